This is an optimization exercise on Yosys and OpenROAD, whose aim is small area and a short achievable clock period, not a production implementation.
Where RTL was checked, it was by simulation tests only, not by an equivalence proof against the original.
Runs are listed by start time; runs that overlapped did not see each other's results, and the first one shown may already differ from the original design.
Some runs may be left out. An edit can pass the tests and still lose a function that they never use.
For runs 3 to 9, 13, 15 to 18, 21 to 24 and 39, only the layout was checked, not whether the RTL still works.
Power is estimated from default activity; no workload was simulated.

## flow/config.mk

```make
export PLATFORM = sky130hd
export DESIGN_NAME = foosball_top
export DESIGN_NICKNAME = foosball_top
export VERILOG_FILES = /design/flow/design.v
export SDC_FILE = /design/flow/constraint.sdc
export NUM_CORES = 4
export LEC_CHECK = 0
export CAP_MARGIN = 20
export CORE_MARGIN = 2
export CORE_UTILIZATION = 40
export SLEW_MARGIN = 20
```

## flow/run.sh

```bash
#!/bin/bash
# synth_recipe.tcl (not shown) runs the flow's synth.tcl, then flattens the netlist and writes it again
# the make line also repeats each setting of config.mk as NAME=value (left out here)
make -C /OpenROAD-flow-scripts/flow DESIGN_CONFIG=/design/flow/config.mk WORK_HOME=/design/flow/orfs CLKGATE_MAP_FILE= SYNTH_SCRIPT=/design/flow/synth_recipe.tcl finish
```

## flow/design.v

```verilog
package game_cfg_pkg;
   localparam int refresh_default = 255;     
   localparam int field_bottom = 479;        
   localparam int rod_len       = 100;       
   localparam int rod_thick     = 10;        
   localparam int rod_step      = 10;        
   localparam int rod_start_top = 260;
   localparam int left_rod_x    = 5;         
   localparam int right_rod_x   = 625;       
   localparam int ball_start  = 300;         
   localparam int ball_radius = 8;
   localparam int ball_speed  = 3;           
   localparam int serve_h     = 4;           
   localparam int serve_v     = 3;           
   localparam int goal_low      = 140;
   localparam int goal_high     = 340;
   localparam int wall_gap_low  = 200;
   localparam int wall_gap_high = 280;
   localparam int top_bounce    = 20;
   localparam int bottom_bounce = 460;
   localparam logic [2:0] col_field     = 3'b010;  
   localparam logic [2:0] col_frame     = 3'b111;  
   localparam logic [2:0] col_left_rod  = 3'b001;  
   localparam logic [2:0] col_right_rod = 3'b100;  
   localparam logic [2:0] col_ball      = 3'b111;  
   localparam logic [2:0] col_blank     = 3'b000;
endpackage
package game_types_pkg;
   typedef logic signed [10:0] coord_t;
   typedef logic signed [3:0] vel_t;         
   typedef logic [2:0] rgb_t;                
   typedef struct packed {
      logic up;
      logic down;
   } rod_btn_t;
   typedef struct packed {
      logic [9:0] x;                         
      logic [8:0] y;                         
      logic       video_on;                  
   } pixel_t;
   typedef struct packed {
      coord_t x;
      coord_t y;
   } ball_t;
endpackage
`timescale 1ns/1ps
module game_ctrl #(
   parameter int refresh_period = game_cfg_pkg::refresh_default
) (
   input  logic clk,
   input  logic reset,
   input  logic stop_ball,         
   input  logic goal_right_mouth,  
   input  logic goal_left_mouth,   
   output logic frame_tick,        
   output logic serve,
   output logic serve_left,        
   output logic score1,
   output logic score2
);
   localparam int cnt_w = (refresh_period > 0) ? $clog2(refresh_period + 1) : 1;
   logic [cnt_w-1:0] cnt;
   always_ff @(posedge clk or posedge reset)
   begin
      if (reset)
      begin
         cnt <= '0;
      end
      else if (cnt == cnt_w'(refresh_period))
      begin
         cnt <= '0;                        
      end
      else
      begin
         cnt <= cnt + 1'b1;
      end
   end
   assign frame_tick = (cnt == '0);        
   assign serve = stop_ball;
   always_ff @(posedge clk or posedge reset)
   begin
      if (reset)
      begin
         serve_left <= 1'b0;               
         score1     <= 1'b0;
         score2     <= 1'b0;
      end
      else
      begin
         score1 <= goal_right_mouth;       
         score2 <= goal_left_mouth;
         if (goal_right_mouth)
            serve_left <= 1'b0;            
         else if (goal_left_mouth)
            serve_left <= 1'b1;            
      end
   end
endmodule
`timescale 1ns/1ps
import game_cfg_pkg::*;
module rod_mover (
   input  logic                     clk,
   input  logic                     reset,
   input  logic                     frame_tick,
   input  game_types_pkg::rod_btn_t btn,
   output game_types_pkg::coord_t   rod_top
);
   localparam int down_limit = field_bottom - rod_step - rod_len;
   logic can_up;
   logic can_down;
   assign can_up   = btn.up && (rod_top > rod_step);
   assign can_down = btn.down && (rod_top < down_limit);
   always_ff @(posedge clk or posedge reset)
   begin
      if (reset)
      begin
         rod_top <= 11'(rod_start_top);
      end
      else if (frame_tick)
      begin
         if (can_up)                       
            rod_top <= rod_top - 11'(rod_step);
         else if (can_down)
            rod_top <= rod_top + 11'(rod_step);
      end
   end
endmodule
`timescale 1ns/1ps
import game_cfg_pkg::*;
import game_types_pkg::*;
module ball_mover (
   input  logic                   clk,
   input  logic                   reset,
   input  logic                   frame_tick,
   input  logic                   serve,         
   input  logic                   serve_left,    
   input  game_types_pkg::coord_t left_top,
   input  game_types_pkg::coord_t right_top,
   output game_types_pkg::ball_t  ball,
   output logic                   goal_right_mouth,
   output logic                   goal_left_mouth
);
   localparam int right_hit_lo = right_rod_x - 3;
   localparam int right_hit_hi = right_rod_x + 5;
   localparam int left_hit_lo  = left_rod_x + 7;
   localparam int left_hit_hi  = left_rod_x + 12;
   localparam int wall_right = 630;        
   localparam int wall_left  = 3;
   localparam int goal_right = 637;        
   localparam int goal_left  = 3;
   game_types_pkg::vel_t vel_h, vel_v;                    
   game_types_pkg::vel_t  vel_h_next, vel_v_next;
   game_types_pkg::ball_t ball_next;
   logic hit_right, hit_left;
   logic off_gap;                          
   logic in_mouth;                         
   assign hit_right = (ball.y >= right_top) && (ball.y <= right_top + rod_len)
                      && (ball.x >= right_hit_lo) && (ball.x <= right_hit_hi);
   assign hit_left  = (ball.y >= left_top) && (ball.y <= left_top + rod_len)
                      && (ball.x >= left_hit_lo) && (ball.x <= left_hit_hi);
   assign off_gap  = (ball.y < wall_gap_low) || (ball.y > wall_gap_high);
   assign in_mouth = (ball.y >= goal_low) && (ball.y <= goal_high);
   assign goal_right_mouth = frame_tick && in_mouth && (ball.x >= goal_right);
   assign goal_left_mouth  = frame_tick && in_mouth && (ball.x <= goal_left);
   always_comb
   begin
      ball_next  = ball;
      vel_h_next = vel_h;
      vel_v_next = vel_v;
      if (frame_tick)
      begin
         if (hit_right)
            vel_h_next = game_types_pkg::vel_t'(-ball_speed);
         else if (hit_left)
            vel_h_next = game_types_pkg::vel_t'(ball_speed);
         if (ball.y < top_bounce)
            vel_v_next = game_types_pkg::vel_t'(ball_speed);
         else if (ball.y > bottom_bounce)
            vel_v_next = game_types_pkg::vel_t'(-ball_speed);
         else if ((ball.x >= wall_right) && off_gap)
            vel_h_next = game_types_pkg::vel_t'(-ball_speed);
         else if ((ball.x <= wall_left) && off_gap)
            vel_h_next = game_types_pkg::vel_t'(ball_speed);
         ball_next.x = ball.x + game_types_pkg::coord_t'(vel_h);    
         ball_next.y = ball.y + game_types_pkg::coord_t'(vel_v);
         if (goal_right_mouth || goal_left_mouth)
         begin
            ball_next.x = game_types_pkg::coord_t'(ball_start);     
            ball_next.y = game_types_pkg::coord_t'(ball_start);
            vel_h_next  = '0;                       
            vel_v_next  = '0;
         end
      end
      if (serve)                           
      begin
         vel_h_next = serve_left ? game_types_pkg::vel_t'(-serve_h) : game_types_pkg::vel_t'(serve_h);
         vel_v_next = serve_left ? game_types_pkg::vel_t'(-serve_v) : game_types_pkg::vel_t'(serve_v);
      end
   end
   always_ff @(posedge clk or posedge reset)
   begin
      if (reset)
      begin
         ball.x <= game_types_pkg::coord_t'(ball_start);
         ball.y <= game_types_pkg::coord_t'(ball_start);
         vel_h  <= '0;
         vel_v  <= '0;
      end
      else
      begin
         ball  <= ball_next;
         vel_h <= vel_h_next;
         vel_v <= vel_v_next;
      end
   end
endmodule
`timescale 1ns/1ps
import game_cfg_pkg::*;
import game_types_pkg::*;
module pixel_renderer (
   input  logic                   clk,
   input  logic                   reset,
   input  game_types_pkg::pixel_t pix,
   input  game_types_pkg::ball_t  ball,
   input  game_types_pkg::coord_t left_top,
   input  game_types_pkg::coord_t right_top,
   output game_types_pkg::rgb_t   rgb
);
   localparam int frame_w     = 5;         
   localparam int frame_low   = field_bottom - frame_w;    
   localparam int frame_right = 639 - frame_w;             
   game_types_pkg::coord_t px, py;                         
   logic signed [12:0] dx, dy;             
   logic [25:0] dist2;
   logic on_frame, on_left, on_right, on_ball;
   logic [2:0] n_obj;                      
   game_types_pkg::rgb_t rgb_next;
   assign px = game_types_pkg::coord_t'({1'b0, pix.x});
   assign py = game_types_pkg::coord_t'({2'b00, pix.y});
   assign on_frame = (py < frame_w) || (py > frame_low)
                     || ((py != 0) && ((py < goal_low) || (py > goal_high))
                         && ((px < frame_w) || (px > frame_right)));
   assign on_left  = (py > left_top) && (py < left_top + rod_len)
                     && (px > left_rod_x) && (px < left_rod_x + rod_thick);
   assign on_right = (py > right_top) && (py < right_top + rod_len)
                     && (px > right_rod_x) && (px < right_rod_x + rod_thick);
   assign dx      = px - ball.x;
   assign dy      = py - ball.y;
   assign dist2   = dx * dx + dy * dy;
   assign on_ball = (dist2 <= ball_radius * ball_radius);    
   assign n_obj = 3'(on_frame) + 3'(on_left) + 3'(on_right) + 3'(on_ball);
   always_comb
   begin
      if (!pix.video_on)
         rgb_next = col_blank;             
      else if (n_obj == 3'd0)
         rgb_next = col_field;
      else if (n_obj != 3'd1)
         rgb_next = col_blank;             
      else if (on_frame)
         rgb_next = col_frame;
      else if (on_left)
         rgb_next = col_left_rod;
      else if (on_right)
         rgb_next = col_right_rod;
      else
         rgb_next = col_ball;
   end
   always_ff @(posedge clk or posedge reset)
   begin
      if (reset)
         rgb <= col_blank;
      else
         rgb <= rgb_next;                  
   end
endmodule
`timescale 1ns/1ps
import game_types_pkg::*;
module foosball_top #(
   parameter int refresh_period = game_cfg_pkg::refresh_default
) (
   input  logic                     clk,
   input  logic                     reset,
   input  logic                     stop_ball,
   input  game_types_pkg::rod_btn_t left_btn,
   input  game_types_pkg::rod_btn_t right_btn,
   input  game_types_pkg::pixel_t   pix,
   output game_types_pkg::rgb_t     rgb,
   output logic                     score1,
   output logic                     score2
);
   logic   frame_tick;
   logic   serve, serve_left;
   logic   goal_right_mouth, goal_left_mouth;
   game_types_pkg::coord_t left_top, right_top;
   game_types_pkg::ball_t  ball;
   game_ctrl #(
      .refresh_period (refresh_period)
   ) u_ctrl (
      .clk              (clk),
      .reset            (reset),
      .stop_ball        (stop_ball),
      .goal_right_mouth (goal_right_mouth),
      .goal_left_mouth  (goal_left_mouth),
      .frame_tick       (frame_tick),
      .serve            (serve),
      .serve_left       (serve_left),
      .score1           (score1),
      .score2           (score2)
   );
   rod_mover left_rod  (.clk(clk), .reset(reset), .frame_tick(frame_tick),
                        .btn(left_btn), .rod_top(left_top));
   rod_mover right_rod (.clk(clk), .reset(reset), .frame_tick(frame_tick),
                        .btn(right_btn), .rod_top(right_top));
   ball_mover u_ball (
      .clk              (clk),
      .reset            (reset),
      .frame_tick       (frame_tick),
      .serve            (serve),
      .serve_left       (serve_left),
      .left_top         (left_top),
      .right_top        (right_top),
      .ball             (ball),
      .goal_right_mouth (goal_right_mouth),
      .goal_left_mouth  (goal_left_mouth)
   );
   pixel_renderer u_render (
      .clk       (clk),
      .reset     (reset),
      .pix       (pix),
      .ball      (ball),
      .left_top  (left_top),
      .right_top (right_top),
      .rgb       (rgb)
   );
endmodule
```

## flow/constraint.sdc

```tcl
create_clock -name core_clock -period 13.0 [get_ports {clk}]
set_input_delay 2.6000 -clock core_clock [delete_from_list [all_inputs] [get_ports {clk}]]
set_output_delay 2.6000 -clock core_clock [all_outputs]
set_load 0.01 [all_outputs]
```

==> results.txt, run 1 <==
- Starting density of the core: 40.7%
- Hold violation total from the final report: 0
- Number of levels in the clock H-tree: 3
- Synth Cell Area: 17600 um^2
- Height of the die: 214 um
- Leading register cell type out of synthesis: sky130_fd_sc_hd__dfrtp_1
- Avg WL per Cell: 16.9 um
- Sinks on the clock net: 63
- Flip-flop and latch count after synthesis: 63
- Largest fanout on the critical path: 5
- CTS tree: built
- Share of flip-flops with an asynchronous set or reset after synthesis: 100%
- Post-CTS Setup Inserts: 0
- Core area: 43300 um^2
- CP max stage delay: 0.53 ns
- Total placed instance area: 18800 um^2
- Crit path required time: 13.25 ns
- Clock latency reported for the late side of the worst-skew pair: 0.34 ns
- Die X: 214 um
- Measured slew at the worst slew-check pin: 0.830 ns
- Capturing element type of the critical path: register
- Final #Nets: 2574
- Total die area: 45800 um^2
- Most frequent cells after synthesis: 440 x sky130_fd_sc_hd__inv_1, 304 x sky130_fd_sc_hd__fa_1, 218 x sky130_fd_sc_hd__ha_1
- Cts-stage hold buffer count: 0
- Root Buffer: sky130_fd_sc_hd__clkbuf_16
- Top cell type's share of synthesized area: 34.5%
- Vias after detailed routing: 13700
- CP Data Arrival Time: 12.58 ns
- Max-cap check violation count: 0
- Status: finished clean
- Routability-driven placement congestion ratio: 0.953
- Most area-consuming cells after synthesis: sky130_fd_sc_hd__fa_1 35%, sky130_fd_sc_hd__ha_1 15%, sky130_fd_sc_hd__inv_1 9.4%
- Inserted Clock Buffers: 9
- Via count of the first global-routing pass: 13900
- Antenna diode instance count: 0
- Worst setup skew after layout: 0.00858 ns
- TNS Setup: 0 ns
- Finish-stage setup viols: 0
- Sequential share of the synthesized area: 9.03%
- I/O pins: 32
- Highest attainable clock frequency: 0.0811 GHz
- IO buf count: 31
- Worst setup path category: in2reg
- Cell area after layout: 19200 um^2
- Post-Synthesis Cells: 1973
- Number of iterations in the first detailed-routing pass: 5
- Yosys Warn Count: 4
- Unrepaired setup endpoints after global routing: false
- Number of max-slew violations in the final report: 0
- Grt total ovfl: 0
- Final period demand of the worst path: 12.33 ns
- Mean instance size in the synthesized netlist: 8.93 um^2
- Post-detailed-route DRC marker count: 0
- Worst min-delay path category: reg2reg
- Antenna Nets Post-Route: 0
- Clock transition at the register clock pins on the worst setup and hold paths after CTS: 0.06 ns
- Post-synth EDFFs: 0
- Row count: 76
- Number of antenna violations at the first check in global routing: 1
- Number of nets produced by synthesis: 2522
- Most used cell along the critical path: sky130_fd_sc_hd__fa_1
- Via count normalized by instance count: 5.23
- HPWL after detailed placement: 38300 um
- Top cell type by total area after synthesis: sky130_fd_sc_hd__fa_1
- Fraction of the cycle the final worst path needs: 94.8%
- Gates resized, CTS repair: 0
- Wire length of the first global-routing pass: 73200 um
- Aggregate global-route resource usage: 19.9%
- Slew headroom: 44.6%
- Ratio of cells with drive above 1 in the final layout: 6.31%
- Number of different library cells in the post-synthesis netlist: 92
- Most common cell in the synthesized netlist: sky130_fd_sc_hd__inv_1
- Signed area change from the synthesized netlist to the final layout: 8.87%
- Total wirelength of the detailed-routed design: 44300 um
- Initial drt markers: 843
- Clock Tree Buf Depth: 2
- Maximum number of pins on one net before global-route repair: 64
- Slowest library cell on the worst path: sky130_fd_sc_hd__fa_1
- Sort of element at the start of the critical path: input pin
[area by class of cell]
cell class | instances | area (um^2)
inverters | 451 | 1690
well taps | 585 | 732
repair buffers | 74 | 633
flip-flops and latches | 63 | 1590
multi-input cells | 1426 | 14200
clock buffers | 10 | 239
clock inverters | 6 | 92.6
fillers | 4310 | 24100
[cells in the final DEF (no fill, tap or decap), drive strengths merged, types with 30 or more instances in the layout]
master and n:
xnor2 67, nor2 181, nor3 46, clkdlybuf4s50 31, inv 447, ha 218, nand2 122, fa 304
nand3 30, buf 43, dfrtp 51, a21oi 56, o21ai 83
[flip-flops by register name (all words and copies together), names as in the netlist]
signal / count
u_ball.vel_v: 3
u_ctrl.cnt: 8
u_ctrl.score1: 1
u_ball.ball: 22
right_rod.rod_top: 10
u_ctrl.serve_left: 1
u_ball.vel_h: 4
u_ctrl.score2: 1
left_rod.rod_top: 10
u_render.rgb: 3
[logic make-up (layout without fill, tap and decap cells)]
logic type               Yosys count  after routing  share of synthesized area, %
flip-flops                        63             63                          9.03
adder cells (fa/ha/maj)          522            522                          50.0
XOR/XNOR                          82             82                          4.44
buffers and inverters            484            541                          10.5
AND/OR/NAND/NOR                  512            512                          13.8
multiplexers                       8              8                         0.454
AO/OA/AOI/OAI                    302            302                          11.8
[per-stage QoR]
| step | setup slack (ns) | instances | hold slack (ns) | util (%) |
|---|---|---|---|---|
| after global routing | 0.00591 | 2615 | 0.480 | 44.3 |
| after floorplan | 1.30 | 1973 | 0.431 | - |
| final | 0.674 | 2615 | 0.460 | 44.3 |
| after detailed placement | 0.127 | 2599 | 0.457 | 43.5 |
| after CTS | 0.471 | 2615 | 0.465 | 44.3 |
| after global placement | 0.282 | 2599 | 0.445 | 43.5 |
[routing by layer]
layer / routed length, um / up-vias / global-route usage, %
met1: 20500 / 6846 / 29.2
met3: 2210 / 37 / 2.09
met5: 0 / - / 0
met2: 21000 / 337 / 32.1
met4: 535 / 0 / 3.17
li1: - / 6456 / -
[final timing paths]
kind                       slack (ns)      startpoint  cells past startpoint         endpoint
setup / recovery                 0.67         pix[10]                     40  u_render.rgb[0]
hold / removal                   0.46   u_ctrl.cnt[0]                      1    u_ctrl.cnt[0]
setup reg to reg                 2.86  u_ball.ball[1]                     35  u_render.rgb[0]
hold reg to reg                  0.46   u_ctrl.cnt[0]                      1    u_ctrl.cnt[0]
max in group asynchronous        9.63           reset                      3   u_ball.ball[7]
min in group asynchronous        2.81           reset                      3    u_ctrl.cnt[7]
[critical path: cells and delay by family]
kind / cells / cell delay [ns]
adder cells (fa/ha/maj): 12 / 5.06
AO/OA/AOI/OAI: 10 / 2.25
buffers and inverters: 10 / 1.10
AND/OR/NAND/NOR: 6 / 0.99
XOR/XNOR: 1 / 0.31
multiplexers: 1 / 0.24
Power of run 1 is not shown: default switching activity piles up to over one toggle a cycle in this logic, so the estimate is an artifact.
==> run 2, diff against run 1 <==
==> flow/design.v (replaced) <==
package game_cfg_pkg;
   localparam int refresh_default = 255;     
   localparam int field_bottom = 479;        
   localparam int rod_len       = 100;       
   localparam int rod_thick     = 10;        
   localparam int rod_step      = 10;        
   localparam int rod_start_top = 260;
   localparam int left_rod_x    = 5;         
   localparam int right_rod_x   = 625;       
   localparam int ball_start  = 300;         
   localparam int ball_radius = 8;
   localparam int ball_speed  = 3;           
   localparam int serve_h     = 4;           
   localparam int serve_v     = 3;           
   localparam int goal_low      = 140;
   localparam int goal_high     = 340;
   localparam int wall_gap_low  = 200;
   localparam int wall_gap_high = 280;
   localparam int top_bounce    = 20;
   localparam int bottom_bounce = 460;
   localparam logic [2:0] col_field     = 3'b010;  
   localparam logic [2:0] col_frame     = 3'b111;  
   localparam logic [2:0] col_left_rod  = 3'b001;  
   localparam logic [2:0] col_right_rod = 3'b100;  
   localparam logic [2:0] col_ball      = 3'b111;  
   localparam logic [2:0] col_blank     = 3'b000;
endpackage
package game_types_pkg;
   typedef logic signed [10:0] coord_t;
   typedef logic signed [3:0] vel_t;         
   typedef logic [2:0] rgb_t;                
   typedef struct packed {
      logic up;
      logic down;
   } rod_btn_t;
   typedef struct packed {
      logic [9:0] x;                         
      logic [8:0] y;                         
      logic       video_on;                  
   } pixel_t;
   typedef struct packed {
      coord_t x;
      coord_t y;
   } ball_t;
endpackage
`timescale 1ns/1ps
module game_ctrl (
   input  logic clk,
   input  logic reset,
   input  logic goal_right_mouth,  
   input  logic goal_left_mouth,   
   output logic frame_tick,        
   output logic serve_left,        
   output logic score1,
   output logic score2
);
   logic [7:0] lfsr;
   logic       low_zero;
   assign low_zero   = (lfsr[6:0] == 7'd0);
   assign frame_tick = low_zero && !lfsr[7];
   always_ff @(posedge clk or posedge reset)
   begin
      if (reset)
         lfsr <= 8'd0;
      else
         lfsr <= {lfsr[6:0], lfsr[7] ^ lfsr[5] ^ lfsr[4] ^ lfsr[3] ^ low_zero};
   end
   always_ff @(posedge clk or posedge reset)
   begin
      if (reset)
      begin
         serve_left <= 1'b0;
         score1     <= 1'b0;
         score2     <= 1'b0;
      end
      else
      begin
         score1 <= goal_right_mouth;
         score2 <= goal_left_mouth;
         if (goal_right_mouth)
            serve_left <= 1'b0;
         else if (goal_left_mouth)
            serve_left <= 1'b1;
      end
   end
endmodule
`timescale 1ns/1ps
module rod_mover (
   input  logic       clk,
   input  logic       reset,
   input  logic       frame_tick,
   input  logic [1:0] btn,           
   output logic [7:0] rod_half       
);
   always_ff @(posedge clk or posedge reset)
   begin
      if (reset)
         rod_half <= 8'd130;
      else if (frame_tick)
      begin
         if (btn[1] && (rod_half > 8'd5))
            rod_half <= rod_half - 8'd5;
         else if (btn[0] && (rod_half < 8'd185))
            rod_half <= rod_half + 8'd5;
      end
   end
endmodule
`timescale 1ns/1ps
module ball_mover (
   input  logic               clk,
   input  logic               reset,
   input  logic               frame_tick,
   input  logic               serve,
   input  logic               serve_left,
   input  logic [7:0]         left_half,
   input  logic [7:0]         right_half,
   output logic signed [10:0] bx,
   output logic signed [10:0] by,
   output logic               goal_right_mouth,
   output logic               goal_left_mouth
);
   logic v_zero, vx_neg, vx_4, vy_neg;
   logic signed [11:0] ltop, lbot, rtop, rbot;
   logic hit_right, hit_left, off_gap, in_mouth;
   logic top_wall, bot_wall, right_wall, left_wall;
   assign ltop = {3'b000, left_half, 1'b0};
   assign rtop = {3'b000, right_half, 1'b0};
   assign lbot = ltop + 12'sd100;
   assign rbot = rtop + 12'sd100;
   assign hit_right = (12'(by) >= rtop) && (12'(by) <= rbot) && (bx >= 11'sd622) && (bx <= 11'sd630);
   assign hit_left  = (12'(by) >= ltop) && (12'(by) <= lbot) && (bx >= 11'sd12) && (bx <= 11'sd17);
   assign off_gap  = (by < 11'sd200) || (by > 11'sd280);
   assign in_mouth = (by >= 11'sd140) && (by <= 11'sd340);
   assign top_wall   = (by < 11'sd20);
   assign bot_wall   = (by > 11'sd460);
   assign right_wall = (bx >= 11'sd630) && off_gap;
   assign left_wall  = (bx <= 11'sd3) && off_gap;
   assign goal_right_mouth = frame_tick && in_mouth && (bx >= 11'sd637);
   assign goal_left_mouth  = frame_tick && in_mouth && (bx <= 11'sd3);
   logic signed [10:0] dx, dy;
   assign dx = v_zero ? 11'sd0 : vx_neg ? (vx_4 ? -11'sd4 : -11'sd3) : (vx_4 ? 11'sd4 : 11'sd3);
   assign dy = v_zero ? 11'sd0 : vy_neg ? -11'sd3 : 11'sd3;
   always_ff @(posedge clk or posedge reset)
   begin
      if (reset)
      begin
         bx <= 11'sd300;
         by <= 11'sd300;
      end
      else if (frame_tick)
      begin
         if (goal_right_mouth || goal_left_mouth)
         begin
            bx <= 11'sd300;
            by <= 11'sd300;
         end
         else
         begin
            bx <= bx + dx;
            by <= by + dy;
         end
      end
   end
   always_ff @(posedge clk or posedge reset)
   begin
      if (reset)
      begin
         v_zero <= 1'b1;
         vx_neg <= 1'b0;
         vx_4   <= 1'b0;
         vy_neg <= 1'b0;
      end
      else if (serve)
      begin
         v_zero <= 1'b0;
         vx_neg <= serve_left;
         vx_4   <= 1'b1;
         vy_neg <= serve_left;
      end
      else if (frame_tick)
      begin
         if (goal_right_mouth || goal_left_mouth)
            v_zero <= 1'b1;
         if (top_wall)
            vy_neg <= 1'b0;
         else if (bot_wall)
            vy_neg <= 1'b1;
         if (!top_wall && !bot_wall && right_wall)
         begin
            vx_neg <= 1'b1;
            vx_4   <= 1'b0;
         end
         else if (!top_wall && !bot_wall && left_wall)
         begin
            vx_neg <= 1'b0;
            vx_4   <= 1'b0;
         end
         else if (hit_right)
         begin
            vx_neg <= 1'b1;
            vx_4   <= 1'b0;
         end
         else if (hit_left)
         begin
            vx_neg <= 1'b0;
            vx_4   <= 1'b0;
         end
      end
   end
endmodule
`timescale 1ns/1ps
module pixel_renderer (
   input  logic               clk,
   input  logic               reset,
   input  logic [19:0]        pix,
   input  logic signed [10:0] bx,
   input  logic signed [10:0] by,
   input  logic [7:0]         left_half,
   input  logic [7:0]         right_half,
   output logic [2:0]         rgb
);
   logic [9:0] px;
   logic [8:0] py;
   logic       vo;
   assign px = pix[19:10];
   assign py = pix[9:1];
   assign vo = pix[0];
   logic on_frame, on_left, on_right, on_ball;
   assign on_frame = (py < 9'd5) || (py > 9'd474)
                     || (((py < 9'd140) || (py > 9'd340)) && ((px < 10'd5) || (px > 10'd634)));
   logic [8:0] ltop, rtop;
   logic [9:0] lbot, rbot;
   assign ltop = {left_half, 1'b0};
   assign rtop = {right_half, 1'b0};
   assign lbot = {1'b0, left_half, 1'b0} + 10'd100;
   assign rbot = {1'b0, right_half, 1'b0} + 10'd100;
   assign on_left  = (py > ltop) && ({1'b0, py} < lbot) && (px > 10'd5) && (px < 10'd15);
   assign on_right = (py > rtop) && ({1'b0, py} < rbot) && (px > 10'd625) && (px < 10'd635);
   logic [10:0] dx, dy;
   logic [3:0]  adx, ady;
   logic        inx, iny;
   assign dx = {1'b0, px} - bx;
   assign dy = {2'b00, py} - by;
   assign inx = (dx[10:3] == 8'hff) || (dx[10:4] == 7'd0 && (!dx[3] || dx[2:0] == 3'd0));
   assign iny = (dy[10:3] == 8'hff) || (dy[10:4] == 7'd0 && (!dy[3] || dy[2:0] == 3'd0));
   assign adx = dx[10] ? 4'(-dx[3:0]) : dx[3:0];
   assign ady = dy[10] ? 4'(-dy[3:0]) : dy[3:0];
   logic [3:0] wmax;
   always_comb
   begin
      case (ady)
         4'd0:                wmax = 4'd8;
         4'd1, 4'd2, 4'd3:    wmax = 4'd7;
         4'd4, 4'd5:          wmax = 4'd6;
         4'd6:                wmax = 4'd5;
         4'd7:                wmax = 4'd3;
         default:             wmax = 4'd0;
      endcase
   end
   assign on_ball = inx && iny && (adx <= wmax);
   logic [2:0] rgb_next;
   assign rgb_next[0] = vo && !on_right && (on_frame ^ on_ball ^ on_left);
   assign rgb_next[1] = vo && !on_left && !on_right && !(on_frame && on_ball);
   assign rgb_next[2] = vo && !on_left && (on_frame ^ on_ball ^ on_right);
   always_ff @(posedge clk or posedge reset)
   begin
      if (reset)
         rgb <= 3'b000;
      else
         rgb <= rgb_next;
   end
endmodule
`timescale 1ns/1ps
module foosball_top (
   input  logic                     clk,
   input  logic                     reset,
   input  logic                     stop_ball,
   input  game_types_pkg::rod_btn_t left_btn,
   input  game_types_pkg::rod_btn_t right_btn,
   input  game_types_pkg::pixel_t   pix,
   output game_types_pkg::rgb_t     rgb,
   output logic                     score1,
   output logic                     score2
);
   logic frame_tick, serve_left;
   logic goal_right_mouth, goal_left_mouth;
   logic [7:0] left_half, right_half;
   logic signed [10:0] bx, by;
   game_ctrl u_ctrl (
      .clk              (clk),
      .reset            (reset),
      .goal_right_mouth (goal_right_mouth),
      .goal_left_mouth  (goal_left_mouth),
      .frame_tick       (frame_tick),
      .serve_left       (serve_left),
      .score1           (score1),
      .score2           (score2)
   );
   rod_mover left_rod  (.clk(clk), .reset(reset), .frame_tick(frame_tick),
                        .btn(left_btn), .rod_half(left_half));
   rod_mover right_rod (.clk(clk), .reset(reset), .frame_tick(frame_tick),
                        .btn(right_btn), .rod_half(right_half));
   ball_mover u_ball (
      .clk              (clk),
      .reset            (reset),
      .frame_tick       (frame_tick),
      .serve            (stop_ball),
      .serve_left       (serve_left),
      .left_half        (left_half),
      .right_half       (right_half),
      .bx               (bx),
      .by               (by),
      .goal_right_mouth (goal_right_mouth),
      .goal_left_mouth  (goal_left_mouth)
   );
   pixel_renderer u_render (
      .clk        (clk),
      .reset      (reset),
      .pix        (pix),
      .bx         (bx),
      .by         (by),
      .left_half  (left_half),
      .right_half (right_half),
      .rgb        (rgb)
   );
endmodule
==> run 2 against run 1 <==
Net effect: still clean; area after synthesis fell by 61%; critical path type unchanged; worst hold slack got worse by 0.082 ns; count of clock-buffer cells in the layout fell by 5; global-route usage rose by 0.48 points; cell count fell by 59%; register-to-register slack improved by 4.8 ns.
==> results.txt, run 2 <==
- Initial drt markers: 374 (was 843)
- Sequential cells: 56 (was 63)
- IO buf count: 31 (unchanged)
- Buffers, non-clock: 33 (was 74)
- Max-cap check violation count: 0 (unchanged)
- Number of different library cells in the post-synthesis netlist: 84 (was 92)
- Worst setup skew after layout: 0.00646 ns (was 0.00858 ns)
- Finish-stage setup viols: 0 (unchanged)
- Most used cell along the critical path: sky130_fd_sc_hd__ha_1 (was sky130_fd_sc_hd__fa_1)
- Number of nets produced by synthesis: 969 (was 2522)
- Root Buffer: sky130_fd_sc_hd__clkbuf_16 (unchanged)
- Flip-flop and latch count after synthesis: 56 (was 63)
- Smallest hold slack: 0.378 ns (was 0.460 ns)
- Signed area change from the synthesized netlist to the final layout: 9.89% (was 8.87%)
- Most area-consuming cells after synthesis: sky130_fd_sc_hd__ha_1 22%, sky130_fd_sc_hd__dfrtp_1 16%, sky130_fd_sc_hd__xnor2_1 6.0% (was sky130_fd_sc_hd__fa_1 35%, sky130_fd_sc_hd__ha_1 15%, sky130_fd_sc_hd__inv_1 9.4%)
- Cts-stage hold buffer count: 0 (unchanged)
- Register cell area after layout: 1420 um^2 (was 1590 um^2)
- Status: finished clean (unchanged)
- Worst setup path category: in2reg (unchanged)
- Comb_multi_in: 687 (was 1426)
- TNS Setup: 0 ns (unchanged)
- Share of flip-flops with an asynchronous set or reset after synthesis: 100% (unchanged)
- Total area of multi-input combinational cells: 5150 um^2 (was 14200 um^2)
- Sequential share of cell area: 18.8% (was 8.30%)
- HPWL after detailed placement: 14200 um (was 38300 um)
- Number of antenna violations at the first check in global routing: 0 (was 1)
- Sort of element at the start of the critical path: input pin (unchanged)
- Antenna diode instance count: 0 (unchanged)
- Wire length of the first global-routing pass: 29400 um (was 73200 um)
- Avg WL per Cell: 17.3 um (was 16.9 um)
- Most common cell in the synthesized netlist: sky130_fd_sc_hd__ha_1 (was sky130_fd_sc_hd__inv_1)
- Via count normalized by instance count: 5.82 (was 5.23)
- Top cell type's share of synthesized area: 22.3% (was 34.5%)
- Hold violation total from the final report: 0 (unchanged)
- Largest fanout on the critical path: 6 (was 5)
- Fraction of the cycle the final worst path needs: 58.4% (was 94.8%)
- Row count: 47 (was 76)
- Fillers: 1666 (was 4310)
- Inverter count: 56 (was 451)
- Post-CTS Setup Inserts: 0 (unchanged)
- Final #Nets: 992 (was 2574)
- Clock latency reported for the late side of the worst-skew pair: 0.31 ns (was 0.34 ns)
- Final period demand of the worst path: 7.59 ns (was 12.33 ns)
- Number of max-slew violations in the final report: 0 (unchanged)
- Gates resized, CTS repair: 0 (unchanged)
- Post-synth EDFFs: 0 (unchanged)
- Core area: 16600 um^2 (was 43300 um^2)
- Yosys Warn Count: 4 (unchanged)
- Commonest non-fill, non-tap cell in the layout: sky130_fd_sc_hd__ha_1 (was sky130_fd_sc_hd__inv_1)
- Top cell type by total area after synthesis: sky130_fd_sc_hd__ha_1 (was sky130_fd_sc_hd__fa_1)
- Slew headroom: 48.6% (was 44.6%)
- Aggregate global-route resource usage: 20.3% (was 19.9%)
- Starting density of the core: 41.2% (was 40.7%)
- Unrepaired setup endpoints after global routing: false (unchanged)
- I/O pins: 32 (unchanged)
- Total die area: 18200 um^2 (was 45800 um^2)
- Maximum number of pins on one net before global-route repair: 57 (was 64)
- Clock Tree Buf Depth: 2 (unchanged)
- Capturing element type of the critical path: register (unchanged)
- Number of iterations in the first detailed-routing pass: 5 (unchanged)
- Via count of the first global-routing pass: 5835 (was 13900)
- Sinks on the clock net: 56 (was 63)
- Top library cells by usage in the layout, fill and taps aside: 122 x sky130_fd_sc_hd__ha_1, 67 x sky130_fd_sc_hd__o21ai_0, 55 x sky130_fd_sc_hd__inv_1, 55 x sky130_fd_sc_hd__nand2_1, 48 x sky130_fd_sc_hd__a21oi_1 (was 438 x sky130_fd_sc_hd__inv_1, 303 x sky130_fd_sc_hd__fa_1, 217 x sky130_fd_sc_hd__ha_1)
- TAP cells: 220 (was 585)
- Leading registers by flop count: u_ball.bx x11, u_ball.by x11 (was u_ball.ball x22, left_rod.rod_top x10, right_rod.rod_top x10)
- Die X: 135 um (was 214 um)
- Post-Synthesis Cells: 816 (was 1973)
- Number of levels in the clock H-tree: 2 (was 3)
- Clock transition at the register clock pins on the worst setup and hold paths after CTS: 0.08 ns (was 0.06 ns)
- Vias after detailed routing: 6165 (was 13700)
- # clk buffers: 5 (was 10)
run 2: cell types whose count changed after synthesis, moves of 9 or more:
cell / change
sky130_fd_sc_hd__nand2_1: -67
sky130_fd_sc_hd__nor2b_1: -10
sky130_fd_sc_hd__nor3_1: -12
sky130_fd_sc_hd__xnor2_1: -18
sky130_fd_sc_hd__inv_1: -384
sky130_fd_sc_hd__nor2_1: -136
sky130_fd_sc_hd__ha_1: -96
sky130_fd_sc_hd__nand2b_1: -13
sky130_fd_sc_hd__clkbuf_1: -16
sky130_fd_sc_hd__fa_1: -300
sky130_fd_sc_hd__and3_1: -9
run 2: stage by stage:
step           worst slack (ns)  area, um^2  util, %  std cells
4_1_cts                    5.38        7530     45.3       1060
2_1_floorplan              6.04        6860        -        816
3_5_place_dp               5.06        7380     44.4       1052
6_report                   5.41        7530     45.3       1060
5_1_grt                    4.98        7530     45.3       1060
3_3_place_gp               5.19        7380     44.4       1052
run 2: critical path, delay by kind of cell:
family          cells  cell delay, ns
simple gates        5            1.27
compound gates     10            1.81
mux                 1            0.36
buf+inv             3            0.62
fa+ha+maj           4            1.16
run 2: logic make-up after synthesis:
kind of cell | Yosys count | share of synthesized area, %
and+or+nand+nor | 256 | 19.8
AOI/OAI and AO/OA | 242 | 23.6
adders and majority gates | 126 | 23.4
buffers and inverters | 73 | 4.23
xor gates and xnor gates | 57 | 7.39
DFF | 56 | 20.7
muxes | 6 | 0.912
run 2: final timing paths:
check	from	to	slack [ns]	depth (start not counted)
max	pix[1]	u_render.rgb[0]	5.41	23
min reg2reg	u_ctrl.lfsr[1]	u_ctrl.lfsr[2]	0.38	0
max reg2reg	u_ball.by[0]	u_render.rgb[0]	7.62	21
min in group asynchronous	reset	u_ctrl.lfsr[2]	2.82	3
max in group asynchronous	reset	left_rod.rod_half[2]	9.67	3
min	u_ctrl.lfsr[1]	u_ctrl.lfsr[2]	0.38	0
run 2: power groups by stage:
stage	Combinational [uW]	Clock (uW)	Sequential [uW]
final	199	149	196
after global routing	226	160	198
after CTS	199	155	196
after detailed placement	198	0	199
after global placement	198	0	199
after floorplan	151	0	192
run 2: per-layer routing:
metal	GRT usage [%]	wire (um)	vias up
met3	2.44	573	31
li1	-	-	3112
met2	33.8	8600	130
met4	7.25	467	0
met5	0	0	-
met1	27.2	8670	2892
==> run 3, diff against run 2 <==
--- a/flow/design.v
+++ b/flow/design.v
@@ -90,20 +90,24 @@
    input  logic       reset,
    input  logic       frame_tick,
    input  logic [1:0] btn,           
-   output logic [7:0] rod_half       
+   output logic [7:0] rod_half,      
+   output logic [7:0] rod_bot        
 );
+   logic [5:0] k;
    always_ff @(posedge clk or posedge reset)
    begin
       if (reset)
-         rod_half <= 8'd130;
+         k <= 6'd26;
       else if (frame_tick)
       begin
-         if (btn[1] && (rod_half > 8'd5))
-            rod_half <= rod_half - 8'd5;
-         else if (btn[0] && (rod_half < 8'd185))
-            rod_half <= rod_half + 8'd5;
+         if (btn[1] && (k != 6'd1))         
+            k <= k - 6'd1;
+         else if (btn[0] && (k < 6'd37))     
+            k <= k + 6'd1;
       end
    end
+   assign rod_half = {k, 2'b00} + {2'b00, k};
+   assign rod_bot  = rod_half + 8'd50;
 endmodule
 `timescale 1ns/1ps
 module ball_mover (
@@ -112,53 +116,77 @@
    input  logic               frame_tick,
    input  logic               serve,
    input  logic               serve_left,
-   input  logic [7:0]         left_half,
+   input  logic [7:0]         left_half,     
    input  logic [7:0]         right_half,
-   output logic signed [10:0] bx,
-   output logic signed [10:0] by,
+   output logic [10:0]        xl,            
+   output logic [10:0]        yl,
    output logic               goal_right_mouth,
    output logic               goal_left_mouth
 );
    logic v_zero, vx_neg, vx_4, vy_neg;
-   logic signed [11:0] ltop, lbot, rtop, rbot;
-   logic hit_right, hit_left, off_gap, in_mouth;
-   logic top_wall, bot_wall, right_wall, left_wall;
-   assign ltop = {3'b000, left_half, 1'b0};
-   assign rtop = {3'b000, right_half, 1'b0};
-   assign lbot = ltop + 12'sd100;
-   assign rbot = rtop + 12'sd100;
-   assign hit_right = (12'(by) >= rtop) && (12'(by) <= rbot) && (bx >= 11'sd622) && (bx <= 11'sd630);
-   assign hit_left  = (12'(by) >= ltop) && (12'(by) <= lbot) && (bx >= 11'sd12) && (bx <= 11'sd17);
-   assign off_gap  = (by < 11'sd200) || (by > 11'sd280);
-   assign in_mouth = (by >= 11'sd140) && (by <= 11'sd340);
-   assign top_wall   = (by < 11'sd20);
-   assign bot_wall   = (by > 11'sd460);
-   assign right_wall = (bx >= 11'sd630) && off_gap;
-   assign left_wall  = (bx <= 11'sd3) && off_gap;
-   assign goal_right_mouth = frame_tick && in_mouth && (bx >= 11'sd637);
-   assign goal_left_mouth  = frame_tick && in_mouth && (bx <= 11'sd3);
-   logic signed [10:0] dx, dy;
-   assign dx = v_zero ? 11'sd0 : vx_neg ? (vx_4 ? -11'sd4 : -11'sd3) : (vx_4 ? 11'sd4 : 11'sd3);
-   assign dy = v_zero ? 11'sd0 : vy_neg ? -11'sd3 : 11'sd3;
+   logic in_mouth, off_gap, top_wall, bot_wall, x_right, x_left;
+   logic x_hit_r, x_hit_l;
+   assign in_mouth = (yl >= 11'd132) && (yl <= 11'd332);     
+   assign off_gap  = !((yl >= 11'd192) && (yl <= 11'd272));  
+   assign top_wall = (yl <= 11'd11) || (yl >= 11'd1016);     
+   assign bot_wall = (yl >= 11'd453) && (yl <= 11'd1015);    
+   assign x_right  = (xl >= 11'd622) && (xl <= 11'd1015);    
+   assign x_left   = (xl >= 11'd1016) && (xl <= 11'd2043);   
+   assign x_hit_r  = (xl >= 11'd614) && (xl <= 11'd622);     
+   assign x_hit_l  = (xl >= 11'd4) && (xl <= 11'd9);         
+   logic [7:0] t_sel;
+   logic [8:0] v;
+   logic       y_hit;
+   assign t_sel = xl[9] ? right_half : left_half;
+   assign v     = {1'b0, yl[8:1]} - {1'b0, t_sel};              
+   assign y_hit = (yl[10:9] == 2'b00)
+                  && ((($signed(v) >= -9'sd4) && ($signed(v) <= 9'sd45)) || (v == 9'd46 && !yl[0]));
+   logic hit_right, hit_left;
+   assign hit_right = y_hit && x_hit_r;
+   assign hit_left  = y_hit && x_hit_l;
+   assign goal_right_mouth = frame_tick && in_mouth && (xl >= 11'd629) && (xl <= 11'd1015);   
+   assign goal_left_mouth  = frame_tick && in_mouth && x_left;
+   logic goal, move;
+   assign goal = goal_right_mouth || goal_left_mouth;
+   assign move = frame_tick && !v_zero;
+   logic [3:0]  xa, ya;
+   logic [10:0] tx, ty;
+   logic [10:0] xl_next, yl_next;
+   assign xa = {1'b0, xl[2:0]} + (vx_neg ? (vx_4 ? 4'd4 : 4'd5) : (vx_4 ? 4'd4 : 4'd3));
+   assign ya = {1'b0, yl[2:0]} + (vy_neg ? 4'd5 : 4'd3);
+   always_comb
+   begin
+      tx[3] = move && (xa[3] ^ vx_neg);
+      ty[3] = move && (ya[3] ^ vy_neg);
+      for (int i = 4; i < 11; i++)
+      begin
+         tx[i] = tx[i-1] && (xl[i-1] ^ vx_neg);
+         ty[i] = ty[i-1] && (yl[i-1] ^ vy_neg);
+      end
+      xl_next[2:0] = move ? xa[2:0] : xl[2:0];
+      yl_next[2:0] = move ? ya[2:0] : yl[2:0];
+      for (int i = 3; i < 11; i++)
+      begin
+         xl_next[i] = xl[i] ^ tx[i];
+         yl_next[i] = yl[i] ^ ty[i];
+      end
+   end
    always_ff @(posedge clk or posedge reset)
    begin
       if (reset)
       begin
-         bx <= 11'sd300;
-         by <= 11'sd300;
+         xl <= 11'd292;
+         yl <= 11'd292;
       end
-      else if (frame_tick)
+      else if (goal)
       begin
-         if (goal_right_mouth || goal_left_mouth)
-         begin
-            bx <= 11'sd300;
-            by <= 11'sd300;
-         end
-         else
-         begin
-            bx <= bx + dx;
-            by <= by + dy;
-         end
+         xl <= 11'd292;
+         yl <= 11'd292;
+      end
+      else
+      begin
+         xl <= xl_next;
+         yl <= yl_next;
       end
    end
    always_ff @(posedge clk or posedge reset)
@@ -179,18 +207,18 @@
       end
       else if (frame_tick)
       begin
-         if (goal_right_mouth || goal_left_mouth)
+         if (goal)
             v_zero <= 1'b1;
          if (top_wall)
             vy_neg <= 1'b0;
          else if (bot_wall)
             vy_neg <= 1'b1;
-         if (!top_wall && !bot_wall && right_wall)
+         if (!top_wall && !bot_wall && x_right && off_gap)
          begin
             vx_neg <= 1'b1;
             vx_4   <= 1'b0;
          end
-         else if (!top_wall && !bot_wall && left_wall)
+         else if (!top_wall && !bot_wall && x_left && off_gap)
          begin
             vx_neg <= 1'b0;
             vx_4   <= 1'b0;
@@ -213,12 +241,28 @@
    input  logic               clk,
    input  logic               reset,
    input  logic [19:0]        pix,
-   input  logic signed [10:0] bx,
-   input  logic signed [10:0] by,
+   input  logic [10:0]        xl,            
+   input  logic [10:0]        yl,
    input  logic [7:0]         left_half,
    input  logic [7:0]         right_half,
+   input  logic [7:0]         left_bot,
+   input  logic [7:0]         right_bot,
    output logic [2:0]         rgb
 );
+   function automatic logic ge8(input logic [7:0] a, input logic [7:0] b);
+      logic c;
+      c = 1'b1;
+      for (int i = 0; i < 8; i++)
+         c = (a[i] & ~b[i]) | ((a[i] | ~b[i]) & c);
+      ge8 = c;
+   endfunction
+   function automatic logic sum_zero6(input logic [5:0] p, input logic [5:0] q, input logic cin);
+      logic ok;
+      ok = !(p[0] ^ q[0] ^ cin);
+      for (int i = 1; i < 6; i++)
+         ok = ok & ((p[i] ^ q[i]) == (p[i-1] | q[i-1]));
+      sum_zero6 = ok;
+   endfunction
    logic [9:0] px;
    logic [8:0] py;
    logic       vo;
@@ -228,23 +272,22 @@
    logic on_frame, on_left, on_right, on_ball;
    assign on_frame = (py < 9'd5) || (py > 9'd474)
                      || (((py < 9'd140) || (py > 9'd340)) && ((px < 10'd5) || (px > 10'd634)));
-   logic [8:0] ltop, rtop;
-   logic [9:0] lbot, rbot;
-   assign ltop = {left_half, 1'b0};
-   assign rtop = {right_half, 1'b0};
-   assign lbot = {1'b0, left_half, 1'b0} + 10'd100;
-   assign rbot = {1'b0, right_half, 1'b0} + 10'd100;
-   assign on_left  = (py > ltop) && ({1'b0, py} < lbot) && (px > 10'd5) && (px < 10'd15);
-   assign on_right = (py > rtop) && ({1'b0, py} < rbot) && (px > 10'd625) && (px < 10'd635);
-   logic [10:0] dx, dy;
-   logic [3:0]  adx, ady;
-   logic        inx, iny;
-   assign dx = {1'b0, px} - bx;
-   assign dy = {2'b00, py} - by;
-   assign inx = (dx[10:3] == 8'hff) || (dx[10:4] == 7'd0 && (!dx[3] || dx[2:0] == 3'd0));
-   assign iny = (dy[10:3] == 8'hff) || (dy[10:4] == 7'd0 && (!dy[3] || dy[2:0] == 3'd0));
-   assign adx = dx[10] ? 4'(-dx[3:0]) : dx[3:0];
-   assign ady = dy[10] ? 4'(-dy[3:0]) : dy[3:0];
+   assign on_left  = ge8(py[8:1], left_half) && (py[0] || (py[8:1] != left_half))
+                     && !ge8(py[8:1], left_bot) && (px > 10'd5) && (px < 10'd15);
+   assign on_right = ge8(py[8:1], right_half) && (py[0] || (py[8:1] != right_half))
+                     && !ge8(py[8:1], right_bot) && (px > 10'd625) && (px < 10'd635);
+   logic [5:0] ax, ay;             
+   logic       hx, hy;
+   assign ax = {1'b0, px[4:0]} - {1'b0, xl[4:0]};
+   assign ay = {1'b0, py[4:0]} - {1'b0, yl[4:0]};
+   assign hx = sum_zero6({1'b0, px[9:5]}, ~xl[10:5], !ax[5]);
+   assign hy = sum_zero6({2'b00, py[8:5]}, ~yl[10:5], !ay[5]);
+   logic [3:0] adx, ady;
+   assign adx = (ax[4] || ax[3]) ? 4'(ax[3:0] - 4'd8) : 4'(4'd8 - ax[3:0]);
+   assign ady = (ay[4] || ay[3]) ? 4'(ay[3:0] - 4'd8) : 4'(4'd8 - ay[3:0]);
+   logic inx, iny;
+   assign inx = hx && (!ax[4] || ax[3:0] == 4'd0);
+   assign iny = hy && (!ay[4] || ay[3:0] == 4'd0);
    logic [3:0] wmax;
    always_comb
    begin
@@ -284,8 +327,8 @@
 );
    logic frame_tick, serve_left;
    logic goal_right_mouth, goal_left_mouth;
-   logic [7:0] left_half, right_half;
-   logic signed [10:0] bx, by;
+   logic [7:0] left_half, right_half, left_bot, right_bot;
+   logic [10:0] xl, yl;
    game_ctrl u_ctrl (
       .clk              (clk),
       .reset            (reset),
@@ -297,9 +340,9 @@
       .score2           (score2)
    );
    rod_mover left_rod  (.clk(clk), .reset(reset), .frame_tick(frame_tick),
-                        .btn(left_btn), .rod_half(left_half));
+                        .btn(left_btn), .rod_half(left_half), .rod_bot(left_bot));
    rod_mover right_rod (.clk(clk), .reset(reset), .frame_tick(frame_tick),
-                        .btn(right_btn), .rod_half(right_half));
+                        .btn(right_btn), .rod_half(right_half), .rod_bot(right_bot));
    ball_mover u_ball (
       .clk              (clk),
       .reset            (reset),
@@ -308,8 +351,8 @@
       .serve_left       (serve_left),
       .left_half        (left_half),
       .right_half       (right_half),
-      .bx               (bx),
-      .by               (by),
+      .xl               (xl),
+      .yl               (yl),
       .goal_right_mouth (goal_right_mouth),
       .goal_left_mouth  (goal_left_mouth)
    );
@@ -317,10 +360,12 @@
       .clk        (clk),
       .reset      (reset),
       .pix        (pix),
-      .bx         (bx),
-      .by         (by),
+      .xl         (xl),
+      .yl         (yl),
       .left_half  (left_half),
       .right_half (right_half),
+      .left_bot   (left_bot),
+      .right_bot  (right_bot),
       .rgb        (rgb)
    );
 endmodule
==> flow/flow/run.sh (new file) <==
#!/bin/bash
# Own layout flow: the standard synthesis, then the combinational logic between the
# registers is mapped again by ABC with an area-oriented script (registers, their names
# and cell types are kept as the standard synthesis made them), then the standard
# layout steps from floorplan to finish.
set -euo pipefail
WORK=$(pwd)
HERE=$(cd "$(dirname "$0")" && pwd)
R=$WORK/orfs/results/$FLOW_PLATFORM/foosball_top/base
LIB=$FLOW_HOME/platforms/$FLOW_PLATFORM/lib/sky130_fd_sc_hd__tt_025C_1v80.lib
YOSYS=$FLOW_HOME/../tools/install/yosys/bin/yosys
[ -x "$YOSYS" ] || YOSYS=$(command -v yosys)

# 1. standard synthesis
bash standard.sh synth > "$WORK/log_1_synth.log" 2>&1
cp "$R/1_2_yosys.v" "$WORK/std_1_2_yosys.v"

# 2. remap the combinational logic
python3 "$HERE/genmodels.py" "$LIB" > "$WORK/comb_models.v"
DU=""
for c in $(grep -o 'sky130_fd_sc_hd__[a-z0-9_]*' "$FLOW_HOME/platforms/$FLOW_PLATFORM/config.mk" | sort -u | grep -v 'conb\|buf_4\|fill_'); do
   DU="$DU -dont_use $c"
done
printf 'set_driving_cell sky130_fd_sc_hd__buf_1\nset_load 5\n' > "$WORK/abc.constr"
cat > "$WORK/remap.ys" <<EOY
read_liberty -lib $LIB
read_verilog $WORK/std_1_2_yosys.v
hierarchy -top $FLOW_TOP
techmap -map $WORK/comb_models.v
techmap
opt -purge
abc -liberty $LIB $DU -constr $WORK/abc.constr -D 1500 -script $HERE/abc_area.script
opt_clean -purge
hilomap -singleton -hicell sky130_fd_sc_hd__conb_1 HI -locell sky130_fd_sc_hd__conb_1 LO
insbuf -buf sky130_fd_sc_hd__buf_4 A X
splitnets
opt_clean -purge
tee -o $WORK/remap_stat.txt stat -liberty $LIB
check -assert -mapped
write_verilog -noattr -noexpr -nohex -nodec $WORK/remap_1_2_yosys.v
EOY
"$YOSYS" -s "$WORK/remap.ys" > "$WORK/log_2_remap.log" 2>&1
cp "$WORK/remap_1_2_yosys.v" "$R/1_2_yosys.v"
rm -f "$R/1_synth.odb" "$R/1_synth.sdc"

# 3. the standard layout from the remapped netlist
bash standard.sh finish > "$WORK/log_3_layout.log" 2>&1
==> flow/flow/abc_area.script (new file) <==
strash
dc2
balance; rewrite; refactor; balance; rewrite; rewrite -z; balance; refactor -z; rewrite -z; balance
balance; resub -K 6; rewrite; resub -K 6 -N 2; refactor; resub -K 8; balance; resub -K 8 -N 2; rewrite; resub -K 10; rewrite -z; resub -K 10 -N 2; balance; resub -K 12; refactor -z; resub -K 12 -N 2; rewrite -z; balance
dch -f
amap
topo
==> flow/flow/genmodels.py (new file) <==
import re, sys
lib = open(sys.argv[1]).read()
out = []
# split into cells
for m in re.finditer(r'\n\s*cell\s*\(\s*"?([\w]+)"?\s*\)\s*\{', lib):
    name = m.group(1)
    start = m.end()
    depth = 1; i = start
    while depth:
        c = lib[i]
        if c == '{': depth += 1
        elif c == '}': depth -= 1
        i += 1
    body = lib[start:i]
    if re.search(r'\b(ff|latch|statetable|ff_bank)\s*\(', body):
        continue
    pins = []
    for pm in re.finditer(r'\n\s*pin\s*\(\s*"?(\w+)"?\s*\)\s*\{', body):
        ps = pm.end(); d = 1; j = ps
        while d:
            c = body[j]
            if c == '{': d += 1
            elif c == '}': d -= 1
            j += 1
        pb = body[ps:j]
        dm = re.search(r'direction\s*:\s*"?(\w+)"?', pb)
        fm = re.search(r'\bfunction\s*:\s*"([^"]*)"', pb)
        pins.append((pm.group(1), dm.group(1) if dm else None, fm.group(1) if fm else None))
    ins = [p for p in pins if p[1] == 'input']
    outs = [p for p in pins if p[1] == 'output']
    if not outs or any(o[2] is None for o in outs):
        continue
    bad = False
    lines = []
    for o in outs:
        f = o[2].replace('+', '|').replace('*', '&')
        f = re.sub(r"(\w+)'", r"(!\1)", f)
        if re.search(r'VPWR|VGND|KAPWR|LOWLV|SLEEP', f):
            bad = True
        lines.append(f"  assign {o[0]} = {f};")
    if bad:
        continue
    ports = [p[0] for p in ins] + [o[0] for o in outs]
    s = f"module {name}({', '.join(ports)});\n"
    for p in ins:
        s += f"  input {p[0]};\n"
    for o in outs:
        s += f"  output {o[0]};\n"
    s += "\n".join(lines) + "\nendmodule\n"
    out.append(s)
print("\n".join(out))
==> flow/standard.sh (new file) <==
#!/bin/bash
# synth_recipe.tcl (not shown) runs the flow's synth.tcl, then flattens the netlist and writes it again
# the make line also repeats each setting of config.mk as NAME=value (left out here)
make -C /OpenROAD-flow-scripts/flow DESIGN_CONFIG=/design/flow/config.mk WORK_HOME=/design/flow/orfs CLKGATE_MAP_FILE= SYNTH_SCRIPT=/design/flow/synth_recipe.tcl "${@:-finish}"
removed: flow/run.sh
==> run 3 against run 2 <==
Net effect: critical path type unchanged; core utilization up 1.3 points; synthesized cell count down 17%; setup slack better by 1.5 ns; critical path depth down 6; non-clock buffer count down 1; register-to-register slack better by 1.3 ns.
==> results.txt, run 3 <==
- Status: finished clean (unchanged)
- Worst setup skew after layout: 0.00629 ns (was 0.00646 ns)
- Total wirelength of the detailed-routed design: 13400 um (was 18300 um)
- Max-cap check violation count: 0 (unchanged)
- Cell depth of the worst hold path: 0 (unchanged)
- Final #Nets: 741 (was 992)
- Clock Tree Buf Depth: 2 (unchanged)
- Finish-stage setup viols: 0 (unchanged)
- Post-Synthesis Cells: 675 (was 816)
- Number of max-slew violations in the final report: 0 (unchanged)
- Signed area change from the synthesized netlist to the final layout: 13.0% (was 9.89%)
- Worst setup path category: in2reg (unchanged)
- Via count normalized by instance count: 6.00 (was 5.82)
- Starting density of the core: 41.3% (was 41.2%)
- Avg WL per Cell: 15.7 um (was 17.3 um)
- Wire length of the first global-routing pass: 22500 um (was 29400 um)
- Antenna Nets Post-Route: 0 (unchanged)
- Fraction of the cycle the final worst path needs: 46.8% (was 58.4%)
- Cts-stage hold buffer count: 0 (unchanged)
- Capture point of the worst path: u_render.rgb[2] (was u_render.rgb[0])
- Number of iterations in the first detailed-routing pass: 5 (unchanged)
- Gates resized, CTS repair: 0 (unchanged)
- TNS Setup: 0 ns (unchanged)
- Core area: 10900 um^2 (was 16600 um^2)
- Depth of the critical timing path with buffers and inverters included: 17 (was 23)
- Worst min-delay path category: reg2reg (unchanged)
- Mean instance size in the synthesized netlist: 6.65 um^2 (was 8.40 um^2)
- Highest metal layer with signal wires: met4 (unchanged)
- DR WL met3: 676 um (was 573 um)
- Via count of the first global-routing pass: 4618 (was 5835)
- Measured slew at the worst slew-check pin: 0.715 ns (was 0.771 ns)
- Sinks on the clock net: 52 (was 56)
- Crit path required time: 13.24 ns (about the same)
- Leading registers by flop count: u_ball.xl x11, u_ball.yl x11, u_ctrl.lfsr x8 (was u_ball.bx x11, u_ball.by x11)
- Number of levels in the clock H-tree: 2 (unchanged)
- Wl on met1: 6570 um (was 8670 um)
- Critical path's top delay family: compound AO/OA/AOI/OAI gates (unchanged)
- Unrepaired setup endpoints after global routing: false (unchanged)
- CTS tree: built (unchanged)
- CP max stage delay: 0.63 ns (was 0.47 ns)
- Slew headroom: 51.8% (was 48.6%)
- Ratio of cells with drive above 1 in the final layout: 3.08% (was 5.71%)
- Total die area: 12100 um^2 (was 18200 um^2)
- Most used cell along the critical path: sky130_fd_sc_hd__o21ai_0 (was sky130_fd_sc_hd__ha_1)
- Number of antenna violations at the first check in global routing: 0 (unchanged)
- Fillers: 1148 (was 1666)
- Clock transition at the register clock pins on the worst setup and hold paths after CTS: 0.10 ns (was 0.08 ns)
- Initial drt markers: 476 (was 374)
- Synth Cell Area: 4490 um^2 (was 6860 um^2)
- Yosys Warn Count: 4 (unchanged)
- Routability-driven placement congestion ratio: 0.905 (was 0.847)
- Total area of multi-input combinational cells: 2830 um^2 (was 5150 um^2)
- CP Data Arrival Time: 6.32 ns (was 7.83 ns)
- I/O pins: 32 (unchanged)
- Row count: 38 (was 47)
- Sort of element at the start of the critical path: input pin (unchanged)
- Commonest non-fill, non-tap cell in the layout: sky130_fd_sc_hd__nor2_1 (was sky130_fd_sc_hd__ha_1)
- Die X: 110 um (was 135 um)
- Largest fanout on the critical path: 6 (unchanged)
- Register cell area after layout: 1320 um^2 (was 1420 um^2)
- HPWL after detailed placement: 10400 um (was 14200 um)
- Capturing point of the worst reg2reg path: u_ball.vx_neg (was u_render.rgb[0])
- IO buf count: 31 (unchanged)
- Post-detailed-route DRC marker count: 0 (unchanged)
- Final core occ: 46.6% (was 45.3%)
- Root Buffer: sky130_fd_sc_hd__clkbuf_8 (was sky130_fd_sc_hd__clkbuf_16)
- Height of the die: 110 um (was 135 um)
- Antenna diode instance count: 0 (unchanged)
- Maximum number of pins on one net before global-route repair: 53 (was 57)
- Routed wl met2: 5820 um (was 8600 um)
- Number of nets produced by synthesis: 702 (was 969)
## run 3: changes by cell type in the layout (fill, tap and decap cells not counted), sizes merged, moves of 21 or more
| cell | change |
|---|---|
| inv | -54 |
| clkinv | +90 |
| xnor2 | -46 |
| nand3 | -22 |
| o21ai | +21 |
| nor2 | +80 |
| ha | -122 |
## run 3: worst min path at each step
| stage | start | to | slack [ns] |
|---|---|---|---|
| after floorplan | u_ctrl.lfsr[6] | u_ctrl.lfsr[7] | 0.35 |
| after global placement | u_ctrl.lfsr[2] | u_ctrl.lfsr[3] | 0.36 |
| after detailed placement | u_ctrl.lfsr[2] | u_ctrl.lfsr[3] | 0.36 |
| after CTS | u_ctrl.lfsr[2] | u_ctrl.lfsr[3] | 0.39 |
| after global routing | u_ctrl.lfsr[0] | u_ctrl.lfsr[1] | 0.40 |
| final | u_ctrl.lfsr[0] | u_ctrl.lfsr[1] | 0.39 |
## run 3: power groups by stage
stage          logic, uW  clock network [uW]  registers [uW]
5_1_grt              123                 112             174
3_5_place_dp         107                   0             176
6_report             108                99.0             173
2_1_floorplan       74.7                   0             174
3_3_place_gp         104                   0             176
4_1_cts              107                 103             173
## run 3: metal layers
layer	track usage, %	vias up
li1	-	2571
met1	34.1	2373
met2	35.6	157
met3	3.00	28
met4	7.32	0
met5	0	-
## run 3: through the flow
| step | power [uW] | setup slack [ns] | hold slack [ns] | instances | cell area [um^2] |
|---|---|---|---|---|---|
| floorplan | 249 | 7.77 | 0.354 | 675 | 4490 |
| global placement | 280 | 6.85 | 0.357 | 847 | 4980 |
| detailed placement | 283 | 6.74 | 0.364 | 847 | 4980 |
| CTS | 384 | 7.02 | 0.388 | 855 | 5070 |
| global route | 409 | 6.41 | 0.401 | 855 | 5070 |
| finish | 380 | 6.92 | 0.387 | 855 | 5070 |
## run 3: cell type report
cell class / instances / area share [%]
clock buffer: 6 / 1.43
clock inverter: 2 / 0.345
inverter: 92 / 6.80
multi-input combinational: 531 / 55.7
sequential: 52 / 26.0
tap: 140 / 3.45
timing repair buffer: 32 / 6.26
==> run 4, diff against run 3 <==
==> flow/flow/run.sh (replaced) <==
#!/bin/bash
# Own layout flow: the standard synthesis, then the combinational logic between the
# registers is mapped again by ABC (registers, their names and cell types are kept as
# the standard synthesis made them): the logic in front of the rgb registers for delay,
# the rest for area. Then the standard layout steps from floorplan to finish.
set -euo pipefail
WORK=$(pwd)
HERE=$(cd "$(dirname "$0")" && pwd)
R=$WORK/orfs/results/$FLOW_PLATFORM/foosball_top/base
LIB=$FLOW_HOME/platforms/$FLOW_PLATFORM/lib/sky130_fd_sc_hd__tt_025C_1v80.lib
YOSYS=$FLOW_HOME/../tools/install/yosys/bin/yosys
[ -x "$YOSYS" ] || YOSYS=$(command -v yosys)

CRIT_SCRIPT=${CRIT_SCRIPT:-abc_speed.script}
REST_SCRIPT=${REST_SCRIPT:-abc_area.script}
LAYOUT_ARGS=()
[ -f "$HERE/flow.env" ] && source "$HERE/flow.env"

# 1. standard synthesis
bash standard.sh synth > "$WORK/log_1_synth.log" 2>&1
cp "$R/1_2_yosys.v" "$WORK/std_1_2_yosys.v"

# 2. remap the combinational logic
python3 "$HERE/genmodels.py" "$LIB" > "$WORK/comb_models.v"
DU=""
for c in $(sed -n '/DONT_USE_CELLS += /,/^$/p' "$FLOW_HOME/platforms/$FLOW_PLATFORM/config.mk" | grep -o 'sky130_fd_sc_hd__[a-z0-9_]*'); do
   DU="$DU -dont_use $c"
done
printf 'set_driving_cell sky130_fd_sc_hd__buf_1\nset_load 5\n' > "$WORK/abc.constr"
cat > "$WORK/remap.ys" <<EOY
read_liberty -lib $LIB
read_verilog $WORK/std_1_2_yosys.v
hierarchy -top $FLOW_TOP
techmap -map $WORK/comb_models.v
techmap
opt -purge
select -set dw c:u_render.rgb* %ci1:+sky130_fd_sc_hd__dfrtp_1[D] w:* %i
select -set crit @dw %ci*:-sky130_fd_sc_hd__dfrtp_1,sky130_fd_sc_hd__dfstp_2
select -set critg @crit t:\$_* %i
abc -liberty $LIB $DU -constr $WORK/abc.constr -script $HERE/$CRIT_SCRIPT @critg
abc -liberty $LIB $DU -constr $WORK/abc.constr -script $HERE/$REST_SCRIPT t:\$_*
opt_clean -purge
hilomap -singleton -hicell sky130_fd_sc_hd__conb_1 HI -locell sky130_fd_sc_hd__conb_1 LO
insbuf -buf sky130_fd_sc_hd__buf_4 A X
splitnets
opt_clean -purge
tee -o $WORK/remap_stat.txt stat -liberty $LIB
check -assert -mapped
write_verilog -noattr -noexpr -nohex -nodec $WORK/remap_1_2_yosys.v
EOY
"$YOSYS" -s "$WORK/remap.ys" > "$WORK/log_2_remap.log" 2>&1
cp "$WORK/remap_1_2_yosys.v" "$R/1_2_yosys.v"
rm -f "$R/1_synth.odb" "$R/1_synth.sdc"

# 3. the standard layout from the remapped netlist
bash standard.sh "${LAYOUT_ARGS[@]}" finish > "$WORK/log_3_layout.log" 2>&1
==> flow/flow/abc_speed.script (new file) <==
strash
dc2
balance; rewrite; refactor; balance; rewrite; rewrite -z; balance; refactor -z; rewrite -z; balance
dch -f
map
topo
stime -p
buffer -p
upsize
dnsize
stime -p
==> flow/flow/flow.env (new file) <==

==> run 4 against run 3 <==
Net effect: final area is 19% higher; register-to-register slack got worse by 0.26 ns; via count grew 15%; non-clock buffer count unchanged; sequential power rose by 3%; critical path depth shrank 1; critical path type unchanged; highest routed layer unchanged.
==> results.txt, run 4 <==
- Sort of element at the start of the critical path: input pin (unchanged)
- Number of antenna violations at the first check in global routing: 0 (unchanged)
- Initial drt markers: 561 (was 476)
- Signed area change from the synthesized netlist to the final layout: 12.1% (was 13.0%)
- Final period demand of the worst path: 5.08 ns (was 6.08 ns)
- Hold violation total from the final report: 0 (unchanged)
- Sinks on the clock net: 52 (unchanged)
- Antenna diode instance count: 0 (unchanged)
- Post-CTS Setup Inserts: 0 (unchanged)
- I/O pins: 32 (unchanged)
- Number of max-slew violations in the final report: 0 (unchanged)
- Final #Nets: 920 (was 741)
- Worst setup path category: in2reg (unchanged)
- Number of nets produced by synthesis: 885 (was 702)
- Top library cells by usage in the layout, fill and taps aside: 145 x sky130_fd_sc_hd__nor2_1, 125 x sky130_fd_sc_hd__nand2_1, 76 x sky130_fd_sc_hd__clkinv_1 (was 125 x sky130_fd_sc_hd__nor2_1, 91 x sky130_fd_sc_hd__clkinv_1, 90 x sky130_fd_sc_hd__o21ai_0)
- Highest attainable clock frequency: 0.197 GHz (was 0.164 GHz)
- Via count of the first global-routing pass: 5331 (was 4618)
- Number of iterations in the first detailed-routing pass: 5 (unchanged)
- Worst setup skew after layout: 0.00746 ns (was 0.00629 ns)
- Max-cap check violation count: 0 (unchanged)
- Crit path required time: 13.20 ns (was 13.24 ns)
- Commonest non-fill, non-tap cell in the layout: sky130_fd_sc_hd__nor2_1 (unchanged)
- Avg WL per Cell: 14.5 um (was 15.7 um)
- Root Buffer: sky130_fd_sc_hd__clkbuf_16 (was sky130_fd_sc_hd__clkbuf_8)
- Vias after detailed routing: 5888 (was 5129)
- Starting density of the core: 40.8% (was 41.3%)
- IO buf count: 31 (unchanged)
- Post-Synthesis Cells: 858 (was 675)
- Smallest hold slack: 0.375 ns (was 0.387 ns)
- Aggregate global-route resource usage: 22.1% (was 23.4%)
- Core area: 13200 um^2 (was 10900 um^2)
- Ratio of cells with drive above 1 in the final layout: 5.82% (was 3.08%)
- Synth Cell Area: 5390 um^2 (was 4490 um^2)
- Total wirelength of the detailed-routed design: 15500 um (was 13400 um)
- Total die area: 14400 um^2 (was 12100 um^2)
- Capturing element type of the critical path: register (unchanged)
- Mean instance size in the synthesized netlist: 6.28 um^2 (was 6.65 um^2)
- Cell leakage power: 0.00248 uW (was 0.00176 uW)
- Height of the die: 120 um (was 110 um)
- Highest metal layer with signal wires: met4 (unchanged)
- Global routing met2 resource utilization: 34.3% (was 35.6%)
- Wl on met1: 7840 um (was 6570 um)
- Measured slew at the worst slew-check pin: 0.753 ns (was 0.715 ns)
- Post-detailed-route DRC marker count: 0 (unchanged)
- Status: finished clean (unchanged)
- Finish-stage setup viols: 0 (unchanged)
- Met3 demand-to-capacity share in global routing: 2.90% (was 3.00%)
- Clock latency reported for the late side of the worst-skew pair: 0.30 ns (was 0.31 ns)
- Via count normalized by instance count: 5.50 (was 6.00)
- Inserted Clock Buffers: 5 (unchanged)
- Wire length of the first global-routing pass: 25800 um (was 22500 um)
- DR WL met3: 784 um (was 676 um)
- GR peak layer: met2 (unchanged)
- Number of levels in the clock H-tree: 2 (unchanged)
- Clock Tree Buf Depth: 2 (unchanged)
- Switching power: 168 uW (was 134 uW)
- Worst min-delay path category: reg2reg (unchanged)
- CP Data Arrival Time: 5.27 ns (was 6.32 ns)
- Clock transition at the register clock pins on the worst setup and hold paths after CTS: 0.07 ns (was 0.10 ns)
- Yosys Warn Count: 4 (unchanged)
- Unrepaired setup endpoints after global routing: false (unchanged)
- Slew headroom: 49.3% (was 51.8%)
- Worst setup slack for register-to-register paths: 8.67 ns (was 8.93 ns)
- Grt total ovfl: 0 (unchanged)
- GRT met1 Usage: 32.3% (was 34.1%)
- Largest fanout on the critical path: 11 (was 6)
- Antenna Nets Post-Route: 0 (unchanged)
- Maximum number of pins on one net before global-route repair: 53 (unchanged)
- Routed wl met2: 6550 um (was 5820 um)
- Die X: 120 um (was 110 um)
- Fraction of the cycle the final worst path needs: 39.1% (was 46.8%)
==> run 4: layout make-up <==
type | count | area (um^2) | share of cell area (%)
multi-input cells | 651 | 3480 | 57.6
flip-flops and latches | 52 | 1320 | 21.8
inverters | 151 | 567 | 9.38
repair buffers | 32 | 318 | 5.26
well taps | 176 | 220 | 3.65
clock buffers | 7 | 133 | 2.20
clock inverters | 1 | 8.76 | 0.145
==> run 4: critical path: stages <==
cell and delay (ns):
sky130_fd_sc_hd__clkdlybuf4s50_1 0.61, sky130_fd_sc_hd__nand2b_1 0.28, sky130_fd_sc_hd__nand2_1 0.12, sky130_fd_sc_hd__a21oi_2 0.05
sky130_fd_sc_hd__o21ai_2 0.24, sky130_fd_sc_hd__nand3_1 0.14, sky130_fd_sc_hd__nand3_1 0.14, sky130_fd_sc_hd__o21a_1 0.20
sky130_fd_sc_hd__o21ai_0 0.10, sky130_fd_sc_hd__nand3_1 0.08, sky130_fd_sc_hd__o2bb2ai_1 0.15, sky130_fd_sc_hd__a21oi_1 0.09
sky130_fd_sc_hd__o21bai_1 0.24, sky130_fd_sc_hd__nand3_1 0.10, sky130_fd_sc_hd__nand2_1 0.07, sky130_fd_sc_hd__nor2_1 0.04
==> run 4: per-stage QoR <==
stage               instances  total power [uW]  setup slack [ns]  utilization [%]  instance area [um^2]
global route             1070               502              7.55             45.8                  6040
global placement         1062               334              7.70             44.7                  5900
detailed placement       1062               334              7.65             44.7                  5900
floorplan                 858               294              8.58                -                  5390
finish                   1070               466              7.92             45.8                  6040
CTS                      1070               472              7.97             45.8                  6040
==> run 4: final timing paths <==
| kind | cells after the start | endpoint | from |
|---|---|---|---|
| min in group asynchronous | 3 | right_rod.k[5] | reset |
| max in group asynchronous | 3 | u_ball.xl[7] | reset |
| max | 16 | u_render.rgb[0] | pix[3] |
| min | 0 | u_ctrl.lfsr[1] | u_ctrl.lfsr[0] |
| min reg2reg | 0 | u_ctrl.lfsr[1] | u_ctrl.lfsr[0] |
| max reg2reg | 13 | u_ball.yl[10] | u_ctrl.lfsr[5] |
==> run 4: power by group through the flow <==
stage          clock network, uW  registers [uW]  logic [uW]
5_1_grt                      147             179         176
4_1_cts                      140             178         155
2_1_floorplan                  0             178         116
3_3_place_gp                   0             180         154
3_5_place_dp                   0             181         154
6_report                     133             178         155
==> run 5, diff against run 4 <==
==> flow/flow/flow.env (replaced) <==
LAYOUT_ARGS=("BUFFER_PORTS_ARGS=-buffer_cell sky130_fd_sc_hd__buf_2")
==> run 5 against run 4 <==
Net effect: area after synthesis unchanged; die area unchanged; still clean; non-clock buffer count unchanged; synthesized cell count unchanged; fmax increased by 11%; clock power about the same; cell count unchanged; setup slack improved by 0.52 ns.
==> results.txt, run 5 <==
- Number of iterations in the first detailed-routing pass: 6 (was 5)
- Sort of element at the start of the critical path: input pin (unchanged)
- Height of the die: 120 um (unchanged)
- Vias after detailed routing: 5920 (was 5888)
- Internal power contribution: 294 uW (was 298 uW)
- Post-CTS Setup Inserts: 0 (unchanged)
- Cell leakage power: 0.00249 uW (was 0.00248 uW)
- Die X: 120 um (unchanged)
- Number of nets produced by synthesis: 885 (unchanged)
- Antenna diode instance count: 0 (unchanged)
- Maximum ir drop on the vdd rail: 0.0451 mV (was 0.0433 mV)
- Number of max-slew violations in the final report: 0 (unchanged)
- Number of antenna violations at the first check in global routing: 0 (unchanged)
- Signed area change from the synthesized netlist to the final layout: 9.22% (was 12.1%)
- Status: finished clean (unchanged)
- Post-Synthesis Cells: 858 (unchanged)
- IO buf count: 31 (unchanged)
- HPWL after detailed placement: 12300 um (about the same)
- Max-cap check violation count: 0 (unchanged)
- TNS Setup: 0 ns (unchanged)
- Worst min-delay path category: reg2reg (unchanged)
- Power share of the clock group: 29.2% (was 28.5%)
- Worst setup skew after layout: 0.00671 ns (was 0.00746 ns)
- Switching power: 170 uW (was 168 uW)
- Hold path startpoint: u_ctrl.lfsr[0] (unchanged)
- Inserted Clock Buffers: 5 (unchanged)
- Total power consumption of the routed design: 464 uW (was 466 uW)
- Clock transition at the register clock pins on the worst setup and hold paths after CTS: 0.07 ns (about the same)
- Combinational share of power: 32.5% (was 33.3%)
- I/O pins: 32 (unchanged)
- Total wirelength of the detailed-routed design: 15400 um (was 15500 um)
- Finish-stage setup viols: 0 (unchanged)
- Row count: 42 (unchanged)
- Switching portion of total power: 36.6% (was 36.0%)
- Capturing element type of the critical path: register (unchanged)
- Wire length of the first global-routing pass: 25000 um (was 25800 um)
- Grt total ovfl: 0 (unchanged)
- Core area: 13200 um^2 (unchanged)
- Number of cells in the design after placement: 1062 (unchanged)
- Clock latency reported for the late side of the worst-skew pair: 0.30 ns (about the same)
- Yosys Warn Count: 4 (unchanged)
- Root Buffer: sky130_fd_sc_hd__clkbuf_16 (unchanged)
- Startpoint of the worst-slack reg-to-reg timing path: u_ctrl.lfsr[5] (unchanged)
- Worst setup path category: in2reg (unchanged)
- Leading registers by flop count: u_ball.xl x11, u_ball.yl x11, u_ctrl.lfsr x8 (unchanged)
- CP Data Arrival Time: 4.75 ns (was 5.27 ns)
- Final period demand of the worst path: 4.56 ns (was 5.08 ns)
- Clock Tree Buf Depth: 2 (unchanged)
- Cts-stage hold buffer count: 0 (unchanged)
- Starting density of the core: 40.8% (unchanged)
- Measured slew at the worst slew-check pin: 0.726 ns (was 0.753 ns)
- Fillers: 1410 (was 1404)
- Unrepaired setup endpoints after global routing: false (unchanged)
- Cell area after layout: 5880 um^2 (was 6040 um^2)
- Slew headroom: 51.1% (was 49.3%)
- Highest attainable clock frequency: 0.219 GHz (was 0.197 GHz)
- Top library cells by usage in the layout, fill and taps aside: 145 x sky130_fd_sc_hd__nor2_1, 125 x sky130_fd_sc_hd__nand2_1, 76 x sky130_fd_sc_hd__clkinv_1 (unchanged)
- CTS tree: built (unchanged)
- Hold violation total from the final report: 0 (unchanged)
- Number of levels in the clock H-tree: 2 (unchanged)
- Ratio of cells with drive above 1 in the final layout: 9.28% (was 5.82%)
- Crit path required time: 13.19 ns (was 13.20 ns)
- Power share of the sequential group: 38.3% (was 38.1%)
- Non-Filler Instances: 1070 (unchanged)
- Via count normalized by instance count: 5.53 (was 5.50)
- Antenna Nets Post-Route: 0 (unchanged)
- Final #Nets: 920 (unchanged)
- Fraction of the cycle the final worst path needs: 35.1% (was 39.1%)
- Initial drt markers: 573 (was 561)
- Maximum number of pins on one net before global-route repair: 44 (was 53)
- Largest fanout on the critical path: 11 (unchanged)
- Via count of the first global-routing pass: 5257 (was 5331)
- Mean instance size in the synthesized netlist: 6.28 um^2 (unchanged)
- Total placed instance area: 5740 um^2 (was 5900 um^2)
- Commonest non-fill, non-tap cell in the layout: sky130_fd_sc_hd__nor2_1 (unchanged)
- Synth Cell Area: 5390 um^2 (unchanged)
- Routability-driven placement congestion ratio: 0.927 (was 0.968)
- Sinks on the clock net: 52 (unchanged)
- Total die area: 14400 um^2 (unchanged)
- Gates resized, CTS repair: 0 (unchanged)
- Post-detailed-route DRC marker count: 0 (unchanged)
- Pwr Density: 78.8 nW/um^2 (was 77.2 nW/um^2)
- Total area of multi-input combinational cells: 3480 um^2 (unchanged)
- Avg WL per Cell: 14.4 um (was 14.5 um)
- Aggregate global-route resource usage: 21.6% (was 22.1%)
- Critical Path Source: pix[3] (unchanged)
- Register cell area after layout: 1320 um^2 (unchanged)
-- run 5: final timing paths --
check	cells after the start	end	slack [ns]
hold / removal	0	u_ctrl.lfsr[1]	0.38
setup reg to reg	13	u_ball.yl[10]	8.68
hold reg to reg	0	u_ctrl.lfsr[1]	0.38
min in group asynchronous	2	right_rod.k[2]	2.21
max in group asynchronous	3	u_ball.xl[8]	9.96
setup / recovery	15	u_render.rgb[0]	8.44
-- run 5: final cells by class --
cell class / count / area share [%]
flip-flops and latches: 52 / 22.4
clock inverters: 1 / 0.149
well taps: 176 / 3.74
repair buffers: 32 / 2.76
inverters: 151 / 9.63
multi-input cells: 651 / 59.1
clock buffers: 7 / 2.25
-- run 5: worst max-delay path, cell delays in order --
cell and delay, ns:
sky130_fd_sc_hd__buf_2 0.17, sky130_fd_sc_hd__nand2b_1 0.19, sky130_fd_sc_hd__nand2_1 0.12, sky130_fd_sc_hd__a21oi_2 0.05
sky130_fd_sc_hd__o21ai_2 0.23, sky130_fd_sc_hd__nand3_1 0.14, sky130_fd_sc_hd__nand2_1 0.17, sky130_fd_sc_hd__nand3_1 0.11
sky130_fd_sc_hd__nand3_1 0.12, sky130_fd_sc_hd__nand2_1 0.06, sky130_fd_sc_hd__a41oi_1 0.19, sky130_fd_sc_hd__o2bb2ai_1 0.16
sky130_fd_sc_hd__nand3_1 0.17, sky130_fd_sc_hd__a21oi_1 0.19, sky130_fd_sc_hd__nor2_1 0.06
-- run 5: layer usage --
metal	vias up	track usage [%]	wire length, um
met5	-	0	0
met4	0	8.24	433
li1	3073	-	-
met3	25	2.99	920
met2	173	32.7	6420
met1	2649	31.2	7590
-- run 5: stage by stage --
stage / utilization (%) / worst slack (ns) / hold WS, ns
after global routing: 44.6 / 8.13 / 0.382
final: 44.6 / 8.44 / 0.376
after global placement: 43.5 / 8.22 / 0.363
after floorplan: - / 8.58 / 0.354
after detailed placement: 43.5 / 8.16 / 0.360
after CTS: 44.6 / 8.48 / 0.378
-- run 5: power groups by stage --
stage               Combinational, uW  Sequential, uW  Clock [uW]
finish                            151             178         135
global route                      171             179         146
CTS                               150             177         140
detailed placement                149             180           0
global placement                  150             180           0
floorplan                         116             178           0
==> run 6, diff against run 5 <==
==> flow/flow/flow.env (replaced) <==
LAYOUT_ARGS=("BUFFER_PORTS_ARGS=-buffer_cell sky130_fd_sc_hd__buf_2" "SETUP_SLACK_MARGIN=8")
==> run 6 against run 5 <==
Net effect: sequential cell count did not move; largest cell class unchanged; still clean on timing, DRC and antenna; non-clock buffer count unchanged; global-route usage unchanged; final area stayed put; critical endpoint unchanged; area after synthesis stayed put; register-to-register slack about the same; setup slack unchanged.
==> results.txt, run 6 <==
- Mean instance size in the synthesized netlist: 6.28 um^2 (unchanged)
- Post-placement setup slack: 8.16 ns (unchanged)
- I/O pins: 32 (unchanged)
- IO buf count: 31 (unchanged)
- Ratio of cells with drive above 1 in the final layout: 9.28% (unchanged)
- Signed area change from the synthesized netlist to the final layout: 9.22% (unchanged)
- Capture point of the worst path: u_render.rgb[0] (unchanged)
- Number of max-slew violations in the final report: 0 (unchanged)
- TNS Setup: 0 ns (unchanged)
- Die X: 120 um (unchanged)
- Number of cells in the design after placement: 1062 (unchanged)
- Cts-stage hold buffer count: 0 (unchanged)
- HPWL after detailed placement: 12300 um (unchanged)
- CTS tree: built (unchanged)
- Post-CTS Setup Inserts: 0 (unchanged)
- Fillers: 1410 (unchanged)
- Clock Tree Buf Depth: 2 (unchanged)
- Number of levels in the clock H-tree: 2 (unchanged)
- Ordered cell list for the critical path: buf_2, nand2b_1, nand2_1, a21oi_2, o21ai_2, nand3_1, nand2_1, nand3_1, nand3_1, nand2_1, a41oi_1, o2bb2ai_1, nand3_1, a21oi_1, nor2_1 (unchanged)
- Smallest hold slack: 0.376 ns (unchanged)
- Worst r2r path cells: 13 (unchanged)
- Core area: 13200 um^2 (unchanged)
- Finish-stage setup viols: 0 (unchanged)
- Slew headroom: 51.1% (unchanged)
- Power share of the clock group: 29.2% (about the same)
- Cell leakage power: 0.00249 uW (unchanged)
- Avg WL per Cell: 14.4 um (unchanged)
- Final core occ: 44.6% (unchanged)
- Total die area: 14400 um^2 (unchanged)
- Synth Cell Area: 5390 um^2 (unchanged)
- Root Buffer: sky130_fd_sc_hd__clkbuf_16 (unchanged)
- Crit path required time: 13.19 ns (about the same)
- Highest attainable clock frequency: 0.219 GHz (unchanged)
- Fraction of the cycle the final worst path needs: 35.1% (unchanged)
- Startpoint of the worst-slack reg-to-reg timing path: u_ctrl.lfsr[5] (unchanged)
- Commonest non-fill, non-tap cell in the layout: sky130_fd_sc_hd__nor2_1 (unchanged)
- Number of buffers and inverters on the critical path: 1 (unchanged)
- Clock latency reported for the late side of the worst-skew pair: 0.30 ns (about the same)
- Vias after detailed routing: 5920 (unchanged)
- Highest metal layer with signal wires: met4 (unchanged)
- Critical path's top delay family: simple AND/OR/NAND/NOR gates (unchanged)
- Inserted Clock Buffers: 5 (unchanged)
- Sinks on the clock net: 52 (unchanged)
- Via count normalized by instance count: 5.53 (unchanged)
- Max-cap check violation count: 0 (unchanged)
- Status: finished clean (unchanged)
- Final #Nets: 920 (unchanged)
- Unrepaired setup endpoints after global routing: false (unchanged)
- Antenna Nets Post-Route: 0 (unchanged)
- Clock transition at the register clock pins on the worst setup and hold paths after CTS: 0.07 ns (about the same)
- Wire length of the first global-routing pass: 25000 um (unchanged)
- Post-detailed-route DRC marker count: 0 (unchanged)
- Via count of the first global-routing pass: 5257 (unchanged)
- Worst setup path category: in2reg (unchanged)
- Top library cells by usage in the layout, fill and taps aside: 145 x sky130_fd_sc_hd__nor2_1, 125 x sky130_fd_sc_hd__nand2_1, 76 x sky130_fd_sc_hd__clkinv_1 (unchanged)
- Grt total ovfl: 0 (unchanged)
- Capturing element type of the critical path: register (unchanged)
- Routed wl met2: 6420 um (unchanged)
- Worst min-delay path category: reg2reg (unchanged)
- Largest fanout on the critical path: 11 (unchanged)
- Maximum ir drop on the vdd rail: 0.0451 mV (unchanged)
- Routability-driven placement congestion ratio: 0.927 (unchanged)
- Row count: 42 (unchanged)
- Number of iterations in the first detailed-routing pass: 6 (unchanged)
- Gates resized, CTS repair: 0 (unchanged)
- Non-Filler Instances: 1070 (unchanged)
- Initial drt markers: 573 (unchanged)
- Measured slew at the worst slew-check pin: 0.726 ns (unchanged)
- Height of the die: 120 um (unchanged)
- Aggregate global-route resource usage: 21.6% (unchanged)
- Maximum number of pins on one net before global-route repair: 44 (unchanged)
-- run 6: cell counts in the layout (fill, tap and decap cells not counted) --
Identical to the previous run, type by type.
-- run 6: area by class of cell --
cell class / instances / area, um^2 / share of cell area, %
clock buffer: 7 / 133 / 2.25
clock inverter: 1 / 8.76 / 0.149
inverter: 151 / 567 / 9.63
multi-input combinational: 651 / 3480 / 59.1
sequential: 52 / 1320 / 22.4
tap: 176 / 220 / 3.74
timing repair buffer: 32 / 163 / 2.76
-- run 6: worst min path at each step --
stage / to / cells after the start
2_1_floorplan: u_ctrl.lfsr[7] / 0
6_report: u_ctrl.lfsr[1] / 0
3_5_place_dp: u_ctrl.lfsr[1] / 0
3_3_place_gp: u_ctrl.lfsr[1] / 0
5_1_grt: u_ctrl.lfsr[1] / 0
4_1_cts: u_ctrl.lfsr[1] / 0
-- run 6: power by group through the flow --
stage / Combinational [uW] / Sequential, uW / Clock, uW
after global routing: 171 / 179 / 146
final: 151 / 178 / 135
after global placement: 150 / 180 / 0
after CTS: 150 / 177 / 140
after detailed placement: 149 / 180 / 0
after floorplan: 116 / 178 / 0
-- run 6: per-stage QoR --
| step | total power, uW | cell area [um^2] |
|---|---|---|
| 5_1_grt | 495 | 5880 |
| 3_5_place_dp | 329 | 5740 |
| 2_1_floorplan | 294 | 5390 |
| 4_1_cts | 467 | 5880 |
| 3_3_place_gp | 330 | 5740 |
| 6_report | 464 | 5880 |
-- run 6: metal layers --
layer  up-vias  track usage (%)
met2       173             32.7
met1      2649             31.2
met5         -                0
met3        25             2.99
met4         0             8.24
li1       3073                -
==> run 7, diff against run 6 <==
==> flow/flow/flow.env (replaced) <==
CRIT_SCRIPT=abc_area.script
LAYOUT_ARGS=("BUFFER_PORTS_ARGS=-buffer_cell sky130_fd_sc_hd__buf_2")
==> run 7 against run 6 <==
Net effect: still clean on timing, DRC and antenna; core utilization increased by 0.64 points; wire length is 0.49% higher; combinational power decreased by 9%; count of clock-buffer cells in the layout decreased by 2; via count decreased by 3.6%; clock power increased by 7%; critical endpoint is now u_render.rgb[2]; highest routed layer unchanged.
==> results.txt, run 7 <==
- Final period demand of the worst path: 5.65 ns (was 4.56 ns)
- HPWL after detailed placement: 12200 um (was 12300 um)
- Max-cap check violation count: 0 (unchanged)
- Number of max-slew violations in the final report: 0 (unchanged)
- Via count of the first global-routing pass: 5233 (was 5257)
- Number of levels in the clock H-tree: 2 (unchanged)
- Core area: 12000 um^2 (was 13200 um^2)
- Via count normalized by instance count: 5.91 (was 5.53)
- Final core occ: 45.3% (was 44.6%)
- Maximum ir drop on the vdd rail: 0.0575 mV (was 0.0451 mV)
- Status: finished clean (unchanged)
- Number of iterations in the first detailed-routing pass: 5 (was 6)
- Slew headroom: 42.6% (was 51.1%)
- Worst setup path category: in2reg (unchanged)
- Clock latency reported for the late side of the worst-skew pair: 0.31 ns (was 0.30 ns)
- Synth Cell Area: 4940 um^2 (was 5390 um^2)
- Grt total ovfl: 0 (unchanged)
- I/O pins: 32 (unchanged)
- Cts-stage hold buffer count: 0 (unchanged)
- Cell leakage power: 0.00203 uW (was 0.00249 uW)
- Vias after detailed routing: 5704 (was 5920)
- Worst setup slack for register-to-register paths: 8.33 ns (was 8.68 ns)
- Highest attainable clock frequency: 0.177 GHz (was 0.219 GHz)
- Critical Path Source: pix[3] (unchanged)
- Inserted Clock Buffers: 5 (unchanged)
- TNS Setup: 0 ns (unchanged)
- Total wirelength of the detailed-routed design: 15400 um (about the same)
- Largest fanout on the critical path: 9 (was 11)
- Antenna Nets Post-Route: 0 (unchanged)
- Maximum number of pins on one net before global-route repair: 53 (was 44)
- Top library cells by usage in the layout, fill and taps aside: 144 x sky130_fd_sc_hd__clkinv_1, 142 x sky130_fd_sc_hd__nor2_1, 91 x sky130_fd_sc_hd__o21ai_0 (was 145 x sky130_fd_sc_hd__nor2_1, 125 x sky130_fd_sc_hd__nand2_1, 76 x sky130_fd_sc_hd__clkinv_1)
- Total area of multi-input combinational cells: 3080 um^2 (was 3480 um^2)
- Total die area: 13300 um^2 (was 14400 um^2)
- Routability-driven placement congestion ratio: 0.935 (was 0.927)
- Hold violation total from the final report: 0 (unchanged)
- Row count: 40 (was 42)
- CTS tree: built (unchanged)
- Routed wl met2: 6970 um (was 6420 um)
- Highest metal layer with signal wires: met4 (unchanged)
- DR WL met3: 920 um (unchanged)
- Sinks on the clock net: 52 (unchanged)
- Hold Path Sink: u_ctrl.lfsr[1] (unchanged)
- IO buf count: 31 (unchanged)
- Die X: 115 um (was 120 um)
- Signed area change from the synthesized netlist to the final layout: 10.1% (was 9.22%)
- Worst setup skew after layout: 0.00843 ns (was 0.00671 ns)
- Number of nets produced by synthesis: 805 (was 885)
- Wire length of the first global-routing pass: 25200 um (was 25000 um)
- Hold path startpoint: u_ctrl.lfsr[0] (unchanged)
- Clock Tree Buf Depth: 2 (unchanged)
- Startpoint of the worst-slack reg-to-reg timing path: u_ctrl.lfsr[5] (unchanged)
- Initial drt markers: 495 (was 573)
- Capturing point of the worst reg2reg path: u_ball.xl[10] (was u_ball.yl[10])
- Root Buffer: sky130_fd_sc_hd__clkbuf_16 (unchanged)
- Fillers: 1248 (was 1410)
- Avg WL per Cell: 16.0 um (was 14.4 um)
- Height of the die: 115 um (was 120 um)
- Clock transition at the register clock pins on the worst setup and hold paths after CTS: 0.07 ns (about the same)
- Antenna diode instance count: 0 (unchanged)
- Finish-stage setup viols: 0 (unchanged)
- Fraction of the cycle the final worst path needs: 43.5% (was 35.1%)
- Worst min-delay path category: reg2reg (unchanged)
- Ratio of cells with drive above 1 in the final layout: 6.60% (was 9.28%)
- Yosys Warn Count: 4 (unchanged)
- Total power consumption of the routed design: 459 uW (was 464 uW)
- Measured slew at the worst slew-check pin: 0.860 ns (was 0.726 ns)
- Commonest non-fill, non-tap cell in the layout: sky130_fd_sc_hd__clkinv_1 (was sky130_fd_sc_hd__nor2_1)
- Worst r2r path cells: 14 (was 13)
- Post-Synthesis Cells: 778 (was 858)
- Unrepaired setup endpoints after global routing: false (unchanged)
- Gates resized, CTS repair: 0 (unchanged)
-- run 7: cell type report --
type                       instances  area share [%]
tap                              147            3.38
inverter                         145            10.0
timing repair buffer              32            2.99
sequential                        52            24.2
clock inverter                     3           0.460
multi-input combinational        581            56.6
clock buffer                       5            2.30
-- run 7: worst max path at each step --
stage                            endpoint  depth (start not counted)  slack, ns
after floorplan           u_render.rgb[2]                         20       7.77
after global placement    u_render.rgb[2]                         21       7.37
after detailed placement  u_render.rgb[2]                         21       7.08
after CTS                 u_render.rgb[2]                         21       7.40
after global routing      u_render.rgb[2]                         21       7.00
final                     u_render.rgb[2]                         21       7.35
-- run 7: through the flow --
stage	hold WS (ns)	instances	worst slack, ns	instance area [um^2]
6_report	0.380	965	7.35	5440
5_1_grt	0.396	965	7.00	5440
4_1_cts	0.383	965	7.40	5440
3_5_place_dp	0.365	957	7.08	5290
3_3_place_gp	0.362	957	7.37	5290
2_1_floorplan	0.354	778	7.77	4940
-- run 7: worst max-delay path, stage by stage --
cell and delay, ns:
sky130_fd_sc_hd__buf_2 0.15, sky130_fd_sc_hd__clkinv_1 0.21, sky130_fd_sc_hd__a22oi_1 0.25, sky130_fd_sc_hd__nand2_1 0.09, sky130_fd_sc_hd__o21ai_0 0.11, sky130_fd_sc_hd__nand2_1 0.09, sky130_fd_sc_hd__o21ai_0 0.11, sky130_fd_sc_hd__nand2_1 0.09
sky130_fd_sc_hd__o21ai_0 0.18, sky130_fd_sc_hd__and3_1 0.25, sky130_fd_sc_hd__nor2_1 0.05, sky130_fd_sc_hd__a21oi_1 0.21, sky130_fd_sc_hd__nor2_1 0.09, sky130_fd_sc_hd__o41ai_1 0.31, sky130_fd_sc_hd__a21oi_1 0.11, sky130_fd_sc_hd__a21o_1 0.16
sky130_fd_sc_hd__o2111ai_1 0.12, sky130_fd_sc_hd__nor2_1 0.11, sky130_fd_sc_hd__a21oi_1 0.19, sky130_fd_sc_hd__nor2_1 0.09, sky130_fd_sc_hd__a32o_1 0.28
-- run 7: power breakdown --
part | total [uW] | internal, uW | switching, uW
clock | 144 | 73.1 | 71.1
combinational | 138 | 47.7 | 90.3
sequential | 177 | 168 | 8.53
total | 459 | 289 | 170
-- run 7: metal layers --
layer | vias to the layer above | track usage [%]
met1 | 2611 | 31.8
met5 | - | 0
met4 | 0 | 8.19
met2 | 175 | 38.2
met3 | 24 | 5.06
li1 | 2894 | -
==> run 8, diff against run 7 <==
--- a/flow/design.v
+++ b/flow/design.v
@@ -90,8 +90,7 @@
    input  logic       reset,
    input  logic       frame_tick,
    input  logic [1:0] btn,           
-   output logic [7:0] rod_half,      
-   output logic [7:0] rod_bot        
+   output logic [7:0] rod_half       
 );
    logic [5:0] k;
    always_ff @(posedge clk or posedge reset)
@@ -107,7 +106,6 @@
       end
    end
    assign rod_half = {k, 2'b00} + {2'b00, k};
-   assign rod_bot  = rod_half + 8'd50;
 endmodule
 `timescale 1ns/1ps
 module ball_mover (
@@ -245,16 +243,14 @@
    input  logic [10:0]        yl,
    input  logic [7:0]         left_half,
    input  logic [7:0]         right_half,
-   input  logic [7:0]         left_bot,
-   input  logic [7:0]         right_bot,
    output logic [2:0]         rgb
 );
-   function automatic logic ge8(input logic [7:0] a, input logic [7:0] b);
+   function automatic logic ge8c(input logic [7:0] a, input logic [7:0] b, input logic cin);
       logic c;
-      c = 1'b1;
+      c = cin;
       for (int i = 0; i < 8; i++)
          c = (a[i] & ~b[i]) | ((a[i] | ~b[i]) & c);
-      ge8 = c;
+      ge8c = c;
    endfunction
    function automatic logic sum_zero6(input logic [5:0] p, input logic [5:0] q, input logic cin);
       logic ok;
@@ -272,10 +268,15 @@
    logic on_frame, on_left, on_right, on_ball;
    assign on_frame = (py < 9'd5) || (py > 9'd474)
                      || (((py < 9'd140) || (py > 9'd340)) && ((px < 10'd5) || (px > 10'd634)));
-   assign on_left  = ge8(py[8:1], left_half) && (py[0] || (py[8:1] != left_half))
-                     && !ge8(py[8:1], left_bot) && (px > 10'd5) && (px < 10'd15);
-   assign on_right = ge8(py[8:1], right_half) && (py[0] || (py[8:1] != right_half))
-                     && !ge8(py[8:1], right_bot) && (px > 10'd625) && (px < 10'd635);
+   logic [7:0] q, qm;
+   logic       q_low;
+   assign q     = py[8:1];
+   assign qm    = q - 8'd50;
+   assign q_low = (q < 8'd50);
+   assign on_left  = ge8c(q, left_half, py[0]) && (q_low || !ge8c(qm, left_half, 1'b1))
+                     && (px > 10'd5) && (px < 10'd15);
+   assign on_right = ge8c(q, right_half, py[0]) && (q_low || !ge8c(qm, right_half, 1'b1))
+                     && (px > 10'd625) && (px < 10'd635);
    logic [5:0] ax, ay;             
    logic       hx, hy;
    assign ax = {1'b0, px[4:0]} - {1'b0, xl[4:0]};
@@ -327,7 +328,7 @@
 );
    logic frame_tick, serve_left;
    logic goal_right_mouth, goal_left_mouth;
-   logic [7:0] left_half, right_half, left_bot, right_bot;
+   logic [7:0] left_half, right_half;
    logic [10:0] xl, yl;
    game_ctrl u_ctrl (
       .clk              (clk),
@@ -340,9 +341,9 @@
       .score2           (score2)
    );
    rod_mover left_rod  (.clk(clk), .reset(reset), .frame_tick(frame_tick),
-                        .btn(left_btn), .rod_half(left_half), .rod_bot(left_bot));
+                        .btn(left_btn), .rod_half(left_half));
    rod_mover right_rod (.clk(clk), .reset(reset), .frame_tick(frame_tick),
-                        .btn(right_btn), .rod_half(right_half), .rod_bot(right_bot));
+                        .btn(right_btn), .rod_half(right_half));
    ball_mover u_ball (
       .clk              (clk),
       .reset            (reset),
@@ -364,8 +365,6 @@
       .yl         (yl),
       .left_half  (left_half),
       .right_half (right_half),
-      .left_bot   (left_bot),
-      .right_bot  (right_bot),
       .rgb        (rgb)
    );
 endmodule
==> flow/flow/flow.env (replaced) <==
LAYOUT_ARGS=("BUFFER_PORTS_ARGS=-buffer_cell sky130_fd_sc_hd__buf_2" "SETUP_SLACK_MARGIN=9.5")
==> run 8 against run 7 <==
Net effect: final area up 22%; synthesized cell count up 3.7%; wire length up 12%; sequential power about the same; area after synthesis up 4.4%; cell count up 9.9%; combinational power up 23%; worst hold slack about the same; power up 8.0%; critical endpoint unchanged.
==> results.txt, run 8 <==
- Inserted Clock Buffers: 5 (unchanged)
- Worst r2r path cells: 23 (was 14)
- Via count of the first global-routing pass: 5479 (was 5233)
- Worst min-delay path category: reg2reg (unchanged)
- Height of the die: 118 um (was 115 um)
- Synth Cell Area: 5160 um^2 (was 4940 um^2)
- Worst setup path category: in2reg (unchanged)
- Routability-driven placement congestion ratio: 0.946 (was 0.935)
- I/O pins: 32 (unchanged)
- Total area of multi-input combinational cells: 3820 um^2 (was 3080 um^2)
- Register cell area after layout: 1320 um^2 (about the same)
- Ordered cell list for the critical path: buf_4, inv_4, nor2_1, inv_1, nand2_2, o211ai_1, buf_4, nand2_4, nand3_1, nand2_1, nand2_1, nand2_1, o21ai_2, nand2_2, nand2_2, nand2_2, nand3_2, nand2_1 (was buf_2, clkinv_1, a22oi_1, nand2_1, o21ai_0, nand2_1, o21ai_0, nand2_1, o21ai_0, and3_1, nor2_1, a21oi_1, nor2_1, o41ai_1, a21oi_1, a21o_1, o2111ai_1, nor2_1, a21oi_1, nor2_1, a32o_1)
- Total wirelength of the detailed-routed design: 17300 um (was 15400 um)
- Die X: 118 um (was 115 um)
- Sort of element at the start of the critical path: input pin (unchanged)
- Leading registers by flop count: u_ball.xl x11, u_ball.yl x11, u_ctrl.lfsr x8 (unchanged)
- Grt total ovfl: 0 (unchanged)
- Final period demand of the worst path: 4.21 ns (was 5.65 ns)
- Cell leakage power: 0.00283 uW (was 0.00203 uW)
- Row count: 41 (was 40)
- Commonest non-fill, non-tap cell in the layout: sky130_fd_sc_hd__nand2_1 (was sky130_fd_sc_hd__clkinv_1)
- Number of levels in the clock H-tree: 2 (unchanged)
- Number of max-slew violations in the final report: 0 (unchanged)
- Yosys Warn Count: 4 (unchanged)
- Cts-stage hold buffer count: 0 (unchanged)
- HPWL after detailed placement: 13000 um (was 12200 um)
- Wire length of the first global-routing pass: 27100 um (was 25200 um)
- Number of antenna violations at the first check in global routing: 0 (unchanged)
- Measured slew at the worst slew-check pin: 0.717 ns (was 0.860 ns)
- Pwr Density: 74.8 nW/um^2 (was 84.4 nW/um^2)
- CTS tree: built (unchanged)
- Number of iterations in the first detailed-routing pass: 5 (unchanged)
- Max-cap check violation count: 0 (unchanged)
- Slew headroom: 52.2% (was 42.6%)
- CP max stage delay: 0.25 ns (was 0.31 ns)
- Post-detailed-route DRC marker count: 0 (unchanged)
- Sinks on the clock net: 52 (unchanged)
- Avg WL per Cell: 16.3 um (was 16.0 um)
- Antenna diode instance count: 0 (unchanged)
- Vias after detailed routing: 6029 (was 5704)
- Core area: 12600 um^2 (was 12000 um^2)
- Number of nets produced by synthesis: 834 (was 805)
- Unrepaired setup endpoints after global routing: true (was false)
- Aggregate global-route resource usage: 23.9% (was 23.8%)
- Highest attainable clock frequency: 0.238 GHz (was 0.177 GHz)
- Clock latency reported for the late side of the worst-skew pair: 0.32 ns (was 0.31 ns)
- Final #Nets: 915 (was 844)
- IO buf count: 31 (unchanged)
- Clock Tree Buf Depth: 2 (unchanged)
- Via count normalized by instance count: 5.68 (was 5.91)
- TNS Setup: 0 ns (unchanged)
- Capturing element type of the critical path: register (unchanged)
- Largest fanout on the critical path: 6 (was 9)
- Finish-stage setup viols: 0 (unchanged)
- Total placed instance area: 5650 um^2 (was 5290 um^2)
- Signed area change from the synthesized netlist to the final layout: 28.6% (was 10.1%)
- Worst setup skew after layout: 0.0159 ns (was 0.00843 ns)
- Maximum ir drop on the vdd rail: 0.0516 mV (was 0.0575 mV)
- Mean instance size in the synthesized netlist: 6.39 um^2 (was 6.35 um^2)
- Initial drt markers: 431 (was 495)
- Ratio of cells with drive above 1 in the final layout: 26.8% (was 6.60%)
- Total die area: 13800 um^2 (was 13300 um^2)
- Antenna Nets Post-Route: 0 (unchanged)
- Root Buffer: sky130_fd_sc_hd__clkbuf_16 (unchanged)
- Fillers: 1267 (was 1248)
- CP Data Arrival Time: 4.42 ns (was 5.85 ns)
- Fraction of the cycle the final worst path needs: 32.4% (was 43.5%)
- Status: finished clean (unchanged)
- Top library cells by usage in the layout, fill and taps aside: 107 x sky130_fd_sc_hd__nand2_1, 104 x sky130_fd_sc_hd__nor2_1, 66 x sky130_fd_sc_hd__inv_1 (was 144 x sky130_fd_sc_hd__clkinv_1, 142 x sky130_fd_sc_hd__nor2_1, 91 x sky130_fd_sc_hd__o21ai_0)
- Maximum number of pins on one net before global-route repair: 53 (unchanged)
- Hold violation total from the final report: 0 (unchanged)
==> run 8: repair_timing <==
action                                  CTS  global route
setup buffers                            22            24
endpoints found under the setup margin   20            13
cloned                                    0             0
pin swaps                                23            41
resized for setup                        60            73
==> run 8: worst paths after layout <==
| path | start | endpoint | slack, ns |
|---|---|---|---|
| min in group asynchronous | reset | u_ball.yl[9] | 2.47 |
| min | u_ctrl.lfsr[1] | u_ctrl.lfsr[2] | 0.38 |
| min reg2reg | u_ctrl.lfsr[1] | u_ctrl.lfsr[2] | 0.38 |
| max reg2reg | left_rod.k[3] | u_ball.vx_4 | 9.55 |
| max | pix[4] | u_render.rgb[2] | 8.79 |
| max in group asynchronous | reset | left_rod.k[0] | 10.00 |
==> run 8: through the flow <==
step | std cells | hold WS (ns) | setup WS (ns) | utilization (%) | total power (uW)
after floorplan | 807 | 0.347 | 8.87 | - | 273
after global placement | 1007 | 0.357 | 8.31 | 44.7 | 305
after detailed placement | 1007 | 0.360 | 8.31 | 44.7 | 307
after CTS | 1037 | 0.385 | 8.80 | 49.2 | 476
after global routing | 1061 | 0.403 | 8.65 | 52.5 | 522
final | 1061 | 0.380 | 8.79 | 52.5 | 496
==> run 8: cell type report <==
type                    instances  area share (%)
inverters                     146            8.49
clock buffers                   5            1.89
flip-flops and latches         52            19.9
well taps                     172            3.25
repair buffers                 79            8.42
clock inverters                 3           0.434
multi-input cells             604            57.6
==> run 8: worst max-delay path: cells and delay by family <==
kind / cells / cell delay (ns)
buf+inv: 4 / 0.49
simple gates: 12 / 0.87
compound gates: 2 / 0.45
==> run 8: routing by layer <==
| metal | GRT usage [%] | vias to the layer above | part of all wire (%) |
|---|---|---|---|
| met5 | 0 | - | 0 |
| met1 | 33.4 | 2839 | 47 |
| li1 | - | 2976 | - |
| met2 | 38.7 | 180 | 47 |
| met3 | 3.00 | 34 | 4.5 |
| met4 | 7.08 | 0 | 2.4 |
==> run 8: report_power, final <==
| group | leakage (uW) | total [uW] | switching, uW | internal (uW) |
|---|---|---|---|---|
| clock | 0.0000767 | 151 | 76.1 | 74.6 |
| combinational | 0.00211 | 170 | 103 | 67.4 |
| sequential | 0.000641 | 175 | 7.92 | 167 |
| total | 0.00283 | 496 | 187 | 309 |
==> run 9, diff against run 8 <==
==> flow/flow/flow.env (replaced) <==
LAYOUT_ARGS=("BUFFER_PORTS_ARGS=-buffer_cell sky130_fd_sc_hd__buf_2")
==> run 9 against run 8 <==
Net effect: still clean; fmax decreased by 5.7%; sequential power about the same; non-clock buffer count is 46 lower; synthesized cell count stayed put; die area is the same; register-to-register slack lost 0.70 ns; clock skew decreased by 0.0070 ns; area after synthesis unchanged; wire length decreased by 8.1%; critical path depth is 4 lower; largest power group unchanged.
==> results.txt, run 9 <==
- Status: finished clean (unchanged)
- IO buf count: 31 (unchanged)
- Row count: 41 (unchanged)
- Max-cap check violation count: 0 (unchanged)
- Total wirelength of the detailed-routed design: 15900 um (was 17300 um)
- Number of levels in the clock H-tree: 2 (unchanged)
- Unrepaired setup endpoints after global routing: false (was true)
- Clock latency reported for the late side of the worst-skew pair: 0.31 ns (was 0.32 ns)
- TNS Setup: 0 ns (unchanged)
- Sinks on the clock net: 52 (unchanged)
- Final #Nets: 869 (was 915)
- Starting density of the core: 40.9% (unchanged)
- Fraction of the cycle the final worst path needs: 34.3% (was 32.4%)
- Post-Synthesis Cells: 807 (unchanged)
- Initial drt markers: 440 (was 431)
- Antenna diode instance count: 0 (unchanged)
- Height of the die: 118 um (unchanged)
- Clock Tree Buf Depth: 2 (unchanged)
- I/O pins: 32 (unchanged)
- Number of iterations in the first detailed-routing pass: 5 (unchanged)
- Routability-driven placement congestion ratio: 0.941 (was 0.946)
- Yosys Warn Count: 4 (unchanged)
- Pwr Density: 81.0 nW/um^2 (was 74.8 nW/um^2)
- Capturing element type of the critical path: register (unchanged)
- Number of max-slew violations in the final report: 0 (unchanged)
- Wire length of the first global-routing pass: 26800 um (was 27100 um)
- Hold violation total from the final report: 0 (unchanged)
- Measured slew at the worst slew-check pin: 0.744 ns (was 0.717 ns)
- Maximum ir drop on the vdd rail: 0.0704 mV (was 0.0516 mV)
- Highest attainable clock frequency: 0.224 GHz (was 0.238 GHz)
- Sort of element at the start of the critical path: input pin (unchanged)
- Aggregate global-route resource usage: 23.4% (was 23.9%)
- Gates resized, CTS repair: 0 (was 60)
- HPWL after detailed placement: 12700 um (was 13000 um)
- Worst setup skew after layout: 0.00889 ns (was 0.0159 ns)
- Worst setup path category: in2reg (unchanged)
- Mean instance size in the synthesized netlist: 6.39 um^2 (unchanged)
- Post-CTS Setup Inserts: 0 (was 22)
- Vias after detailed routing: 5734 (was 6029)
- Worst min-delay path category: reg2reg (unchanged)
- Final worst-path setup slack: 8.54 ns (was 8.79 ns)
- Ratio of cells with drive above 1 in the final layout: 8.90% (was 26.8%)
- CP Data Arrival Time: 4.71 ns (was 4.42 ns)
- Grt total ovfl: 0 (unchanged)
- Crit path required time: 13.25 ns (was 13.22 ns)
- CTS tree: built (unchanged)
- Final period demand of the worst path: 4.46 ns (was 4.21 ns)
- Finish-stage setup viols: 0 (unchanged)
- Root Buffer: sky130_fd_sc_hd__clkbuf_16 (unchanged)
- Inserted Clock Buffers: 5 (unchanged)
- Clock transition at the register clock pins on the worst setup and hold paths after CTS: 0.07 ns (was 0.09 ns)
- Maximum number of pins on one net before global-route repair: 53 (unchanged)
- Total die area: 13800 um^2 (unchanged)
- Synth Cell Area: 5160 um^2 (unchanged)
- Antenna Nets Post-Route: 0 (unchanged)
- Die X: 118 um (unchanged)
- Post-detailed-route DRC marker count: 0 (unchanged)
- Slew headroom: 49.7% (was 52.2%)
- Largest fanout on the critical path: 6 (unchanged)
- Cell leakage power: 0.00246 uW (was 0.00283 uW)
- Cts-stage hold buffer count: 0 (unchanged)
- Via count of the first global-routing pass: 5545 (was 5479)
- Signed area change from the synthesized netlist to the final layout: 10.5% (was 28.6%)
- Post-placement setup slack: 8.26 ns (was 8.31 ns)
- Leading registers by flop count: u_ball.xl x11, u_ball.yl x11, u_ctrl.lfsr x8 (unchanged)
- Via count normalized by instance count: 5.65 (was 5.68)
- Number of nets produced by synthesis: 834 (unchanged)
- Number of antenna violations at the first check in global routing: 0 (unchanged)
- Commonest non-fill, non-tap cell in the layout: sky130_fd_sc_hd__nand2_1 (unchanged)
- Core area: 12600 um^2 (unchanged)
- Top library cells by usage in the layout, fill and taps aside: 127 x sky130_fd_sc_hd__nand2_1, 119 x sky130_fd_sc_hd__nor2_1, 71 x sky130_fd_sc_hd__inv_1 (was 107 x sky130_fd_sc_hd__nand2_1, 104 x sky130_fd_sc_hd__nor2_1, 66 x sky130_fd_sc_hd__inv_1)
- Avg WL per Cell: 15.7 um (was 16.3 um)
==> run 9: power breakdown <==
part,internal (uW),switching [uW],leakage [uW]
registers,167,8.31,0.000646
logic,43.2,81.3,0.00173
clock network,93.1,68.4,0.0000863
==> run 9: per-stage QoR <==
step           cells  total power (uW)  utilization [%]  hold slack (ns)  cell area (um^2)
2_1_floorplan    807               268                -            0.347              5160
3_3_place_gp    1007               300             43.8            0.367              5520
3_5_place_dp    1007               301             43.8            0.363              5520
4_1_cts         1015               467             45.1            0.386              5700
5_1_grt         1015               492             45.1            0.400              5700
6_report        1015               461             45.1            0.385              5700
==> run 9: worst max-delay path, stage by stage <==
cell and delay (ns):
sky130_fd_sc_hd__buf_2 0.13, sky130_fd_sc_hd__nor2b_1 0.29, sky130_fd_sc_hd__nand2_1 0.12, sky130_fd_sc_hd__a31oi_2 0.26, sky130_fd_sc_hd__o21bai_1 0.10, sky130_fd_sc_hd__nand2_1 0.09
sky130_fd_sc_hd__nand2_1 0.14, sky130_fd_sc_hd__nand3_1 0.12, sky130_fd_sc_hd__nand2_1 0.06, sky130_fd_sc_hd__a32oi_1 0.17, sky130_fd_sc_hd__o21ai_1 0.10, sky130_fd_sc_hd__a211oi_1 0.32
sky130_fd_sc_hd__o21bai_1 0.13, sky130_fd_sc_hd__nand2_1 0.07
==> run 9: routing by layer <==
metal  routed length [um]  track usage, %  vias to the layer above  part of all wire (%)
met2                 7370            38.8                      125                    46
met1                 7560            32.3                     2710                    48
li1                     -               -                     2877                     -
met4                  284            6.10                        0                   1.8
met5                    0               0                        -                     0
met3                  679            3.15                       22                   4.3
==> run 9: layout make-up <==
class | count | area [um^2]
fillers | 1382 | 6920
flip-flops and latches | 52 | 1320
clock buffers | 5 | 125
inverters | 146 | 548
repair buffers | 33 | 170
well taps | 172 | 215
multi-input cells | 604 | 3270
clock inverters | 3 | 50.0
==> run 9: path summary, 6_finish.rpt <==
kind / startpoint / endpoint / slack, ns / cells after the start
max in group asynchronous: reset / u_ball.yl[0] / 10.05 / 3
max: pix[1] / u_render.rgb[0] / 8.54 / 14
min: u_ctrl.lfsr[1] / u_ctrl.lfsr[2] / 0.38 / 0
min reg2reg: u_ctrl.lfsr[1] / u_ctrl.lfsr[2] / 0.38 / 0
min in group asynchronous: reset / u_ball.xl[0] / 2.49 / 3
max reg2reg: left_rod.k[0] / u_ball.vx_neg / 8.85 / 23
==> run 10, diff against run 9 <==
--- a/flow/design.v
+++ b/flow/design.v
@@ -133,12 +133,11 @@
    assign x_hit_r  = (xl >= 11'd614) && (xl <= 11'd622);     
    assign x_hit_l  = (xl >= 11'd4) && (xl <= 11'd9);         
    logic [7:0] t_sel;
-   logic [8:0] v;
+   logic [8:0] w;
    logic       y_hit;
    assign t_sel = xl[9] ? right_half : left_half;
-   assign v     = {1'b0, yl[8:1]} - {1'b0, t_sel};              
-   assign y_hit = (yl[10:9] == 2'b00)
-                  && ((($signed(v) >= -9'sd4) && ($signed(v) <= 9'sd45)) || (v == 9'd46 && !yl[0]));
+   assign w     = {1'b0, yl[8:1]} - {1'b0, t_sel} + 9'd4;       
+   assign y_hit = (yl[10:9] == 2'b00) && ((w <= 9'd49) || (w == 9'd50 && !yl[0]));
    logic hit_right, hit_left;
    assign hit_right = y_hit && x_hit_r;
    assign hit_left  = y_hit && x_hit_l;
==> run 10 against run 9 <==
Net effect: via count stayed put; sequential cell count stayed put; cell count is 0.99% lower; critical endpoint is now u_ball.vx_neg; highest routed layer unchanged.
==> results.txt, run 10 <==
- Maximum number of pins on one net before global-route repair: 53 (unchanged)
- Commonest non-fill, non-tap cell in the layout: sky130_fd_sc_hd__nand2_1 (unchanged)
- Largest fanout on the critical path: 7 (was 6)
- Gates resized, CTS repair: 0 (unchanged)
- Initial drt markers: 384 (was 440)
- Clock Tree Buf Depth: 2 (unchanged)
- Capturing point of the worst reg2reg path: u_ball.vx_neg (unchanged)
- Height of the die: 117 um (was 118 um)
- Hold Path Sink: u_ctrl.lfsr[3] (was u_ctrl.lfsr[2])
- I/O pins: 32 (unchanged)
- Final worst-path setup slack: 8.39 ns (was 8.54 ns)
- Status: finished clean (unchanged)
- Unrepaired setup endpoints after global routing: false (unchanged)
- Capture point of the worst path: u_ball.vx_neg (was u_render.rgb[0])
- Worst setup skew after layout: 0.00912 ns (was 0.00889 ns)
- Slew headroom: 46.4% (was 49.7%)
- Avg WL per Cell: 15.9 um (was 15.7 um)
- Worst min-delay path category: reg2reg (unchanged)
- Wire length of the first global-routing pass: 26700 um (was 26800 um)
- Number of iterations in the first detailed-routing pass: 7 (was 5)
- Critical Path Source: right_rod.k[1] (was pix[1])
- Final period demand of the worst path: 4.61 ns (was 4.46 ns)
- Clock transition at the register clock pins on the worst setup and hold paths after CTS: 0.08 ns (was 0.07 ns)
- CTS tree: built (unchanged)
- Via count normalized by instance count: 5.71 (was 5.65)
- Maximum ir drop on the vdd rail: 0.0677 mV (was 0.0704 mV)
- Hold violation total from the final report: 0 (unchanged)
- Finish-stage setup viols: 0 (unchanged)
- Post-CTS Setup Inserts: 0 (unchanged)
- Core area: 12600 um^2 (about the same)
- Synth Cell Area: 5140 um^2 (was 5160 um^2)
- Number of antenna violations at the first check in global routing: 0 (unchanged)
- Worst r2r path cells: 22 (was 23)
- Grt total ovfl: 0 (unchanged)
- Ratio of cells with drive above 1 in the final layout: 9.00% (was 8.90%)
- Number of levels in the clock H-tree: 2 (unchanged)
- Post-placement setup slack: 8.24 ns (was 8.26 ns)
- Number of nets produced by synthesis: 823 (was 834)
- Total die area: 13800 um^2 (about the same)
- Signed area change from the synthesized netlist to the final layout: 9.96% (was 10.5%)
- HPWL after detailed placement: 12700 um (about the same)
- Yosys Warn Count: 4 (unchanged)
- Cell depth of the worst hold path: 0 (unchanged)
- Capturing element type of the critical path: register (unchanged)
- Max-cap check violation count: 0 (unchanged)
- CP Data Arrival Time: 4.82 ns (was 4.71 ns)
- Aggregate global-route resource usage: 23.4% (about the same)
- Number of max-slew violations in the final report: 0 (unchanged)
- Cts-stage hold buffer count: 0 (unchanged)
- Post-detailed-route DRC marker count: 0 (unchanged)
- IO buf count: 31 (unchanged)
- Inserted Clock Buffers: 5 (unchanged)
- Mean instance size in the synthesized netlist: 6.46 um^2 (was 6.39 um^2)
- Via count of the first global-routing pass: 5490 (was 5545)
- TNS Setup: 0 ns (unchanged)
- Antenna Nets Post-Route: 0 (unchanged)
- Antenna diode instance count: 0 (unchanged)
- Final #Nets: 859 (was 869)
- Smallest hold slack: 0.377 ns (was 0.385 ns)
- Sort of element at the start of the critical path: register (was input pin)
- Cell leakage power: 0.00242 uW (was 0.00246 uW)
- Hold path startpoint: u_ctrl.lfsr[2] (was u_ctrl.lfsr[1])
- Clock latency reported for the late side of the worst-skew pair: 0.31 ns (about the same)
- Worst setup slack for register-to-register paths: 8.39 ns (was 8.85 ns)
- Starting density of the core: 40.9% (about the same)
- Vias after detailed routing: 5734 (unchanged)
- Top library cells by usage in the layout, fill and taps aside: 122 x sky130_fd_sc_hd__nand2_1, 105 x sky130_fd_sc_hd__nor2_1, 72 x sky130_fd_sc_hd__clkinv_1 (was 127 x sky130_fd_sc_hd__nand2_1, 119 x sky130_fd_sc_hd__nor2_1, 71 x sky130_fd_sc_hd__inv_1)
- Post-Synthesis Cells: 796 (was 807)
- Measured slew at the worst slew-check pin: 0.793 ns (was 0.744 ns)
- Pwr Density: 71.7 nW/um^2 (was 81.0 nW/um^2)
- Sinks on the clock net: 52 (unchanged)
- Worst setup path category: reg2reg (was in2reg)
- Die X: 117 um (was 118 um)
- Leading registers by flop count: u_ball.xl x11, u_ball.yl x11, u_ctrl.lfsr x8 (unchanged)
- Fraction of the cycle the final worst path needs: 35.4% (was 34.3%)
- Crit path required time: 13.21 ns (was 13.25 ns)
- Startpoint of the worst-slack reg-to-reg timing path: right_rod.k[1] (was left_rod.k[0])
- Root Buffer: sky130_fd_sc_hd__clkbuf_16 (unchanged)
- Routability-driven placement congestion ratio: 0.992 (was 0.941)
- Row count: 41 (unchanged)
- Total wirelength of the detailed-routed design: 16000 um (was 15900 um)
- Highest attainable clock frequency: 0.217 GHz (was 0.224 GHz)
==> run 10: cell type report <==
type / instances / area, um^2
tap: 172 / 215
inverter: 147 / 552
sequential: 52 / 1320
fill: 1309 / 6920
multi-input combinational: 594 / 3250
timing repair buffer: 32 / 163
clock buffer: 5 / 125
clock inverter: 3 / 26.3
==> run 10: through the flow <==
stage                     total power [uW]  instances  utilization, %  area, um^2
after CTS                              408       1005            45.0        5650
after global placement                 261        997            43.8        5500
after detailed placement               262        997            43.8        5500
after floorplan                        238        796               -        5140
final                                  405       1005            45.0        5650
after global routing                   427       1005            45.0        5650
==> run 10: where the power goes <==
part / switching [uW] / total [uW] / internal [uW]
Clock: 71.6 / 145 / 73.1
Combinational: 59.7 / 92.0 / 32.3
Sequential: 3.70 / 169 / 165
Total: 135 / 405 / 270
==> run 10: critical path: stages (launching register included) <==
cell,delay (ns)
sky130_fd_sc_hd__dfstp_2,0.59
sky130_fd_sc_hd__nand2_1,0.08
sky130_fd_sc_hd__a21oi_1,0.20
sky130_fd_sc_hd__nand3_1,0.13
sky130_fd_sc_hd__nand2_1,0.11
sky130_fd_sc_hd__a21boi_0,0.10
sky130_fd_sc_hd__xor2_1,0.34
sky130_fd_sc_hd__inv_1,0.14
sky130_fd_sc_hd__o21ai_0,0.48
sky130_fd_sc_hd__nor2_1,0.11
sky130_fd_sc_hd__nor2_1,0.19
sky130_fd_sc_hd__a21oi_1,0.07
sky130_fd_sc_hd__o21ai_0,0.15
sky130_fd_sc_hd__nor2_1,0.07
sky130_fd_sc_hd__a2111oi_0,0.35
sky130_fd_sc_hd__o221ai_1,0.19
sky130_fd_sc_hd__a31oi_1,0.16
sky130_fd_sc_hd__o21ai_0,0.21
sky130_fd_sc_hd__nor2_1,0.14
sky130_fd_sc_hd__o21ai_0,0.15
sky130_fd_sc_hd__a21oi_1,0.21
sky130_fd_sc_hd__o21ai_0,0.12
sky130_fd_sc_hd__a31o_1,0.22
==> run 10: metal layers <==
layer,GRT usage (%),part of all wire [%]
met1,30.1,46
met2,39.4,47
met3,3.75,3.8
met4,9.19,2.8
met5,0,0
==> run 11, diff against run 10 <==
--- a/flow/flow/run.sh
+++ b/flow/flow/run.sh
@@ -40,6 +40,9 @@
 abc -liberty $LIB $DU -constr $WORK/abc.constr -script $HERE/$CRIT_SCRIPT @critg
 abc -liberty $LIB $DU -constr $WORK/abc.constr -script $HERE/$REST_SCRIPT t:\$_*
 opt_clean -purge
+chtype -map sky130_fd_sc_hd__clkinv_1 sky130_fd_sc_hd__inv_1
+opt_merge -share_all t:sky130_fd_sc_hd__df* %n
+opt_clean -purge
 hilomap -singleton -hicell sky130_fd_sc_hd__conb_1 HI -locell sky130_fd_sc_hd__conb_1 LO
 insbuf -buf sky130_fd_sc_hd__buf_4 A X
 splitnets
@@ -49,7 +52,8 @@
 write_verilog -noattr -noexpr -nohex -nodec $WORK/remap_1_2_yosys.v
 EOY
 "$YOSYS" -s "$WORK/remap.ys" > "$WORK/log_2_remap.log" 2>&1
-cp "$WORK/remap_1_2_yosys.v" "$R/1_2_yosys.v"
+python3 "$HERE/netfix.py" "$WORK/remap_1_2_yosys.v" "$WORK/netfix_1_2_yosys.v" > "$WORK/log_2_netfix.log" 2>&1
+cp "$WORK/netfix_1_2_yosys.v" "$R/1_2_yosys.v"
 rm -f "$R/1_synth.odb" "$R/1_synth.sdc"
 
 # 3. the standard layout from the remapped netlist
==> flow/flow/flow.env (replaced) <==
LAYOUT_ARGS=("BUFFER_PORTS_ARGS=-buffer_cell sky130_fd_sc_hd__buf_2" "CORE_UTILIZATION=70")
==> flow/flow/netfix.py (new file) <==
#!/usr/bin/env python3
"""Peephole clean-up of a mapped netlist written by yosys write_verilog:
an inverter fed by another inverter is removed and its loads are moved to the
first inverter's input; inverters left without loads are removed too."""
import re, sys

src = open(sys.argv[1]).read()
cell_re = re.compile(r'^  (sky130_fd_sc_hd__\w+)\s+(\S+)\s*\((.*?)\);\n', re.S | re.M)
pin_re = re.compile(r'\.(\w+)\(([^()]*)\)')
OUTS = ('X', 'Y', 'Q', 'Q_N', 'SUM', 'COUT', 'HI', 'LO')

cells = []
for m in cell_re.finditer(src):
    pins = [(p, n.strip()) for p, n in pin_re.findall(m.group(3))]
    cells.append({'type': m.group(1), 'name': m.group(2), 'pins': pins, 'span': m.span(), 'dead': False})

keep = set()
for m in re.finditer(r'^\s*(?:input|output|inout)\s+(?:\[[^\]]*\]\s*)?([^;]+);', src, re.M):
    for n in m.group(1).split(','):
        keep.add(n.strip())
for m in re.finditer(r'^\s*assign\s+(.*?)\s*=\s*(.*?);', src, re.M):
    keep.add(m.group(1).strip())
    keep.add(m.group(2).strip())
def is_kept(net):
    return net in keep or net.split('[')[0].strip() in keep

def is_inv(c):
    return re.match(r'sky130_fd_sc_hd__(clk)?inv_\d+$', c['type']) is not None

drv = {}
loads = {}
def index():
    drv.clear(); loads.clear()
    for i, c in enumerate(cells):
        if c['dead']:
            continue
        for p, n in c['pins']:
            if p in OUTS:
                drv[n] = i
            else:
                loads.setdefault(n, []).append(i)
index()

changed = True
removed = 0
while changed:
    changed = False
    for b in cells:
        if b['dead'] or not is_inv(b):
            continue
        pa = dict(b['pins'])
        ai = drv.get(pa['A'])
        if ai is None:
            continue
        a = cells[ai]
        if not is_inv(a):
            continue
        x = dict(a['pins'])['A']
        y = pa['Y']
        if is_kept(y):
            continue
        for li in loads.get(y, []):
            c = cells[li]
            c['pins'] = [(p, x if (n == y and p not in OUTS) else n) for p, n in c['pins']]
        b['dead'] = True
        removed += 1
        index()
        ay = dict(a['pins'])['Y']
        if not loads.get(ay) and not is_kept(ay):
            a['dead'] = True
            removed += 1
            index()
        changed = True

out = []
pos = 0
for c in cells:
    s, e = c['span']
    out.append(src[pos:s])
    if not c['dead']:
        body = ',\n'.join(f'    .{p}({n}{" " if n.startswith(chr(92)) else ""})' for p, n in c['pins'])
        out.append(f"  {c['type']} {c['name']} (\n{body}\n  );\n")
    pos = e
out.append(src[pos:])
open(sys.argv[2], 'w').write(''.join(out))
print(f'netfix: removed {removed} inverters', file=sys.stderr)
==> run 11 against run 10 <==
Net effect: die area decreased by 43%; clock power decreased by 26%; worst hold slack improved by 0.019 ns; synthesized cell count decreased by 5.0%; wire length decreased by 8.6%; largest cell class unchanged; via count increased by 1.1%; count of clock-buffer cells in the layout unchanged; still clean on timing, DRC and antenna; combinational power decreased by 1%.
==> results.txt, run 11 <==
- Slew headroom: 30.0% (was 46.4%)
- Cts-stage hold buffer count: 0 (unchanged)
- Root Buffer: sky130_fd_sc_hd__clkbuf_8 (was sky130_fd_sc_hd__clkbuf_16)
- Number of buffers and inverters on the critical path: 1 (unchanged)
- Initial drt markers: 752 (was 384)
- Mean instance size in the synthesized netlist: 6.60 um^2 (was 6.46 um^2)
- Routed wl met2: 6520 um (was 7560 um)
- Power share of the clock group: 29.1% (was 35.7%)
- Finish-stage setup viols: 0 (unchanged)
- Commonest non-fill, non-tap cell in the layout: sky130_fd_sc_hd__nand2_1 (unchanged)
- Smallest hold slack: 0.396 ns (was 0.377 ns)
- CP Data Arrival Time: 4.90 ns (was 4.82 ns)
- Number of nets produced by synthesis: 783 (was 823)
- Number of antenna violations at the first check in global routing: 0 (unchanged)
- IO buf count: 31 (unchanged)
- CP max stage delay: 0.66 ns (was 0.59 ns)
- Via count normalized by instance count: 6.53 (was 5.71)
- Signed area change from the synthesized netlist to the final layout: 7.15% (was 9.96%)
- Combinational share of power: 24.8% (was 22.7%)
- Post-Synthesis Cells: 756 (was 796)
- Fraction of the cycle the final worst path needs: 36.0% (was 35.4%)
- Row count: 30 (was 41)
- Post-CTS Setup Inserts: 0 (unchanged)
- Status: finished clean (unchanged)
- Antenna diode instance count: 0 (unchanged)
- Unrepaired setup endpoints after global routing: false (unchanged)
- Max-cap check violation count: 0 (unchanged)
- Power share of the sequential group: 46.1% (was 41.6%)
- Highest metal layer with signal wires: met4 (unchanged)
- Hold violation total from the final report: 0 (unchanged)
- Synth Cell Area: 4990 um^2 (was 5140 um^2)
- Die X: 88.4 um (was 117 um)
- Wl on met1: 6120 um (was 7400 um)
- TNS Setup: 0 ns (unchanged)
- Final period demand of the worst path: 4.68 ns (was 4.61 ns)
- Gates resized, CTS repair: 0 (unchanged)
- Number of max-slew violations in the final report: 0 (unchanged)
- Sinks on the clock net: 52 (unchanged)
- Ordered cell list for the critical path: nand2_1, a21oi_1, nand3_1, nand2_1, a21boi_0, xor2_1, inv_1, o21ai_0, nor2_1, nor2_1, a21oi_1, o21ai_0, nor2_1, a2111oi_0, o221ai_1, a31oi_1, o21ai_0, nor2_1, o21ai_0, a21oi_1, o21ai_0, a31o_1 (unchanged)
- Final #Nets: 818 (was 859)
- Via count of the first global-routing pass: 5033 (was 5490)
- Final core occ: 78.2% (was 45.0%)
- Height of the die: 88.4 um (was 117 um)
- Number of levels in the clock H-tree: 2 (unchanged)
- Leading registers by flop count: u_ball.xl x11, u_ball.yl x11, u_ctrl.lfsr x8 (unchanged)
- Number of iterations in the first detailed-routing pass: 6 (was 7)
- HPWL after detailed placement: 11000 um (was 12700 um)
- Wire length of the first global-routing pass: 23400 um (was 26700 um)
- Met3 demand-to-capacity share in global routing: 4.20% (was 3.75%)
- GR peak layer: met2 (unchanged)
- Inserted Clock Buffers: 5 (unchanged)
- DR WL met3: 1550 um (was 611 um)
- Vias after detailed routing: 5799 (was 5734)
- Post-placement setup slack: 8.28 ns (was 8.24 ns)
- Post-detailed-route DRC marker count: 0 (unchanged)
- Yosys Warn Count: 4 (unchanged)
- Non-Filler Instances: 888 (was 1005)
- Total die area: 7820 um^2 (was 13800 um^2)
- Worst min-delay path category: reg2reg (unchanged)
- Top library cells by usage in the layout, fill and taps aside: 122 x sky130_fd_sc_hd__nand2_1, 105 x sky130_fd_sc_hd__nor2_1, 100 x sky130_fd_sc_hd__inv_1 (was 122 x sky130_fd_sc_hd__nand2_1, 105 x sky130_fd_sc_hd__nor2_1, 72 x sky130_fd_sc_hd__clkinv_1)
- CTS tree: built (unchanged)
- Core area: 6830 um^2 (was 12600 um^2)
- GRT met1 Usage: 53.7% (was 30.1%)
- Aggregate global-route resource usage: 37.4% (was 23.4%)
- Capturing element type of the critical path: register (unchanged)
- Clock transition at the register clock pins on the worst setup and hold paths after CTS: 0.12 ns (was 0.08 ns)
- Grt total ovfl: 0 (unchanged)
- Measured slew at the worst slew-check pin: 1.04 ns (was 0.793 ns)
- Switching portion of total power: 35.3% (was 33.3%)
- I/O pins: 32 (unchanged)
- Sort of element at the start of the critical path: register (unchanged)
[run 11: cell types whose count changed in the layout (fill, tap and decap cells not counted)]
| cell | previous run | this run |
|---|---|---|
| sky130_fd_sc_hd__clkinv_1 | 72 | 0 |
| sky130_fd_sc_hd__inv_1 | 68 | 100 |
| sky130_fd_sc_hd__clkbuf_16 | 5 | 0 |
| sky130_fd_sc_hd__clkbuf_8 | 0 | 5 |
| sky130_fd_sc_hd__clkinvlp_4 | 2 | 0 |
| sky130_fd_sc_hd__inv_6 | 0 | 2 |
| sky130_fd_sc_hd__buf_4 | 1 | 0 |
| sky130_fd_sc_hd__clkinv_2 | 0 | 1 |
| sky130_fd_sc_hd__inv_2 | 7 | 6 |
[run 11: worst paths after layout]
check / startpoint / endpoint / slack [ns] / depth (start not counted)
min in group asynchronous: reset / right_rod.k[0] / 2.43 / 2
max in group asynchronous: reset / u_ctrl.lfsr[7] / 10.03 / 2
min reg2reg: u_ctrl.lfsr[6] / u_ctrl.lfsr[7] / 0.40 / 0
min: u_ctrl.lfsr[6] / u_ctrl.lfsr[7] / 0.40 / 0
max reg2reg: right_rod.k[1] / u_ball.vx_neg / 8.32 / 22
max: right_rod.k[1] / u_ball.vx_neg / 8.32 / 22
[run 11: worst register-to-register path: cells and delay by family, from the launching register on]
family,cells,cell delay [ns]
and+or+nand+nor,7,0.94
buffers and inverters,1,0.12
xor gates and xnor gates,1,0.31
AOI/OAI and AO/OA,13,2.53
DFF,1,0.66
[run 11: power groups by stage]
stage / registers [uW] / clock network, uW / logic, uW
finish: 169 / 107 / 91.0
global route: 170 / 113 / 100
CTS: 169 / 108 / 88.2
detailed placement: 172 / 0 / 87.6
global placement: 172 / 0 / 84.4
floorplan: 171 / 0 / 65.1
[run 11: area by class of cell]
type | instances | area (um^2)
Tap cell | 96 | 120
Multi-Input combinational cell | 594 | 3250
Clock buffer | 5 | 68.8
Clock inverter | 3 | 28.8
Fill cell | 543 | 1490
Timing Repair Buffer | 31 | 155
Sequential cell | 52 | 1320
Inverter | 107 | 403
[run 11: stage by stage]
stage / instance area (um^2) / power [uW]
2_1_floorplan: 4990 / 236
3_3_place_gp: 5250 / 256
3_5_place_dp: 5250 / 260
4_1_cts: 5340 / 365
5_1_grt: 5350 / 383
6_report: 5350 / 368
==> run 12, diff against run 11 <==
==> flow/flow/flow.env (replaced) <==
LAYOUT_ARGS=("BUFFER_PORTS_ARGS=-buffer_cell sky130_fd_sc_hd__buf_2")
==> run 12 against run 11 <==
Net effect: critical path depth down 9; largest power group unchanged; die area increased by 71%; highest routed layer unchanged; sequential power about the same; final area rose by 3.3%; non-clock buffer count rose by 2; critical endpoint is now u_render.rgb[2]; largest cell class unchanged; worst hold slack got worse by 0.018 ns; setup slack improved by 0.12 ns.
==> results.txt, run 12 <==
- Avg WL per Cell: 15.6 um (was 16.5 um)
- Fraction of the cycle the final worst path needs: 35.1% (was 36.0%)
- Switching power: 134 uW (was 130 uW)
- Clock latency reported for the late side of the worst-skew pair: 0.32 ns (about the same)
- Worst min-delay path category: reg2reg (unchanged)
- Antenna diode instance count: 0 (unchanged)
- Capturing element type of the critical path: register (unchanged)
- Total die area: 13400 um^2 (was 7820 um^2)
- Sort of element at the start of the critical path: input pin (was register)
- Total placed instance area: 5350 um^2 (was 5250 um^2)
- Non-Filler Instances: 962 (was 888)
- CTS tree: built (unchanged)
- Sinks on the clock net: 52 (unchanged)
- GRT met1 Usage: 32.4% (was 53.7%)
- Worst setup path category: in2reg (was reg2reg)
- Maximum ir drop on the vdd rail: 0.0587 mV (was 0.0699 mV)
- Max-cap check violation count: 0 (unchanged)
- Post-CTS Setup Inserts: 0 (unchanged)
- Wire length of the first global-routing pass: 24400 um (was 23400 um)
- Yosys Warn Count: 4 (unchanged)
- Finish-stage setup viols: 0 (unchanged)
- Internal power contribution: 289 uW (was 238 uW)
- IO buf count: 31 (unchanged)
- Ratio of cells with drive above 1 in the final layout: 9.57% (was 9.34%)
- Worst r2r path cells: 22 (unchanged)
- Cell area after layout: 5520 um^2 (was 5350 um^2)
- Synth Cell Area: 4990 um^2 (unchanged)
- Number of levels in the clock H-tree: 2 (unchanged)
- Status: finished clean (unchanged)
- Largest fanout on the critical path: 4 (was 11)
- Gates resized, CTS repair: 0 (unchanged)
- TNS Setup: 0 ns (unchanged)
- Highest attainable clock frequency: 0.219 GHz (was 0.214 GHz)
- Hold violation total from the final report: 0 (unchanged)
- Commonest non-fill, non-tap cell in the layout: sky130_fd_sc_hd__nand2_1 (unchanged)
- Measured slew at the worst slew-check pin: 0.798 ns (was 1.04 ns)
- Power share of the clock group: 38.6% (was 29.1%)
- Switching portion of total power: 31.7% (was 35.3%)
- Initial drt markers: 469 (was 752)
- Met3 demand-to-capacity share in global routing: 5.02% (was 4.20%)
- Final period demand of the worst path: 4.56 ns (was 4.68 ns)
- Number of antenna violations at the first check in global routing: 0 (unchanged)
- Mean instance size in the synthesized netlist: 6.60 um^2 (unchanged)
- HPWL after detailed placement: 11600 um (was 11000 um)
- Top library cells by usage in the layout, fill and taps aside: 122 x sky130_fd_sc_hd__nand2_1, 105 x sky130_fd_sc_hd__nor2_1, 100 x sky130_fd_sc_hd__inv_1 (unchanged)
- Cts-stage hold buffer count: 0 (unchanged)
- Pwr Density: 76.5 nW/um^2 (was 68.8 nW/um^2)
- Number of nets produced by synthesis: 783 (unchanged)
- Slew headroom: 46.1% (was 30.0%)
- Height of the die: 116 um (was 88.4 um)
- Clock Tree Buf Depth: 2 (unchanged)
- Power share of the sequential group: 40.1% (was 46.1%)
- Total wirelength of the detailed-routed design: 15000 um (was 14600 um)
- Cell leakage power: 0.00250 uW (was 0.00246 uW)
- Die X: 116 um (was 88.4 um)
- Post-Synthesis Cells: 756 (unchanged)
- Via count normalized by instance count: 5.78 (was 6.53)
- Number of max-slew violations in the final report: 0 (unchanged)
- Post-detailed-route DRC marker count: 0 (unchanged)
- Final #Nets: 820 (was 818)
- Root Buffer: sky130_fd_sc_hd__clkbuf_16 (was sky130_fd_sc_hd__clkbuf_8)
- Via count of the first global-routing pass: 4960 (was 5033)
- Row count: 40 (was 30)
- Global routing met2 resource utilization: 35.7% (was 59.6%)
- Vias after detailed routing: 5559 (was 5799)
- Starting density of the core: 41.2% (was 73.0%)
- Clock transition at the register clock pins on the worst setup and hold paths after CTS: 0.09 ns (was 0.12 ns)
- Signed area change from the synthesized netlist to the final layout: 10.7% (was 7.15%)
- Grt total ovfl: 0 (unchanged)
- Routability-driven placement congestion ratio: 0.921 (was 0.965)
- Cell depth of the worst hold path: 0 (unchanged)
[run 12: metal layers]
layer  vias to the layer above  share of wire [%]
li1                       2773                  -
met1                      2552                 47
met2                       219                 44
met3                        15                7.0
met4                         0                1.4
met5                         -                  0
[run 12: worst paths after layout]
check	start	end	slack [ns]
hold / removal	u_ctrl.lfsr[0]	u_ctrl.lfsr[1]	0.38
setup / recovery	pix[17]	u_render.rgb[2]	8.44
setup reg to reg	right_rod.k[1]	u_ball.vx_neg	8.44
hold reg to reg	u_ctrl.lfsr[0]	u_ctrl.lfsr[1]	0.38
max in group asynchronous	reset	u_ball.yl[3]	10.03
min in group asynchronous	reset	u_ctrl.lfsr[2]	2.45
[run 12: metrics by stage]
| step | hold WS [ns] | setup WS (ns) | total power [uW] | utilization (%) |
|---|---|---|---|---|
| 2_1_floorplan | 0.354 | 8.68 | 236 | - |
| 3_3_place_gp | 0.359 | 8.20 | 259 | 44.2 |
| 3_5_place_dp | 0.366 | 8.21 | 261 | 44.2 |
| 4_1_cts | 0.379 | 8.43 | 424 | 45.6 |
| 5_1_grt | 0.383 | 7.95 | 444 | 45.6 |
| 6_report | 0.378 | 8.44 | 423 | 45.6 |
[run 12: layout make-up]
type	count	area [um^2]
Clock buffer	5	125
Multi-Input combinational cell	594	3250
Tap cell	168	210
Sequential cell	52	1320
Inverter	107	402
Fill cell	1267	6590
Timing Repair Buffer	33	170
Clock inverter	3	46.3
[run 12: critical path, cell delays in order]
cell	delay [ns]
sky130_fd_sc_hd__buf_2	0.12
sky130_fd_sc_hd__nor2_1	0.17
sky130_fd_sc_hd__inv_1	0.10
sky130_fd_sc_hd__nor2_1	0.16
sky130_fd_sc_hd__o21ai_1	0.09
sky130_fd_sc_hd__nor4_2	0.14
sky130_fd_sc_hd__nand2_1	0.10
sky130_fd_sc_hd__a2111oi_0	0.37
sky130_fd_sc_hd__nand2_1	0.16
sky130_fd_sc_hd__a2111oi_4	0.30
sky130_fd_sc_hd__o211a_1	0.26
sky130_fd_sc_hd__o21ai_1	0.08
sky130_fd_sc_hd__a21oi_1	0.14
[run 12: power by group through the flow]
stage	clock, uW	sequential [uW]	combinational [uW]
after floorplan	0	171	65.1
after global placement	0	172	87.1
after detailed placement	0	172	88.6
after CTS	166	169	89.1
after global routing	173	170	102
final	163	169	90.4
==> run 13, diff against run 12 <==
--- a/flow/design.v
+++ b/flow/design.v
@@ -92,20 +92,18 @@
    input  logic [1:0] btn,           
    output logic [7:0] rod_half       
 );
-   logic [5:0] k;
    always_ff @(posedge clk or posedge reset)
    begin
       if (reset)
-         k <= 6'd26;
+         rod_half <= 8'd130;
       else if (frame_tick)
       begin
-         if (btn[1] && (k != 6'd1))         
-            k <= k - 6'd1;
-         else if (btn[0] && (k < 6'd37))     
-            k <= k + 6'd1;
+         if (btn[1] && (rod_half > 8'd5))
+            rod_half <= rod_half - 8'd5;
+         else if (btn[0] && (rod_half < 8'd185))
+            rod_half <= rod_half + 8'd5;
       end
    end
-   assign rod_half = {k, 2'b00} + {2'b00, k};
 endmodule
 `timescale 1ns/1ps
 module ball_mover (
==> run 13 against run 12 <==
Net effect: core utilization decreased by 0.97 points; critical path type unchanged; sequential share of layout area grew 1.6 points; largest power group unchanged; first-iteration DRC count increased by 20%; combinational power up 32%; sequential cell count is 4 higher; critical endpoint is now u_render.rgb[0]; still clean; global-route usage barely moved; synthesized cell count shrank 1.7%; clock skew shrank 0.0055 ns.
==> results.txt, run 13 <==
- Grt total ovfl: 0 (unchanged)
- Clock latency reported for the late side of the worst-skew pair: 0.31 ns (was 0.32 ns)
- Number of nets produced by synthesis: 770 (was 783)
- Cell area after layout: 5560 um^2 (was 5520 um^2)
- Signed area change from the synthesized netlist to the final layout: 10.2% (was 10.7%)
- I/O pins: 32 (unchanged)
- Wire length of the first global-routing pass: 24600 um (was 24400 um)
- CTS tree: built (unchanged)
- Worst min-delay path category: reg2reg (unchanged)
- Cts-stage hold buffer count: 0 (unchanged)
- Cell leakage power: 0.00239 uW (was 0.00250 uW)
- Worst setup skew after layout: 0.00933 ns (was 0.0148 ns)
- Capturing element type of the critical path: register (unchanged)
- Max-cap check violation count: 0 (unchanged)
- Core area: 12500 um^2 (was 12100 um^2)
- Fillers: 1284 (was 1267)
- Hold violation total from the final report: 0 (unchanged)
- Post-CTS Setup Inserts: 0 (unchanged)
- Sort of element at the start of the critical path: input pin (unchanged)
- Total die area: 13500 um^2 (was 13400 um^2)
- Highest attainable clock frequency: 0.228 GHz (was 0.219 GHz)
- Leading registers by flop count: u_ball.xl x11, u_ball.yl x11 (was u_ball.xl x11, u_ball.yl x11, u_ctrl.lfsr x8)
- IO buf count: 31 (unchanged)
- Smallest hold slack: 0.390 ns (was 0.378 ns)
- Maximum ir drop on the vdd rail: 0.0611 mV (was 0.0587 mV)
- Mean instance size in the synthesized netlist: 6.79 um^2 (was 6.60 um^2)
- Antenna Nets Post-Route: 0 (unchanged)
- Clock transition at the register clock pins on the worst setup and hold paths after CTS: 0.08 ns (was 0.09 ns)
- HPWL after detailed placement: 11700 um (was 11600 um)
- Inserted Clock Buffers: 5 (unchanged)
- Final period demand of the worst path: 4.38 ns (was 4.56 ns)
- Number of antenna violations at the first check in global routing: 0 (unchanged)
- Height of the die: 116 um (about the same)
- Via count normalized by instance count: 5.89 (was 5.78)
- Avg WL per Cell: 16.0 um (was 15.6 um)
- Clock Tree Buf Depth: 2 (unchanged)
- Number of levels in the clock H-tree: 2 (unchanged)
- Post-Synthesis Cells: 743 (was 756)
- Number of iterations in the first detailed-routing pass: 7 (was 5)
- Final worst-path setup slack: 8.62 ns (was 8.44 ns)
- Via count of the first global-routing pass: 5049 (was 4960)
- CP Data Arrival Time: 4.57 ns (was 4.81 ns)
- Row count: 41 (was 40)
- Top library cells by usage in the layout, fill and taps aside: 111 x sky130_fd_sc_hd__nor2_1, 99 x sky130_fd_sc_hd__inv_1, 98 x sky130_fd_sc_hd__nand2_1 (was 122 x sky130_fd_sc_hd__nand2_1, 105 x sky130_fd_sc_hd__nor2_1, 100 x sky130_fd_sc_hd__inv_1)
- Ratio of cells with drive above 1 in the final layout: 10.5% (was 9.57%)
- Number of cells in the design after placement: 944 (was 954)
- Worst setup slack for register-to-register paths: 8.87 ns (was 8.44 ns)
- Starting density of the core: 40.5% (was 41.2%)
- Non-Filler Instances: 952 (was 962)
- Total placed instance area: 5410 um^2 (was 5350 um^2)
- Maximum number of pins on one net before global-route repair: 31 (was 53)
- Status: finished clean (unchanged)
- Total area of multi-input combinational cells: 3210 um^2 (was 3250 um^2)
- Worst setup path category: in2reg (unchanged)
- TNS Setup: 0 ns (unchanged)
- Final #Nets: 806 (was 820)
- Vias after detailed routing: 5606 (was 5559)
- Commonest non-fill, non-tap cell in the layout: sky130_fd_sc_hd__nor2_1 (was sky130_fd_sc_hd__nand2_1)
- Gates resized, CTS repair: 0 (unchanged)
- Aggregate global-route resource usage: 22.9% (about the same)
- Root Buffer: sky130_fd_sc_hd__clkbuf_16 (unchanged)
- Number of max-slew violations in the final report: 0 (unchanged)
- Register cell area after layout: 1420 um^2 (was 1320 um^2)
- Post-detailed-route DRC marker count: 0 (unchanged)
- Measured slew at the worst slew-check pin: 0.875 ns (was 0.798 ns)
- Synth Cell Area: 5050 um^2 (was 4990 um^2)
- Yosys Warn Count: 4 (unchanged)
- Unrepaired setup endpoints after global routing: false (unchanged)
- Post-placement setup slack: 8.34 ns (was 8.21 ns)
- Finish-stage setup viols: 0 (unchanged)
- Antenna diode instance count: 0 (unchanged)
- Routability-driven placement congestion ratio: 0.959 (was 0.921)
- Largest fanout on the critical path: 4 (unchanged)
- Sinks on the clock net: 56 (was 52)
- Fraction of the cycle the final worst path needs: 33.7% (was 35.1%)
- Total wirelength of the detailed-routed design: 15200 um (was 15000 um)
- Initial drt markers: 564 (was 469)
- Pwr Density: 82.3 nW/um^2 (was 76.5 nW/um^2)
- Die X: 116 um (about the same)
- Slew headroom: 41.7% (was 46.1%)
- Crit path required time: 13.19 ns (was 13.25 ns)
## run 13: critical path, stage by stage
cell and delay (ns):
sky130_fd_sc_hd__buf_2 0.11, sky130_fd_sc_hd__inv_1 0.13, sky130_fd_sc_hd__nand2_1 0.15, sky130_fd_sc_hd__a31oi_4 0.28, sky130_fd_sc_hd__o21bai_2 0.08, sky130_fd_sc_hd__nand2_2 0.11, sky130_fd_sc_hd__o21ai_2 0.09, sky130_fd_sc_hd__xor2_2 0.16
sky130_fd_sc_hd__nand3_2 0.12, sky130_fd_sc_hd__nor4_4 0.31, sky130_fd_sc_hd__nand3_1 0.16, sky130_fd_sc_hd__a21oi_1 0.20, sky130_fd_sc_hd__a21oi_1 0.07
## run 13: path summary, 6_finish.rpt
check                           cells past startpoint            from               to
worst max-delay path                               13          pix[2]  u_render.rgb[0]
worst min-delay path                                0  u_ctrl.lfsr[6]   u_ctrl.lfsr[7]
worst max register to register                     14  u_ctrl.lfsr[5]    u_ball.yl[10]
worst min register to register                      0  u_ctrl.lfsr[6]   u_ctrl.lfsr[7]
max in group asynchronous                           3           reset     u_ball.xl[5]
min in group asynchronous                           2           reset     u_ball.yl[3]
## run 13: layer usage
layer  GRT usage (%)  vias up  wire, um
met2            36.7      233      6880
met3            5.14       38      1090
met5               0        -         0
li1                -     2754         -
met4            8.57        0       432
met1            30.4     2581      6850
## run 13: where the power goes
group	total, uW	internal, uW	switching [uW]
Sequential	192	180	11.5
Clock	147	77.4	69.6
Combinational	119	42.4	76.7
Total	458	300	158
## run 13: final cells by class
cell class / instances / area share [%]
clock inverters: 2 / 0.247
clock buffers: 6 / 2.50
flip-flops and latches: 56 / 25.4
multi-input cells: 576 / 57.7
inverters: 107 / 7.22
repair buffers: 33 / 3.06
well taps: 172 / 3.87
## run 13: per-stage QoR
stage,power (uW),util [%]
finish,458,44.6
global route,482,44.6
CTS,461,44.6
detailed placement,312,43.4
global placement,309,43.4
floorplan,281,-
==> run 14, diff against run 13 <==
--- a/flow/design.v
+++ b/flow/design.v
@@ -299,17 +299,30 @@
       endcase
    end
    assign on_ball = inx && iny && (adx <= wmax);
-   logic [2:0] rgb_next;
-   assign rgb_next[0] = vo && !on_right && (on_frame ^ on_ball ^ on_left);
-   assign rgb_next[1] = vo && !on_left && !on_right && !(on_frame && on_ball);
-   assign rgb_next[2] = vo && !on_left && (on_frame ^ on_ball ^ on_right);
+   logic       g_next;
+   logic [2:0] col_nb_next;
+   assign g_next         = vo && !on_frame && !on_left && !on_right;    
+   assign col_nb_next[0] = vo && (on_frame || on_left);                 
+   assign col_nb_next[1] = vo && !on_left && !on_right;                 
+   assign col_nb_next[2] = vo && (on_frame || on_right);                
+   logic       ball_q, g_q;
+   logic [2:0] col_nb_q;
    always_ff @(posedge clk or posedge reset)
    begin
       if (reset)
-         rgb <= 3'b000;
+      begin
+         ball_q   <= 1'b0;
+         g_q      <= 1'b0;
+         col_nb_q <= 3'b000;
+      end
       else
-         rgb <= rgb_next;
+      begin
+         ball_q   <= on_ball;
+         g_q      <= g_next;
+         col_nb_q <= col_nb_next;
+      end
    end
+   assign rgb = ball_q ? {3{g_q}} : col_nb_q;
 endmodule
 `timescale 1ns/1ps
 module foosball_top (
--- a/flow/flow/run.sh
+++ b/flow/flow/run.sh
@@ -34,7 +34,7 @@
 techmap -map $WORK/comb_models.v
 techmap
 opt -purge
-select -set dw c:u_render.rgb* %ci1:+sky130_fd_sc_hd__dfrtp_1[D] w:* %i
+select -set dw c:u_render.* %ci1:+sky130_fd_sc_hd__dfrtp_1[D] w:* %i
 select -set crit @dw %ci*:-sky130_fd_sc_hd__dfrtp_1,sky130_fd_sc_hd__dfstp_2
 select -set critg @crit t:\$_* %i
 abc -liberty $LIB $DU -constr $WORK/abc.constr -script $HERE/$CRIT_SCRIPT @critg
==> run 14 against run 13 <==
Net effect: clock power up 48%; core utilization up 1.1 points; fmax up 3.9%; setup slack better by 0.16 ns; non-clock buffer count down 1; sequential cell count up 2; wire length up 6.3%; still clean on timing, DRC and antenna.
==> results.txt, run 14 <==
- Gates resized, CTS repair: 0 (unchanged)
- Core area: 12600 um^2 (was 12500 um^2)
- Clock latency reported for the late side of the worst-skew pair: 0.35 ns (was 0.31 ns)
- Number of nets produced by synthesis: 794 (was 770)
- Post-detailed-route DRC marker count: 0 (unchanged)
- Via count of the first global-routing pass: 5229 (was 5049)
- Measured slew at the worst slew-check pin: 0.772 ns (was 0.875 ns)
- IO buf count: 31 (unchanged)
- Cell leakage power: 0.00249 uW (was 0.00239 uW)
- Final period demand of the worst path: 4.22 ns (was 4.38 ns)
- Non-Filler Instances: 984 (was 952)
- Global routing met2 resource utilization: 39.0% (was 36.7%)
- Fraction of the cycle the final worst path needs: 32.4% (was 33.7%)
- Antenna Nets Post-Route: 0 (unchanged)
- CTS tree: built (unchanged)
- Crit path required time: 13.24 ns (was 13.19 ns)
- Sort of element at the start of the critical path: register (was input pin)
- Yosys Warn Count: 4 (unchanged)
- GRT met1 Usage: 34.4% (was 30.4%)
- Total placed instance area: 5480 um^2 (was 5410 um^2)
- Depth of the critical timing path with buffers and inverters included: 13 (unchanged)
- Unrepaired setup endpoints after global routing: false (unchanged)
- CP Data Arrival Time: 4.46 ns (was 4.57 ns)
- Mean instance size in the synthesized netlist: 6.67 um^2 (was 6.79 um^2)
- Status: finished clean (unchanged)
- Aggregate global-route resource usage: 24.7% (was 22.9%)
- Total wirelength of the detailed-routed design: 16200 um (was 15200 um)
- Antenna diode instance count: 0 (unchanged)
- Avg WL per Cell: 16.5 um (was 16.0 um)
- Clock Tree Buf Depth: 2 (unchanged)
- Sinks on the clock net: 58 (was 56)
- CP max stage delay: 0.52 ns (was 0.31 ns)
- Critical Path Source: u_ctrl.lfsr[5] (was pix[2])
- Total power consumption of the routed design: 510 uW (was 458 uW)
- Slew headroom: 48.0% (was 41.7%)
- Top library cells by usage in the layout, fill and taps aside: 143 x sky130_fd_sc_hd__nor2_1, 92 x sky130_fd_sc_hd__inv_1, 88 x sky130_fd_sc_hd__nand2_1 (was 111 x sky130_fd_sc_hd__nor2_1, 99 x sky130_fd_sc_hd__inv_1, 98 x sky130_fd_sc_hd__nand2_1)
- Most used cell along the critical path: sky130_fd_sc_hd__nor2_1 (was sky130_fd_sc_hd__a21oi_1)
- Finish-stage setup viols: 0 (unchanged)
- Number of buffers and inverters on the critical path: 2 (unchanged)
- Largest fanout on the critical path: 8 (was 4)
- Capture point of the worst path: u_ball.xl[10] (was u_render.rgb[0])
- Highest attainable clock frequency: 0.237 GHz (was 0.228 GHz)
- Worst setup slack for register-to-register paths: 8.78 ns (was 8.87 ns)
- Leading registers by flop count: u_ball.xl x11, u_ball.yl x11 (unchanged)
- Initial drt markers: 604 (was 564)
- Row count: 41 (unchanged)
- Starting density of the core: 40.7% (was 40.5%)
- I/O pins: 32 (unchanged)
- Height of the die: 117 um (was 116 um)
- Slowest library cell on the worst path: sky130_fd_sc_hd__or4_1 (was sky130_fd_sc_hd__nor4_4)
- Root Buffer: sky130_fd_sc_hd__clkbuf_16 (unchanged)
- Fillers: 1320 (was 1284)
- Critical path's top delay family: simple AND/OR/NAND/NOR gates (unchanged)
- Number of antenna violations at the first check in global routing: 0 (unchanged)
- Cell area after layout: 5740 um^2 (was 5560 um^2)
- Met3 demand-to-capacity share in global routing: 3.19% (was 5.14%)
- Post-Synthesis Cells: 767 (was 743)
- Maximum ir drop on the vdd rail: 0.0522 mV (was 0.0611 mV)
- Die X: 117 um (was 116 um)
- Worst r2r path cells: 13 (was 14)
- Final #Nets: 834 (was 806)
- Maximum number of pins on one net before global-route repair: 59 (was 31)
- Post-CTS Setup Inserts: 0 (unchanged)
- Via count normalized by instance count: 5.86 (was 5.89)
- Cts-stage hold buffer count: 0 (unchanged)
- Routability-driven placement congestion ratio: 0.979 (was 0.959)
- Total die area: 13700 um^2 (was 13500 um^2)
- Clock transition at the register clock pins on the worst setup and hold paths after CTS: 0.06 ns (was 0.08 ns)
- Pwr Density: 88.8 nW/um^2 (was 82.3 nW/um^2)
- Worst min-delay path category: reg2reg (unchanged)
- Number of max-slew violations in the final report: 0 (unchanged)
run 14: through the flow:
| stage | setup slack (ns) | hold slack (ns) | utilization, % |
|---|---|---|---|
| 2_1_floorplan | 8.99 | 0.347 | - |
| 3_3_place_gp | 8.66 | 0.360 | 43.6 |
| 3_5_place_dp | 8.62 | 0.368 | 43.6 |
| 4_1_cts | 8.80 | 0.380 | 45.7 |
| 5_1_grt | 8.42 | 0.381 | 45.7 |
| 6_report | 8.78 | 0.377 | 45.7 |
run 14: area by class of cell:
cell class / count / area [um^2] / share of cell area, %
clock buffers: 15 / 258 / 4.49
repair buffers: 32 / 163 / 2.83
multi-input cells: 608 / 3270 / 56.9
clock inverters: 1 / 5.00 / 0.0871
inverters: 98 / 370 / 6.45
well taps: 172 / 215 / 3.75
flip-flops and latches: 58 / 1470 / 25.5
run 14: per-layer routing:
metal / vias up / wire [um]
met1: 2649 / 7550
met5: - / 0
met4: 0 / 386
met2: 227 / 7250
met3: 39 / 1020
li1: 2855 / -
run 14: report_power, final:
group	switching (uW)	leakage, uW	internal (uW)
registers	8.63	0.000728	186
clock network	83.6	0.000128	134
logic	63.5	0.00163	34.0
run 14: worst min path at each step:
stage / depth (start not counted) / start / endpoint / slack [ns]
3_3_place_gp: 0 / u_ctrl.lfsr[1] / u_ctrl.lfsr[2] / 0.36
6_report: 0 / u_ctrl.lfsr[6] / u_ctrl.lfsr[7] / 0.38
3_5_place_dp: 0 / u_ctrl.lfsr[1] / u_ctrl.lfsr[2] / 0.37
2_1_floorplan: 0 / u_ctrl.lfsr[0] / u_ctrl.lfsr[1] / 0.35
4_1_cts: 0 / u_ctrl.lfsr[1] / u_ctrl.lfsr[2] / 0.38
5_1_grt: 0 / u_ctrl.lfsr[1] / u_ctrl.lfsr[2] / 0.38
==> run 15, diff against run 14 <==
--- a/flow/design.v
+++ b/flow/design.v
@@ -299,30 +299,17 @@
       endcase
    end
    assign on_ball = inx && iny && (adx <= wmax);
-   logic       g_next;
-   logic [2:0] col_nb_next;
-   assign g_next         = vo && !on_frame && !on_left && !on_right;    
-   assign col_nb_next[0] = vo && (on_frame || on_left);                 
-   assign col_nb_next[1] = vo && !on_left && !on_right;                 
-   assign col_nb_next[2] = vo && (on_frame || on_right);                
-   logic       ball_q, g_q;
-   logic [2:0] col_nb_q;
+   logic [2:0] rgb_next;
+   assign rgb_next[0] = vo && !on_right && (on_frame ^ on_ball ^ on_left);
+   assign rgb_next[1] = vo && !on_left && !on_right && !(on_frame && on_ball);
+   assign rgb_next[2] = vo && !on_left && (on_frame ^ on_ball ^ on_right);
    always_ff @(posedge clk or posedge reset)
    begin
       if (reset)
-      begin
-         ball_q   <= 1'b0;
-         g_q      <= 1'b0;
-         col_nb_q <= 3'b000;
-      end
+         rgb <= 3'b000;
       else
-      begin
-         ball_q   <= on_ball;
-         g_q      <= g_next;
-         col_nb_q <= col_nb_next;
-      end
+         rgb <= rgb_next;
    end
-   assign rgb = ball_q ? {3{g_q}} : col_nb_q;
 endmodule
 `timescale 1ns/1ps
 module foosball_top (
--- a/flow/flow/run.sh
+++ b/flow/flow/run.sh
@@ -34,7 +34,7 @@
 techmap -map $WORK/comb_models.v
 techmap
 opt -purge
-select -set dw c:u_render.* %ci1:+sky130_fd_sc_hd__dfrtp_1[D] w:* %i
+select -set dw c:u_render.rgb* %ci1:+sky130_fd_sc_hd__dfrtp_1[D] w:* %i
 select -set crit @dw %ci*:-sky130_fd_sc_hd__dfrtp_1,sky130_fd_sc_hd__dfstp_2
 select -set critg @crit t:\$_* %i
 abc -liberty $LIB $DU -constr $WORK/abc.constr -script $HERE/$CRIT_SCRIPT @critg
==> flow/flow/flow.env (replaced) <==
LAYOUT_ARGS=("BUFFER_PORTS_ARGS=-buffer_cell sky130_fd_sc_hd__buf_2" "SETUP_SLACK_MARGIN=8.8")
==> run 15 against run 14 <==
Net effect: count of clock-buffer cells in the layout shrank 9; clock skew shrank 0.0030 ns; synthesized cell count down 3.1%; register-to-register slack improved by 0.43 ns; via count shrank 2.0%; sequential share of layout area is 1.0 points lower; wire length is 2.6% lower; first-iteration DRC count fell by 16%; fmax down 1.8%; sequential power barely moved.
==> results.txt, run 15 <==
- Fraction of the cycle the final worst path needs: 33.0% (was 32.4%)
- Root Buffer: sky130_fd_sc_hd__clkbuf_16 (unchanged)
- Die X: 116 um (was 117 um)
- Global routing met2 resource utilization: 38.6% (was 39.0%)
- Post-Synthesis Cells: 743 (was 767)
- Sort of element at the start of the critical path: input pin (was register)
- I/O pins: 32 (unchanged)
- Aggregate global-route resource usage: 23.8% (was 24.7%)
- Antenna Nets Post-Route: 0 (unchanged)
- Avg WL per Cell: 16.4 um (was 16.5 um)
- Capturing point of the worst reg2reg path: u_ball.vx_neg (was u_ball.xl[10])
- Core area: 12500 um^2 (was 12600 um^2)
- Leading registers by flop count: u_ball.xl x11, u_ball.yl x11 (unchanged)
- Startpoint of the worst-slack reg-to-reg timing path: u_ball.xl[9] (was u_ctrl.lfsr[5])
- Commonest non-fill, non-tap cell in the layout: sky130_fd_sc_hd__nor2_1 (unchanged)
- Total wirelength of the detailed-routed design: 15800 um (was 16200 um)
- Inserted Clock Buffers: 5 (was 9)
- Mean instance size in the synthesized netlist: 6.79 um^2 (was 6.67 um^2)
- Number of nets produced by synthesis: 770 (was 794)
- Routed wl met2: 7420 um (was 7250 um)
- Finish-stage setup viols: 0 (unchanged)
- Unrepaired setup endpoints after global routing: true (was false)
- Highest attainable clock frequency: 0.233 GHz (was 0.237 GHz)
- Status: finished clean (unchanged)
- Maximum ir drop on the vdd rail: 0.0491 mV (was 0.0522 mV)
- GR peak layer: met2 (unchanged)
- Hold Path Sink: u_ctrl.lfsr[1] (was u_ctrl.lfsr[7])
- Fillers: 1277 (was 1320)
- Height of the die: 116 um (was 117 um)
- Starting density of the core: 40.5% (was 40.7%)
- Total die area: 13500 um^2 (was 13700 um^2)
- Wl on met1: 7310 um (was 7550 um)
- Worst setup slack for register-to-register paths: 9.21 ns (was 8.78 ns)
- Pwr Density: 83.5 nW/um^2 (was 88.8 nW/um^2)
- Grt total ovfl: 0 (unchanged)
- Final #Nets: 815 (was 834)
- Via count of the first global-routing pass: 5122 (was 5229)
- TNS Setup: 0 ns (unchanged)
- Number of levels in the clock H-tree: 2 (was 3)
- GRT met1 Usage: 33.3% (was 34.4%)
- Wire length of the first global-routing pass: 25400 um (was 26200 um)
- Top library cells by usage in the layout, fill and taps aside: 106 x sky130_fd_sc_hd__nor2_1, 97 x sky130_fd_sc_hd__inv_1, 86 x sky130_fd_sc_hd__nand2_1 (was 143 x sky130_fd_sc_hd__nor2_1, 92 x sky130_fd_sc_hd__inv_1, 88 x sky130_fd_sc_hd__nand2_1)
- Ratio of cells with drive above 1 in the final layout: 15.2% (was 9.48%)
- Number of max-slew violations in the final report: 0 (unchanged)
- CP Data Arrival Time: 4.49 ns (was 4.46 ns)
- Via count normalized by instance count: 5.88 (was 5.86)
- Measured slew at the worst slew-check pin: 0.941 ns (was 0.772 ns)
- Worst setup path category: in2reg (was reg2reg)
- CTS tree: built (unchanged)
- DR WL met3: 832 um (was 1020 um)
- Cell depth of the worst hold path: 0 (unchanged)
- Yosys Warn Count: 4 (unchanged)
- Final period demand of the worst path: 4.29 ns (was 4.22 ns)
- Synth Cell Area: 5050 um^2 (was 5120 um^2)
- Signed area change from the synthesized netlist to the final layout: 14.5% (was 12.3%)
- Met3 demand-to-capacity share in global routing: 3.48% (was 3.19%)
- Maximum number of pins on one net before global-route repair: 57 (was 59)
- Crit path required time: 13.20 ns (was 13.24 ns)
- Row count: 41 (unchanged)
- Capturing element type of the critical path: register (unchanged)
- Highest metal layer with signal wires: met4 (unchanged)
- Antenna diode instance count: 0 (unchanged)
- Initial drt markers: 507 (was 604)
- Max-cap check violation count: 0 (unchanged)
- IO buf count: 31 (unchanged)
- Cts-stage hold buffer count: 0 (unchanged)
- HPWL after detailed placement: 12000 um (was 12400 um)
- Largest fanout on the critical path: 6 (was 8)
- Worst setup skew after layout: 0.00616 ns (was 0.00921 ns)
- Routability-driven placement congestion ratio: 0.973 (was 0.979)
- Number of antenna violations at the first check in global routing: 0 (unchanged)
-- run 15: worst max-delay path, cell delays in order --
cell and delay (ns):
sky130_fd_sc_hd__buf_2 0.09, sky130_fd_sc_hd__and2b_2 0.23, sky130_fd_sc_hd__nand2_2 0.09, sky130_fd_sc_hd__a31oi_4 0.10, sky130_fd_sc_hd__xnor2_2 0.30, sky130_fd_sc_hd__nand2_1 0.17
sky130_fd_sc_hd__nand2_2 0.10, sky130_fd_sc_hd__o21ai_2 0.06, sky130_fd_sc_hd__nor4_4 0.33, sky130_fd_sc_hd__nand3_1 0.18, sky130_fd_sc_hd__a21oi_1 0.18, sky130_fd_sc_hd__a21oi_1 0.06
-- run 15: worst max-delay path by stage --
| stage | startpoint | to | slack [ns] | depth (start not counted) |
|---|---|---|---|---|
| floorplan | pix[10] | u_render.rgb[0] | 8.73 | 11 |
| global placement | pix[2] | u_render.rgb[2] | 8.37 | 14 |
| global route | pix[10] | u_render.rgb[0] | 8.57 | 13 |
| finish | pix[10] | u_render.rgb[0] | 8.71 | 12 |
| CTS | pix[3] | u_render.rgb[0] | 8.78 | 16 |
| detailed placement | pix[2] | u_render.rgb[0] | 8.35 | 14 |
-- run 15: per-stage QoR --
step / hold slack, ns / area [um^2] / power, uW / setup WS [ns] / cells
after global routing: 0.393 / 5780 / 508 / 8.57 / 961
after CTS: 0.389 / 5660 / 478 / 8.78 / 955
after floorplan: 0.354 / 5070 / 282 / 8.73 / 743
after global placement: 0.362 / 5430 / 312 / 8.37 / 944
final: 0.385 / 5780 / 483 / 8.71 / 961
after detailed placement: 0.372 / 5430 / 314 / 8.35 / 944
-- run 15: where the power goes --
group          internal (uW)  switching, uW
registers                180           11.6
clock network           91.0           69.2
logic                   48.6           82.0
-- run 15: cell type report --
type	count	area (um^2)	share of cell area [%]
Inverter	107	409	7.08
Timing Repair Buffer	42	245	4.24
Clock inverter	2	35.0	0.606
Clock buffer	6	129	2.23
Tap cell	172	215	3.72
Sequential cell	56	1420	24.5
Multi-Input combinational cell	576	3330	57.6
-- run 15: what timing repair did --
item | in CTS | in global routing
endpoints found under the hold margin | 0 | 0
endpoints found under the setup margin | 2 | 13
pin swaps | 4 | 4
gates resized for setup | 13 | 29
setup buffers | 3 | 6
cloned | 0 | 0
==> run 16, diff against run 15 <==
--- a/flow/design.v
+++ b/flow/design.v
@@ -56,14 +56,19 @@
 );
    logic [7:0] lfsr;
    logic       low_zero;
-   assign low_zero   = (lfsr[6:0] == 7'd0);
-   assign frame_tick = low_zero && !lfsr[7];
+   assign low_zero = (lfsr[6:0] == 7'd0);
    always_ff @(posedge clk or posedge reset)
    begin
       if (reset)
-         lfsr <= 8'd0;
+      begin
+         lfsr       <= 8'd0;
+         frame_tick <= 1'b1;
+      end
       else
-         lfsr <= {lfsr[6:0], lfsr[7] ^ lfsr[5] ^ lfsr[4] ^ lfsr[3] ^ low_zero};
+      begin
+         lfsr       <= {lfsr[6:0], lfsr[7] ^ lfsr[5] ^ lfsr[4] ^ lfsr[3] ^ low_zero};
+         frame_tick <= low_zero && lfsr[7];
+      end
    end
    always_ff @(posedge clk or posedge reset)
    begin
@@ -299,17 +304,30 @@
       endcase
    end
    assign on_ball = inx && iny && (adx <= wmax);
-   logic [2:0] rgb_next;
-   assign rgb_next[0] = vo && !on_right && (on_frame ^ on_ball ^ on_left);
-   assign rgb_next[1] = vo && !on_left && !on_right && !(on_frame && on_ball);
-   assign rgb_next[2] = vo && !on_left && (on_frame ^ on_ball ^ on_right);
+   logic       g_next;
+   logic [2:0] col_nb_next;
+   assign g_next         = vo && !on_frame && !on_left && !on_right;    
+   assign col_nb_next[0] = vo && (on_frame || on_left);                 
+   assign col_nb_next[1] = vo && !on_left && !on_right;                 
+   assign col_nb_next[2] = vo && (on_frame || on_right);                
+   logic       ball_q, g_q;
+   logic [2:0] col_nb_q;
    always_ff @(posedge clk or posedge reset)
    begin
       if (reset)
-         rgb <= 3'b000;
+      begin
+         ball_q   <= 1'b0;
+         g_q      <= 1'b0;
+         col_nb_q <= 3'b000;
+      end
       else
-         rgb <= rgb_next;
+      begin
+         ball_q   <= on_ball;
+         g_q      <= g_next;
+         col_nb_q <= col_nb_next;
+      end
    end
+   assign rgb = ball_q ? {3{g_q}} : col_nb_q;
 endmodule
 `timescale 1ns/1ps
 module foosball_top (
--- a/flow/flow/run.sh
+++ b/flow/flow/run.sh
@@ -34,7 +34,7 @@
 techmap -map $WORK/comb_models.v
 techmap
 opt -purge
-select -set dw c:u_render.rgb* %ci1:+sky130_fd_sc_hd__dfrtp_1[D] w:* %i
+select -set dw c:u_render.* %ci1:+sky130_fd_sc_hd__dfrtp_1[D] w:* %i
 select -set crit @dw %ci*:-sky130_fd_sc_hd__dfrtp_1,sky130_fd_sc_hd__dfstp_2
 select -set critg @crit t:\$_* %i
 abc -liberty $LIB $DU -constr $WORK/abc.constr -script $HERE/$CRIT_SCRIPT @critg
==> flow/flow/abc_rest.script (new file) <==
strash
dc2
balance; rewrite; refactor; balance; rewrite; rewrite -z; balance; refactor -z; rewrite -z; balance
balance; resub -K 6; rewrite; resub -K 6 -N 2; refactor; resub -K 8; balance; resub -K 8 -N 2; rewrite; resub -K 10; rewrite -z; resub -K 10 -N 2; balance; resub -K 12; refactor -z; resub -K 12 -N 2; rewrite -z; balance
dch -f
map -D 2500
topo
==> flow/flow/flow.env (replaced) <==
LAYOUT_ARGS=("BUFFER_PORTS_ARGS=-buffer_cell sky130_fd_sc_hd__buf_2" "SETUP_SLACK_MARGIN=8.9")
==> run 16 against run 15 <==
Net effect: still clean on timing, DRC and antenna; wire length about the same; combinational power down 61%; cell count up 1.4%; area after synthesis up 1.4%; final area up 2.9%; first-iteration DRC count up 36%; clock skew up 0.0016 ns; sequential power down 4%; setup slack better by 0.29 ns; count of clock-buffer cells in the layout up 6; power up 4.6%; critical endpoint is now u_render.col_nb_q[1]; largest power group is now clock; highest routed layer unchanged.
==> results.txt, run 16 <==
- Fraction of the cycle the final worst path needs: 30.8% (was 33.0%)
- Post-placement setup slack: 8.62 ns (was 8.35 ns)
- Core area: 12600 um^2 (was 12500 um^2)
- Vias after detailed routing: 5722 (was 5653)
- Number of nets produced by synthesis: 780 (was 770)
- Inserted Clock Buffers: 9 (was 5)
- Ratio of cells with drive above 1 in the final layout: 13.5% (was 15.2%)
- Via count of the first global-routing pass: 4956 (was 5122)
- Row count: 41 (unchanged)
- Commonest non-fill, non-tap cell in the layout: sky130_fd_sc_hd__nor2_1 (unchanged)
- Non-Filler Instances: 974 (was 961)
- Clock transition at the register clock pins on the worst setup and hold paths after CTS: 0.05 ns (was 0.08 ns)
- Routability-driven placement congestion ratio: 0.944 (was 0.973)
- Antenna Nets Post-Route: 0 (unchanged)
- Maximum number of pins on one net before global-route repair: 60 (was 57)
- I/O pins: 32 (unchanged)
- Sort of element at the start of the critical path: input pin (unchanged)
- Synth Cell Area: 5120 um^2 (was 5050 um^2)
- Cell leakage power: 0.00260 uW (was 0.00246 uW)
- Signed area change from the synthesized netlist to the final layout: 16.2% (was 14.5%)
- Aggregate global-route resource usage: 23.0% (was 23.8%)
- Largest fanout on the critical path: 7 (was 6)
- Cell depth of the worst hold path: 0 (unchanged)
- Grt total ovfl: 0 (unchanged)
- CTS tree: built (unchanged)
- Total placed instance area: 5490 um^2 (was 5430 um^2)
- Final #Nets: 824 (was 815)
- Capturing point of the worst reg2reg path: u_ball.vx_neg (unchanged)
- Hold violation total from the final report: 0 (unchanged)
- Avg WL per Cell: 16.2 um (was 16.4 um)
- Mean instance size in the synthesized netlist: 6.80 um^2 (was 6.79 um^2)
- Worst min-delay path category: reg2reg (unchanged)
- Final core occ: 47.3% (was 46.4%)
- Yosys Warn Count: 4 (unchanged)
- Pwr Density: 84.8 nW/um^2 (was 83.5 nW/um^2)
- Top library cells by usage in the layout, fill and taps aside: 128 x sky130_fd_sc_hd__nor2_1, 112 x sky130_fd_sc_hd__inv_1, 62 x sky130_fd_sc_hd__nand2_1 (was 106 x sky130_fd_sc_hd__nor2_1, 97 x sky130_fd_sc_hd__inv_1, 86 x sky130_fd_sc_hd__nand2_1)
- Status: finished clean (unchanged)
- TNS Setup: 0 ns (unchanged)
- Die X: 117 um (was 116 um)
- Startpoint of the worst-slack reg-to-reg timing path: u_ball.xl[9] (unchanged)
- Total wirelength of the detailed-routed design: 15800 um (about the same)
- Cell area after layout: 5950 um^2 (was 5780 um^2)
- Cts-stage hold buffer count: 0 (unchanged)
- Finish-stage setup viols: 0 (unchanged)
- Wire length of the first global-routing pass: 24700 um (was 25400 um)
- Worst setup path category: in2reg (unchanged)
- Number of max-slew violations in the final report: 0 (unchanged)
- Clock latency reported for the late side of the worst-skew pair: 0.34 ns (was 0.31 ns)
- Number of cells in the design after placement: 955 (was 944)
- Worst setup slack for register-to-register paths: 9.18 ns (was 9.21 ns)
- Unrepaired setup endpoints after global routing: false (was true)
- Number of antenna violations at the first check in global routing: 0 (unchanged)
- Worst r2r path cells: 13 (was 19)
- Root Buffer: sky130_fd_sc_hd__clkbuf_16 (unchanged)
- Clock Tree Buf Depth: 2 (unchanged)
- Maximum ir drop on the vdd rail: 0.0645 mV (was 0.0491 mV)
- Worst setup skew after layout: 0.00780 ns (was 0.00616 ns)
- Crit path required time: 13.22 ns (was 13.20 ns)
- Highest attainable clock frequency: 0.250 GHz (was 0.233 GHz)
- Max-cap check violation count: 0 (unchanged)
- Leading registers by flop count: u_ball.xl x11, u_ball.yl x11 (unchanged)
- Measured slew at the worst slew-check pin: 0.766 ns (was 0.941 ns)
- Sinks on the clock net: 59 (was 56)
- Final worst-path setup slack: 9.00 ns (was 8.71 ns)
- Post-Synthesis Cells: 753 (was 743)
- Hold Path Sink: u_ctrl.lfsr[7] (was u_ctrl.lfsr[1])
- Height of the die: 117 um (was 116 um)
- Starting density of the core: 40.7% (was 40.5%)
- Via count normalized by instance count: 5.87 (was 5.88)
- Hold path startpoint: u_ctrl.lfsr[6] (was u_ctrl.lfsr[0])
- HPWL after detailed placement: 11800 um (was 12000 um)
==> run 16: per-stage QoR <==
stage               hold WS [ns]  power, uW
finish                     0.381        505
global route               0.386        522
CTS                        0.384        503
detailed placement         0.371        235
global placement           0.366        234
floorplan                  0.354        220
==> run 16: timing repair <==
| action | in CTS | in global routing |
|---|---|---|
| gates resized for setup | 0 | 34 |
| setup buffers | 0 | 3 |
| endpoints found under the setup margin | 0 | 5 |
==> run 16: power breakdown <==
group | internal, uW | total, uW | leakage, uW | switching, uW
clock | 178 | 268 | 0.000159 | 90.1
combinational | 18.0 | 51.7 | 0.00170 | 33.7
sequential | 185 | 185 | 0.000742 | 0.232
total | 381 | 505 | 0.00260 | 124
==> run 16: layer usage <==
metal,track usage [%],wire length [um]
met2,35.1,7100
met3,4.53,991
met1,31.8,7240
met4,9.80,454
met5,0,0
==> run 16: area by class of cell <==
cell class | instances | area [um^2]
multi-input combinational | 573 | 3260
clock inverter | 4 | 72.6
timing repair buffer | 35 | 203
inverter | 119 | 453
tap | 172 | 215
clock buffer | 12 | 256
fill | 1273 | 6620
sequential | 59 | 1490
==> run 16: worst max path at each step <==
| stage | start | endpoint | slack, ns | depth (start not counted) |
|---|---|---|---|---|
| final | pix[4] | u_render.col_nb_q[1] | 9.00 | 11 |
| after CTS | pix[3] | u_render.g_q | 8.98 | 15 |
| after global placement | pix[2] | u_render.g_q | 8.69 | 10 |
| after detailed placement | pix[4] | u_render.ball_q | 8.62 | 14 |
| after floorplan | reset | left_rod.rod_half[0] | 8.96 | 1 |
| after global routing | pix[3] | u_render.col_nb_q[1] | 8.88 | 15 |
==> run 16: worst max-delay path, cell delays in order <==
cell,delay (ns)
sky130_fd_sc_hd__buf_4,0.13
sky130_fd_sc_hd__clkinvlp_4,0.16
sky130_fd_sc_hd__buf_4,0.18
sky130_fd_sc_hd__a22oi_2,0.14
sky130_fd_sc_hd__a21oi_1,0.10
sky130_fd_sc_hd__a221oi_1,0.22
sky130_fd_sc_hd__a221oi_1,0.10
sky130_fd_sc_hd__o221ai_1,0.23
sky130_fd_sc_hd__o2111ai_2,0.17
sky130_fd_sc_hd__nand2_1,0.14
sky130_fd_sc_hd__nor2_1,0.05
==> run 17, diff against run 16 <==
==> flow/flow/flow.env (replaced) <==
REST_SCRIPT=abc_rest.script
LAYOUT_ARGS=("BUFFER_PORTS_ARGS=-buffer_cell sky130_fd_sc_hd__buf_2" "SETUP_SLACK_MARGIN=8.9")
==> run 17 against run 16 <==
Net effect: first-iteration DRC count down 20%; register-to-register slack better by 0.24 ns; sequential power about the same; cell count rose by 6.0%; die area rose by 2.0%; fmax down 0.72%; core utilization rose by 0.12 points; combinational power about the same; global-route usage increased by 0.80 points; clock power is 5% lower; largest power group unchanged; highest routed layer unchanged.
==> results.txt, run 17 <==
- Worst setup slack for register-to-register paths: 9.42 ns (was 9.18 ns)
- Cts-stage hold buffer count: 0 (unchanged)
- Final #Nets: 882 (was 824)
- Clock transition at the register clock pins on the worst setup and hold paths after CTS: 0.06 ns (was 0.05 ns)
- Max-cap check violation count: 0 (unchanged)
- Leading registers by flop count: u_ball.xl x11, u_ball.yl x11 (unchanged)
- Slew headroom: 35.7% (was 48.9%)
- Row count: 41 (unchanged)
- Sort of element at the start of the critical path: input pin (unchanged)
- Yosys Warn Count: 4 (unchanged)
- Vias after detailed routing: 5907 (was 5722)
- Inserted Clock Buffers: 9 (unchanged)
- Top library cells by usage in the layout, fill and taps aside: 130 x sky130_fd_sc_hd__inv_1, 123 x sky130_fd_sc_hd__nor2_1, 116 x sky130_fd_sc_hd__nand2_1 (was 128 x sky130_fd_sc_hd__nor2_1, 112 x sky130_fd_sc_hd__inv_1, 62 x sky130_fd_sc_hd__nand2_1)
- Die X: 118 um (was 117 um)
- Via count of the first global-routing pass: 5533 (was 4956)
- Synth Cell Area: 5230 um^2 (was 5120 um^2)
- Clock latency reported for the late side of the worst-skew pair: 0.35 ns (was 0.34 ns)
- Mean instance size in the synthesized netlist: 6.43 um^2 (was 6.80 um^2)
- Grt total ovfl: 0 (unchanged)
- IO buf count: 31 (unchanged)
- Final period demand of the worst path: 4.03 ns (was 4.00 ns)
- Hold violation total from the final report: 0 (unchanged)
- Worst r2r path cells: 10 (was 13)
- Capturing point of the worst reg2reg path: u_ball.yl[3] (was u_ball.vx_neg)
- Crit path required time: 13.23 ns (was 13.22 ns)
- Commonest non-fill, non-tap cell in the layout: sky130_fd_sc_hd__inv_1 (was sky130_fd_sc_hd__nor2_1)
- Pwr Density: 81.6 nW/um^2 (was 84.8 nW/um^2)
- Number of levels in the clock H-tree: 3 (unchanged)
- Total wirelength of the detailed-routed design: 16600 um (was 15800 um)
- Core area: 12700 um^2 (was 12600 um^2)
- Final core occ: 47.5% (was 47.3%)
- Most used cell along the critical path: sky130_fd_sc_hd__nand2_2
- Hold path startpoint: u_ctrl.lfsr[1] (was u_ctrl.lfsr[6])
- Routability-driven placement congestion ratio: 0.938 (was 0.944)
- Critical Path Source: pix[4] (unchanged)
- Capturing element type of the critical path: register (unchanged)
- TNS Setup: 0 ns (unchanged)
- Via count normalized by instance count: 5.72 (was 5.87)
- Number of antenna violations at the first check in global routing: 0 (unchanged)
- Antenna diode instance count: 0 (unchanged)
- Starting density of the core: 41.2% (was 40.7%)
- Highest attainable clock frequency: 0.248 GHz (was 0.250 GHz)
- Smallest hold slack: 0.380 ns (was 0.381 ns)
- Clock Tree Buf Depth: 2 (unchanged)
- Finish-stage setup viols: 0 (unchanged)
- Status: finished clean (unchanged)
- Sinks on the clock net: 59 (unchanged)
- Maximum number of pins on one net before global-route repair: 60 (unchanged)
- Slowest library cell on the worst path: sky130_fd_sc_hd__a22oi_2 (was sky130_fd_sc_hd__o221ai_1)
- Number of nets produced by synthesis: 840 (was 780)
- Signed area change from the synthesized netlist to the final layout: 15.1% (was 16.2%)
- Worst min-delay path category: reg2reg (unchanged)
- Initial drt markers: 554 (was 689)
- HPWL after detailed placement: 12500 um (was 11800 um)
- Ratio of cells with drive above 1 in the final layout: 12.1% (was 13.5%)
- Fraction of the cycle the final worst path needs: 31.0% (was 30.8%)
- Capture point of the worst path: u_render.ball_q (was u_render.col_nb_q[1])
- CTS tree: built (unchanged)
- Height of the die: 118 um (was 117 um)
- Avg WL per Cell: 16.0 um (was 16.2 um)
- Post-Synthesis Cells: 813 (was 753)
- Critical path's top delay family: simple AND/OR/NAND/NOR gates (was compound AO/OA/AOI/OAI gates)
- I/O pins: 32 (unchanged)
- Total die area: 14000 um^2 (was 13700 um^2)
- Measured slew at the worst slew-check pin: 0.961 ns (was 0.766 ns)
- Antenna Nets Post-Route: 0 (unchanged)
- Post-detailed-route DRC marker count: 0 (unchanged)
- CP max stage delay: 0.21 ns (was 0.23 ns)
- Number of iterations in the first detailed-routing pass: 5 (was 8)
- Root Buffer: sky130_fd_sc_hd__clkbuf_16 (unchanged)
- Ordered cell list for the critical path: buf_2, clkinvlp_4, nor2_1, inv_1, nand2_2, nand2_2, a22oi_2, o2bb2ai_2, nand3_1, nand3b_1, nand2_1, o21bai_1, a21oi_1 (was buf_4, clkinvlp_4, buf_4, a22oi_2, a21oi_1, a221oi_1, a221oi_1, o221ai_1, o2111ai_2, nand2_1, nor2_1)
==> run 17: final cells by class <==
class | count | area (um^2)
repair buffers | 33 | 175
clock buffers | 9 | 225
inverters | 137 | 520
multi-input cells | 615 | 3300
fillers | 1322 | 6660
well taps | 172 | 215
clock inverters | 7 | 83.8
flip-flops and latches | 59 | 1490
==> run 17: stage by stage <==
step                cells  area [um^2]  worst slack (ns)  total power (uW)
finish               1032         6010              8.97               491
global route         1032         6010              8.85               511
CTS                  1031         5900              8.96               493
detailed placement   1015         5590              8.60               235
global placement     1015         5590              8.62               235
floorplan             813         5230              8.96               219
==> run 17: worst register-to-register path: stages (launching register included) <==
cell and delay [ns]:
sky130_fd_sc_hd__dfrtp_1 0.65, sky130_fd_sc_hd__inv_1 0.45, sky130_fd_sc_hd__nor2_1 0.25, sky130_fd_sc_hd__nand3_1 0.10, sky130_fd_sc_hd__inv_1 0.12, sky130_fd_sc_hd__nand3_1 0.10
sky130_fd_sc_hd__o21ai_0 0.10, sky130_fd_sc_hd__nor2_1 0.10, sky130_fd_sc_hd__nor2_1 0.78, sky130_fd_sc_hd__inv_1 0.50, sky130_fd_sc_hd__a311oi_1 0.34
==> run 17: report_power, final <==
group,total [uW],switching [uW],leakage (uW),internal [uW]
clock network,254,102,0.000149,152
registers,185,0.254,0.000752,185
logic,51.4,34.5,0.00176,16.8
==> run 17: worst min-delay path by stage <==
| stage | depth (start not counted) | end | slack [ns] |
|---|---|---|---|
| after detailed placement | 0 | u_ctrl.lfsr[2] | 0.37 |
| after floorplan | 0 | u_ctrl.lfsr[4] | 0.35 |
| after global routing | 0 | u_ctrl.lfsr[2] | 0.39 |
| final | 0 | u_ctrl.lfsr[2] | 0.38 |
| after global placement | 0 | u_ctrl.lfsr[3] | 0.36 |
| after CTS | 0 | u_ctrl.lfsr[2] | 0.38 |
==> run 17: what timing repair did <==
action / CTS / global route
gates resized for setup: 0 / 27
setup buffers: 0 / 1
endpoints found under the setup margin: 0 / 5
==> run 17: layer usage <==
metal / up-vias / wire length, um / global-route usage, %
li1: 2908 / - / -
met1: 2748 / 7180 / 29.7
met2: 209 / 7800 / 39.4
met3: 42 / 983 / 4.54
met4: 0 / 595 / 11.6
met5: - / 0 / 0
==> run 18, diff against run 17 <==
==> flow/flow/flow.env (replaced) <==
LAYOUT_ARGS=("BUFFER_PORTS_ARGS=-buffer_cell sky130_fd_sc_hd__buf_2" "SETUP_SLACK_MARGIN=9.2")
==> run 18 against run 17 <==
Net effect: still clean on timing, DRC and antenna; first-iteration DRC count up 7.6%; setup slack gained 0.10 ns; via count is 0.71% lower; die area fell by 1.9%; highest routed layer unchanged.
==> results.txt, run 18 <==
- Sort of element at the start of the critical path: input pin (unchanged)
- Fillers: 1222 (was 1322)
- CP Data Arrival Time: 4.15 ns (was 4.26 ns)
- Worst min-delay path category: reg2reg (unchanged)
- Capturing element type of the critical path: register (unchanged)
- Total power consumption of the routed design: 530 uW (was 491 uW)
- Slew headroom: 45.9% (was 35.7%)
- Unrepaired setup endpoints after global routing: true (unchanged)
- Inserted Clock Buffers: 9 (unchanged)
- Maximum ir drop on the vdd rail: 0.0741 mV (was 0.0673 mV)
- Startpoint of the worst-slack reg-to-reg timing path: left_rod.rod_half[5] (was u_ball.xl[9])
- Cell leakage power: 0.00277 uW (was 0.00266 uW)
- Clock Tree Buf Depth: 2 (unchanged)
- Via count of the first global-routing pass: 5318 (was 5533)
- HPWL after detailed placement: 11900 um (was 12500 um)
- I/O pins: 32 (unchanged)
- Worst setup skew after layout: 0.00927 ns (was 0.00721 ns)
- Total die area: 13700 um^2 (was 14000 um^2)
- Routability-driven placement congestion ratio: 0.935 (was 0.938)
- Fraction of the cycle the final worst path needs: 30.2% (was 31.0%)
- Aggregate global-route resource usage: 24.6% (was 23.8%)
- Clock transition at the register clock pins on the worst setup and hold paths after CTS: 0.06 ns (about the same)
- Worst setup path category: in2reg (unchanged)
- Root Buffer: sky130_fd_sc_hd__clkbuf_16 (unchanged)
- Clock latency reported for the late side of the worst-skew pair: 0.34 ns (was 0.35 ns)
- Leading registers by flop count: u_ball.xl x11, u_ball.yl x11 (unchanged)
- Wire length of the first global-routing pass: 26500 um (was 27000 um)
- Highest attainable clock frequency: 0.255 GHz (was 0.248 GHz)
- Critical Path Source: pix[5] (was pix[4])
- Mean instance size in the synthesized netlist: 6.80 um^2 (was 6.43 um^2)
- Synth Cell Area: 5120 um^2 (was 5230 um^2)
- Final core occ: 50.8% (was 47.5%)
- Yosys Warn Count: 4 (unchanged)
- Initial drt markers: 596 (was 554)
- Core area: 12600 um^2 (was 12700 um^2)
- Grt total ovfl: 0 (unchanged)
- Total wirelength of the detailed-routed design: 16200 um (was 16600 um)
- Vias after detailed routing: 5865 (was 5907)
- Capturing point of the worst reg2reg path: u_ball.vx_neg (was u_ball.yl[3])
- Number of iterations in the first detailed-routing pass: 6 (was 5)
- Commonest non-fill, non-tap cell in the layout: sky130_fd_sc_hd__nor2_1 (was sky130_fd_sc_hd__inv_1)
- Via count normalized by instance count: 5.89 (was 5.72)
- Max-cap check violation count: 0 (unchanged)
- Die X: 117 um (was 118 um)
- CTS tree: built (unchanged)
- Antenna Nets Post-Route: 0 (unchanged)
- Largest fanout on the critical path: 5 (unchanged)
- Number of nets produced by synthesis: 780 (was 840)
- Post-detailed-route DRC marker count: 0 (unchanged)
- Avg WL per Cell: 16.3 um (was 16.0 um)
- Starting density of the core: 40.7% (was 41.2%)
- Row count: 41 (unchanged)
- Signed area change from the synthesized netlist to the final layout: 24.6% (was 15.1%)
- Pwr Density: 83.1 nW/um^2 (was 81.6 nW/um^2)
- Final #Nets: 845 (was 882)
- Final period demand of the worst path: 3.93 ns (was 4.03 ns)
- Top library cells by usage in the layout, fill and taps aside: 124 x sky130_fd_sc_hd__nor2_1, 106 x sky130_fd_sc_hd__inv_1, 59 x sky130_fd_sc_hd__a21oi_1 (was 130 x sky130_fd_sc_hd__inv_1, 123 x sky130_fd_sc_hd__nor2_1, 116 x sky130_fd_sc_hd__nand2_1)
- Measured slew at the worst slew-check pin: 0.811 ns (was 0.961 ns)
- Height of the die: 117 um (was 118 um)
- Number of antenna violations at the first check in global routing: 0 (unchanged)
- Maximum number of pins on one net before global-route repair: 60 (unchanged)
- Worst setup slack for register-to-register paths: 9.45 ns (was 9.42 ns)
- IO buf count: 31 (unchanged)
- Post-Synthesis Cells: 753 (was 813)
- Finish-stage setup viols: 0 (unchanged)
- Number of max-slew violations in the final report: 0 (unchanged)
- Number of levels in the clock H-tree: 3 (unchanged)
- Capture point of the worst path: u_render.col_nb_q[0] (was u_render.ball_q)
- Ratio of cells with drive above 1 in the final layout: 19.1% (was 12.1%)
- TNS Setup: 0 ns (unchanged)
- Status: finished clean (unchanged)
- Antenna diode instance count: 0 (unchanged)
- Worst r2r path cells: 15 (was 10)
- Sinks on the clock net: 59 (unchanged)
- Final worst-path setup slack: 9.07 ns (was 8.97 ns)
- Hold violation total from the final report: 0 (unchanged)
- Crit path required time: 13.23 ns (about the same)
- Post-placement setup slack: 8.64 ns (was 8.60 ns)
==> run 18: layout make-up <==
type	instances	area [um^2]	share of cell area, %
repair buffers	56	399	6.26
clock buffers	11	243	3.80
multi-input cells	573	3460	54.2
well taps	172	215	3.37
flip-flops and latches	59	1490	23.4
inverters	119	472	7.39
clock inverters	5	100	1.57
==> run 18: worst min-delay path by stage <==
stage	startpoint	end	slack (ns)	cells past startpoint
finish	u_ctrl.lfsr[0]	u_ctrl.lfsr[1]	0.38	0
CTS	u_ctrl.lfsr[0]	u_ctrl.lfsr[1]	0.38	0
global placement	u_ctrl.lfsr[1]	u_ctrl.lfsr[2]	0.37	0
global route	u_ctrl.lfsr[0]	u_ctrl.lfsr[1]	0.39	0
detailed placement	u_ctrl.lfsr[1]	u_ctrl.lfsr[2]	0.37	0
floorplan	u_ctrl.lfsr[6]	u_ctrl.lfsr[7]	0.35	0
==> run 18: what timing repair did <==
item                                    in CTS  in global routing
endpoints found under the setup margin       5                 19
hold buffers                                 0                  0
pin swaps                                   24                 24
setup buffers                               15                  9
gates resized for setup                     42                 37
==> run 18: report_power, final <==
| part | switching (uW) | total (uW) | internal, uW |
|---|---|---|---|
| clock network | 90.6 | 282 | 192 |
| logic | 38.4 | 62.6 | 24.2 |
| registers | 0.235 | 185 | 185 |
==> run 18: through the flow <==
stage	hold WS, ns	instances	instance area [um^2]
floorplan	0.354	753	5180
global placement	0.365	955	5540
detailed placement	0.366	955	5540
CTS	0.381	986	6150
global route	0.392	995	6380
finish	0.380	995	6380
==> run 18: worst max-delay path, cell delays in order <==
cell                         delay (ns)
sky130_fd_sc_hd__buf_8             0.09
sky130_fd_sc_hd__clkinvlp_4        0.13
sky130_fd_sc_hd__buf_4             0.18
sky130_fd_sc_hd__nor2_4            0.13
sky130_fd_sc_hd__nor2_4            0.05
sky130_fd_sc_hd__a22oi_1           0.21
sky130_fd_sc_hd__a21oi_2           0.09
sky130_fd_sc_hd__a221o_1           0.28
sky130_fd_sc_hd__o221ai_2          0.10
sky130_fd_sc_hd__a221oi_4          0.11
sky130_fd_sc_hd__nor2_1            0.13
sky130_fd_sc_hd__nor2_1            0.05
==> run 18: routing by layer <==
layer / vias up / wire, um / global-route usage [%]
li1: 2847 / - / -
met1: 2753 / 7530 / 34.5
met2: 232 / 7280 / 38.4
met3: 33 / 1030 / 3.40
met4: 0 / 372 / 9.57
met5: - / 0 / 0
==> run 19, diff against run 18 <==
--- a/flow/design.v
+++ b/flow/design.v
@@ -56,19 +56,14 @@
 );
    logic [7:0] lfsr;
    logic       low_zero;
-   assign low_zero = (lfsr[6:0] == 7'd0);
+   assign low_zero   = (lfsr[6:0] == 7'd0);
+   assign frame_tick = low_zero && !lfsr[7];
    always_ff @(posedge clk or posedge reset)
    begin
       if (reset)
-      begin
-         lfsr       <= 8'd0;
-         frame_tick <= 1'b1;
-      end
+         lfsr <= 8'd0;
       else
-      begin
-         lfsr       <= {lfsr[6:0], lfsr[7] ^ lfsr[5] ^ lfsr[4] ^ lfsr[3] ^ low_zero};
-         frame_tick <= low_zero && lfsr[7];
-      end
+         lfsr <= {lfsr[6:0], lfsr[7] ^ lfsr[5] ^ lfsr[4] ^ lfsr[3] ^ low_zero};
    end
    always_ff @(posedge clk or posedge reset)
    begin
removed: flow/flow/abc_rest.script
==> run 19 against run 18 <==
Net effect: still clean on timing, DRC and antenna; cell count up 1.2%; setup slack worse by 0.0039 ns; fmax about the same.
==> results.txt, run 19 <==
- Post-Synthesis Cells: 767 (was 753)
- Unrepaired setup endpoints after global routing: true (unchanged)
- Largest fanout on the critical path: 6 (was 5)
- Slowest library cell on the worst path: sky130_fd_sc_hd__a31oi_4 (was sky130_fd_sc_hd__a221o_1)
- Number of iterations in the first detailed-routing pass: 6 (unchanged)
- Switching power: 170 uW (was 129 uW)
- Via count normalized by instance count: 5.98 (was 5.89)
- Non-Filler Instances: 1007 (was 995)
- Startpoint of the worst-slack reg-to-reg timing path: u_ball.xl[9] (was left_rod.rod_half[5])
- Aggregate global-route resource usage: 24.8% (was 24.6%)
- Inserted Clock Buffers: 9 (unchanged)
- Pwr Density: 85.3 nW/um^2 (was 83.1 nW/um^2)
- Mean instance size in the synthesized netlist: 6.67 um^2 (was 6.80 um^2)
- Cell leakage power: 0.00269 uW (was 0.00277 uW)
- Maximum ir drop on the vdd rail: 0.0655 mV (was 0.0741 mV)
- Max-cap check violation count: 0 (unchanged)
- Fraction of the cycle the final worst path needs: 30.2% (about the same)
- Cts-stage hold buffer count: 0 (unchanged)
- Wire length of the first global-routing pass: 26600 um (was 26500 um)
- Worst setup skew after layout: 0.00798 ns (was 0.00927 ns)
- Worst setup slack for register-to-register paths: 9.53 ns (was 9.45 ns)
- Most used cell along the critical path: sky130_fd_sc_hd__nand2_2
- TNS Setup: 0 ns (unchanged)
- Power share of the clock group: 41.3% (was 53.3%)
- Highest attainable clock frequency: 0.254 GHz (was 0.255 GHz)
- Final period demand of the worst path: 3.93 ns (about the same)
- Post-placement setup slack: 8.67 ns (was 8.64 ns)
- Power share of the sequential group: 35.5% (was 34.9%)
- Total die area: 13700 um^2 (about the same)
- Number of nets produced by synthesis: 794 (was 780)
- Hold path startpoint: u_ctrl.lfsr[1] (was u_ctrl.lfsr[0])
- Top library cells by usage in the layout, fill and taps aside: 131 x sky130_fd_sc_hd__nor2_1, 86 x sky130_fd_sc_hd__inv_1, 69 x sky130_fd_sc_hd__nand2_1 (was 124 x sky130_fd_sc_hd__nor2_1, 106 x sky130_fd_sc_hd__inv_1, 59 x sky130_fd_sc_hd__a21oi_1)
- Maximum number of pins on one net before global-route repair: 59 (was 60)
- Hold Path Sink: u_ctrl.lfsr[2] (was u_ctrl.lfsr[1])
- Row count: 41 (unchanged)
- Post-detailed-route DRC marker count: 0 (unchanged)
- Measured slew at the worst slew-check pin: 0.780 ns (was 0.811 ns)
- Number of cells in the design after placement: 969 (was 955)
- Total placed instance area: 5580 um^2 (was 5540 um^2)
- Cell depth of the worst hold path: 0 (unchanged)
- Status: finished clean (unchanged)
- Sinks on the clock net: 58 (was 59)
- CTS tree: built (unchanged)
- Worst r2r path cells: 15 (unchanged)
- Commonest non-fill, non-tap cell in the layout: sky130_fd_sc_hd__nor2_1 (unchanged)
- Core area: 12600 um^2 (unchanged)
- Starting density of the core: 40.7% (about the same)
- Initial drt markers: 548 (was 596)
- Number of antenna violations at the first check in global routing: 0 (unchanged)
- Via count of the first global-routing pass: 5579 (was 5318)
- Root Buffer: sky130_fd_sc_hd__clkbuf_16 (unchanged)
- Cell area after layout: 6430 um^2 (was 6380 um^2)
- CP Data Arrival Time: 4.19 ns (was 4.15 ns)
- Capturing element type of the critical path: register (unchanged)
- Final core occ: 51.1% (was 50.8%)
- Sort of element at the start of the critical path: input pin (unchanged)
- Height of the die: 117 um (about the same)
- Capturing point of the worst reg2reg path: u_ball.vx_neg (unchanged)
- Clock Tree Buf Depth: 2 (unchanged)
- Final #Nets: 857 (was 845)
- Internal power contribution: 378 uW (was 401 uW)
- Yosys Warn Count: 4 (unchanged)
- Avg WL per Cell: 16.7 um (was 16.3 um)
- Ordered cell list for the critical path: buf_4, nor2b_4, nand2_2, a31oi_4, o221ai_2, nand2_4, nand3_2, nand2_2, nand2_2, a32oi_2, o21ai_2, a21oi_2 (was buf_8, clkinvlp_4, buf_4, nor2_4, nor2_4, a22oi_1, a21oi_2, a221o_1, o221ai_2, a221oi_4, nor2_1, nor2_1)
- Grt total ovfl: 0 (unchanged)
- Worst min-delay path category: reg2reg (unchanged)
- CP max stage delay: 0.26 ns (was 0.28 ns)
- Clock transition at the register clock pins on the worst setup and hold paths after CTS: 0.05 ns (was 0.06 ns)
- Die X: 117 um (about the same)
- Crit path required time: 13.26 ns (was 13.23 ns)
- IO buf count: 31 (unchanged)
run 19: per-stage QoR:
stage	hold slack [ns]	total power (uW)
floorplan	0.347	270
global placement	0.362	296
detailed placement	0.360	298
CTS	0.370	534
global route	0.385	575
finish	0.368	548
run 19: area by class of cell:
| type | count | area (um^2) |
|---|---|---|
| clock buffer | 14 | 274 |
| clock inverter | 2 | 10.0 |
| fill | 1233 | 6140 |
| inverter | 98 | 392 |
| multi-input combinational | 608 | 3660 |
| sequential | 58 | 1470 |
| tap | 172 | 215 |
| timing repair buffer | 55 | 408 |
run 19: layer usage:
| layer | track usage [%] | up-vias | wire [um] |
|---|---|---|---|
| li1 | - | 2900 | - |
| met1 | 30.6 | 2849 | 7270 |
| met2 | 42.2 | 237 | 8070 |
| met3 | 3.96 | 38 | 951 |
| met4 | 12.2 | 0 | 567 |
| met5 | 0 | - | 0 |
run 19: critical path, delay by kind of cell:
kind	cells	cell delay, ns
AOI/OAI and AO/OA	5	0.86
buffers and inverters	1	0.14
and+or+nand+nor	6	0.59
run 19: timing repair:
item | CTS | global route
setup endpoints to repair | 12 | 11
gates resized for setup | 36 | 69
gates cloned | 0 | 0
pin swaps | 13 | 35
setup buffers | 8 | 14
run 19: worst max path at each step:
| stage | start | end | slack (ns) | cells after the start |
|---|---|---|---|---|
| 2_1_floorplan | pix[1] | u_render.ball_q | 9.11 | 9 |
| 3_3_place_gp | pix[2] | u_render.ball_q | 8.73 | 12 |
| 3_5_place_dp | pix[2] | u_render.ball_q | 8.67 | 12 |
| 4_1_cts | pix[4] | u_render.ball_q | 9.16 | 11 |
| 5_1_grt | pix[10] | u_render.ball_q | 8.97 | 12 |
| 6_report | pix[10] | u_render.ball_q | 9.07 | 12 |
run 19: power by group through the flow:
stage	clock network [uW]	logic, uW	registers, uW
2_1_floorplan	0	75.4	194
3_3_place_gp	0	98.9	197
3_5_place_dp	0	101	197
4_1_cts	231	109	195
5_1_grt	241	139	195
6_report	227	127	195
==> run 20, diff against run 19 <==
==> flow/flow/flow.env (replaced) <==
LAYOUT_ARGS=("BUFFER_PORTS_ARGS=-buffer_cell sky130_fd_sc_hd__buf_2" "SETUP_SLACK_MARGIN=8.9")
==> run 20 against run 19 <==
Net effect: fmax rose by 0.47%; still clean; sequential cell count did not move; wire length fell by 2.6%; global-route usage fell by 0.068 points; cell count fell by 1.9%; combinational power fell by about 20%; sequential power barely moved; register-to-register slack got worse by 0.32 ns; area after synthesis did not move; final area fell by 8.8%; clock power fell by 4%; core utilization fell by 4.5 points.
==> results.txt, run 20 <==
- Ratio of cells with drive above 1 in the final layout: 11.8% (was 21.2%)
- Number of antenna violations at the first check in global routing: 0 (unchanged)
- Main power-consuming group: clock (unchanged)
- Wire length of the first global-routing pass: 26200 um (was 26600 um)
- Status: finished clean (unchanged)
- Worst min-delay path category: reg2reg (unchanged)
- Clock Tree Buf Depth: 2 (unchanged)
- IO buf count: 31 (unchanged)
- CP Data Arrival Time: 4.19 ns (about the same)
- I/O pins: 32 (unchanged)
- Final worst-path setup slack: 9.09 ns (was 9.07 ns)
- Combinational share of power: 19.7% (was 23.2%)
- Final period demand of the worst path: 3.91 ns (was 3.93 ns)
- Internal power contribution: 356 uW (was 378 uW)
- HPWL after detailed placement: 12400 um (about the same)
- Switching power: 158 uW (was 170 uW)
- Starting density of the core: 40.7% (unchanged)
- Fraction of the cycle the final worst path needs: 30.1% (was 30.2%)
- Vias after detailed routing: 5834 (was 6024)
- Highest attainable clock frequency: 0.256 GHz (was 0.254 GHz)
- Number of iterations in the first detailed-routing pass: 7 (was 6)
- Post-detailed-route DRC marker count: 0 (unchanged)
- Row count: 41 (unchanged)
- Antenna diode instance count: 0 (unchanged)
- Commonest non-fill, non-tap cell in the layout: sky130_fd_sc_hd__nor2_1 (unchanged)
- Pwr Density: 87.6 nW/um^2 (was 85.3 nW/um^2)
- Die X: 117 um (unchanged)
- Aggregate global-route resource usage: 24.7% (was 24.8%)
- Total die area: 13700 um^2 (unchanged)
- Power of the sequential group: 195 uW (about the same)
- Core area: 12600 um^2 (unchanged)
- P_comb: 101 uW (was 127 uW)
- Capturing element type of the critical path: register (unchanged)
- Post-Synthesis Cells: 767 (unchanged)
- Clock transition at the register clock pins on the worst setup and hold paths after CTS: 0.06 ns (was 0.05 ns)
- Crit path required time: 13.27 ns (was 13.26 ns)
- Post-placement setup slack: 8.62 ns (was 8.67 ns)
- Total wirelength of the detailed-routed design: 16400 um (was 16900 um)
- Power share of the sequential group: 37.9% (was 35.5%)
- Maximum number of pins on one net before global-route repair: 59 (unchanged)
- Signed area change from the synthesized netlist to the final layout: 14.6% (was 25.6%)
- Cell leakage power: 0.00251 uW (was 0.00269 uW)
- Yosys Warn Count: 4 (unchanged)
- Grt total ovfl: 0 (unchanged)
- Unrepaired setup endpoints after global routing: false (was true)
- Measured slew at the worst slew-check pin: 0.793 ns (was 0.780 ns)
- Largest fanout on the critical path: 7 (was 6)
- Height of the die: 117 um (unchanged)
- Clock group total power: 218 uW (was 227 uW)
- Antenna Nets Post-Route: 0 (unchanged)
- Clock latency reported for the late side of the worst-skew pair: 0.34 ns (about the same)
- Via count of the first global-routing pass: 5229 (was 5579)
- Number of levels in the clock H-tree: 3 (unchanged)
- Power share of the clock group: 42.4% (was 41.3%)
- Leading registers by flop count: u_ball.xl x11, u_ball.yl x11 (unchanged)
- Finish-stage setup viols: 0 (unchanged)
- Hold violation total from the final report: 0 (unchanged)
- Final #Nets: 838 (was 857)
- Routability-driven placement congestion ratio: 0.979 (was 0.941)
- Non-Filler Instances: 988 (was 1007)
- CTS tree: built (unchanged)
- Inserted Clock Buffers: 9 (unchanged)
- Switching portion of total power: 30.7% (was 31.0%)
- Synth Cell Area: 5120 um^2 (unchanged)
- Slew headroom: 47.2% (was 48.0%)
- TNS Setup: 0 ns (unchanged)
- Number of cells in the design after placement: 968 (was 969)
- Sinks on the clock net: 58 (unchanged)
- Maximum ir drop on the vdd rail: 0.0523 mV (was 0.0655 mV)
- Worst setup skew after layout: 0.00972 ns (was 0.00798 ns)
- Worst setup path category: in2reg (unchanged)
- Number of max-slew violations in the final report: 0 (unchanged)
- Max-cap check violation count: 0 (unchanged)
- Avg WL per Cell: 16.6 um (was 16.7 um)
- Number of nets produced by synthesis: 794 (unchanged)
- Top library cells by usage in the layout, fill and taps aside: 142 x sky130_fd_sc_hd__nor2_1, 90 x sky130_fd_sc_hd__inv_1, 85 x sky130_fd_sc_hd__nand2_1 (was 131 x sky130_fd_sc_hd__nor2_1, 86 x sky130_fd_sc_hd__inv_1, 69 x sky130_fd_sc_hd__nand2_1)
- Via count normalized by instance count: 5.90 (was 5.98)
- Mean instance size in the synthesized netlist: 6.67 um^2 (unchanged)
- Initial drt markers: 594 (was 548)
- Root Buffer: sky130_fd_sc_hd__clkbuf_16 (unchanged)
- Sort of element at the start of the critical path: input pin (unchanged)
run 20: repair_timing:
| action | CTS | global route |
|---|---|---|
| hold buffers | 0 | 0 |
| setup endpoints to repair | 1 | 8 |
| pin swaps | 0 | 4 |
| setup buffers | 0 | 4 |
| gates cloned | 0 | 0 |
| gates resized for setup | 1 | 21 |
run 20: critical path: stages:
cell	delay (ns)
sky130_fd_sc_hd__buf_2	0.14
sky130_fd_sc_hd__inv_2	0.10
sky130_fd_sc_hd__nor2_1	0.08
sky130_fd_sc_hd__or2_4	0.28
sky130_fd_sc_hd__o21bai_1	0.17
sky130_fd_sc_hd__nand2_2	0.12
sky130_fd_sc_hd__o2bb2ai_1	0.15
sky130_fd_sc_hd__o2bb2ai_1	0.13
sky130_fd_sc_hd__a32oi_1	0.20
sky130_fd_sc_hd__o21ai_1	0.09
sky130_fd_sc_hd__a21oi_1	0.12
run 20: layer usage:
layer | routed length (um) | vias up | GRT usage [%]
met5 | 0 | - | 0
met4 | 359 | 0 | 10.3
met3 | 974 | 33 | 3.19
met2 | 7420 | 234 | 39.0
met1 | 7670 | 2710 | 34.4
li1 | - | 2857 | -
run 20: stage by stage:
step | instance area (um^2) | util [%] | hold slack (ns) | total power [uW]
4_1_cts | 5750 | 45.7 | 0.380 | 511
3_5_place_dp | 5480 | 43.6 | 0.368 | 293
2_1_floorplan | 5120 | - | 0.347 | 266
6_report | 5860 | 46.7 | 0.377 | 514
3_3_place_gp | 5480 | 43.6 | 0.360 | 291
5_1_grt | 5860 | 46.7 | 0.381 | 537
run 20: cell type report:
class | count | area, um^2
multi-input combinational | 608 | 3350
inverter | 98 | 378
sequential | 58 | 1470
timing repair buffer | 36 | 195
tap | 172 | 215
clock inverter | 1 | 5.00
clock buffer | 15 | 258
fill | 1305 | 6710
run 20: path summary, 6_finish.rpt:
kind                                 from               endpoint  slack, ns  cells past startpoint
min in group asynchronous           reset  right_rod.rod_half[2]       2.49                      3
max in group asynchronous           reset           u_ball.xl[9]       9.96                      3
min                        u_ctrl.lfsr[6]         u_ctrl.lfsr[7]       0.38                      0
min reg2reg                u_ctrl.lfsr[6]         u_ctrl.lfsr[7]       0.38                      0
max                                pix[4]        u_render.ball_q       9.09                     11
max reg2reg                u_ctrl.lfsr[5]          u_ball.xl[10]       9.21                     13
==> run 21, diff against run 20 <==
--- a/flow/design.v
+++ b/flow/design.v
@@ -56,33 +56,39 @@
 );
    logic [7:0] lfsr;
    logic       low_zero;
-   assign low_zero   = (lfsr[6:0] == 7'd0);
-   assign frame_tick = low_zero && !lfsr[7];
+   assign low_zero = (lfsr[6:0] == 7'd0);
    always_ff @(posedge clk or posedge reset)
    begin
       if (reset)
-         lfsr <= 8'd0;
+      begin
+         lfsr       <= 8'd0;
+         frame_tick <= 1'b1;
+      end
       else
-         lfsr <= {lfsr[6:0], lfsr[7] ^ lfsr[5] ^ lfsr[4] ^ lfsr[3] ^ low_zero};
+      begin
+         lfsr       <= {lfsr[6:0], lfsr[7] ^ lfsr[5] ^ lfsr[4] ^ lfsr[3] ^ low_zero};
+         frame_tick <= low_zero && lfsr[7];
+      end
    end
+   logic goal_q;
    always_ff @(posedge clk or posedge reset)
    begin
       if (reset)
       begin
          serve_left <= 1'b0;
-         score1     <= 1'b0;
-         score2     <= 1'b0;
+         goal_q     <= 1'b0;
       end
       else
       begin
-         score1 <= goal_right_mouth;
-         score2 <= goal_left_mouth;
+         goal_q <= goal_right_mouth || goal_left_mouth;
          if (goal_right_mouth)
             serve_left <= 1'b0;
          else if (goal_left_mouth)
             serve_left <= 1'b1;
       end
    end
+   assign score1 = goal_q && !serve_left;
+   assign score2 = goal_q && serve_left;
 endmodule
 `timescale 1ns/1ps
 module rod_mover (
@@ -98,9 +104,9 @@
          rod_half <= 8'd130;
       else if (frame_tick)
       begin
-         if (btn[1] && (rod_half > 8'd5))
+         if (btn[1] && (rod_half != 8'd5))         
             rod_half <= rod_half - 8'd5;
-         else if (btn[0] && (rod_half < 8'd185))
+         else if (btn[0] && (rod_half != 8'd185))
             rod_half <= rod_half + 8'd5;
       end
    end
@@ -270,10 +276,12 @@
    assign q     = py[8:1];
    assign qm    = q - 8'd50;
    assign q_low = (q < 8'd50);
-   assign on_left  = ge8c(q, left_half, py[0]) && (q_low || !ge8c(qm, left_half, 1'b1))
-                     && (px > 10'd5) && (px < 10'd15);
-   assign on_right = ge8c(q, right_half, py[0]) && (q_low || !ge8c(qm, right_half, 1'b1))
-                     && (px > 10'd625) && (px < 10'd635);
+   logic [7:0] t_side;
+   logic       on_rows;
+   assign t_side  = px[9] ? right_half : left_half;
+   assign on_rows = ge8c(q, t_side, py[0]) && (q_low || !ge8c(qm, t_side, 1'b1));
+   assign on_left  = on_rows && (px > 10'd5) && (px < 10'd15);
+   assign on_right = on_rows && (px > 10'd625) && (px < 10'd635);
    logic [5:0] ax, ay;             
    logic       hx, hy;
    assign ax = {1'b0, px[4:0]} - {1'b0, xl[4:0]};
==> flow/flow/abc_rest.script (new file) <==
strash
dc2
balance; rewrite; refactor; balance; rewrite; rewrite -z; balance; refactor -z; rewrite -z; balance
balance; resub -K 6; rewrite; resub -K 6 -N 2; refactor; resub -K 8; balance; resub -K 8 -N 2; rewrite; resub -K 10; rewrite -z; resub -K 10 -N 2; balance; resub -K 12; refactor -z; resub -K 12 -N 2; rewrite -z; balance
dch -f
map -D 2500
topo
==> run 21 against run 20 <==
Net effect: still clean; via count shrank 5.2%; final area down 1.3%; wire length shrank 7.1%; first-iteration DRC count fell by 24%; power shrank 4.4%; global-route usage shrank 1.4 points; critical path type is now reg2reg; largest power group unchanged.
==> results.txt, run 21 <==
- Via count of the first global-routing pass: 5055 (was 5229)
- Switching portion of total power: 25.4% (was 30.7%)
- Post-Synthesis Cells: 732 (was 767)
- Worst setup skew after layout: 0.00621 ns (was 0.00972 ns)
- Inserted Clock Buffers: 9 (unchanged)
- Number of buffers and inverters on the critical path: 2 (unchanged)
- Slew headroom: 47.0% (was 47.2%)
- Worst setup path category: reg2reg (was in2reg)
- Power share of the clock group: 52.6% (was 42.4%)
- Vias after detailed routing: 5533 (was 5834)
- Grt total ovfl: 0 (unchanged)
- Cell leakage power: 0.00245 uW (was 0.00251 uW)
- Die X: 116 um (was 117 um)
- Clock Tree Buf Depth: 2 (unchanged)
- TNS Setup: 0 ns (unchanged)
- Maximum ir drop on the vdd rail: 0.0784 mV (was 0.0523 mV)
- Combinational share of power: 10.4% (was 19.7%)
- Hold violation total from the final report: 0 (unchanged)
- Maximum number of pins on one net before global-route repair: 59 (unchanged)
- Total die area: 13600 um^2 (was 13700 um^2)
- Pwr Density: 84.9 nW/um^2 (was 87.6 nW/um^2)
- Synth Cell Area: 5060 um^2 (was 5120 um^2)
- Sort of element at the start of the critical path: register (was input pin)
- Status: finished clean (unchanged)
- IO buf count: 31 (unchanged)
- Number of nets produced by synthesis: 759 (was 794)
- Antenna Nets Post-Route: 0 (unchanged)
- Cell area after layout: 5790 um^2 (was 5860 um^2)
- Number of levels in the clock H-tree: 3 (unchanged)
- Signed area change from the synthesized netlist to the final layout: 14.4% (was 14.6%)
- Via count normalized by instance count: 5.79 (was 5.90)
- Internal power contribution: 366 uW (was 356 uW)
- Depth of the critical timing path with buffers and inverters included: 18 (was 11)
- Fraction of the cycle the final worst path needs: 29.9% (was 30.1%)
- Switching power: 125 uW (was 158 uW)
- Worst min-delay path category: reg2reg (unchanged)
- Hold path startpoint: u_ctrl.lfsr[0] (was u_ctrl.lfsr[6])
- Total placed instance area: 5420 um^2 (was 5480 um^2)
- Wire length of the first global-routing pass: 24600 um (was 26200 um)
- Unrepaired setup endpoints after global routing: true (was false)
- Cts-stage hold buffer count: 0 (unchanged)
- Initial drt markers: 453 (was 594)
- Slowest library cell on the worst path: sky130_fd_sc_hd__or4b_1 (was sky130_fd_sc_hd__or2_4)
- Aggregate global-route resource usage: 23.4% (was 24.7%)
- Worst r2r path cells: 18 (was 13)
- Capturing element type of the critical path: register (unchanged)
- Critical path's top delay family: simple AND/OR/NAND/NOR gates (was compound AO/OA/AOI/OAI gates)
- Crit path required time: 13.23 ns (was 13.27 ns)
- Critical Path Source: u_ball.yl[3] (was pix[4])
- Number of antenna violations at the first check in global routing: 0 (unchanged)
- Leading registers by flop count: u_ball.xl x11, u_ball.yl x11 (unchanged)
- Post-detailed-route DRC marker count: 0 (unchanged)
- Startpoint of the worst-slack reg-to-reg timing path: u_ball.yl[3] (was u_ctrl.lfsr[5])
- Row count: 41 (unchanged)
- Core area: 12500 um^2 (was 12600 um^2)
- CP max stage delay: 0.58 ns (was 0.28 ns)
- Routability-driven placement congestion ratio: 0.884 (was 0.979)
- Most used cell along the critical path: sky130_fd_sc_hd__a21oi_1 (was sky130_fd_sc_hd__o2bb2ai_1)
- Power share of the sequential group: 37.0% (was 37.9%)
- Mean instance size in the synthesized netlist: 6.91 um^2 (was 6.67 um^2)
- Antenna diode instance count: 0 (unchanged)
- Commonest non-fill, non-tap cell in the layout: sky130_fd_sc_hd__nor2_1 (unchanged)
- Measured slew at the worst slew-check pin: 0.795 ns (was 0.793 ns)
- Top library cells by usage in the layout, fill and taps aside: 127 x sky130_fd_sc_hd__nor2_1, 96 x sky130_fd_sc_hd__inv_1, 75 x sky130_fd_sc_hd__nand2_1 (was 142 x sky130_fd_sc_hd__nor2_1, 90 x sky130_fd_sc_hd__inv_1, 85 x sky130_fd_sc_hd__nand2_1)
- Non-Filler Instances: 955 (was 988)
- CP Data Arrival Time: 4.12 ns (was 4.19 ns)
- Starting density of the core: 40.6% (was 40.7%)
- I/O pins: 32 (unchanged)
- Number of iterations in the first detailed-routing pass: 6 (was 7)
- Total wirelength of the detailed-routed design: 15300 um (was 16400 um)
- Final period demand of the worst path: 3.88 ns (was 3.91 ns)
run 21: final cells by class:
cell class                      instances  area, um^2
Multi-Input combinational cell        564        3170
Sequential cell                        58        1470
Inverter                              108         409
Clock buffer                            9         225
Timing Repair Buffer                   37         203
Fill cell                            1305        6680
Clock inverter                          7        93.8
Tap cell                              172         215
run 21: final timing paths:
path / to / slack (ns)
min: u_ctrl.lfsr[1] / 0.37
min in group asynchronous: u_ctrl.goal_q / 2.46
max reg2reg: u_ball.vx_neg / 9.12
max: u_ball.vx_neg / 9.12
max in group asynchronous: u_ball.xl[9] / 9.95
min reg2reg: u_ctrl.lfsr[1] / 0.37
run 21: power groups by stage:
stage,Clock (uW),Combinational [uW],Sequential [uW]
global route,272,57.5,182
floorplan,0,34.8,185
finish,258,51.1,182
detailed placement,0,50.8,185
CTS,263,51.1,182
global placement,0,50.1,185
run 21: metrics by stage:
step	hold slack, ns	total power, uW	util (%)
after floorplan	0.346	220	-
after global placement	0.358	235	43.5
after detailed placement	0.363	236	43.5
after CTS	0.375	496	46.2
after global routing	0.378	511	46.4
final	0.370	491	46.4
run 21: worst reg2reg max path, stage by stage (launching register included):
cell and delay [ns]:
sky130_fd_sc_hd__dfrtp_1 0.56, sky130_fd_sc_hd__inv_1 0.27, sky130_fd_sc_hd__nand2_1 0.11, sky130_fd_sc_hd__o21ai_0 0.09
sky130_fd_sc_hd__and3_1 0.22, sky130_fd_sc_hd__o21ai_1 0.23, sky130_fd_sc_hd__a21oi_1 0.14, sky130_fd_sc_hd__o21ai_2 0.19
sky130_fd_sc_hd__inv_1 0.08, sky130_fd_sc_hd__or3_1 0.33, sky130_fd_sc_hd__a21oi_1 0.15, sky130_fd_sc_hd__nor2_1 0.07
sky130_fd_sc_hd__nor2_1 0.09, sky130_fd_sc_hd__a21oi_1 0.04, sky130_fd_sc_hd__or4b_1 0.58, sky130_fd_sc_hd__o221a_1 0.28
sky130_fd_sc_hd__nand2_1 0.08, sky130_fd_sc_hd__nand3_1 0.07, sky130_fd_sc_hd__a21o_1 0.19
run 21: layer usage:
metal  track usage (%)  part of all wire (%)  up-vias
li1                  -                     -     2729
met2              38.1                    47      192
met3              5.45                   5.0       28
met1              30.6                    46     2584
met5                 0                     0        -
met4              7.78                   2.0        0
run 21: repair_timing:
action | CTS | global route
endpoints found under the setup margin | 2 | 6
resized for setup | 3 | 3
setup buffers | 2 | 3
==> run 22, diff against run 21 <==
==> flow/flow/flow.env (replaced) <==
LAYOUT_ARGS=("BUFFER_PORTS_ARGS=-buffer_cell sky130_fd_sc_hd__buf_2" "SETUP_SLACK_MARGIN=8.9" "CTS_CLUSTER_SIZE=64" "CTS_CLUSTER_DIAMETER=300")
==> run 22 against run 21 <==
Net effect: still clean on timing, DRC and antenna; fmax is the same; final area is the same; combinational power is essentially flat; register-to-register slack is essentially flat; wire length is the same; worst hold slack is the same; sequential power is essentially flat; via count is the same.
==> results.txt, run 22 <==
- Initial drt markers: 453 (unchanged)
- Final #Nets: 805 (unchanged)
- GR peak layer: met2 (unchanged)
- Cell leakage power: 0.00245 uW (unchanged)
- I/O pins: 32 (unchanged)
- GRT met1 Usage: 30.6% (unchanged)
- TNS Setup: 0 ns (unchanged)
- Ordered cell list for the critical path: inv_1, nand2_1, o21ai_0, and3_1, o21ai_1, a21oi_1, o21ai_2, inv_1, or3_1, a21oi_1, nor2_1, nor2_1, a21oi_1, or4b_1, o221a_1, nand2_1, nand3_1, a21o_1 (unchanged)
- Switching portion of total power: 25.4% (unchanged)
- Cell area after layout: 5790 um^2 (unchanged)
- Commonest non-fill, non-tap cell in the layout: sky130_fd_sc_hd__nor2_1 (unchanged)
- Hold violation total from the final report: 0 (unchanged)
- Worst setup skew after layout: 0.00621 ns (unchanged)
- Routability-driven placement congestion ratio: 0.884 (unchanged)
- Grt total ovfl: 0 (unchanged)
- Antenna Nets Post-Route: 0 (unchanged)
- Status: finished clean (unchanged)
- Vias after detailed routing: 5533 (unchanged)
- Combinational share of power: 10.4% (about the same)
- Slew headroom: 47.0% (unchanged)
- Number of iterations in the first detailed-routing pass: 6 (unchanged)
- Sort of element at the start of the critical path: register (unchanged)
- Number of antenna violations at the first check in global routing: 0 (unchanged)
- Inserted Clock Buffers: 9 (unchanged)
- Starting density of the core: 40.6% (unchanged)
- Sinks on the clock net: 58 (unchanged)
- Worst r2r path cells: 18 (unchanged)
- CTS tree: built (unchanged)
- Capturing element type of the critical path: register (unchanged)
- Cell depth of the worst hold path: 0 (unchanged)
- Core area: 12500 um^2 (unchanged)
- Mean instance size in the synthesized netlist: 6.91 um^2 (unchanged)
- Pwr Density: 84.9 nW/um^2 (unchanged)
- Most used cell along the critical path: sky130_fd_sc_hd__a21oi_1 (unchanged)
- Final period demand of the worst path: 3.88 ns (unchanged)
- CP max stage delay: 0.58 ns (about the same)
- IO buf count: 31 (unchanged)
- Height of the die: 116 um (unchanged)
- Post-detailed-route DRC marker count: 0 (unchanged)
- Row count: 41 (unchanged)
- Number of nets produced by synthesis: 759 (unchanged)
- Top library cells by usage in the layout, fill and taps aside: 127 x sky130_fd_sc_hd__nor2_1, 96 x sky130_fd_sc_hd__inv_1, 75 x sky130_fd_sc_hd__nand2_1 (unchanged)
- Leading registers by flop count: u_ball.xl x11, u_ball.yl x11 (unchanged)
- Worst setup path category: reg2reg (unchanged)
- CP Data Arrival Time: 4.12 ns (about the same)
- Avg WL per Cell: 16.0 um (unchanged)
- Post-placement setup slack: 8.56 ns (unchanged)
- Die X: 116 um (unchanged)
- Wire length of the first global-routing pass: 24600 um (unchanged)
- Power share of the sequential group: 37.0% (about the same)
- Aggregate global-route resource usage: 23.4% (unchanged)
- Switching power: 125 uW (unchanged)
- Final worst-path setup slack: 9.12 ns (unchanged)
- Via count normalized by instance count: 5.79 (unchanged)
- Total die area: 13600 um^2 (unchanged)
- Capturing point of the worst reg2reg path: u_ball.vx_neg (unchanged)
- Non-Filler Instances: 955 (unchanged)
- Number of levels in the clock H-tree: 3 (unchanged)
- Internal power contribution: 366 uW (unchanged)
- Critical path's top delay family: simple AND/OR/NAND/NOR gates (unchanged)
- Unrepaired setup endpoints after global routing: true (unchanged)
- Via count of the first global-routing pass: 5055 (unchanged)
- Fraction of the cycle the final worst path needs: 29.9% (unchanged)
- Root Buffer: sky130_fd_sc_hd__clkbuf_16 (unchanged)
- Worst setup slack for register-to-register paths: 9.12 ns (about the same)
- Maximum ir drop on the vdd rail: 0.0784 mV (unchanged)
- Hold Path Sink: u_ctrl.lfsr[1] (unchanged)
- Startpoint of the worst-slack reg-to-reg timing path: u_ball.yl[3] (unchanged)
- Maximum number of pins on one net before global-route repair: 59 (unchanged)
- Power share of the clock group: 52.6% (about the same)
- Slowest library cell on the worst path: sky130_fd_sc_hd__or4b_1 (unchanged)
==> run 22: cell counts in the layout (fill, tap and decap cells not counted) <==
Identical to the previous run, type by type.
==> run 22: per-stage QoR <==
step	util [%]	hold WS, ns
2_1_floorplan	-	0.346
3_3_place_gp	43.5	0.358
3_5_place_dp	43.5	0.363
4_1_cts	46.2	0.375
5_1_grt	46.4	0.378
6_report	46.4	0.370
==> run 22: area by class of cell <==
| type | instances | area (um^2) | share of cell area, % |
|---|---|---|---|
| multi-input combinational | 564 | 3170 | 54.8 |
| sequential | 58 | 1470 | 25.4 |
| inverter | 108 | 409 | 7.07 |
| clock buffer | 9 | 225 | 3.89 |
| tap | 172 | 215 | 3.72 |
| timing repair buffer | 37 | 203 | 3.50 |
| clock inverter | 7 | 93.8 | 1.62 |
==> run 22: routing by layer <==
| metal | vias up | part of all wire, % |
|---|---|---|
| li1 | 2729 | - |
| met4 | 0 | 2.0 |
| met3 | 28 | 5.0 |
| met5 | - | 0 |
| met1 | 2584 | 46 |
| met2 | 192 | 47 |
==> run 22: worst max-delay path by stage <==
| stage | from | end | cells after the start |
|---|---|---|---|
| final | u_ball.yl[3] | u_ball.vx_neg | 18 |
| after global routing | u_ball.xl[9] | u_ball.vx_neg | 20 |
| after CTS | u_ball.xl[9] | u_ball.vx_neg | 18 |
| after detailed placement | u_ball.xl[9] | u_ball.vx_neg | 18 |
| after global placement | pix[19] | u_render.g_q | 9 |
| after floorplan | reset | left_rod.rod_half[0] | 1 |
==> run 22: repair_timing <==
item,CTS,global route
hold buffers,0,0
setup buffers,2,3
endpoints found under the hold margin,0,0
resized for setup,3,3
endpoints found under the setup margin,2,6
==> run 22: power groups by stage <==
stage / Combinational (uW) / Sequential [uW] / Clock [uW]
4_1_cts: 51.1 / 182 / 263
5_1_grt: 57.5 / 182 / 272
2_1_floorplan: 34.8 / 185 / 0
6_report: 51.1 / 182 / 258
3_3_place_gp: 50.1 / 185 / 0
3_5_place_dp: 50.8 / 185 / 0
==> run 23, diff against run 22 <==
--- a/flow/design.v
+++ b/flow/design.v
@@ -269,8 +269,14 @@
    assign py = pix[9:1];
    assign vo = pix[0];
    logic on_frame, on_left, on_right, on_ball;
-   assign on_frame = (py < 9'd5) || (py > 9'd474)
-                     || (((py < 9'd140) || (py > 9'd340)) && ((px < 10'd5) || (px > 10'd634)));
+   logic f_top, f_bot, f_lft, f_rgt, f_rows;
+   assign f_top  = (py[8:3] == 6'd0) && (!py[2] || (!py[1] && !py[0]));           
+   assign f_bot  = py[8] && py[7] && py[6]
+                   && (py[5] || (py[4] && py[3] && (py[2] || (py[1] && py[0]))));   
+   assign f_lft  = (px[9:3] == 7'd0) && (!px[2] || (!px[1] && !px[0]));           
+   assign f_rgt  = px[9] && (px[6:3] == 4'hf) && (px[2] || (px[1] && px[0]));     
+   assign f_rows = (py < 9'd140) || (py > 9'd340);
+   assign on_frame = f_top || f_bot || (f_rows && (f_lft || f_rgt));
    logic [7:0] q, qm;
    logic       q_low;
    assign q     = py[8:1];
@@ -280,8 +286,9 @@
    logic       on_rows;
    assign t_side  = px[9] ? right_half : left_half;
    assign on_rows = ge8c(q, t_side, py[0]) && (q_low || !ge8c(qm, t_side, 1'b1));
-   assign on_left  = on_rows && (px > 10'd5) && (px < 10'd15);
-   assign on_right = on_rows && (px > 10'd625) && (px < 10'd635);
+   assign on_left  = on_rows && (px[9:4] == 6'd0) && (px[3:0] > 4'd5) && (px[3:0] < 4'd15);    
+   assign on_right = on_rows && px[9] && (px[6:4] == 3'd7)
+                     && (px[3:0] > 4'd1) && (px[3:0] < 4'd11);                             
    logic [5:0] ax, ay;             
    logic       hx, hy;
    assign ax = {1'b0, px[4:0]} - {1'b0, xl[4:0]};
==> flow/flow/flow.env (replaced) <==
LAYOUT_ARGS=("BUFFER_PORTS_ARGS=-buffer_cell sky130_fd_sc_hd__buf_2" "SETUP_SLACK_MARGIN=8.9")
==> run 23 against run 22 <==
Net effect: clock skew barely moved; register-to-register slack improved by 0.22 ns; sequential cell count did not move; first-iteration DRC count rose by 10%; final area rose by 0.86%; clock power fell by 5%; synthesized cell count rose by 2.9%; area after synthesis rose by 0.54%; setup slack got worse by 0.14 ns; still clean.
==> results.txt, run 23 <==
- Root Buffer: sky130_fd_sc_hd__clkbuf_16 (unchanged)
- Final core occ: 46.6% (was 46.4%)
- Row count: 41 (unchanged)
- Number of max-slew violations in the final report: 0 (unchanged)
- Die X: 117 um (was 116 um)
- Initial drt markers: 500 (was 453)
- Capturing point of the worst reg2reg path: u_ball.vx_neg (unchanged)
- Core area: 12500 um^2 (about the same)
- Fraction of the cycle the final worst path needs: 30.9% (was 29.9%)
- Avg WL per Cell: 15.4 um (was 16.0 um)
- Vias after detailed routing: 5626 (was 5533)
- Hold Path Sink: u_ctrl.lfsr[5] (was u_ctrl.lfsr[1])
- Mean instance size in the synthesized netlist: 6.76 um^2 (was 6.91 um^2)
- Height of the die: 117 um (was 116 um)
- Hold path startpoint: u_ctrl.lfsr[4] (was u_ctrl.lfsr[0])
- Via count of the first global-routing pass: 5236 (was 5055)
- Finish-stage setup viols: 0 (unchanged)
- Synth Cell Area: 5090 um^2 (was 5060 um^2)
- Highest attainable clock frequency: 0.249 GHz (was 0.258 GHz)
- Pwr Density: 82.2 nW/um^2 (was 84.9 nW/um^2)
- Antenna diode instance count: 0 (unchanged)
- Startpoint of the worst-slack reg-to-reg timing path: left_rod.rod_half[2] (was u_ball.yl[3])
- Grt total ovfl: 0 (unchanged)
- Starting density of the core: 40.7% (was 40.6%)
- Worst setup slack for register-to-register paths: 9.34 ns (was 9.12 ns)
- Largest fanout on the critical path: 21 (was 10)
- Final #Nets: 826 (was 805)
- Max-cap check violation count: 0 (unchanged)
- Post-detailed-route DRC marker count: 0 (unchanged)
- Wire length of the first global-routing pass: 24900 um (was 24600 um)
- Sinks on the clock net: 58 (unchanged)
- Cell depth of the worst hold path: 0 (unchanged)
- Cell leakage power: 0.00259 uW (was 0.00245 uW)
- Worst r2r path cells: 19 (was 18)
- Number of antenna violations at the first check in global routing: 0 (unchanged)
- Yosys Warn Count: 4 (unchanged)
- Aggregate global-route resource usage: 23.2% (was 23.4%)
- Status: finished clean (unchanged)
- Cell area after layout: 5840 um^2 (was 5790 um^2)
- Number of iterations in the first detailed-routing pass: 5 (was 6)
- Hold violation total from the final report: 0 (unchanged)
- Crit path required time: 13.24 ns (was 13.23 ns)
- Total die area: 13600 um^2 (about the same)
- Measured slew at the worst slew-check pin: 0.759 ns (was 0.795 ns)
- Number of levels in the clock H-tree: 3 (unchanged)
- Worst setup skew after layout: 0.00649 ns (was 0.00621 ns)
- Via count normalized by instance count: 5.76 (was 5.79)
- Antenna Nets Post-Route: 0 (unchanged)
- Number of cells in the design after placement: 954 (was 934)
- IO buf count: 31 (unchanged)
- Final worst-path setup slack: 8.98 ns (was 9.12 ns)
- Unrepaired setup endpoints after global routing: true (unchanged)
- Number of nets produced by synthesis: 780 (was 759)
- Total placed instance area: 5450 um^2 (was 5420 um^2)
- Non-Filler Instances: 976 (was 955)
- Clock transition at the register clock pins on the worst setup and hold paths after CTS: 0.05 ns (was 0.06 ns)
- CTS tree: built (unchanged)
- Post-Synthesis Cells: 753 (was 732)
- Leading registers by flop count: u_ball.xl x11, u_ball.yl x11 (unchanged)
- TNS Setup: 0 ns (unchanged)
- Clock latency reported for the late side of the worst-skew pair: 0.34 ns (about the same)
- Final period demand of the worst path: 4.02 ns (was 3.88 ns)
- Worst setup path category: in2reg (was reg2reg)
- I/O pins: 32 (unchanged)
- Capturing element type of the critical path: register (unchanged)
- Ratio of cells with drive above 1 in the final layout: 12.7% (was 13.5%)
- Total power consumption of the routed design: 480 uW (was 491 uW)
- Sort of element at the start of the critical path: input pin (was register)
- HPWL after detailed placement: 11400 um (was 11500 um)
- Fillers: 1308 (was 1305)
- Commonest non-fill, non-tap cell in the layout: sky130_fd_sc_hd__nor2_1 (unchanged)
==> run 23: worst max path at each step <==
stage	startpoint	endpoint	slack (ns)	cells past startpoint
2_1_floorplan	reset	left_rod.rod_half[0]	8.99	1
3_3_place_gp	pix[19]	u_render.col_nb_q[2]	8.72	12
3_5_place_dp	pix[19]	u_render.col_nb_q[0]	8.58	12
4_1_cts	pix[19]	u_render.col_nb_q[0]	8.94	12
5_1_grt	left_rod.rod_half[2]	u_ball.vx_neg	8.89	19
6_report	pix[19]	u_render.col_nb_q[0]	8.98	12
==> run 23: worst max-delay path: stages <==
cell,delay (ns)
sky130_fd_sc_hd__buf_6,0.14
sky130_fd_sc_hd__nor2_1,0.14
sky130_fd_sc_hd__a21oi_1,0.07
sky130_fd_sc_hd__o21ai_0,0.22
sky130_fd_sc_hd__o221ai_1,0.15
sky130_fd_sc_hd__nand2_1,0.08
sky130_fd_sc_hd__a22oi_1,0.06
sky130_fd_sc_hd__o21ai_1,0.10
sky130_fd_sc_hd__o221ai_1,0.15
sky130_fd_sc_hd__a22oi_2,0.19
sky130_fd_sc_hd__nand2_1,0.11
sky130_fd_sc_hd__o31ai_1,0.24
==> run 23: report_power, final <==
group	total (uW)	internal, uW	switching (uW)	leakage, uW
Clock	246	157	88.2	0.000151
Sequential	182	182	0.165	0.000732
Combinational	52.6	17.8	34.8	0.00171
Total	480	357	123	0.00259
==> run 23: layout make-up <==
| type | instances | area (um^2) | area share, % |
|---|---|---|---|
| multi-input combinational | 573 | 3180 | 54.5 |
| inverter | 118 | 447 | 7.65 |
| tap | 172 | 215 | 3.69 |
| clock inverter | 5 | 52.6 | 0.900 |
| timing repair buffer | 39 | 221 | 3.79 |
| clock buffer | 11 | 253 | 4.33 |
| sequential | 58 | 1470 | 25.1 |
==> run 23: per-layer routing <==
layer | vias to the layer above | wire length, um | GRT usage, %
li1 | 2780 | - | -
met1 | 2643 | 6810 | 30.0
met2 | 166 | 7080 | 38.6
met3 | 37 | 759 | 3.76
met4 | 0 | 416 | 9.65
met5 | - | 0 | 0
==> run 23: what timing repair did <==
item,in CTS,in global routing
pin swaps,0,2
setup buffers,2,4
resized for setup,1,12
endpoints found under the setup margin,1,9
==> run 24, diff against run 23 <==
==> flow/flow/flow.env (replaced) <==
LAYOUT_ARGS=("BUFFER_PORTS_ARGS=-buffer_cell sky130_fd_sc_hd__buf_2" "SETUP_SLACK_MARGIN=8.9" "CTS_BUF_LIST=sky130_fd_sc_hd__clkbuf_8")
==> run 24 against run 23 <==
Net effect: critical path depth is the same; wire length shrank 0.64%; register-to-register slack gained 0.05 ns; area after synthesis is the same; sequential share of layout area grew 0.46 points; worst hold slack gained 0.0043 ns; critical endpoint unchanged; largest cell class unchanged; highest routed layer unchanged.
==> results.txt, run 24 <==
- Status: finished clean (unchanged)
- Slew headroom: 48.5% (was 48.7%)
- Worst setup path category: in2reg (unchanged)
- Hold Path Sink: u_ctrl.lfsr[5] (unchanged)
- Yosys Warn Count: 4 (unchanged)
- Synth Cell Area: 5090 um^2 (unchanged)
- Crit path required time: 13.26 ns (was 13.24 ns)
- HPWL after detailed placement: 11400 um (unchanged)
- Maximum number of pins on one net before global-route repair: 59 (unchanged)
- Worst setup slack for register-to-register paths: 9.39 ns (was 9.34 ns)
- Hold path startpoint: u_ctrl.lfsr[4] (unchanged)
- CP Data Arrival Time: 4.31 ns (was 4.26 ns)
- DR WL met3: 728 um (was 759 um)
- Total power consumption of the routed design: 411 uW (was 480 uW)
- Routed wl met2: 7050 um (was 7080 um)
- Sort of element at the start of the critical path: input pin (unchanged)
- Row count: 41 (unchanged)
- Worst min-delay path category: reg2reg (unchanged)
- Largest fanout on the critical path: 21 (unchanged)
- Number of max-slew violations in the final report: 0 (unchanged)
- CTS tree: built (unchanged)
- Highest metal layer with signal wires: met4 (unchanged)
- Clock Tree Buf Depth: 2 (unchanged)
- Measured slew at the worst slew-check pin: 0.763 ns (was 0.759 ns)
- Via count of the first global-routing pass: 5186 (was 5236)
- Final #Nets: 826 (unchanged)
- Fraction of the cycle the final worst path needs: 31.1% (was 30.9%)
- Antenna diode instance count: 0 (unchanged)
- Wl on met1: 6770 um (was 6810 um)
- Final period demand of the worst path: 4.05 ns (was 4.02 ns)
- TNS Setup: 0 ns (unchanged)
- Pwr Density: 71.8 nW/um^2 (was 82.2 nW/um^2)
- Avg WL per Cell: 15.3 um (was 15.4 um)
- Clock transition at the register clock pins on the worst setup and hold paths after CTS: 0.06 ns (was 0.05 ns)
- Signed area change from the synthesized netlist to the final layout: 12.7% (was 14.7%)
- Number of cells in the design after placement: 954 (unchanged)
- Post-placement setup slack: 8.58 ns (unchanged)
- Cts-stage hold buffer count: 0 (unchanged)
- Cell leakage power: 0.00254 uW (was 0.00259 uW)
- Via count normalized by instance count: 5.73 (was 5.76)
- Vias after detailed routing: 5597 (was 5626)
- Number of iterations in the first detailed-routing pass: 6 (was 5)
- Aggregate global-route resource usage: 23.1% (was 23.2%)
- Mean instance size in the synthesized netlist: 6.76 um^2 (unchanged)
- Capturing point of the worst reg2reg path: u_ball.vx_neg (unchanged)
- Non-Filler Instances: 976 (unchanged)
- Leading registers by flop count: u_ball.xl x11, u_ball.yl x11 (unchanged)
- Antenna Nets Post-Route: 0 (unchanged)
- Slowest library cell on the worst path: sky130_fd_sc_hd__o31ai_1 (unchanged)
- Ordered cell list for the critical path: buf_4, nor2_1, a21oi_1, o21ai_0, o221ai_1, nand2_1, a22oi_1, o21ai_1, o221ai_1, a22oi_2, nand2_1, o31ai_1 (was buf_6, nor2_1, a21oi_1, o21ai_0, o221ai_1, nand2_1, a22oi_1, o21ai_1, o221ai_1, a22oi_2, nand2_1, o31ai_1)
- Total wirelength of the detailed-routed design: 15000 um (was 15100 um)
- Ratio of cells with drive above 1 in the final layout: 12.7% (unchanged)
- Die X: 117 um (unchanged)
- Wire length of the first global-routing pass: 24800 um (was 24900 um)
- Core area: 12500 um^2 (unchanged)
- Inserted Clock Buffers: 9 (unchanged)
- Post-detailed-route DRC marker count: 0 (unchanged)
- Top library cells by usage in the layout, fill and taps aside: 116 x sky130_fd_sc_hd__nor2_1, 109 x sky130_fd_sc_hd__inv_1, 92 x sky130_fd_sc_hd__nand2_1 (unchanged)
- Unrepaired setup endpoints after global routing: false (was true)
- Critical path's top delay family: compound AO/OA/AOI/OAI gates (unchanged)
- Sinks on the clock net: 58 (unchanged)
- Worst setup skew after layout: 0.0102 ns (was 0.00649 ns)
- Root Buffer: sky130_fd_sc_hd__clkbuf_8 (was sky130_fd_sc_hd__clkbuf_16)
- Number of levels in the clock H-tree: 3 (unchanged)
- IO buf count: 31 (unchanged)
- Maximum ir drop on the vdd rail: 0.0643 mV (was 0.0859 mV)
- Capturing element type of the critical path: register (unchanged)
- Routability-driven placement congestion ratio: 0.937 (unchanged)
- Finish-stage setup viols: 0 (unchanged)
- Startpoint of the worst-slack reg-to-reg timing path: left_rod.rod_half[2] (unchanged)
- Clock latency reported for the late side of the worst-skew pair: 0.37 ns (was 0.34 ns)
## run 24: area by class of cell
| class | instances | area, um^2 |
|---|---|---|
| flip-flops and latches | 58 | 1470 |
| fillers | 1313 | 6780 |
| multi-input cells | 573 | 3180 |
| clock buffers | 11 | 151 |
| well taps | 172 | 215 |
| inverters | 118 | 447 |
| repair buffers | 39 | 218 |
| clock inverters | 5 | 52.6 |
## run 24: routing by layer
layer	vias up	global-route usage, %
met3	34	3.76
li1	2781	-
met4	0	9.65
met2	175	38.4
met5	-	0
met1	2607	29.8
## run 24: worst max path at each step
stage                       from              endpoint  slack [ns]  depth (start not counted)
detailed placement       pix[19]  u_render.col_nb_q[0]        8.58                         12
global placement         pix[19]  u_render.col_nb_q[2]        8.72                         12
finish                   pix[19]  u_render.col_nb_q[0]        8.95                         12
CTS                 u_ball.xl[9]         u_ball.vx_neg        8.93                         19
floorplan                  reset  left_rod.rod_half[0]        8.99                          1
global route             pix[19]          u_render.g_q        8.88                         11
## run 24: where the power goes
part	total, uW	switching, uW	internal (uW)
Combinational	52.2	34.7	17.5
Clock	178	80.0	97.8
Sequential	181	0.161	181
Total	411	115	297
## run 24: worst reg2reg max path: cells and delay by family, from the launching register on
kind	cells	cell delay, ns
DFF	1	0.44
and+or+nand+nor	7	0.99
buffers and inverters	1	0.16
AOI/OAI and AO/OA	11	1.91
## run 24: through the flow
step	utilization, %	area, um^2	hold slack, ns
3_3_place_gp	43.5	5450	0.365
3_5_place_dp	43.5	5450	0.368
5_1_grt	45.8	5730	0.394
2_1_floorplan	-	5090	0.354
4_1_cts	45.2	5650	0.376
6_report	45.8	5730	0.373
## run 24: what timing repair did
item / in CTS / in global routing
endpoints found under the setup margin: 0 / 8
setup buffers: 0 / 6
gates resized for setup: 0 / 11
==> run 25, diff against run 24 <==
--- a/flow/design.v
+++ b/flow/design.v
@@ -314,30 +314,28 @@
       endcase
    end
    assign on_ball = inx && iny && (adx <= wmax);
-   logic       g_next;
    logic [2:0] col_nb_next;
-   assign g_next         = vo && !on_frame && !on_left && !on_right;    
    assign col_nb_next[0] = vo && (on_frame || on_left);                 
    assign col_nb_next[1] = vo && !on_left && !on_right;                 
    assign col_nb_next[2] = vo && (on_frame || on_right);                
-   logic       ball_q, g_q;
+   logic       ball_q;
    logic [2:0] col_nb_q;
    always_ff @(posedge clk or posedge reset)
    begin
       if (reset)
       begin
          ball_q   <= 1'b0;
-         g_q      <= 1'b0;
          col_nb_q <= 3'b000;
       end
       else
       begin
          ball_q   <= on_ball;
-         g_q      <= g_next;
          col_nb_q <= col_nb_next;
       end
    end
-   assign rgb = ball_q ? {3{g_q}} : col_nb_q;
+   logic field_q;                          
+   assign field_q = col_nb_q[1] && !col_nb_q[0];
+   assign rgb = ball_q ? {3{field_q}} : col_nb_q;
 endmodule
 `timescale 1ns/1ps
 module foosball_top (
==> flow/flow/flow.env (replaced) <==
LAYOUT_ARGS=("BUFFER_PORTS_ARGS=-buffer_cell sky130_fd_sc_hd__buf_2" "SETUP_SLACK_MARGIN=8.9" "CTS_ARGS=-sink_clustering_enable -repair_clock_nets -dont_use_dummy_load")
==> run 25 against run 24 <==
Net effect: still clean on timing, DRC and antenna; critical path depth fell by 2; global-route usage is 0.23 points lower; worst hold slack about the same; count of clock-buffer cells in the layout fell by 2; sequential share of layout area is 0.68 points higher; clock power is 8% higher; final area decreased by 4.3%; register-to-register slack got worse by 0.16 ns; via count is 3.6% lower; critical path type unchanged; largest cell class unchanged; highest routed layer unchanged.
==> results.txt, run 25 <==
- Status: finished clean (unchanged)
- Cell leakage power: 0.00246 uW (was 0.00254 uW)
- Avg WL per Cell: 16.0 um (was 15.3 um)
- Max-cap check violation count: 0 (unchanged)
- Fillers: 1193 (was 1313)
- Starting density of the core: 40.8% (was 40.7%)
- Slew headroom: 50.1% (was 48.5%)
- Commonest non-fill, non-tap cell in the layout: sky130_fd_sc_hd__nand2_1 (was sky130_fd_sc_hd__nor2_1)
- TNS Setup: 0 ns (unchanged)
- Antenna diode instance count: 0 (unchanged)
- Hold violation total from the final report: 0 (unchanged)
- I/O pins: 32 (unchanged)
- Crit path required time: 13.26 ns (about the same)
- Measured slew at the worst slew-check pin: 0.748 ns (was 0.763 ns)
- Inserted Clock Buffers: 9 (unchanged)
- Clock latency reported for the late side of the worst-skew pair: 0.33 ns (was 0.37 ns)
- Number of buffers and inverters on the critical path: 1 (unchanged)
- Worst min-delay path category: reg2reg (unchanged)
- Clock Tree Buf Depth: 2 (unchanged)
- Total wirelength of the detailed-routed design: 14600 um (was 15000 um)
- Ratio of cells with drive above 1 in the final layout: 10.9% (was 12.7%)
- Number of max-slew violations in the final report: 0 (unchanged)
- Top library cells by usage in the layout, fill and taps aside: 118 x sky130_fd_sc_hd__nand2_1, 102 x sky130_fd_sc_hd__inv_1, 95 x sky130_fd_sc_hd__nor2_1 (was 116 x sky130_fd_sc_hd__nor2_1, 109 x sky130_fd_sc_hd__inv_1, 92 x sky130_fd_sc_hd__nand2_1)
- Yosys Warn Count: 4 (unchanged)
- Core area: 12000 um^2 (was 12500 um^2)
- Maximum number of pins on one net before global-route repair: 58 (was 59)
- Sinks on the clock net: 57 (was 58)
- Height of the die: 114 um (was 117 um)
- Finish-stage setup viols: 0 (unchanged)
- Root Buffer: sky130_fd_sc_hd__clkbuf_16 (was sky130_fd_sc_hd__clkbuf_8)
- Row count: 40 (was 41)
- Smallest hold slack: 0.373 ns (about the same)
- CTS tree: built (unchanged)
- CP max stage delay: 0.34 ns (was 0.24 ns)
- Post-CTS Setup Inserts: 0 (unchanged)
- Final #Nets: 792 (was 826)
- Die X: 114 um (was 117 um)
- Final core occ: 45.8% (about the same)
- Post-detailed-route DRC marker count: 0 (unchanged)
- Vias after detailed routing: 5397 (was 5597)
- Slowest library cell on the worst path: sky130_fd_sc_hd__a221oi_2 (was sky130_fd_sc_hd__o31ai_1)
- IO buf count: 31 (unchanged)
- Signed area change from the synthesized netlist to the final layout: 12.4% (was 12.7%)
- Final period demand of the worst path: 3.97 ns (was 4.05 ns)
- Maximum ir drop on the vdd rail: 0.0732 mV (was 0.0643 mV)
- Largest fanout on the critical path: 18 (was 21)
- Highest attainable clock frequency: 0.252 GHz (was 0.247 GHz)
- Leading registers by flop count: u_ball.xl x11, u_ball.yl x11 (unchanged)
- Clock transition at the register clock pins on the worst setup and hold paths after CTS: 0.04 ns (was 0.06 ns)
- Via count normalized by instance count: 5.93 (was 5.73)
- Mean instance size in the synthesized netlist: 6.75 um^2 (was 6.76 um^2)
- Ordered cell list for the critical path: clkbuf_4, nand2_1, o21ai_1, o221ai_1, a21oi_1, a221oi_2, o221ai_1, a221oi_2, nand4_1, nand2_1 (was buf_4, nor2_1, a21oi_1, o21ai_0, o221ai_1, nand2_1, a22oi_1, o21ai_1, o221ai_1, a22oi_2, nand2_1, o31ai_1)
- Aggregate global-route resource usage: 22.8% (was 23.1%)
- Via count of the first global-routing pass: 4903 (was 5186)
- CP Data Arrival Time: 4.23 ns (was 4.31 ns)
- HPWL after detailed placement: 11000 um (was 11400 um)
- Wire length of the first global-routing pass: 23800 um (was 24800 um)
- Number of levels in the clock H-tree: 3 (unchanged)
- Grt total ovfl: 0 (unchanged)
- Post-Synthesis Cells: 723 (was 753)
- Number of antenna violations at the first check in global routing: 0 (unchanged)
- Routability-driven placement congestion ratio: 0.916 (was 0.937)
- Number of iterations in the first detailed-routing pass: 7 (was 6)
- Worst setup skew after layout: 0.0114 ns (was 0.0102 ns)
- Sort of element at the start of the critical path: input pin (unchanged)
- Antenna Nets Post-Route: 0 (unchanged)
- Number of nets produced by synthesis: 750 (was 780)
- Synth Cell Area: 4880 um^2 (was 5090 um^2)
- Cts-stage hold buffer count: 0 (unchanged)
- Worst setup path category: in2reg (unchanged)
- Initial drt markers: 342 (was 396)
run 25: per-layer routing:
layer | vias to the layer above | part of all wire (%) | wire length (um) | GRT usage (%)
met5 | - | 0 | 0 | 0
met4 | 0 | 2.3 | 333 | 9.11
met3 | 28 | 5.8 | 842 | 3.39
met2 | 189 | 45 | 6630 | 36.6
met1 | 2508 | 47 | 6780 | 31.0
li1 | 2672 | - | - | -
run 25: stage by stage:
| step | cell area [um^2] | power, uW | instances | setup slack, ns |
|---|---|---|---|---|
| 2_1_floorplan | 4880 | 214 | 723 | 9.02 |
| 3_3_place_gp | 5220 | 229 | 901 | 8.72 |
| 3_5_place_dp | 5220 | 230 | 901 | 8.64 |
| 4_1_cts | 5440 | 426 | 910 | 8.98 |
| 5_1_grt | 5480 | 440 | 910 | 8.80 |
| 6_report | 5480 | 421 | 910 | 9.03 |
run 25: report_power, final:
group / total (uW) / switching, uW / internal, uW / leakage [uW]
registers: 180 / 0.942 / 179 / 0.000716
clock network: 192 / 71.6 / 120 / 0.000111
logic: 48.9 / 32.2 / 16.7 / 0.00163
total: 421 / 105 / 316 / 0.00246
run 25: area by class of cell:
class / count / area, um^2 / area share [%]
Tap cell: 147 / 184 / 3.35
Clock buffer: 9 / 225 / 4.11
Multi-Input combinational cell: 554 / 3050 / 55.6
Inverter: 111 / 417 / 7.60
Timing Repair Buffer: 32 / 168 / 3.06
Sequential cell: 57 / 1440 / 26.3
run 25: path summary, 6_finish.rpt:
path | start | endpoint | slack (ns) | cells after the start
max | pix[19] | u_render.col_nb_q[0] | 9.03 | 10
min | u_ctrl.lfsr[5] | u_ctrl.lfsr[6] | 0.37 | 0
max reg2reg | u_ball.xl[9] | u_ball.vx_neg | 9.23 | 15
min reg2reg | u_ctrl.lfsr[5] | u_ctrl.lfsr[6] | 0.37 | 0
max in group asynchronous | reset | u_render.col_nb_q[2] | 10.02 | 3
min in group asynchronous | reset | u_ctrl.lfsr[2] | 2.48 | 3
run 25: timing repair:
| item | CTS | global route |
|---|---|---|
| endpoints found under the setup margin | 0 | 6 |
| resized for setup | 0 | 9 |
| endpoints found under the hold margin | 0 | 0 |
==> run 26, diff against run 25 <==
==> flow/flow/flow.env (replaced) <==
LAYOUT_ARGS=("BUFFER_PORTS_ARGS=-buffer_cell sky130_fd_sc_hd__buf_2" "SETUP_SLACK_MARGIN=8.9" "CTS_ARGS=-repair_clock_nets -dont_use_dummy_load")
==> run 26 against run 25 <==
Net effect: critical endpoint unchanged; still clean on timing, DRC and antenna; register-to-register slack about the same; largest cell class unchanged; worst hold slack unchanged; sequential share of layout area unchanged.
==> results.txt, run 26 <==
- Status: finished clean (unchanged)
- Number of iterations in the first detailed-routing pass: 7 (unchanged)
- Power share of the clock group: 45.6% (about the same)
- Mean instance size in the synthesized netlist: 6.75 um^2 (unchanged)
- Cell leakage power: 0.00246 uW (unchanged)
- Combinational share of power: 11.6% (about the same)
- Die X: 114 um (unchanged)
- Number of max-slew violations in the final report: 0 (unchanged)
- TNS Setup: 0 ns (unchanged)
- Capturing element type of the critical path: register (unchanged)
- Worst setup path category: in2reg (unchanged)
- CTS tree: built (unchanged)
- CP Data Arrival Time: 4.23 ns (about the same)
- Capture point of the worst path: u_render.col_nb_q[0] (unchanged)
- Maximum number of pins on one net before global-route repair: 58 (unchanged)
- Slew headroom: 50.1% (unchanged)
- HPWL after detailed placement: 11000 um (unchanged)
- Critical Path Source: pix[19] (unchanged)
- Grt total ovfl: 0 (unchanged)
- Height of the die: 114 um (unchanged)
- Yosys Warn Count: 4 (unchanged)
- Inserted Clock Buffers: 9 (unchanged)
- Pwr Density: 76.7 nW/um^2 (unchanged)
- Unrepaired setup endpoints after global routing: true (unchanged)
- Clock latency reported for the late side of the worst-skew pair: 0.33 ns (about the same)
- Aggregate global-route resource usage: 22.8% (unchanged)
- Via count normalized by instance count: 5.93 (unchanged)
- Final period demand of the worst path: 3.97 ns (unchanged)
- IO buf count: 31 (unchanged)
- Capturing point of the worst reg2reg path: u_ball.vx_neg (unchanged)
- Row count: 40 (unchanged)
- Root Buffer: sky130_fd_sc_hd__clkbuf_16 (unchanged)
- Switching power: 105 uW (unchanged)
- Post-Synthesis Cells: 723 (unchanged)
- CP max stage delay: 0.34 ns (about the same)
- Worst setup slack for register-to-register paths: 9.23 ns (about the same)
- Maximum ir drop on the vdd rail: 0.0732 mV (unchanged)
- Total die area: 13100 um^2 (unchanged)
- Hold violation total from the final report: 0 (unchanged)
- Measured slew at the worst slew-check pin: 0.748 ns (unchanged)
- Slowest library cell on the worst path: sky130_fd_sc_hd__a221oi_2 (unchanged)
- Synth Cell Area: 4880 um^2 (unchanged)
- Initial drt markers: 342 (unchanged)
- Number of levels in the clock H-tree: 3 (unchanged)
- Switching portion of total power: 24.9% (unchanged)
- Worst setup skew after layout: 0.0114 ns (unchanged)
- Sinks on the clock net: 57 (unchanged)
- Antenna Nets Post-Route: 0 (unchanged)
- Crit path required time: 13.26 ns (about the same)
- Worst r2r path cells: 15 (unchanged)
- Total wirelength of the detailed-routed design: 14600 um (unchanged)
- Number of antenna violations at the first check in global routing: 0 (unchanged)
- Clock transition at the register clock pins on the worst setup and hold paths after CTS: 0.04 ns (about the same)
- I/O pins: 32 (unchanged)
- Worst min-delay path category: reg2reg (unchanged)
- Avg WL per Cell: 16.0 um (unchanged)
- Internal power contribution: 316 uW (unchanged)
- Power share of the sequential group: 42.7% (about the same)
- Fraction of the cycle the final worst path needs: 30.5% (unchanged)
- Leading registers by flop count: u_ball.xl x11, u_ball.yl x11 (unchanged)
- Finish-stage setup viols: 0 (unchanged)
- Via count of the first global-routing pass: 4903 (unchanged)
- Largest fanout on the critical path: 18 (unchanged)
- Number of nets produced by synthesis: 750 (unchanged)
- Ratio of cells with drive above 1 in the final layout: 10.9% (unchanged)
- Vias after detailed routing: 5397 (unchanged)
- Post-detailed-route DRC marker count: 0 (unchanged)
- Starting density of the core: 40.8% (unchanged)
- Max-cap check violation count: 0 (unchanged)
- Ordered cell list for the critical path: clkbuf_4, nand2_1, o21ai_1, o221ai_1, a21oi_1, a221oi_2, o221ai_1, a221oi_2, nand4_1, nand2_1 (unchanged)
- Wire length of the first global-routing pass: 23800 um (unchanged)
- Sort of element at the start of the critical path: input pin (unchanged)
- Startpoint of the worst-slack reg-to-reg timing path: u_ball.xl[9] (unchanged)
- Antenna diode instance count: 0 (unchanged)
- Commonest non-fill, non-tap cell in the layout: sky130_fd_sc_hd__nand2_1 (unchanged)
- Final core occ: 45.8% (unchanged)
- Top library cells by usage in the layout, fill and taps aside: 118 x sky130_fd_sc_hd__nand2_1, 102 x sky130_fd_sc_hd__inv_1, 95 x sky130_fd_sc_hd__nor2_1 (unchanged)
- Signed area change from the synthesized netlist to the final layout: 12.4% (unchanged)
- Core area: 12000 um^2 (unchanged)
- Routability-driven placement congestion ratio: 0.916 (unchanged)
- Highest attainable clock frequency: 0.252 GHz (unchanged)
- Final #Nets: 792 (unchanged)
- Clock Tree Buf Depth: 2 (unchanged)
- Post-CTS Setup Inserts: 0 (unchanged)
[run 26: through the flow]
step	instance area (um^2)	std cells	total power [uW]	setup slack (ns)	hold WS (ns)
global placement	5220	901	229	8.72	0.362
detailed placement	5220	901	230	8.64	0.366
floorplan	4880	723	214	9.02	0.354
CTS	5440	910	426	8.98	0.376
global route	5480	910	440	8.80	0.387
finish	5480	910	421	9.03	0.373
[run 26: critical path, delay by kind of cell]
family / cells / cell delay, ns
AOI/OAI and AO/OA: 6 / 1.12
and+or+nand+nor: 3 / 0.30
buffers and inverters: 1 / 0.20
[run 26: worst min path at each step]
stage / from / endpoint / slack (ns) / depth (start not counted)
after floorplan: u_ctrl.lfsr[4] / u_ctrl.lfsr[5] / 0.35 / 0
after global placement: u_ctrl.lfsr[5] / u_ctrl.lfsr[6] / 0.36 / 0
after detailed placement: u_ctrl.lfsr[4] / u_ctrl.lfsr[5] / 0.37 / 0
after CTS: u_ctrl.lfsr[5] / u_ctrl.lfsr[6] / 0.38 / 0
after global routing: u_ctrl.lfsr[5] / u_ctrl.lfsr[6] / 0.39 / 0
final: u_ctrl.lfsr[5] / u_ctrl.lfsr[6] / 0.37 / 0
[run 26: layer usage]
layer,GRT usage [%],wire length [um],up-vias
met5,0,0,-
met4,9.11,333,0
met3,3.39,842,28
met2,36.6,6630,189
met1,31.0,6780,2508
li1,-,-,2672
[run 26: timing repair]
| item | 4_1_cts | 5_1_grt |
|---|---|---|
| hold buffers | 0 | 0 |
| hold endpoints to repair | 0 | 0 |
| endpoints found under the setup margin | 0 | 6 |
| gates resized for setup | 0 | 9 |
[run 26: power by group through the flow]
stage | clock [uW] | combinational, uW | sequential (uW)
after floorplan | 0 | 32.3 | 182
after global placement | 0 | 46.5 | 182
after detailed placement | 0 | 47.3 | 182
after CTS | 199 | 47.4 | 180
after global routing | 206 | 54.9 | 180
final | 192 | 48.9 | 180
[run 26: cell type report]
class | count | area (um^2)
Inverter | 111 | 417
Clock buffer | 9 | 225
Timing Repair Buffer | 32 | 168
Tap cell | 147 | 184
Sequential cell | 57 | 1440
Fill cell | 1193 | 6480
Multi-Input combinational cell | 554 | 3050
==> run 27, diff against run 26 <==
==> flow/flow/flow.env (replaced) <==
LAYOUT_ARGS=("BUFFER_PORTS_ARGS=-buffer_cell sky130_fd_sc_hd__buf_2" "SETUP_SLACK_MARGIN=8.9" "CTS_ARGS=-sink_clustering_enable -repair_clock_nets -dont_use_dummy_load -sink_clustering_size 30 -sink_clustering_max_diameter 150")
==> run 27 against run 26 <==
Net effect: first-iteration DRC count stayed put; non-clock buffer count stayed put; register-to-register slack hardly changed; sequential cell count stayed put; cell count stayed put; fmax stayed put; power stayed put; setup slack stayed put; worst hold slack stayed put; sequential power hardly changed; still clean; global-route usage stayed put.
==> results.txt, run 27 <==
- Core area: 12000 um^2 (unchanged)
- Combinational share of power: 11.6% (about the same)
- Root Buffer: sky130_fd_sc_hd__clkbuf_16 (unchanged)
- Maximum ir drop on the vdd rail: 0.0732 mV (unchanged)
- Top library cells by usage in the layout, fill and taps aside: 118 x sky130_fd_sc_hd__nand2_1, 102 x sky130_fd_sc_hd__inv_1, 95 x sky130_fd_sc_hd__nor2_1 (unchanged)
- Status: finished clean (unchanged)
- Clock Tree Buf Depth: 2 (unchanged)
- CTS tree: built (unchanged)
- Number of max-slew violations in the final report: 0 (unchanged)
- Worst setup slack for register-to-register paths: 9.23 ns (about the same)
- Height of the die: 114 um (unchanged)
- Clock latency reported for the late side of the worst-skew pair: 0.33 ns (about the same)
- Post-CTS Setup Inserts: 0 (unchanged)
- Aggregate global-route resource usage: 22.8% (unchanged)
- Critical Path Source: pix[19] (unchanged)
- Pwr Density: 76.7 nW/um^2 (unchanged)
- Sinks on the clock net: 57 (unchanged)
- Final core occ: 45.8% (unchanged)
- Via count of the first global-routing pass: 4903 (unchanged)
- Internal power contribution: 316 uW (unchanged)
- Maximum number of pins on one net before global-route repair: 58 (unchanged)
- Max-cap check violation count: 0 (unchanged)
- Sort of element at the start of the critical path: input pin (unchanged)
- Highest attainable clock frequency: 0.252 GHz (unchanged)
- Slew headroom: 50.1% (unchanged)
- Starting density of the core: 40.8% (unchanged)
- Register cell area after layout: 1440 um^2 (unchanged)
- Number of cells in the design after placement: 901 (unchanged)
- Startpoint of the worst-slack reg-to-reg timing path: u_ball.xl[9] (unchanged)
- IO buf count: 31 (unchanged)
- Critical path's top delay family: compound AO/OA/AOI/OAI gates (unchanged)
- Measured slew at the worst slew-check pin: 0.748 ns (unchanged)
- Ordered cell list for the critical path: clkbuf_4, nand2_1, o21ai_1, o221ai_1, a21oi_1, a221oi_2, o221ai_1, a221oi_2, nand4_1, nand2_1 (unchanged)
- Number of buffers and inverters on the critical path: 1 (unchanged)
- Vias after detailed routing: 5397 (unchanged)
- Clock transition at the register clock pins on the worst setup and hold paths after CTS: 0.04 ns (about the same)
- Avg WL per Cell: 16.0 um (unchanged)
- Commonest non-fill, non-tap cell in the layout: sky130_fd_sc_hd__nand2_1 (unchanged)
- Post-detailed-route DRC marker count: 0 (unchanged)
- Inserted Clock Buffers: 9 (unchanged)
- Final #Nets: 792 (unchanged)
- Routability-driven placement congestion ratio: 0.916 (unchanged)
- TNS Setup: 0 ns (unchanged)
- Total power consumption of the routed design: 421 uW (unchanged)
- Wire length of the first global-routing pass: 23800 um (unchanged)
- Leading registers by flop count: u_ball.xl x11, u_ball.yl x11 (unchanged)
- Worst setup path category: in2reg (unchanged)
- Via count normalized by instance count: 5.93 (unchanged)
- CP Data Arrival Time: 4.23 ns (about the same)
- Switching portion of total power: 24.9% (unchanged)
- Grt total ovfl: 0 (unchanged)
- Fillers: 1193 (unchanged)
- Worst setup skew after layout: 0.0114 ns (unchanged)
- Power share of the sequential group: 42.7% (about the same)
- Number of iterations in the first detailed-routing pass: 7 (unchanged)
- Number of nets produced by synthesis: 750 (unchanged)
- Antenna Nets Post-Route: 0 (unchanged)
- Depth of the critical timing path with buffers and inverters included: 10 (unchanged)
- Initial drt markers: 342 (unchanged)
- Capturing element type of the critical path: register (unchanged)
- Power share of the clock group: 45.6% (about the same)
- Total die area: 13100 um^2 (unchanged)
- Number of antenna violations at the first check in global routing: 0 (unchanged)
- Finish-stage setup viols: 0 (unchanged)
- Mean instance size in the synthesized netlist: 6.75 um^2 (unchanged)
- Final period demand of the worst path: 3.97 ns (unchanged)
- Unrepaired setup endpoints after global routing: true (unchanged)
- Number of levels in the clock H-tree: 3 (unchanged)
- Hold violation total from the final report: 0 (unchanged)
- Total area of multi-input combinational cells: 3050 um^2 (unchanged)
- Signed area change from the synthesized netlist to the final layout: 12.4% (unchanged)
[run 27: cell counts in the layout (fill, tap and decap cells not counted)]
Identical to the previous run, type by type.
[run 27: cell type report]
cell class	instances	area share, %
multi-input cells	554	55.6
flip-flops and latches	57	26.3
inverters	111	7.60
clock buffers	9	4.11
repair buffers	32	3.06
well taps	147	3.35
[run 27: timing repair]
| action | 4_1_cts | 5_1_grt |
|---|---|---|
| setup endpoints to repair | 0 | 6 |
| resized for setup | 0 | 9 |
| hold buffers | 0 | 0 |
[run 27: per-layer routing]
layer	routed length [um]	track usage, %	part of all wire, %
met1	6780	31.0	47
met2	6630	36.6	45
met3	842	3.39	5.8
met4	333	9.11	2.3
met5	0	0	0
[run 27: stage by stage]
| stage | area (um^2) | worst slack, ns | hold slack, ns |
|---|---|---|---|
| after floorplan | 4880 | 9.02 | 0.354 |
| after global placement | 5220 | 8.72 | 0.362 |
| after detailed placement | 5220 | 8.64 | 0.366 |
| after CTS | 5440 | 8.98 | 0.376 |
| after global routing | 5480 | 8.80 | 0.387 |
| final | 5480 | 9.03 | 0.373 |
[run 27: how the worst min path moves through the flow]
stage              startpoint              to  slack, ns  depth (start not counted)
5_1_grt        u_ctrl.lfsr[5]  u_ctrl.lfsr[6]       0.39                          0
3_3_place_gp   u_ctrl.lfsr[5]  u_ctrl.lfsr[6]       0.36                          0
3_5_place_dp   u_ctrl.lfsr[4]  u_ctrl.lfsr[5]       0.37                          0
6_report       u_ctrl.lfsr[5]  u_ctrl.lfsr[6]       0.37                          0
4_1_cts        u_ctrl.lfsr[5]  u_ctrl.lfsr[6]       0.38                          0
2_1_floorplan  u_ctrl.lfsr[4]  u_ctrl.lfsr[5]       0.35                          0
[run 27: power by group through the flow]
stage | combinational [uW] | sequential (uW) | clock [uW]
3_3_place_gp | 46.5 | 182 | 0
4_1_cts | 47.4 | 180 | 199
6_report | 48.9 | 180 | 192
5_1_grt | 54.9 | 180 | 206
3_5_place_dp | 47.3 | 182 | 0
2_1_floorplan | 32.3 | 182 | 0
[run 27: worst reg2reg max path: cells and delay by family (launching register included)]
| kind | cells | cell delay [ns] |
|---|---|---|
| AOI/OAI and AO/OA | 8 | 1.72 |
| buffers and inverters | 1 | 0.34 |
| DFF | 1 | 0.65 |
| and+or+nand+nor | 6 | 0.92 |
==> run 28, diff against run 27 <==
==> flow/flow/flow.env (replaced) <==
LAYOUT_ARGS=("BUFFER_PORTS_ARGS=-buffer_cell sky130_fd_sc_hd__buf_2" "SETUP_SLACK_MARGIN=8.9" "CTS_ARGS=-sink_clustering_enable -repair_clock_nets -dont_use_dummy_load -root_buf sky130_fd_sc_hd__clkbuf_16 -buf_list sky130_fd_sc_hd__clkbuf_8")
--- a/flow/flow/netfix.py
+++ b/flow/flow/netfix.py
@@ -72,6 +72,36 @@
             index()
         changed = True
 
+# a gate whose only load is an inverter becomes the gate of the other polarity
+MERGE = {'nor2_1': 'or2_1', 'nand2_1': 'and2_1', 'nor3_1': 'or3_1', 'nand3_1': 'and3_1',
+         'nor4_1': 'or4_1', 'nand4_1': 'and4_1', 'a21oi_1': 'a21o_1', 'o21ai_0': 'o21a_1',
+         'o21ai_1': 'o21a_1', 'a22oi_1': 'a22o_1', 'o22ai_1': 'o22a_1', 'a211oi_1': 'a211o_1',
+         'o211ai_1': 'o211a_1', 'a31oi_1': 'a31o_1', 'o31ai_1': 'o31a_1', 'xnor2_1': 'xor2_1',
+         'xor2_1': 'xnor2_1', 'nor2b_1': 'or2b_1', 'nand2b_1': 'and2b_1', 'a21boi_0': 'a21bo_1',
+         'o21bai_1': 'o21ba_1', 'nor3b_1': 'or3b_1', 'nand3b_1': 'and3b_1',
+         'a2bb2oi_1': 'a2bb2o_1', 'o2bb2ai_1': 'o2bb2a_1', 'mux2i_1': 'mux2_1'}
+merged = 0
+for b in cells:
+    if b['dead'] or not is_inv(b):
+        continue
+    pa = dict(b['pins'])
+    gi = drv.get(pa['A'])
+    if gi is None:
+        continue
+    g = cells[gi]
+    short = g['type'].replace('sky130_fd_sc_hd__', '')
+    if short not in MERGE:
+        continue
+    n = pa['A']
+    if is_kept(n) or len(loads.get(n, [])) != 1:
+        continue
+    g['type'] = 'sky130_fd_sc_hd__' + MERGE[short]
+    g['pins'] = [(('X' if p in ('Y', 'X') else p), (pa['Y'] if p in ('Y', 'X') else x)) for p, x in g['pins']]
+    b['dead'] = True
+    merged += 1
+    index()
+print(f'netfix: merged {merged} gate and inverter pairs', file=sys.stderr)
+
 out = []
 pos = 0
 for c in cells:
==> run 28 against run 27 <==
Net effect: still clean on timing, DRC and antenna; sequential share of layout area increased by 0.066 points; die area is essentially flat; register-to-register slack gained 0.10 ns; synthesized cell count fell by 0.28%; global-route usage rose by 0.95 points; sequential power about the same; wire length rose by 1.5%; power up 0.77%; via count is 0.17% higher; count of clock-buffer cells in the layout is the same; first-iteration DRC count increased by 61%; worst hold slack gained 0.0093 ns.
==> results.txt, run 28 <==
- Status: finished clean (unchanged)
- CTS tree: built (unchanged)
- Worst r2r path cells: 15 (unchanged)
- Number of nets produced by synthesis: 748 (was 750)
- Post-detailed-route DRC marker count: 0 (unchanged)
- Antenna Nets Post-Route: 0 (unchanged)
- Worst setup path category: in2reg (unchanged)
- Highest metal layer with signal wires: met4 (unchanged)
- Sinks on the clock net: 57 (unchanged)
- Post-Synthesis Cells: 721 (was 723)
- Wire length of the first global-routing pass: 24400 um (was 23800 um)
- Via count normalized by instance count: 5.95 (was 5.93)
- Worst min-delay path category: reg2reg (unchanged)
- Hold path startpoint: u_ctrl.lfsr[2] (was u_ctrl.lfsr[5])
- Final period demand of the worst path: 3.95 ns (was 3.97 ns)
- Inserted Clock Buffers: 9 (unchanged)
- Hold Path Sink: u_ctrl.lfsr[3] (was u_ctrl.lfsr[6])
- HPWL after detailed placement: 11000 um (about the same)
- Unrepaired setup endpoints after global routing: false (was true)
- Non-Filler Instances: 908 (was 910)
- Largest fanout on the critical path: 6 (was 18)
- Startpoint of the worst-slack reg-to-reg timing path: u_ball.xl[9] (unchanged)
- Worst setup slack for register-to-register paths: 9.33 ns (was 9.23 ns)
- Final #Nets: 790 (was 792)
- Capturing point of the worst reg2reg path: u_ball.vx_neg (unchanged)
- Clock latency reported for the late side of the worst-skew pair: 0.34 ns (was 0.33 ns)
- Commonest non-fill, non-tap cell in the layout: sky130_fd_sc_hd__nand2_1 (unchanged)
- Aggregate global-route resource usage: 23.8% (was 22.8%)
- Number of cells in the design after placement: 899 (was 901)
- Grt total ovfl: 0 (unchanged)
- Clock Tree Buf Depth: 2 (unchanged)
- Core area: 12000 um^2 (unchanged)
- Routability-driven placement congestion ratio: 0.900 (was 0.916)
- Fraction of the cycle the final worst path needs: 30.4% (was 30.5%)
- Cell leakage power: 0.00244 uW (was 0.00246 uW)
- Maximum number of pins on one net before global-route repair: 58 (unchanged)
- Gates resized, CTS repair: 0 (unchanged)
- Crit path required time: 13.27 ns (was 13.26 ns)
- Highest attainable clock frequency: 0.253 GHz (was 0.252 GHz)
- Avg WL per Cell: 16.3 um (was 16.0 um)
- IO buf count: 31 (unchanged)
- Worst setup skew after layout: 0.0133 ns (was 0.0114 ns)
- Via count of the first global-routing pass: 4889 (was 4903)
- Sort of element at the start of the critical path: input pin (unchanged)
- Cts-stage hold buffer count: 0 (unchanged)
- Vias after detailed routing: 5406 (was 5397)
- Mean instance size in the synthesized netlist: 6.76 um^2 (was 6.75 um^2)
- Capturing element type of the critical path: register (unchanged)
- Post-CTS Setup Inserts: 0 (unchanged)
- Wl on met1: 6880 um (was 6780 um)
- Slew headroom: 45.6% (was 50.1%)
- Max-cap check violation count: 0 (unchanged)
- Maximum ir drop on the vdd rail: 0.0832 mV (was 0.0732 mV)
- Row count: 40 (unchanged)
- Clock transition at the register clock pins on the worst setup and hold paths after CTS: 0.05 ns (was 0.04 ns)
- Yosys Warn Count: 4 (unchanged)
- Die X: 114 um (about the same)
- Cell depth of the worst hold path: 0 (unchanged)
- Measured slew at the worst slew-check pin: 0.810 ns (was 0.748 ns)
- Synth Cell Area: 4880 um^2 (about the same)
- Initial drt markers: 551 (was 342)
- Finish-stage setup viols: 0 (unchanged)
- Height of the die: 114 um (about the same)
- Hold violation total from the final report: 0 (unchanged)
- Total wirelength of the detailed-routed design: 14800 um (was 14600 um)
- Number of antenna violations at the first check in global routing: 0 (unchanged)
- Root Buffer: sky130_fd_sc_hd__clkbuf_16 (unchanged)
- Top library cells by usage in the layout, fill and taps aside: 116 x sky130_fd_sc_hd__nand2_1, 100 x sky130_fd_sc_hd__inv_1, 95 x sky130_fd_sc_hd__nor2_1 (was 118 x sky130_fd_sc_hd__nand2_1, 102 x sky130_fd_sc_hd__inv_1, 95 x sky130_fd_sc_hd__nor2_1)
- Antenna diode instance count: 0 (unchanged)
- Number of max-slew violations in the final report: 0 (unchanged)
- Starting density of the core: 40.8% (about the same)
## run 28: how the worst max path moves through the flow
| stage | start | end | depth (start not counted) |
|---|---|---|---|
| after floorplan | reset | left_rod.rod_half[0] | 1 |
| after global placement | pix[19] | u_render.col_nb_q[2] | 11 |
| after detailed placement | pix[19] | u_render.col_nb_q[0] | 11 |
| after CTS | pix[19] | u_render.col_nb_q[0] | 11 |
| after global routing | pix[3] | u_render.ball_q | 14 |
| final | pix[2] | u_render.ball_q | 13 |
## run 28: per-stage QoR
step                      setup slack, ns  util (%)  hold WS [ns]  power [uW]  cell area, um^2
after floorplan                      9.02         -         0.354         214             4880
after global placement               8.72      43.6         0.363         229             5210
after detailed placement             8.62      43.6         0.370         230             5210
after CTS                            8.97      45.5         0.385         427             5440
after global routing                 8.89      45.7         0.392         444             5470
final                                9.05      45.7         0.382         424             5470
## run 28: report_power, final
part | internal (uW) | switching, uW | leakage [uW] | total, uW
sequential | 179 | 0.931 | 0.000716 | 180
combinational | 16.8 | 32.4 | 0.00161 | 49.2
clock | 120 | 74.7 | 0.000111 | 195
total | 316 | 108 | 0.00244 | 424
## run 28: cell type report
type	count	area [um^2]
Clock buffer	9	225
Inverter	109	409
Sequential cell	57	1440
Fill cell	1236	6490
Timing Repair Buffer	32	169
Multi-Input combinational cell	554	3040
Tap cell	147	184
## run 28: critical path, stage by stage
cell                        delay (ns)
sky130_fd_sc_hd__buf_2            0.14
sky130_fd_sc_hd__inv_2            0.07
sky130_fd_sc_hd__nand2_1          0.09
sky130_fd_sc_hd__o21ai_1          0.14
sky130_fd_sc_hd__nand2_1          0.07
sky130_fd_sc_hd__a21oi_1          0.16
sky130_fd_sc_hd__or2_1            0.15
sky130_fd_sc_hd__nand2_1          0.07
sky130_fd_sc_hd__nor2_1           0.15
sky130_fd_sc_hd__nor2_1           0.07
sky130_fd_sc_hd__a2111oi_2        0.21
sky130_fd_sc_hd__o2111ai_1        0.16
sky130_fd_sc_hd__a21oi_1          0.13
## run 28: metal layers
metal	global-route usage, %	vias up
li1	-	2679
met1	33.3	2505
met2	36.3	196
met3	4.87	26
met4	8.70	0
met5	0	-
==> run 29, diff against run 28 <==
==> flow/flow/flow.env (replaced) <==
LAYOUT_ARGS=("BUFFER_PORTS_ARGS=-buffer_cell sky130_fd_sc_hd__buf_2" "SETUP_SLACK_MARGIN=8.9" "CTS_ARGS=-sink_clustering_enable -repair_clock_nets -dont_use_dummy_load")
==> run 29 against run 28 <==
Net effect: cell count unchanged; setup slack unchanged; die area unchanged; final area unchanged.
==> results.txt, run 29 <==
- Commonest non-fill, non-tap cell in the layout: sky130_fd_sc_hd__nand2_1 (unchanged)
- Hold Path Sink: u_ctrl.lfsr[3] (unchanged)
- I/O pins: 32 (unchanged)
- IO buf count: 31 (unchanged)
- Hold path startpoint: u_ctrl.lfsr[2] (unchanged)
- Worst setup skew after layout: 0.0133 ns (unchanged)
- Routability-driven placement congestion ratio: 0.900 (unchanged)
- Slew headroom: 45.6% (unchanged)
- Number of iterations in the first detailed-routing pass: 5 (unchanged)
- Ordered cell list for the critical path: buf_2, inv_2, nand2_1, o21ai_1, nand2_1, a21oi_1, or2_1, nand2_1, nor2_1, nor2_1, a2111oi_2, o2111ai_1, a21oi_1 (unchanged)
- Cell depth of the worst hold path: 0 (unchanged)
- Switching portion of total power: 25.5% (unchanged)
- Number of cells in the design after placement: 899 (unchanged)
- Yosys Warn Count: 4 (unchanged)
- Maximum ir drop on the vdd rail: 0.0832 mV (unchanged)
- Top library cells by usage in the layout, fill and taps aside: 116 x sky130_fd_sc_hd__nand2_1, 100 x sky130_fd_sc_hd__inv_1, 95 x sky130_fd_sc_hd__nor2_1 (unchanged)
- Clock latency reported for the late side of the worst-skew pair: 0.34 ns (about the same)
- Power share of the clock group: 46.0% (about the same)
- Antenna diode instance count: 0 (unchanged)
- Non-Filler Instances: 908 (unchanged)
- Starting density of the core: 40.8% (unchanged)
- Number of max-slew violations in the final report: 0 (unchanged)
- Worst min-delay path category: reg2reg (unchanged)
- Via count normalized by instance count: 5.95 (unchanged)
- Slowest library cell on the worst path: sky130_fd_sc_hd__a2111oi_2 (unchanged)
- Fraction of the cycle the final worst path needs: 30.4% (unchanged)
- Antenna Nets Post-Route: 0 (unchanged)
- Most used cell along the critical path: sky130_fd_sc_hd__nand2_1 (unchanged)
- Total power consumption of the routed design: 424 uW (unchanged)
- Worst setup path category: in2reg (unchanged)
- Row count: 40 (unchanged)
- Capturing element type of the critical path: register (unchanged)
- Via count of the first global-routing pass: 4889 (unchanged)
- Cell leakage power: 0.00244 uW (unchanged)
- Largest fanout on the critical path: 6 (unchanged)
- Combinational share of power: 11.6% (about the same)
- Leading registers by flop count: u_ball.xl x11, u_ball.yl x11 (unchanged)
- Clock Tree Buf Depth: 2 (unchanged)
- Mean instance size in the synthesized netlist: 6.76 um^2 (unchanged)
- Number of levels in the clock H-tree: 3 (unchanged)
- Sort of element at the start of the critical path: input pin (unchanged)
- Final #Nets: 790 (unchanged)
- Measured slew at the worst slew-check pin: 0.810 ns (unchanged)
- Capturing point of the worst reg2reg path: u_ball.vx_neg (unchanged)
- Inserted Clock Buffers: 9 (unchanged)
- TNS Setup: 0 ns (unchanged)
- Core area: 12000 um^2 (unchanged)
- Status: finished clean (unchanged)
- Avg WL per Cell: 16.3 um (unchanged)
- Signed area change from the synthesized netlist to the final layout: 12.2% (unchanged)
- Internal power contribution: 316 uW (unchanged)
- Total wirelength of the detailed-routed design: 14800 um (unchanged)
- Sinks on the clock net: 57 (unchanged)
- Wire length of the first global-routing pass: 24400 um (unchanged)
- CTS tree: built (unchanged)
- Power share of the sequential group: 42.4% (about the same)
- Worst r2r path cells: 15 (unchanged)
- CP Data Arrival Time: 4.22 ns (about the same)
- CP max stage delay: 0.21 ns (about the same)
- Cell area after layout: 5470 um^2 (unchanged)
- Final period demand of the worst path: 3.95 ns (unchanged)
- Unrepaired setup endpoints after global routing: false (unchanged)
- Post-detailed-route DRC marker count: 0 (unchanged)
- Cts-stage hold buffer count: 0 (unchanged)
- Final core occ: 45.7% (unchanged)
- Grt total ovfl: 0 (unchanged)
- HPWL after detailed placement: 11000 um (unchanged)
- Root Buffer: sky130_fd_sc_hd__clkbuf_16 (unchanged)
- Initial drt markers: 551 (unchanged)
- Die X: 114 um (unchanged)
- Number of nets produced by synthesis: 748 (unchanged)
- Worst setup slack for register-to-register paths: 9.33 ns (about the same)
- Post-Synthesis Cells: 721 (unchanged)
- Height of the die: 114 um (unchanged)
- Aggregate global-route resource usage: 23.8% (unchanged)
- Clock transition at the register clock pins on the worst setup and hold paths after CTS: 0.05 ns (about the same)
- Number of antenna violations at the first check in global routing: 0 (unchanged)
- Hold violation total from the final report: 0 (unchanged)
- Finish-stage setup viols: 0 (unchanged)
- Total die area: 13100 um^2 (unchanged)
- Ratio of cells with drive above 1 in the final layout: 10.8% (unchanged)
- Total placed instance area: 5210 um^2 (unchanged)
- Maximum number of pins on one net before global-route repair: 58 (unchanged)
- Pwr Density: 77.5 nW/um^2 (unchanged)
- Switching power: 108 uW (unchanged)
- Highest attainable clock frequency: 0.253 GHz (unchanged)
- Startpoint of the worst-slack reg-to-reg timing path: u_ball.xl[9] (unchanged)
- Synth Cell Area: 4880 um^2 (unchanged)
- Vias after detailed routing: 5406 (unchanged)
- Crit path required time: 13.27 ns (about the same)
- Max-cap check violation count: 0 (unchanged)
run 29: worst max-delay path by stage:
stage                                       to  startpoint  slack, ns
after floorplan           left_rod.rod_half[0]       reset       9.02
after global placement    u_render.col_nb_q[2]     pix[19]       8.72
after detailed placement  u_render.col_nb_q[0]     pix[19]       8.62
after CTS                 u_render.col_nb_q[0]     pix[19]       8.97
after global routing           u_render.ball_q      pix[3]       8.89
final                          u_render.ball_q      pix[2]       9.05
run 29: stage by stage:
| step | setup WS [ns] | hold WS, ns |
|---|---|---|
| finish | 9.05 | 0.382 |
| global route | 8.89 | 0.392 |
| CTS | 8.97 | 0.385 |
| detailed placement | 8.62 | 0.370 |
| global placement | 8.72 | 0.363 |
| floorplan | 9.02 | 0.354 |
run 29: power groups by stage:
stage | sequential (uW) | combinational [uW] | clock [uW]
2_1_floorplan | 182 | 32.3 | 0
3_3_place_gp | 182 | 46.8 | 0
3_5_place_dp | 182 | 47.6 | 0
4_1_cts | 180 | 47.8 | 199
5_1_grt | 180 | 55.6 | 209
6_report | 180 | 49.2 | 195
run 29: layer usage:
metal | wire [um] | track usage (%) | up-vias | part of all wire, %
li1 | - | - | 2679 | -
met1 | 6880 | 33.3 | 2505 | 46
met2 | 6640 | 36.3 | 196 | 45
met3 | 964 | 4.87 | 26 | 6.5
met4 | 319 | 8.70 | 0 | 2.2
met5 | 0 | 0 | - | 0
run 29: critical path: cells and delay by family:
kind	cells	cell delay [ns]
AO/OA/AOI/OAI	5	0.80
AND/OR/NAND/NOR	6	0.60
buffers and inverters	2	0.21
run 29: cell type report:
cell class / count / area (um^2)
clock buffer: 9 / 225
inverter: 109 / 409
tap: 147 / 184
fill: 1236 / 6490
sequential: 57 / 1440
timing repair buffer: 32 / 169
multi-input combinational: 554 / 3040
run 29: what timing repair did:
action                                  CTS  global route
gates resized for setup                   0             9
hold endpoints to repair                  0             0
endpoints found under the setup margin    0             6
setup buffers                             0             0
==> run 30, diff against run 29 <==
==> flow/flow/flow.env (replaced) <==
LAYOUT_ARGS=("BUFFER_PORTS_ARGS=-buffer_cell sky130_fd_sc_hd__buf_2" "SETUP_SLACK_MARGIN=8.9" "CTS_ARGS=-sink_clustering_enable -repair_clock_nets -dont_use_dummy_load -root_buf sky130_fd_sc_hd__clkbuf_16 -tree_buf sky130_fd_sc_hd__clkbuf_8 -buf_list sky130_fd_sc_hd__clkbuf_8")
==> run 30 against run 29 <==
Net effect: synthesized cell count stayed put; sequential cell count stayed put; clock power hardly changed; sequential share of layout area stayed put; register-to-register slack hardly changed; combinational power hardly changed; largest cell class unchanged; core utilization stayed put; fmax stayed put; die area stayed put; wire length stayed put.
==> results.txt, run 30 <==
- Number of iterations in the first detailed-routing pass: 5 (unchanged)
- Root Buffer: sky130_fd_sc_hd__clkbuf_16 (unchanged)
- Clock transition at the register clock pins on the worst setup and hold paths after CTS: 0.05 ns (about the same)
- Sinks on the clock net: 57 (unchanged)
- Post-Synthesis Cells: 721 (unchanged)
- Max-cap check violation count: 0 (unchanged)
- Mean instance size in the synthesized netlist: 6.76 um^2 (unchanged)
- Worst setup slack for register-to-register paths: 9.33 ns (about the same)
- Unrepaired setup endpoints after global routing: false (unchanged)
- Via count of the first global-routing pass: 4889 (unchanged)
- Worst setup skew after layout: 0.0133 ns (unchanged)
- Antenna diode instance count: 0 (unchanged)
- Post-CTS Setup Inserts: 0 (unchanged)
- Starting density of the core: 40.8% (unchanged)
- Cell leakage power: 0.00244 uW (unchanged)
- HPWL after detailed placement: 11000 um (unchanged)
- Synth Cell Area: 4880 um^2 (unchanged)
- Total wirelength of the detailed-routed design: 14800 um (unchanged)
- Antenna Nets Post-Route: 0 (unchanged)
- Final period demand of the worst path: 3.95 ns (unchanged)
- Top library cells by usage in the layout, fill and taps aside: 116 x sky130_fd_sc_hd__nand2_1, 100 x sky130_fd_sc_hd__inv_1, 95 x sky130_fd_sc_hd__nor2_1 (unchanged)
- Clock Tree Buf Depth: 2 (unchanged)
- Grt total ovfl: 0 (unchanged)
- Number of cells in the design after placement: 899 (unchanged)
- Capturing element type of the critical path: register (unchanged)
- Crit path required time: 13.27 ns (about the same)
- Total die area: 13100 um^2 (unchanged)
- Status: finished clean (unchanged)
- Number of max-slew violations in the final report: 0 (unchanged)
- IO buf count: 31 (unchanged)
- Routability-driven placement congestion ratio: 0.900 (unchanged)
- Fillers: 1236 (unchanged)
- Die X: 114 um (unchanged)
- Largest fanout on the critical path: 6 (unchanged)
- CTS tree: built (unchanged)
- Number of levels in the clock H-tree: 3 (unchanged)
- Sort of element at the start of the critical path: input pin (unchanged)
- Smallest hold slack: 0.382 ns (unchanged)
- Maximum number of pins on one net before global-route repair: 58 (unchanged)
- Maximum ir drop on the vdd rail: 0.0832 mV (unchanged)
- Initial drt markers: 551 (unchanged)
- Fraction of the cycle the final worst path needs: 30.4% (unchanged)
- Highest attainable clock frequency: 0.253 GHz (unchanged)
- Hold violation total from the final report: 0 (unchanged)
- Worst min-delay path category: reg2reg (unchanged)
- Critical Path Source: pix[2] (unchanged)
- Gates resized, CTS repair: 0 (unchanged)
- Total placed instance area: 5210 um^2 (unchanged)
- Final #Nets: 790 (unchanged)
- Aggregate global-route resource usage: 23.8% (unchanged)
- Avg WL per Cell: 16.3 um (unchanged)
- Height of the die: 114 um (unchanged)
- Startpoint of the worst-slack reg-to-reg timing path: u_ball.xl[9] (unchanged)
- Number of antenna violations at the first check in global routing: 0 (unchanged)
- Number of nets produced by synthesis: 748 (unchanged)
- Leading registers by flop count: u_ball.xl x11, u_ball.yl x11 (unchanged)
- Post-detailed-route DRC marker count: 0 (unchanged)
- Signed area change from the synthesized netlist to the final layout: 12.2% (unchanged)
- Vias after detailed routing: 5406 (unchanged)
- Via count normalized by instance count: 5.95 (unchanged)
- Wire length of the first global-routing pass: 24400 um (unchanged)
- Cell area after layout: 5470 um^2 (unchanged)
- Non-Filler Instances: 908 (unchanged)
- I/O pins: 32 (unchanged)
- Worst setup path category: in2reg (unchanged)
- Worst r2r path cells: 15 (unchanged)
- Clock latency reported for the late side of the worst-skew pair: 0.34 ns (about the same)
- TNS Setup: 0 ns (unchanged)
- Commonest non-fill, non-tap cell in the layout: sky130_fd_sc_hd__nand2_1 (unchanged)
- Measured slew at the worst slew-check pin: 0.810 ns (unchanged)
- Core area: 12000 um^2 (unchanged)
- Inserted Clock Buffers: 9 (unchanged)
- CP Data Arrival Time: 4.22 ns (about the same)
- Row count: 40 (unchanged)
- Ratio of cells with drive above 1 in the final layout: 10.8% (unchanged)
- Pwr Density: 77.5 nW/um^2 (unchanged)
- Capture point of the worst path: u_render.ball_q (unchanged)
- Slew headroom: 45.6% (unchanged)
- Cts-stage hold buffer count: 0 (unchanged)
- Capturing point of the worst reg2reg path: u_ball.vx_neg (unchanged)
- Finish-stage setup viols: 0 (unchanged)
- Yosys Warn Count: 4 (unchanged)
[run 30: critical path, stage by stage]
cell and delay (ns):
sky130_fd_sc_hd__buf_2 0.14, sky130_fd_sc_hd__inv_2 0.07, sky130_fd_sc_hd__nand2_1 0.09, sky130_fd_sc_hd__o21ai_1 0.14, sky130_fd_sc_hd__nand2_1 0.07, sky130_fd_sc_hd__a21oi_1 0.16, sky130_fd_sc_hd__or2_1 0.15, sky130_fd_sc_hd__nand2_1 0.07
sky130_fd_sc_hd__nor2_1 0.15, sky130_fd_sc_hd__nor2_1 0.07, sky130_fd_sc_hd__a2111oi_2 0.21, sky130_fd_sc_hd__o2111ai_1 0.16, sky130_fd_sc_hd__a21oi_1 0.13
[run 30: worst min path at each step]
stage / cells past startpoint / to / startpoint / slack (ns)
after global routing: 0 / u_ctrl.lfsr[6] / u_ctrl.lfsr[5] / 0.39
after floorplan: 0 / u_ctrl.lfsr[5] / u_ctrl.lfsr[4] / 0.35
after global placement: 0 / u_ctrl.lfsr[6] / u_ctrl.lfsr[5] / 0.36
after detailed placement: 0 / u_ctrl.lfsr[2] / u_ctrl.lfsr[1] / 0.37
after CTS: 0 / u_ctrl.lfsr[6] / u_ctrl.lfsr[5] / 0.39
final: 0 / u_ctrl.lfsr[3] / u_ctrl.lfsr[2] / 0.38
[run 30: metal layers]
layer	up-vias	GRT usage, %	part of all wire [%]
li1	2679	-	-
met1	2505	33.3	46
met2	196	36.3	45
met3	26	4.87	6.5
met4	0	8.70	2.2
met5	-	0	0
[run 30: layout make-up]
cell class                 instances  area (um^2)  area share, %
sequential                        57         1440           26.3
inverter                         109          409           7.48
multi-input combinational        554         3040           55.6
clock buffer                       9          225           4.12
timing repair buffer              32          169           3.09
tap                              147          184           3.36
[run 30: where the power goes]
group / internal, uW / switching, uW
Sequential: 179 / 0.931
Clock: 120 / 74.7
Combinational: 16.8 / 32.4
Total: 316 / 108
[run 30: per-stage QoR]
| step | power (uW) | worst slack, ns | utilization, % |
|---|---|---|---|
| floorplan | 214 | 9.02 | - |
| global placement | 229 | 8.72 | 43.6 |
| detailed placement | 230 | 8.62 | 43.6 |
| CTS | 427 | 8.97 | 45.5 |
| global route | 444 | 8.89 | 45.7 |
| finish | 424 | 9.05 | 45.7 |
==> run 31, diff against run 30 <==
==> flow/flow/flow.env (replaced) <==
LAYOUT_ARGS=("BUFFER_PORTS_ARGS=-buffer_cell sky130_fd_sc_hd__buf_2" "SETUP_SLACK_MARGIN=9.0" "CTS_ARGS=-sink_clustering_enable -repair_clock_nets -dont_use_dummy_load")
==> run 31 against run 30 <==
Net effect: critical path depth down 3; synthesized cell count is the same; critical endpoint is now u_render.col_nb_q[0]; cell count rose by 0.33%; core utilization up 1.1 points; highest routed layer unchanged; setup slack better by 0.0074 ns; sequential cell count unchanged; die area unchanged.
==> results.txt, run 31 <==
- Hold path startpoint: u_ctrl.lfsr[2] (unchanged)
- Core area: 12000 um^2 (unchanged)
- Number of max-slew violations in the final report: 0 (unchanged)
- Power share of the clock group: 45.7% (was 46.0%)
- Maximum ir drop on the vdd rail: 0.0832 mV (about the same)
- Grt total ovfl: 0 (unchanged)
- Initial drt markers: 644 (was 551)
- Switching power: 110 uW (was 108 uW)
- Largest fanout on the critical path: 18 (was 6)
- Ratio of cells with drive above 1 in the final layout: 14.1% (was 10.8%)
- Ordered cell list for the critical path: buf_6, nand2_1, o21ai_2, a22oi_2, a21oi_2, a221oi_2, o221ai_2, a221oi_2, nand4_1, nand2_1 (was buf_2, inv_2, nand2_1, o21ai_1, nand2_1, a21oi_1, or2_1, nand2_1, nor2_1, nor2_1, a2111oi_2, o2111ai_1, a21oi_1)
- Critical Path Source: pix[19] (was pix[2])
- Number of iterations in the first detailed-routing pass: 8 (was 5)
- Root Buffer: sky130_fd_sc_hd__clkbuf_16 (unchanged)
- Inserted Clock Buffers: 9 (unchanged)
- Number of buffers and inverters on the critical path: 1 (was 2)
- Sort of element at the start of the critical path: input pin (unchanged)
- Worst setup path category: in2reg (unchanged)
- CP Data Arrival Time: 4.21 ns (was 4.22 ns)
- Crit path required time: 13.27 ns (about the same)
- Total die area: 13100 um^2 (unchanged)
- Post-Synthesis Cells: 721 (unchanged)
- Die X: 114 um (unchanged)
- Total placed instance area: 5210 um^2 (unchanged)
- Capturing point of the worst reg2reg path: u_ball.vx_neg (unchanged)
- Worst r2r path cells: 15 (unchanged)
- Finish-stage setup viols: 0 (unchanged)
- Clock transition at the register clock pins on the worst setup and hold paths after CTS: 0.05 ns (about the same)
- Critical path's top delay family: compound AO/OA/AOI/OAI gates (unchanged)
- Number of nets produced by synthesis: 748 (unchanged)
- Avg WL per Cell: 16.3 um (about the same)
- Yosys Warn Count: 4 (unchanged)
- Unrepaired setup endpoints after global routing: true (was false)
- Leading registers by flop count: u_ball.xl x11, u_ball.yl x11 (unchanged)
- Aggregate global-route resource usage: 23.8% (unchanged)
- Number of levels in the clock H-tree: 3 (unchanged)
- HPWL after detailed placement: 11000 um (unchanged)
- Sinks on the clock net: 57 (unchanged)
- Internal power contribution: 317 uW (was 316 uW)
- Capturing element type of the critical path: register (unchanged)
- Total wirelength of the detailed-routed design: 14800 um (about the same)
- Fillers: 1211 (was 1236)
- Depth of the critical timing path with buffers and inverters included: 10 (was 13)
- Clock Tree Buf Depth: 2 (unchanged)
- Fraction of the cycle the final worst path needs: 30.3% (was 30.4%)
- Commonest non-fill, non-tap cell in the layout: sky130_fd_sc_hd__nand2_1 (unchanged)
- Top library cells by usage in the layout, fill and taps aside: 111 x sky130_fd_sc_hd__nand2_1, 100 x sky130_fd_sc_hd__inv_1, 94 x sky130_fd_sc_hd__nor2_1 (was 116 x sky130_fd_sc_hd__nand2_1, 100 x sky130_fd_sc_hd__inv_1, 95 x sky130_fd_sc_hd__nor2_1)
- Via count of the first global-routing pass: 4889 (unchanged)
- Max-cap check violation count: 0 (unchanged)
- Status: finished clean (unchanged)
- Starting density of the core: 40.8% (unchanged)
- Height of the die: 114 um (unchanged)
- CTS tree: built (unchanged)
- Antenna diode instance count: 0 (unchanged)
- I/O pins: 32 (unchanged)
- Register cell area after layout: 1440 um^2 (about the same)
- Final #Nets: 793 (was 790)
- Measured slew at the worst slew-check pin: 0.767 ns (was 0.810 ns)
- Final period demand of the worst path: 3.94 ns (was 3.95 ns)
- Slowest library cell on the worst path: sky130_fd_sc_hd__a221oi_2 (was sky130_fd_sc_hd__a2111oi_2)
- IO buf count: 31 (unchanged)
- Row count: 40 (unchanged)
- Hold violation total from the final report: 0 (unchanged)
- Signed area change from the synthesized netlist to the final layout: 14.8% (was 12.2%)
- Mean instance size in the synthesized netlist: 6.76 um^2 (unchanged)
- Power share of the sequential group: 42.0% (was 42.4%)
- Antenna Nets Post-Route: 0 (unchanged)
- Wire length of the first global-routing pass: 24500 um (was 24400 um)
- Total area of multi-input combinational cells: 3140 um^2 (was 3040 um^2)
- Worst setup skew after layout: 0.0142 ns (was 0.0133 ns)
- TNS Setup: 0 ns (unchanged)
==> run 31: power by group through the flow <==
stage | logic (uW) | clock network [uW] | registers [uW]
CTS | 48.1 | 199 | 180
floorplan | 32.3 | 0 | 182
finish | 52.3 | 195 | 180
detailed placement | 47.6 | 0 | 182
global route | 58.5 | 209 | 180
global placement | 46.8 | 0 | 182
==> run 31: how the worst min path moves through the flow <==
stage / slack, ns / end / cells past startpoint
after floorplan: 0.35 / u_ctrl.lfsr[5] / 0
after global placement: 0.36 / u_ctrl.lfsr[6] / 0
after detailed placement: 0.37 / u_ctrl.lfsr[2] / 0
after CTS: 0.39 / u_ctrl.lfsr[6] / 0
after global routing: 0.39 / u_ctrl.lfsr[6] / 0
final: 0.38 / u_ctrl.lfsr[3] / 0
==> run 31: layer usage <==
metal | routed length [um] | GRT usage [%] | up-vias
met3 | 1070 | 4.87 | 25
met1 | 6780 | 33.3 | 2478
met4 | 325 | 8.70 | 0
li1 | - | - | 2682
met2 | 6660 | 36.3 | 195
met5 | 0 | 0 | -
==> run 31: layout make-up <==
class | instances | area share [%]
Tap cell | 147 | 3.29
Sequential cell | 57 | 25.8
Timing Repair Buffer | 35 | 3.46
Multi-Input combinational cell | 554 | 56.1
Clock buffer | 9 | 4.02
Inverter | 109 | 7.31
==> run 31: repair_timing <==
item | in CTS | in global routing
hold buffers | 0 | 0
pin swaps | 0 | 11
gates resized for setup | 1 | 35
endpoints found under the setup margin | 3 | 9
setup buffers | 0 | 3
==> run 31: through the flow <==
| step | util, % | cells | power (uW) | worst slack [ns] | hold WS (ns) |
|---|---|---|---|---|---|
| finish | 46.8 | 911 | 427 | 9.06 | 0.382 |
| global route | 46.8 | 911 | 447 | 8.97 | 0.392 |
| CTS | 45.5 | 908 | 427 | 9.00 | 0.385 |
| detailed placement | 43.6 | 899 | 230 | 8.62 | 0.370 |
| global placement | 43.6 | 899 | 229 | 8.72 | 0.363 |
| floorplan | - | 721 | 214 | 9.02 | 0.354 |
==> run 32, diff against run 31 <==
==> flow/flow/abc_crit_d.script (new file) <==
strash
dc2
balance; rewrite; refactor; balance; rewrite; rewrite -z; balance; refactor -z; rewrite -z; balance
dch -f
map -D 1700
topo
stime -p
buffer -p
upsize -D 1700
dnsize -D 1700
stime -p
==> flow/flow/flow.env (replaced) <==
CRIT_SCRIPT=abc_crit_d.script
LAYOUT_ARGS=("BUFFER_PORTS_ARGS=-buffer_cell sky130_fd_sc_hd__buf_2" "SETUP_SLACK_MARGIN=8.9" "CTS_ARGS=-sink_clustering_enable -repair_clock_nets -dont_use_dummy_load -buf_list sky130_fd_sc_hd__clkbuf_8")
==> run 32 against run 31 <==
Net effect: critical endpoint is now u_render.ball_q; core utilization increased by 0.46 points; synthesized cell count shrank 3.9%; clock skew rose by 0.0069 ns; still clean on timing, DRC and antenna; critical path type unchanged; first-iteration DRC count down 35%.
==> results.txt, run 32 <==
- Status: finished clean (unchanged)
- Final period demand of the worst path: 4.13 ns (was 3.94 ns)
- Wire length of the first global-routing pass: 23500 um (was 24500 um)
- Number of max-slew violations in the final report: 0 (unchanged)
- Measured slew at the worst slew-check pin: 0.799 ns (was 0.767 ns)
- CP max stage delay: 0.26 ns (was 0.34 ns)
- Inserted Clock Buffers: 9 (unchanged)
- Worst setup path category: in2reg (unchanged)
- Fraction of the cycle the final worst path needs: 31.8% (was 30.3%)
- Slowest library cell on the worst path: sky130_fd_sc_hd__or2_1 (was sky130_fd_sc_hd__a221oi_2)
- TNS Setup: 0 ns (unchanged)
- Post-placement setup slack: 8.39 ns (was 8.62 ns)
- Hold violation total from the final report: 0 (unchanged)
- Power share of the sequential group: 49.6% (was 42.0%)
- Fillers: 1133 (was 1211)
- Pwr Density: 66.9 nW/um^2 (was 76.3 nW/um^2)
- Cell depth of the worst hold path: 0 (unchanged)
- Number of levels in the clock H-tree: 3 (unchanged)
- Routed wl met2: 6470 um (was 6660 um)
- Die X: 112 um (was 114 um)
- Ordered cell list for the critical path: buf_8, inv_6, nand2_4, nand2_4, a21oi_4, a21oi_2, or2_1, o21ai_2, or2_1, nand2_2, nand3_2, xor2_1, a41oi_1, nand4_1, o21ai_1, a21oi_1 (was buf_6, nand2_1, o21ai_2, a22oi_2, a21oi_2, a221oi_2, o221ai_2, a221oi_2, nand4_1, nand2_1)
- Commonest non-fill, non-tap cell in the layout: sky130_fd_sc_hd__inv_1 (was sky130_fd_sc_hd__nand2_1)
- Cell leakage power: 0.00238 uW (was 0.00248 uW)
- Combinational share of power: 14.5% (was 12.2%)
- Initial drt markers: 420 (was 644)
- Signed area change from the synthesized netlist to the final layout: 14.8% (about the same)
- Internal power contribution: 260 uW (was 317 uW)
- Final worst-path setup slack: 8.87 ns (was 9.06 ns)
- Switching power: 102 uW (was 110 uW)
- Max-cap check violation count: 0 (unchanged)
- Power share of the clock group: 35.9% (was 45.7%)
- Via count normalized by instance count: 5.90 (was 5.91)
- Wl on met1: 7110 um (was 6780 um)
- Routability-driven placement congestion ratio: 0.935 (was 0.900)
- Sinks on the clock net: 57 (unchanged)
- Highest metal layer with signal wires: met4 (unchanged)
- Clock Tree Buf Depth: 2 (unchanged)
- Total area of multi-input combinational cells: 2990 um^2 (was 3140 um^2)
- Top library cells by usage in the layout, fill and taps aside: 100 x sky130_fd_sc_hd__inv_1, 92 x sky130_fd_sc_hd__nand2_1, 89 x sky130_fd_sc_hd__nor2_1 (was 111 x sky130_fd_sc_hd__nand2_1, 100 x sky130_fd_sc_hd__inv_1, 94 x sky130_fd_sc_hd__nor2_1)
- CP Data Arrival Time: 4.37 ns (was 4.21 ns)
- Aggregate global-route resource usage: 23.3% (was 23.8%)
- Synth Cell Area: 4700 um^2 (was 4880 um^2)
- Maximum ir drop on the vdd rail: 0.0603 mV (was 0.0832 mV)
- Antenna diode instance count: 0 (unchanged)
- Worst setup skew after layout: 0.0211 ns (was 0.0142 ns)
- Largest fanout on the critical path: 3 (was 18)
- I/O pins: 32 (unchanged)
- CTS tree: built (unchanged)
- Total die area: 12600 um^2 (was 13100 um^2)
- Starting density of the core: 41.2% (was 40.8%)
- Final #Nets: 769 (was 793)
- Grt total ovfl: 0 (unchanged)
- Switching portion of total power: 28.1% (was 25.8%)
- Row count: 39 (was 40)
- Clock latency reported for the late side of the worst-skew pair: 0.36 ns (was 0.35 ns)
- Worst min-delay path category: reg2reg (unchanged)
- HPWL after detailed placement: 10700 um (was 11000 um)
- Ratio of cells with drive above 1 in the final layout: 12.2% (was 14.1%)
- Core area: 11400 um^2 (was 12000 um^2)
- Number of iterations in the first detailed-routing pass: 6 (was 8)
- Post-Synthesis Cells: 693 (was 721)
- Antenna Nets Post-Route: 0 (unchanged)
- Post-detailed-route DRC marker count: 0 (unchanged)
- Unrepaired setup endpoints after global routing: true (unchanged)
- Avg WL per Cell: 16.7 um (was 16.3 um)
- Root Buffer: sky130_fd_sc_hd__clkbuf_8 (was sky130_fd_sc_hd__clkbuf_16)
- Total wirelength of the detailed-routed design: 14700 um (was 14800 um)
- Leading registers by flop count: u_ball.xl x11, u_ball.yl x11 (unchanged)
- Sort of element at the start of the critical path: input pin (unchanged)
- DR WL met3: 670 um (was 1070 um)
- Capturing element type of the critical path: register (unchanged)
## run 32: worst max-delay path: cells and delay by family
family	cells	cell delay, ns
AO/OA/AOI/OAI	6	0.59
XOR/XNOR	1	0.15
buffers and inverters	2	0.16
AND/OR/NAND/NOR	7	0.86
## run 32: power by group through the flow
stage          Sequential, uW  Clock (uW)  Combinational, uW
2_1_floorplan             182           0               29.8
3_3_place_gp              182           0               43.9
3_5_place_dp              182           0               44.5
4_1_cts                   179         134               47.4
5_1_grt                   179         141               58.2
6_report                  179         130               52.2
## run 32: worst paths after layout
kind	startpoint	to	slack [ns]
setup / recovery	pix[1]	u_render.ball_q	8.87
hold / removal	u_ctrl.lfsr[1]	u_ctrl.lfsr[2]	0.38
setup reg to reg	u_ball.xl[9]	u_ball.vx_neg	9.31
hold reg to reg	u_ctrl.lfsr[1]	u_ctrl.lfsr[2]	0.38
max in group asynchronous	reset	right_rod.rod_half[2]	10.04
min in group asynchronous	reset	u_ctrl.lfsr[7]	2.45
## run 32: through the flow
step | cell area (um^2) | cells | util [%] | total power (uW) | hold WS (ns)
floorplan | 4710 | 693 | - | 212 | 0.354
global placement | 5030 | 866 | 44.1 | 226 | 0.360
detailed placement | 5030 | 866 | 44.1 | 227 | 0.362
CTS | 5240 | 879 | 45.8 | 361 | 0.377
global route | 5400 | 883 | 47.3 | 378 | 0.392
finish | 5400 | 883 | 47.3 | 361 | 0.378
## run 32: metal layers
layer  up-vias  global-route usage, %
li1       2591                      -
met5         -                      0
met2       160                   36.1
met4         0                   10.6
met1      2420                   31.3
met3        40                   4.70
## run 32: layout make-up
cell class                      instances  share of cell area [%]
Clock buffer                            9                    2.30
Timing Repair Buffer                   40                    4.98
Tap cell                              143                    3.32
Inverter                              104                    7.37
Sequential cell                        57                    26.7
Multi-Input combinational cell        530                    55.3
## run 32: timing repair
action                                  in CTS  in global routing
gates resized for setup                     17                 35
cloned                                       0                  0
setup buffers                                4                  4
pin swaps                                    8                 11
hold buffers                                 0                  0
endpoints found under the setup margin       4                  6
==> run 33, diff against run 32 <==
==> flow/flow/flow.env (replaced) <==
CRIT_SCRIPT=abc_area.script
LAYOUT_ARGS=("BUFFER_PORTS_ARGS=-buffer_cell sky130_fd_sc_hd__buf_2" "SETUP_SLACK_MARGIN=8.9" "CTS_ARGS=-sink_clustering_enable -repair_clock_nets -dont_use_dummy_load -buf_list sky130_fd_sc_hd__clkbuf_8")
removed: flow/flow/abc_crit_d.script
==> run 33 against run 32 <==
Net effect: still clean; cell count down 1.5%; count of clock-buffer cells in the layout stayed put; global-route usage up 0.98 points; sequential share of layout area down 0.20 points; core utilization grew 0.77 points.
==> results.txt, run 33 <==
- Root Buffer: sky130_fd_sc_hd__clkbuf_8 (unchanged)
- Number of nets produced by synthesis: 699 (was 720)
- I/O pins: 32 (unchanged)
- Switching power: 103 uW (was 102 uW)
- Largest fanout on the critical path: 4 (was 3)
- Number of iterations in the first detailed-routing pass: 7 (was 6)
- Aggregate global-route resource usage: 24.2% (was 23.3%)
- CTS tree: built (unchanged)
- Clock Tree Buf Depth: 2 (unchanged)
- Cts-stage hold buffer count: 0 (unchanged)
- Fraction of the cycle the final worst path needs: 32.9% (was 31.8%)
- Yosys Warn Count: 4 (unchanged)
- Worst setup skew after layout: 0.0155 ns (was 0.0211 ns)
- Post-detailed-route DRC marker count: 0 (unchanged)
- Routability-driven placement congestion ratio: 0.963 (was 0.935)
- Final period demand of the worst path: 4.28 ns (was 4.13 ns)
- Initial drt markers: 694 (was 420)
- CP max stage delay: 0.20 ns (was 0.26 ns)
- Final #Nets: 756 (was 769)
- Via count of the first global-routing pass: 5011 (was 4823)
- Status: finished clean (unchanged)
- Combinational share of power: 15.4% (was 14.5%)
- Maximum ir drop on the vdd rail: 0.0491 mV (was 0.0603 mV)
- Clock transition at the register clock pins on the worst setup and hold paths after CTS: 0.05 ns (was 0.06 ns)
- Switching portion of total power: 28.3% (was 28.1%)
- Post-Synthesis Cells: 672 (was 693)
- Leading registers by flop count: u_ball.xl x11, u_ball.yl x11 (unchanged)
- Mean instance size in the synthesized netlist: 6.87 um^2 (was 6.78 um^2)
- Die X: 111 um (was 112 um)
- Slowest library cell on the worst path: sky130_fd_sc_hd__o2111a_1 (was sky130_fd_sc_hd__or2_1)
- Fillers: 1136 (was 1133)
- CP Data Arrival Time: 4.56 ns (was 4.37 ns)
- Number of antenna violations at the first check in global routing: 0 (unchanged)
- Vias after detailed routing: 5351 (was 5211)
- Highest attainable clock frequency: 0.234 GHz (was 0.242 GHz)
- Max-cap check violation count: 0 (unchanged)
- Inserted Clock Buffers: 9 (unchanged)
- Via count normalized by instance count: 6.15 (was 5.90)
- Capture point of the worst path: u_render.ball_q (unchanged)
- Core area: 11300 um^2 (was 11400 um^2)
- Number of buffers and inverters on the critical path: 3 (was 2)
- HPWL after detailed placement: 10800 um (was 10700 um)
- Number of max-slew violations in the final report: 0 (unchanged)
- Grt total ovfl: 0 (unchanged)
- Pwr Density: 67.1 nW/um^2 (was 66.9 nW/um^2)
- Finish-stage setup viols: 0 (unchanged)
- Cell leakage power: 0.00229 uW (was 0.00238 uW)
- IO buf count: 31 (unchanged)
- Avg WL per Cell: 17.1 um (was 16.7 um)
- Commonest non-fill, non-tap cell in the layout: sky130_fd_sc_hd__inv_1 (unchanged)
- Capturing point of the worst reg2reg path: u_ball.vx_neg (unchanged)
- Power share of the sequential group: 49.1% (was 49.6%)
- Critical Path Source: pix[3] (was pix[1])
- Starting density of the core: 40.8% (was 41.2%)
- Signed area change from the synthesized netlist to the final layout: 17.8% (was 14.8%)
- Depth of the critical timing path with buffers and inverters included: 18 (was 16)
- Unrepaired setup endpoints after global routing: true (unchanged)
- Critical path's top delay family: compound AO/OA/AOI/OAI gates (was simple AND/OR/NAND/NOR gates)
- Ordered cell list for the critical path: buf_12, clkinv_8, a22oi_2, nand2_1, o21ai_2, nand2_1, o21ai_2, nand2_2, o21ai_2, o211ai_1, inv_1, a21oi_2, a31oi_4, a21oi_2, a31oi_1, nor2_1, o21ai_1, o2111a_1 (was buf_8, inv_6, nand2_4, nand2_4, a21oi_4, a21oi_2, or2_1, o21ai_2, or2_1, nand2_2, nand3_2, xor2_1, a41oi_1, nand4_1, o21ai_1, a21oi_1)
- Crit path required time: 13.28 ns (was 13.24 ns)
- Wire length of the first global-routing pass: 24600 um (was 23500 um)
- Total wirelength of the detailed-routed design: 14900 um (was 14700 um)
- Antenna Nets Post-Route: 0 (unchanged)
- Hold violation total from the final report: 0 (unchanged)
- Top library cells by usage in the layout, fill and taps aside: 104 x sky130_fd_sc_hd__inv_1, 96 x sky130_fd_sc_hd__nor2_1, 74 x sky130_fd_sc_hd__o21ai_0 (was 100 x sky130_fd_sc_hd__inv_1, 92 x sky130_fd_sc_hd__nand2_1, 89 x sky130_fd_sc_hd__nor2_1)
- Maximum number of pins on one net before global-route repair: 58 (unchanged)
- Number of levels in the clock H-tree: 3 (unchanged)
- Synth Cell Area: 4620 um^2 (was 4700 um^2)
- Internal power contribution: 262 uW (was 260 uW)
- Power share of the clock group: 35.5% (was 35.9%)
- Startpoint of the worst-slack reg-to-reg timing path: u_ball.xl[9] (unchanged)
## run 33: what timing repair did
| item | in CTS | in global routing |
|---|---|---|
| setup buffers | 9 | 5 |
| cloned | 0 | 0 |
| setup endpoints to repair | 4 | 5 |
| pin swaps | 22 | 11 |
| gates resized for setup | 50 | 18 |
## run 33: layout make-up
| cell class | count | area, um^2 | area share (%) |
|---|---|---|---|
| inverters | 111 | 440 | 8.10 |
| well taps | 143 | 179 | 3.29 |
| repair buffers | 46 | 320 | 5.89 |
| clock buffers | 9 | 124 | 2.28 |
| multi-input cells | 504 | 2930 | 53.9 |
| flip-flops and latches | 57 | 1440 | 26.5 |
## run 33: stage by stage
| step | cells | setup WS [ns] | cell area [um^2] | util (%) | hold slack, ns |
|---|---|---|---|---|---|
| after floorplan | 672 | 8.60 | 4650 | - | 0.354 |
| after detailed placement | 847 | 8.18 | 4990 | 44.1 | 0.366 |
| after CTS | 865 | 8.84 | 5330 | 47.0 | 0.382 |
| final | 870 | 8.72 | 5440 | 48.0 | 0.378 |
| after global routing | 870 | 8.58 | 5440 | 48.0 | 0.394 |
| after global placement | 847 | 8.26 | 4990 | 44.1 | 0.361 |
## run 33: worst min path at each step
stage,to,startpoint,slack (ns),depth (start not counted)
after global placement,u_ctrl.lfsr[5],u_ctrl.lfsr[4],0.36,0
final,u_ctrl.lfsr[6],u_ctrl.lfsr[5],0.38,0
after detailed placement,u_ctrl.lfsr[1],u_ctrl.lfsr[0],0.37,0
after CTS,u_ctrl.lfsr[6],u_ctrl.lfsr[5],0.38,0
after global routing,u_ctrl.lfsr[6],u_ctrl.lfsr[5],0.39,0
after floorplan,u_ctrl.lfsr[5],u_ctrl.lfsr[4],0.35,0
## run 33: power groups by stage
stage                     Combinational (uW)  Sequential, uW  Clock [uW]
after global placement                  43.0             182           0
final                                   56.0             179         130
after global routing                    62.2             179         141
after CTS                               51.1             179         133
after floorplan                         28.8             182           0
after detailed placement                44.0             182           0
## run 33: routing by layer
metal,vias up,track usage [%],share of wire (%)
met1,2521,33.2,46
met5,-,0,0
met3,26,5.12,6.3
met2,205,37.3,45
met4,0,10.1,2.5
li1,2599,-,-
==> run 34, diff against run 33 <==
==> flow/flow/flow.env (replaced) <==
LAYOUT_ARGS=("BUFFER_PORTS_ARGS=-buffer_cell sky130_fd_sc_hd__buf_2" "SETUP_SLACK_MARGIN=8.9" "PLACE_DENSITY=0.8" "CTS_ARGS=-sink_clustering_enable -repair_clock_nets -dont_use_dummy_load -buf_list sky130_fd_sc_hd__clkbuf_8")
==> run 34 against run 33 <==
Net effect: count of clock-buffer cells in the layout unchanged; combinational power shrank 16%; clock skew about the same.
==> results.txt, run 34 <==
- Worst setup path category: in2reg (unchanged)
- Gates resized, CTS repair: 0 (was 50)
- Highest attainable clock frequency: 0.253 GHz (was 0.234 GHz)
- Yosys Warn Count: 4 (unchanged)
- Ratio of cells with drive above 1 in the final layout: 10.8% (was 14.6%)
- Pwr Density: 65.7 nW/um^2 (was 67.1 nW/um^2)
- Total wirelength of the detailed-routed design: 13400 um (was 14900 um)
- Wire length of the first global-routing pass: 22100 um (was 24600 um)
- Hold violation total from the final report: 0 (unchanged)
- TNS Setup: 0 ns (unchanged)
- Max-cap check violation count: 0 (unchanged)
- Worst min-delay path category: reg2reg (unchanged)
- Aggregate global-route resource usage: 20.7% (was 24.2%)
- Via count normalized by instance count: 6.03 (was 6.15)
- Fillers: 1191 (was 1136)
- Leading registers by flop count: u_ball.xl x11, u_ball.yl x11 (unchanged)
- Grt total ovfl: 0 (unchanged)
- Row count: 40 (was 39)
- Largest fanout on the critical path: 18 (was 4)
- Sort of element at the start of the critical path: input pin (unchanged)
- Number of antenna violations at the first check in global routing: 0 (unchanged)
- Slew headroom: 49.5% (was 46.3%)
- Capturing element type of the critical path: register (unchanged)
- Inserted Clock Buffers: 9 (unchanged)
- Total power consumption of the routed design: 352 uW (was 365 uW)
- Top library cells by usage in the layout, fill and taps aside: 115 x sky130_fd_sc_hd__nand2_1, 100 x sky130_fd_sc_hd__inv_1, 95 x sky130_fd_sc_hd__nor2_1 (was 104 x sky130_fd_sc_hd__inv_1, 96 x sky130_fd_sc_hd__nor2_1, 74 x sky130_fd_sc_hd__o21ai_0)
- Antenna Nets Post-Route: 0 (unchanged)
- CP max stage delay: 0.36 ns (was 0.20 ns)
- Final period demand of the worst path: 3.95 ns (was 4.28 ns)
- Clock latency reported for the late side of the worst-skew pair: 0.34 ns (was 0.36 ns)
- Die X: 114 um (was 111 um)
- Cell leakage power: 0.00239 uW (was 0.00229 uW)
- Fraction of the cycle the final worst path needs: 30.4% (was 32.9%)
- Post-detailed-route DRC marker count: 0 (unchanged)
- Worst setup skew after layout: 0.0154 ns (was 0.0155 ns)
- Register cell area after layout: 1440 um^2 (unchanged)
- Critical path's top delay family: compound AO/OA/AOI/OAI gates (unchanged)
- I/O pins: 32 (unchanged)
- Number of iterations in the first detailed-routing pass: 5 (was 7)
- Synth Cell Area: 4880 um^2 (was 4620 um^2)
- Ordered cell list for the critical path: clkbuf_4, o21ai_1, o22ai_1, a21oi_1, o21ai_1, nand4_1, a21oi_1, o311ai_2, a31oi_1 (was buf_12, clkinv_8, a22oi_2, nand2_1, o21ai_2, nand2_1, o21ai_2, nand2_2, o21ai_2, o211ai_1, inv_1, a21oi_2, a31oi_4, a21oi_2, a31oi_1, nor2_1, o21ai_1, o2111a_1)
- Avg WL per Cell: 14.8 um (was 17.1 um)
- Signed area change from the synthesized netlist to the final layout: 9.77% (was 17.8%)
- Post-CTS Setup Inserts: 0 (was 9)
- Height of the die: 114 um (was 111 um)
- Maximum number of pins on one net before global-route repair: 58 (unchanged)
- Final #Nets: 790 (was 756)
- Number of levels in the clock H-tree: 3 (unchanged)
- HPWL after detailed placement: 10100 um (was 10800 um)
- CTS tree: built (unchanged)
- Mean instance size in the synthesized netlist: 6.76 um^2 (was 6.87 um^2)
- Slowest library cell on the worst path: sky130_fd_sc_hd__o21ai_1 (was sky130_fd_sc_hd__o2111a_1)
- Number of max-slew violations in the final report: 0 (unchanged)
- Post-Synthesis Cells: 721 (was 672)
- Antenna diode instance count: 0 (unchanged)
- Status: finished clean (unchanged)
- Number of buffers and inverters on the critical path: 1 (was 3)
- Number of nets produced by synthesis: 748 (was 699)
- Crit path required time: 13.20 ns (was 13.28 ns)
- Commonest non-fill, non-tap cell in the layout: sky130_fd_sc_hd__nand2_1 (was sky130_fd_sc_hd__inv_1)
- Unrepaired setup endpoints after global routing: false (was true)
- IO buf count: 31 (unchanged)
- Core area: 12000 um^2 (was 11300 um^2)
- Clock Tree Buf Depth: 2 (unchanged)
- Total area of multi-input combinational cells: 3030 um^2 (was 2930 um^2)
- Routability-driven placement congestion ratio: 0.946 (was 0.963)
- Maximum ir drop on the vdd rail: 0.0323 mV (was 0.0491 mV)
- Sinks on the clock net: 57 (unchanged)
- Clock transition at the register clock pins on the worst setup and hold paths after CTS: 0.06 ns (was 0.05 ns)
- Root Buffer: sky130_fd_sc_hd__clkbuf_8 (unchanged)
- Cts-stage hold buffer count: 0 (unchanged)
- Initial drt markers: 610 (was 694)
- Vias after detailed routing: 5474 (was 5351)
- Starting density of the core: 40.8% (about the same)
- Total die area: 13100 um^2 (was 12400 um^2)
- CP Data Arrival Time: 4.16 ns (was 4.56 ns)
- Via count of the first global-routing pass: 4848 (was 5011)
- Finish-stage setup viols: 0 (unchanged)
- Measured slew at the worst slew-check pin: 0.753 ns (was 0.800 ns)
[run 34: through the flow]
step / area, um^2 / utilization [%] / setup slack (ns) / hold WS (ns) / cells
after floorplan: 4880 / - / 9.02 / 0.354 / 721
after global placement: 5210 / 43.6 / 8.71 / 0.357 / 899
after detailed placement: 5210 / 43.6 / 8.66 / 0.362 / 899
after CTS: 5340 / 44.6 / 9.00 / 0.378 / 908
after global routing: 5350 / 44.8 / 8.90 / 0.391 / 908
final: 5350 / 44.8 / 9.05 / 0.375 / 908
[run 34: power by group]
group / switching, uW / total [uW] / internal [uW]
clock: 63.8 / 125 / 61.4
sequential: 0.920 / 179 / 178
combinational: 30.9 / 47.3 / 16.4
[run 34: path summary, 6_finish.rpt]
| check | slack (ns) | from | end | cells after the start |
|---|---|---|---|---|
| setup / recovery | 9.05 | pix[19] | u_render.col_nb_q[1] | 9 |
| hold / removal | 0.37 | u_ctrl.lfsr[5] | u_ctrl.lfsr[6] | 0 |
| setup reg to reg | 9.30 | u_ball.xl[9] | u_ball.vx_neg | 15 |
| hold reg to reg | 0.37 | u_ctrl.lfsr[5] | u_ctrl.lfsr[6] | 0 |
| max in group asynchronous | 10.04 | reset | u_ball.xl[1] | 3 |
| min in group asynchronous | 2.46 | reset | u_ctrl.lfsr[6] | 3 |
[run 34: cell type report]
class                   instances  share of cell area, %
multi-input cells             554                   56.6
flip-flops and latches         57                   26.9
clock buffers                   9                   2.31
well taps                     147                   3.44
inverters                     109                   7.64
repair buffers                 32                   3.08
[run 34: worst register-to-register path, delay by kind of cell, from the launching register on]
| kind | cells | cell delay (ns) |
|---|---|---|
| AOI/OAI and AO/OA | 8 | 1.66 |
| and+or+nand+nor | 6 | 0.91 |
| DFF | 1 | 0.67 |
| buffers and inverters | 1 | 0.34 |
[run 34: layer usage]
metal  part of all wire (%)  track usage [%]
met1                     44             27.5
met2                     46             33.5
met3                    7.8             3.02
met4                    2.3             8.94
met5                      0                0
==> run 35, diff against run 34 <==
==> flow/flow/flow.env (replaced) <==
LAYOUT_ARGS=("BUFFER_PORTS_ARGS=-buffer_cell sky130_fd_sc_hd__buf_2" "SETUP_SLACK_MARGIN=8.9" "CORE_UTILIZATION=55" "CTS_ARGS=-sink_clustering_enable -repair_clock_nets -dont_use_dummy_load -buf_list sky130_fd_sc_hd__clkbuf_8")
==> run 35 against run 34 <==
Net effect: non-clock buffer count is 3 higher; area after synthesis stayed put; die area is 26% lower; clock power hardly changed; via count is 1.7% lower; first-iteration DRC count is 41% lower; sequential power hardly changed; count of clock-buffer cells in the layout stayed put.
==> results.txt, run 35 <==
- Status: finished clean (unchanged)
- Capturing element type of the critical path: register (unchanged)
- Core area: 8680 um^2 (was 12000 um^2)
- Finish-stage setup viols: 0 (unchanged)
- Clock transition at the register clock pins on the worst setup and hold paths after CTS: 0.07 ns (was 0.06 ns)
- Unrepaired setup endpoints after global routing: true (was false)
- Top library cells by usage in the layout, fill and taps aside: 112 x sky130_fd_sc_hd__nand2_1, 100 x sky130_fd_sc_hd__inv_1, 93 x sky130_fd_sc_hd__nor2_1 (was 115 x sky130_fd_sc_hd__nand2_1, 100 x sky130_fd_sc_hd__inv_1, 95 x sky130_fd_sc_hd__nor2_1)
- Post-Synthesis Cells: 721 (unchanged)
- Die X: 98.2 um (was 114 um)
- Measured slew at the worst slew-check pin: 0.786 ns (was 0.753 ns)
- Crit path required time: 13.24 ns (was 13.20 ns)
- Yosys Warn Count: 4 (unchanged)
- Aggregate global-route resource usage: 28.9% (was 20.7%)
- Clock Tree Buf Depth: 2 (unchanged)
- Number of max-slew violations in the final report: 0 (unchanged)
- Most used cell along the critical path: sky130_fd_sc_hd__nand2_2
- TNS Setup: 0 ns (unchanged)
- Final worst-path setup slack: 8.97 ns (was 9.05 ns)
- Wire length of the first global-routing pass: 23000 um (was 22100 um)
- Cell leakage power: 0.00242 uW (was 0.00239 uW)
- Height of the die: 98.2 um (was 114 um)
- CP Data Arrival Time: 4.26 ns (was 4.16 ns)
- Ratio of cells with drive above 1 in the final layout: 12.6% (was 10.8%)
- Final period demand of the worst path: 4.03 ns (was 3.95 ns)
- Number of levels in the clock H-tree: 3 (unchanged)
- Antenna diode instance count: 0 (unchanged)
- Mean instance size in the synthesized netlist: 6.76 um^2 (unchanged)
- Slew headroom: 47.2% (was 49.5%)
- Vias after detailed routing: 5381 (was 5474)
- Maximum ir drop on the vdd rail: 0.0440 mV (was 0.0323 mV)
- Routability-driven placement congestion ratio: 0.919 (was 0.946)
- Startpoint of the worst-slack reg-to-reg timing path: u_ball.xl[9] (unchanged)
- Number of nets produced by synthesis: 748 (unchanged)
- Row count: 34 (was 40)
- Worst min-delay path category: reg2reg (unchanged)
- Worst setup skew after layout: 0.0260 ns (was 0.0154 ns)
- Maximum number of pins on one net before global-route repair: 58 (unchanged)
- Signed area change from the synthesized netlist to the final layout: 11.1% (was 9.77%)
- Leading registers by flop count: u_ball.xl x11, u_ball.yl x11 (unchanged)
- Post-placement setup slack: 8.61 ns (was 8.66 ns)
- IO buf count: 31 (unchanged)
- Via count normalized by instance count: 6.17 (was 6.03)
- Via count of the first global-routing pass: 4919 (was 4848)
- Slowest library cell on the worst path: sky130_fd_sc_hd__a2111oi_4 (was sky130_fd_sc_hd__o21ai_1)
- Fillers: 799 (was 1191)
- Initial drt markers: 360 (was 610)
- I/O pins: 32 (unchanged)
- Total wirelength of the detailed-routed design: 14000 um (was 13400 um)
- Highest attainable clock frequency: 0.248 GHz (was 0.253 GHz)
- Pwr Density: 65.6 nW/um^2 (was 65.7 nW/um^2)
- Hold path startpoint: u_ctrl.lfsr[0] (was u_ctrl.lfsr[5])
- Sinks on the clock net: 57 (unchanged)
- Commonest non-fill, non-tap cell in the layout: sky130_fd_sc_hd__nand2_1 (unchanged)
- CP max stage delay: 0.37 ns (was 0.36 ns)
- CTS tree: built (unchanged)
- Synth Cell Area: 4880 um^2 (unchanged)
- Worst setup path category: in2reg (unchanged)
- Largest fanout on the critical path: 6 (was 18)
- Inserted Clock Buffers: 9 (unchanged)
- Total die area: 9640 um^2 (was 13100 um^2)
- Max-cap check violation count: 0 (unchanged)
- Antenna Nets Post-Route: 0 (unchanged)
- Fraction of the cycle the final worst path needs: 31.0% (was 30.4%)
- Root Buffer: sky130_fd_sc_hd__clkbuf_8 (unchanged)
- Post-detailed-route DRC marker count: 0 (unchanged)
- Sort of element at the start of the critical path: input pin (unchanged)
- Avg WL per Cell: 16.1 um (was 14.8 um)
- Clock latency reported for the late side of the worst-skew pair: 0.34 ns (about the same)
- Hold violation total from the final report: 0 (unchanged)
- Starting density of the core: 56.2% (was 40.8%)
- Number of iterations in the first detailed-routing pass: 6 (was 5)
- Final #Nets: 793 (was 790)
- HPWL after detailed placement: 10300 um (was 10100 um)
- Number of antenna violations at the first check in global routing: 0 (unchanged)
- Critical Path Source: pix[10] (was pix[19])
- Grt total ovfl: 0 (unchanged)
- Ordered cell list for the critical path: buf_2, nor2b_4, nand2_2, a31oi_4, xnor2_4, nand2_2, a2111oi_4, o2111ai_1, a21oi_1 (was clkbuf_4, o21ai_1, o22ai_1, a21oi_1, o21ai_1, nand4_1, a21oi_1, o311ai_2, a31oi_1)
[run 35: final cells by class]
| type | instances | area [um^2] | share of cell area [%] |
|---|---|---|---|
| Multi-Input combinational cell | 554 | 3110 | 57.3 |
| Sequential cell | 57 | 1440 | 26.6 |
| Inverter | 109 | 409 | 7.55 |
| Timing Repair Buffer | 35 | 203 | 3.74 |
| Tap cell | 108 | 135 | 2.49 |
| Clock buffer | 9 | 124 | 2.29 |
[run 35: worst max-delay path: cells and delay by family]
kind	cells	cell delay, ns
AND/OR/NAND/NOR	3	0.36
buffers and inverters	1	0.13
XOR/XNOR	1	0.18
AO/OA/AOI/OAI	4	0.98
[run 35: worst paths after layout]
| kind | slack (ns) | end | cells past startpoint |
|---|---|---|---|
| worst max-delay path | 8.97 | u_render.ball_q | 9 |
| max in group asynchronous | 10.05 | u_render.ball_q | 3 |
| worst min register to register | 0.37 | u_ctrl.lfsr[1] | 0 |
| worst max register to register | 9.29 | u_ball.vx_neg | 15 |
| min in group asynchronous | 2.46 | u_ctrl.lfsr[1] | 3 |
| worst min-delay path | 0.37 | u_ctrl.lfsr[1] | 0 |
[run 35: power breakdown]
part,switching (uW),internal (uW)
registers,0.920,178
clock network,64.6,61.4
logic,32.6,17.4
total,98.1,257
[run 35: per-layer routing]
metal | routed length (um) | up-vias | share of wire (%) | GRT usage [%]
met5 | 0 | - | 0 | 0
met4 | 314 | 0 | 2.2 | 10.1
met3 | 774 | 36 | 5.5 | 5.08
met2 | 6660 | 205 | 48 | 48.3
met1 | 6250 | 2459 | 45 | 38.0
li1 | - | 2681 | - | -
[run 35: what timing repair did]
item / CTS / global route
setup endpoints to repair: 0 / 6
setup buffers: 0 / 3
gates resized for setup: 0 / 21
hold buffers: 0 / 0
[run 35: through the flow]
stage               utilization (%)  instances  area, um^2  power, uW  hold WS, ns
floorplan                         -        721        4880        214        0.354
global placement               59.5        860        5160        228        0.360
detailed placement             59.5        860        5160        229        0.366
CTS                            60.9        869        5290        355        0.380
global route                   62.4        872        5420        371        0.395
finish                         62.4        872        5420        355        0.370
==> run 36, diff against run 35 <==
==> flow/flow/flow.env (replaced) <==
LAYOUT_ARGS=("BUFFER_PORTS_ARGS=-buffer_cell sky130_fd_sc_hd__buf_2" "SETUP_SLACK_MARGIN=8.9" "CTS_ARGS=-sink_clustering_enable -repair_clock_nets -dont_use_dummy_load -buf_list sky130_fd_sc_hd__clkbuf_8")
==> run 36 against run 35 <==
Net effect: clock skew shrank 0.0043 ns; count of clock-buffer cells in the layout stayed put; sequential cell count stayed put; still clean on timing, DRC and antenna; setup slack gained 0.079 ns; global-route usage decreased by 5.2 points; cell count is 4.1% higher; critical endpoint is now rgb[0]; critical path type is now reg2out; register-to-register slack better by 0.03 ns; area after synthesis is the same; first-iteration DRC count increased by 71%.
==> results.txt, run 36 <==
- Status: finished clean (unchanged)
- Number of max-slew violations in the final report: 0 (unchanged)
- Cts-stage hold buffer count: 0 (unchanged)
- Cell leakage power: 0.00239 uW (was 0.00242 uW)
- Aggregate global-route resource usage: 23.8% (was 28.9%)
- Number of antenna violations at the first check in global routing: 0 (unchanged)
- Top library cells by usage in the layout, fill and taps aside: 116 x sky130_fd_sc_hd__nand2_1, 100 x sky130_fd_sc_hd__inv_1, 95 x sky130_fd_sc_hd__nor2_1 (was 112 x sky130_fd_sc_hd__nand2_1, 100 x sky130_fd_sc_hd__inv_1, 93 x sky130_fd_sc_hd__nor2_1)
- Ordered cell list for the critical path: a21boi_0, nand2_1, o21ai_0, buf_2 (was buf_2, nor2b_4, nand2_2, a31oi_4, xnor2_4, nand2_2, a2111oi_4, o2111ai_1, a21oi_1)
- Clock transition at the register clock pins on the worst setup and hold paths after CTS: 0.07 ns (about the same)
- Capturing element type of the critical path: output pin (was register)
- Measured slew at the worst slew-check pin: 0.774 ns (was 0.786 ns)
- I/O pins: 32 (unchanged)
- Final #Nets: 790 (was 793)
- Avg WL per Cell: 16.2 um (was 16.1 um)
- Final core occ: 44.8% (was 62.4%)
- Clock latency reported for the late side of the worst-skew pair: 0.37 ns (was 0.34 ns)
- CP max stage delay: 0.42 ns (was 0.37 ns)
- Antenna Nets Post-Route: 0 (unchanged)
- Clock Tree Buf Depth: 2 (unchanged)
- Number of levels in the clock H-tree: 3 (unchanged)
- Final period demand of the worst path: 3.95 ns (was 4.03 ns)
- Worst setup path category: reg2out (was in2reg)
- Pwr Density: 66.5 nW/um^2 (was 65.6 nW/um^2)
- Fraction of the cycle the final worst path needs: 30.4% (was 31.0%)
- Initial drt markers: 617 (was 360)
- Height of the die: 114 um (was 98.2 um)
- Root Buffer: sky130_fd_sc_hd__clkbuf_8 (unchanged)
- Total wirelength of the detailed-routed design: 14700 um (was 14000 um)
- Via count of the first global-routing pass: 4874 (was 4919)
- Row count: 40 (was 34)
- Max-cap check violation count: 0 (unchanged)
- Sinks on the clock net: 57 (unchanged)
- Highest attainable clock frequency: 0.253 GHz (was 0.248 GHz)
- Via count normalized by instance count: 5.89 (was 6.17)
- Inserted Clock Buffers: 9 (unchanged)
- Slew headroom: 48.1% (was 47.2%)
- CP Data Arrival Time: 1.35 ns (was 4.26 ns)
- Total power consumption of the routed design: 356 uW (was 355 uW)
- Core area: 12000 um^2 (was 8680 um^2)
- TNS Setup: 0 ns (unchanged)
- Synth Cell Area: 4880 um^2 (unchanged)
- Slowest library cell on the worst path: sky130_fd_sc_hd__dfrtp_1 (was sky130_fd_sc_hd__a2111oi_4)
- Finish-stage setup viols: 0 (unchanged)
- Vias after detailed routing: 5352 (was 5381)
- Starting density of the core: 40.8% (was 56.2%)
- Leading registers by flop count: u_ball.xl x11, u_ball.yl x11 (unchanged)
- Unrepaired setup endpoints after global routing: true (unchanged)
- IO buf count: 31 (unchanged)
- Cell area after layout: 5350 um^2 (was 5420 um^2)
- Ratio of cells with drive above 1 in the final layout: 10.6% (was 12.6%)
- Largest fanout on the critical path: 4 (was 6)
- Number of iterations in the first detailed-routing pass: 5 (was 6)
- Crit path required time: 10.40 ns (was 13.24 ns)
- Antenna diode instance count: 0 (unchanged)
- Grt total ovfl: 0 (unchanged)
- Hold violation total from the final report: 0 (unchanged)
- Sort of element at the start of the critical path: register (was input pin)
- Maximum ir drop on the vdd rail: 0.0613 mV (was 0.0440 mV)
- Commonest non-fill, non-tap cell in the layout: sky130_fd_sc_hd__nand2_1 (unchanged)
- Routability-driven placement congestion ratio: 0.900 (was 0.919)
- Maximum number of pins on one net before global-route repair: 58 (unchanged)
- Worst setup skew after layout: 0.0217 ns (was 0.0260 ns)
- Post-detailed-route DRC marker count: 0 (unchanged)
- Post-Synthesis Cells: 721 (unchanged)
- Number of nets produced by synthesis: 748 (unchanged)
- Wire length of the first global-routing pass: 24400 um (was 23000 um)
- Total placed instance area: 5210 um^2 (was 5160 um^2)
- HPWL after detailed placement: 11000 um (was 10300 um)
- Total die area: 13100 um^2 (was 9640 um^2)
- Signed area change from the synthesized netlist to the final layout: 9.77% (was 11.1%)
- Yosys Warn Count: 4 (unchanged)
- CTS tree: built (unchanged)
- Worst min-delay path category: reg2reg (unchanged)
- Die X: 114 um (was 98.2 um)
- Mean instance size in the synthesized netlist: 6.76 um^2 (unchanged)
## run 36: final timing paths
path                                 startpoint  slack [ns]  depth (start not counted)              to
worst max-delay path            u_render.ball_q        9.05                          4          rgb[0]
worst min-delay path             u_ctrl.lfsr[2]        0.39                          0  u_ctrl.lfsr[3]
worst max register to register     u_ball.xl[9]        9.32                         15   u_ball.vx_neg
worst min register to register   u_ctrl.lfsr[2]        0.39                          0  u_ctrl.lfsr[3]
max in group asynchronous                 reset       10.04                          3    u_ball.yl[1]
min in group asynchronous                 reset        2.45                          3  u_ctrl.lfsr[3]
## run 36: worst max-delay path: cells and delay by family (launching register included)
family,cells,cell delay [ns]
simple gates,1,0.09
compound gates,2,0.31
flops,1,0.42
buf+inv,1,0.16
## run 36: where the power goes
part | total [uW] | switching [uW] | internal (uW)
Clock | 128 | 67.1 | 61.3
Sequential | 179 | 0.918 | 178
Combinational | 48.5 | 32.1 | 16.4
## run 36: metal layers
layer | up-vias | track usage (%) | wire [um]
li1 | 2677 | - | -
met1 | 2476 | 33.3 | 6870
met2 | 177 | 36.3 | 6610
met3 | 22 | 4.87 | 913
met4 | 0 | 8.70 | 289
met5 | - | 0 | 0
## run 36: metrics by stage
| step | hold WS (ns) | setup slack [ns] | cells |
|---|---|---|---|
| floorplan | 0.354 | 9.02 | 721 |
| global placement | 0.363 | 8.72 | 899 |
| detailed placement | 0.370 | 8.62 | 899 |
| CTS | 0.388 | 9.01 | 908 |
| global route | 0.395 | 8.89 | 908 |
| finish | 0.386 | 9.05 | 908 |
## run 36: cell type report
| class | count | area (um^2) |
|---|---|---|
| inverters | 109 | 409 |
| fillers | 1242 | 6610 |
| well taps | 147 | 184 |
| clock buffers | 9 | 124 |
| repair buffers | 32 | 169 |
| flip-flops and latches | 57 | 1440 |
| multi-input cells | 554 | 3030 |
## run 36: repair_timing
action / CTS / global route
setup buffers: 0 / 0
resized for setup: 0 / 7
endpoints found under the setup margin: 0 / 5
==> run 37, diff against run 36 <==
==> flow/flow/flow.env (replaced) <==
LAYOUT_ARGS=("BUFFER_PORTS_ARGS=-buffer_cell sky130_fd_sc_hd__buf_1" "SETUP_SLACK_MARGIN=8.9" "CTS_ARGS=-sink_clustering_enable -repair_clock_nets -dont_use_dummy_load -buf_list sky130_fd_sc_hd__clkbuf_8")
==> run 37 against run 36 <==
Net effect: final area shrank 0.56%; non-clock buffer count is the same; highest routed layer unchanged; critical endpoint unchanged; largest cell class unchanged; global-route usage fell by 1.2 points; largest power group unchanged; worst hold slack worse by 0.012 ns; synthesized cell count stayed put; power down 1.0%.
==> results.txt, run 37 <==
- Final period demand of the worst path: 3.93 ns (was 3.95 ns)
- Unrepaired setup endpoints after global routing: true (unchanged)
- Number of antenna violations at the first check in global routing: 0 (unchanged)
- Startpoint of the worst-slack reg-to-reg timing path: u_ball.xl[9] (unchanged)
- Slew headroom: 48.8% (was 48.1%)
- Starting density of the core: 40.8% (unchanged)
- Number of iterations in the first detailed-routing pass: 5 (unchanged)
- Cts-stage hold buffer count: 0 (unchanged)
- Final core occ: 44.5% (was 44.8%)
- Hold path startpoint: u_ctrl.lfsr[1] (was u_ctrl.lfsr[2])
- Cell depth of the worst hold path: 0 (unchanged)
- Vias after detailed routing: 5351 (was 5352)
- Post-detailed-route DRC marker count: 0 (unchanged)
- Synth Cell Area: 4880 um^2 (unchanged)
- Cell leakage power: 0.00231 uW (was 0.00239 uW)
- Hold violation total from the final report: 0 (unchanged)
- I/O pins: 32 (unchanged)
- Slowest library cell on the worst path: sky130_fd_sc_hd__dfrtp_1 (unchanged)
- Fillers: 1267 (was 1242)
- Antenna diode instance count: 0 (unchanged)
- Maximum ir drop on the vdd rail: 0.0485 mV (was 0.0613 mV)
- Post-CTS Setup Inserts: 0 (unchanged)
- Hold Path Sink: u_ctrl.lfsr[2] (was u_ctrl.lfsr[3])
- Yosys Warn Count: 4 (unchanged)
- Register cell area after layout: 1440 um^2 (unchanged)
- Number of levels in the clock H-tree: 3 (unchanged)
- Power share of the clock group: 35.7% (was 36.0%)
- Finish-stage setup viols: 0 (unchanged)
- Signed area change from the synthesized netlist to the final layout: 9.16% (was 9.77%)
- Maximum number of pins on one net before global-route repair: 58 (unchanged)
- Initial drt markers: 442 (was 617)
- Top library cells by usage in the layout, fill and taps aside: 116 x sky130_fd_sc_hd__nand2_1, 100 x sky130_fd_sc_hd__inv_1, 94 x sky130_fd_sc_hd__nor2_1 (was 116 x sky130_fd_sc_hd__nand2_1, 100 x sky130_fd_sc_hd__inv_1, 95 x sky130_fd_sc_hd__nor2_1)
- Row count: 40 (unchanged)
- Total wirelength of the detailed-routed design: 14500 um (was 14700 um)
- Root Buffer: sky130_fd_sc_hd__clkbuf_8 (unchanged)
- Total area of multi-input combinational cells: 3030 um^2 (about the same)
- Capturing point of the worst reg2reg path: u_ball.vx_neg (unchanged)
- Combinational share of power: 13.4% (was 13.6%)
- Final #Nets: 790 (unchanged)
- Internal power contribution: 255 uW (was 256 uW)
- Fraction of the cycle the final worst path needs: 30.2% (was 30.4%)
- HPWL after detailed placement: 11000 um (about the same)
- Ratio of cells with drive above 1 in the final layout: 7.10% (was 10.6%)
- Non-Filler Instances: 908 (unchanged)
- Routability-driven placement congestion ratio: 0.945 (was 0.900)
- Inserted Clock Buffers: 9 (unchanged)
- IO buf count: 31 (unchanged)
- Total placed instance area: 5170 um^2 (was 5210 um^2)
- TNS Setup: 0 ns (unchanged)
- Worst setup slack for register-to-register paths: 9.30 ns (was 9.32 ns)
- Capturing element type of the critical path: output pin (unchanged)
- Pwr Density: 66.2 nW/um^2 (was 66.5 nW/um^2)
- Commonest non-fill, non-tap cell in the layout: sky130_fd_sc_hd__nand2_1 (unchanged)
- Post-Synthesis Cells: 721 (unchanged)
- Grt total ovfl: 0 (unchanged)
- Aggregate global-route resource usage: 22.5% (was 23.8%)
- Clock Tree Buf Depth: 2 (unchanged)
- Cell area after layout: 5320 um^2 (was 5350 um^2)
- Mean instance size in the synthesized netlist: 6.76 um^2 (unchanged)
- Die X: 114 um (unchanged)
- Height of the die: 114 um (unchanged)
- Ordered cell list for the critical path: a21boi_0, nand2_1, o21ai_0, buf_1 (was a21boi_0, nand2_1, o21ai_0, buf_2)
- Wire length of the first global-routing pass: 23600 um (was 24400 um)
- Number of nets produced by synthesis: 748 (unchanged)
- CP max stage delay: 0.41 ns (was 0.42 ns)
- Number of cells in the design after placement: 899 (unchanged)
- Power share of the sequential group: 50.8% (was 50.3%)
- Via count normalized by instance count: 5.89 (about the same)
- Max-cap check violation count: 0 (unchanged)
- Status: finished clean (unchanged)
- Avg WL per Cell: 16.0 um (was 16.2 um)
[run 37: how the worst max path moves through the flow]
stage                               start  cells after the start  slack, ns               endpoint
after floorplan                     reset                      1       9.02   left_rod.rod_half[0]
after CTS                          pix[3]                     14       8.99        u_render.ball_q
final                     u_render.ball_q                      4       9.07                 rgb[0]
after detailed placement          pix[19]                     11       8.31   u_render.col_nb_q[0]
after global placement            pix[19]                      9       8.40   u_render.col_nb_q[2]
after global routing         right_btn[1]                      8       8.87  right_rod.rod_half[4]
[run 37: repair_timing]
action / in CTS / in global routing
cloned: 0 / 0
gates resized for setup: 1 / 8
endpoints found under the setup margin: 3 / 6
[run 37: critical path: cells and delay by family (launching register included)]
kind                   cells  cell delay [ns]
AO/OA/AOI/OAI              2             0.30
flip-flops                 1             0.41
AND/OR/NAND/NOR            1             0.09
buffers and inverters      1             0.17
[run 37: stage by stage]
stage	setup WS [ns]	hold WS, ns	total power [uW]
3_3_place_gp	8.40	0.359	227
2_1_floorplan	9.02	0.354	214
4_1_cts	8.99	0.378	359
3_5_place_dp	8.31	0.363	228
5_1_grt	8.87	0.386	369
6_report	9.07	0.374	352
[run 37: per-layer routing]
metal / GRT usage, % / wire length [um] / vias to the layer above
met2: 36.1 / 6430 / 172
li1: - / - / 2676
met5: 0 / 0 / -
met3: 4.08 / 826 / 19
met1: 30.6 / 6960 / 2484
met4: 7.89 / 263 / 0
[run 37: final cells by class]
type / instances / share of cell area, %
Clock buffer: 9 / 2.33
Sequential cell: 57 / 27.1
Inverter: 109 / 7.69
Timing Repair Buffer: 32 / 2.47
Multi-Input combinational cell: 554 / 57.0
Tap cell: 147 / 3.45
[run 37: power by group through the flow]
stage               clock network, uW  logic, uW  registers (uW)
floorplan                           0       32.3             182
global placement                    0       45.2             182
detailed placement                  0       46.1             182
CTS                               133       46.4             179
global route                      136       53.5             179
finish                            126       47.3             179
==> run 38, diff against run 37 <==
removed: flow/flow/abc_rest.script
==> run 38 against run 37 <==
Net effect: power stayed put; core utilization stayed put; highest routed layer unchanged; critical endpoint unchanged; largest power group unchanged; die area stayed put; sequential cell count stayed put; non-clock buffer count stayed put; register-to-register slack hardly changed; area after synthesis stayed put; sequential power hardly changed; still clean on timing, DRC and antenna; critical path type unchanged; setup slack stayed put; synthesized cell count stayed put.
==> results.txt, run 38 <==
- Status: finished clean (unchanged)
- Core area: 12000 um^2 (unchanged)
- Number of antenna violations at the first check in global routing: 0 (unchanged)
- HPWL after detailed placement: 11000 um (unchanged)
- Wire length of the first global-routing pass: 23600 um (unchanged)
- Mean instance size in the synthesized netlist: 6.76 um^2 (unchanged)
- Antenna diode instance count: 0 (unchanged)
- Maximum ir drop on the vdd rail: 0.0485 mV (unchanged)
- Total die area: 13100 um^2 (unchanged)
- Number of nets produced by synthesis: 748 (unchanged)
- Largest fanout on the critical path: 4 (unchanged)
- Worst min-delay path category: reg2reg (unchanged)
- Worst setup path category: reg2out (unchanged)
- Sort of element at the start of the critical path: register (unchanged)
- Grt total ovfl: 0 (unchanged)
- Top library cells by usage in the layout, fill and taps aside: 116 x sky130_fd_sc_hd__nand2_1, 100 x sky130_fd_sc_hd__inv_1, 94 x sky130_fd_sc_hd__nor2_1 (unchanged)
- Maximum number of pins on one net before global-route repair: 58 (unchanged)
- Number of max-slew violations in the final report: 0 (unchanged)
- Pwr Density: 66.2 nW/um^2 (unchanged)
- Hold violation total from the final report: 0 (unchanged)
- Signed area change from the synthesized netlist to the final layout: 9.16% (unchanged)
- Row count: 40 (unchanged)
- Via count normalized by instance count: 5.89 (unchanged)
- Slew headroom: 48.8% (unchanged)
- Slowest library cell on the worst path: sky130_fd_sc_hd__dfrtp_1 (unchanged)
- CP Data Arrival Time: 1.33 ns (about the same)
- Final period demand of the worst path: 3.93 ns (unchanged)
- Ratio of cells with drive above 1 in the final layout: 7.10% (unchanged)
- CTS tree: built (unchanged)
- Fillers: 1267 (unchanged)
- Inserted Clock Buffers: 9 (unchanged)
- Capturing element type of the critical path: output pin (unchanged)
- I/O pins: 32 (unchanged)
- Die X: 114 um (unchanged)
- Cts-stage hold buffer count: 0 (unchanged)
- Fraction of the cycle the final worst path needs: 30.2% (unchanged)
- CP max stage delay: 0.41 ns (about the same)
- Worst setup skew after layout: 0.0207 ns (unchanged)
- TNS Setup: 0 ns (unchanged)
- Total wirelength of the detailed-routed design: 14500 um (unchanged)
- Post-detailed-route DRC marker count: 0 (unchanged)
- Measured slew at the worst slew-check pin: 0.767 ns (unchanged)
- Routability-driven placement congestion ratio: 0.945 (unchanged)
- Cell leakage power: 0.00231 uW (unchanged)
- Post-CTS Setup Inserts: 0 (unchanged)
- Number of iterations in the first detailed-routing pass: 5 (unchanged)
- Leading registers by flop count: u_ball.xl x11, u_ball.yl x11 (unchanged)
- Antenna Nets Post-Route: 0 (unchanged)
- Max-cap check violation count: 0 (unchanged)
- Clock transition at the register clock pins on the worst setup and hold paths after CTS: 0.07 ns (about the same)
- Worst setup slack for register-to-register paths: 9.30 ns (about the same)
- Avg WL per Cell: 16.0 um (unchanged)
- Clock latency reported for the late side of the worst-skew pair: 0.35 ns (about the same)
- Ordered cell list for the critical path: a21boi_0, nand2_1, o21ai_0, buf_1 (unchanged)
- IO buf count: 31 (unchanged)
- Commonest non-fill, non-tap cell in the layout: sky130_fd_sc_hd__nand2_1 (unchanged)
- Crit path required time: 10.40 ns (about the same)
- Finish-stage setup viols: 0 (unchanged)
- Highest attainable clock frequency: 0.255 GHz (unchanged)
- Post-Synthesis Cells: 721 (unchanged)
- Number of levels in the clock H-tree: 3 (unchanged)
- Aggregate global-route resource usage: 22.5% (unchanged)
- Height of the die: 114 um (unchanged)
- Final core occ: 44.5% (unchanged)
- Starting density of the core: 40.8% (unchanged)
- Clock Tree Buf Depth: 2 (unchanged)
- Initial drt markers: 442 (unchanged)
- Synth Cell Area: 4880 um^2 (unchanged)
- Root Buffer: sky130_fd_sc_hd__clkbuf_8 (unchanged)
- Vias after detailed routing: 5351 (unchanged)
- Final #Nets: 790 (unchanged)
- Yosys Warn Count: 4 (unchanged)
- Sinks on the clock net: 57 (unchanged)
- Smallest hold slack: 0.374 ns (unchanged)
- Via count of the first global-routing pass: 4865 (unchanged)
- Unrepaired setup endpoints after global routing: true (unchanged)
## run 38: path summary, 6_finish.rpt
| check | end | start | depth (start not counted) |
|---|---|---|---|
| worst max-delay path | rgb[0] | u_render.ball_q | 4 |
| worst min-delay path | u_ctrl.lfsr[2] | u_ctrl.lfsr[1] | 0 |
| worst max register to register | u_ball.vx_neg | u_ball.xl[9] | 15 |
| worst min register to register | u_ctrl.lfsr[2] | u_ctrl.lfsr[1] | 0 |
| max in group asynchronous | u_ball.yl[3] | reset | 3 |
| min in group asynchronous | u_ctrl.lfsr[4] | reset | 3 |
## run 38: through the flow
stage,instance area [um^2],setup slack [ns],cells,power (uW)
6_report,5320,9.07,908,352
5_1_grt,5320,8.87,908,369
4_1_cts,5300,8.99,908,359
3_5_place_dp,5170,8.31,899,228
3_3_place_gp,5170,8.40,899,227
2_1_floorplan,4880,9.02,721,214
## run 38: power by group
part	internal [uW]	leakage [uW]	switching, uW
registers	178	0.000716	0.918
clock network	61.4	0.0000647	64.6
logic	15.4	0.00153	31.9
## run 38: layout make-up
type	count	area [um^2]	area share [%]
timing repair buffer	32	131	2.47
multi-input combinational	554	3030	57.0
inverter	109	409	7.69
tap	147	184	3.45
sequential	57	1440	27.1
clock buffer	9	124	2.33
## run 38: critical path: cells and delay by family (launching register included)
kind	cells	cell delay [ns]
flops	1	0.41
compound gates	2	0.30
buf+inv	1	0.17
simple gates	1	0.09
## run 38: routing by layer
layer | global-route usage (%) | wire length [um] | vias to the layer above | share of wire, %
li1 | - | - | 2676 | -
met1 | 30.6 | 6960 | 2484 | 48
met2 | 36.1 | 6430 | 172 | 44
met3 | 4.08 | 826 | 19 | 5.7
met4 | 7.89 | 263 | 0 | 1.8
met5 | 0 | 0 | - | 0
## run 38: what timing repair did
item | 4_1_cts | 5_1_grt
gates resized for setup | 1 | 8
pin swaps | 0 | 0
setup endpoints to repair | 3 | 6
==> run 39, diff against run 38 <==
--- a/flow/design.v
+++ b/flow/design.v
@@ -57,18 +57,13 @@
    logic [7:0] lfsr;
    logic       low_zero;
    assign low_zero = (lfsr[6:0] == 7'd0);
+   assign frame_tick = low_zero && !lfsr[7];
    always_ff @(posedge clk or posedge reset)
    begin
       if (reset)
-      begin
-         lfsr       <= 8'd0;
-         frame_tick <= 1'b1;
-      end
+         lfsr <= 8'd0;
       else
-      begin
-         lfsr       <= {lfsr[6:0], lfsr[7] ^ lfsr[5] ^ lfsr[4] ^ lfsr[3] ^ low_zero};
-         frame_tick <= low_zero && lfsr[7];
-      end
+         lfsr <= {lfsr[6:0], lfsr[7] ^ lfsr[5] ^ lfsr[4] ^ lfsr[3] ^ low_zero};
    end
    logic goal_q;
    always_ff @(posedge clk or posedge reset)
==> run 39 against run 38 <==
Net effect: sequential power up 9%; still clean on timing, DRC and antenna; combinational power grew to 2.6 times the previous value; area after synthesis is the same; clock skew decreased by 0.0025 ns; count of clock-buffer cells in the layout shrank 4; sequential cell count down 1; global-route usage rose by 0.78 points.
==> results.txt, run 39 <==
- Grt total ovfl: 0 (unchanged)
- Number of buffers and inverters on the critical path: 3 (was 1)
- Highest attainable clock frequency: 0.250 GHz (was 0.255 GHz)
- Yosys Warn Count: 4 (unchanged)
- Critical path's top delay family: compound AO/OA/AOI/OAI gates (was flip-flops)
- Final worst-path setup slack: 9.01 ns (was 9.07 ns)
- Row count: 40 (unchanged)
- Switching power: 149 uW (was 97.4 uW)
- Post-Synthesis Cells: 740 (was 721)
- Maximum ir drop on the vdd rail: 0.0374 mV (was 0.0485 mV)
- Antenna diode instance count: 0 (unchanged)
- Worst setup skew after layout: 0.0182 ns (was 0.0207 ns)
- Critical Path Source: right_btn[1] (was u_render.ball_q)
- Wire length of the first global-routing pass: 24700 um (was 23600 um)
- Ordered cell list for the critical path: buf_1, o41ai_1, inv_1, o21ai_0, inv_1, o21ai_0, o21ai_0 (was a21boi_0, nand2_1, o21ai_0, buf_1)
- Pwr Density: 76.0 nW/um^2 (was 66.2 nW/um^2)
- Non-Filler Instances: 924 (was 908)
- Sort of element at the start of the critical path: input pin (was register)
- Worst min-delay path category: reg2reg (unchanged)
- Depth of the critical timing path with buffers and inverters included: 7 (was 4)
- Signed area change from the synthesized netlist to the final layout: 10.0% (was 9.16%)
- Top library cells by usage in the layout, fill and taps aside: 129 x sky130_fd_sc_hd__nor2_1, 105 x sky130_fd_sc_hd__inv_1, 100 x sky130_fd_sc_hd__nand2_1 (was 116 x sky130_fd_sc_hd__nand2_1, 100 x sky130_fd_sc_hd__inv_1, 94 x sky130_fd_sc_hd__nor2_1)
- Internal power contribution: 259 uW (was 255 uW)
- Cts-stage hold buffer count: 0 (unchanged)
- Worst setup slack for register-to-register paths: 9.18 ns (was 9.30 ns)
- Power share of the clock group: 22.2% (was 35.7%)
- Number of levels in the clock H-tree: 2 (was 3)
- Crit path required time: 13.20 ns (was 10.40 ns)
- TNS Setup: 0 ns (unchanged)
- Commonest non-fill, non-tap cell in the layout: sky130_fd_sc_hd__nor2_1 (was sky130_fd_sc_hd__nand2_1)
- Avg WL per Cell: 16.3 um (was 16.0 um)
- Max-cap check violation count: 0 (unchanged)
- Hold violation total from the final report: 0 (unchanged)
- Post-placement setup slack: 8.42 ns (was 8.31 ns)
- Most used cell along the critical path: sky130_fd_sc_hd__o21ai_0
- Fillers: 1241 (was 1267)
- Clock transition at the register clock pins on the worst setup and hold paths after CTS: 0.10 ns (was 0.07 ns)
- Total wirelength of the detailed-routed design: 15100 um (was 14500 um)
- Worst setup path category: in2reg (was reg2out)
- Largest fanout on the critical path: 6 (was 4)
- Mean instance size in the synthesized netlist: 6.59 um^2 (was 6.76 um^2)
- Total die area: 13100 um^2 (unchanged)
- Slew headroom: 52.5% (was 48.8%)
- Post-detailed-route DRC marker count: 0 (unchanged)
- Initial drt markers: 553 (was 442)
- Final #Nets: 806 (was 790)
- Cell leakage power: 0.00235 uW (was 0.00231 uW)
- Height of the die: 114 um (unchanged)
- Via count of the first global-routing pass: 5049 (was 4865)
- Capturing point of the worst reg2reg path: u_ball.xl[10] (was u_ball.vx_neg)
- Inserted Clock Buffers: 5 (was 9)
- Aggregate global-route resource usage: 23.3% (was 22.5%)
- Via count normalized by instance count: 6.02 (was 5.89)
- Status: finished clean (unchanged)
- Die X: 114 um (unchanged)
- Cell area after layout: 5370 um^2 (was 5320 um^2)
- I/O pins: 32 (unchanged)
- Maximum number of pins on one net before global-route repair: 57 (was 58)
- Ratio of cells with drive above 1 in the final layout: 7.98% (was 7.10%)
- CP Data Arrival Time: 4.19 ns (was 1.33 ns)
- Switching portion of total power: 36.5% (was 27.6%)
- Core area: 12000 um^2 (unchanged)
- Antenna Nets Post-Route: 0 (unchanged)
- CP max stage delay: 0.59 ns (was 0.41 ns)
- Clock latency reported for the late side of the worst-skew pair: 0.32 ns (was 0.35 ns)
- Combinational share of power: 29.7% (was 13.4%)
- Leading registers by flop count: u_ball.xl x11, u_ball.yl x11 (unchanged)
- Vias after detailed routing: 5567 (was 5351)
- Capture point of the worst path: right_rod.rod_half[5] (was rgb[0])
- Finish-stage setup viols: 0 (unchanged)
- Synth Cell Area: 4880 um^2 (unchanged)
## run 39: cell count changes in the layout (fill, tap and decap cells not counted), moves of 5 or more
| cell | delta |
|---|---|
| sky130_fd_sc_hd__nor2_1 | +35 |
| sky130_fd_sc_hd__nand2_1 | -16 |
| sky130_fd_sc_hd__nand4_1 | -8 |
| sky130_fd_sc_hd__a21oi_1 | +7 |
| sky130_fd_sc_hd__buf_1 | -7 |
| sky130_fd_sc_hd__clkbuf_2 | +7 |
| sky130_fd_sc_hd__o21ai_0 | -7 |
| sky130_fd_sc_hd__a31oi_1 | -5 |
| sky130_fd_sc_hd__inv_1 | +5 |
## run 39: how the worst min path moves through the flow
stage	startpoint	end	slack (ns)	depth (start not counted)
after floorplan	u_ctrl.lfsr[0]	u_ctrl.lfsr[1]	0.35	0
after global placement	u_ctrl.lfsr[1]	u_ctrl.lfsr[2]	0.36	0
after detailed placement	u_ctrl.lfsr[1]	u_ctrl.lfsr[2]	0.36	0
after CTS	u_ctrl.lfsr[1]	u_ctrl.lfsr[2]	0.38	0
after global routing	u_ctrl.lfsr[1]	u_ctrl.lfsr[2]	0.40	0
final	u_ctrl.lfsr[1]	u_ctrl.lfsr[2]	0.38	0
## run 39: layer usage
layer | global-route usage, % | part of all wire (%) | vias to the layer above
li1 | - | - | 2711
met1 | 32.3 | 46 | 2617
met2 | 38.1 | 46 | 221
met3 | 2.70 | 6.9 | 18
met4 | 7.15 | 1.9 | 0
met5 | 0 | 0 | -
## run 39: timing repair
| action | in CTS | in global routing |
|---|---|---|
| setup endpoints to repair | 8 | 16 |
| endpoints found under the hold margin | 0 | 0 |
| cloned | 0 | 0 |
| resized for setup | 3 | 36 |
| pin swaps | 0 | 4 |
| setup buffers | 0 | 1 |
## run 39: power by group through the flow
stage / sequential, uW / combinational, uW / clock, uW
after floorplan: 194 / 86.7 / 0
after detailed placement: 199 / 114 / 0
after global placement: 199 / 111 / 0
after CTS: 196 / 114 / 94.5
after global routing: 198 / 136 / 98.5
final: 196 / 121 / 90.8
## run 39: final cells by class
class | instances | area [um^2] | area share, %
multi-input cells | 572 | 3130 | 58.4
flip-flops and latches | 56 | 1420 | 26.4
inverters | 111 | 417 | 7.77
well taps | 147 | 184 | 3.43
repair buffers | 33 | 148 | 2.75
clock buffers | 5 | 68.8 | 1.28
==> run 40, diff against run 39 <==
--- a/flow/design.v
+++ b/flow/design.v
@@ -57,13 +57,18 @@
    logic [7:0] lfsr;
    logic       low_zero;
    assign low_zero = (lfsr[6:0] == 7'd0);
-   assign frame_tick = low_zero && !lfsr[7];
    always_ff @(posedge clk or posedge reset)
    begin
       if (reset)
-         lfsr <= 8'd0;
+      begin
+         lfsr       <= 8'd0;
+         frame_tick <= 1'b1;
+      end
       else
-         lfsr <= {lfsr[6:0], lfsr[7] ^ lfsr[5] ^ lfsr[4] ^ lfsr[3] ^ low_zero};
+      begin
+         lfsr       <= {lfsr[6:0], lfsr[7] ^ lfsr[5] ^ lfsr[4] ^ lfsr[3] ^ low_zero};
+         frame_tick <= low_zero && lfsr[7];
+      end
    end
    logic goal_q;
    always_ff @(posedge clk or posedge reset)
--- a/flow/flow/run.sh
+++ b/flow/flow/run.sh
@@ -12,7 +12,7 @@
 [ -x "$YOSYS" ] || YOSYS=$(command -v yosys)
 
 CRIT_SCRIPT=${CRIT_SCRIPT:-abc_speed.script}
-REST_SCRIPT=${REST_SCRIPT:-abc_area.script}
+REST_SCRIPTS=${REST_SCRIPTS:-"abc_area.script abc_area2.script abc_area3.script abc_area4.script"}
 LAYOUT_ARGS=()
 [ -f "$HERE/flow.env" ] && source "$HERE/flow.env"
 
@@ -27,7 +27,10 @@
    DU="$DU -dont_use $c"
 done
 printf 'set_driving_cell sky130_fd_sc_hd__buf_1\nset_load 5\n' > "$WORK/abc.constr"
-cat > "$WORK/remap.ys" <<EOY
+best=""
+best_area=""
+for REST in $REST_SCRIPTS; do
+cat > "$WORK/remap_$REST.ys" <<EOY
 read_liberty -lib $LIB
 read_verilog $WORK/std_1_2_yosys.v
 hierarchy -top $FLOW_TOP
@@ -38,7 +41,7 @@
 select -set crit @dw %ci*:-sky130_fd_sc_hd__dfrtp_1,sky130_fd_sc_hd__dfstp_2
 select -set critg @crit t:\$_* %i
 abc -liberty $LIB $DU -constr $WORK/abc.constr -script $HERE/$CRIT_SCRIPT @critg
-abc -liberty $LIB $DU -constr $WORK/abc.constr -script $HERE/$REST_SCRIPT t:\$_*
+abc -liberty $LIB $DU -constr $WORK/abc.constr -script $HERE/$REST t:\$_*
 opt_clean -purge
 chtype -map sky130_fd_sc_hd__clkinv_1 sky130_fd_sc_hd__inv_1
 opt_merge -share_all t:sky130_fd_sc_hd__df* %n
@@ -47,11 +50,20 @@
 insbuf -buf sky130_fd_sc_hd__buf_4 A X
 splitnets
 opt_clean -purge
-tee -o $WORK/remap_stat.txt stat -liberty $LIB
+tee -o $WORK/remap_stat_$REST.txt stat -liberty $LIB
 check -assert -mapped
-write_verilog -noattr -noexpr -nohex -nodec $WORK/remap_1_2_yosys.v
+write_verilog -noattr -noexpr -nohex -nodec $WORK/remap_$REST.v
 EOY
-"$YOSYS" -s "$WORK/remap.ys" > "$WORK/log_2_remap.log" 2>&1
+if "$YOSYS" -s "$WORK/remap_$REST.ys" > "$WORK/log_2_remap_$REST.log" 2>&1; then
+   a=$(grep "Chip area" "$WORK/remap_stat_$REST.txt" | tail -1 | awk '{print $NF}')
+   echo "remap with $REST: area $a" >> "$WORK/log_2_remap_choice.log"
+   if [ -z "$best" ] || awk -v a="$a" -v b="$best_area" 'BEGIN { exit !(a < b) }'; then
+      best=$REST; best_area=$a
+   fi
+fi
+done
+echo "chosen: $best ($best_area)" >> "$WORK/log_2_remap_choice.log"
+cp "$WORK/remap_$best.v" "$WORK/remap_1_2_yosys.v"
 python3 "$HERE/netfix.py" "$WORK/remap_1_2_yosys.v" "$WORK/netfix_1_2_yosys.v" > "$WORK/log_2_netfix.log" 2>&1
 cp "$WORK/netfix_1_2_yosys.v" "$R/1_2_yosys.v"
 rm -f "$R/1_synth.odb" "$R/1_synth.sdc"
==> flow/flow/abc_area2.script (new file) <==
strash
dc2
balance; rewrite; refactor; balance; rewrite; rewrite -z; balance; refactor -z; rewrite -z; balance
balance; resub -K 6; rewrite; resub -K 6 -N 2; refactor; resub -K 8; balance; resub -K 8 -N 2; rewrite; resub -K 10; rewrite -z; resub -K 10 -N 2; balance; resub -K 12; refactor -z; resub -K 12 -N 2; rewrite -z; balance
fraig
balance; resub -K 6; rewrite; resub -K 6 -N 2; refactor; resub -K 8; balance; resub -K 8 -N 2; rewrite; resub -K 10; rewrite -z; resub -K 10 -N 2; balance; resub -K 12; refactor -z; resub -K 12 -N 2; rewrite -z; balance
dch -f
amap
topo
==> flow/flow/abc_area3.script (new file) <==
strash
dc2
balance; rewrite; refactor; balance; rewrite; rewrite -z; balance; refactor -z; rewrite -z; balance
balance; resub -K 6; rewrite; resub -K 6 -N 2; refactor; resub -K 8; balance; resub -K 8 -N 2; rewrite; resub -K 10; rewrite -z; resub -K 10 -N 2; balance; resub -K 12; refactor -z; resub -K 12 -N 2; rewrite -z; balance
dch -f
amap -F 10 -A 10
topo
==> flow/flow/abc_area4.script (new file) <==
strash
dc2
balance; rewrite; refactor; balance; rewrite; rewrite -z; balance; refactor -z; rewrite -z; balance
balance; resub -K 6; rewrite; resub -K 6 -N 2; refactor; resub -K 8; balance; resub -K 8 -N 2; rewrite; resub -K 10; rewrite -z; resub -K 10 -N 2; balance; resub -K 12; refactor -z; resub -K 12 -N 2; rewrite -z; balance
dc2
balance; resub -K 6; rewrite; resub -K 6 -N 2; refactor; resub -K 8; balance; resub -K 8 -N 2; rewrite; resub -K 10; rewrite -z; resub -K 10 -N 2; balance; resub -K 12; refactor -z; resub -K 12 -N 2; rewrite -z; balance
dch -f
amap
topo
==> run 40 against run 39 <==
Net effect: sequential cell count rose by 1; combinational power is 61% lower; fmax rose by 1.5%; critical path depth rose by 2; non-clock buffer count grew 3; wire length fell by 2.6%; setup slack better by 0.060 ns; worst hold slack better by 0.0055 ns; cell count fell by 1.8%; final area is 0.37% higher; clock power is 42% higher; sequential share of layout area grew 0.39 points; critical endpoint is now u_render.ball_q; largest power group unchanged.
==> results.txt, run 40 <==
- Final period demand of the worst path: 3.93 ns (was 3.99 ns)
- Number of iterations in the first detailed-routing pass: 6 (was 5)
- Root Buffer: sky130_fd_sc_hd__clkbuf_8 (unchanged)
- Height of the die: 114 um (about the same)
- Most used cell along the critical path: sky130_fd_sc_hd__nand2_2 (was sky130_fd_sc_hd__o21ai_0)
- Grt total ovfl: 0 (unchanged)
- Synth Cell Area: 4880 um^2 (about the same)
- Final #Nets: 789 (was 806)
- Total power consumption of the routed design: 356 uW (was 408 uW)
- Post-detailed-route DRC marker count: 0 (unchanged)
- Via count of the first global-routing pass: 4944 (was 5049)
- Cts-stage hold buffer count: 0 (unchanged)
- Max-cap check violation count: 0 (unchanged)
- Number of levels in the clock H-tree: 3 (was 2)
- Cell depth of the worst hold path: 0 (unchanged)
- Switching power: 101 uW (was 149 uW)
- Aggregate global-route resource usage: 23.1% (was 23.3%)
- Final worst-path setup slack: 9.07 ns (was 9.01 ns)
- Crit path required time: 13.26 ns (was 13.20 ns)
- Number of max-slew violations in the final report: 0 (unchanged)
- CTS tree: built (unchanged)
- TNS Setup: 0 ns (unchanged)
- Yosys Warn Count: 4 (unchanged)
- Leading registers by flop count: u_ball.xl x11, u_ball.yl x11 (unchanged)
- Measured slew at the worst slew-check pin: 0.752 ns (was 0.703 ns)
- Sort of element at the start of the critical path: input pin (unchanged)
- Largest fanout on the critical path: 6 (unchanged)
- Antenna Nets Post-Route: 0 (unchanged)
- Total placed instance area: 5180 um^2 (was 5170 um^2)
- Capturing element type of the critical path: register (unchanged)
- Status: finished clean (unchanged)
- Worst setup path category: in2reg (unchanged)
- Power share of the clock group: 36.2% (was 22.2%)
- Post-Synthesis Cells: 716 (was 740)
- Avg WL per Cell: 16.2 um (was 16.3 um)
- CP max stage delay: 0.35 ns (was 0.59 ns)
- Internal power contribution: 255 uW (was 259 uW)
- Wire length of the first global-routing pass: 24000 um (was 24700 um)
- Cell area after layout: 5390 um^2 (was 5370 um^2)
- Number of antenna violations at the first check in global routing: 0 (unchanged)
- Cell leakage power: 0.00233 uW (was 0.00235 uW)
- Worst r2r path cells: 17 (was 13)
- Power share of the sequential group: 50.3% (was 48.1%)
- Smallest hold slack: 0.384 ns (was 0.378 ns)
- Starting density of the core: 40.8% (about the same)
- Non-Filler Instances: 907 (was 924)
- Slowest library cell on the worst path: sky130_fd_sc_hd__a2111oi_2 (was sky130_fd_sc_hd__o21ai_0)
- Unrepaired setup endpoints after global routing: false (was true)
- Worst min-delay path category: reg2reg (unchanged)
- Number of buffers and inverters on the critical path: 1 (was 3)
- Register cell area after layout: 1440 um^2 (was 1420 um^2)
- Combinational share of power: 13.4% (was 29.7%)
- Clock transition at the register clock pins on the worst setup and hold paths after CTS: 0.06 ns (was 0.10 ns)
- Number of nets produced by synthesis: 743 (was 767)
- Total area of multi-input combinational cells: 3050 um^2 (was 3130 um^2)
- Commonest non-fill, non-tap cell in the layout: sky130_fd_sc_hd__nand2_1 (was sky130_fd_sc_hd__nor2_1)
- I/O pins: 32 (unchanged)
- Post-placement setup slack: 8.25 ns (was 8.42 ns)
- Total die area: 13100 um^2 (about the same)
- Signed area change from the synthesized netlist to the final layout: 10.4% (was 10.0%)
- Routability-driven placement congestion ratio: 0.906 (was 0.961)
- CP Data Arrival Time: 4.19 ns (about the same)
- HPWL after detailed placement: 10900 um (was 11500 um)
- Depth of the critical timing path with buffers and inverters included: 9 (was 7)
- Inserted Clock Buffers: 9 (was 5)
- IO buf count: 31 (unchanged)
- Die X: 114 um (about the same)
- Fillers: 1244 (was 1241)
- Slew headroom: 49.9% (was 52.5%)
- Pwr Density: 66.1 nW/um^2 (was 76.0 nW/um^2)
- Hold violation total from the final report: 0 (unchanged)
-- run 40: cell types whose count changed in the layout (fill, tap and decap cells not counted), moves of 4 or more --
cell / previous run / this run
sky130_fd_sc_hd__a211oi_1: 11 / 7
sky130_fd_sc_hd__a21oi_1: 54 / 46
sky130_fd_sc_hd__a31oi_1: 5 / 10
sky130_fd_sc_hd__and3_1: 5 / 1
sky130_fd_sc_hd__buf_1: 20 / 27
sky130_fd_sc_hd__clkbuf_2: 10 / 2
sky130_fd_sc_hd__clkbuf_8: 5 / 9
sky130_fd_sc_hd__inv_1: 105 / 100
sky130_fd_sc_hd__nand2_1: 100 / 107
sky130_fd_sc_hd__nand4_1: 6 / 13
sky130_fd_sc_hd__nor2_1: 129 / 91
sky130_fd_sc_hd__nor4_1: 8 / 13
sky130_fd_sc_hd__o221ai_1: 9 / 16
sky130_fd_sc_hd__o31ai_1: 5 / 1
-- run 40: final timing paths --
path	startpoint	endpoint	slack [ns]
setup / recovery	pix[10]	u_render.ball_q	9.07
hold / removal	u_ctrl.lfsr[1]	u_ctrl.lfsr[2]	0.38
setup reg to reg	u_ball.xl[9]	u_ball.vx_neg	9.36
hold reg to reg	u_ctrl.lfsr[1]	u_ctrl.lfsr[2]	0.38
max in group asynchronous	reset	u_ball.xl[9]	10.03
min in group asynchronous	reset	u_ctrl.serve_left	2.44
-- run 40: power groups by stage --
stage | logic, uW | clock network [uW] | registers, uW
2_1_floorplan | 32.2 | 0 | 182
3_3_place_gp | 45.4 | 0 | 182
3_5_place_dp | 45.9 | 0 | 182
4_1_cts | 46.2 | 133 | 179
5_1_grt | 53.9 | 142 | 179
6_report | 47.7 | 129 | 179
-- run 40: layout make-up --
class                   count  area share [%]
multi-input cells         548            56.7
inverters                 110            7.74
repair buffers             36            3.04
flip-flops and latches     57            26.8
well taps                 147            3.42
clock buffers               9            2.30
-- run 40: timing repair --
| action | CTS | global route |
|---|---|---|
| pin swaps | 0 | 1 |
| resized for setup | 1 | 17 |
| endpoints found under the setup margin | 4 | 6 |
| setup buffers | 0 | 4 |
| cloned | 0 | 0 |
-- run 40: routing by layer --
metal	global-route usage, %	routed length, um	up-vias
li1	-	-	2671
met2	37.0	6560	177
met4	7.56	318	0
met3	3.97	747	25
met5	0	0	-
met1	31.5	7060	2437
==> run 41, diff against run 40 <==
--- a/flow/flow/run.sh
+++ b/flow/flow/run.sh
@@ -12,7 +12,7 @@
 [ -x "$YOSYS" ] || YOSYS=$(command -v yosys)
 
 CRIT_SCRIPT=${CRIT_SCRIPT:-abc_speed.script}
-REST_SCRIPTS=${REST_SCRIPTS:-"abc_area.script abc_area2.script abc_area3.script abc_area4.script"}
+REST_SCRIPT=${REST_SCRIPT:-abc_area.script}
 LAYOUT_ARGS=()
 [ -f "$HERE/flow.env" ] && source "$HERE/flow.env"
 
@@ -27,10 +27,7 @@
    DU="$DU -dont_use $c"
 done
 printf 'set_driving_cell sky130_fd_sc_hd__buf_1\nset_load 5\n' > "$WORK/abc.constr"
-best=""
-best_area=""
-for REST in $REST_SCRIPTS; do
-cat > "$WORK/remap_$REST.ys" <<EOY
+cat > "$WORK/remap.ys" <<EOY
 read_liberty -lib $LIB
 read_verilog $WORK/std_1_2_yosys.v
 hierarchy -top $FLOW_TOP
@@ -41,7 +38,7 @@
 select -set crit @dw %ci*:-sky130_fd_sc_hd__dfrtp_1,sky130_fd_sc_hd__dfstp_2
 select -set critg @crit t:\$_* %i
 abc -liberty $LIB $DU -constr $WORK/abc.constr -script $HERE/$CRIT_SCRIPT @critg
-abc -liberty $LIB $DU -constr $WORK/abc.constr -script $HERE/$REST t:\$_*
+abc -liberty $LIB $DU -constr $WORK/abc.constr -script $HERE/$REST_SCRIPT t:\$_*
 opt_clean -purge
 chtype -map sky130_fd_sc_hd__clkinv_1 sky130_fd_sc_hd__inv_1
 opt_merge -share_all t:sky130_fd_sc_hd__df* %n
@@ -50,20 +47,11 @@
 insbuf -buf sky130_fd_sc_hd__buf_4 A X
 splitnets
 opt_clean -purge
-tee -o $WORK/remap_stat_$REST.txt stat -liberty $LIB
+tee -o $WORK/remap_stat.txt stat -liberty $LIB
 check -assert -mapped
-write_verilog -noattr -noexpr -nohex -nodec $WORK/remap_$REST.v
+write_verilog -noattr -noexpr -nohex -nodec $WORK/remap_1_2_yosys.v
 EOY
-if "$YOSYS" -s "$WORK/remap_$REST.ys" > "$WORK/log_2_remap_$REST.log" 2>&1; then
-   a=$(grep "Chip area" "$WORK/remap_stat_$REST.txt" | tail -1 | awk '{print $NF}')
-   echo "remap with $REST: area $a" >> "$WORK/log_2_remap_choice.log"
-   if [ -z "$best" ] || awk -v a="$a" -v b="$best_area" 'BEGIN { exit !(a < b) }'; then
-      best=$REST; best_area=$a
-   fi
-fi
-done
-echo "chosen: $best ($best_area)" >> "$WORK/log_2_remap_choice.log"
-cp "$WORK/remap_$best.v" "$WORK/remap_1_2_yosys.v"
+"$YOSYS" -s "$WORK/remap.ys" > "$WORK/log_2_remap.log" 2>&1
 python3 "$HERE/netfix.py" "$WORK/remap_1_2_yosys.v" "$WORK/netfix_1_2_yosys.v" > "$WORK/log_2_netfix.log" 2>&1
 cp "$WORK/netfix_1_2_yosys.v" "$R/1_2_yosys.v"
 rm -f "$R/1_synth.odb" "$R/1_synth.sdc"
==> flow/flow/flow.env (replaced) <==
LAYOUT_ARGS=("BUFFER_PORTS_ARGS=-buffer_cell sky130_fd_sc_hd__buf_1" "SETUP_SLACK_MARGIN=8.9" "TNS_END_PERCENT=30" "CTS_ARGS=-sink_clustering_enable -repair_clock_nets -dont_use_dummy_load -buf_list sky130_fd_sc_hd__clkbuf_8")
removed: flow/flow/abc_area2.script
removed: flow/flow/abc_area3.script
removed: flow/flow/abc_area4.script
==> run 41 against run 40 <==
Net effect: still clean; sequential power about the same; non-clock buffer count decreased by 4; count of clock-buffer cells in the layout did not move; sequential share of layout area grew 0.35 points; clock skew about the same; combinational power down 2%; first-iteration DRC count rose by 9.6%; wire length is 1.1% lower; highest routed layer unchanged.
==> results.txt, run 41 <==
- Worst min-delay path category: reg2reg (unchanged)
- Number of nets produced by synthesis: 748 (was 743)
- Slowest library cell on the worst path: sky130_fd_sc_hd__buf_1 (was sky130_fd_sc_hd__a2111oi_2)
- Grt total ovfl: 0 (unchanged)
- Maximum number of pins on one net before global-route repair: 58 (unchanged)
- Aggregate global-route resource usage: 22.5% (was 23.1%)
- Capturing element type of the critical path: register (unchanged)
- Inserted Clock Buffers: 9 (unchanged)
- Total die area: 13100 um^2 (about the same)
- Smallest hold slack: 0.374 ns (was 0.384 ns)
- Avg WL per Cell: 16.0 um (was 16.2 um)
- Mean instance size in the synthesized netlist: 6.76 um^2 (was 6.82 um^2)
- Clock transition at the register clock pins on the worst setup and hold paths after CTS: 0.07 ns (was 0.06 ns)
- Fillers: 1269 (was 1244)
- TNS Setup: 0 ns (unchanged)
- Cell leakage power: 0.00230 uW (was 0.00233 uW)
- Worst setup path category: in2reg (unchanged)
- Die X: 114 um (about the same)
- Initial drt markers: 432 (was 394)
- Vias after detailed routing: 5364 (was 5310)
- Highest attainable clock frequency: 0.250 GHz (was 0.254 GHz)
- IO buf count: 31 (unchanged)
- Slew headroom: 48.2% (was 49.9%)
- Number of antenna violations at the first check in global routing: 0 (unchanged)
- CP Data Arrival Time: 4.23 ns (was 4.19 ns)
- Largest fanout on the critical path: 6 (unchanged)
- Row count: 40 (unchanged)
- Ratio of cells with drive above 1 in the final layout: 6.70% (was 8.42%)
- Wire length of the first global-routing pass: 23600 um (was 24000 um)
- Pwr Density: 66.2 nW/um^2 (was 66.1 nW/um^2)
- Measured slew at the worst slew-check pin: 0.777 ns (was 0.752 ns)
- Number of levels in the clock H-tree: 3 (unchanged)
- Top library cells by usage in the layout, fill and taps aside: 116 x sky130_fd_sc_hd__nand2_1, 100 x sky130_fd_sc_hd__inv_1, 95 x sky130_fd_sc_hd__nor2_1 (was 107 x sky130_fd_sc_hd__nand2_1, 100 x sky130_fd_sc_hd__inv_1, 91 x sky130_fd_sc_hd__nor2_1)
- Hold violation total from the final report: 0 (unchanged)
- HPWL after detailed placement: 11000 um (was 10900 um)
- Maximum ir drop on the vdd rail: 0.0485 mV (was 0.0700 mV)
- Unrepaired setup endpoints after global routing: true (was false)
- Number of max-slew violations in the final report: 0 (unchanged)
- Height of the die: 114 um (about the same)
- Antenna diode instance count: 0 (unchanged)
- Core area: 12000 um^2 (unchanged)
- Yosys Warn Count: 4 (unchanged)
- CTS tree: built (unchanged)
- Ordered cell list for the critical path: buf_1, inv_2, nand2_1, o21ai_1, a21oi_2, o21bai_2, nand3b_1, nand2_1, nand2_1, nand2_1, a22oi_1, nand3_1, nand2_1, a21oi_1 (was buf_1, nor2b_4, nand2_2, a31oi_4, xnor2_4, nand2_2, a2111oi_2, o2111ai_1, a21oi_1)
- Routability-driven placement congestion ratio: 0.945 (was 0.906)
- Signed area change from the synthesized netlist to the final layout: 8.90% (was 10.4%)
- Sort of element at the start of the critical path: input pin (unchanged)
- Commonest non-fill, non-tap cell in the layout: sky130_fd_sc_hd__nand2_1 (unchanged)
- CP max stage delay: 0.24 ns (was 0.35 ns)
- Cts-stage hold buffer count: 0 (unchanged)
- Root Buffer: sky130_fd_sc_hd__clkbuf_8 (unchanged)
- Clock Tree Buf Depth: 2 (unchanged)
- Synth Cell Area: 4880 um^2 (about the same)
- Crit path required time: 13.24 ns (was 13.26 ns)
- Clock latency reported for the late side of the worst-skew pair: 0.35 ns (was 0.36 ns)
- Finish-stage setup viols: 0 (unchanged)
- I/O pins: 32 (unchanged)
- Worst setup skew after layout: 0.0204 ns (was 0.0201 ns)
- Status: finished clean (unchanged)
- Most used cell along the critical path: sky130_fd_sc_hd__nand2_1 (was sky130_fd_sc_hd__nand2_2)
- Total wirelength of the detailed-routed design: 14500 um (was 14700 um)
- Leading registers by flop count: u_ball.xl x11, u_ball.yl x11 (unchanged)
- Post-detailed-route DRC marker count: 0 (unchanged)
- Max-cap check violation count: 0 (unchanged)
- Number of iterations in the first detailed-routing pass: 6 (unchanged)
- Final #Nets: 790 (was 789)
- Via count normalized by instance count: 5.91 (was 5.85)
- Antenna Nets Post-Route: 0 (unchanged)
- Sinks on the clock net: 57 (unchanged)
- Final period demand of the worst path: 3.99 ns (was 3.93 ns)
- Total area of multi-input combinational cells: 3020 um^2 (was 3050 um^2)
- Fraction of the cycle the final worst path needs: 30.7% (was 30.3%)
- Starting density of the core: 40.8% (about the same)
- Post-Synthesis Cells: 721 (was 716)
- Register cell area after layout: 1440 um^2 (about the same)
- Via count of the first global-routing pass: 4865 (was 4944)
run 41: timing repair:
action	CTS	global route
setup buffers	0	0
gates cloned	0	0
resized for setup	1	4
endpoints found under the setup margin	3	6
run 41: routing by layer:
metal / global-route usage [%] / share of wire (%) / vias to the layer above
li1: - / - / 2674
met4: 7.89 / 1.9 / 0
met5: 0 / 0 / -
met1: 30.6 / 48 / 2473
met3: 4.08 / 6.1 / 20
met2: 36.1 / 44 / 197
run 41: through the flow:
stage	std cells	utilization, %	setup slack (ns)	instance area (um^2)	total power, uW
6_report	908	44.4	9.01	5310	352
5_1_grt	908	44.4	8.85	5310	368
4_1_cts	908	44.3	8.99	5300	359
3_5_place_dp	899	43.3	8.31	5170	228
3_3_place_gp	899	43.3	8.40	5170	227
2_1_floorplan	721	-	9.02	4880	214
run 41: critical path: cells and delay by family:
family                 cells  cell delay [ns]
AO/OA/AOI/OAI              5             0.63
buffers and inverters      2             0.31
AND/OR/NAND/NOR            7             0.69
run 41: final cells by class:
cell class	instances	area share [%]
multi-input cells	554	56.9
flip-flops and latches	57	27.1
inverters	109	7.70
well taps	147	3.46
repair buffers	32	2.43
clock buffers	9	2.33
run 41: final timing paths:
check / startpoint / endpoint / slack [ns] / depth (start not counted)
worst max register to register: u_ball.xl[9] / u_ball.vx_neg / 9.30 / 15
max in group asynchronous: reset / u_ball.yl[3] / 10.03 / 3
min in group asynchronous: reset / u_ctrl.lfsr[4] / 2.46 / 3
worst max-delay path: pix[2] / u_render.ball_q / 9.01 / 14
worst min register to register: u_ctrl.lfsr[1] / u_ctrl.lfsr[2] / 0.37 / 0
worst min-delay path: u_ctrl.lfsr[1] / u_ctrl.lfsr[2] / 0.37 / 0
run 41: report_power, final:
group          internal [uW]  leakage (uW)  switching, uW
sequential               178      0.000716          0.907
clock                   61.3     0.0000647           64.1
combinational           15.2       0.00152           31.7
total                    255       0.00230           96.7
==> run 42, diff against run 41 <==
==> flow/flow/flow.env (replaced) <==
LAYOUT_ARGS=("BUFFER_PORTS_ARGS=-buffer_cell sky130_fd_sc_hd__buf_1" "SETUP_SLACK_MARGIN=8.9" "CAP_MARGIN=0" "SLEW_MARGIN=0" "CTS_ARGS=-sink_clustering_enable -repair_clock_nets -dont_use_dummy_load -buf_list sky130_fd_sc_hd__clkbuf_8")
==> run 42 against run 41 <==
Net effect: still clean on timing, DRC and antenna; via count decreased by 0.24%; sequential cell count stayed put; clock skew about the same; setup slack better by 0.069 ns; largest cell class unchanged; highest routed layer unchanged.
==> results.txt, run 42 <==
- Wire length of the first global-routing pass: 23600 um (unchanged)
- Clock latency reported for the late side of the worst-skew pair: 0.35 ns (about the same)
- Post-detailed-route DRC marker count: 0 (unchanged)
- Switching power: 97.4 uW (was 96.7 uW)
- Die X: 114 um (unchanged)
- Number of iterations in the first detailed-routing pass: 5 (was 6)
- Core area: 12000 um^2 (unchanged)
- CP Data Arrival Time: 1.33 ns (was 4.23 ns)
- Slowest library cell on the worst path: sky130_fd_sc_hd__dfrtp_1 (was sky130_fd_sc_hd__buf_1)
- Slew headroom: 48.8% (was 48.2%)
- Final core occ: 44.5% (was 44.4%)
- Pwr Density: 66.2 nW/um^2 (about the same)
- Number of antenna violations at the first check in global routing: 0 (unchanged)
- Smallest hold slack: 0.374 ns (about the same)
- Total wirelength of the detailed-routed design: 14500 um (about the same)
- Hold path startpoint: u_ctrl.lfsr[1] (unchanged)
- Worst setup skew after layout: 0.0207 ns (was 0.0204 ns)
- Max-cap check violation count: 0 (unchanged)
- Gates resized, CTS repair: 1 (unchanged)
- Largest fanout on the critical path: 4 (was 6)
- Via count normalized by instance count: 5.89 (was 5.91)
- Row count: 40 (unchanged)
- Cts-stage hold buffer count: 0 (unchanged)
- Internal power contribution: 255 uW (about the same)
- Maximum ir drop on the vdd rail: 0.0485 mV (about the same)
- Cell depth of the worst hold path: 0 (unchanged)
- Startpoint of the worst-slack reg-to-reg timing path: u_ball.xl[9] (unchanged)
- Yosys Warn Count: 4 (unchanged)
- Grt total ovfl: 0 (unchanged)
- Number of max-slew violations in the final report: 0 (unchanged)
- Vias after detailed routing: 5351 (was 5364)
- Post-Synthesis Cells: 721 (unchanged)
- Sinks on the clock net: 57 (unchanged)
- Final period demand of the worst path: 3.93 ns (was 3.99 ns)
- Clock transition at the register clock pins on the worst setup and hold paths after CTS: 0.07 ns (about the same)
- Worst setup path category: reg2out (was in2reg)
- Crit path required time: 10.40 ns (was 13.24 ns)
- HPWL after detailed placement: 11000 um (unchanged)
- Mean instance size in the synthesized netlist: 6.76 um^2 (unchanged)
- Leading registers by flop count: u_ball.xl x11, u_ball.yl x11 (unchanged)
- Measured slew at the worst slew-check pin: 0.767 ns (was 0.777 ns)
- IO buf count: 31 (unchanged)
- Inserted Clock Buffers: 9 (unchanged)
- Number of levels in the clock H-tree: 3 (unchanged)
- Signed area change from the synthesized netlist to the final layout: 9.16% (was 8.90%)
- Antenna Nets Post-Route: 0 (unchanged)
- Initial drt markers: 442 (was 432)
- Final #Nets: 790 (unchanged)
- Top library cells by usage in the layout, fill and taps aside: 116 x sky130_fd_sc_hd__nand2_1, 100 x sky130_fd_sc_hd__inv_1, 94 x sky130_fd_sc_hd__nor2_1 (was 116 x sky130_fd_sc_hd__nand2_1, 100 x sky130_fd_sc_hd__inv_1, 95 x sky130_fd_sc_hd__nor2_1)
- Finish-stage setup viols: 0 (unchanged)
- Clock Tree Buf Depth: 2 (unchanged)
- Post-CTS Setup Inserts: 0 (unchanged)
- Worst min-delay path category: reg2reg (unchanged)
- Hold Path Sink: u_ctrl.lfsr[2] (unchanged)
- Worst setup slack for register-to-register paths: 9.30 ns (about the same)
- Combinational share of power: 13.4% (was 13.3%)
- Ratio of cells with drive above 1 in the final layout: 7.10% (was 6.70%)
- Capturing point of the worst reg2reg path: u_ball.vx_neg (unchanged)
- Height of the die: 114 um (unchanged)
- Highest attainable clock frequency: 0.255 GHz (was 0.250 GHz)
- Commonest non-fill, non-tap cell in the layout: sky130_fd_sc_hd__nand2_1 (unchanged)
- Worst r2r path cells: 15 (unchanged)
- Maximum number of pins on one net before global-route repair: 58 (unchanged)
- Synth Cell Area: 4880 um^2 (unchanged)
- CP max stage delay: 0.41 ns (was 0.24 ns)
- Status: finished clean (unchanged)
- Root Buffer: sky130_fd_sc_hd__clkbuf_8 (unchanged)
- Cell leakage power: 0.00231 uW (was 0.00230 uW)
- Antenna diode instance count: 0 (unchanged)
- Total die area: 13100 um^2 (unchanged)
- TNS Setup: 0 ns (unchanged)
-- run 42: cell types whose count changed in the layout (fill, tap and decap cells not counted) --
cell                       change
sky130_fd_sc_hd__buf_1         -2
sky130_fd_sc_hd__o21bai_2      -1
sky130_fd_sc_hd__o21bai_4      +1
sky130_fd_sc_hd__nor2_1        -1
sky130_fd_sc_hd__clkbuf_2      +2
sky130_fd_sc_hd__nor2_2        +1
-- run 42: layout make-up --
cell class	instances	area (um^2)
Fill cell	1267	6640
Tap cell	147	184
Clock buffer	9	124
Timing Repair Buffer	32	131
Multi-Input combinational cell	554	3030
Inverter	109	409
Sequential cell	57	1440
-- run 42: critical path: cells and delay by family, from the launching register on --
| family | cells | cell delay [ns] |
|---|---|---|
| flops | 1 | 0.41 |
| compound gates | 2 | 0.30 |
| buf+inv | 1 | 0.17 |
| simple gates | 1 | 0.09 |
-- run 42: worst max path at each step --
stage / startpoint / to / slack [ns] / cells after the start
global route: right_btn[1] / right_rod.rod_half[4] / 8.87 / 8
CTS: pix[3] / u_render.ball_q / 8.99 / 14
floorplan: reset / left_rod.rod_half[0] / 9.02 / 1
finish: u_render.ball_q / rgb[0] / 9.07 / 4
detailed placement: pix[19] / u_render.col_nb_q[0] / 8.31 / 11
global placement: pix[19] / u_render.col_nb_q[2] / 8.40 / 9
-- run 42: per-layer routing --
metal,vias to the layer above,wire length (um),global-route usage (%)
met5,-,0,0
met4,0,263,7.89
met2,172,6430,36.1
li1,2676,-,-
met3,19,826,4.08
met1,2484,6960,30.6
-- run 42: power groups by stage --
stage	combinational (uW)	sequential [uW]	clock [uW]
final	47.3	179	126
after global routing	53.5	179	136
after CTS	46.4	179	133
after detailed placement	46.1	182	0
after global placement	45.2	182	0
after floorplan	32.3	182	0
-- run 42: metrics by stage --
step	cells	total power, uW	worst slack, ns	instance area [um^2]
3_5_place_dp	899	228	8.31	5170
4_1_cts	908	359	8.99	5300
5_1_grt	908	369	8.87	5320
3_3_place_gp	899	227	8.40	5170
6_report	908	352	9.07	5320
2_1_floorplan	721	214	9.02	4880
==> run 43, diff against run 42 <==
--- a/flow/flow/run.sh
+++ b/flow/flow/run.sh
@@ -27,6 +27,41 @@
    DU="$DU -dont_use $c"
 done
 printf 'set_driving_cell sky130_fd_sc_hd__buf_1\nset_load 5\n' > "$WORK/abc.constr"
+# 2a. our own synthesis of the design (Yosys's generic synthesis, without the fsm
+# and share passes, flattened), mapped the same way; its registers then get the
+# names and cell types the standard synthesis gave them
+cat > "$WORK/own_synth.ys" <<EOY
+read_liberty -lib $LIB
+read_verilog -defer -sv $WORK/design.v
+hierarchy -check -top $FLOW_TOP
+synth -top $FLOW_TOP -flatten -nofsm -noshare
+opt -purge
+rename -wire
+dfflibmap -liberty $LIB $DU
+opt
+techmap
+opt -purge
+select -set dw c:u_render.* %ci1:+sky130_fd_sc_hd__dfrtp_1[D] w:* %i
+select -set crit @dw %ci*:-sky130_fd_sc_hd__dfrtp_1,sky130_fd_sc_hd__dfstp_2
+select -set critg @crit t:\$_* %i
+abc -liberty $LIB $DU -constr $WORK/abc.constr -script $HERE/$CRIT_SCRIPT @critg
+abc -liberty $LIB $DU -constr $WORK/abc.constr -script $HERE/$REST_SCRIPT t:\$_*
+opt_clean -purge
+chtype -map sky130_fd_sc_hd__clkinv_1 sky130_fd_sc_hd__inv_1
+opt_merge -share_all t:sky130_fd_sc_hd__df* %n
+opt_clean -purge
+hilomap -singleton -hicell sky130_fd_sc_hd__conb_1 HI -locell sky130_fd_sc_hd__conb_1 LO
+insbuf -buf sky130_fd_sc_hd__buf_4 A X
+splitnets
+opt_clean -purge
+rename -hide w:*\$func\$*
+opt_clean -purge
+tee -o $WORK/own_stat.txt stat -liberty $LIB
+check -assert -mapped
+write_verilog -noattr -noexpr -nohex -nodec $WORK/own_1_2_yosys.v
+EOY
+
+# 2b. fallback: the standard netlist's combinational logic mapped again
 cat > "$WORK/remap.ys" <<EOY
 read_liberty -lib $LIB
 read_verilog $WORK/std_1_2_yosys.v
@@ -51,7 +86,14 @@
 check -assert -mapped
 write_verilog -noattr -noexpr -nohex -nodec $WORK/remap_1_2_yosys.v
 EOY
-"$YOSYS" -s "$WORK/remap.ys" > "$WORK/log_2_remap.log" 2>&1
+
+if "$YOSYS" -s "$WORK/own_synth.ys" > "$WORK/log_2_own_synth.log" 2>&1 \
+   && python3 "$HERE/stitch.py" "$WORK/std_1_2_yosys.v" "$WORK/own_1_2_yosys.v" "$WORK/remap_1_2_yosys.v" > "$WORK/log_2_stitch.log" 2>&1; then
+   echo "own synthesis used" >> "$WORK/log_2_stitch.log"
+else
+   echo "own synthesis not used: remapping the standard netlist" >> "$WORK/log_2_stitch.log"
+   "$YOSYS" -s "$WORK/remap.ys" > "$WORK/log_2_remap.log" 2>&1
+fi
 python3 "$HERE/netfix.py" "$WORK/remap_1_2_yosys.v" "$WORK/netfix_1_2_yosys.v" > "$WORK/log_2_netfix.log" 2>&1
 cp "$WORK/netfix_1_2_yosys.v" "$R/1_2_yosys.v"
 rm -f "$R/1_synth.odb" "$R/1_synth.sdc"
==> flow/flow/flow.env (replaced) <==
LAYOUT_ARGS=("BUFFER_PORTS_ARGS=-buffer_cell sky130_fd_sc_hd__buf_1" "SETUP_SLACK_MARGIN=8.9" "CTS_ARGS=-sink_clustering_enable -repair_clock_nets -dont_use_dummy_load -buf_list sky130_fd_sc_hd__clkbuf_8")
==> flow/flow/stitch.py (new file) <==
#!/usr/bin/env python3
"""Give the registers of a netlist made by our own synthesis the names and cell
types that the standard synthesis gave them. Registers are matched by the net
their Q pin drives (the register's name in the RTL). Exits with status 1, and
writes nothing, unless both netlists have exactly the same registers."""
import re, sys

cell_re = re.compile(r'^  (sky130_fd_sc_hd__\w+)\s+(\S+)\s*\((.*?)\);\n', re.S | re.M)
pin_re = re.compile(r'\.(\w+)\(([^()]*)\)')

def flops(src):
    out = {}
    for m in cell_re.finditer(src):
        t = m.group(1)
        if not t.startswith('sky130_fd_sc_hd__df'):
            continue
        pins = dict((p, n.strip()) for p, n in pin_re.findall(m.group(3)))
        out[pins['Q']] = (t, m.group(2), m.span())
    return out

std = open(sys.argv[1]).read()
mine = open(sys.argv[2]).read()
fs, fm = flops(std), flops(mine)
if set(fs) != set(fm):
    print('register sets differ:', sorted(set(fs) ^ set(fm))[:20], file=sys.stderr)
    sys.exit(1)
base = lambda t: re.sub(r'_\d+$', '', t)
for q in fs:
    if base(fs[q][0]) != base(fm[q][0]):
        print('register', q, 'cell', fm[q][0], 'standard', fs[q][0], file=sys.stderr)
        sys.exit(1)
names = set(n for _, n, _ in fm.values())
out, pos = [], 0
for q, (t, n, (s, e)) in sorted(fm.items(), key=lambda kv: kv[1][2][0]):
    out.append(mine[pos:s])
    seg = mine[s:e]
    st, sn, _ = fs[q]
    seg = seg.replace(t + ' ' + n, st + ' ' + sn, 1)
    out.append(seg)
    pos = e
out.append(mine[pos:])
res = ''.join(out)
# the standard names must not collide with other instances
for q, (st, sn, _) in fs.items():
    if len(re.findall(r'\s' + re.escape(sn) + r'\s*\(', res)) != 1:
        print('name clash for', sn, file=sys.stderr)
        sys.exit(1)
open(sys.argv[3], 'w').write(res)
print(f'stitch: {len(fs)} registers renamed', file=sys.stderr)
==> run 43 against run 42 <==
Net effect: cell count fell by 3.3%; wire length fell by 7.8%; via count fell by 5.3%; non-clock buffer count rose by 3; global-route usage fell by 0.63 points; critical path type unchanged; largest power group unchanged; highest routed layer unchanged.
==> results.txt, run 43 <==
- Ratio of cells with drive above 1 in the final layout: 8.98% (was 7.10%)
- Mean instance size in the synthesized netlist: 6.83 um^2 (was 6.76 um^2)
- Yosys Warn Count: 4 (unchanged)
- CTS tree: built (unchanged)
- Routed wl met2: 5800 um (was 6430 um)
- Number of antenna violations at the first check in global routing: 0 (unchanged)
- Aggregate global-route resource usage: 21.9% (was 22.5%)
- Die X: 113 um (was 114 um)
- Height of the die: 113 um (was 114 um)
- Number of max-slew violations in the final report: 0 (unchanged)
- Power share of the clock group: 34.9% (was 35.7%)
- Status: finished clean (unchanged)
- Clock Tree Buf Depth: 2 (unchanged)
- Internal power contribution: 256 uW (was 255 uW)
- Grt total ovfl: 0 (unchanged)
- DR WL met3: 894 um (was 826 um)
- Final period demand of the worst path: 3.96 ns (was 3.93 ns)
- Sinks on the clock net: 57 (unchanged)
- Via count of the first global-routing pass: 4606 (was 4865)
- Row count: 39 (was 40)
- Post-Synthesis Cells: 692 (was 721)
- Hold violation total from the final report: 0 (unchanged)
- Starting density of the core: 41.2% (was 40.8%)
- Max-cap check violation count: 0 (unchanged)
- Pwr Density: 67.9 nW/um^2 (was 66.2 nW/um^2)
- Routability-driven placement congestion ratio: 0.907 (was 0.945)
- Antenna Nets Post-Route: 0 (unchanged)
- Highest metal layer with signal wires: met4 (unchanged)
- Cts-stage hold buffer count: 0 (unchanged)
- Cell leakage power: 0.00225 uW (was 0.00231 uW)
- Wire length of the first global-routing pass: 22500 um (was 23600 um)
- Total die area: 12700 um^2 (was 13100 um^2)
- CP max stage delay: 0.43 ns (was 0.41 ns)
- Crit path required time: 10.40 ns (about the same)
- Number of iterations in the first detailed-routing pass: 5 (unchanged)
- Vias after detailed routing: 5066 (was 5351)
- TNS Setup: 0 ns (unchanged)
- Inserted Clock Buffers: 9 (unchanged)
- Smallest hold slack: 0.383 ns (was 0.374 ns)
- IO buf count: 31 (unchanged)
- Post-detailed-route DRC marker count: 0 (unchanged)
- Commonest non-fill, non-tap cell in the layout: sky130_fd_sc_hd__nor2_1 (was sky130_fd_sc_hd__nand2_1)
- Largest fanout on the critical path: 4 (unchanged)
- Slowest library cell on the worst path: sky130_fd_sc_hd__dfrtp_1 (unchanged)
- Sort of element at the start of the critical path: register (unchanged)
- Leading registers by flop count: u_ball.xl x11, u_ball.yl x11 (unchanged)
- Core area: 11500 um^2 (was 12000 um^2)
- Finish-stage setup viols: 0 (unchanged)
- Capturing element type of the critical path: output pin (unchanged)
- Final #Nets: 764 (was 790)
- Worst setup skew after layout: 0.0120 ns (was 0.0207 ns)
- Final worst-path setup slack: 9.04 ns (was 9.07 ns)
- Root Buffer: sky130_fd_sc_hd__clkbuf_8 (unchanged)
- Synth Cell Area: 4730 um^2 (was 4880 um^2)
- HPWL after detailed placement: 10200 um (was 11000 um)
- Signed area change from the synthesized netlist to the final layout: 9.81% (was 9.16%)
- Total wirelength of the detailed-routed design: 13400 um (was 14500 um)
- Maximum ir drop on the vdd rail: 0.0481 mV (was 0.0485 mV)
- Initial drt markers: 547 (was 442)
- CP Data Arrival Time: 1.36 ns (was 1.33 ns)
- Worst setup path category: reg2out (unchanged)
- Cell area after layout: 5190 um^2 (was 5320 um^2)
- Switching power: 96.7 uW (was 97.4 uW)
- Power share of the sequential group: 51.3% (was 50.8%)
- Avg WL per Cell: 15.2 um (was 16.0 um)
- Fraction of the cycle the final worst path needs: 30.4% (was 30.2%)
- Switching portion of total power: 27.4% (was 27.6%)
- Unrepaired setup endpoints after global routing: false (was true)
- Antenna diode instance count: 0 (unchanged)
- Post-placement setup slack: 8.41 ns (was 8.31 ns)
- Slew headroom: 42.1% (was 48.8%)
- I/O pins: 32 (unchanged)
- Worst min-delay path category: reg2reg (unchanged)
- Top library cells by usage in the layout, fill and taps aside: 124 x sky130_fd_sc_hd__nor2_1, 96 x sky130_fd_sc_hd__inv_1, 83 x sky130_fd_sc_hd__nand2_1 (was 116 x sky130_fd_sc_hd__nand2_1, 100 x sky130_fd_sc_hd__inv_1, 94 x sky130_fd_sc_hd__nor2_1)
- Wl on met1: 6260 um (was 6960 um)
- Total area of multi-input combinational cells: 2890 um^2 (was 3030 um^2)
- Ordered cell list for the critical path: a21boi_0, nand2_1, o21ai_0, buf_1 (unchanged)
- Fillers: 1169 (was 1267)
- Number of nets produced by synthesis: 719 (was 748)
- Combinational share of power: 13.8% (was 13.4%)
- Measured slew at the worst slew-check pin: 0.857 ns (was 0.767 ns)
- Number of levels in the clock H-tree: 3 (unchanged)
- Via count normalized by instance count: 5.77 (was 5.89)
- Total placed instance area: 5020 um^2 (was 5170 um^2)
- Worst setup slack for register-to-register paths: 9.45 ns (was 9.30 ns)
- Final core occ: 45.3% (was 44.5%)
- Maximum number of pins on one net before global-route repair: 58 (unchanged)
- Register cell area after layout: 1450 um^2 (was 1440 um^2)
- Clock latency reported for the late side of the worst-skew pair: 0.35 ns (about the same)
- Clock transition at the register clock pins on the worst setup and hold paths after CTS: 0.06 ns (was 0.07 ns)
- Highest attainable clock frequency: 0.253 GHz (was 0.255 GHz)
## run 43: cell type report
type,instances,share of cell area (%)
multi-input cells,528,55.7
flip-flops and latches,57,27.8
inverters,106,7.73
well taps,143,3.44
repair buffers,35,2.91
clock buffers,9,2.38
## run 43: power by group through the flow
stage               registers [uW]  logic, uW  clock network, uW
floorplan                      183       33.5                  0
global placement               184       47.2                  0
detailed placement             184       48.0                  0
CTS                            180       48.2                129
global route                   181       55.3                137
finish                         181       48.8                123
## run 43: final timing paths
check	startpoint	to	depth (start not counted)
setup / recovery	u_render.ball_q	rgb[0]	4
max in group asynchronous	reset	u_ball.xl[9]	3
min in group asynchronous	reset	u_ctrl.lfsr[6]	3
hold / removal	u_ctrl.lfsr[1]	u_ctrl.lfsr[2]	0
hold reg to reg	u_ctrl.lfsr[1]	u_ctrl.lfsr[2]	0
setup reg to reg	u_ball.xl[9]	u_ball.vx_neg	20
## run 43: stage by stage
| stage | instances | total power [uW] |
|---|---|---|
| global route | 878 | 373 |
| detailed placement | 866 | 232 |
| floorplan | 692 | 216 |
| finish | 878 | 352 |
| CTS | 875 | 358 |
| global placement | 866 | 231 |
## run 43: repair_timing
action / CTS / global route
setup buffers: 0 / 3
cloned: 0 / 0
setup endpoints to repair: 3 / 13
gates resized for setup: 1 / 10
## run 43: layer usage
metal	vias up	track usage [%]
li1	2523	-
met1	2302	31.3
met2	214	32.9
met3	27	2.46
met4	0	10.8
met5	-	0
## run 43: critical path: cells and delay by family (launching register included)
kind            cells  cell delay [ns]
compound gates      2             0.31
buf+inv             1             0.18
flops               1             0.43
simple gates        1             0.09
==> run 44, diff against run 43 <==
--- a/flow/flow/run.sh
+++ b/flow/flow/run.sh
@@ -41,7 +41,7 @@
 opt
 techmap
 opt -purge
-select -set dw c:u_render.* %ci1:+sky130_fd_sc_hd__dfrtp_1[D] w:* %i
+select -set dw c:u_render.* c:left_half* %u c:right_half* %u c:left_rod.* %u c:right_rod.* %u %ci1:+sky130_fd_sc_hd__dfrtp_1,sky130_fd_sc_hd__dfstp_2[D] w:* %i
 select -set crit @dw %ci*:-sky130_fd_sc_hd__dfrtp_1,sky130_fd_sc_hd__dfstp_2
 select -set critg @crit t:\$_* %i
 abc -liberty $LIB $DU -constr $WORK/abc.constr -script $HERE/$CRIT_SCRIPT @critg
@@ -69,7 +69,7 @@
 techmap -map $WORK/comb_models.v
 techmap
 opt -purge
-select -set dw c:u_render.* %ci1:+sky130_fd_sc_hd__dfrtp_1[D] w:* %i
+select -set dw c:u_render.* c:left_half* %u c:right_half* %u c:left_rod.* %u c:right_rod.* %u %ci1:+sky130_fd_sc_hd__dfrtp_1,sky130_fd_sc_hd__dfstp_2[D] w:* %i
 select -set crit @dw %ci*:-sky130_fd_sc_hd__dfrtp_1,sky130_fd_sc_hd__dfstp_2
 select -set critg @crit t:\$_* %i
 abc -liberty $LIB $DU -constr $WORK/abc.constr -script $HERE/$CRIT_SCRIPT @critg
--- a/flow/flow/netfix.py
+++ b/flow/flow/netfix.py
@@ -96,7 +96,8 @@
     if is_kept(n) or len(loads.get(n, [])) != 1:
         continue
     g['type'] = 'sky130_fd_sc_hd__' + MERGE[short]
-    g['pins'] = [(('X' if p in ('Y', 'X') else p), (pa['Y'] if p in ('Y', 'X') else x)) for p, x in g['pins']]
+    opin = 'Y' if MERGE[short].startswith('xnor') else 'X'
+    g['pins'] = [((opin if p in ('Y', 'X') else p), (pa['Y'] if p in ('Y', 'X') else x)) for p, x in g['pins']]
     b['dead'] = True
     merged += 1
     index()
==> run 44 against run 43 <==
Net effect: critical path depth is the same; worst hold slack got worse by 0.0033 ns; die area down 0.94%; power barely moved; sequential share of layout area fell by 0.25 points; still clean on timing, DRC and antenna; combinational power is 5.7% lower; cell count fell by 0.91%; non-clock buffer count increased by 7; global-route usage shrank 0.41 points.
==> results.txt, run 44 <==
- Largest fanout on the critical path: 4 (unchanged)
- Number of levels in the clock H-tree: 3 (unchanged)
- Capturing point of the worst reg2reg path: u_ball.vx_neg (unchanged)
- Cell depth of the worst hold path: 0 (unchanged)
- Initial drt markers: 362 (was 547)
- Post-Synthesis Cells: 677 (was 692)
- Worst setup slack for register-to-register paths: 9.40 ns (was 9.45 ns)
- CP Data Arrival Time: 1.31 ns (was 1.36 ns)
- CP max stage delay: 0.43 ns (about the same)
- Yosys Warn Count: 4 (unchanged)
- IO buf count: 31 (unchanged)
- Final worst-path setup slack: 9.09 ns (was 9.04 ns)
- Clock transition at the register clock pins on the worst setup and hold paths after CTS: 0.07 ns (was 0.06 ns)
- HPWL after detailed placement: 10000 um (was 10200 um)
- Worst setup skew after layout: 0.0275 ns (was 0.0120 ns)
- Slew headroom: 51.0% (was 42.1%)
- Avg WL per Cell: 15.4 um (was 15.2 um)
- Maximum number of pins on one net before global-route repair: 58 (unchanged)
- Worst min-delay path category: reg2reg (unchanged)
- Number of antenna violations at the first check in global routing: 0 (unchanged)
- CTS tree: built (unchanged)
- Post-placement setup slack: 8.28 ns (was 8.41 ns)
- Clock Tree Buf Depth: 2 (unchanged)
- Sort of element at the start of the critical path: register (unchanged)
- Register cell area after layout: 1440 um^2 (was 1450 um^2)
- Grt total ovfl: 0 (unchanged)
- Routability-driven placement congestion ratio: 0.957 (was 0.907)
- Vias after detailed routing: 4936 (was 5066)
- Measured slew at the worst slew-check pin: 0.735 ns (was 0.857 ns)
- Final core occ: 45.8% (was 45.3%)
- Synth Cell Area: 4680 um^2 (was 4730 um^2)
- Cts-stage hold buffer count: 0 (unchanged)
- Total wirelength of the detailed-routed design: 13400 um (about the same)
- Clock latency reported for the late side of the worst-skew pair: 0.35 ns (about the same)
- Worst r2r path cells: 17 (was 20)
- I/O pins: 32 (unchanged)
- Total die area: 12600 um^2 (was 12700 um^2)
- Total area of multi-input combinational cells: 2880 um^2 (was 2890 um^2)
- Inserted Clock Buffers: 9 (unchanged)
- Starting density of the core: 41.0% (was 41.2%)
- Critical Path Source: u_render.ball_q (unchanged)
- Antenna Nets Post-Route: 0 (unchanged)
- Hold path startpoint: u_ctrl.lfsr[0] (was u_ctrl.lfsr[1])
- Height of the die: 112 um (was 113 um)
- Worst setup path category: reg2out (unchanged)
- Number of nets produced by synthesis: 704 (was 719)
- Ratio of cells with drive above 1 in the final layout: 9.64% (was 8.98%)
- Number of iterations in the first detailed-routing pass: 5 (unchanged)
- Root Buffer: sky130_fd_sc_hd__clkbuf_8 (unchanged)
- Die X: 112 um (was 113 um)
- Cell leakage power: 0.00236 uW (was 0.00225 uW)
- Post-detailed-route DRC marker count: 0 (unchanged)
- Finish-stage setup viols: 0 (unchanged)
- Fraction of the cycle the final worst path needs: 30.0% (was 30.4%)
- Via count of the first global-routing pass: 4532 (was 4606)
- Maximum ir drop on the vdd rail: 0.0384 mV (was 0.0481 mV)
- Signed area change from the synthesized netlist to the final layout: 11.7% (was 9.81%)
- Aggregate global-route resource usage: 21.5% (was 21.9%)
- Status: finished clean (unchanged)
- Leading registers by flop count: u_ball.xl x11, u_ball.yl x11 (unchanged)
- Slowest library cell on the worst path: sky130_fd_sc_hd__dfrtp_1 (unchanged)
- Highest attainable clock frequency: 0.256 GHz (was 0.253 GHz)
- Startpoint of the worst-slack reg-to-reg timing path: u_ball.xl[9] (unchanged)
- Commonest non-fill, non-tap cell in the layout: sky130_fd_sc_hd__nand2_1 (was sky130_fd_sc_hd__nor2_1)
- Fillers: 1189 (was 1169)
- Max-cap check violation count: 0 (unchanged)
- Pwr Density: 67.3 nW/um^2 (was 67.9 nW/um^2)
- TNS Setup: 0 ns (unchanged)
- Hold Path Sink: u_ctrl.lfsr[1] (was u_ctrl.lfsr[2])
- Top library cells by usage in the layout, fill and taps aside: 107 x sky130_fd_sc_hd__nand2_1, 100 x sky130_fd_sc_hd__inv_1, 96 x sky130_fd_sc_hd__nor2_1 (was 124 x sky130_fd_sc_hd__nor2_1, 96 x sky130_fd_sc_hd__inv_1, 83 x sky130_fd_sc_hd__nand2_1)
- Row count: 39 (unchanged)
- Core area: 11400 um^2 (was 11500 um^2)
- Sinks on the clock net: 57 (unchanged)
- Crit path required time: 10.40 ns (about the same)
- Final period demand of the worst path: 3.91 ns (was 3.96 ns)
- Final #Nets: 755 (was 764)
- Number of max-slew violations in the final report: 0 (unchanged)
- Wire length of the first global-routing pass: 21900 um (was 22500 um)
- Via count normalized by instance count: 5.67 (was 5.77)
- Hold violation total from the final report: 0 (unchanged)
- Total power consumption of the routed design: 352 uW (about the same)
- Ordered cell list for the critical path: a21boi_1, nand2_1, o21ai_0, buf_1 (was a21boi_0, nand2_1, o21ai_0, buf_1)
- Capturing element type of the critical path: output pin (unchanged)
- Unrepaired setup endpoints after global routing: false (unchanged)
- Mean instance size in the synthesized netlist: 6.92 um^2 (was 6.83 um^2)
## run 44: report_power, final
group | internal [uW] | total, uW | switching, uW
Combinational | 14.7 | 46.0 | 31.3
Sequential | 179 | 180 | 1.17
Clock | 61.3 | 126 | 65.0
## run 44: cell type report
class                      instances  area share (%)
antenna                            1          0.0478
clock buffer                       9            2.37
inverter                         106            7.68
multi-input combinational        512            54.9
sequential                        57            27.6
tap                              143            3.42
timing repair buffer              42            3.97
## run 44: repair_timing
action,in CTS,in global routing
setup buffers,0,10
setup endpoints to repair,3,7
gates resized for setup,1,21
## run 44: through the flow
step	instances	cell area, um^2	hold slack [ns]
6_report	870	5230	0.380
5_1_grt	869	5230	0.387
4_1_cts	859	5100	0.383
3_5_place_dp	850	4980	0.363
3_3_place_gp	850	4980	0.365
2_1_floorplan	677	4680	0.355
## run 44: how the worst max path moves through the flow
| stage | end | depth (start not counted) |
|---|---|---|
| after CTS | u_ball.vx_neg | 17 |
| final | rgb[2] | 4 |
| after global placement | u_render.col_nb_q[1] | 8 |
| after detailed placement | u_render.col_nb_q[1] | 8 |
| after floorplan | left_rod.rod_half[0] | 1 |
| after global routing | u_ball.vx_neg | 17 |
## run 44: worst max-delay path, delay by kind of cell, from the launching register on
kind	cells	cell delay (ns)
AND/OR/NAND/NOR	1	0.08
flip-flops	1	0.43
AO/OA/AOI/OAI	2	0.27
buffers and inverters	1	0.18
## run 44: layer usage
layer	vias to the layer above	track usage, %	wire length [um]
met2	170	33.3	5980
li1	2451	-	-
met3	33	3.29	721
met1	2282	30.0	6270
met4	0	9.02	415
met5	-	0	0
==> run 45, diff against run 44 <==
==> flow/flow/flow.env (replaced) <==
LAYOUT_ARGS=("BUFFER_PORTS_ARGS=-buffer_cell sky130_fd_sc_hd__buf_1" "SETUP_SLACK_MARGIN=9.1" "CTS_ARGS=-sink_clustering_enable -repair_clock_nets -dont_use_dummy_load -buf_list sky130_fd_sc_hd__clkbuf_8")
==> run 45 against run 44 <==
Net effect: still clean; clock power about the same; wire length is 0.24% lower; register-to-register slack gained 0.02 ns; critical path type is now in2reg; fmax up 0.60%.
==> results.txt, run 45 <==
- Inserted Clock Buffers: 9 (unchanged)
- Worst r2r path cells: 15 (was 17)
- Total power consumption of the routed design: 357 uW (was 352 uW)
- Maximum number of pins on one net before global-route repair: 58 (unchanged)
- Non-Filler Instances: 869 (was 870)
- Wire length of the first global-routing pass: 22400 um (was 21900 um)
- Starting density of the core: 41.0% (unchanged)
- Via count normalized by instance count: 5.68 (was 5.67)
- Top library cells by usage in the layout, fill and taps aside: 98 x sky130_fd_sc_hd__nand2_1, 97 x sky130_fd_sc_hd__inv_1, 94 x sky130_fd_sc_hd__nor2_1 (was 107 x sky130_fd_sc_hd__nand2_1, 100 x sky130_fd_sc_hd__inv_1, 96 x sky130_fd_sc_hd__nor2_1)
- Grt total ovfl: 0 (unchanged)
- Signed area change from the synthesized netlist to the final layout: 15.4% (was 11.7%)
- Max-cap check violation count: 0 (unchanged)
- Worst setup slack for register-to-register paths: 9.42 ns (was 9.40 ns)
- Total die area: 12600 um^2 (unchanged)
- Commonest non-fill, non-tap cell in the layout: sky130_fd_sc_hd__nand2_1 (unchanged)
- Number of cells in the design after placement: 850 (unchanged)
- Clock transition at the register clock pins on the worst setup and hold paths after CTS: 0.07 ns (about the same)
- Worst setup path category: in2reg (was reg2out)
- Measured slew at the worst slew-check pin: 0.743 ns (was 0.735 ns)
- Height of the die: 112 um (unchanged)
- CP Data Arrival Time: 4.16 ns (was 1.31 ns)
- CTS tree: built (unchanged)
- Fraction of the cycle the final worst path needs: 29.9% (was 30.0%)
- Critical Path Source: pix[2] (was u_render.ball_q)
- Mean instance size in the synthesized netlist: 6.92 um^2 (unchanged)
- Post-Synthesis Cells: 677 (unchanged)
- Pwr Density: 66.1 nW/um^2 (was 67.3 nW/um^2)
- Post-placement setup slack: 8.37 ns (was 8.28 ns)
- Post-detailed-route DRC marker count: 0 (unchanged)
- Ratio of cells with drive above 1 in the final layout: 13.5% (was 9.64%)
- HPWL after detailed placement: 9980 um (was 10000 um)
- Sort of element at the start of the critical path: input pin (was register)
- Register cell area after layout: 1450 um^2 (was 1440 um^2)
- IO buf count: 31 (unchanged)
- Fillers: 1158 (was 1189)
- Maximum ir drop on the vdd rail: 0.0491 mV (was 0.0384 mV)
- Clock latency reported for the late side of the worst-skew pair: 0.36 ns (was 0.35 ns)
- Status: finished clean (unchanged)
- Clock Tree Buf Depth: 2 (unchanged)
- Cts-stage hold buffer count: 0 (unchanged)
- Vias after detailed routing: 4934 (was 4936)
- Total placed instance area: 4980 um^2 (about the same)
- Number of levels in the clock H-tree: 3 (unchanged)
- Crit path required time: 13.27 ns (was 10.40 ns)
- Die X: 112 um (unchanged)
- Startpoint of the worst-slack reg-to-reg timing path: u_ball.yl[2] (was u_ball.xl[9])
- Antenna Nets Post-Route: 0 (unchanged)
- Capturing point of the worst reg2reg path: u_ball.vx_neg (unchanged)
- Capture point of the worst path: u_render.ball_q (was rgb[2])
- TNS Setup: 0 ns (unchanged)
- Via count of the first global-routing pass: 4615 (was 4532)
- Total area of multi-input combinational cells: 3000 um^2 (was 2880 um^2)
- Number of max-slew violations in the final report: 0 (unchanged)
- Cell area after layout: 5400 um^2 (was 5230 um^2)
- Highest attainable clock frequency: 0.258 GHz (was 0.256 GHz)
- I/O pins: 32 (unchanged)
- Number of iterations in the first detailed-routing pass: 5 (unchanged)
- Antenna diode instance count: 0 (was 1)
- Final core occ: 47.3% (was 45.8%)
- Avg WL per Cell: 15.4 um (about the same)
- Routability-driven placement congestion ratio: 0.955 (was 0.957)
- Gates resized, CTS repair: 12 (was 1)
- Finish-stage setup viols: 0 (unchanged)
- Cell leakage power: 0.00240 uW (was 0.00236 uW)
- Sinks on the clock net: 57 (unchanged)
- Total wirelength of the detailed-routed design: 13400 um (about the same)
- Worst min-delay path category: reg2reg (unchanged)
- Unrepaired setup endpoints after global routing: true (was false)
- Final worst-path setup slack: 9.12 ns (was 9.09 ns)
- Row count: 39 (unchanged)
- Worst setup skew after layout: 0.0271 ns (was 0.0275 ns)
==> run 45: cell count changes in the layout (fill, tap and decap cells not counted), sizes merged <==
cell and delta:
clkinvlp +1, clkbuf -5, diode -1, inv -1, buf +5
==> run 45: critical path, stage by stage <==
cell,delay [ns]
sky130_fd_sc_hd__buf_4,0.14
sky130_fd_sc_hd__inv_2,0.06
sky130_fd_sc_hd__nand2_2,0.09
sky130_fd_sc_hd__nand2_1,0.09
sky130_fd_sc_hd__inv_1,0.09
sky130_fd_sc_hd__nand2_1,0.08
sky130_fd_sc_hd__nor2_1,0.25
sky130_fd_sc_hd__a21oi_2,0.09
sky130_fd_sc_hd__a21o_1,0.18
sky130_fd_sc_hd__nor4_2,0.22
sky130_fd_sc_hd__o2111ai_1,0.15
sky130_fd_sc_hd__a21oi_1,0.13
==> run 45: where the power goes <==
part | leakage [uW] | switching [uW] | internal [uW]
clock network | 0.0000647 | 64.9 | 61.3
registers | 0.000709 | 1.14 | 179
logic | 0.00163 | 33.5 | 17.8
total | 0.00240 | 99.5 | 258
==> run 45: layer usage <==
| layer | GRT usage [%] | vias to the layer above | wire length (um) |
|---|---|---|---|
| met1 | 30.7 | 2336 | 6420 |
| met3 | 3.08 | 18 | 612 |
| met4 | 6.50 | 0 | 212 |
| met2 | 34.7 | 134 | 6110 |
| li1 | - | 2446 | - |
| met5 | 0 | - | 0 |
==> run 45: worst min-delay path by stage <==
stage / startpoint / slack [ns] / end
6_report: u_ctrl.lfsr[6] / 0.38 / u_ctrl.lfsr[7]
5_1_grt: u_ctrl.lfsr[1] / 0.40 / u_ctrl.lfsr[2]
4_1_cts: u_ctrl.lfsr[6] / 0.39 / u_ctrl.lfsr[7]
3_5_place_dp: u_ctrl.lfsr[6] / 0.37 / u_ctrl.lfsr[7]
3_3_place_gp: u_ctrl.lfsr[2] / 0.37 / u_ctrl.lfsr[3]
2_1_floorplan: u_ctrl.lfsr[2] / 0.35 / u_ctrl.lfsr[3]
==> run 45: layout make-up <==
type / instances / area share (%)
multi-input cells: 512 / 55.6
flip-flops and latches: 57 / 26.7
repair buffers: 42 / 4.54
clock buffers: 9 / 2.29
inverters: 106 / 7.55
well taps: 143 / 3.31
==> run 46, diff against run 45 <==
==> flow/flow/flow.env (replaced) <==
LAYOUT_ARGS=("BUFFER_PORTS_ARGS=-buffer_cell sky130_fd_sc_hd__buf_1" "SETUP_SLACK_MARGIN=8.7" "CTS_ARGS=-sink_clustering_enable -repair_clock_nets -dont_use_dummy_load -buf_list sky130_fd_sc_hd__clkbuf_8")
==> run 46 against run 45 <==
Net effect: critical path depth decreased by 1; final area fell by 4.2%; sequential share of layout area up 1.1 points; core utilization down 2.0 points; setup slack lost 0.16 ns; area after synthesis unchanged; clock skew grew 0.0011 ns; die area unchanged; combinational power is 12% lower; sequential cell count unchanged; register-to-register slack worse by 0.16 ns.
==> results.txt, run 46 <==
- Finish-stage setup viols: 0 (unchanged)
- Starting density of the core: 41.0% (unchanged)
- Maximum ir drop on the vdd rail: 0.0384 mV (was 0.0491 mV)
- Leading registers by flop count: u_ball.xl x11, u_ball.yl x11 (unchanged)
- Worst setup path category: in2reg (unchanged)
- Post-detailed-route DRC marker count: 0 (unchanged)
- Measured slew at the worst slew-check pin: 0.731 ns (was 0.743 ns)
- Via count of the first global-routing pass: 4532 (was 4615)
- Cell area after layout: 5170 um^2 (was 5400 um^2)
- Synth Cell Area: 4680 um^2 (unchanged)
- Number of max-slew violations in the final report: 0 (unchanged)
- Slew headroom: 51.3% (was 50.5%)
- Fillers: 1201 (was 1158)
- IO buf count: 31 (unchanged)
- Crit path required time: 13.28 ns (was 13.27 ns)
- CP Data Arrival Time: 4.32 ns (was 4.16 ns)
- Top library cells by usage in the layout, fill and taps aside: 107 x sky130_fd_sc_hd__nand2_1, 100 x sky130_fd_sc_hd__inv_1, 97 x sky130_fd_sc_hd__nor2_1 (was 98 x sky130_fd_sc_hd__nand2_1, 97 x sky130_fd_sc_hd__inv_1, 94 x sky130_fd_sc_hd__nor2_1)
- HPWL after detailed placement: 10000 um (was 9980 um)
- Fraction of the cycle the final worst path needs: 31.1% (was 29.9%)
- Clock Tree Buf Depth: 2 (unchanged)
- Final worst-path setup slack: 8.96 ns (was 9.12 ns)
- Antenna Nets Post-Route: 0 (unchanged)
- Height of the die: 112 um (unchanged)
- Row count: 39 (unchanged)
- Status: finished clean (unchanged)
- Worst setup skew after layout: 0.0282 ns (was 0.0271 ns)
- Mean instance size in the synthesized netlist: 6.92 um^2 (unchanged)
- Routability-driven placement congestion ratio: 0.957 (was 0.955)
- Wire length of the first global-routing pass: 21900 um (was 22400 um)
- Total die area: 12600 um^2 (unchanged)
- Yosys Warn Count: 4 (unchanged)
- Vias after detailed routing: 4877 (was 4934)
- Post-Synthesis Cells: 677 (unchanged)
- Hold violation total from the final report: 0 (unchanged)
- Die X: 112 um (unchanged)
- Root Buffer: sky130_fd_sc_hd__clkbuf_8 (unchanged)
- Number of iterations in the first detailed-routing pass: 7 (was 5)
- Cts-stage hold buffer count: 0 (unchanged)
- Ratio of cells with drive above 1 in the final layout: 7.73% (was 13.5%)
- Commonest non-fill, non-tap cell in the layout: sky130_fd_sc_hd__nand2_1 (unchanged)
- Sinks on the clock net: 57 (unchanged)
- Max-cap check violation count: 0 (unchanged)
- Inserted Clock Buffers: 9 (unchanged)
- TNS Setup: 0 ns (unchanged)
- Final period demand of the worst path: 4.04 ns (was 3.88 ns)
- Total wirelength of the detailed-routed design: 13300 um (was 13400 um)
- Number of levels in the clock H-tree: 3 (unchanged)
- Capturing element type of the critical path: register (unchanged)
- Total placed instance area: 4980 um^2 (about the same)
- Final #Nets: 753 (was 755)
- Cell leakage power: 0.00233 uW (was 0.00240 uW)
- Avg WL per Cell: 15.3 um (was 15.4 um)
- Core area: 11400 um^2 (unchanged)
- Number of antenna violations at the first check in global routing: 0 (unchanged)
- Post-placement setup slack: 8.28 ns (was 8.37 ns)
- Unrepaired setup endpoints after global routing: false (was true)
- Largest fanout on the critical path: 6 (was 4)
- Clock latency reported for the late side of the worst-skew pair: 0.35 ns (was 0.36 ns)
- I/O pins: 32 (unchanged)
- Via count normalized by instance count: 5.62 (was 5.68)
- Aggregate global-route resource usage: 21.5% (was 21.7%)
- Clock transition at the register clock pins on the worst setup and hold paths after CTS: 0.07 ns (about the same)
- Pwr Density: 68.0 nW/um^2 (was 66.1 nW/um^2)
- Grt total ovfl: 0 (unchanged)
- CTS tree: built (unchanged)
- Maximum number of pins on one net before global-route repair: 58 (unchanged)
- Worst min-delay path category: reg2reg (unchanged)
- Initial drt markers: 318 (was 501)
- Sort of element at the start of the critical path: input pin (unchanged)
- Number of nets produced by synthesis: 704 (unchanged)
- Highest attainable clock frequency: 0.248 GHz (was 0.258 GHz)
- Signed area change from the synthesized netlist to the final layout: 10.5% (was 15.4%)
## run 46: power by group
part           switching, uW  internal [uW]  leakage (uW)  total, uW
sequential              1.15            179      0.000709        180
clock                   65.4           61.3     0.0000647        127
combinational           31.0           14.2       0.00155       45.2
## run 46: worst paths after layout
| check | startpoint | to | slack [ns] | cells after the start |
|---|---|---|---|---|
| setup / recovery | pix[3] | u_render.col_nb_q[1] | 8.96 | 11 |
| hold / removal | u_ctrl.lfsr[0] | u_ctrl.lfsr[1] | 0.38 | 0 |
| setup reg to reg | u_ball.xl[9] | u_ball.vx_neg | 9.26 | 17 |
| hold reg to reg | u_ctrl.lfsr[0] | u_ctrl.lfsr[1] | 0.38 | 0 |
| max in group asynchronous | reset | u_ball.xl[9] | 10.05 | 3 |
| min in group asynchronous | reset | u_ctrl.lfsr[0] | 2.44 | 3 |
## run 46: critical path, stage by stage
cell	delay (ns)
sky130_fd_sc_hd__buf_1	0.26
sky130_fd_sc_hd__inv_2	0.13
sky130_fd_sc_hd__or2_1	0.24
sky130_fd_sc_hd__nand2_1	0.09
sky130_fd_sc_hd__nand2_1	0.05
sky130_fd_sc_hd__o21ai_0	0.08
sky130_fd_sc_hd__o22ai_1	0.10
sky130_fd_sc_hd__a221oi_1	0.31
sky130_fd_sc_hd__o221ai_1	0.18
sky130_fd_sc_hd__nand4_1	0.12
sky130_fd_sc_hd__and3_1	0.15
## run 46: metal layers
metal	wire length (um)	global-route usage [%]
met1	6250	30.0
met2	5910	33.3
met3	702	3.29
met4	405	9.02
met5	0	0
## run 46: layout make-up
class                   instances  area, um^2  area share, %
multi-input cells             512        2840           54.9
flip-flops and latches         57        1440           27.9
inverters                     106         402           7.76
repair buffers                 40         185           3.58
well taps                     143         179           3.46
clock buffers                   9         124           2.39
diodes                          1        2.50         0.0484
## run 46: stage by stage
stage	util (%)	total power [uW]	instances	hold slack (ns)
after global routing	45.3	370	867	0.387
after detailed placement	43.6	228	850	0.363
after CTS	44.7	356	859	0.383
final	45.3	352	868	0.380
after global placement	43.6	227	850	0.365
after floorplan	-	213	677	0.355
## run 46: timing repair
| item | 4_1_cts | 5_1_grt |
|---|---|---|
| resized for setup | 1 | 3 |
| setup buffers | 0 | 8 |
| setup endpoints to repair | 3 | 2 |
| endpoints found under the hold margin | 0 | 0 |
==> run 47, diff against run 46 <==
==> flow/flow/abc_speed2.script (new file) <==
strash
dc2
balance; rewrite; refactor; balance; rewrite; rewrite -z; balance; refactor -z; rewrite -z; balance
dch -f
map
topo
upsize
dnsize
==> flow/flow/flow.env (replaced) <==
CRIT_SCRIPT=abc_speed2.script
LAYOUT_ARGS=("BUFFER_PORTS_ARGS=-buffer_cell sky130_fd_sc_hd__buf_1" "SETUP_SLACK_MARGIN=8.9" "CTS_ARGS=-sink_clustering_enable -repair_clock_nets -dont_use_dummy_load -buf_list sky130_fd_sc_hd__clkbuf_8")
==> run 47 against run 46 <==
Net effect: final area grew 2.0%; via count is 1.7% higher; first-iteration DRC count is 8.5% higher; clock power barely moved; clock skew up 0.0020 ns; sequential power barely moved; fmax grew 1.4%; global-route usage decreased by 0.060 points; combinational power rose by 6.0%; critical path type unchanged; critical endpoint is now u_render.ball_q; largest cell class unchanged; highest routed layer unchanged.
==> results.txt, run 47 <==
- GRT met1 Usage: 30.9% (was 30.0%)
- Total power consumption of the routed design: 355 uW (was 352 uW)
- Number of nets produced by synthesis: 702 (was 704)
- Startpoint of the worst-slack reg-to-reg timing path: u_ball.xl[9] (unchanged)
- Clock Tree Buf Depth: 2 (unchanged)
- Most used cell along the critical path: sky130_fd_sc_hd__a21oi_1 (was sky130_fd_sc_hd__nand2_1)
- Top library cells by usage in the layout, fill and taps aside: 106 x sky130_fd_sc_hd__nand2_1, 102 x sky130_fd_sc_hd__inv_1, 97 x sky130_fd_sc_hd__nor2_1 (was 107 x sky130_fd_sc_hd__nand2_1, 100 x sky130_fd_sc_hd__inv_1, 97 x sky130_fd_sc_hd__nor2_1)
- GR peak layer: met2 (unchanged)
- Maximum number of pins on one net before global-route repair: 58 (unchanged)
- Antenna diode instance count: 0 (was 1)
- Highest attainable clock frequency: 0.251 GHz (was 0.248 GHz)
- Maximum ir drop on the vdd rail: 0.0540 mV (was 0.0384 mV)
- Clock transition at the register clock pins on the worst setup and hold paths after CTS: 0.07 ns (about the same)
- CP Data Arrival Time: 4.21 ns (was 4.32 ns)
- Aggregate global-route resource usage: 21.4% (was 21.5%)
- Yosys Warn Count: 4 (unchanged)
- Pwr Density: 67.2 nW/um^2 (was 68.0 nW/um^2)
- Number of antenna violations at the first check in global routing: 0 (unchanged)
- Post-detailed-route DRC marker count: 0 (unchanged)
- Final worst-path setup slack: 9.02 ns (was 8.96 ns)
- Switching portion of total power: 27.8% (about the same)
- Core area: 11300 um^2 (was 11400 um^2)
- Total wirelength of the detailed-routed design: 13300 um (about the same)
- IO buf count: 31 (unchanged)
- Via count normalized by instance count: 5.66 (was 5.62)
- Status: finished clean (unchanged)
- Post-placement setup slack: 8.46 ns (was 8.28 ns)
- Die X: 111 um (was 112 um)
- Worst min-delay path category: reg2reg (unchanged)
- Avg WL per Cell: 15.2 um (was 15.3 um)
- CP max stage delay: 0.24 ns (was 0.31 ns)
- Commonest non-fill, non-tap cell in the layout: sky130_fd_sc_hd__nand2_1 (unchanged)
- Row count: 39 (unchanged)
- Slowest library cell on the worst path: sky130_fd_sc_hd__o211ai_1 (was sky130_fd_sc_hd__a221oi_1)
- Capture point of the worst path: u_render.ball_q (was u_render.col_nb_q[1])
- Measured slew at the worst slew-check pin: 0.886 ns (was 0.731 ns)
- Switching power: 98.4 uW (was 97.6 uW)
- Number of levels in the clock H-tree: 3 (unchanged)
- Root Buffer: sky130_fd_sc_hd__clkbuf_8 (unchanged)
- Capturing element type of the critical path: register (unchanged)
- Number of iterations in the first detailed-routing pass: 5 (was 7)
- Antenna Nets Post-Route: 0 (unchanged)
- Clock latency reported for the late side of the worst-skew pair: 0.35 ns (about the same)
- Crit path required time: 13.22 ns (was 13.28 ns)
- Grt total ovfl: 0 (unchanged)
- Total placed instance area: 4910 um^2 (was 4980 um^2)
- Via count of the first global-routing pass: 4478 (was 4532)
- CTS tree: built (unchanged)
- Worst setup skew after layout: 0.0301 ns (was 0.0282 ns)
- Total die area: 12400 um^2 (was 12600 um^2)
- Height of the die: 111 um (was 112 um)
- Largest fanout on the critical path: 4 (was 6)
- Routability-driven placement congestion ratio: 0.927 (was 0.957)
- Power share of the clock group: 35.8% (was 36.0%)
- Cts-stage hold buffer count: 0 (unchanged)
- Signed area change from the synthesized netlist to the final layout: 14.5% (was 10.5%)
- Capturing point of the worst reg2reg path: u_ball.vx_neg (unchanged)
- Internal power contribution: 256 uW (was 254 uW)
- Met3 demand-to-capacity share in global routing: 3.27% (was 3.29%)
- Ratio of cells with drive above 1 in the final layout: 10.4% (was 7.73%)
- Mean instance size in the synthesized netlist: 6.83 um^2 (was 6.92 um^2)
- Smallest hold slack: 0.381 ns (was 0.380 ns)
- Starting density of the core: 40.7% (was 41.0%)
- Unrepaired setup endpoints after global routing: false (unchanged)
- Hold violation total from the final report: 0 (unchanged)
- Cell leakage power: 0.00240 uW (was 0.00233 uW)
- Worst setup slack for register-to-register paths: 9.31 ns (was 9.26 ns)
- Power share of the sequential group: 50.7% (was 51.1%)
- Sort of element at the start of the critical path: input pin (unchanged)
- Critical Path Source: pix[2] (was pix[3])
- Final period demand of the worst path: 3.98 ns (was 4.04 ns)
run 47: changes by cell type in the layout (fill, tap and decap cells not counted), moves of 2 or more:
| cell | delta |
|---|---|
| sky130_fd_sc_hd__buf_4 | +8 |
| sky130_fd_sc_hd__clkbuf_2 | +6 |
| sky130_fd_sc_hd__buf_1 | -7 |
| sky130_fd_sc_hd__inv_1 | +2 |
| sky130_fd_sc_hd__o21ai_2 | +2 |
| sky130_fd_sc_hd__inv_2 | -2 |
| sky130_fd_sc_hd__a21oi_2 | +2 |
run 47: power groups by stage:
stage          clock, uW  sequential, uW  combinational, uW
2_1_floorplan          0             182               29.6
3_3_place_gp           0             183               43.2
3_5_place_dp           0             183               44.3
4_1_cts              132             180               44.5
5_1_grt              139             180               54.6
6_report             127             180               47.9
run 47: worst min-delay path by stage:
stage | start | endpoint
after global placement | u_ctrl.lfsr[2] | u_ctrl.lfsr[3]
after global routing | u_ctrl.lfsr[2] | u_ctrl.lfsr[3]
after CTS | u_ctrl.lfsr[2] | u_ctrl.lfsr[3]
after detailed placement | u_ctrl.lfsr[1] | u_ctrl.lfsr[2]
final | u_ctrl.lfsr[0] | u_ctrl.lfsr[1]
after floorplan | u_ctrl.lfsr[2] | u_ctrl.lfsr[3]
run 47: layout make-up:
type                            instances  area, um^2
Clock buffer                            9         124
Fill cell                            1165        6040
Inverter                              106         402
Multi-Input combinational cell        512        2860
Sequential cell                        57        1450
Tap cell                              143         179
Timing Repair Buffer                   49         274
run 47: metal layers:
| metal | routed length [um] | vias to the layer above |
|---|---|---|
| li1 | - | 2455 |
| met1 | 6400 | 2344 |
| met4 | 370 | 0 |
| met5 | 0 | - |
| met3 | 662 | 25 |
| met2 | 5920 | 134 |
run 47: metrics by stage:
step	util, %	instances
after global placement	43.4	850
after floorplan	-	675
after global routing	46.6	876
after CTS	44.5	859
after detailed placement	43.4	850
final	46.6	876
run 47: critical path: cells and delay by family:
family / cells / cell delay (ns)
AOI/OAI and AO/OA: 7 / 0.98
and+or+nand+nor: 3 / 0.35
buffers and inverters: 2 / 0.28
run 47: repair_timing:
item | 4_1_cts | 5_1_grt
setup buffers | 0 | 17
resized for setup | 2 | 33
setup endpoints to repair | 5 | 3
pin swaps | 0 | 12
==> run 48, diff against run 47 <==
==> flow/flow/flow.env (replaced) <==
LAYOUT_ARGS=("BUFFER_PORTS_ARGS=-buffer_cell sky130_fd_sc_hd__buf_1" "POST_GLOBAL_PLACE_TCL=$HERE/outbuf.tcl" "SETUP_SLACK_MARGIN=8.9" "CTS_ARGS=-sink_clustering_enable -repair_clock_nets -dont_use_dummy_load -buf_list sky130_fd_sc_hd__clkbuf_8")
==> flow/flow/outbuf.tcl (new file) <==
# output ports: a stronger port buffer than the input ports get
foreach port [get_ports -filter "direction == output"] {
  set net [get_nets [get_full_name $port]]
  foreach pin [get_pins -of_objects $net -filter "direction == output"] {
    set inst [get_cells -of_objects $pin]
    if { [get_property $inst ref_name] == "sky130_fd_sc_hd__buf_1" } {
      replace_cell $inst [get_lib_cells */sky130_fd_sc_hd__buf_2]
    }
  }
}
removed: flow/flow/abc_speed2.script
==> run 48 against run 47 <==
Net effect: critical path depth down 8; power is 0.68% lower; final area is 1.7% lower; via count shrank 0.56%; die area is 1.5% higher; sequential share of layout area increased by 0.43 points; worst hold slack got worse by 0.00058 ns; largest power group unchanged; clock skew shrank 0.0056 ns; first-iteration DRC count up 25%; setup slack improved by 0.011 ns; global-route usage fell by 0.064 points.
==> results.txt, run 48 <==
- Non-Filler Instances: 866 (was 876)
- Maximum ir drop on the vdd rail: 0.0389 mV (was 0.0540 mV)
- Hold path startpoint: u_ctrl.lfsr[0] (unchanged)
- Post-Synthesis Cells: 677 (was 675)
- Row count: 39 (unchanged)
- Largest fanout on the critical path: 4 (unchanged)
- Antenna diode instance count: 0 (unchanged)
- Signed area change from the synthesized netlist to the final layout: 10.8% (was 14.5%)
- Number of iterations in the first detailed-routing pass: 5 (unchanged)
- CTS tree: built (unchanged)
- Worst setup skew after layout: 0.0245 ns (was 0.0301 ns)
- Total power consumption of the routed design: 352 uW (was 355 uW)
- Leading registers by flop count: u_ball.xl x11, u_ball.yl x11 (unchanged)
- Fraction of the cycle the final worst path needs: 30.6% (about the same)
- Slowest library cell on the worst path: sky130_fd_sc_hd__dfrtp_1 (was sky130_fd_sc_hd__o211ai_1)
- Status: finished clean (unchanged)
- HPWL after detailed placement: 9970 um (was 9910 um)
- Aggregate global-route resource usage: 21.4% (about the same)
- Ratio of cells with drive above 1 in the final layout: 9.54% (was 10.4%)
- Max-cap check violation count: 0 (unchanged)
- TNS Setup: 0 ns (unchanged)
- Finish-stage setup viols: 0 (unchanged)
- Top library cells by usage in the layout, fill and taps aside: 107 x sky130_fd_sc_hd__nand2_1, 100 x sky130_fd_sc_hd__inv_1, 96 x sky130_fd_sc_hd__nor2_1 (was 106 x sky130_fd_sc_hd__nand2_1, 102 x sky130_fd_sc_hd__inv_1, 97 x sky130_fd_sc_hd__nor2_1)
- Cts-stage hold buffer count: 0 (unchanged)
- Worst min-delay path category: reg2reg (unchanged)
- Vias after detailed routing: 4930 (was 4958)
- Slew headroom: 50.2% (was 40.4%)
- Yosys Warn Count: 4 (unchanged)
- Startpoint of the worst-slack reg-to-reg timing path: u_ball.xl[9] (unchanged)
- Number of antenna violations at the first check in global routing: 0 (unchanged)
- Mean instance size in the synthesized netlist: 6.92 um^2 (was 6.83 um^2)
- Final period demand of the worst path: 3.97 ns (was 3.98 ns)
- Final #Nets: 752 (was 762)
- Worst r2r path cells: 17 (unchanged)
- Clock latency reported for the late side of the worst-skew pair: 0.35 ns (about the same)
- Fillers: 1184 (was 1165)
- Height of the die: 112 um (was 111 um)
- Die X: 112 um (was 111 um)
- Via count normalized by instance count: 5.69 (was 5.66)
- Final core occ: 45.4% (was 46.6%)
- Smallest hold slack: 0.380 ns (was 0.381 ns)
- IO buf count: 31 (unchanged)
- Clock transition at the register clock pins on the worst setup and hold paths after CTS: 0.06 ns (was 0.07 ns)
- CP Data Arrival Time: 1.37 ns (was 4.21 ns)
- Core area: 11400 um^2 (was 11300 um^2)
- Total wirelength of the detailed-routed design: 13300 um (about the same)
- Antenna Nets Post-Route: 0 (unchanged)
- Pwr Density: 67.9 nW/um^2 (was 67.2 nW/um^2)
- Avg WL per Cell: 15.4 um (was 15.2 um)
- Synth Cell Area: 4680 um^2 (was 4610 um^2)
- Sort of element at the start of the critical path: register (was input pin)
- Commonest non-fill, non-tap cell in the layout: sky130_fd_sc_hd__nand2_1 (unchanged)
- Cell depth of the worst hold path: 0 (unchanged)
- Number of cells in the design after placement: 850 (unchanged)
- Post-detailed-route DRC marker count: 0 (unchanged)
- Highest attainable clock frequency: 0.252 GHz (was 0.251 GHz)
- Wire length of the first global-routing pass: 21700 um (was 21800 um)
- Power share of the clock group: 36.0% (was 35.8%)
- I/O pins: 32 (unchanged)
- Worst setup slack for register-to-register paths: 9.41 ns (was 9.31 ns)
- Internal power contribution: 255 uW (was 256 uW)
- Critical Path Source: u_render.ball_q (was pix[2])
- Grt total ovfl: 0 (unchanged)
- Initial drt markers: 431 (was 345)
- Starting density of the core: 41.0% (was 40.7%)
- Sinks on the clock net: 57 (unchanged)
- Hold violation total from the final report: 0 (unchanged)
- Maximum number of pins on one net before global-route repair: 58 (unchanged)
- CP max stage delay: 0.43 ns (was 0.24 ns)
- Ordered cell list for the critical path: a21boi_0, nand2_1, o21ai_0, buf_2 (was clkbuf_2, nand2_1, a21boi_1, o211ai_1, nand3_2, buf_4, o21ai_0, nor2_1, a21oi_1, a22oi_1, o2111ai_1, a21oi_1)
- Number of levels in the clock H-tree: 3 (unchanged)
==> run 48: repair_timing <==
item / CTS / global route
setup buffers: 0 / 7
cloned: 0 / 0
setup endpoints to repair: 3 / 6
gates resized for setup: 1 / 15
==> run 48: metrics by stage <==
stage / setup slack (ns) / area [um^2]
2_1_floorplan: 9.02 / 4680
3_3_place_gp: 8.44 / 4980
3_5_place_dp: 8.29 / 4980
4_1_cts: 8.94 / 5110
5_1_grt: 8.90 / 5190
6_report: 9.03 / 5190
==> run 48: cell type report <==
type / count / area (um^2) / area share [%]
clock buffer: 9 / 124 / 2.39
tap: 143 / 179 / 3.45
inverter: 106 / 402 / 7.74
timing repair buffer: 39 / 191 / 3.69
multi-input combinational: 512 / 2850 / 54.9
sequential: 57 / 1440 / 27.8
==> run 48: power by group through the flow <==
stage	Combinational, uW	Sequential (uW)	Clock, uW
after global routing	51.9	180	139
after CTS	45.3	180	131
final	45.9	180	127
after floorplan	31.0	182	0
after global placement	44.0	183	0
after detailed placement	45.0	183	0
==> run 48: worst max-delay path: cells and delay by family, from the launching register on <==
kind / cells / cell delay (ns)
DFF: 1 / 0.43
AOI/OAI and AO/OA: 2 / 0.35
buffers and inverters: 1 / 0.15
and+or+nand+nor: 1 / 0.10
==> run 48: path summary, 6_finish.rpt <==
kind | end
min in group asynchronous | u_ctrl.lfsr[6]
min | u_ctrl.lfsr[1]
max reg2reg | u_ball.vx_neg
max | rgb[0]
min reg2reg | u_ctrl.lfsr[1]
max in group asynchronous | u_ball.xl[9]
==> run 48: per-layer routing <==
layer	wire, um	global-route usage, %	vias up
li1	-	-	2447
met1	6300	30.0	2305
met2	5940	32.7	145
met3	618	2.86	33
met4	453	9.92	0
met5	0	0	-
==> run 49, diff against run 48 <==
--- a/flow/flow/run.sh
+++ b/flow/flow/run.sh
@@ -45,6 +45,9 @@
 select -set crit @dw %ci*:-sky130_fd_sc_hd__dfrtp_1,sky130_fd_sc_hd__dfstp_2
 select -set critg @crit t:\$_* %i
 abc -liberty $LIB $DU -constr $WORK/abc.constr -script $HERE/$CRIT_SCRIPT @critg
+select -set outc o:* %ci*:-sky130_fd_sc_hd__dfrtp_1,sky130_fd_sc_hd__dfstp_2
+select -set outg @outc t:\$_* %i
+abc -liberty $LIB $DU -constr $WORK/abc.constr -script $HERE/$CRIT_SCRIPT @outg
 abc -liberty $LIB $DU -constr $WORK/abc.constr -script $HERE/$REST_SCRIPT t:\$_*
 opt_clean -purge
 chtype -map sky130_fd_sc_hd__clkinv_1 sky130_fd_sc_hd__inv_1
@@ -73,6 +76,9 @@
 select -set crit @dw %ci*:-sky130_fd_sc_hd__dfrtp_1,sky130_fd_sc_hd__dfstp_2
 select -set critg @crit t:\$_* %i
 abc -liberty $LIB $DU -constr $WORK/abc.constr -script $HERE/$CRIT_SCRIPT @critg
+select -set outc o:* %ci*:-sky130_fd_sc_hd__dfrtp_1,sky130_fd_sc_hd__dfstp_2
+select -set outg @outc t:\$_* %i
+abc -liberty $LIB $DU -constr $WORK/abc.constr -script $HERE/$CRIT_SCRIPT @outg
 abc -liberty $LIB $DU -constr $WORK/abc.constr -script $HERE/$REST_SCRIPT t:\$_*
 opt_clean -purge
 chtype -map sky130_fd_sc_hd__clkinv_1 sky130_fd_sc_hd__inv_1
==> flow/flow/abc_rest.script (new file) <==
strash
dc2
balance; rewrite; refactor; balance; rewrite; rewrite -z; balance; refactor -z; rewrite -z; balance
balance; resub -K 6; rewrite; resub -K 6 -N 2; refactor; resub -K 8; balance; resub -K 8 -N 2; rewrite; resub -K 10; rewrite -z; resub -K 10 -N 2; balance; resub -K 12; refactor -z; resub -K 12 -N 2; rewrite -z; balance
dch -f
map -D 2500
topo
==> flow/flow/flow.env (replaced) <==
REST_SCRIPT=abc_rest.script
LAYOUT_ARGS=("BUFFER_PORTS_ARGS=-buffer_cell sky130_fd_sc_hd__buf_1" "SETUP_SLACK_MARGIN=8.9" "CTS_ARGS=-sink_clustering_enable -repair_clock_nets -dont_use_dummy_load -buf_list sky130_fd_sc_hd__clkbuf_8")
removed: flow/flow/outbuf.tcl
==> run 49 against run 48 <==
Net effect: non-clock buffer count is 7 lower; critical path depth increased by 7; global-route usage down 0.49 points; setup slack gained 0.076 ns; count of clock-buffer cells in the layout did not move; via count decreased by 0.41%; sequential cell count stayed put; area after synthesis increased by 2.7%; final area grew 1.0%; critical path type is now in2reg; largest cell class unchanged; highest routed layer unchanged.
==> results.txt, run 49 <==
- Total die area: 12900 um^2 (was 12600 um^2)
- Wire length of the first global-routing pass: 21700 um (about the same)
- CTS tree: built (unchanged)
- Total power consumption of the routed design: 353 uW (was 352 uW)
- Number of levels in the clock H-tree: 3 (unchanged)
- CP Data Arrival Time: 4.16 ns (was 1.37 ns)
- Most used cell along the critical path: sky130_fd_sc_hd__nand2_1
- Cell leakage power: 0.00243 uW (was 0.00236 uW)
- Cts-stage hold buffer count: 0 (unchanged)
- Final core occ: 44.2% (was 45.4%)
- Final period demand of the worst path: 3.90 ns (was 3.97 ns)
- Synth Cell Area: 4810 um^2 (was 4680 um^2)
- Worst r2r path cells: 15 (was 17)
- Slew headroom: 49.8% (was 50.2%)
- Via count of the first global-routing pass: 4659 (was 4527)
- CP max stage delay: 0.26 ns (was 0.43 ns)
- Critical Path Source: pix[4] (was u_render.ball_q)
- Highest attainable clock frequency: 0.257 GHz (was 0.252 GHz)
- Ratio of cells with drive above 1 in the final layout: 7.52% (was 9.54%)
- Top library cells by usage in the layout, fill and taps aside: 142 x sky130_fd_sc_hd__nand2_1, 102 x sky130_fd_sc_hd__inv_1, 96 x sky130_fd_sc_hd__nor2_1 (was 107 x sky130_fd_sc_hd__nand2_1, 100 x sky130_fd_sc_hd__inv_1, 96 x sky130_fd_sc_hd__nor2_1)
- Smallest hold slack: 0.365 ns (was 0.380 ns)
- Final #Nets: 787 (was 752)
- Maximum ir drop on the vdd rail: 0.0324 mV (was 0.0389 mV)
- Sinks on the clock net: 57 (unchanged)
- Number of antenna violations at the first check in global routing: 0 (unchanged)
- Worst setup skew after layout: 0.0280 ns (was 0.0245 ns)
- Fraction of the cycle the final worst path needs: 30.0% (was 30.6%)
- Worst setup slack for register-to-register paths: 9.55 ns (was 9.41 ns)
- Root Buffer: sky130_fd_sc_hd__clkbuf_8 (unchanged)
- Yosys Warn Count: 4 (unchanged)
- Capturing element type of the critical path: register (was output pin)
- Total wirelength of the detailed-routed design: 12900 um (was 13300 um)
- Hold violation total from the final report: 0 (unchanged)
- Ordered cell list for the critical path: buf_1, inv_1, or2_1, nand2_1, nand2_1, o21ai_0, o22ai_1, a221oi_1, o221ai_1, nand4_1, and3_1 (was a21boi_0, nand2_1, o21ai_0, buf_2)
- TNS Setup: 0 ns (unchanged)
- Leading registers by flop count: u_ball.xl x11, u_ball.yl x11 (unchanged)
- Inserted Clock Buffers: 9 (unchanged)
- Worst min-delay path category: reg2reg (unchanged)
- Vias after detailed routing: 4910 (was 4930)
- Signed area change from the synthesized netlist to the final layout: 9.03% (was 10.8%)
- Starting density of the core: 40.5% (was 41.0%)
- Number of max-slew violations in the final report: 0 (unchanged)
- Antenna Nets Post-Route: 0 (unchanged)
- Measured slew at the worst slew-check pin: 0.753 ns (was 0.746 ns)
- Maximum number of pins on one net before global-route repair: 58 (unchanged)
- Clock transition at the register clock pins on the worst setup and hold paths after CTS: 0.08 ns (was 0.06 ns)
- Max-cap check violation count: 0 (unchanged)
- Status: finished clean (unchanged)
- Commonest non-fill, non-tap cell in the layout: sky130_fd_sc_hd__nand2_1 (unchanged)
- Largest fanout on the critical path: 7 (was 4)
- Avg WL per Cell: 14.3 um (was 15.4 um)
- Capture point of the worst path: u_render.col_nb_q[1] (was rgb[0])
- Unrepaired setup endpoints after global routing: true (was false)
- Crit path required time: 13.27 ns (was 10.40 ns)
- Post-detailed-route DRC marker count: 0 (unchanged)
- Post-placement setup slack: 8.38 ns (was 8.29 ns)
- Clock latency reported for the late side of the worst-skew pair: 0.35 ns (about the same)
- Finish-stage setup viols: 0 (unchanged)
- Initial drt markers: 340 (was 431)
- Pwr Density: 67.3 nW/um^2 (was 67.9 nW/um^2)
- Aggregate global-route resource usage: 20.9% (was 21.4%)
- Core area: 11900 um^2 (was 11400 um^2)
- I/O pins: 32 (unchanged)
- Number of nets produced by synthesis: 746 (was 704)
- Antenna diode instance count: 0 (unchanged)
- Number of iterations in the first detailed-routing pass: 5 (unchanged)
- Grt total ovfl: 0 (unchanged)
- Clock Tree Buf Depth: 2 (unchanged)
- Mean instance size in the synthesized netlist: 6.69 um^2 (was 6.92 um^2)
- Height of the die: 114 um (was 112 um)
- Post-CTS Setup Inserts: 0 (unchanged)
[run 49: power breakdown]
part	switching [uW]	internal, uW
clock	63.2	61.4
combinational	32.4	15.3
sequential	1.80	179
total	97.4	255
[run 49: stage by stage]
stage,cell area (um^2),std cells
after detailed placement,5110,896
after floorplan,4810,719
after CTS,5230,905
final,5240,905
after global placement,5110,896
after global routing,5240,905
[run 49: layout make-up]
cell class | instances | area [um^2] | area share, %
multi-input combinational | 553 | 2960 | 56.5
clock buffer | 9 | 124 | 2.36
tap | 147 | 184 | 3.51
timing repair buffer | 32 | 129 | 2.46
inverter | 107 | 402 | 7.66
sequential | 57 | 1440 | 27.5
[run 49: worst max-delay path, delay by kind of cell]
family	cells	cell delay, ns
AOI/OAI and AO/OA	4	0.59
buffers and inverters	2	0.32
and+or+nand+nor	5	0.65
[run 49: timing repair]
action / 4_1_cts / 5_1_grt
cloned: 0 / 0
setup endpoints to repair: 3 / 6
pin swaps: 0 / 0
gates resized for setup: 1 / 8
[run 49: per-layer routing]
metal / vias up / share of wire [%] / global-route usage [%]
li1: 2475 / - / -
met1: 2272 / 48 / 28.3
met2: 138 / 45 / 33.5
met3: 25 / 4.6 / 2.87
met4: 0 / 2.5 / 9.02
met5: - / 0 / 0
[run 49: worst min path at each step]
stage                              start        endpoint  slack, ns  cells past startpoint
final                     u_ctrl.lfsr[1]  u_ctrl.lfsr[2]       0.36                      0
after global routing      u_ctrl.lfsr[6]  u_ctrl.lfsr[7]       0.40                      0
after CTS                 u_ctrl.lfsr[1]  u_ctrl.lfsr[2]       0.37                      0
after detailed placement  u_ctrl.lfsr[0]  u_ctrl.lfsr[1]       0.36                      0
after global placement    u_ctrl.lfsr[0]  u_ctrl.lfsr[1]       0.36                      0
after floorplan           u_ctrl.lfsr[6]  u_ctrl.lfsr[7]       0.35                      0
==> run 50, diff against run 49 <==
==> flow/flow/flow.env (replaced) <==
LAYOUT_ARGS=("BUFFER_PORTS_ARGS=-buffer_cell sky130_fd_sc_hd__buf_1" "SETUP_SLACK_MARGIN=8.9" "CTS_ARGS=-sink_clustering_enable -repair_clock_nets -dont_use_dummy_load -buf_list sky130_fd_sc_hd__clkbuf_8")
removed: flow/flow/abc_rest.script
==> run 50 against run 49 <==
Net effect: still clean; power increased by 0.56%; fmax decreased by 0.65%; first-iteration DRC count increased by 19%; register-to-register slack got worse by 0.20 ns; wire length increased by 1.6%; critical path depth decreased by 3; sequential power about the same; clock skew decreased by 0.00094 ns; synthesized cell count decreased by 5.8%; die area decreased by 2.6%; critical path type unchanged; critical endpoint unchanged.
==> results.txt, run 50 <==
- Unrepaired setup endpoints after global routing: true (unchanged)
- Maximum number of pins on one net before global-route repair: 58 (unchanged)
- Worst setup skew after layout: 0.0270 ns (was 0.0280 ns)
- Fillers: 1203 (was 1223)
- Total area of multi-input combinational cells: 2850 um^2 (was 2960 um^2)
- Row count: 39 (was 40)
- Clock transition at the register clock pins on the worst setup and hold paths after CTS: 0.06 ns (was 0.08 ns)
- Max-cap check violation count: 0 (unchanged)
- Number of antenna violations at the first check in global routing: 0 (unchanged)
- Post-detailed-route DRC marker count: 0 (unchanged)
- Worst setup slack for register-to-register paths: 9.35 ns (was 9.55 ns)
- Slew headroom: 49.9% (was 49.8%)
- Combinational share of power: 13.3% (was 13.5%)
- Vias after detailed routing: 4812 (was 4910)
- Internal power contribution: 255 uW (about the same)
- Pwr Density: 69.3 nW/um^2 (was 67.3 nW/um^2)
- Grt total ovfl: 0 (unchanged)
- Capturing point of the worst reg2reg path: u_ball.vx_neg (was u_ball.vx_4)
- Signed area change from the synthesized netlist to the final layout: 9.44% (was 9.03%)
- Height of the die: 112 um (was 114 um)
- Worst setup path category: in2reg (unchanged)
- Post-placement setup slack: 8.34 ns (was 8.38 ns)
- Total placed instance area: 4990 um^2 (was 5110 um^2)
- Register cell area after layout: 1440 um^2 (about the same)
- Initial drt markers: 404 (was 340)
- Finish-stage setup viols: 0 (unchanged)
- Maximum ir drop on the vdd rail: 0.0519 mV (was 0.0324 mV)
- Root Buffer: sky130_fd_sc_hd__clkbuf_8 (unchanged)
- Clock latency reported for the late side of the worst-skew pair: 0.35 ns (about the same)
- Number of cells in the design after placement: 851 (was 896)
- Via count of the first global-routing pass: 4594 (was 4659)
- Number of max-slew violations in the final report: 0 (unchanged)
- Capturing element type of the critical path: register (unchanged)
- Number of iterations in the first detailed-routing pass: 5 (unchanged)
- Switching power: 100 uW (was 97.4 uW)
- HPWL after detailed placement: 10000 um (about the same)
- Aggregate global-route resource usage: 21.5% (was 20.9%)
- Fraction of the cycle the final worst path needs: 30.2% (was 30.0%)
- CP Data Arrival Time: 4.20 ns (was 4.16 ns)
- CTS tree: built (unchanged)
- Leading registers by flop count: u_ball.xl x11, u_ball.yl x11 (unchanged)
- Number of nets produced by synthesis: 704 (was 746)
- Switching portion of total power: 28.2% (was 27.6%)
- IO buf count: 31 (unchanged)
- Top library cells by usage in the layout, fill and taps aside: 117 x sky130_fd_sc_hd__nand2_1, 100 x sky130_fd_sc_hd__inv_1, 93 x sky130_fd_sc_hd__nor2_1 (was 142 x sky130_fd_sc_hd__nand2_1, 102 x sky130_fd_sc_hd__inv_1, 96 x sky130_fd_sc_hd__nor2_1)
- Hold Path Sink: u_ctrl.lfsr[7] (was u_ctrl.lfsr[2])
- Smallest hold slack: 0.376 ns (was 0.365 ns)
- Power share of the clock group: 35.9% (was 35.3%)
- Sinks on the clock net: 57 (unchanged)
- Clock Tree Buf Depth: 2 (unchanged)
- Inserted Clock Buffers: 9 (unchanged)
- Post-Synthesis Cells: 677 (was 719)
- Status: finished clean (unchanged)
- Hold violation total from the final report: 0 (unchanged)
- Avg WL per Cell: 15.2 um (was 14.3 um)
- Via count normalized by instance count: 5.60 (was 5.43)
- Total wirelength of the detailed-routed design: 13100 um (was 12900 um)
- Starting density of the core: 41.0% (was 40.5%)
- Number of levels in the clock H-tree: 3 (unchanged)
- Power share of the sequential group: 50.8% (was 51.2%)
- Wire length of the first global-routing pass: 21900 um (was 21700 um)
- Cell area after layout: 5120 um^2 (was 5240 um^2)
- Yosys Warn Count: 4 (unchanged)
- I/O pins: 32 (unchanged)
- Antenna Nets Post-Route: 0 (unchanged)
- Worst min-delay path category: reg2reg (unchanged)
- Sort of element at the start of the critical path: input pin (unchanged)
- Synth Cell Area: 4680 um^2 (was 4810 um^2)
- Antenna diode instance count: 0 (unchanged)
- Cell depth of the worst hold path: 0 (unchanged)
- Non-Filler Instances: 860 (was 905)
[run 50: power groups by stage]
stage / Sequential [uW] / Clock (uW) / Combinational, uW
detailed placement: 183 / 0 / 46.4
global route: 180 / 141 / 53.8
CTS: 180 / 132 / 46.6
finish: 180 / 127 / 47.1
floorplan: 183 / 0 / 32.0
global placement: 183 / 0 / 45.2
[run 50: critical path, cell delays in order]
cell and delay (ns):
sky130_fd_sc_hd__buf_2 0.29, sky130_fd_sc_hd__o21ai_0 0.24, sky130_fd_sc_hd__a22oi_1 0.21, sky130_fd_sc_hd__o22ai_1 0.11
sky130_fd_sc_hd__a221oi_1 0.29, sky130_fd_sc_hd__o221ai_1 0.18, sky130_fd_sc_hd__nand4_1 0.11, sky130_fd_sc_hd__and3_1 0.16
[run 50: routing by layer]
metal,GRT usage [%],wire length (um),up-vias
li1,-,-,2429
met1,29.8,6290,2219
met2,33.5,5850,147
met3,3.40,705,17
met4,8.86,258,0
met5,0,0,-
[run 50: final cells by class]
| cell class | count | area share (%) |
|---|---|---|
| well taps | 143 | 3.49 |
| flip-flops and latches | 57 | 28.1 |
| repair buffers | 33 | 2.66 |
| multi-input cells | 513 | 55.6 |
| inverters | 105 | 7.69 |
| clock buffers | 9 | 2.42 |
[run 50: worst max-delay path by stage]
stage             from              endpoint  slack [ns]  cells after the start
5_1_grt        pix[19]  u_render.col_nb_q[1]        8.89                      8
3_5_place_dp   pix[19]  u_render.col_nb_q[1]        8.34                      8
4_1_cts         pix[3]  u_render.col_nb_q[1]        9.03                     11
3_3_place_gp   pix[19]  u_render.col_nb_q[1]        8.45                      8
6_report       pix[19]  u_render.col_nb_q[1]        9.08                      8
2_1_floorplan    reset  left_rod.rod_half[0]        9.02                      1
[run 50: through the flow]
stage | utilization (%) | power, uW
after global routing | 44.9 | 375
final | 44.9 | 355
after floorplan | - | 215
after CTS | 44.8 | 359
after detailed placement | 43.7 | 230
after global placement | 43.7 | 229
[run 50: repair_timing]
item	in CTS	in global routing
setup endpoints to repair	3	4
hold buffers	0	0
endpoints found under the hold margin	0	0
pin swaps	0	0
resized for setup	1	6
==> run 51, diff against run 50 <==
==> flow/flow/flow.env (replaced) <==
LAYOUT_ARGS=("BUFFER_PORTS_ARGS=-buffer_cell sky130_fd_sc_hd__buf_1" "SETUP_SLACK_MARGIN=8.9" "CORE_UTILIZATION=45" "CTS_ARGS=-sink_clustering_enable -repair_clock_nets -dont_use_dummy_load -buf_list sky130_fd_sc_hd__clkbuf_8")
==> run 51 against run 50 <==
Net effect: critical endpoint is now u_render.ball_q; setup slack got worse by 0.038 ns; clock skew decreased by 0.0020 ns; count of clock-buffer cells in the layout unchanged; die area decreased by 11%; wire length decreased by 1.4%; clock power about the same; area after synthesis unchanged; sequential power about the same.
==> results.txt, run 51 <==
- Clock Tree Buf Depth: 2 (unchanged)
- Vias after detailed routing: 4863 (was 4812)
- Number of antenna violations at the first check in global routing: 0 (unchanged)
- Number of max-slew violations in the final report: 0 (unchanged)
- Final worst-path setup slack: 9.04 ns (was 9.08 ns)
- Hold violation total from the final report: 0 (unchanged)
- Crit path required time: 13.27 ns (about the same)
- Worst min-delay path category: reg2reg (unchanged)
- Unrepaired setup endpoints after global routing: false (was true)
- Post-Synthesis Cells: 677 (unchanged)
- Commonest non-fill, non-tap cell in the layout: sky130_fd_sc_hd__nand2_1 (unchanged)
- Max-cap check violation count: 0 (unchanged)
- Total placed instance area: 4980 um^2 (was 4990 um^2)
- Largest fanout on the critical path: 5 (was 20)
- Fraction of the cycle the final worst path needs: 30.5% (was 30.2%)
- Clock transition at the register clock pins on the worst setup and hold paths after CTS: 0.06 ns (about the same)
- Worst setup skew after layout: 0.0250 ns (was 0.0270 ns)
- Capturing element type of the critical path: register (unchanged)
- Highest attainable clock frequency: 0.253 GHz (was 0.255 GHz)
- Leading registers by flop count: u_ball.xl x11, u_ball.yl x11 (unchanged)
- Antenna Nets Post-Route: 0 (unchanged)
- Number of iterations in the first detailed-routing pass: 5 (unchanged)
- Maximum ir drop on the vdd rail: 0.0625 mV (was 0.0519 mV)
- Signed area change from the synthesized netlist to the final layout: 9.12% (was 9.44%)
- Final period demand of the worst path: 3.96 ns (was 3.92 ns)
- Pwr Density: 69.2 nW/um^2 (was 69.3 nW/um^2)
- Aggregate global-route resource usage: 23.8% (was 21.5%)
- Final #Nets: 746 (unchanged)
- Post-placement setup slack: 8.34 ns (about the same)
- Slew headroom: 50.8% (was 49.9%)
- Measured slew at the worst slew-check pin: 0.738 ns (was 0.752 ns)
- TNS Setup: 0 ns (unchanged)
- Sort of element at the start of the critical path: input pin (unchanged)
- Total die area: 11200 um^2 (was 12600 um^2)
- Inserted Clock Buffers: 9 (unchanged)
- IO buf count: 31 (unchanged)
- Avg WL per Cell: 15.2 um (about the same)
- CP Data Arrival Time: 4.23 ns (was 4.20 ns)
- Mean instance size in the synthesized netlist: 6.91 um^2 (unchanged)
- Via count normalized by instance count: 5.70 (was 5.60)
- Cell leakage power: 0.00224 uW (was 0.00225 uW)
- Number of nets produced by synthesis: 704 (unchanged)
- Synth Cell Area: 4680 um^2 (unchanged)
- I/O pins: 32 (unchanged)
- Yosys Warn Count: 4 (unchanged)
- Antenna diode instance count: 0 (unchanged)
- Total wirelength of the detailed-routed design: 12900 um (was 13100 um)
- Initial drt markers: 470 (was 404)
- Routability-driven placement congestion ratio: 0.912 (was 0.951)
- Starting density of the core: 45.8% (was 41.0%)
- Fillers: 1050 (was 1203)
- Post-detailed-route DRC marker count: 0 (unchanged)
- Cell area after layout: 5110 um^2 (was 5120 um^2)
- Die X: 106 um (was 112 um)
- Via count of the first global-routing pass: 4445 (was 4594)
- Clock latency reported for the late side of the worst-skew pair: 0.35 ns (about the same)
- HPWL after detailed placement: 10000 um (about the same)
- Number of levels in the clock H-tree: 3 (unchanged)
- Finish-stage setup viols: 0 (unchanged)
- Height of the die: 106 um (was 112 um)
- Worst setup path category: in2reg (unchanged)
- Grt total ovfl: 0 (unchanged)
- Root Buffer: sky130_fd_sc_hd__clkbuf_8 (unchanged)
- CTS tree: built (unchanged)
- Status: finished clean (unchanged)
- Maximum number of pins on one net before global-route repair: 58 (unchanged)
- Row count: 37 (was 39)
- Top library cells by usage in the layout, fill and taps aside: 117 x sky130_fd_sc_hd__nand2_1, 100 x sky130_fd_sc_hd__inv_1, 94 x sky130_fd_sc_hd__nor2_1 (was 117 x sky130_fd_sc_hd__nand2_1, 100 x sky130_fd_sc_hd__inv_1, 93 x sky130_fd_sc_hd__nor2_1)
- Core area: 10200 um^2 (was 11400 um^2)
- Smallest hold slack: 0.381 ns (was 0.376 ns)
- Wire length of the first global-routing pass: 21200 um (was 21900 um)
- Sinks on the clock net: 57 (unchanged)
- Ratio of cells with drive above 1 in the final layout: 6.69% (was 7.25%)
- Post-CTS Setup Inserts: 0 (unchanged)
## run 51: path summary, 6_finish.rpt
| kind | slack [ns] | depth (start not counted) | startpoint | endpoint |
|---|---|---|---|---|
| setup / recovery | 9.04 | 13 | pix[11] | u_render.ball_q |
| hold / removal | 0.38 | 0 | u_ctrl.lfsr[0] | u_ctrl.lfsr[1] |
| setup reg to reg | 9.27 | 16 | u_ball.xl[9] | u_ball.vx_neg |
| hold reg to reg | 0.38 | 0 | u_ctrl.lfsr[0] | u_ctrl.lfsr[1] |
| max in group asynchronous | 10.06 | 3 | reset | u_ball.yl[4] |
| min in group asynchronous | 2.44 | 3 | reset | u_ball.xl[9] |
## run 51: repair_timing
item                                    CTS  global route
hold buffers                              0             0
endpoints found under the setup margin    3             4
cloned                                    0             0
resized for setup                         1             3
## run 51: layer usage
metal | track usage (%) | part of all wire, %
met4 | 12.3 | 4.0
met2 | 35.3 | 43
met5 | 0 | 0
met1 | 33.2 | 48
met3 | 4.17 | 5.5
## run 51: layout make-up
cell class              count  area (um^2)  share of cell area, %
clock buffers               9          124                   2.43
inverters                 105          394                   7.72
multi-input cells         513         2850                   55.7
flip-flops and latches     57         1440                   28.2
well taps                 136          170                   3.33
repair buffers             33          133                   2.60
## run 51: worst max-delay path: stages
cell and delay [ns]:
sky130_fd_sc_hd__buf_1 0.20, sky130_fd_sc_hd__nor2b_2 0.09, sky130_fd_sc_hd__o21ai_4 0.20, sky130_fd_sc_hd__nand3_1 0.09
sky130_fd_sc_hd__nand3_1 0.07, sky130_fd_sc_hd__nand3_1 0.10, sky130_fd_sc_hd__nand2_1 0.16, sky130_fd_sc_hd__nand3_1 0.09
sky130_fd_sc_hd__nand2_1 0.10, sky130_fd_sc_hd__o211ai_1 0.10, sky130_fd_sc_hd__a22oi_1 0.19, sky130_fd_sc_hd__o22ai_1 0.10
sky130_fd_sc_hd__a21oi_1 0.12
## run 51: per-stage QoR
stage | util (%) | std cells | power (uW)
floorplan | - | 677 | 215
global placement | 48.7 | 844 | 229
detailed placement | 48.7 | 844 | 230
CTS | 49.9 | 853 | 358
global route | 49.9 | 853 | 372
finish | 49.9 | 853 | 353
## run 51: power breakdown
group	switching, uW	internal (uW)	leakage, uW
logic	31.9	14.6	0.00146
registers	1.59	179	0.000710
clock network	65.3	61.4	0.0000647
==> run 52, diff against run 51 <==
==> flow/flow/flow.env (replaced) <==
LAYOUT_ARGS=("BUFFER_PORTS_ARGS=-buffer_cell sky130_fd_sc_hd__buf_1" "SETUP_SLACK_MARGIN=8.9" "PLACE_DENSITY=0.7" "CTS_ARGS=-sink_clustering_enable -repair_clock_nets -dont_use_dummy_load -buf_list sky130_fd_sc_hd__clkbuf_8")
==> run 52 against run 51 <==
Net effect: wire length decreased by 0.34%; combinational power grew 2%; worst hold slack gained 0.0042 ns; critical path depth decreased by 1; sequential power is essentially flat; die area is 12% higher; core utilization decreased by 5.0 points; sequential cell count stayed put; clock skew increased by 0.0017 ns; cell count up 0.82%; critical path type unchanged; critical endpoint unchanged.
==> results.txt, run 52 <==
- Height of the die: 112 um (was 106 um)
- Cell leakage power: 0.00225 uW (was 0.00224 uW)
- Fillers: 1159 (was 1050)
- Worst min-delay path category: reg2reg (unchanged)
- Number of levels in the clock H-tree: 3 (unchanged)
- CP Data Arrival Time: 4.20 ns (was 4.23 ns)
- Total placed instance area: 4990 um^2 (was 4980 um^2)
- Highest attainable clock frequency: 0.251 GHz (was 0.253 GHz)
- Via count normalized by instance count: 5.70 (about the same)
- Ratio of cells with drive above 1 in the final layout: 7.67% (was 6.69%)
- Maximum number of pins on one net before global-route repair: 58 (unchanged)
- Leading registers by flop count: u_ball.xl x11, u_ball.yl x11 (unchanged)
- Final core occ: 44.9% (was 49.9%)
- HPWL after detailed placement: 9910 um (was 10000 um)
- Die X: 112 um (was 106 um)
- Capture point of the worst path: u_render.ball_q (unchanged)
- Antenna diode instance count: 0 (unchanged)
- Fraction of the cycle the final worst path needs: 30.7% (was 30.5%)
- Root Buffer: sky130_fd_sc_hd__clkbuf_8 (unchanged)
- Avg WL per Cell: 15.0 um (was 15.2 um)
- Post-Synthesis Cells: 677 (unchanged)
- Number of iterations in the first detailed-routing pass: 7 (was 5)
- Cell area after layout: 5130 um^2 (was 5110 um^2)
- Post-detailed-route DRC marker count: 0 (unchanged)
- Number of cells in the design after placement: 851 (was 844)
- Unrepaired setup endpoints after global routing: true (was false)
- Most used cell along the critical path: sky130_fd_sc_hd__a21oi_1 (was sky130_fd_sc_hd__nand3_1)
- Aggregate global-route resource usage: 21.3% (was 23.8%)
- Sort of element at the start of the critical path: input pin (unchanged)
- Slowest library cell on the worst path: sky130_fd_sc_hd__o211ai_1 (was sky130_fd_sc_hd__buf_1)
- Clock latency reported for the late side of the worst-skew pair: 0.35 ns (about the same)
- Antenna Nets Post-Route: 0 (unchanged)
- Startpoint of the worst-slack reg-to-reg timing path: u_ball.xl[9] (unchanged)
- Slew headroom: 40.1% (was 50.8%)
- Worst setup path category: in2reg (unchanged)
- Pwr Density: 68.8 nW/um^2 (was 69.2 nW/um^2)
- Clock Tree Buf Depth: 2 (unchanged)
- Worst r2r path cells: 16 (unchanged)
- Via count of the first global-routing pass: 4748 (was 4445)
- Largest fanout on the critical path: 5 (unchanged)
- Inserted Clock Buffers: 9 (unchanged)
- Final #Nets: 746 (unchanged)
- Finish-stage setup viols: 0 (unchanged)
- Crit path required time: 13.21 ns (was 13.27 ns)
- Routability-driven placement congestion ratio: 0.924 (was 0.912)
- Grt total ovfl: 0 (unchanged)
- Signed area change from the synthesized netlist to the final layout: 9.65% (was 9.12%)
- Yosys Warn Count: 4 (unchanged)
- Maximum ir drop on the vdd rail: 0.0344 mV (was 0.0625 mV)
- Total power consumption of the routed design: 353 uW (about the same)
- Number of antenna violations at the first check in global routing: 0 (unchanged)
- Number of max-slew violations in the final report: 0 (unchanged)
- Hold violation total from the final report: 0 (unchanged)
- Vias after detailed routing: 4905 (was 4863)
- Critical Path Source: pix[2] (was pix[11])
- I/O pins: 32 (unchanged)
- Worst setup skew after layout: 0.0267 ns (was 0.0250 ns)
- Status: finished clean (unchanged)
- Capturing point of the worst reg2reg path: u_ball.vx_neg (unchanged)
- Clock transition at the register clock pins on the worst setup and hold paths after CTS: 0.08 ns (was 0.06 ns)
- Capturing element type of the critical path: register (unchanged)
- Starting density of the core: 41.0% (was 45.8%)
- Number of nets produced by synthesis: 704 (unchanged)
- Max-cap check violation count: 0 (unchanged)
- Synth Cell Area: 4680 um^2 (unchanged)
- Top library cells by usage in the layout, fill and taps aside: 116 x sky130_fd_sc_hd__nand2_1, 100 x sky130_fd_sc_hd__inv_1, 93 x sky130_fd_sc_hd__nor2_1 (was 117 x sky130_fd_sc_hd__nand2_1, 100 x sky130_fd_sc_hd__inv_1, 94 x sky130_fd_sc_hd__nor2_1)
- Final period demand of the worst path: 3.99 ns (was 3.96 ns)
- Total die area: 12600 um^2 (was 11200 um^2)
- Mean instance size in the synthesized netlist: 6.91 um^2 (unchanged)
- Commonest non-fill, non-tap cell in the layout: sky130_fd_sc_hd__nand2_1 (unchanged)
- CP max stage delay: 0.31 ns (was 0.20 ns)
-- run 52: layer usage --
| layer | track usage [%] | routed length [um] | share of wire [%] | vias to the layer above |
|---|---|---|---|---|
| met5 | 0 | 0 | 0 | - |
| met4 | 7.72 | 280 | 2.2 | 0 |
| met3 | 3.78 | 707 | 5.5 | 27 |
| met2 | 35.4 | 6070 | 47 | 173 |
| met1 | 27.9 | 5830 | 45 | 2279 |
| li1 | - | - | - | 2426 |
-- run 52: worst max-delay path, delay by kind of cell --
| kind | cells | cell delay, ns |
|---|---|---|
| buffers and inverters | 1 | 0.17 |
| and+or+nand+nor | 4 | 0.39 |
| AOI/OAI and AO/OA | 7 | 1.02 |
-- run 52: stage by stage --
stage	hold slack (ns)	worst slack (ns)
after global routing	0.399	8.89
after detailed placement	0.367	8.38
after global placement	0.363	8.48
final	0.385	9.01
after CTS	0.386	8.99
after floorplan	0.355	9.02
-- run 52: layout make-up --
type | instances | area, um^2 | area share [%]
Clock buffer | 9 | 124 | 2.41
Inverter | 105 | 394 | 7.68
Multi-Input combinational cell | 513 | 2860 | 55.6
Sequential cell | 57 | 1440 | 28.1
Tap cell | 143 | 179 | 3.49
Timing Repair Buffer | 33 | 139 | 2.71
-- run 52: how the worst min path moves through the flow --
stage / slack [ns] / startpoint / cells after the start / to
final: 0.39 / u_ctrl.lfsr[1] / 0 / u_ctrl.lfsr[2]
after global routing: 0.40 / u_ctrl.lfsr[4] / 0 / u_ctrl.lfsr[5]
after CTS: 0.39 / u_ctrl.lfsr[6] / 0 / u_ctrl.lfsr[7]
after detailed placement: 0.37 / u_ctrl.lfsr[6] / 0 / u_ctrl.lfsr[7]
after global placement: 0.36 / u_ctrl.lfsr[6] / 0 / u_ctrl.lfsr[7]
after floorplan: 0.35 / u_ctrl.lfsr[2] / 0 / u_ctrl.lfsr[3]
-- run 52: where the power goes --
part | internal (uW) | switching, uW | leakage, uW
logic | 14.8 | 32.6 | 0.00148
clock network | 61.3 | 64.3 | 0.0000647
registers | 179 | 1.57 | 0.000710
total | 255 | 98.5 | 0.00225
-- run 52: repair_timing --
action	4_1_cts	5_1_grt
setup buffers	0	0
endpoints found under the setup margin	3	4
gates resized for setup	1	10
pin swaps	0	3
==> run 53, diff against run 52 <==
==> flow/flow/flow.env (replaced) <==
LAYOUT_ARGS=("BUFFER_PORTS_ARGS=-buffer_cell sky130_fd_sc_hd__buf_1" "SETUP_SLACK_MARGIN=9.0" "CTS_ARGS=-sink_clustering_enable -repair_clock_nets -dont_use_dummy_load -buf_list sky130_fd_sc_hd__clkbuf_8")
==> run 53 against run 52 <==
Net effect: non-clock buffer count grew 2; largest cell class unchanged; register-to-register slack improved by 0.13 ns; synthesized cell count unchanged; sequential power barely moved; still clean; final area grew 1.4%; combinational power rose by 3%; wire length is 2.1% higher.
==> results.txt, run 53 <==
- Starting density of the core: 41.0% (unchanged)
- Synth Cell Area: 4680 um^2 (unchanged)
- Hold path startpoint: u_ctrl.lfsr[6] (was u_ctrl.lfsr[1])
- Switching portion of total power: 28.2% (was 27.9%)
- Capturing element type of the critical path: register (unchanged)
- Via count of the first global-routing pass: 4594 (was 4748)
- Max-cap check violation count: 0 (unchanged)
- HPWL after detailed placement: 10000 um (was 9910 um)
- CP Data Arrival Time: 4.16 ns (was 4.20 ns)
- Clock Tree Buf Depth: 2 (unchanged)
- Antenna Nets Post-Route: 0 (unchanged)
- Aggregate global-route resource usage: 21.5% (was 21.3%)
- Worst r2r path cells: 17 (was 16)
- Most used cell along the critical path: sky130_fd_sc_hd__a21oi_1 (unchanged)
- IO buf count: 31 (unchanged)
- Capturing point of the worst reg2reg path: u_ball.xl[10] (was u_ball.vx_neg)
- Worst setup skew after layout: 0.0277 ns (was 0.0267 ns)
- Power share of the clock group: 35.7% (was 35.5%)
- Total wirelength of the detailed-routed design: 13200 um (was 12900 um)
- Signed area change from the synthesized netlist to the final layout: 11.2% (was 9.65%)
- Final core occ: 45.6% (was 44.9%)
- Pwr Density: 68.6 nW/um^2 (was 68.8 nW/um^2)
- Combinational share of power: 13.8% (was 13.4%)
- Yosys Warn Count: 4 (unchanged)
- Initial drt markers: 395 (was 466)
- Sinks on the clock net: 57 (unchanged)
- Core area: 11400 um^2 (unchanged)
- Grt total ovfl: 0 (unchanged)
- Internal power contribution: 256 uW (was 255 uW)
- Number of max-slew violations in the final report: 0 (unchanged)
- Startpoint of the worst-slack reg-to-reg timing path: u_ball.vx_neg (was u_ball.xl[9])
- Routability-driven placement congestion ratio: 0.951 (was 0.924)
- Switching power: 101 uW (was 98.5 uW)
- Antenna diode instance count: 0 (unchanged)
- Critical Path Source: pix[1] (was pix[2])
- Maximum number of pins on one net before global-route repair: 58 (unchanged)
- Cell leakage power: 0.00228 uW (was 0.00225 uW)
- Unrepaired setup endpoints after global routing: true (unchanged)
- Wire length of the first global-routing pass: 21900 um (was 22100 um)
- Inserted Clock Buffers: 9 (unchanged)
- Finish-stage setup viols: 0 (unchanged)
- Power share of the sequential group: 50.5% (was 51.0%)
- Avg WL per Cell: 15.3 um (was 15.0 um)
- CP max stage delay: 0.19 ns (was 0.31 ns)
- Ordered cell list for the critical path: clkbuf_2, nor2b_4, o21ai_2, a21oi_2, o211ai_1, buf_4, nand2_4, a21oi_1, a21o_1, nor4_2, o2111ai_1, a21oi_1 (was buf_1, nor2b_1, o21ai_2, a21oi_1, o211ai_1, nand2_2, nand3_1, nand2_1, a21oi_1, a22oi_1, o22ai_1, a21oi_1)
- Root Buffer: sky130_fd_sc_hd__clkbuf_8 (unchanged)
- Worst min-delay path category: reg2reg (unchanged)
- Crit path required time: 13.27 ns (was 13.21 ns)
- Slew headroom: 50.0% (was 40.1%)
- Worst setup slack for register-to-register paths: 9.47 ns (was 9.34 ns)
- Sort of element at the start of the critical path: input pin (unchanged)
- Leading registers by flop count: u_ball.xl x11, u_ball.yl x11 (unchanged)
- Number of iterations in the first detailed-routing pass: 5 (was 7)
- Height of the die: 112 um (unchanged)
- Via count normalized by instance count: 5.60 (was 5.70)
- Cts-stage hold buffer count: 0 (unchanged)
- Die X: 112 um (unchanged)
- Number of levels in the clock H-tree: 3 (unchanged)
- Fraction of the cycle the final worst path needs: 29.9% (was 30.7%)
- Largest fanout on the critical path: 5 (unchanged)
- Status: finished clean (unchanged)
- I/O pins: 32 (unchanged)
- Post-Synthesis Cells: 677 (unchanged)
- Maximum ir drop on the vdd rail: 0.0519 mV (was 0.0344 mV)
- Fillers: 1189 (was 1159)
- Number of nets produced by synthesis: 704 (unchanged)
- Ratio of cells with drive above 1 in the final layout: 9.60% (was 7.67%)
- Highest attainable clock frequency: 0.257 GHz (was 0.251 GHz)
- Slowest library cell on the worst path: sky130_fd_sc_hd__a21o_1 (was sky130_fd_sc_hd__o211ai_1)
- Clock latency reported for the late side of the worst-skew pair: 0.35 ns (about the same)
- TNS Setup: 0 ns (unchanged)
## run 53: how the worst min path moves through the flow
stage / end / slack, ns / depth (start not counted)
floorplan: u_ctrl.lfsr[3] / 0.35 / 0
global placement: u_ctrl.lfsr[7] / 0.36 / 0
detailed placement: u_ctrl.lfsr[7] / 0.36 / 0
CTS: u_ctrl.lfsr[1] / 0.38 / 0
global route: u_ctrl.lfsr[1] / 0.39 / 0
finish: u_ctrl.lfsr[7] / 0.38 / 0
## run 53: critical path: cells and delay by family
family          cells  cell delay, ns
compound gates      7            0.89
buf+inv             2            0.29
simple gates        3            0.37
## run 53: stage by stage
stage / area, um^2 / hold WS, ns / setup slack (ns) / instances / power [uW]
2_1_floorplan: 4680 / 0.355 / 9.02 / 677 / 215
3_3_place_gp: 4990 / 0.363 / 8.45 / 851 / 229
3_5_place_dp: 4990 / 0.363 / 8.34 / 851 / 230
4_1_cts: 5110 / 0.379 / 9.03 / 860 / 359
5_1_grt: 5210 / 0.393 / 8.99 / 862 / 377
6_report: 5210 / 0.376 / 9.11 / 862 / 357
## run 53: power groups by stage
stage | combinational (uW) | clock, uW | sequential, uW
floorplan | 32.0 | 0 | 183
global placement | 45.2 | 0 | 183
detailed placement | 46.4 | 0 | 183
CTS | 46.6 | 132 | 180
global route | 56.1 | 141 | 180
finish | 49.1 | 128 | 180
## run 53: metal layers
| metal | share of wire (%) | global-route usage (%) |
|---|---|---|
| met1 | 48 | 29.8 |
| met2 | 45 | 33.5 |
| met3 | 5.0 | 3.40 |
| met4 | 2.0 | 8.86 |
| met5 | 0 | 0 |
## run 53: final cells by class
type / count / area (um^2) / area share, %
clock buffers: 9 / 124 / 2.38
inverters: 105 / 397 / 7.62
multi-input cells: 513 / 2900 / 55.7
flip-flops and latches: 57 / 1440 / 27.7
repair buffers: 35 / 166 / 3.20
well taps: 143 / 179 / 3.44
## run 53: repair_timing
action                                  in CTS  in global routing
resized for setup                            1                 32
endpoints found under the setup margin       3                  6
setup buffers                                0                  2
pin swaps                                    0                  7
==> run 54, diff against run 53 <==
==> flow/flow/flow.env (replaced) <==
LAYOUT_ARGS=("BUFFER_PORTS_ARGS=-buffer_cell sky130_fd_sc_hd__buf_1" "POST_GLOBAL_PLACE_TCL=$HERE/portbuf.tcl" "SETUP_SLACK_MARGIN=8.9" "CTS_ARGS=-sink_clustering_enable -repair_clock_nets -dont_use_dummy_load -buf_list sky130_fd_sc_hd__clkbuf_8")
==> flow/flow/portbuf.tcl (new file) <==
# after global placement: the port buffers of the pixel cursor inputs and of the
# outputs are made one size stronger than the other port buffers
proc my_upsize_port_buffer { port_name } {
  set net [get_nets $port_name]
  foreach pin [get_pins -of_objects $net] {
    set inst [get_cells -of_objects $pin]
    if { [get_property $inst ref_name] == "sky130_fd_sc_hd__buf_1" } {
      replace_cell $inst [get_lib_cells */sky130_fd_sc_hd__buf_2]
    }
  }
}
foreach port [get_ports -filter "direction == output"] {
  my_upsize_port_buffer [get_full_name $port]
}
foreach port [get_ports pix*] {
  my_upsize_port_buffer [get_full_name $port]
}
==> run 54 against run 53 <==
Net effect: still clean; clock power is essentially flat; via count rose by 0.29%; sequential cell count stayed put; die area unchanged; clock skew fell by 0.0030 ns; critical path type unchanged.
==> results.txt, run 54 <==
- Yosys Warn Count: 4 (unchanged)
- Measured slew at the worst slew-check pin: 0.755 ns (was 0.750 ns)
- Via count of the first global-routing pass: 4547 (was 4594)
- HPWL after detailed placement: 10000 um (about the same)
- Capturing element type of the critical path: register (unchanged)
- Gates resized, CTS repair: 0 (was 1)
- Number of nets produced by synthesis: 704 (unchanged)
- Highest attainable clock frequency: 0.254 GHz (was 0.257 GHz)
- Core area: 11400 um^2 (unchanged)
- IO buf count: 31 (unchanged)
- Sort of element at the start of the critical path: input pin (unchanged)
- Pwr Density: 68.8 nW/um^2 (was 68.6 nW/um^2)
- Smallest hold slack: 0.372 ns (was 0.376 ns)
- Post-detailed-route DRC marker count: 0 (unchanged)
- Status: finished clean (unchanged)
- Max-cap check violation count: 0 (unchanged)
- Initial drt markers: 378 (was 395)
- Clock latency reported for the late side of the worst-skew pair: 0.34 ns (was 0.35 ns)
- Die X: 112 um (unchanged)
- Maximum number of pins on one net before global-route repair: 58 (unchanged)
- Synth Cell Area: 4680 um^2 (unchanged)
- Crit path required time: 13.28 ns (was 13.27 ns)
- Final period demand of the worst path: 3.94 ns (was 3.89 ns)
- Wire length of the first global-routing pass: 21900 um (about the same)
- Clock transition at the register clock pins on the worst setup and hold paths after CTS: 0.07 ns (about the same)
- Post-CTS Setup Inserts: 0 (unchanged)
- Total wirelength of the detailed-routed design: 13000 um (was 13200 um)
- Unrepaired setup endpoints after global routing: false (was true)
- Mean instance size in the synthesized netlist: 6.91 um^2 (unchanged)
- Final #Nets: 746 (was 748)
- Row count: 39 (unchanged)
- Number of levels in the clock H-tree: 3 (unchanged)
- Cell leakage power: 0.00231 uW (was 0.00228 uW)
- Post-Synthesis Cells: 677 (unchanged)
- Worst min-delay path category: reg2reg (unchanged)
- I/O pins: 32 (unchanged)
- Root Buffer: sky130_fd_sc_hd__clkbuf_8 (unchanged)
- Antenna Nets Post-Route: 0 (unchanged)
- Starting density of the core: 41.0% (unchanged)
- Grt total ovfl: 0 (unchanged)
- Top library cells by usage in the layout, fill and taps aside: 117 x sky130_fd_sc_hd__nand2_1, 100 x sky130_fd_sc_hd__inv_1, 94 x sky130_fd_sc_hd__nor2_1 (was 116 x sky130_fd_sc_hd__nand2_1, 100 x sky130_fd_sc_hd__inv_1, 92 x sky130_fd_sc_hd__nor2_1)
- Antenna diode instance count: 0 (unchanged)
- Fillers: 1156 (was 1189)
- Non-Filler Instances: 860 (was 862)
- Number of max-slew violations in the final report: 0 (unchanged)
- Sinks on the clock net: 57 (unchanged)
- Ratio of cells with drive above 1 in the final layout: 9.90% (was 9.60%)
- Worst setup skew after layout: 0.0247 ns (was 0.0277 ns)
- Number of cells in the design after placement: 851 (unchanged)
- Hold violation total from the final report: 0 (unchanged)
- Cts-stage hold buffer count: 0 (unchanged)
- Finish-stage setup viols: 0 (unchanged)
- Number of iterations in the first detailed-routing pass: 6 (was 5)
- Vias after detailed routing: 4839 (was 4825)
- Number of antenna violations at the first check in global routing: 0 (unchanged)
- Via count normalized by instance count: 5.63 (was 5.60)
- Avg WL per Cell: 15.1 um (was 15.3 um)
- Commonest non-fill, non-tap cell in the layout: sky130_fd_sc_hd__nand2_1 (unchanged)
- Largest fanout on the critical path: 20 (was 5)
- Total area of multi-input combinational cells: 2840 um^2 (was 2900 um^2)
- CP Data Arrival Time: 4.21 ns (was 4.16 ns)
- Total power consumption of the routed design: 354 uW (was 357 uW)
- Worst setup path category: in2reg (unchanged)
- Height of the die: 112 um (unchanged)
- Total die area: 12600 um^2 (unchanged)
- Leading registers by flop count: u_ball.xl x11, u_ball.yl x11 (unchanged)
- Clock Tree Buf Depth: 2 (unchanged)
- Slew headroom: 49.7% (was 50.0%)
- Maximum ir drop on the vdd rail: 0.0527 mV (was 0.0519 mV)
- Fraction of the cycle the final worst path needs: 30.3% (was 29.9%)
- Register cell area after layout: 1440 um^2 (about the same)
- TNS Setup: 0 ns (unchanged)
- CTS tree: built (unchanged)
- Signed area change from the synthesized netlist to the final layout: 9.86% (was 11.2%)
- Inserted Clock Buffers: 9 (unchanged)
- Aggregate global-route resource usage: 21.3% (was 21.5%)
==> run 54: path summary, 6_finish.rpt <==
path / from / end / slack (ns) / cells after the start
max: pix[19] / u_render.col_nb_q[1] / 9.06 / 11
min: u_ctrl.lfsr[0] / u_ctrl.lfsr[1] / 0.37 / 0
max reg2reg: u_ball.xl[9] / u_ball.vx_neg / 9.37 / 16
min reg2reg: u_ctrl.lfsr[0] / u_ctrl.lfsr[1] / 0.37 / 0
max in group asynchronous: reset / right_rod.rod_half[2] / 10.04 / 3
min in group asynchronous: reset / u_ctrl.lfsr[6] / 2.43 / 3
==> run 54: through the flow <==
step	setup WS, ns	utilization (%)	area, um^2
2_1_floorplan	9.02	-	4680
3_3_place_gp	8.45	43.7	4990
3_5_place_dp	8.64	44.0	5020
4_1_cts	9.01	45.0	5140
5_1_grt	8.92	45.0	5140
6_report	9.06	45.0	5140
==> run 54: per-layer routing <==
| layer | vias up | track usage (%) | share of wire [%] |
|---|---|---|---|
| met5 | - | 0 | 0 |
| met4 | 0 | 10.1 | 2.7 |
| met3 | 26 | 2.54 | 5.1 |
| met2 | 177 | 32.7 | 44 |
| met1 | 2202 | 30.0 | 48 |
| li1 | 2434 | - | - |
==> run 54: report_power, final <==
| part | internal, uW | total, uW | leakage (uW) | switching [uW] |
|---|---|---|---|---|
| Combinational | 15.5 | 47.8 | 0.00153 | 32.3 |
| Clock | 61.4 | 126 | 0.0000647 | 64.1 |
| Sequential | 179 | 180 | 0.000710 | 1.66 |
==> run 54: layout make-up <==
type | instances | share of cell area, %
inverter | 105 | 7.66
multi-input combinational | 513 | 55.3
tap | 143 | 3.48
sequential | 57 | 28.0
clock buffer | 9 | 2.41
timing repair buffer | 33 | 3.16
==> run 54: critical path, cell delays in order <==
cell                       delay, ns
sky130_fd_sc_hd__buf_2          0.21
sky130_fd_sc_hd__o21ai_0        0.38
sky130_fd_sc_hd__nand2_1        0.09
sky130_fd_sc_hd__a31oi_1        0.14
sky130_fd_sc_hd__nor2_1         0.06
sky130_fd_sc_hd__o21ai_0        0.15
sky130_fd_sc_hd__o221ai_1       0.13
sky130_fd_sc_hd__nand2_1        0.09
sky130_fd_sc_hd__nand3_1        0.08
sky130_fd_sc_hd__nand4_1        0.12
sky130_fd_sc_hd__and3_1         0.15

-- port drivers added, routing unchanged --
No port has a modelled driver above. Below, the same layouts with a new extraction and two added sets of constraints.
Step 1, drivers: a clkbuf_16 drives clk and a buf_2 each remaining input, both assumed.
Step 2 times the ports against the registers' clock, not the clock port: input delays grow and output delays shrink by t, the midpoint of the rising clock arrivals with the driver on.
a / b / c = ideal / step 1 / step 2; a / b = the first two.
| run | shift t [ns] | slack for setup (ns) | hold slack, ns |
|---|---|---|---|
| run 1 | 0.385 | 0.674 / 0.697 / 0.312 | 0.460 / 0.460 / 0.460 |
| run 2 | 0.349 | 5.411 / 5.434 / 5.085 | 0.378 / 0.378 / 0.378 |
| run 3 | 0.348 | 6.917 / 6.928 / 6.579 | 0.387 / 0.387 / 0.387 |
| run 4 | 0.338 | 7.923 / 7.927 / 7.589 | 0.375 / 0.375 / 0.375 |
| run 5 | 0.343 | 8.443 / 8.463 / 8.120 | 0.376 / 0.376 / 0.376 |
| run 6 | 0.343 | 8.443 / 8.463 / 8.120 | 0.376 / 0.376 / 0.376 |
| run 7 | 0.343 | 7.348 / 7.363 / 7.020 | 0.380 / 0.380 / 0.380 |
| run 8 | 0.353 | 8.792 / 8.809 / 8.456 | 0.380 / 0.380 / 0.380 |
| run 9 | 0.342 | 8.538 / 8.556 / 8.214 | 0.385 / 0.385 / 0.385 |
| run 10 | 0.347 | 8.392 / 8.392 / 8.151 | 0.377 / 0.377 / 0.377 |
| run 11 | 0.348 | 8.324 / 8.324 / 8.220 | 0.396 / 0.396 / 0.396 |
| run 12 | 0.352 | 8.441 / 8.441 / 8.106 | 0.378 / 0.378 / 0.378 |
| run 13 | 0.347 | 8.619 / 8.635 / 8.289 | 0.390 / 0.390 / 0.390 |
| run 14 | 0.382 | 8.783 / 8.783 / 8.589 | 0.377 / 0.377 / 0.377 |
| run 15 | 0.347 | 8.708 / 8.724 / 8.377 | 0.385 / 0.385 / 0.385 |
| run 16 | 0.378 | 9.000 / 9.011 / 8.634 | 0.381 / 0.381 / 0.381 |
| run 17 | 0.382 | 8.971 / 8.981 / 8.600 | 0.380 / 0.380 / 0.380 |
| run 18 | 0.372 | 9.073 / 9.060 / 8.688 | 0.380 / 0.380 / 0.380 |
| run 19 | 0.371 | 9.069 / 9.082 / 8.711 | 0.368 / 0.368 / 0.368 |
| run 20 | 0.381 | 9.088 / 9.098 / 8.717 | 0.377 / 0.377 / 0.377 |
| run 21 | 0.381 | 9.119 / 9.119 / 8.747 | 0.370 / 0.370 / 0.370 |
| run 22 | 0.381 | 9.119 / 9.119 / 8.747 | 0.370 / 0.370 / 0.370 |
| run 23 | 0.382 | 8.978 / 8.984 / 8.602 | 0.369 / 0.369 / 0.369 |
| run 24 | 0.399 | 8.953 / 8.958 / 8.559 | 0.373 / 0.373 / 0.373 |
| run 25 | 0.363 | 9.031 / 9.035 / 8.672 | 0.373 / 0.373 / 0.373 |
| run 26 | 0.363 | 9.031 / 9.035 / 8.672 | 0.373 / 0.373 / 0.373 |
| run 27 | 0.363 | 9.031 / 9.035 / 8.672 | 0.373 / 0.373 / 0.373 |
| run 28 | 0.377 | 9.054 / 9.047 / 8.677 | 0.382 / 0.382 / 0.382 |
| run 29 | 0.377 | 9.054 / 9.047 / 8.677 | 0.382 / 0.382 / 0.382 |
| run 30 | 0.377 | 9.054 / 9.047 / 8.677 | 0.382 / 0.382 / 0.382 |
| run 31 | 0.377 | 9.061 / 9.061 / 8.684 | 0.382 / 0.382 / 0.382 |
| run 32 | 0.387 | 8.869 / 8.861 / 8.474 | 0.378 / 0.378 / 0.378 |
| run 33 | 0.386 | 8.723 / 8.694 / 8.308 | 0.378 / 0.378 / 0.378 |
| run 34 | 0.368 | 9.046 / 9.047 / 8.679 | 0.375 / 0.375 / 0.375 |
| run 35 | 0.363 | 8.975 / 8.987 / 8.624 | 0.370 / 0.370 / 0.370 |
| run 36 | 0.393 | 9.054 / 9.017 / 8.662 | 0.386 / 0.386 / 0.386 |
| run 37 | 0.374 | 9.074 / 9.041 / 8.711 | 0.374 / 0.374 / 0.374 |
| run 38 | 0.374 | 9.074 / 9.041 / 8.711 | 0.374 / 0.374 / 0.374 |
| run 39 | 0.343 | 9.006 / 9.021 / 8.678 | 0.378 / 0.378 / 0.378 |
| run 40 | 0.382 | 9.066 / 9.051 / 8.692 | 0.384 / 0.384 / 0.384 |
| run 41 | 0.372 | 9.006 / 9.013 / 8.640 | 0.374 / 0.374 / 0.374 |
| run 42 | 0.374 | 9.074 / 9.041 / 8.711 | 0.374 / 0.374 / 0.374 |
| run 43 | 0.372 | 9.044 / 9.012 / 8.708 | 0.383 / 0.383 / 0.383 |
| run 44 | 0.366 | 9.094 / 9.060 / 8.768 | 0.380 / 0.380 / 0.380 |
| run 45 | 0.379 | 9.117 / 9.104 / 8.749 | 0.384 / 0.384 / 0.384 |
| run 46 | 0.368 | 8.961 / 8.964 / 8.596 | 0.380 / 0.380 / 0.380 |
| run 47 | 0.370 | 9.017 / 9.000 / 8.645 | 0.381 / 0.381 / 0.381 |
| run 48 | 0.378 | 9.028 / 8.993 / 8.671 | 0.380 / 0.380 / 0.380 |
| run 49 | 0.364 | 9.104 / 9.109 / 8.745 | 0.365 / 0.365 / 0.365 |
| run 50 | 0.374 | 9.079 / 9.094 / 8.719 | 0.376 / 0.376 / 0.376 |
| run 51 | 0.371 | 9.040 / 9.049 / 8.678 | 0.381 / 0.381 / 0.381 |
| run 52 | 0.372 | 9.010 / 9.021 / 8.648 | 0.385 / 0.385 / 0.385 |
| run 53 | 0.373 | 9.113 / 9.125 / 8.752 | 0.376 / 0.376 / 0.376 |
| run 54 | 0.359 | 9.064 / 9.079 / 8.719 | 0.372 / 0.372 / 0.372 |
After both steps setup and hold are still met in every run listed. For run 33, which loses most, drivers alone change the setup slack by -0.029 ns; drivers and shift together by -0.415 ns.
